From an optimization exercise on the open Yosys and OpenROAD flow, aimed at small area, a short achievable clock period and few clock cycles; shortcuts taken in it are not production practice.
Where RTL was checked, it was by simulation tests only, not by an equivalence proof against the original.
Order is by start time. A run may have started before the one above it ended, and the first run may already hold edits.
The series may have gaps, and a smaller design here may also do less where the tests do not look.
Function not checked in runs 3 to 7, 15 and 16: the RTL went through the layout flow alone.
Power figures rest on the tool's default switching activity, not on a simulated workload.

--- design/flow/design.v ---
`default_nettype none
package cpu_isa_pkg;
	typedef logic [15:0] word_t;
	typedef logic [3:0] reg_idx_t;
	typedef enum logic [3:0] {
		HALT  = 4'h0,
		MOV   = 4'h1,
		MOVNZ = 4'h2,
		MOVEZ = 4'h3,
		BUS   = 4'h4,
		MEMR  = 4'h5,
		SET   = 4'h6,
		MEMW  = 4'h7,
		AND   = 4'h8,
		OR    = 4'h9,
		XOR   = 4'hA,
		ADD   = 4'hB,
		SHFT  = 4'hC,
		MUL   = 4'hD,
		GT    = 4'hE,
		EQ    = 4'hF
	} opcode_e;
	typedef struct packed {
		reg_idx_t cond;
		reg_idx_t dst;
		reg_idx_t src;
		opcode_e  op;
	} insn_fields_t;
	typedef struct packed {
		logic       shift_left;
		logic [2:0] shift_amt;
		reg_idx_t   dst;
		reg_idx_t   src;
		opcode_e    op;
	} insn_shift_t;
	typedef union packed {
		insn_fields_t fields;
		insn_shift_t  shift;
	} insn_u;
endpackage
`default_nettype wire
`default_nettype none
package cpu_core_pkg;
	localparam int NUM_REGS = 16;
	localparam int MEM_ADDR_W = 15;
	localparam int PC_W = 16;
	typedef enum logic [1:0] {
		LOAD    = 2'd0,
		EXEC    = 2'd1,
		COMMIT  = 2'd2,
		ADVANCE = 2'd3
	} state_e;
	typedef logic [MEM_ADDR_W-1:0] mem_addr_t;
endpackage
`default_nettype wire
`timescale 1ns/10ps
`default_nettype none
module cpu_regfile (
	input  logic                  clk,
	input  logic                  mem_read_ready_stor_reset,
	input  cpu_isa_pkg::reg_idx_t rd_idx,
	output cpu_isa_pkg::word_t    rd_data,
	input  cpu_isa_pkg::reg_idx_t wr_idx,
	input  cpu_isa_pkg::word_t    wr_data,
	input  logic                  wr_en,
	input  logic [1:0]            pc_step,
	output cpu_isa_pkg::word_t    pc
);
	cpu_isa_pkg::word_t regs [cpu_core_pkg::NUM_REGS];
	logic [cpu_core_pkg::PC_W-1:0] pc_q;
	always_ff @(posedge clk) begin
		if (mem_read_ready_stor_reset) begin
			for (int i = 0; i < cpu_core_pkg::NUM_REGS; i++) begin
				regs[i] <= '0;
			end
		end else if (wr_en) begin
			regs[wr_idx] <= wr_data;
		end
	end
	always_ff @(posedge clk) begin
		if (mem_read_ready_stor_reset) begin
			pc_q <= '0;
		end else begin
			pc_q <= pc_q + cpu_core_pkg::PC_W'(pc_step);
		end
	end
	assign rd_data = regs[rd_idx];
	assign pc = pc_q;
endmodule
`default_nettype wire
`timescale 1ns/10ps
`default_nettype none
module cpu_alu (
	input  cpu_isa_pkg::word_t op_a,
	input  cpu_isa_pkg::word_t op_b,
	input  cpu_isa_pkg::insn_u insn,
	output cpu_isa_pkg::word_t result
);
	cpu_isa_pkg::word_t product;
	assign product = op_a * op_b;
	always_comb begin
		result = '0;
		case (insn.fields.op)
			cpu_isa_pkg::AND: begin
				result = op_a & op_b;
			end
			cpu_isa_pkg::OR: begin
				result = op_a | op_b;
			end
			cpu_isa_pkg::XOR: begin
				result = op_a ^ op_b;
			end
			cpu_isa_pkg::ADD: begin
				result = op_a + op_b;
			end
			cpu_isa_pkg::MUL: begin
				result = product;
			end
			cpu_isa_pkg::GT: begin
				result = (op_a > op_b) ? 16'hFFFF : 16'h0000;
			end
			cpu_isa_pkg::EQ: begin
				result = (op_a == op_b) ? 16'hFFFF : 16'h0000;
			end
			cpu_isa_pkg::SHFT: begin
				if (insn.shift.shift_left) begin
					result = op_a << insn.shift.shift_amt;
				end else begin
					result = op_a >> insn.fields.cond;
				end
			end
			default: begin
				result = '0;
			end
		endcase
	end
endmodule
`default_nettype wire
`timescale 1ns/10ps
`default_nettype none
module cpu_control (
	input  logic                    clk,
	input  logic                    mem_read_ready_stor_reset,
	input  cpu_isa_pkg::word_t      prog_data,
	input  cpu_isa_pkg::word_t      pc,
	output logic [1:0]              pc_step,
	output cpu_isa_pkg::reg_idx_t   rd_idx,
	input  cpu_isa_pkg::word_t      rd_data,
	output cpu_isa_pkg::reg_idx_t   wr_idx,
	output cpu_isa_pkg::word_t      wr_data,
	output logic                    wr_en,
	output cpu_isa_pkg::word_t      alu_a,
	output cpu_isa_pkg::insn_u      alu_insn,
	input  cpu_isa_pkg::word_t      alu_result,
	output logic                    mem_req,
	output logic                    mem_we,
	output cpu_core_pkg::mem_addr_t mem_addr,
	output cpu_isa_pkg::word_t      mem_wdata,
	input  cpu_isa_pkg::word_t      mem_rdata,
	input  logic                    mem_ready,
	output logic                    halted
);
	cpu_core_pkg::state_e state_q;
	logic [1:0] step_q;
	logic wr_pend_q;
	logic halted_q;
	cpu_isa_pkg::insn_u insn_q;
	cpu_isa_pkg::word_t opa_q;
	cpu_isa_pkg::word_t wdata_q;
	cpu_isa_pkg::opcode_e op;
	logic cond_hit;
	assign op = insn_q.fields.op;
	assign cond_hit = (op == cpu_isa_pkg::MOVNZ) ? (rd_data != '0) : (rd_data == '0);
	assign rd_idx = (step_q == 2'd0) ? insn_q.fields.src : insn_q.fields.cond;
	always_comb begin
		pc_step = 2'd0;
		if (state_q == cpu_core_pkg::ADVANCE) begin
			pc_step = 2'd1;
		end else if (state_q == cpu_core_pkg::EXEC && op == cpu_isa_pkg::SET && pc == opa_q) begin
			pc_step = 2'd1;
		end
	end
	always_ff @(posedge clk) begin
		if (mem_read_ready_stor_reset) begin
			state_q <= cpu_core_pkg::LOAD;
			step_q <= 2'd0;
			wr_pend_q <= 1'b0;
			halted_q <= 1'b0;
			mem_req <= 1'b0;
			mem_we <= 1'b0;
		end else begin
			case (state_q)
				cpu_core_pkg::LOAD: begin
					step_q <= 2'd0;
					state_q <= cpu_core_pkg::EXEC;
				end
				cpu_core_pkg::EXEC: begin
					case (op)
						cpu_isa_pkg::HALT, cpu_isa_pkg::BUS: begin
							halted_q <= 1'b1;
						end
						cpu_isa_pkg::MOV: begin
							wr_pend_q <= 1'b1;
							state_q <= cpu_core_pkg::COMMIT;
						end
						cpu_isa_pkg::MOVNZ, cpu_isa_pkg::MOVEZ: begin
							if (step_q == 2'd0) begin
								step_q <= 2'd1;
							end else begin
								wr_pend_q <= cond_hit;
								state_q <= cpu_core_pkg::COMMIT;
							end
						end
						cpu_isa_pkg::SET: begin
							if (pc != opa_q) begin
								wr_pend_q <= 1'b1;
								state_q <= cpu_core_pkg::COMMIT;
							end
						end
						cpu_isa_pkg::MEMR: begin
							if (step_q == 2'd0) begin
								mem_req <= 1'b1;
								mem_we <= 1'b0;
								step_q <= 2'd1;
							end else if (mem_ready) begin
								mem_req <= 1'b0;
								wr_pend_q <= 1'b1;
								state_q <= cpu_core_pkg::COMMIT;
							end
						end
						cpu_isa_pkg::MEMW: begin
							if (step_q == 2'd0) begin
								step_q <= 2'd1;
							end else if (step_q == 2'd1) begin
								mem_req <= 1'b1;
								mem_we <= 1'b1;
								step_q <= 2'd2;
							end else if (mem_ready) begin
								mem_req <= 1'b0;
								mem_we <= 1'b0;
								state_q <= cpu_core_pkg::COMMIT;
							end
						end
						default: begin
							if (step_q == 2'd0) begin
								step_q <= 2'd1;
							end else begin
								wr_pend_q <= 1'b1;
								state_q <= cpu_core_pkg::COMMIT;
							end
						end
					endcase
				end
				cpu_core_pkg::COMMIT: begin
					wr_pend_q <= 1'b0;
					state_q <= cpu_core_pkg::ADVANCE;
				end
				default: begin
					state_q <= cpu_core_pkg::LOAD;
				end
			endcase
		end
	end
	always_ff @(posedge clk) begin
		if (state_q == cpu_core_pkg::LOAD) begin
			insn_q <= prog_data;
			opa_q <= pc;
		end else if (state_q == cpu_core_pkg::EXEC) begin
			if (step_q == 2'd0 && op != cpu_isa_pkg::SET) begin
				opa_q <= rd_data;
			end
			case (op)
				cpu_isa_pkg::MOV, cpu_isa_pkg::MOVNZ, cpu_isa_pkg::MOVEZ: begin
					if (step_q == 2'd0) begin
						wdata_q <= rd_data;
					end
				end
				cpu_isa_pkg::SET: begin
					if (pc != opa_q) begin
						wdata_q <= prog_data;
					end
				end
				cpu_isa_pkg::MEMR: begin
					if (mem_req && mem_ready) begin
						wdata_q <= mem_rdata;
					end
				end
				cpu_isa_pkg::MEMW: begin
					if (step_q == 2'd1) begin
						wdata_q <= rd_data;
					end
				end
				cpu_isa_pkg::HALT, cpu_isa_pkg::BUS: begin
				end
				default: begin
					if (step_q == 2'd1) begin
						wdata_q <= alu_result;
					end
				end
			endcase
		end
	end
	assign wr_idx = insn_q.fields.dst;
	assign wr_data = wdata_q;
	assign wr_en = (state_q == cpu_core_pkg::COMMIT) && wr_pend_q;
	assign alu_a = opa_q;
	assign alu_insn = insn_q;
	assign mem_addr = opa_q[cpu_core_pkg::MEM_ADDR_W-1:0];
	assign mem_wdata = wdata_q;
	assign halted = halted_q;
endmodule
`default_nettype wire
`timescale 1ns/10ps
`default_nettype none
module cpu_top (
	input  logic                    clk,
	input  logic                    mem_read_ready_stor_reset,
	output cpu_isa_pkg::word_t      prog_addr,
	input  cpu_isa_pkg::word_t      prog_data,
	output logic                    mem_req,
	output logic                    mem_we,
	output cpu_core_pkg::mem_addr_t mem_addr,
	output cpu_isa_pkg::word_t      mem_wdata,
	input  cpu_isa_pkg::word_t      mem_rdata,
	input  logic                    mem_ready,
	output logic                    halted
);
	cpu_isa_pkg::reg_idx_t rd_idx;
	cpu_isa_pkg::word_t rd_data;
	cpu_isa_pkg::reg_idx_t wr_idx;
	cpu_isa_pkg::word_t wr_data;
	logic wr_en;
	logic [1:0] pc_step;
	cpu_isa_pkg::word_t alu_a;
	cpu_isa_pkg::insn_u alu_insn;
	cpu_isa_pkg::word_t alu_result;
	cpu_control cpu_control_i (
		.clk                       (clk),
		.mem_read_ready_stor_reset (mem_read_ready_stor_reset),
		.prog_data                 (prog_data),
		.pc                        (prog_addr),
		.pc_step                   (pc_step),
		.rd_idx                    (rd_idx),
		.rd_data                   (rd_data),
		.wr_idx                    (wr_idx),
		.wr_data                   (wr_data),
		.wr_en                     (wr_en),
		.alu_a                     (alu_a),
		.alu_insn                  (alu_insn),
		.alu_result                (alu_result),
		.mem_req                   (mem_req),
		.mem_we                    (mem_we),
		.mem_addr                  (mem_addr),
		.mem_wdata                 (mem_wdata),
		.mem_rdata                 (mem_rdata),
		.mem_ready                 (mem_ready),
		.halted                    (halted)
	);
	cpu_regfile cpu_regfile_i (
		.clk                       (clk),
		.mem_read_ready_stor_reset (mem_read_ready_stor_reset),
		.rd_idx                    (rd_idx),
		.rd_data                   (rd_data),
		.wr_idx                    (wr_idx),
		.wr_data                   (wr_data),
		.wr_en                     (wr_en),
		.pc_step                   (pc_step),
		.pc                        (prog_addr)
	);
	cpu_alu cpu_alu_i (
		.op_a   (alu_a),
		.op_b   (rd_data),
		.insn   (alu_insn),
		.result (alu_result)
	);
endmodule
`default_nettype wire
--- design/flow/run.sh ---
#!/bin/bash
# synth_recipe.tcl (not shown) runs the flow's synth.tcl, then flattens the netlist and writes it again
# the make line also repeats each setting of config.mk as NAME=value (left out here)
make -C /OpenROAD-flow-scripts/flow DESIGN_CONFIG=/design/flow/config.mk WORK_HOME=/design/flow/orfs CLKGATE_MAP_FILE= SYNTH_SCRIPT=/design/flow/synth_recipe.tcl finish
--- design/flow/config.mk ---
export PLATFORM = sky130hd
export DESIGN_NAME = cpu_top
export DESIGN_NICKNAME = cpu_top
export VERILOG_FILES = /design/flow/design.v
export SDC_FILE = /design/flow/constraint.sdc
export NUM_CORES = 4
export LEC_CHECK = 0
export CAP_MARGIN = 20
export CORE_MARGIN = 2
export CORE_UTILIZATION = 40
export SLEW_MARGIN = 20
--- design/flow/constraint.sdc ---
create_clock -name core_clock -period 10.0 [get_ports {clk}]
set_input_delay 2.0000 -clock core_clock [delete_from_list [all_inputs] [get_ports {clk}]]
set_output_delay 2.0000 -clock core_clock [all_outputs]
set_load 0.01 [all_outputs]
==> summary.txt, run 1 <==
IO Count 85; Worst-Skew Late Latency 0.56 ns; HPWL Detailed 51,970 um; Worst Setup End Kind flip-flop; crit path time final 8.887 ns; Fillers 5,131; Routed WL 73,450 um; largest net degree at the start of global routing 53; Async S/R FF share, synth 0%; relative slew slack 27.95%; final max-slew violation count 0; syn avg cell area 10.67 um2; Post-Layout Cell Count 2,842; EDFF count, synth 304; dominant cell type by area after synthesis edfxtp_1; largest cells by area after synthesis edfxtp_1 (41%), fa_1 (7.4%), and2_1 (7.3%); HP Class reg -> reg; port bufs 84; HP Start cpu_control_i.wr_pend_q$_SDFFE_PP0P_; R2R depth 27; CP startpoint kind flip-flop; Die Area 0.05704 mm2; Detail Route Antenna Nets 0; Num CTS Buffers 37; number of remaining DRC errors 0; gpl congestion 0.9982; final worst path period share 88.87%; Die H 238.8 um; maxcap violations 0; Routed WL per cell 25.85 um; critical path required time 10.29 ns; root buffer cell clkbuf_16; Max Clock Skew 0.02562 ns; Least-Margin Pin Slew 1.081 ns; share of layout cells above drive strength 1 9.546%; vias in the first global route 16.55k; std cell rows 86; total negative slack 0 ns; Synth Flop Type edfxtp_1; placed insts 2,778; H-tree depth 2; vias per inst 5.718; clk sinks 328; first-pass GRT wire length 108,800 um; sequential area share after synthesis 43.57%; Layout Utilization 45.22%; antenna violations before repair 1; Final #Nets 2,334; worst-case clock buffer depth 3; flops & latches, synth 328; 1st-iter DRT viols 1,689; Initial Utilization 40.27%; Setup Crit Path Kind reg -> reg; setup violators final 0; top cell type's share of synthesized area 41.39%; CP Max Fanout 23; via count 16.25k; fmax 112.5 MHz; Multi-input gate area 0.01124 mm2; Synth Instances 2,068; grt total ovfl 0; post-CTS sizing 0; yosys synthesis warning count 3; worst hold stages 2; Clk pin slew, worst setup/hold paths 0.06 ns; syn_nets 2,289; Sequential Area 0.009609 mm2; Core Area 0.05477 mm2; Post-CTS Setup Inserts 0; synthesized cell area 0.02206 mm2; Fin. Hold Viols 0; CTS Hold Bufs 0; Initial DRT Pass Iterations 5; GRT Util Overall 25.91%; Die Wd 238.8 um; register-to-register setup slack 1.11 ns; reg-to-reg critical path endpoint cpu_control_i.wdata_q[15]$_DFFE_PP_; Critical Path AT 9.17 ns; reg-to-reg startpoint cpu_control_i.insn_q[15]$_DFFE_PP_; status timing/DRC/antenna clean; hold path endpoint cpu_control_i.wr_pend_q$_SDFFE_PP0P_; library cells used by synthesis 70; post-synthesis to final-layout area growth 12.29%; RSZ-0062 raised after global routing false; CTS tree done
==> state kept, by name, summed over array words and instances (netlist names) <==
register and count:
cpu_control_i.halted_q 1, cpu_control_i.insn_q 16, cpu_control_i.mem_req 1, cpu_control_i.mem_we 1, cpu_control_i.opa_q 16, cpu_control_i.state_q 2
cpu_control_i.step_q 2, cpu_control_i.wdata_q 16, cpu_control_i.wr_pend_q 1, cpu_regfile_i.pc_q 16, cpu_regfile_i.regs 256
==> worst max-delay path, cell delays in order (launching register included) <==
cell and delay (ns):
edfxtp_1 0.94, mux2_2 0.59, nor2_1 0.35, a32oi_1 0.26, a31oi_1 0.17, a21oi_2 0.64, clkinv_1 0.61, nor2_1 0.28
fa_1 0.47, ha_1 0.30, ha_1 0.21, fa_1 0.44, ha_1 0.29, inv_1 0.05, fa_1 0.48, inv_1 0.05
ha_1 0.31, o21ai_0 0.16, a21boi_0 0.19, o21ai_0 0.26, a21boi_0 0.15, o21ai_0 0.34, a21oi_1 0.13, o21ai_0 0.23
nand2b_1 0.08, a21oi_1 0.20, xnor2_1 0.11, a221o_1 0.29
==> area by class of cell <==
cell class                      count  area share [%]
Clock buffer                       49           3.920
Clock inverter                     14          0.4900
Sequential cell                   328           38.80
Inverter                          171           2.592
Timing Repair Buffer              143           5.234
Multi-Input combinational cell   1432           45.40
Antenna cell                        1         0.01010
Tap cell                          704           3.556
==> cells in the mapped netlist (10+ instances only) <==
| library cell | n |
|---|---|
| a21oi_1 | 55 |
| a221o_1 | 11 |
| a221oi_1 | 20 |
| a32oi_1 | 10 |
| and2_1 | 258 |
| buf_2 | 11 |
| buf_4 | 21 |
| clkbuf_1 | 92 |
| dfxtp_1 | 24 |
| edfxtp_1 | 304 |
| fa_1 | 81 |
| ha_1 | 105 |
| inv_1 | 162 |
| mux2_2 | 17 |
| mux2i_1 | 57 |
| mux4_2 | 40 |
| nand2_1 | 202 |
| nand3_1 | 25 |
| nand4_1 | 22 |
| nor2_1 | 163 |
| nor3_1 | 21 |
| o211ai_1 | 23 |
| o21ai_0 | 67 |
| o22ai_1 | 13 |
| or2_2 | 18 |
| xnor2_1 | 54 |
| xor2_1 | 21 |
==> per-layer routing <==
layer	global-route usage, %	part of all wire (%)	vias to the layer above	wire (um)
met2	43.48	48	725	35070
met4	8.902	3.4	0	2534
met3	3.834	7.5	137	5533
met1	34.28	41	8142	30320
li1	-	-	7246	-
met5	0	0	-	0
==> cell families (layout without fill, tap and decap cells) <==
logic type / Yosys count / in the layout / synth area share, %
simple gates: 755 / 755 / 17.11
flops: 328 / 328 / 43.57
xor+xnor: 79 / 79 / 3.387
fa+ha+maj: 186 / 186 / 13.31
buf+inv: 308 / 377 / 5.798
mux: 123 / 123 / 8.055
compound gates: 289 / 289 / 8.776
other cells: 0 / 1 / 0
==> placed cells by master, fill, tap and decap left out, types with 13 or more instances in the layout <==
master,Yosys,final
a21oi_1,55,55
inv_1,162,162
dfxtp_1,24,24
xnor2_1,54,54
mux4_2,40,40
xor2_1,21,21
o22ai_1,13,13
mux2_2,17,17
nand4_1,22,22
nor3_1,21,15
nand3_1,25,25
edfxtp_1,304,304
ha_1,105,104
fa_1,81,81
and2_1,258,258
buf_4,21,58
a221oi_1,20,20
mux2i_1,57,56
clkdlybuf4s50_1,0,84
o211ai_1,23,23
o21ai_0,67,67
clkbuf_16,0,37
nand2_1,202,202
clkinv_1,9,13
nor2_1,163,162
or2_2,18,18
==> how the worst max path moves through the flow <==
stage | slack [ns] | startpoint | endpoint | cells past startpoint
5_1_grt | 0.73 | cpu_control_i.insn_q[15]$_DFFE_PP_ | cpu_control_i.wdata_q[15]$_DFFE_PP_ | 25
3_3_place_gp | 1.37 | cpu_control_i.insn_q[15]$_DFFE_PP_ | cpu_control_i.wdata_q[15]$_DFFE_PP_ | 25
4_1_cts | 1.24 | cpu_control_i.insn_q[15]$_DFFE_PP_ | cpu_control_i.wdata_q[15]$_DFFE_PP_ | 27
3_5_place_dp | 1.28 | cpu_control_i.insn_q[15]$_DFFE_PP_ | cpu_control_i.wdata_q[15]$_DFFE_PP_ | 25
2_1_floorplan | 2.54 | cpu_control_i.step_q[1]$_SDFFE_PP0P_ | cpu_control_i.wdata_q[15]$_DFFE_PP_ | 26
6_report | 1.11 | cpu_control_i.insn_q[15]$_DFFE_PP_ | cpu_control_i.wdata_q[15]$_DFFE_PP_ | 27
==> stage by stage <==
step / cell area, um2 / hold WS [ns] / setup WS [ns]
finish: 24770 / 0.4657 / 1.113
global placement: 23650 / 0.4539 / 1.370
floorplan: 22060 / 0.4438 / 2.540
CTS: 24750 / 0.4658 / 1.239
detailed placement: 23660 / 0.4580 / 1.281
global route: 24770 / 0.4835 / 0.7268
Testbench counts, summed over its fixed seeds: cycles 45,679.
Power of run 1 is not shown: default switching activity piles up to over one toggle a cycle in this logic, so the estimate is an artifact.
==> inputs of run 2 (changes only) <==
==> design/flow/design.v (replaced) <==
`default_nettype none
package cpu_isa_pkg;
	typedef logic [15:0] word_t;
	typedef logic [3:0] reg_idx_t;
	typedef enum logic [3:0] {
		HALT  = 4'h0,
		MOV   = 4'h1,
		MOVNZ = 4'h2,
		MOVEZ = 4'h3,
		BUS   = 4'h4,
		MEMR  = 4'h5,
		SET   = 4'h6,
		MEMW  = 4'h7,
		AND   = 4'h8,
		OR    = 4'h9,
		XOR   = 4'hA,
		ADD   = 4'hB,
		SHFT  = 4'hC,
		MUL   = 4'hD,
		GT    = 4'hE,
		EQ    = 4'hF
	} opcode_e;
	typedef struct packed {
		reg_idx_t cond;
		reg_idx_t dst;
		reg_idx_t src;
		opcode_e  op;
	} insn_fields_t;
	typedef struct packed {
		logic       shift_left;
		logic [2:0] shift_amt;
		reg_idx_t   dst;
		reg_idx_t   src;
		opcode_e    op;
	} insn_shift_t;
	typedef union packed {
		insn_fields_t fields;
		insn_shift_t  shift;
	} insn_u;
endpackage
`default_nettype wire
`default_nettype none
package cpu_core_pkg;
	localparam int NUM_REGS = 16;
	localparam int MEM_ADDR_W = 15;
	localparam int PC_W = 16;
	typedef logic [MEM_ADDR_W-1:0] mem_addr_t;
endpackage
`default_nettype wire
`timescale 1ns/10ps
`default_nettype none
module cpu_regfile (
	input  logic                  clk,
	input  logic                  mem_read_ready_stor_reset,
	input  cpu_isa_pkg::reg_idx_t ra_idx,
	output cpu_isa_pkg::word_t    ra_data,
	input  cpu_isa_pkg::reg_idx_t rb_idx,
	output cpu_isa_pkg::word_t    rb_data,
	input  cpu_isa_pkg::reg_idx_t wr_idx,
	input  cpu_isa_pkg::word_t    wr_data,
	input  logic                  wr_en
);
	cpu_isa_pkg::word_t regs [cpu_core_pkg::NUM_REGS];
	cpu_isa_pkg::word_t wd;
	assign wd = mem_read_ready_stor_reset ? '0 : wr_data;
	always_ff @(posedge clk) begin
		for (int i = 0; i < cpu_core_pkg::NUM_REGS; i++) begin
			if (mem_read_ready_stor_reset || (wr_en && wr_idx == 4'(i))) begin
				regs[i] <= wd;
			end
		end
	end
	assign ra_data = regs[ra_idx];
	assign rb_data = regs[rb_idx];
endmodule
`default_nettype wire
`timescale 1ns/10ps
`default_nettype none
module cpu_alu (
	input  cpu_isa_pkg::word_t op_a,
	input  cpu_isa_pkg::word_t op_b,
	input  cpu_isa_pkg::insn_u insn,
	input  cpu_isa_pkg::word_t mul_acc,
	output cpu_isa_pkg::word_t mul_lo,
	output cpu_isa_pkg::word_t result
);
	logic [7:0] mul_hi;
	assign mul_lo = op_a * {8'h00, op_b[7:0]};
	assign mul_hi = op_a[7:0] * op_b[15:8];
	always_comb begin
		result = '0;
		case (insn.fields.op)
			cpu_isa_pkg::AND: result = op_a & op_b;
			cpu_isa_pkg::OR:  result = op_a | op_b;
			cpu_isa_pkg::XOR: result = op_a ^ op_b;
			cpu_isa_pkg::ADD: result = op_a + op_b;
			cpu_isa_pkg::MUL: result = mul_acc + {mul_hi, 8'h00};
			cpu_isa_pkg::GT:  result = (op_a > op_b) ? 16'hFFFF : 16'h0000;
			cpu_isa_pkg::EQ:  result = (op_a == op_b) ? 16'hFFFF : 16'h0000;
			cpu_isa_pkg::SHFT: begin
				if (insn.shift.shift_left) begin
					result = op_a << insn.shift.shift_amt;
				end else begin
					result = op_a >> insn.shift.shift_amt;
				end
			end
			default: result = op_a;
		endcase
	end
endmodule
`default_nettype wire
`timescale 1ns/10ps
`default_nettype none
module cpu_control (
	input  logic                    clk,
	input  logic                    mem_read_ready_stor_reset,
	output cpu_isa_pkg::word_t      prog_addr,
	input  cpu_isa_pkg::word_t      prog_data,
	output cpu_isa_pkg::reg_idx_t   ra_idx,
	input  cpu_isa_pkg::word_t      ra_data,
	output cpu_isa_pkg::reg_idx_t   rb_idx,
	input  cpu_isa_pkg::word_t      rb_data,
	output cpu_isa_pkg::reg_idx_t   wr_idx,
	output cpu_isa_pkg::word_t      wr_data,
	output logic                    wr_en,
	output cpu_isa_pkg::insn_u      alu_insn,
	input  cpu_isa_pkg::word_t      alu_result,
	input  cpu_isa_pkg::word_t      mul_lo,
	output cpu_isa_pkg::word_t      mul_acc,
	output logic                    mem_req,
	output logic                    mem_we,
	output cpu_core_pkg::mem_addr_t mem_addr,
	output cpu_isa_pkg::word_t      mem_wdata,
	input  cpu_isa_pkg::word_t      mem_rdata,
	input  logic                    mem_ready,
	output logic                    halted
);
	cpu_isa_pkg::word_t pc_q;
	cpu_isa_pkg::insn_u ir_q;
	logic halted_q;
	logic mul_ph_q;
	cpu_isa_pkg::word_t acc_q;
	cpu_isa_pkg::opcode_e op;
	logic is_mem;
	logic is_set;
	logic is_mul;
	logic stall;
	logic fetch_halt;
	logic cond_hit;
	logic writes;
	assign op = ir_q.fields.op;
	assign is_mem = (op == cpu_isa_pkg::MEMR) || (op == cpu_isa_pkg::MEMW);
	assign is_set = (op == cpu_isa_pkg::SET);
	assign is_mul = (op == cpu_isa_pkg::MUL);
	assign stall = (is_mem && !mem_ready) || (is_mul && !mul_ph_q);
	assign fetch_halt = !is_set &&
		((prog_data[3:0] == cpu_isa_pkg::HALT) || (prog_data[3:0] == cpu_isa_pkg::BUS));
	always_ff @(posedge clk) begin
		if (mem_read_ready_stor_reset) begin
			pc_q <= '0;
			ir_q <= '0;
			halted_q <= 1'b0;
			mul_ph_q <= 1'b0;
		end else begin
			mul_ph_q <= is_mul && !mul_ph_q;
			if (!stall && !halted_q) begin
				ir_q[15:4] <= prog_data[15:4];
				if (is_set || fetch_halt) begin
					ir_q[3:0] <= cpu_isa_pkg::HALT;
				end else begin
					ir_q[3:0] <= prog_data[3:0];
				end
				if (fetch_halt) begin
					halted_q <= 1'b1;
				end else begin
					pc_q <= pc_q + 16'd1;
				end
			end
		end
	end
	always_ff @(posedge clk) begin
		acc_q <= mul_lo;
	end
	assign mul_acc = acc_q;
	assign ra_idx = ir_q.fields.src;
	assign rb_idx = ir_q.fields.cond;
	assign cond_hit = (op == cpu_isa_pkg::MOVNZ) ? (rb_data != '0) : (rb_data == '0);
	always_comb begin
		case (op)
			cpu_isa_pkg::HALT, cpu_isa_pkg::BUS, cpu_isa_pkg::MEMW: writes = 1'b0;
			cpu_isa_pkg::MOVNZ, cpu_isa_pkg::MOVEZ: writes = cond_hit;
			default: writes = 1'b1;
		endcase
	end
	assign wr_en = writes && !stall;
	assign wr_idx = ir_q.fields.dst;
	assign wr_data = is_set ? prog_data :
		(op == cpu_isa_pkg::MEMR) ? mem_rdata : alu_result;
	assign alu_insn = ir_q;
	assign prog_addr = pc_q;
	assign mem_req = is_mem;
	assign mem_we = (op == cpu_isa_pkg::MEMW);
	assign mem_addr = ra_data[cpu_core_pkg::MEM_ADDR_W-1:0];
	assign mem_wdata = rb_data;
	assign halted = halted_q;
endmodule
`default_nettype wire
`timescale 1ns/10ps
`default_nettype none
module cpu_top (
	input  logic                    clk,
	input  logic                    mem_read_ready_stor_reset,
	output cpu_isa_pkg::word_t      prog_addr,
	input  cpu_isa_pkg::word_t      prog_data,
	output logic                    mem_req,
	output logic                    mem_we,
	output cpu_core_pkg::mem_addr_t mem_addr,
	output cpu_isa_pkg::word_t      mem_wdata,
	input  cpu_isa_pkg::word_t      mem_rdata,
	input  logic                    mem_ready,
	output logic                    halted
);
	cpu_isa_pkg::reg_idx_t ra_idx;
	cpu_isa_pkg::word_t ra_data;
	cpu_isa_pkg::reg_idx_t rb_idx;
	cpu_isa_pkg::word_t rb_data;
	cpu_isa_pkg::reg_idx_t wr_idx;
	cpu_isa_pkg::word_t wr_data;
	logic wr_en;
	cpu_isa_pkg::insn_u alu_insn;
	cpu_isa_pkg::word_t alu_result;
	cpu_isa_pkg::word_t mul_lo;
	cpu_isa_pkg::word_t mul_acc;
	cpu_control cpu_control_i (
		.clk                       (clk),
		.mem_read_ready_stor_reset (mem_read_ready_stor_reset),
		.prog_addr                 (prog_addr),
		.prog_data                 (prog_data),
		.ra_idx                    (ra_idx),
		.ra_data                   (ra_data),
		.rb_idx                    (rb_idx),
		.rb_data                   (rb_data),
		.wr_idx                    (wr_idx),
		.wr_data                   (wr_data),
		.wr_en                     (wr_en),
		.alu_insn                  (alu_insn),
		.alu_result                (alu_result),
		.mul_lo                    (mul_lo),
		.mul_acc                   (mul_acc),
		.mem_req                   (mem_req),
		.mem_we                    (mem_we),
		.mem_addr                  (mem_addr),
		.mem_wdata                 (mem_wdata),
		.mem_rdata                 (mem_rdata),
		.mem_ready                 (mem_ready),
		.halted                    (halted)
	);
	cpu_regfile cpu_regfile_i (
		.clk                       (clk),
		.mem_read_ready_stor_reset (mem_read_ready_stor_reset),
		.ra_idx                    (ra_idx),
		.ra_data                   (ra_data),
		.rb_idx                    (rb_idx),
		.rb_data                   (rb_data),
		.wr_idx                    (wr_idx),
		.wr_data                   (wr_data),
		.wr_en                     (wr_en)
	);
	cpu_alu cpu_alu_i (
		.op_a    (ra_data),
		.op_b    (rb_data),
		.insn    (alu_insn),
		.mul_acc (mul_acc),
		.mul_lo  (mul_lo),
		.result  (alu_result)
	);
endmodule
`default_nettype wire
==> summary.txt, run 2 <==
CP Max Fanout 40; yosys synthesis warning count 4; worst-case clock buffer depth 3; simple-gate share of the synthesized area 12.97%; relative slew slack 21.59%; std cell rows 85; Core Area 0.05392 mm2; CTS Hold Bufs 0; top cell type's share of synthesized area 35.16%; 1st-iter DRT viols 3,046; largest net degree at the start of global routing 75; post-CTS sizing 0; GRT Util Overall 32.99%; most frequent cells in the layout edfxtp_1 (256), nand2_1 (218), nor2_1 (162); share of layout cells above drive strength 1 11.05%; Power Dens Cells 274.4 mW/mm2; Least-Margin Pin Slew 1.174 ns; Detail Route Antenna Nets 0; synth cell count leaders edfxtp_1 (256), nand2_1 (218), nor2_1 (162), inv_1 (150), a21oi_1 (100); critical path required time 10.25 ns; multiplexer area fraction after synthesis 7.302%; maxcap violations 0; Max stage delay on crit path 0.89 ns; Synth Instances 2,155; CP startpoint kind flip-flop; max reg flops 256; syn_nets 2,360; most common cell after layout, fill and taps aside edfxtp_1; Worst Setup End Kind flip-flop; grt total ovfl 0; Die Area 0.05654 mm2; Top reg by flops cpu_regfile_i.regs; Sequential Area 0.008708 mm2; final worst path period share 80.36%; CTS tree done; library cells used by synthesis 94; Die Wd 237.8 um; Critical Path AT 8.29 ns; vias in the first global route 19.13k; Pleak 9.297 nW; gpl congestion 1.023; flops & latches, synth 306; Setup Crit Path Kind reg -> reg; Post-CTS Setup Inserts 0; Fillers 5,021; number of remaining DRC errors 0; Fin. Hold Viols 0; EDFF count, synth 256; cell with the most instances on the worst path fa_1; dpl cell area 0.02357 mm2; Initial Utilization 40.55%; vias per inst 6.672; Clk pin slew, worst setup/hold paths 0.06 ns; clk sinks 306; largest cells by area after synthesis edfxtp_1 (35%), fa_1 (6.8%), ha_1 (5.5%); total negative slack 0 ns; HPWL Detailed 67,530 um; Worst-Skew Late Latency 0.59 ns; Setup WS post-layout 1.964 ns; Max Clock Skew 0.02273 ns; status timing/DRC/antenna clean; fmax 124.4 MHz; port bufs 84; worst slack, placed 1.958 ns; Num CTS Buffers 36; root buffer cell clkbuf_16; Final #Nets 2,415; maximum vdd drop 351.3 uV; Adder-Cell Fraction of Synth Area 12.27%; largest family of logic cells by synthesized area compound AO/OA/AOI/OAI gates; Async S/R FF share, synth 0%; Die H 237.8 um; Multi-input gate area 0.01196 mm2; xor/xnor share of the synthesized area 2.816%; synthesized cell area 0.02186 mm2; antenna violations before repair 1; sequential area share after synthesis 39.74%; crit-path cells nor2b_1, a22o_1, a221oi_1, o21ai_0, and2_1, inv_1, nor2_1, fa_1, inv_1, fa_1, fa_1, fa_1, inv_1, ha_1, xnor2_1, ha_1, xnor2_1, a22oi_1, o21ai_0, a211oi_1, a311oi_4; final instance area 0.02483 mm2; top-count cell post-synth edfxtp_1; Routed WL 94,320 um; crit path time final 8.036 ns; Layout Utilization 46.04%; post-synthesis to final-layout area growth 13.55%; CP max-delay cell nor2b_1; RSZ-0062 raised after global routing false; via count 19.58k; dominant cell type by area after synthesis edfxtp_1; H-tree depth 2; Initial DRT Pass Iterations 6; setup violators final 0; register-to-register setup slack 1.96 ns; IO Count 85; Synth Flop Type edfxtp_1; WHS 0.4189 ns; Routed WL per cell 32.15 um; first-pass GRT wire length 135,200 um; HP Class reg -> reg; syn avg cell area 10.15 um2; Compound-Gate Fraction of Synth Area 18.51%; final max-slew violation count 0
[run 2: path summary, 6_finish.rpt]
| kind | depth (start not counted) | start | to |
|---|---|---|---|
| min | 1 | cpu_control_i.mul_ph_q$_SDFF_PP0_ | cpu_control_i.mul_ph_q$_SDFF_PP0_ |
| min reg2reg | 1 | cpu_control_i.mul_ph_q$_SDFF_PP0_ | cpu_control_i.mul_ph_q$_SDFF_PP0_ |
| max reg2reg | 21 | cpu_control_i.ir_q[7]$_SDFFE_PP0P_ | cpu_regfile_i.regs[8][14]$_DFFE_PP_ |
| max | 21 | cpu_control_i.ir_q[7]$_SDFFE_PP0P_ | cpu_regfile_i.regs[8][14]$_DFFE_PP_ |
[run 2: critical path, delay by kind of cell, from the launching register on]
family,cells,cell delay (ns)
XOR/XNOR,2,0.43
buffers and inverters,3,0.63
flip-flops,1,0.67
adder cells (fa/ha/maj),6,2.29
AO/OA/AOI/OAI,7,1.83
AND/OR/NAND/NOR,3,1.82
[run 2: stage by stage]
stage	total power, mW	instances
2_1_floorplan	4.225	2155
6_report	6.813	2934
3_3_place_gp	5.324	2867
5_1_grt	7.190	2932
4_1_cts	6.763	2932
3_5_place_dp	5.380	2868
[run 2: metal layers]
metal | global-route usage [%] | wire, um | vias to the layer above
met3 | 8.861 | 10960 | 366
met5 | 0 | 0 | -
met2 | 50.91 | 41310 | 1503
li1 | - | - | 8072
met4 | 17.88 | 6122 | 0
met1 | 42.16 | 35920 | 9634
[run 2: logic make-up after synthesis]
group	Yosys count
AND/OR/NAND/NOR	612
AO/OA/AOI/OAI	555
buffers and inverters	309
flip-flops	306
adder cells (fa/ha/maj)	170
multiplexers	139
XOR/XNOR	64
[run 2: final cells by class]
type	instances	area share [%]
Clock inverter	22	1.089
Antenna cell	2	0.02016
Timing Repair Buffer	171	5.998
Multi-Input combinational cell	1540	48.16
Clock buffer	42	3.805
Sequential cell	306	35.08
Tap cell	696	3.508
Inverter	155	2.344
[run 2: report_power, final]
part,switching [mW],internal [mW]
combinational,2.14,1.50
sequential,0.171,1.63
clock,0.577,0.793
Testbench counts for the RTL of run 2, summed over its fixed seeds: cycles 12,217.
==> inputs of run 3 (changes only) <==
--- a/design/flow/design.v
+++ b/design/flow/design.v
@@ -72,4 +72,14 @@
 	end
-	assign ra_data = regs[ra_idx];
-	assign rb_data = regs[rb_idx];
+	logic [cpu_core_pkg::NUM_REGS-1:0] ra_sel;
+	logic [cpu_core_pkg::NUM_REGS-1:0] rb_sel;
+	always_comb begin
+		ra_data = '0;
+		rb_data = '0;
+		for (int i = 0; i < cpu_core_pkg::NUM_REGS; i++) begin
+			ra_sel[i] = (ra_idx == 4'(i));
+			rb_sel[i] = (rb_idx == 4'(i));
+			ra_data = ra_data | (regs[i] & {16{ra_sel[i]}});
+			rb_data = rb_data | (regs[i] & {16{rb_sel[i]}});
+		end
+	end
 endmodule
@@ -126,2 +136,4 @@
 	output cpu_isa_pkg::insn_u      alu_insn,
+	output cpu_isa_pkg::word_t      alu_a,
+	output cpu_isa_pkg::word_t      alu_b,
 	input  cpu_isa_pkg::word_t      alu_result,
@@ -138,3 +150,8 @@
 	cpu_isa_pkg::word_t pc_q;
-	cpu_isa_pkg::insn_u ir_q;
+	cpu_isa_pkg::insn_u ir_d;
+	cpu_isa_pkg::insn_u ir_x;
+	cpu_isa_pkg::word_t opa_q;
+	cpu_isa_pkg::word_t opb_q;
+	logic req_q;
+	logic halt_pend_q;
 	logic halted_q;
@@ -142,17 +159,34 @@
 	cpu_isa_pkg::word_t acc_q;
-	cpu_isa_pkg::opcode_e op;
-	logic is_mem;
-	logic is_set;
-	logic is_mul;
+	cpu_isa_pkg::opcode_e d_op;
+	cpu_isa_pkg::opcode_e x_op;
+	logic d_set;
+	logic d_mem;
+	logic f_halt;
 	logic stall;
-	logic fetch_halt;
 	logic cond_hit;
-	logic writes;
-	assign op = ir_q.fields.op;
-	assign is_mem = (op == cpu_isa_pkg::MEMR) || (op == cpu_isa_pkg::MEMW);
-	assign is_set = (op == cpu_isa_pkg::SET);
-	assign is_mul = (op == cpu_isa_pkg::MUL);
-	assign stall = (is_mem && !mem_ready) || (is_mul && !mul_ph_q);
-	assign fetch_halt = !is_set &&
+	logic x_wr;
+	cpu_isa_pkg::word_t fwd_a;
+	cpu_isa_pkg::word_t fwd_b;
+	assign d_op = ir_d.fields.op;
+	assign x_op = ir_x.fields.op;
+	assign d_set = (d_op == cpu_isa_pkg::SET);
+	assign d_mem = (d_op == cpu_isa_pkg::MEMR) || (d_op == cpu_isa_pkg::MEMW);
+	assign f_halt = !d_set &&
 		((prog_data[3:0] == cpu_isa_pkg::HALT) || (prog_data[3:0] == cpu_isa_pkg::BUS));
+	assign stall = (req_q && !mem_ready) || ((x_op == cpu_isa_pkg::MUL) && !mul_ph_q);
+	assign cond_hit = (x_op == cpu_isa_pkg::MOVNZ) ? (opb_q != '0) : (opb_q == '0);
+	always_comb begin
+		case (x_op)
+			cpu_isa_pkg::HALT, cpu_isa_pkg::BUS, cpu_isa_pkg::MEMW: x_wr = 1'b0;
+			cpu_isa_pkg::MOVNZ, cpu_isa_pkg::MOVEZ: x_wr = cond_hit;
+			default: x_wr = 1'b1;
+		endcase
+	end
+	assign wr_en = x_wr && !stall;
+	assign wr_idx = ir_x.fields.dst;
+	assign wr_data = (x_op == cpu_isa_pkg::MEMR) ? mem_rdata : alu_result;
+	assign ra_idx = ir_d.fields.src;
+	assign rb_idx = ir_d.fields.cond;
+	assign fwd_a = (x_wr && ir_x.fields.dst == ir_d.fields.src) ? wr_data : ra_data;
+	assign fwd_b = (x_wr && ir_x.fields.dst == ir_d.fields.cond) ? wr_data : rb_data;
 	always_ff @(posedge clk) begin
@@ -160,3 +194,6 @@
 			pc_q <= '0;
-			ir_q <= '0;
+			ir_d.fields.op <= cpu_isa_pkg::HALT;
+			ir_x.fields.op <= cpu_isa_pkg::HALT;
+			req_q <= 1'b0;
+			halt_pend_q <= 1'b0;
 			halted_q <= 1'b0;
@@ -164,14 +201,20 @@
 		end else begin
-			mul_ph_q <= is_mul && !mul_ph_q;
-			if (!stall && !halted_q) begin
-				ir_q[15:4] <= prog_data[15:4];
-				if (is_set || fetch_halt) begin
-					ir_q[3:0] <= cpu_isa_pkg::HALT;
+			mul_ph_q <= (x_op == cpu_isa_pkg::MUL) && !mul_ph_q;
+			if (!stall) begin
+				ir_x <= ir_d;
+				req_q <= d_mem;
+				ir_d[15:4] <= prog_data[15:4];
+				if (d_set || f_halt || halt_pend_q || halted_q) begin
+					ir_d.fields.op <= cpu_isa_pkg::HALT;
 				end else begin
-					ir_q[3:0] <= prog_data[3:0];
-				end
-				if (fetch_halt) begin
+					ir_d.fields.op <= cpu_isa_pkg::opcode_e'(prog_data[3:0]);
+				end
+				if (!f_halt && !halt_pend_q && !halted_q) begin
+					pc_q <= pc_q + 16'd1;
+				end
+				if (f_halt) begin
+					halt_pend_q <= 1'b1;
+				end
+				if (halt_pend_q) begin
 					halted_q <= 1'b1;
-				end else begin
-					pc_q <= pc_q + 16'd1;
 				end
@@ -181,2 +224,8 @@
 	always_ff @(posedge clk) begin
+		if (!stall) begin
+			opa_q <= d_set ? prog_data : fwd_a;
+			opb_q <= fwd_b;
+		end
+	end
+	always_ff @(posedge clk) begin
 		acc_q <= mul_lo;
@@ -184,22 +233,10 @@
 	assign mul_acc = acc_q;
-	assign ra_idx = ir_q.fields.src;
-	assign rb_idx = ir_q.fields.cond;
-	assign cond_hit = (op == cpu_isa_pkg::MOVNZ) ? (rb_data != '0) : (rb_data == '0);
-	always_comb begin
-		case (op)
-			cpu_isa_pkg::HALT, cpu_isa_pkg::BUS, cpu_isa_pkg::MEMW: writes = 1'b0;
-			cpu_isa_pkg::MOVNZ, cpu_isa_pkg::MOVEZ: writes = cond_hit;
-			default: writes = 1'b1;
-		endcase
-	end
-	assign wr_en = writes && !stall;
-	assign wr_idx = ir_q.fields.dst;
-	assign wr_data = is_set ? prog_data :
-		(op == cpu_isa_pkg::MEMR) ? mem_rdata : alu_result;
-	assign alu_insn = ir_q;
+	assign alu_insn = ir_x;
+	assign alu_a = opa_q;
+	assign alu_b = opb_q;
 	assign prog_addr = pc_q;
-	assign mem_req = is_mem;
-	assign mem_we = (op == cpu_isa_pkg::MEMW);
-	assign mem_addr = ra_data[cpu_core_pkg::MEM_ADDR_W-1:0];
-	assign mem_wdata = rb_data;
+	assign mem_req = req_q;
+	assign mem_we = (x_op == cpu_isa_pkg::MEMW);
+	assign mem_addr = opa_q[cpu_core_pkg::MEM_ADDR_W-1:0];
+	assign mem_wdata = opb_q;
 	assign halted = halted_q;
@@ -233,2 +270,4 @@
 	cpu_isa_pkg::word_t mul_acc;
+	cpu_isa_pkg::word_t alu_a;
+	cpu_isa_pkg::word_t alu_b;
 	cpu_control cpu_control_i (
@@ -246,2 +285,4 @@
 		.alu_insn                  (alu_insn),
+		.alu_a                     (alu_a),
+		.alu_b                     (alu_b),
 		.alu_result                (alu_result),
@@ -269,4 +310,4 @@
 	cpu_alu cpu_alu_i (
-		.op_a    (ra_data),
-		.op_b    (rb_data),
+		.op_a    (alu_a),
+		.op_b    (alu_b),
 		.insn    (alu_insn),
--- a/design/flow/config.mk
+++ b/design/flow/config.mk
@@ -10,2 +10,3 @@
 export CORE_UTILIZATION = 40
+export SETUP_SLACK_MARGIN = 5
 export SLEW_MARGIN = 20
==> summary.txt, run 3 <==
status timing/DRC/antenna clean; number of remaining DRC errors 0; largest cells by area after synthesis edfxtp_1 (42%), fa_1 (6.8%), ha_1 (5.5%); share of layout cells above drive strength 1 10.06%; Top delay family on crit path adder cells; fmax 206.5 MHz; vias in the first global route 17.83k; synthesized cell area 0.02178 mm2; H-tree depth 2; max reg flops 256; Die Area 0.05634 mm2; Worst Path Buf+Inv 3; Least-Margin Pin Slew 1.297 ns; relative slew slack 13.28%; Layout Utilization 46.54%; reg-to-reg startpoint cpu_control_i.opb_q[2]$_DFFE_PN_; Routed WL 84,330 um; clk sinks 352; flops & latches, synth 352; synth cell count leaders edfxtp_1 (308), nor2_1 (193), nand2_1 (153), inv_1 (129), a22oi_1 (112); sequential area share after synthesis 46.50%; first-pass GRT wire length 121,600 um; std cell rows 85; Synth Flop Type edfxtp_1; most frequent cells in the layout edfxtp_1 (308), nor2_1 (182), nand2_1 (153); EDFF count, synth 308; RSZ-0062 raised after global routing false; Fillers 4,913; Logic pwr share 36.6%; register-to-register setup slack 5.16 ns; syn avg cell area 10.87 um2; maximum vdd drop 129.7 uV; post-synthesis to final-layout area growth 14.99%; Num CTS Buffers 39; Top reg by flops cpu_regfile_i.regs; largest net degree at the start of global routing 62; Final #Nets 2,284; crit-path cells inv_1, nor2_1, fa_1, inv_1, fa_1, inv_1, fa_1, fa_1, ha_1, o21a_1, o21ai_0, nand2b_1, a31o_2, a41o_1, o41a_1, xnor2_1; root buffer cell clkbuf_16; Setup Crit Path Kind reg -> reg; Sequential Area 0.01013 mm2; Power Dens Cells 218.4 mW/mm2; CP Max Fanout 13; Max stage delay on crit path 0.58 ns; crit path time final 4.842 ns; 1st-iter DRT viols 2,377; HPWL Detailed 55,600 um; Initial Utilization 40.48%; gpl congestion 0.9540; syn_nets 2,208; port bufs 84; yosys synthesis warning count 4; Switching Power 1.993 mW; Inserted Diodes 0; dominant cell type by area after synthesis edfxtp_1; grt total ovfl 0; Core Area 0.05381 mm2; Pleak 9.426 nW; Flop pwr share 37.4%; total negative slack 0 ns; worst-case clock buffer depth 3; final max-slew violation count 0; maxcap violations 0; worst hold stages 1; Routed WL per cell 30.07 um; Synth Instances 2,003; Die Wd 237.4 um; Fin. Hold Viols 0; Detail Route Antenna Nets 0; vias per inst 6.542; IO Count 85; CP max-delay cell edfxtp_1; Die H 237.4 um; Int Power 3.477 mW; critical path required time 10.46 ns; via count 18.34k; GRT Util Overall 29.50%; Sw Ratio 36.43%; Critical Path AT 5.30 ns; Multi-input gate area 0.01077 mm2; cell with the most instances on the worst path fa_1; Async S/R FF share, synth 0%; final worst path period share 48.42%; Worst Setup End Kind flip-flop; library cells used by synthesis 75; antenna violations before repair 1; reg-to-reg critical path endpoint cpu_control_i.acc_q[15]$_DFF_P_; Worst-Skew Late Latency 0.57 ns; clock power share 26.0%; CP startpoint kind flip-flop; HP Start cpu_control_i.mul_ph_q$_SDFF_PP0_; Worst Setup SP cpu_control_i.opb_q[2]$_DFFE_PN_; Max Clock Skew 0.02104 ns; R2R depth 16; top-count cell post-synth edfxtp_1; setup violators final 0; CTS tree done; hold path endpoint cpu_control_i.mul_ph_q$_SDFF_PP0_; Clk pin slew, worst setup/hold paths 0.06 ns; most common cell after layout, fill and taps aside edfxtp_1; Initial DRT Pass Iterations 7; top cell type's share of synthesized area 42.46%; CTS Hold Bufs 0; HP Class reg -> reg
-- run 3: cell types whose count changed after synthesis, moves of 27 or more --
cell / previous run / this run
a22o_1: 28 / 78
nor2_1: 162 / 193
nand2_1: 218 / 153
o21ai_0: 87 / 39
mux2_2: 35 / 5
clkbuf_1: 57 / 97
edfxtp_1: 256 / 308
a21oi_1: 100 / 73
a221oi_1: 29 / 81
buf_2: 58 / 14
a22oi_1: 44 / 112
mux2i_1: 89 / 52
-- run 3: final cells by class --
class | instances | area share (%)
inverter | 134 | 2.058
clock inverter | 20 | 0.7743
timing repair buffer | 170 | 6.115
tap | 696 | 3.477
clock buffer | 50 | 4.131
multi-input combinational | 1382 | 43.00
sequential | 352 | 40.44
-- run 3: metrics by stage --
| step | cell area [um2] | hold slack (ns) | power, mW | std cells | setup slack [ns] |
|---|---|---|---|---|---|
| after global placement | 23510 | 0.4047 | 3.956 | 2710 | 4.377 |
| after CTS | 24810 | 0.4163 | 5.420 | 2784 | 4.930 |
| after global routing | 25050 | 0.4328 | 5.757 | 2804 | 4.995 |
| final | 25050 | 0.4197 | 5.470 | 2804 | 5.159 |
| after floorplan | 21780 | 0.3986 | 3.341 | 2003 | 5.087 |
| after detailed placement | 23520 | 0.4057 | 3.990 | 2710 | 4.245 |
-- run 3: worst register-to-register path: stages, from the launching register on --
cell      delay [ns]
edfxtp_1        0.58
inv_1           0.45
nor2_1          0.14
fa_1            0.44
inv_1           0.08
fa_1            0.40
inv_1           0.09
fa_1            0.41
fa_1            0.44
ha_1            0.32
o21a_1          0.13
o21ai_0         0.17
nand2b_1        0.11
a31o_2          0.27
a41o_1          0.26
o41a_1          0.33
xnor2_1         0.13
-- run 3: cell families after synthesis --
kind of cell	after synthesis	synth area share [%]
simple gates	552	11.57
compound gates	523	18.00
flops	352	46.50
buf+inv	269	4.992
fa+ha+maj	170	12.32
xor+xnor	70	2.941
mux	67	3.682
-- run 3: timing repair --
action                     CTS  global route
gates cloned                 0             0
setup endpoints to repair  136           244
resized for setup           10            11
pin swaps                    0             2
setup buffers                4            20
-- run 3: worst max path at each step --
stage	depth (start not counted)	slack [ns]	to
2_1_floorplan	20	5.09	cpu_regfile_i.regs[0][13]$_DFFE_PP_
5_1_grt	19	5.00	cpu_regfile_i.regs[3][15]$_DFFE_PP_
6_report	16	5.16	cpu_control_i.acc_q[15]$_DFF_P_
4_1_cts	18	4.93	cpu_regfile_i.regs[15][15]$_DFFE_PP_
3_3_place_gp	18	4.38	cpu_regfile_i.regs[12][13]$_DFFE_PP_
3_5_place_dp	18	4.25	cpu_regfile_i.regs[5][13]$_DFFE_PP_
-- run 3: metal layers --
layer  up-vias  track usage, %  wire length (um)
met5         -               0                 0
met4         0           15.59              5324
met3       345           6.979              9036
met2      1284           46.61             37960
met1      9043           37.70             32010
li1       7672               -                 -
-- run 3: power groups by stage --
| stage | logic [mW] | clock network [mW] | registers (mW) |
|---|---|---|---|
| final | 2.00 | 1.42 | 2.05 |
| after global routing | 2.20 | 1.50 | 2.06 |
| after CTS | 1.93 | 1.44 | 2.06 |
| after detailed placement | 1.90 | 0 | 2.09 |
| after global placement | 1.86 | 0 | 2.09 |
| after floorplan | 1.37 | 0 | 1.97 |
==> inputs of run 4 (changes only) <==
==> design/flow/flow/run.sh (new file) <==
#!/bin/bash
# Standard ORFS layout, with repair_timing aiming for extra setup slack
set -euo pipefail
bash standard.sh SETUP_SLACK_MARGIN=6.5 finish > standard_flow.log 2>&1
==> design/flow/standard.sh (new file) <==
#!/bin/bash
# synth_recipe.tcl (not shown) runs the flow's synth.tcl, then flattens the netlist and writes it again
# the make line also repeats each setting of config.mk as NAME=value (left out here)
make -C /OpenROAD-flow-scripts/flow DESIGN_CONFIG=/design/flow/config.mk WORK_HOME=/design/flow/orfs CLKGATE_MAP_FILE= SYNTH_SCRIPT=/design/flow/synth_recipe.tcl "${@:-finish}"
--- a/design/flow/config.mk
+++ b/design/flow/config.mk
@@ -10,3 +10,2 @@
 export CORE_UTILIZATION = 40
-export SETUP_SLACK_MARGIN = 5
 export SLEW_MARGIN = 20
removed: design/flow/run.sh
==> summary.txt, run 4 <==
status timing/DRC/antenna clean; Fillers 4,643; H-tree depth 2; relative slew slack 21.91%; final worst path period share 45.65%; Least-Margin Pin Slew 1.168 ns; clk sinks 352; Pleak 10.70 nW; Sequential Area 0.01014 mm2; crit path time final 4.565 ns; Num CTS Buffers 39; maxcap violations 0; flops & latches, synth 352; Setup WS post-layout 5.435 ns; Initial DRT Pass Iterations 8; R2R depth 19; grt total ovfl 0; xor/xnor share of the synthesized area 2.941%; Layout Utilization 51.99%; crit-path cells inv_4, nor2_4, ha_4, fa_1, ha_4, inv_2, fa_1, inv_2, fa_1, ha_4, nand3_2, o2111ai_2, xor2_1, nand2_1, a32oi_1, a21oi_1, o21a_2, nor2_4, buf_12; yosys synthesis warning count 4; syn_nets 2,208; Routed WL per cell 30.04 um; simple-gate share of the synthesized area 11.57%; largest net degree at the start of global routing 63; Max stage delay on crit path 0.53 ns; synth cell count leaders edfxtp_1 (308), nor2_1 (193), nand2_1 (153), inv_1 (129), a22oi_1 (112); total negative slack 0 ns; reg-to-reg startpoint cpu_control_i.opa_q[1]$_DFFE_PN_; multiplexer area fraction after synthesis 3.682%; Multi-input gate area 0.01185 mm2; Post-Layout Cell Count 2,967; CP max-delay cell edfxtp_1; Routed WL 89,140 um; vias per inst 6.486; worst hold stages 0; HPWL Detailed 55,730 um; register-to-register setup slack 5.44 ns; worst slack, placed 4.925 ns; root buffer cell clkbuf_16; Die Area 0.05634 mm2; top cell type's share of synthesized area 42.46%; dpl cell area 0.02380 mm2; Inserted Diodes 0; most frequent cells in the layout edfxtp_1 (308), nor2_1 (170), buf_4 (155); sequential area share after synthesis 46.50%; final instance area 0.02798 mm2; top-count cell post-synth edfxtp_1; largest cells by area after synthesis edfxtp_1 (42%), fa_1 (6.8%), ha_1 (5.5%); setup violators final 0; Max Clock Skew 0.02465 ns; Die Wd 237.4 um; Worst-Skew Late Latency 0.58 ns; number of remaining DRC errors 0; HP Class reg -> reg; GRT Util Overall 31.26%; Adder-Cell Fraction of Synth Area 12.32%; placed insts 2,707; Design Power 6.280 mW; Synth Instances 2,003; final max-slew violation count 0; Top reg by flops cpu_regfile_i.regs; hold path endpoint cpu_control_i.ir_x[10]$_DFFE_PP_; RSZ-0062 raised after global routing true; share of layout cells above drive strength 1 25.67%; post-synthesis to final-layout area growth 28.45%; first-pass GRT wire length 128,300 um; Compound-Gate Fraction of Synth Area 18.00%; fmax 219.1 MHz; Critical Path AT 4.88 ns; Setup Crit Path Kind reg -> reg; std cell rows 85; CP startpoint kind flip-flop; EDFF count, synth 308; IO Count 85; syn avg cell area 10.87 um2; antenna violations before repair 1; vias in the first global route 19.04k; Clk pin slew, worst setup/hold paths 0.06 ns; Initial Utilization 40.48%; Die H 237.4 um; critical path required time 10.31 ns; dominant cell type by area after synthesis edfxtp_1; Async S/R FF share, synth 0%; largest family of logic cells by synthesized area compound AO/OA/AOI/OAI gates; 1st-iter DRT viols 2,815; Detail Route Antenna Nets 0; port bufs 84; Synth Flop Type edfxtp_1; Fin. Hold Viols 0; library cells used by synthesis 75; Power Dens Cells 224.5 mW/mm2; reg-to-reg critical path endpoint cpu_regfile_i.regs[1][13]$_DFFE_PP_; Final #Nets 2,448; HP Start cpu_control_i.ir_d[10]$_DFFE_PP_; synthesized cell area 0.02178 mm2; Worst Setup End Kind flip-flop; Core Area 0.05381 mm2; max reg flops 256; gpl congestion 0.9660; maximum vdd drop 147.4 uV; via count 19.25k; CTS tree done; worst-case clock buffer depth 3; CP Max Fanout 16; most common cell after layout, fill and taps aside edfxtp_1; WHS 0.4218 ns
run 4: cell count changes in the layout (fill, tap and decap cells not counted), moves of 19 or more:
cell             previous run  this run
buf_6                       0        81
buf_4                      82       155
clkdlybuf4s50_1            83        34
ha_1                       96        59
inv_1                     128        96
ha_4                        0        31
dlygate4sd2_1               0        21
buf_12                      4        23
inv_2                       2        21
run 4: how the worst max path moves through the flow:
stage	startpoint	end	slack (ns)	depth (start not counted)
after floorplan	cpu_control_i.opa_q[1]$_DFFE_PN_	cpu_regfile_i.regs[0][13]$_DFFE_PP_	5.67	20
after global placement	cpu_control_i.opa_q[2]$_DFFE_PN_	cpu_regfile_i.regs[14][15]$_DFFE_PP_	4.99	19
after detailed placement	cpu_control_i.opa_q[2]$_DFFE_PN_	cpu_regfile_i.regs[14][15]$_DFFE_PP_	4.93	19
after CTS	cpu_control_i.opb_q[11]$_DFFE_PN_	cpu_regfile_i.regs[1][14]$_DFFE_PP_	5.52	20
after global routing	cpu_control_i.opb_q[11]$_DFFE_PN_	cpu_regfile_i.regs[7][15]$_DFFE_PP_	5.31	19
final	cpu_control_i.opa_q[1]$_DFFE_PN_	cpu_regfile_i.regs[1][13]$_DFFE_PP_	5.44	19
run 4: area by class of cell:
cell class / instances / area share [%]
clock inverter: 20 / 0.6082
inverter: 134 / 2.017
multi-input combinational: 1383 / 42.36
timing repair buffer: 333 / 11.76
tap: 696 / 3.113
clock buffer: 49 / 3.882
sequential: 352 / 36.26
run 4: cells by family (layout without fill, tap and decap cells):
logic type	count (synthesis)	count (layout)
adders and majority gates	170	170
xor gates and xnor gates	70	70
AOI/OAI and AO/OA	523	523
DFF	352	352
muxes	67	67
and+or+nand+nor	552	553
buffers and inverters	269	536
run 4: timing repair:
| action | in CTS | in global routing |
|---|---|---|
| pin swaps | 54 | 27 |
| setup buffers | 154 | 32 |
| cloned | 5 | 0 |
| hold buffers | 0 | 0 |
| resized for setup | 347 | 95 |
| setup endpoints to repair | 608 | 562 |
run 4: critical path, delay by kind of cell, from the launching register on:
kind / cells / cell delay, ns
DFF: 1 / 0.53
xor gates and xnor gates: 1 / 0.10
buffers and inverters: 4 / 0.41
AOI/OAI and AO/OA: 4 / 0.72
adders and majority gates: 6 / 2.26
and+or+nand+nor: 4 / 0.26
run 4: report_power, final:
part	internal (mW)	switching, mW
Sequential	1.85	0.168
Clock	0.802	0.617
Combinational	1.31	1.54
Total	3.95	2.33
run 4: metal layers:
metal | vias to the layer above | share of wire (%) | GRT usage [%]
li1 | 8023 | - | -
met1 | 9400 | 37 | 39.19
met2 | 1438 | 45 | 48.19
met3 | 384 | 11 | 7.758
met4 | 0 | 7.3 | 20.39
met5 | - | 0 | 0.3463
==> inputs of run 5 (changes only) <==
==> design/flow/flow/run.sh (replaced) <==
#!/bin/bash
# Standard ORFS layout, with repair_timing aiming for extra setup slack
set -euo pipefail
bash standard.sh SETUP_SLACK_MARGIN=7.5 finish > standard_flow.log 2>&1
==> summary.txt, run 5 <==
status timing/DRC/antenna clean; antenna violations before repair 0; EDFF count, synth 308; HPWL Detailed 55,050 um; CTS Hold Bufs 0; post-synthesis to final-layout area growth 38.95%; fmax 223.3 MHz; dominant cell type by area after synthesis edfxtp_1; Async S/R FF share, synth 0%; HP Start cpu_control_i.ir_d[8]$_DFFE_PP_; relative slew slack 19.97%; std cell rows 85; Int Power 4.071 mW; Routed WL 94,420 um; H-tree depth 2; largest family of logic cells by synthesized area compound AO/OA/AOI/OAI gates; Pleak 11.60 nW; Worst Setup End Kind flip-flop; RSZ-0062 raised after global routing true; gpl congestion 0.9795; Die Area 0.05634 mm2; setup violators final 0; maximum vdd drop 137.2 uV; Worst-Skew Late Latency 0.58 ns; first-pass GRT wire length 133,100 um; reg-to-reg critical path endpoint cpu_regfile_i.regs[9][13]$_DFFE_PP_; Worst Setup SP cpu_control_i.opb_q[10]$_DFFE_PN_; Critical Path AT 4.89 ns; Core Area 0.05381 mm2; simple-gate share of the synthesized area 11.57%; IO Count 85; Detail Route Antenna Nets 0; syn_nets 2,208; register-to-register setup slack 5.52 ns; Routed WL per cell 30.74 um; Clk pin slew, worst setup/hold paths 0.07 ns; top-count cell post-synth edfxtp_1; sequential area share after synthesis 46.50%; Initial DRT Pass Iterations 9; Setup Crit Path Kind reg -> reg; Max Clock Skew 0.03767 ns; xor/xnor share of the synthesized area 2.941%; largest cells by area after synthesis edfxtp_1 (42%), fa_1 (6.8%), ha_1 (5.5%); Die Wd 237.4 um; via count 20.13k; Die H 237.4 um; top cell type's share of synthesized area 42.46%; root buffer cell clkbuf_16; Post-Layout Cell Count 3,072; number of remaining DRC errors 0; Final #Nets 2,552; last element of the critical path cpu_regfile_i.regs[9][13]$_DFFE_PP_; Least-Margin Pin Slew 1.189 ns; syn avg cell area 10.87 um2; most frequent cells in the layout edfxtp_1 (308), buf_4 (170), nor2_1 (158); Top reg by flops cpu_regfile_i.regs; largest net degree at the start of global routing 47; Logic pwr share 46.9%; final max-slew violation count 0; worst hold stages 0; R2R depth 19; placed insts 2,700; GRT Util Overall 32.58%; CTS tree done; synthesized cell area 0.02178 mm2; flops & latches, synth 352; critical path required time 10.42 ns; multiplexer area fraction after synthesis 3.682%; worst-case clock buffer depth 3; final worst path period share 44.77%; CP Max Fanout 16; Compound-Gate Fraction of Synth Area 18.00%; Synth Instances 2,003; clk sinks 352; library cells used by synthesis 75; Sw Ratio 37.02%; Fin. Hold Viols 0; 1st-iter DRT viols 3,150; maxcap violations 0; Initial Utilization 40.48%; grt total ovfl 0; Flop pwr share 31.3%; reg-to-reg startpoint cpu_control_i.opb_q[10]$_DFFE_PN_; Switching Power 2.393 mW; vias in the first global route 19.36k; Power Dens Cells 213.5 mW/mm2; synth cell count leaders edfxtp_1 (308), nor2_1 (193), nand2_1 (153), inv_1 (129), a22oi_1 (112); total negative slack 0 ns; HP Class reg -> reg; Adder-Cell Fraction of Synth Area 12.32%; max reg flops 256; yosys synthesis warning count 4; CP startpoint kind flip-flop; vias per inst 6.552; most common cell after layout, fill and taps aside edfxtp_1; port bufs 84; clock power share 21.8%; share of layout cells above drive strength 1 33.24%; crit path time final 4.477 ns; Synth Flop Type edfxtp_1; Num CTS Buffers 39
-- run 5: cell counts after synthesis --
Identical to the previous run, type by type.
-- run 5: logic make-up (layout without fill, tap and decap cells) --
group / Yosys count / after routing
XOR/XNOR: 70 / 70
flip-flops: 352 / 352
AO/OA/AOI/OAI: 523 / 523
buffers and inverters: 269 / 639
other: 0 / 2
AND/OR/NAND/NOR: 552 / 553
multiplexers: 67 / 67
adder cells (fa/ha/maj): 170 / 170
-- run 5: per-layer routing --
| metal | GRT usage, % | vias to the layer above | share of wire, % |
|---|---|---|---|
| met3 | 7.398 | 481 | 12 |
| met5 | 0 | - | 0 |
| met1 | 40.73 | 9798 | 35 |
| li1 | - | 8227 | - |
| met2 | 50.32 | 1622 | 44 |
| met4 | 22.57 | 0 | 8.9 |
-- run 5: per-stage QoR --
step	utilization, %	setup slack (ns)	hold slack, ns	area [um2]	total power, mW
4_1_cts	54.23	5.535	0.4202	29180	6.136
2_1_floorplan	-	5.675	0.4003	22940	3.614
5_1_grt	56.23	5.400	0.4350	30260	6.747
6_report	56.24	5.523	0.4180	30270	6.463
3_5_place_dp	45.05	4.961	0.4062	24240	4.234
3_3_place_gp	45.04	5.094	0.4064	24240	4.204
-- run 5: cell type report --
cell class | count | area (um2)
Antenna cell | 2 | 5.005
Clock inverter | 23 | 215.2
Tap cell | 696 | 870.8
Timing Repair Buffer | 432 | 4989
Multi-Input combinational cell | 1383 | 12360
Inverter | 134 | 584.3
Timing Repair inverter | 5 | 70.07
Fill cell | 4282 | 23550
Clock buffer | 45 | 998.5
Sequential cell | 352 | 10180
-- run 5: how the worst min path moves through the flow --
stage / slack [ns] / end
6_report: 0.42 / cpu_control_i.ir_x[8]$_DFFE_PP_
5_1_grt: 0.44 / cpu_control_i.ir_x[10]$_DFFE_PP_
4_1_cts: 0.42 / cpu_control_i.ir_x[8]$_DFFE_PP_
3_5_place_dp: 0.41 / cpu_control_i.ir_x[8]$_DFFE_PP_
3_3_place_gp: 0.41 / cpu_control_i.ir_x[8]$_DFFE_PP_
2_1_floorplan: 0.40 / cpu_control_i.ir_x[10]$_DFFE_PP_
-- run 5: what timing repair did --
item                       CTS  global route
pin swaps                   56            54
setup endpoints to repair  686           686
setup buffers              231            53
gates cloned                12             5
hold endpoints to repair     0             0
gates resized for setup    526           136
-- run 5: power groups by stage --
stage	Combinational (mW)	Clock (mW)	Sequential [mW]
finish	3.03	1.41	2.02
global placement	2.12	0	2.09
floorplan	1.64	0	1.97
global route	3.24	1.48	2.03
detailed placement	2.15	0	2.09
CTS	2.71	1.42	2.01
-- run 5: worst max-delay path, stage by stage, from the launching register on --
cell,delay (ns)
edfxtp_1,0.50
inv_2,0.15
nor2_4,0.05
ha_4,0.15
fa_1,0.44
ha_1,0.29
inv_1,0.05
fa_1,0.49
inv_2,0.05
fa_1,0.48
ha_4,0.32
nand3_2,0.08
o2111ai_2,0.21
xor2_1,0.17
nand2_1,0.08
a32oi_1,0.22
a21oi_1,0.06
o21a_2,0.23
nor2_4,0.14
buf_12,0.15
==> inputs of run 6 (changes only) <==
--- a/design/flow/design.v
+++ b/design/flow/design.v
@@ -92,9 +92,24 @@
 	input  cpu_isa_pkg::insn_u insn,
-	input  cpu_isa_pkg::word_t mul_acc,
 	output cpu_isa_pkg::word_t mul_lo,
+	output logic [7:0]         mul_hs,
+	output logic [7:0]         mul_hc,
+	input  cpu_isa_pkg::word_t mul_lo_q,
+	input  logic [7:0]         mul_hs_q,
+	input  logic [7:0]         mul_hc_q,
 	output cpu_isa_pkg::word_t result
 );
-	logic [7:0] mul_hi;
-	assign mul_lo = op_a * {8'h00, op_b[7:0]};
-	assign mul_hi = op_a[7:0] * op_b[15:8];
+	cpu_isa_pkg::word_t product;
+	cpu_mul_p1 cpu_mul_p1_i (
+		.a  (op_a),
+		.b  (op_b),
+		.lo (mul_lo),
+		.hs (mul_hs),
+		.hc (mul_hc)
+	);
+	cpu_mul_p2 cpu_mul_p2_i (
+		.acc (mul_lo_q),
+		.hs  (mul_hs_q),
+		.hc  (mul_hc_q),
+		.y   (product)
+	);
 	always_comb begin
@@ -106,3 +121,3 @@
 			cpu_isa_pkg::ADD: result = op_a + op_b;
-			cpu_isa_pkg::MUL: result = mul_acc + {mul_hi, 8'h00};
+			cpu_isa_pkg::MUL: result = product;
 			cpu_isa_pkg::GT:  result = (op_a > op_b) ? 16'hFFFF : 16'h0000;
@@ -123,2 +138,968 @@
 `default_nettype none
+module cpu_mul_p1 (
+	input  logic [15:0] a,
+	input  logic [15:0] b,
+	output logic [15:0] lo,
+	output logic [7:0]  hs,
+	output logic [7:0]  hc
+);
+	logic p1_0;
+	assign p1_0 = a[0] & b[0];
+	logic p1_1;
+	assign p1_1 = a[1] & b[0];
+	logic p1_2;
+	assign p1_2 = a[2] & b[0];
+	logic p1_3;
+	assign p1_3 = a[3] & b[0];
+	logic p1_4;
+	assign p1_4 = a[4] & b[0];
+	logic p1_5;
+	assign p1_5 = a[5] & b[0];
+	logic p1_6;
+	assign p1_6 = a[6] & b[0];
+	logic p1_7;
+	assign p1_7 = a[7] & b[0];
+	logic p1_8;
+	assign p1_8 = a[8] & b[0];
+	logic p1_9;
+	assign p1_9 = a[9] & b[0];
+	logic p1_10;
+	assign p1_10 = a[10] & b[0];
+	logic p1_11;
+	assign p1_11 = a[11] & b[0];
+	logic p1_12;
+	assign p1_12 = a[12] & b[0];
+	logic p1_13;
+	assign p1_13 = a[13] & b[0];
+	logic p1_14;
+	assign p1_14 = a[14] & b[0];
+	logic p1_15;
+	assign p1_15 = a[15] & b[0];
+	logic p1_16;
+	assign p1_16 = a[0] & b[1];
+	logic p1_17;
+	assign p1_17 = a[1] & b[1];
+	logic p1_18;
+	assign p1_18 = a[2] & b[1];
+	logic p1_19;
+	assign p1_19 = a[3] & b[1];
+	logic p1_20;
+	assign p1_20 = a[4] & b[1];
+	logic p1_21;
+	assign p1_21 = a[5] & b[1];
+	logic p1_22;
+	assign p1_22 = a[6] & b[1];
+	logic p1_23;
+	assign p1_23 = a[7] & b[1];
+	logic p1_24;
+	assign p1_24 = a[8] & b[1];
+	logic p1_25;
+	assign p1_25 = a[9] & b[1];
+	logic p1_26;
+	assign p1_26 = a[10] & b[1];
+	logic p1_27;
+	assign p1_27 = a[11] & b[1];
+	logic p1_28;
+	assign p1_28 = a[12] & b[1];
+	logic p1_29;
+	assign p1_29 = a[13] & b[1];
+	logic p1_30;
+	assign p1_30 = a[14] & b[1];
+	logic p1_31;
+	assign p1_31 = a[0] & b[2];
+	logic p1_32;
+	assign p1_32 = a[1] & b[2];
+	logic p1_33;
+	assign p1_33 = a[2] & b[2];
+	logic p1_34;
+	assign p1_34 = a[3] & b[2];
+	logic p1_35;
+	assign p1_35 = a[4] & b[2];
+	logic p1_36;
+	assign p1_36 = a[5] & b[2];
+	logic p1_37;
+	assign p1_37 = a[6] & b[2];
+	logic p1_38;
+	assign p1_38 = a[7] & b[2];
+	logic p1_39;
+	assign p1_39 = a[8] & b[2];
+	logic p1_40;
+	assign p1_40 = a[9] & b[2];
+	logic p1_41;
+	assign p1_41 = a[10] & b[2];
+	logic p1_42;
+	assign p1_42 = a[11] & b[2];
+	logic p1_43;
+	assign p1_43 = a[12] & b[2];
+	logic p1_44;
+	assign p1_44 = a[13] & b[2];
+	logic p1_45;
+	assign p1_45 = a[0] & b[3];
+	logic p1_46;
+	assign p1_46 = a[1] & b[3];
+	logic p1_47;
+	assign p1_47 = a[2] & b[3];
+	logic p1_48;
+	assign p1_48 = a[3] & b[3];
+	logic p1_49;
+	assign p1_49 = a[4] & b[3];
+	logic p1_50;
+	assign p1_50 = a[5] & b[3];
+	logic p1_51;
+	assign p1_51 = a[6] & b[3];
+	logic p1_52;
+	assign p1_52 = a[7] & b[3];
+	logic p1_53;
+	assign p1_53 = a[8] & b[3];
+	logic p1_54;
+	assign p1_54 = a[9] & b[3];
+	logic p1_55;
+	assign p1_55 = a[10] & b[3];
+	logic p1_56;
+	assign p1_56 = a[11] & b[3];
+	logic p1_57;
+	assign p1_57 = a[12] & b[3];
+	logic p1_58;
+	assign p1_58 = a[0] & b[4];
+	logic p1_59;
+	assign p1_59 = a[1] & b[4];
+	logic p1_60;
+	assign p1_60 = a[2] & b[4];
+	logic p1_61;
+	assign p1_61 = a[3] & b[4];
+	logic p1_62;
+	assign p1_62 = a[4] & b[4];
+	logic p1_63;
+	assign p1_63 = a[5] & b[4];
+	logic p1_64;
+	assign p1_64 = a[6] & b[4];
+	logic p1_65;
+	assign p1_65 = a[7] & b[4];
+	logic p1_66;
+	assign p1_66 = a[8] & b[4];
+	logic p1_67;
+	assign p1_67 = a[9] & b[4];
+	logic p1_68;
+	assign p1_68 = a[10] & b[4];
+	logic p1_69;
+	assign p1_69 = a[11] & b[4];
+	logic p1_70;
+	assign p1_70 = a[0] & b[5];
+	logic p1_71;
+	assign p1_71 = a[1] & b[5];
+	logic p1_72;
+	assign p1_72 = a[2] & b[5];
+	logic p1_73;
+	assign p1_73 = a[3] & b[5];
+	logic p1_74;
+	assign p1_74 = a[4] & b[5];
+	logic p1_75;
+	assign p1_75 = a[5] & b[5];
+	logic p1_76;
+	assign p1_76 = a[6] & b[5];
+	logic p1_77;
+	assign p1_77 = a[7] & b[5];
+	logic p1_78;
+	assign p1_78 = a[8] & b[5];
+	logic p1_79;
+	assign p1_79 = a[9] & b[5];
+	logic p1_80;
+	assign p1_80 = a[10] & b[5];
+	logic p1_81;
+	assign p1_81 = a[0] & b[6];
+	logic p1_82;
+	assign p1_82 = a[1] & b[6];
+	logic p1_83;
+	assign p1_83 = a[2] & b[6];
+	logic p1_84;
+	assign p1_84 = a[3] & b[6];
+	logic p1_85;
+	assign p1_85 = a[4] & b[6];
+	logic p1_86;
+	assign p1_86 = a[5] & b[6];
+	logic p1_87;
+	assign p1_87 = a[6] & b[6];
+	logic p1_88;
+	assign p1_88 = a[7] & b[6];
+	logic p1_89;
+	assign p1_89 = a[8] & b[6];
+	logic p1_90;
+	assign p1_90 = a[9] & b[6];
+	logic p1_91;
+	assign p1_91 = a[0] & b[7];
+	logic p1_92;
+	assign p1_92 = a[1] & b[7];
+	logic p1_93;
+	assign p1_93 = a[2] & b[7];
+	logic p1_94;
+	assign p1_94 = a[3] & b[7];
+	logic p1_95;
+	assign p1_95 = a[4] & b[7];
+	logic p1_96;
+	assign p1_96 = a[5] & b[7];
+	logic p1_97;
+	assign p1_97 = a[6] & b[7];
+	logic p1_98;
+	assign p1_98 = a[7] & b[7];
+	logic p1_99;
+	assign p1_99 = a[8] & b[7];
+	logic p1_100;
+	assign p1_100 = p1_6 ^ p1_21;
+	logic p1_101;
+	assign p1_101 = p1_6 & p1_21;
+	logic p1_102;
+	assign p1_102 = p1_7 ^ p1_22 ^ p1_36;
+	logic p1_103;
+	assign p1_103 = (p1_7 & p1_22) | (p1_7 & p1_36) | (p1_22 & p1_36);
+	logic p1_104;
+	assign p1_104 = p1_49 ^ p1_61;
+	logic p1_105;
+	assign p1_105 = p1_49 & p1_61;
+	logic p1_106;
+	assign p1_106 = p1_8 ^ p1_23 ^ p1_37;
+	logic p1_107;
+	assign p1_107 = (p1_8 & p1_23) | (p1_8 & p1_37) | (p1_23 & p1_37);
+	logic p1_108;
+	assign p1_108 = p1_50 ^ p1_62 ^ p1_73;
+	logic p1_109;
+	assign p1_109 = (p1_50 & p1_62) | (p1_50 & p1_73) | (p1_62 & p1_73);
+	logic p1_110;
+	assign p1_110 = p1_9 ^ p1_24 ^ p1_38;
+	logic p1_111;
+	assign p1_111 = (p1_9 & p1_24) | (p1_9 & p1_38) | (p1_24 & p1_38);
+	logic p1_112;
+	assign p1_112 = p1_51 ^ p1_63 ^ p1_74;
+	logic p1_113;
+	assign p1_113 = (p1_51 & p1_63) | (p1_51 & p1_74) | (p1_63 & p1_74);
+	logic p1_114;
+	assign p1_114 = p1_10 ^ p1_25 ^ p1_39;
+	logic p1_115;
+	assign p1_115 = (p1_10 & p1_25) | (p1_10 & p1_39) | (p1_25 & p1_39);
+	logic p1_116;
+	assign p1_116 = p1_52 ^ p1_64 ^ p1_75;
+	logic p1_117;
+	assign p1_117 = (p1_52 & p1_64) | (p1_52 & p1_75) | (p1_64 & p1_75);
+	logic p1_118;
+	assign p1_118 = p1_11 ^ p1_26 ^ p1_40;
+	logic p1_119;
+	assign p1_119 = (p1_11 & p1_26) | (p1_11 & p1_40) | (p1_26 & p1_40);
+	logic p1_120;
+	assign p1_120 = p1_53 ^ p1_65 ^ p1_76;
+	logic p1_121;
+	assign p1_121 = (p1_53 & p1_65) | (p1_53 & p1_76) | (p1_65 & p1_76);
+	logic p1_122;
+	assign p1_122 = p1_12 ^ p1_27 ^ p1_41;
+	logic p1_123;
+	assign p1_123 = (p1_12 & p1_27) | (p1_12 & p1_41) | (p1_27 & p1_41);
+	logic p1_124;
+	assign p1_124 = p1_54 ^ p1_66 ^ p1_77;
+	logic p1_125;
+	assign p1_125 = (p1_54 & p1_66) | (p1_54 & p1_77) | (p1_66 & p1_77);
+	logic p1_126;
+	assign p1_126 = p1_13 ^ p1_28 ^ p1_42;
+	logic p1_127;
+	assign p1_127 = (p1_13 & p1_28) | (p1_13 & p1_42) | (p1_28 & p1_42);
+	logic p1_128;
+	assign p1_128 = p1_55 ^ p1_67 ^ p1_78;
+	logic p1_129;
+	assign p1_129 = (p1_55 & p1_67) | (p1_55 & p1_78) | (p1_67 & p1_78);
+	logic p1_130;
+	assign p1_130 = p1_14 ^ p1_29 ^ p1_43;
+	logic p1_131;
+	assign p1_131 = (p1_14 & p1_29) | (p1_14 & p1_43) | (p1_29 & p1_43);
+	logic p1_132;
+	assign p1_132 = p1_56 ^ p1_68 ^ p1_79;
+	logic p1_133;
+	assign p1_133 = (p1_56 & p1_68) | (p1_56 & p1_79) | (p1_68 & p1_79);
+	logic p1_134;
+	assign p1_134 = p1_15 ^ p1_30 ^ p1_44;
+	logic p1_135;
+	assign p1_135 = p1_57 ^ p1_69 ^ p1_80;
+	logic p1_136;
+	assign p1_136 = p1_4 ^ p1_19;
+	logic p1_137;
+	assign p1_137 = p1_4 & p1_19;
+	logic p1_138;
+	assign p1_138 = p1_5 ^ p1_20 ^ p1_34;
+	logic p1_139;
+	assign p1_139 = (p1_5 & p1_20) | (p1_5 & p1_34) | (p1_20 & p1_34);
+	logic p1_140;
+	assign p1_140 = p1_47 ^ p1_59;
+	logic p1_141;
+	assign p1_141 = p1_47 & p1_59;
+	logic p1_142;
+	assign p1_142 = p1_100 ^ p1_35 ^ p1_48;
+	logic p1_143;
+	assign p1_143 = (p1_100 & p1_35) | (p1_100 & p1_48) | (p1_35 & p1_48);
+	logic p1_144;
+	assign p1_144 = p1_60 ^ p1_71 ^ p1_81;
+	logic p1_145;
+	assign p1_145 = (p1_60 & p1_71) | (p1_60 & p1_81) | (p1_71 & p1_81);
+	logic p1_146;
+	assign p1_146 = p1_101 ^ p1_102 ^ p1_104;
+	logic p1_147;
+	assign p1_147 = (p1_101 & p1_102) | (p1_101 & p1_104) | (p1_102 & p1_104);
+	logic p1_148;
+	assign p1_148 = p1_72 ^ p1_82 ^ p1_91;
+	logic p1_149;
+	assign p1_149 = (p1_72 & p1_82) | (p1_72 & p1_91) | (p1_82 & p1_91);
+	logic p1_150;
+	assign p1_150 = p1_103 ^ p1_105 ^ p1_106;
+	logic p1_151;
+	assign p1_151 = (p1_103 & p1_105) | (p1_103 & p1_106) | (p1_105 & p1_106);
+	logic p1_152;
+	assign p1_152 = p1_108 ^ p1_83 ^ p1_92;
+	logic p1_153;
+	assign p1_153 = (p1_108 & p1_83) | (p1_108 & p1_92) | (p1_83 & p1_92);
+	logic p1_154;
+	assign p1_154 = p1_107 ^ p1_109 ^ p1_110;
+	logic p1_155;
+	assign p1_155 = (p1_107 & p1_109) | (p1_107 & p1_110) | (p1_109 & p1_110);
+	logic p1_156;
+	assign p1_156 = p1_112 ^ p1_84 ^ p1_93;
+	logic p1_157;
+	assign p1_157 = (p1_112 & p1_84) | (p1_112 & p1_93) | (p1_84 & p1_93);
+	logic p1_158;
+	assign p1_158 = p1_111 ^ p1_113 ^ p1_114;
+	logic p1_159;
+	assign p1_159 = (p1_111 & p1_113) | (p1_111 & p1_114) | (p1_113 & p1_114);
+	logic p1_160;
+	assign p1_160 = p1_116 ^ p1_85 ^ p1_94;
+	logic p1_161;
+	assign p1_161 = (p1_116 & p1_85) | (p1_116 & p1_94) | (p1_85 & p1_94);
+	logic p1_162;
+	assign p1_162 = p1_115 ^ p1_117 ^ p1_118;
+	logic p1_163;
+	assign p1_163 = (p1_115 & p1_117) | (p1_115 & p1_118) | (p1_117 & p1_118);
+	logic p1_164;
+	assign p1_164 = p1_120 ^ p1_86 ^ p1_95;
+	logic p1_165;
+	assign p1_165 = (p1_120 & p1_86) | (p1_120 & p1_95) | (p1_86 & p1_95);
+	logic p1_166;
+	assign p1_166 = p1_119 ^ p1_121 ^ p1_122;
+	logic p1_167;
+	assign p1_167 = (p1_119 & p1_121) | (p1_119 & p1_122) | (p1_121 & p1_122);
+	logic p1_168;
+	assign p1_168 = p1_124 ^ p1_87 ^ p1_96;
+	logic p1_169;
+	assign p1_169 = (p1_124 & p1_87) | (p1_124 & p1_96) | (p1_87 & p1_96);
+	logic p1_170;
+	assign p1_170 = p1_123 ^ p1_125 ^ p1_126;
+	logic p1_171;
+	assign p1_171 = (p1_123 & p1_125) | (p1_123 & p1_126) | (p1_125 & p1_126);
+	logic p1_172;
+	assign p1_172 = p1_128 ^ p1_88 ^ p1_97;
+	logic p1_173;
+	assign p1_173 = (p1_128 & p1_88) | (p1_128 & p1_97) | (p1_88 & p1_97);
+	logic p1_174;
+	assign p1_174 = p1_127 ^ p1_129 ^ p1_130;
+	logic p1_175;
+	assign p1_175 = (p1_127 & p1_129) | (p1_127 & p1_130) | (p1_129 & p1_130);
+	logic p1_176;
+	assign p1_176 = p1_132 ^ p1_89 ^ p1_98;
+	logic p1_177;
+	assign p1_177 = (p1_132 & p1_89) | (p1_132 & p1_98) | (p1_89 & p1_98);
+	logic p1_178;
+	assign p1_178 = p1_131 ^ p1_133 ^ p1_134;
+	logic p1_179;
+	assign p1_179 = p1_135 ^ p1_90 ^ p1_99;
+	logic p1_180;
+	assign p1_180 = p1_3 ^ p1_18;
+	logic p1_181;
+	assign p1_181 = p1_3 & p1_18;
+	logic p1_182;
+	assign p1_182 = p1_136 ^ p1_33 ^ p1_46;
+	logic p1_183;
+	assign p1_183 = (p1_136 & p1_33) | (p1_136 & p1_46) | (p1_33 & p1_46);
+	logic p1_184;
+	assign p1_184 = p1_137 ^ p1_138 ^ p1_140;
+	logic p1_185;
+	assign p1_185 = (p1_137 & p1_138) | (p1_137 & p1_140) | (p1_138 & p1_140);
+	logic p1_186;
+	assign p1_186 = p1_139 ^ p1_141 ^ p1_142;
+	logic p1_187;
+	assign p1_187 = (p1_139 & p1_141) | (p1_139 & p1_142) | (p1_141 & p1_142);
+	logic p1_188;
+	assign p1_188 = p1_143 ^ p1_145 ^ p1_146;
+	logic p1_189;
+	assign p1_189 = (p1_143 & p1_145) | (p1_143 & p1_146) | (p1_145 & p1_146);
+	logic p1_190;
+	assign p1_190 = p1_147 ^ p1_149 ^ p1_150;
+	logic p1_191;
+	assign p1_191 = (p1_147 & p1_149) | (p1_147 & p1_150) | (p1_149 & p1_150);
+	logic p1_192;
+	assign p1_192 = p1_151 ^ p1_153 ^ p1_154;
+	logic p1_193;
+	assign p1_193 = (p1_151 & p1_153) | (p1_151 & p1_154) | (p1_153 & p1_154);
+	logic p1_194;
+	assign p1_194 = p1_155 ^ p1_157 ^ p1_158;
+	logic p1_195;
+	assign p1_195 = (p1_155 & p1_157) | (p1_155 & p1_158) | (p1_157 & p1_158);
+	logic p1_196;
+	assign p1_196 = p1_159 ^ p1_161 ^ p1_162;
+	logic p1_197;
+	assign p1_197 = (p1_159 & p1_161) | (p1_159 & p1_162) | (p1_161 & p1_162);
+	logic p1_198;
+	assign p1_198 = p1_163 ^ p1_165 ^ p1_166;
+	logic p1_199;
+	assign p1_199 = (p1_163 & p1_165) | (p1_163 & p1_166) | (p1_165 & p1_166);
+	logic p1_200;
+	assign p1_200 = p1_167 ^ p1_169 ^ p1_170;
+	logic p1_201;
+	assign p1_201 = (p1_167 & p1_169) | (p1_167 & p1_170) | (p1_169 & p1_170);
+	logic p1_202;
+	assign p1_202 = p1_171 ^ p1_173 ^ p1_174;
+	logic p1_203;
+	assign p1_203 = (p1_171 & p1_173) | (p1_171 & p1_174) | (p1_173 & p1_174);
+	logic p1_204;
+	assign p1_204 = p1_175 ^ p1_177 ^ p1_178;
+	logic p1_205;
+	assign p1_205 = p1_2 ^ p1_17;
+	logic p1_206;
+	assign p1_206 = p1_2 & p1_17;
+	logic p1_207;
+	assign p1_207 = p1_180 ^ p1_32 ^ p1_45;
+	logic p1_208;
+	assign p1_208 = (p1_180 & p1_32) | (p1_180 & p1_45) | (p1_32 & p1_45);
+	logic p1_209;
+	assign p1_209 = p1_181 ^ p1_182 ^ p1_58;
+	logic p1_210;
+	assign p1_210 = (p1_181 & p1_182) | (p1_181 & p1_58) | (p1_182 & p1_58);
+	logic p1_211;
+	assign p1_211 = p1_183 ^ p1_184 ^ p1_70;
+	logic p1_212;
+	assign p1_212 = (p1_183 & p1_184) | (p1_183 & p1_70) | (p1_184 & p1_70);
+	logic p1_213;
+	assign p1_213 = p1_185 ^ p1_186 ^ p1_144;
+	logic p1_214;
+	assign p1_214 = (p1_185 & p1_186) | (p1_185 & p1_144) | (p1_186 & p1_144);
+	logic p1_215;
+	assign p1_215 = p1_187 ^ p1_188 ^ p1_148;
+	logic p1_216;
+	assign p1_216 = (p1_187 & p1_188) | (p1_187 & p1_148) | (p1_188 & p1_148);
+	logic p1_217;
+	assign p1_217 = p1_189 ^ p1_190 ^ p1_152;
+	logic p1_218;
+	assign p1_218 = (p1_189 & p1_190) | (p1_189 & p1_152) | (p1_190 & p1_152);
+	logic p1_219;
+	assign p1_219 = p1_191 ^ p1_192 ^ p1_156;
+	logic p1_220;
+	assign p1_220 = (p1_191 & p1_192) | (p1_191 & p1_156) | (p1_192 & p1_156);
+	logic p1_221;
+	assign p1_221 = p1_193 ^ p1_194 ^ p1_160;
+	logic p1_222;
+	assign p1_222 = (p1_193 & p1_194) | (p1_193 & p1_160) | (p1_194 & p1_160);
+	logic p1_223;
+	assign p1_223 = p1_195 ^ p1_196 ^ p1_164;
+	logic p1_224;
+	assign p1_224 = (p1_195 & p1_196) | (p1_195 & p1_164) | (p1_196 & p1_164);
+	logic p1_225;
+	assign p1_225 = p1_197 ^ p1_198 ^ p1_168;
+	logic p1_226;
+	assign p1_226 = (p1_197 & p1_198) | (p1_197 & p1_168) | (p1_198 & p1_168);
+	logic p1_227;
+	assign p1_227 = p1_199 ^ p1_200 ^ p1_172;
+	logic p1_228;
+	assign p1_228 = (p1_199 & p1_200) | (p1_199 & p1_172) | (p1_200 & p1_172);
+	logic p1_229;
+	assign p1_229 = p1_201 ^ p1_202 ^ p1_176;
+	logic p1_230;
+	assign p1_230 = (p1_201 & p1_202) | (p1_201 & p1_176) | (p1_202 & p1_176);
+	logic p1_231;
+	assign p1_231 = p1_203 ^ p1_204 ^ p1_179;
+	logic p1_232;
+	assign p1_232 = p1_1 & p1_16;
+	logic p1_233;
+	assign p1_233 = p1_1 ^ p1_16;
+	logic p1_234;
+	assign p1_234 = p1_205 & p1_31;
+	logic p1_235;
+	assign p1_235 = p1_205 ^ p1_31;
+	logic p1_236;
+	assign p1_236 = p1_206 & p1_207;
+	logic p1_237;
+	assign p1_237 = p1_206 ^ p1_207;
+	logic p1_238;
+	assign p1_238 = p1_208 & p1_209;
+	logic p1_239;
+	assign p1_239 = p1_208 ^ p1_209;
+	logic p1_240;
+	assign p1_240 = p1_210 & p1_211;
+	logic p1_241;
+	assign p1_241 = p1_210 ^ p1_211;
+	logic p1_242;
+	assign p1_242 = p1_212 & p1_213;
+	logic p1_243;
+	assign p1_243 = p1_212 ^ p1_213;
+	logic p1_244;
+	assign p1_244 = p1_214 & p1_215;
+	logic p1_245;
+	assign p1_245 = p1_214 ^ p1_215;
+	logic p1_246;
+	assign p1_246 = p1_216 & p1_217;
+	logic p1_247;
+	assign p1_247 = p1_216 ^ p1_217;
+	logic p1_248;
+	assign p1_248 = p1_218 & p1_219;
+	logic p1_249;
+	assign p1_249 = p1_218 ^ p1_219;
+	logic p1_250;
+	assign p1_250 = p1_220 & p1_221;
+	logic p1_251;
+	assign p1_251 = p1_220 ^ p1_221;
+	logic p1_252;
+	assign p1_252 = p1_222 & p1_223;
+	logic p1_253;
+	assign p1_253 = p1_222 ^ p1_223;
+	logic p1_254;
+	assign p1_254 = p1_224 & p1_225;
+	logic p1_255;
+	assign p1_255 = p1_224 ^ p1_225;
+	logic p1_256;
+	assign p1_256 = p1_226 & p1_227;
+	logic p1_257;
+	assign p1_257 = p1_226 ^ p1_227;
+	logic p1_258;
+	assign p1_258 = p1_228 & p1_229;
+	logic p1_259;
+	assign p1_259 = p1_228 ^ p1_229;
+	logic p1_260;
+	assign p1_260 = p1_230 & p1_231;
+	logic p1_261;
+	assign p1_261 = p1_230 ^ p1_231;
+	logic p1_262;
+	assign p1_262 = p1_236 | (p1_237 & p1_234);
+	logic p1_263;
+	assign p1_263 = p1_237 & p1_235;
+	logic p1_264;
+	assign p1_264 = p1_240 | (p1_241 & p1_238);
+	logic p1_265;
+	assign p1_265 = p1_241 & p1_239;
+	logic p1_266;
+	assign p1_266 = p1_244 | (p1_245 & p1_242);
+	logic p1_267;
+	assign p1_267 = p1_245 & p1_243;
+	logic p1_268;
+	assign p1_268 = p1_248 | (p1_249 & p1_246);
+	logic p1_269;
+	assign p1_269 = p1_249 & p1_247;
+	logic p1_270;
+	assign p1_270 = p1_252 | (p1_253 & p1_250);
+	logic p1_271;
+	assign p1_271 = p1_253 & p1_251;
+	logic p1_272;
+	assign p1_272 = p1_256 | (p1_257 & p1_254);
+	logic p1_273;
+	assign p1_273 = p1_257 & p1_255;
+	logic p1_274;
+	assign p1_274 = p1_260 | (p1_261 & p1_258);
+	logic p1_275;
+	assign p1_275 = p1_261 & p1_259;
+	logic p1_276;
+	assign p1_276 = p1_234 | (p1_235 & p1_232);
+	logic p1_277;
+	assign p1_277 = p1_235 & p1_233;
+	logic p1_278;
+	assign p1_278 = p1_262 | (p1_263 & p1_232);
+	logic p1_279;
+	assign p1_279 = p1_263 & p1_233;
+	logic p1_280;
+	assign p1_280 = p1_242 | (p1_243 & p1_264);
+	logic p1_281;
+	assign p1_281 = p1_243 & p1_265;
+	logic p1_282;
+	assign p1_282 = p1_266 | (p1_267 & p1_264);
+	logic p1_283;
+	assign p1_283 = p1_267 & p1_265;
+	logic p1_284;
+	assign p1_284 = p1_250 | (p1_251 & p1_268);
+	logic p1_285;
+	assign p1_285 = p1_251 & p1_269;
+	logic p1_286;
+	assign p1_286 = p1_270 | (p1_271 & p1_268);
+	logic p1_287;
+	assign p1_287 = p1_271 & p1_269;
+	logic p1_288;
+	assign p1_288 = p1_258 | (p1_259 & p1_272);
+	logic p1_289;
+	assign p1_289 = p1_259 & p1_273;
+	logic p1_290;
+	assign p1_290 = p1_274 | (p1_275 & p1_272);
+	logic p1_291;
+	assign p1_291 = p1_275 & p1_273;
+	logic p1_292;
+	assign p1_292 = p1_238 | (p1_239 & p1_278);
+	logic p1_293;
+	assign p1_293 = p1_239 & p1_279;
+	logic p1_294;
+	assign p1_294 = p1_264 | (p1_265 & p1_278);
+	logic p1_295;
+	assign p1_295 = p1_265 & p1_279;
+	logic p1_296;
+	assign p1_296 = p1_280 | (p1_281 & p1_278);
+	logic p1_297;
+	assign p1_297 = p1_281 & p1_279;
+	logic p1_298;
+	assign p1_298 = p1_282 | (p1_283 & p1_278);
+	logic p1_299;
+	assign p1_299 = p1_283 & p1_279;
+	logic p1_300;
+	assign p1_300 = p1_254 | (p1_255 & p1_286);
+	logic p1_301;
+	assign p1_301 = p1_255 & p1_287;
+	logic p1_302;
+	assign p1_302 = p1_272 | (p1_273 & p1_286);
+	logic p1_303;
+	assign p1_303 = p1_273 & p1_287;
+	logic p1_304;
+	assign p1_304 = p1_288 | (p1_289 & p1_286);
+	logic p1_305;
+	assign p1_305 = p1_289 & p1_287;
+	logic p1_306;
+	assign p1_306 = p1_290 | (p1_291 & p1_286);
+	logic p1_307;
+	assign p1_307 = p1_291 & p1_287;
+	logic p1_308;
+	assign p1_308 = p1_246 | (p1_247 & p1_298);
+	logic p1_309;
+	assign p1_309 = p1_247 & p1_299;
+	logic p1_310;
+	assign p1_310 = p1_268 | (p1_269 & p1_298);
+	logic p1_311;
+	assign p1_311 = p1_269 & p1_299;
+	logic p1_312;
+	assign p1_312 = p1_284 | (p1_285 & p1_298);
+	logic p1_313;
+	assign p1_313 = p1_285 & p1_299;
+	logic p1_314;
+	assign p1_314 = p1_286 | (p1_287 & p1_298);
+	logic p1_315;
+	assign p1_315 = p1_287 & p1_299;
+	logic p1_316;
+	assign p1_316 = p1_300 | (p1_301 & p1_298);
+	logic p1_317;
+	assign p1_317 = p1_301 & p1_299;
+	logic p1_318;
+	assign p1_318 = p1_302 | (p1_303 & p1_298);
+	logic p1_319;
+	assign p1_319 = p1_303 & p1_299;
+	logic p1_320;
+	assign p1_320 = p1_304 | (p1_305 & p1_298);
+	logic p1_321;
+	assign p1_321 = p1_305 & p1_299;
+	logic p1_322;
+	assign p1_322 = p1_306 | (p1_307 & p1_298);
+	logic p1_323;
+	assign p1_323 = p1_307 & p1_299;
+	logic p1_324;
+	assign p1_324 = p1_235 ^ p1_232;
+	logic p1_325;
+	assign p1_325 = p1_237 ^ p1_276;
+	logic p1_326;
+	assign p1_326 = p1_239 ^ p1_278;
+	logic p1_327;
+	assign p1_327 = p1_241 ^ p1_292;
+	logic p1_328;
+	assign p1_328 = p1_243 ^ p1_294;
+	logic p1_329;
+	assign p1_329 = p1_245 ^ p1_296;
+	logic p1_330;
+	assign p1_330 = p1_247 ^ p1_298;
+	logic p1_331;
+	assign p1_331 = p1_249 ^ p1_308;
+	logic p1_332;
+	assign p1_332 = p1_251 ^ p1_310;
+	logic p1_333;
+	assign p1_333 = p1_253 ^ p1_312;
+	logic p1_334;
+	assign p1_334 = p1_255 ^ p1_314;
+	logic p1_335;
+	assign p1_335 = p1_257 ^ p1_316;
+	logic p1_336;
+	assign p1_336 = p1_259 ^ p1_318;
+	logic p1_337;
+	assign p1_337 = p1_261 ^ p1_320;
+	logic p1_338;
+	assign p1_338 = a[0] & b[8];
+	logic p1_339;
+	assign p1_339 = a[1] & b[8];
+	logic p1_340;
+	assign p1_340 = a[2] & b[8];
+	logic p1_341;
+	assign p1_341 = a[3] & b[8];
+	logic p1_342;
+	assign p1_342 = a[4] & b[8];
+	logic p1_343;
+	assign p1_343 = a[5] & b[8];
+	logic p1_344;
+	assign p1_344 = a[6] & b[8];
+	logic p1_345;
+	assign p1_345 = a[7] & b[8];
+	logic p1_346;
+	assign p1_346 = a[0] & b[9];
+	logic p1_347;
+	assign p1_347 = a[1] & b[9];
+	logic p1_348;
+	assign p1_348 = a[2] & b[9];
+	logic p1_349;
+	assign p1_349 = a[3] & b[9];
+	logic p1_350;
+	assign p1_350 = a[4] & b[9];
+	logic p1_351;
+	assign p1_351 = a[5] & b[9];
+	logic p1_352;
+	assign p1_352 = a[6] & b[9];
+	logic p1_353;
+	assign p1_353 = a[0] & b[10];
+	logic p1_354;
+	assign p1_354 = a[1] & b[10];
+	logic p1_355;
+	assign p1_355 = a[2] & b[10];
+	logic p1_356;
+	assign p1_356 = a[3] & b[10];
+	logic p1_357;
+	assign p1_357 = a[4] & b[10];
+	logic p1_358;
+	assign p1_358 = a[5] & b[10];
+	logic p1_359;
+	assign p1_359 = a[0] & b[11];
+	logic p1_360;
+	assign p1_360 = a[1] & b[11];
+	logic p1_361;
+	assign p1_361 = a[2] & b[11];
+	logic p1_362;
+	assign p1_362 = a[3] & b[11];
+	logic p1_363;
+	assign p1_363 = a[4] & b[11];
+	logic p1_364;
+	assign p1_364 = a[0] & b[12];
+	logic p1_365;
+	assign p1_365 = a[1] & b[12];
+	logic p1_366;
+	assign p1_366 = a[2] & b[12];
+	logic p1_367;
+	assign p1_367 = a[3] & b[12];
+	logic p1_368;
+	assign p1_368 = a[0] & b[13];
+	logic p1_369;
+	assign p1_369 = a[1] & b[13];
+	logic p1_370;
+	assign p1_370 = a[2] & b[13];
+	logic p1_371;
+	assign p1_371 = a[0] & b[14];
+	logic p1_372;
+	assign p1_372 = a[1] & b[14];
+	logic p1_373;
+	assign p1_373 = a[0] & b[15];
+	logic p1_374;
+	assign p1_374 = p1_344 ^ p1_351;
+	logic p1_375;
+	assign p1_375 = p1_344 & p1_351;
+	logic p1_376;
+	assign p1_376 = p1_345 ^ p1_352 ^ p1_358;
+	logic p1_377;
+	assign p1_377 = p1_363 ^ p1_367;
+	logic p1_378;
+	assign p1_378 = p1_342 ^ p1_349;
+	logic p1_379;
+	assign p1_379 = p1_342 & p1_349;
+	logic p1_380;
+	assign p1_380 = p1_343 ^ p1_350 ^ p1_356;
+	logic p1_381;
+	assign p1_381 = (p1_343 & p1_350) | (p1_343 & p1_356) | (p1_350 & p1_356);
+	logic p1_382;
+	assign p1_382 = p1_361 ^ p1_365;
+	logic p1_383;
+	assign p1_383 = p1_361 & p1_365;
+	logic p1_384;
+	assign p1_384 = p1_374 ^ p1_357 ^ p1_362;
+	logic p1_385;
+	assign p1_385 = (p1_374 & p1_357) | (p1_374 & p1_362) | (p1_357 & p1_362);
+	logic p1_386;
+	assign p1_386 = p1_366 ^ p1_369 ^ p1_371;
+	logic p1_387;
+	assign p1_387 = (p1_366 & p1_369) | (p1_366 & p1_371) | (p1_369 & p1_371);
+	logic p1_388;
+	assign p1_388 = p1_375 ^ p1_376 ^ p1_377;
+	logic p1_389;
+	assign p1_389 = p1_370 ^ p1_372 ^ p1_373;
+	logic p1_390;
+	assign p1_390 = p1_341 ^ p1_348;
+	logic p1_391;
+	assign p1_391 = p1_341 & p1_348;
+	logic p1_392;
+	assign p1_392 = p1_378 ^ p1_355 ^ p1_360;
+	logic p1_393;
+	assign p1_393 = (p1_378 & p1_355) | (p1_378 & p1_360) | (p1_355 & p1_360);
+	logic p1_394;
+	assign p1_394 = p1_379 ^ p1_380 ^ p1_382;
+	logic p1_395;
+	assign p1_395 = (p1_379 & p1_380) | (p1_379 & p1_382) | (p1_380 & p1_382);
+	logic p1_396;
+	assign p1_396 = p1_381 ^ p1_383 ^ p1_384;
+	logic p1_397;
+	assign p1_397 = (p1_381 & p1_383) | (p1_381 & p1_384) | (p1_383 & p1_384);
+	logic p1_398;
+	assign p1_398 = p1_385 ^ p1_387 ^ p1_388;
+	logic p1_399;
+	assign p1_399 = p1_340 ^ p1_347;
+	logic p1_400;
+	assign p1_400 = p1_340 & p1_347;
+	logic p1_401;
+	assign p1_401 = p1_390 ^ p1_354 ^ p1_359;
+	logic p1_402;
+	assign p1_402 = (p1_390 & p1_354) | (p1_390 & p1_359) | (p1_354 & p1_359);
+	logic p1_403;
+	assign p1_403 = p1_391 ^ p1_392 ^ p1_364;
+	logic p1_404;
+	assign p1_404 = (p1_391 & p1_392) | (p1_391 & p1_364) | (p1_392 & p1_364);
+	logic p1_405;
+	assign p1_405 = p1_393 ^ p1_394 ^ p1_368;
+	logic p1_406;
+	assign p1_406 = (p1_393 & p1_394) | (p1_393 & p1_368) | (p1_394 & p1_368);
+	logic p1_407;
+	assign p1_407 = p1_395 ^ p1_396 ^ p1_386;
+	logic p1_408;
+	assign p1_408 = (p1_395 & p1_396) | (p1_395 & p1_386) | (p1_396 & p1_386);
+	logic p1_409;
+	assign p1_409 = p1_397 ^ p1_398 ^ p1_389;
+	assign lo = {p1_337, p1_336, p1_335, p1_334, p1_333, p1_332, p1_331, p1_330, p1_329, p1_328, p1_327, p1_326, p1_325, p1_324, p1_233, p1_0};
+	assign hs = {p1_408, p1_406, p1_404, p1_402, p1_400, p1_399, p1_339, p1_338};
+	assign hc = {p1_409, p1_407, p1_405, p1_403, p1_401, p1_353, p1_346, 1'b0};
+endmodule
+module cpu_mul_p2 (
+	input  logic [15:0] acc,
+	input  logic [7:0]  hs,
+	input  logic [7:0]  hc,
+	output logic [15:0] y
+);
+	logic p2_0;
+	assign p2_0 = acc[8] ^ hs[0];
+	logic p2_1;
+	assign p2_1 = acc[8] & hs[0];
+	logic p2_2;
+	assign p2_2 = acc[9] ^ hs[1] ^ hc[1];
+	logic p2_3;
+	assign p2_3 = (acc[9] & hs[1]) | (acc[9] & hc[1]) | (hs[1] & hc[1]);
+	logic p2_4;
+	assign p2_4 = acc[10] ^ hs[2] ^ hc[2];
+	logic p2_5;
+	assign p2_5 = (acc[10] & hs[2]) | (acc[10] & hc[2]) | (hs[2] & hc[2]);
+	logic p2_6;
+	assign p2_6 = acc[11] ^ hs[3] ^ hc[3];
+	logic p2_7;
+	assign p2_7 = (acc[11] & hs[3]) | (acc[11] & hc[3]) | (hs[3] & hc[3]);
+	logic p2_8;
+	assign p2_8 = acc[12] ^ hs[4] ^ hc[4];
+	logic p2_9;
+	assign p2_9 = (acc[12] & hs[4]) | (acc[12] & hc[4]) | (hs[4] & hc[4]);
+	logic p2_10;
+	assign p2_10 = acc[13] ^ hs[5] ^ hc[5];
+	logic p2_11;
+	assign p2_11 = (acc[13] & hs[5]) | (acc[13] & hc[5]) | (hs[5] & hc[5]);
+	logic p2_12;
+	assign p2_12 = acc[14] ^ hs[6] ^ hc[6];
+	logic p2_13;
+	assign p2_13 = (acc[14] & hs[6]) | (acc[14] & hc[6]) | (hs[6] & hc[6]);
+	logic p2_14;
+	assign p2_14 = acc[15] ^ hs[7] ^ hc[7];
+	logic p2_15;
+	assign p2_15 = p2_0 & hc[0];
+	logic p2_16;
+	assign p2_16 = p2_0 ^ hc[0];
+	logic p2_17;
+	assign p2_17 = p2_1 & p2_2;
+	logic p2_18;
+	assign p2_18 = p2_1 ^ p2_2;
+	logic p2_19;
+	assign p2_19 = p2_3 & p2_4;
+	logic p2_20;
+	assign p2_20 = p2_3 ^ p2_4;
+	logic p2_21;
+	assign p2_21 = p2_5 & p2_6;
+	logic p2_22;
+	assign p2_22 = p2_5 ^ p2_6;
+	logic p2_23;
+	assign p2_23 = p2_7 & p2_8;
+	logic p2_24;
+	assign p2_24 = p2_7 ^ p2_8;
+	logic p2_25;
+	assign p2_25 = p2_9 & p2_10;
+	logic p2_26;
+	assign p2_26 = p2_9 ^ p2_10;
+	logic p2_27;
+	assign p2_27 = p2_11 & p2_12;
+	logic p2_28;
+	assign p2_28 = p2_11 ^ p2_12;
+	logic p2_29;
+	assign p2_29 = p2_13 & p2_14;
+	logic p2_30;
+	assign p2_30 = p2_13 ^ p2_14;
+	logic p2_31;
+	assign p2_31 = p2_17 | (p2_18 & p2_15);
+	logic p2_32;
+	assign p2_32 = p2_18 & p2_16;
+	logic p2_33;
+	assign p2_33 = p2_21 | (p2_22 & p2_19);
+	logic p2_34;
+	assign p2_34 = p2_22 & p2_20;
+	logic p2_35;
+	assign p2_35 = p2_25 | (p2_26 & p2_23);
+	logic p2_36;
+	assign p2_36 = p2_26 & p2_24;
+	logic p2_37;
+	assign p2_37 = p2_29 | (p2_30 & p2_27);
+	logic p2_38;
+	assign p2_38 = p2_30 & p2_28;
+	logic p2_39;
+	assign p2_39 = p2_19 | (p2_20 & p2_31);
+	logic p2_40;
+	assign p2_40 = p2_20 & p2_32;
+	logic p2_41;
+	assign p2_41 = p2_33 | (p2_34 & p2_31);
+	logic p2_42;
+	assign p2_42 = p2_34 & p2_32;
+	logic p2_43;
+	assign p2_43 = p2_27 | (p2_28 & p2_35);
+	logic p2_44;
+	assign p2_44 = p2_28 & p2_36;
+	logic p2_45;
+	assign p2_45 = p2_37 | (p2_38 & p2_35);
+	logic p2_46;
+	assign p2_46 = p2_38 & p2_36;
+	logic p2_47;
+	assign p2_47 = p2_23 | (p2_24 & p2_41);
+	logic p2_48;
+	assign p2_48 = p2_24 & p2_42;
+	logic p2_49;
+	assign p2_49 = p2_35 | (p2_36 & p2_41);
+	logic p2_50;
+	assign p2_50 = p2_36 & p2_42;
+	logic p2_51;
+	assign p2_51 = p2_43 | (p2_44 & p2_41);
+	logic p2_52;
+	assign p2_52 = p2_44 & p2_42;
+	logic p2_53;
+	assign p2_53 = p2_45 | (p2_46 & p2_41);
+	logic p2_54;
+	assign p2_54 = p2_46 & p2_42;
+	logic p2_55;
+	assign p2_55 = p2_18 ^ p2_15;
+	logic p2_56;
+	assign p2_56 = p2_20 ^ p2_31;
+	logic p2_57;
+	assign p2_57 = p2_22 ^ p2_39;
+	logic p2_58;
+	assign p2_58 = p2_24 ^ p2_41;
+	logic p2_59;
+	assign p2_59 = p2_26 ^ p2_47;
+	logic p2_60;
+	assign p2_60 = p2_28 ^ p2_49;
+	logic p2_61;
+	assign p2_61 = p2_30 ^ p2_51;
+	assign y = {p2_61, p2_60, p2_59, p2_58, p2_57, p2_56, p2_55, p2_16, acc[7:0]};
+endmodule
+`default_nettype wire
+`timescale 1ns/10ps
+`default_nettype none
 module cpu_control (
@@ -140,3 +1121,7 @@
 	input  cpu_isa_pkg::word_t      mul_lo,
-	output cpu_isa_pkg::word_t      mul_acc,
+	input  logic [7:0]              mul_hs,
+	input  logic [7:0]              mul_hc,
+	output cpu_isa_pkg::word_t      mul_lo_q,
+	output logic [7:0]              mul_hs_q,
+	output logic [7:0]              mul_hc_q,
 	output logic                    mem_req,
@@ -155,2 +1140,3 @@
 	logic req_q;
+	logic we_q;
 	logic halt_pend_q;
@@ -159,2 +1145,5 @@
 	cpu_isa_pkg::word_t acc_q;
+	logic [7:0] hs_q;
+	logic [7:0] hc_q;
+	logic mul_wait;
 	cpu_isa_pkg::opcode_e d_op;
@@ -175,3 +1164,4 @@
 		((prog_data[3:0] == cpu_isa_pkg::HALT) || (prog_data[3:0] == cpu_isa_pkg::BUS));
-	assign stall = (req_q && !mem_ready) || ((x_op == cpu_isa_pkg::MUL) && !mul_ph_q);
+	assign mul_wait = (x_op == cpu_isa_pkg::MUL) && !mul_ph_q;
+	assign stall = (req_q && !mem_ready) || mul_wait;
 	assign cond_hit = (x_op == cpu_isa_pkg::MOVNZ) ? (opb_q != '0) : (opb_q == '0);
@@ -184,3 +1174,3 @@
 	end
-	assign wr_en = x_wr && !stall;
+	assign wr_en = x_wr && !mul_wait;
 	assign wr_idx = ir_x.fields.dst;
@@ -197,2 +1187,3 @@
 			req_q <= 1'b0;
+			we_q <= 1'b0;
 			halt_pend_q <= 1'b0;
@@ -205,2 +1196,3 @@
 				req_q <= d_mem;
+				we_q <= (d_op == cpu_isa_pkg::MEMW);
 				ir_d[15:4] <= prog_data[15:4];
@@ -231,4 +1223,8 @@
 		acc_q <= mul_lo;
+		hs_q <= mul_hs;
+		hc_q <= mul_hc;
 	end
-	assign mul_acc = acc_q;
+	assign mul_lo_q = acc_q;
+	assign mul_hs_q = hs_q;
+	assign mul_hc_q = hc_q;
 	assign alu_insn = ir_x;
@@ -238,3 +1234,3 @@
 	assign mem_req = req_q;
-	assign mem_we = (x_op == cpu_isa_pkg::MEMW);
+	assign mem_we = we_q;
 	assign mem_addr = opa_q[cpu_core_pkg::MEM_ADDR_W-1:0];
@@ -269,3 +1265,7 @@
 	cpu_isa_pkg::word_t mul_lo;
-	cpu_isa_pkg::word_t mul_acc;
+	cpu_isa_pkg::word_t mul_lo_q;
+	logic [7:0] mul_hs;
+	logic [7:0] mul_hc;
+	logic [7:0] mul_hs_q;
+	logic [7:0] mul_hc_q;
 	cpu_isa_pkg::word_t alu_a;
@@ -289,3 +1289,7 @@
 		.mul_lo                    (mul_lo),
-		.mul_acc                   (mul_acc),
+		.mul_hs                    (mul_hs),
+		.mul_hc                    (mul_hc),
+		.mul_lo_q                  (mul_lo_q),
+		.mul_hs_q                  (mul_hs_q),
+		.mul_hc_q                  (mul_hc_q),
 		.mem_req                   (mem_req),
@@ -313,4 +1317,8 @@
 		.insn    (alu_insn),
-		.mul_acc (mul_acc),
-		.mul_lo  (mul_lo),
+		.mul_lo   (mul_lo),
+		.mul_hs   (mul_hs),
+		.mul_hc   (mul_hc),
+		.mul_lo_q (mul_lo_q),
+		.mul_hs_q (mul_hs_q),
+		.mul_hc_q (mul_hc_q),
 		.result  (alu_result)
==> design/flow/run.sh (new file) <==
#!/bin/bash
# synth_recipe.tcl (not shown) runs the flow's synth.tcl, then flattens the netlist and writes it again
# the make line also repeats each setting of config.mk as NAME=value (left out here)
make -C /OpenROAD-flow-scripts/flow DESIGN_CONFIG=/design/flow/config.mk WORK_HOME=/design/flow/orfs CLKGATE_MAP_FILE= SYNTH_SCRIPT=/design/flow/synth_recipe.tcl finish
--- a/design/flow/config.mk
+++ b/design/flow/config.mk
@@ -10,2 +10,3 @@
 export CORE_UTILIZATION = 40
+export SETUP_SLACK_MARGIN = 5
 export SLEW_MARGIN = 20
removed: design/flow/flow/run.sh
removed: design/flow/standard.sh
==> summary.txt, run 6 <==
Die Wd 245.2 um; H-tree depth 2; reg-to-reg startpoint cpu_control_i.opa_q[4]$_DFFE_PN_; dominant cell type by area after synthesis edfxtp_1; CTS Hold Bufs 0; library cells used by synthesis 90; top cell type's share of synthesized area 39.74%; Detail Route Antenna Nets 0; synth cell count leaders edfxtp_1 (308), nor2_1 (237), nand2_1 (185), inv_1 (137), a21oi_1 (121); final worst path period share 47.47%; Design Power 5.782 mW; Die H 245.2 um; final instance area 0.02642 mm2; fmax 210.7 MHz; multiplexer area fraction after synthesis 5.441%; via count 19.86k; maxcap violations 0; Fillers 5,364; port bufs 84; HP Class reg -> reg; setup violators final 0; register-to-register setup slack 5.25 ns; vias in the first global route 19.14k; number of remaining DRC errors 0; Multi-input gate area 0.01174 mm2; flops & latches, synth 368; post-synthesis to final-layout area growth 13.50%; vias per inst 6.491; Setup Crit Path Kind reg -> reg; HPWL Detailed 67,700 um; Worst Setup End Kind flip-flop; Power Dens Cells 218.9 mW/mm2; Final #Nets 2,458; antenna violations before repair 3; Layout Utilization 45.87%; final max-slew violation count 0; Inserted Diodes 0; Critical Path AT 5.22 ns; R2R depth 17; reg-to-reg critical path endpoint cpu_control_i.acc_q[14]$_DFF_P_; hold path endpoint cpu_control_i.ir_x[11]$_DFFE_PP_; share of layout cells above drive strength 1 10.68%; Initial Utilization 40.42%; total negative slack 0 ns; Pleak 9.966 nW; worst hold stages 0; 1st-iter DRT viols 3,044; IO Count 85; Sequential Area 0.01045 mm2; xor/xnor share of the synthesized area 2.785%; Clk pin slew, worst setup/hold paths 0.06 ns; crit-path cells ha_1, inv_1, maj3_1, fa_1, inv_1, fa_1, inv_1, fa_1, inv_1, ha_1, a21oi_1, o21bai_1, a21oi_1, o21ai_0, a21oi_1, o21bai_1, xor2_1; Critical Path Stages 17; EDFF count, synth 308; Synth Instances 2,219; Max stage delay on crit path 0.81 ns; dpl cell area 0.02490 mm2; Num CTS Buffers 41; largest net degree at the start of global routing 63; Worst Path Buf+Inv 4; Routed WL per cell 31.78 um; Synth Flop Type edfxtp_1; root buffer cell clkbuf_16; simple-gate share of the synthesized area 12.64%; sequential area share after synthesis 44.90%; Adder-Cell Fraction of Synth Area 11.16%; largest family of logic cells by synthesized area compound AO/OA/AOI/OAI gates; Top reg by flops cpu_regfile_i.regs; Least-Margin Pin Slew 1.217 ns; most common cell after layout, fill and taps aside edfxtp_1; yosys synthesis warning count 4; Fin. Hold Viols 0; Die Area 0.06013 mm2; Worst-Skew Late Latency 0.61 ns; WHS 0.4178 ns; most frequent cells in the layout edfxtp_1 (308), nor2_1 (232), nand2_1 (185); Initial DRT Pass Iterations 9; top-count cell post-synth edfxtp_1; clk sinks 368; CP max-delay cell edfxtp_1; first-pass GRT wire length 137,100 um; synthesized cell area 0.02327 mm2; grt total ovfl 0; cell with the most instances on the worst path inv_1; Async S/R FF share, synth 0%; RSZ-0062 raised after global routing false; GRT Util Overall 31.78%; Routed WL 97,240 um; HP Start cpu_control_i.ir_d[11]$_DFFE_PP_; maximum vdd drop 168.8 uV; gpl congestion 1.045; Core Area 0.05759 mm2; crit path time final 4.747 ns; Compound-Gate Fraction of Synth Area 17.65%; Max Clock Skew 0.02749 ns; max reg flops 256; CP startpoint kind flip-flop; largest cells by area after synthesis edfxtp_1 (40%), fa_1 (6.7%), dfxtp_1 (5.2%); critical path required time 10.47 ns; status timing/DRC/antenna clean; std cell rows 88; Top delay family on crit path adder cells; relative slew slack 18.58%; syn_nets 2,414; worst-case clock buffer depth 3; syn avg cell area 10.49 um2; CP Max Fanout 14; CTS tree done
## run 6: metrics by stage
step | instances | worst slack (ns)
floorplan | 2219 | 5.516
global placement | 2966 | 5.109
detailed placement | 2966 | 4.991
CTS | 3043 | 5.044
global route | 3060 | 5.005
finish | 3060 | 5.253
## run 6: area by class of cell
class | instances | share of cell area, %
inverters | 144 | 2.089
well taps | 765 | 3.624
repair buffers | 154 | 5.153
multi-input cells | 1554 | 44.44
flip-flops and latches | 368 | 39.56
clock inverters | 25 | 1.066
clock buffers | 50 | 4.064
## run 6: worst max-delay path by stage
stage | startpoint | to | slack [ns]
finish | cpu_control_i.opa_q[4]$_DFFE_PN_ | cpu_control_i.acc_q[14]$_DFF_P_ | 5.25
global route | cpu_control_i.opb_q[1]$_DFFE_PN_ | cpu_control_i.acc_q[14]$_DFF_P_ | 5.00
CTS | cpu_control_i.opa_q[6]$_DFFE_PN_ | cpu_control_i.acc_q[11]$_DFF_P_ | 5.04
detailed placement | cpu_control_i.opa_q[5]$_DFFE_PN_ | cpu_control_i.acc_q[11]$_DFF_P_ | 4.99
global placement | cpu_control_i.opa_q[5]$_DFFE_PN_ | cpu_control_i.acc_q[14]$_DFF_P_ | 5.11
floorplan | cpu_control_i.opb_q[0]$_DFFE_PN_ | cpu_control_i.acc_q[14]$_DFF_P_ | 5.52
## run 6: metal layers
metal | vias to the layer above | global-route usage, % | routed length, um
met5 | - | 0 | 9
met4 | 2 | 19.44 | 6927
met3 | 384 | 7.216 | 11320
met2 | 1563 | 50.51 | 43790
met1 | 9597 | 39.31 | 35190
li1 | 8317 | - | -
## run 6: cells by family after synthesis
kind of cell / count (synthesis)
AO/OA/AOI/OAI: 574
XOR/XNOR: 74
adder cells (fa/ha/maj): 161
buffers and inverters: 297
flip-flops: 368
multiplexers: 110
AND/OR/NAND/NOR: 635
## run 6: where the power goes
group	switching (mW)	internal [mW]	total (mW)	leakage [nW]
Sequential	0.199	1.92	2.12	3.67
Clock	0.687	0.860	1.55	0.654
Combinational	1.31	0.801	2.11	5.64
Total	2.20	3.59	5.78	9.97
## run 6: what timing repair did
action | CTS | global route
resized for setup | 0 | 3
endpoints found under the setup margin | 2 | 38
setup buffers | 2 | 17
==> inputs of run 7 (changes only) <==
==> design/flow/flow/run.sh (new file) <==
#!/bin/bash
# Standard ORFS layout, with repair_timing aiming for extra setup slack
set -euo pipefail
bash standard.sh SETUP_SLACK_MARGIN=6.5 finish > standard_flow.log 2>&1
==> design/flow/standard.sh (new file) <==
#!/bin/bash
# synth_recipe.tcl (not shown) runs the flow's synth.tcl, then flattens the netlist and writes it again
# the make line also repeats each setting of config.mk as NAME=value (left out here)
make -C /OpenROAD-flow-scripts/flow DESIGN_CONFIG=/design/flow/config.mk WORK_HOME=/design/flow/orfs CLKGATE_MAP_FILE= SYNTH_SCRIPT=/design/flow/synth_recipe.tcl "${@:-finish}"
--- a/design/flow/config.mk
+++ b/design/flow/config.mk
@@ -10,3 +10,2 @@
 export CORE_UTILIZATION = 40
-export SETUP_SLACK_MARGIN = 5
 export SLEW_MARGIN = 20
removed: design/flow/run.sh
==> summary.txt, run 7 <==
status timing/DRC/antenna clean; Final #Nets 2,576; synth cell count leaders edfxtp_1 (308), nor2_1 (237), nand2_1 (185), inv_1 (137), a21oi_1 (121); RSZ-0062 raised after global routing true; Top reg by flops cpu_regfile_i.regs; syn avg cell area 10.49 um2; syn_nets 2,414; Power Dens Cells 220.7 mW/mm2; Max Clock Skew 0.04470 ns; port bufs 84; Num CTS Buffers 42; Synth Instances 2,219; Async S/R FF share, synth 0%; register-to-register setup slack 5.83 ns; Die Wd 245.2 um; CP startpoint kind flip-flop; std cell rows 88; antenna violations before repair 2; HP Start cpu_control_i.ir_d[11]$_DFFE_PP_; Critical Path AT 4.70 ns; 1st-iter DRT viols 3,192; Synth Flop Type edfxtp_1; post-synthesis to final-layout area growth 22.82%; reg-to-reg startpoint cpu_control_i.opb_q[0]$_DFFE_PN_; vias in the first global route 20.15k; IO Count 85; CP Max Fanout 4; Routed WL 102,700 um; H-tree depth 2; final max-slew violation count 0; maximum vdd drop 251.3 uV; Setup Crit Path Kind reg -> reg; Routed WL per cell 32.31 um; Layout Utilization 49.64%; clk sinks 368; CTS Hold Bufs 0; reg-to-reg critical path endpoint cpu_control_i.acc_q[15]$_DFF_P_; yosys synthesis warning count 4; flops & latches, synth 368; Die H 245.2 um; total negative slack 0 ns; R2R depth 14; relative slew slack 16.72%; number of remaining DRC errors 0; top cell type's share of synthesized area 39.74%; HP Class reg -> reg; library cells used by synthesis 90; Clk pin slew, worst setup/hold paths 0.06 ns; Inserted Diodes 0; grt total ovfl 0; crit path time final 4.168 ns; via count 20.63k; Fin. Hold Viols 0; CTS tree done; most frequent cells in the layout edfxtp_1 (308), nor2_1 (202), nand2_1 (185); share of layout cells above drive strength 1 20.39%; largest cells by area after synthesis edfxtp_1 (40%), fa_1 (6.7%), dfxtp_1 (5.2%); max reg flops 256; Worst Setup End Kind flip-flop; critical path required time 10.53 ns; Detail Route Antenna Nets 0; most common cell after layout, fill and taps aside edfxtp_1; GRT Util Overall 33.44%; fmax 239.9 MHz; Initial Utilization 40.42%; Core Area 0.05759 mm2; Pleak 10.99 nW; root buffer cell clkbuf_16; Die Area 0.06013 mm2; Least-Margin Pin Slew 1.245 ns; hold path endpoint cpu_control_i.ir_x[11]$_DFFE_PP_; HPWL Detailed 69,810 um; synthesized cell area 0.02327 mm2; final worst path period share 41.68%; largest net degree at the start of global routing 63; Initial DRT Pass Iterations 6; worst hold stages 0; maxcap violations 0; vias per inst 6.491; first-pass GRT wire length 144,000 um; worst-case clock buffer depth 3; sequential area share after synthesis 44.90%; top-count cell post-synth edfxtp_1; dominant cell type by area after synthesis edfxtp_1; Worst-Skew Late Latency 0.63 ns; WHS 0.4135 ns; gpl congestion 1.051; EDFF count, synth 308; setup violators final 0
## run 7: cell count changes in the layout (fill, tap and decap cells not counted), moves of 15 or more
cell / change
dlygate4sd2_1: +33
buf_12: +34
buf_4: +51
ha_1: -17
clkdlybuf4s50_1: -52
inv_1: -15
buf_6: +33
nor2_4: +22
nor2_1: -30
## run 7: per-layer routing
metal / track usage (%) / part of all wire, %
met2: 53.25 / 45
met3: 7.533 / 11
met1: 41.26 / 36
met4: 20.61 / 7.5
met5: 0 / 0
## run 7: report_power, final
group	internal, mW	switching, mW	leakage [nW]
Sequential	1.92	0.164	3.67
Clock	0.861	0.680	0.658
Combinational	1.12	1.56	6.66
Total	3.90	2.40	11.0
## run 7: metrics by stage
step | total power, mW | cells | area (um2) | setup slack [ns]
floorplan | 3.516 | 2219 | 23370 | 5.932
global placement | 4.262 | 2978 | 25060 | 5.226
detailed placement | 4.305 | 2978 | 25060 | 5.243
CTS | 6.109 | 3150 | 27940 | 5.872
global route | 6.606 | 3178 | 28580 | 5.663
finish | 6.308 | 3178 | 28580 | 5.832
## run 7: area by class of cell
type                            instances  area (um2)
Tap cell                              765       957.2
Timing Repair inverter                  1       7.507
Clock inverter                         22       226.5
Inverter                              144       594.3
Fill cell                            5165       29000
Sequential cell                       368       10460
Timing Repair Buffer                  268        2729
Multi-Input combinational cell       1556       12480
Clock buffer                           54        1131
## run 7: what timing repair did
action / in CTS / in global routing
endpoints found under the setup margin: 613 / 274
cloned: 1 / 2
resized for setup: 215 / 90
setup buffers: 95 / 26
pin swaps: 37 / 32
## run 7: kinds of logic (layout without fill, tap and decap cells)
group                    Yosys count  after routing  share of synthesized area, %
AND/OR/NAND/NOR                  635            637                         12.64
AO/OA/AOI/OAI                    574            574                         17.66
flip-flops                       368            368                         44.90
buffers and inverters            297            489                         5.414
adder cells (fa/ha/maj)          161            161                         11.16
multiplexers                     110            110                         5.441
XOR/XNOR                          74             74                         2.785
## run 7: worst max-delay path, cell delays in order, from the launching register on
cell        delay, ns
edfxtp_1         0.52
clkinvlp_4       0.27
nor2_2           0.26
fa_1             0.43
inv_1            0.07
fa_1             0.44
fa_1             0.49
inv_1            0.05
fa_1             0.43
xor2_1           0.18
xnor2_1          0.22
xnor2_1          0.19
xnor2_2          0.12
xnor2_2          0.26
xnor2_1          0.14
## run 7: how the worst max path moves through the flow
stage	cells after the start	slack, ns	startpoint	to
global route	19	5.66	cpu_control_i.opb_q[0]$_DFFE_PN_	cpu_control_i.acc_q[14]$_DFF_P_
global placement	10	5.23	cpu_control_i.opa_q[9]$_DFFE_PN_	cpu_regfile_i.regs[10][13]$_DFFE_PP_
detailed placement	18	5.24	cpu_control_i.opa_q[9]$_DFFE_PN_	cpu_control_i.acc_q[14]$_DFF_P_
CTS	18	5.87	cpu_control_i.opb_q[0]$_DFFE_PN_	cpu_control_i.acc_q[11]$_DFF_P_
finish	14	5.83	cpu_control_i.opb_q[0]$_DFFE_PN_	cpu_control_i.acc_q[15]$_DFF_P_
floorplan	19	5.93	cpu_control_i.opb_q[1]$_DFFE_PN_	cpu_control_i.acc_q[14]$_DFF_P_
==> inputs of run 8 (changes only) <==
--- a/design/flow/design.v
+++ b/design/flow/design.v
@@ -92,6 +92,8 @@
 	input  cpu_isa_pkg::insn_u insn,
-	output cpu_isa_pkg::word_t mul_lo,
+	output cpu_isa_pkg::word_t mul_ls,
+	output cpu_isa_pkg::word_t mul_lc,
 	output logic [7:0]         mul_hs,
 	output logic [7:0]         mul_hc,
-	input  cpu_isa_pkg::word_t mul_lo_q,
+	input  cpu_isa_pkg::word_t mul_ls_q,
+	input  cpu_isa_pkg::word_t mul_lc_q,
 	input  logic [7:0]         mul_hs_q,
@@ -104,3 +106,4 @@
 		.b  (op_b),
-		.lo (mul_lo),
+		.ls (mul_ls),
+		.lc (mul_lc),
 		.hs (mul_hs),
@@ -109,6 +112,7 @@
 	cpu_mul_p2 cpu_mul_p2_i (
-		.acc (mul_lo_q),
-		.hs  (mul_hs_q),
-		.hc  (mul_hc_q),
-		.y   (product)
+		.ls (mul_ls_q),
+		.lc (mul_lc_q),
+		.hs (mul_hs_q),
+		.hc (mul_hc_q),
+		.y  (product)
 	);
@@ -141,3 +145,4 @@
 	input  logic [15:0] b,
-	output logic [15:0] lo,
+	output logic [15:0] ls,
+	output logic [15:0] lc,
 	output logic [7:0]  hs,
@@ -610,363 +615,153 @@
 	logic p1_232;
-	assign p1_232 = p1_1 & p1_16;
+	assign p1_232 = a[0] & b[8];
 	logic p1_233;
-	assign p1_233 = p1_1 ^ p1_16;
+	assign p1_233 = a[1] & b[8];
 	logic p1_234;
-	assign p1_234 = p1_205 & p1_31;
+	assign p1_234 = a[2] & b[8];
 	logic p1_235;
-	assign p1_235 = p1_205 ^ p1_31;
+	assign p1_235 = a[3] & b[8];
 	logic p1_236;
-	assign p1_236 = p1_206 & p1_207;
+	assign p1_236 = a[4] & b[8];
 	logic p1_237;
-	assign p1_237 = p1_206 ^ p1_207;
+	assign p1_237 = a[5] & b[8];
 	logic p1_238;
-	assign p1_238 = p1_208 & p1_209;
+	assign p1_238 = a[6] & b[8];
 	logic p1_239;
-	assign p1_239 = p1_208 ^ p1_209;
+	assign p1_239 = a[7] & b[8];
 	logic p1_240;
-	assign p1_240 = p1_210 & p1_211;
+	assign p1_240 = a[0] & b[9];
 	logic p1_241;
-	assign p1_241 = p1_210 ^ p1_211;
+	assign p1_241 = a[1] & b[9];
 	logic p1_242;
-	assign p1_242 = p1_212 & p1_213;
+	assign p1_242 = a[2] & b[9];
 	logic p1_243;
-	assign p1_243 = p1_212 ^ p1_213;
+	assign p1_243 = a[3] & b[9];
 	logic p1_244;
-	assign p1_244 = p1_214 & p1_215;
+	assign p1_244 = a[4] & b[9];
 	logic p1_245;
-	assign p1_245 = p1_214 ^ p1_215;
+	assign p1_245 = a[5] & b[9];
 	logic p1_246;
-	assign p1_246 = p1_216 & p1_217;
+	assign p1_246 = a[6] & b[9];
 	logic p1_247;
-	assign p1_247 = p1_216 ^ p1_217;
+	assign p1_247 = a[0] & b[10];
 	logic p1_248;
-	assign p1_248 = p1_218 & p1_219;
+	assign p1_248 = a[1] & b[10];
 	logic p1_249;
-	assign p1_249 = p1_218 ^ p1_219;
+	assign p1_249 = a[2] & b[10];
 	logic p1_250;
-	assign p1_250 = p1_220 & p1_221;
+	assign p1_250 = a[3] & b[10];
 	logic p1_251;
-	assign p1_251 = p1_220 ^ p1_221;
+	assign p1_251 = a[4] & b[10];
 	logic p1_252;
-	assign p1_252 = p1_222 & p1_223;
+	assign p1_252 = a[5] & b[10];
 	logic p1_253;
-	assign p1_253 = p1_222 ^ p1_223;
+	assign p1_253 = a[0] & b[11];
 	logic p1_254;
-	assign p1_254 = p1_224 & p1_225;
+	assign p1_254 = a[1] & b[11];
 	logic p1_255;
-	assign p1_255 = p1_224 ^ p1_225;
+	assign p1_255 = a[2] & b[11];
 	logic p1_256;
-	assign p1_256 = p1_226 & p1_227;
+	assign p1_256 = a[3] & b[11];
 	logic p1_257;
-	assign p1_257 = p1_226 ^ p1_227;
+	assign p1_257 = a[4] & b[11];
 	logic p1_258;
-	assign p1_258 = p1_228 & p1_229;
+	assign p1_258 = a[0] & b[12];
 	logic p1_259;
-	assign p1_259 = p1_228 ^ p1_229;
+	assign p1_259 = a[1] & b[12];
 	logic p1_260;
-	assign p1_260 = p1_230 & p1_231;
+	assign p1_260 = a[2] & b[12];
 	logic p1_261;
-	assign p1_261 = p1_230 ^ p1_231;
+	assign p1_261 = a[3] & b[12];
 	logic p1_262;
-	assign p1_262 = p1_236 | (p1_237 & p1_234);
+	assign p1_262 = a[0] & b[13];
 	logic p1_263;
-	assign p1_263 = p1_237 & p1_235;
+	assign p1_263 = a[1] & b[13];
 	logic p1_264;
-	assign p1_264 = p1_240 | (p1_241 & p1_238);
+	assign p1_264 = a[2] & b[13];
 	logic p1_265;
-	assign p1_265 = p1_241 & p1_239;
+	assign p1_265 = a[0] & b[14];
 	logic p1_266;
-	assign p1_266 = p1_244 | (p1_245 & p1_242);
+	assign p1_266 = a[1] & b[14];
 	logic p1_267;
-	assign p1_267 = p1_245 & p1_243;
+	assign p1_267 = a[0] & b[15];
 	logic p1_268;
-	assign p1_268 = p1_248 | (p1_249 & p1_246);
+	assign p1_268 = p1_238 ^ p1_245;
 	logic p1_269;
-	assign p1_269 = p1_249 & p1_247;
+	assign p1_269 = p1_238 & p1_245;
 	logic p1_270;
-	assign p1_270 = p1_252 | (p1_253 & p1_250);
+	assign p1_270 = p1_239 ^ p1_246 ^ p1_252;
 	logic p1_271;
-	assign p1_271 = p1_253 & p1_251;
+	assign p1_271 = p1_257 ^ p1_261;
 	logic p1_272;
-	assign p1_272 = p1_256 | (p1_257 & p1_254);
+	assign p1_272 = p1_236 ^ p1_243;
 	logic p1_273;
-	assign p1_273 = p1_257 & p1_255;
+	assign p1_273 = p1_236 & p1_243;
 	logic p1_274;
-	assign p1_274 = p1_260 | (p1_261 & p1_258);
+	assign p1_274 = p1_237 ^ p1_244 ^ p1_250;
 	logic p1_275;
-	assign p1_275 = p1_261 & p1_259;
+	assign p1_275 = (p1_237 & p1_244) | (p1_237 & p1_250) | (p1_244 & p1_250);
 	logic p1_276;
-	assign p1_276 = p1_234 | (p1_235 & p1_232);
+	assign p1_276 = p1_255 ^ p1_259;
 	logic p1_277;
-	assign p1_277 = p1_235 & p1_233;
+	assign p1_277 = p1_255 & p1_259;
 	logic p1_278;
-	assign p1_278 = p1_262 | (p1_263 & p1_232);
+	assign p1_278 = p1_268 ^ p1_251 ^ p1_256;
 	logic p1_279;
-	assign p1_279 = p1_263 & p1_233;
+	assign p1_279 = (p1_268 & p1_251) | (p1_268 & p1_256) | (p1_251 & p1_256);
 	logic p1_280;
-	assign p1_280 = p1_242 | (p1_243 & p1_264);
+	assign p1_280 = p1_260 ^ p1_263 ^ p1_265;
 	logic p1_281;
-	assign p1_281 = p1_243 & p1_265;
+	assign p1_281 = (p1_260 & p1_263) | (p1_260 & p1_265) | (p1_263 & p1_265);
 	logic p1_282;
-	assign p1_282 = p1_266 | (p1_267 & p1_264);
+	assign p1_282 = p1_269 ^ p1_270 ^ p1_271;
 	logic p1_283;
-	assign p1_283 = p1_267 & p1_265;
+	assign p1_283 = p1_264 ^ p1_266 ^ p1_267;
 	logic p1_284;
-	assign p1_284 = p1_250 | (p1_251 & p1_268);
+	assign p1_284 = p1_235 ^ p1_242;
 	logic p1_285;
-	assign p1_285 = p1_251 & p1_269;
+	assign p1_285 = p1_235 & p1_242;
 	logic p1_286;
-	assign p1_286 = p1_270 | (p1_271 & p1_268);
+	assign p1_286 = p1_272 ^ p1_249 ^ p1_254;
 	logic p1_287;
-	assign p1_287 = p1_271 & p1_269;
+	assign p1_287 = (p1_272 & p1_249) | (p1_272 & p1_254) | (p1_249 & p1_254);
 	logic p1_288;
-	assign p1_288 = p1_258 | (p1_259 & p1_272);
+	assign p1_288 = p1_273 ^ p1_274 ^ p1_276;
 	logic p1_289;
-	assign p1_289 = p1_259 & p1_273;
+	assign p1_289 = (p1_273 & p1_274) | (p1_273 & p1_276) | (p1_274 & p1_276);
 	logic p1_290;
-	assign p1_290 = p1_274 | (p1_275 & p1_272);
+	assign p1_290 = p1_275 ^ p1_277 ^ p1_278;
 	logic p1_291;
-	assign p1_291 = p1_275 & p1_273;
+	assign p1_291 = (p1_275 & p1_277) | (p1_275 & p1_278) | (p1_277 & p1_278);
 	logic p1_292;
-	assign p1_292 = p1_238 | (p1_239 & p1_278);
+	assign p1_292 = p1_279 ^ p1_281 ^ p1_282;
 	logic p1_293;
-	assign p1_293 = p1_239 & p1_279;
+	assign p1_293 = p1_234 ^ p1_241;
 	logic p1_294;
-	assign p1_294 = p1_264 | (p1_265 & p1_278);
+	assign p1_294 = p1_234 & p1_241;
 	logic p1_295;
-	assign p1_295 = p1_265 & p1_279;
+	assign p1_295 = p1_284 ^ p1_248 ^ p1_253;
 	logic p1_296;
-	assign p1_296 = p1_280 | (p1_281 & p1_278);
+	assign p1_296 = (p1_284 & p1_248) | (p1_284 & p1_253) | (p1_248 & p1_253);
 	logic p1_297;
-	assign p1_297 = p1_281 & p1_279;
+	assign p1_297 = p1_285 ^ p1_286 ^ p1_258;
 	logic p1_298;
-	assign p1_298 = p1_282 | (p1_283 & p1_278);
+	assign p1_298 = (p1_285 & p1_286) | (p1_285 & p1_258) | (p1_286 & p1_258);
 	logic p1_299;
-	assign p1_299 = p1_283 & p1_279;
+	assign p1_299 = p1_287 ^ p1_288 ^ p1_262;
 	logic p1_300;
-	assign p1_300 = p1_254 | (p1_255 & p1_286);
+	assign p1_300 = (p1_287 & p1_288) | (p1_287 & p1_262) | (p1_288 & p1_262);
 	logic p1_301;
-	assign p1_301 = p1_255 & p1_287;
+	assign p1_301 = p1_289 ^ p1_290 ^ p1_280;
 	logic p1_302;
-	assign p1_302 = p1_272 | (p1_273 & p1_286);
+	assign p1_302 = (p1_289 & p1_290) | (p1_289 & p1_280) | (p1_290 & p1_280);
 	logic p1_303;
-	assign p1_303 = p1_273 & p1_287;
-	logic p1_304;
-	assign p1_304 = p1_288 | (p1_289 & p1_286);
-	logic p1_305;
-	assign p1_305 = p1_289 & p1_287;
-	logic p1_306;
-	assign p1_306 = p1_290 | (p1_291 & p1_286);
-	logic p1_307;
-	assign p1_307 = p1_291 & p1_287;
-	logic p1_308;
-	assign p1_308 = p1_246 | (p1_247 & p1_298);
-	logic p1_309;
-	assign p1_309 = p1_247 & p1_299;
-	logic p1_310;
-	assign p1_310 = p1_268 | (p1_269 & p1_298);
-	logic p1_311;
-	assign p1_311 = p1_269 & p1_299;
-	logic p1_312;
-	assign p1_312 = p1_284 | (p1_285 & p1_298);
-	logic p1_313;
-	assign p1_313 = p1_285 & p1_299;
-	logic p1_314;
-	assign p1_314 = p1_286 | (p1_287 & p1_298);
-	logic p1_315;
-	assign p1_315 = p1_287 & p1_299;
-	logic p1_316;
-	assign p1_316 = p1_300 | (p1_301 & p1_298);
-	logic p1_317;
-	assign p1_317 = p1_301 & p1_299;
-	logic p1_318;
-	assign p1_318 = p1_302 | (p1_303 & p1_298);
-	logic p1_319;
-	assign p1_319 = p1_303 & p1_299;
-	logic p1_320;
-	assign p1_320 = p1_304 | (p1_305 & p1_298);
-	logic p1_321;
-	assign p1_321 = p1_305 & p1_299;
-	logic p1_322;
-	assign p1_322 = p1_306 | (p1_307 & p1_298);
-	logic p1_323;
-	assign p1_323 = p1_307 & p1_299;
-	logic p1_324;
-	assign p1_324 = p1_235 ^ p1_232;
-	logic p1_325;
-	assign p1_325 = p1_237 ^ p1_276;
-	logic p1_326;
-	assign p1_326 = p1_239 ^ p1_278;
-	logic p1_327;
-	assign p1_327 = p1_241 ^ p1_292;
-	logic p1_328;
-	assign p1_328 = p1_243 ^ p1_294;
-	logic p1_329;
-	assign p1_329 = p1_245 ^ p1_296;
-	logic p1_330;
-	assign p1_330 = p1_247 ^ p1_298;
-	logic p1_331;
-	assign p1_331 = p1_249 ^ p1_308;
-	logic p1_332;
-	assign p1_332 = p1_251 ^ p1_310;
-	logic p1_333;
-	assign p1_333 = p1_253 ^ p1_312;
-	logic p1_334;
-	assign p1_334 = p1_255 ^ p1_314;
-	logic p1_335;
-	assign p1_335 = p1_257 ^ p1_316;
-	logic p1_336;
-	assign p1_336 = p1_259 ^ p1_318;
-	logic p1_337;
-	assign p1_337 = p1_261 ^ p1_320;
-	logic p1_338;
-	assign p1_338 = a[0] & b[8];
-	logic p1_339;
-	assign p1_339 = a[1] & b[8];
-	logic p1_340;
-	assign p1_340 = a[2] & b[8];
-	logic p1_341;
-	assign p1_341 = a[3] & b[8];
-	logic p1_342;
-	assign p1_342 = a[4] & b[8];
-	logic p1_343;
-	assign p1_343 = a[5] & b[8];
-	logic p1_344;
-	assign p1_344 = a[6] & b[8];
-	logic p1_345;
-	assign p1_345 = a[7] & b[8];
-	logic p1_346;
-	assign p1_346 = a[0] & b[9];
-	logic p1_347;
-	assign p1_347 = a[1] & b[9];
-	logic p1_348;
-	assign p1_348 = a[2] & b[9];
-	logic p1_349;
-	assign p1_349 = a[3] & b[9];
-	logic p1_350;
-	assign p1_350 = a[4] & b[9];
-	logic p1_351;
-	assign p1_351 = a[5] & b[9];
-	logic p1_352;
-	assign p1_352 = a[6] & b[9];
-	logic p1_353;
-	assign p1_353 = a[0] & b[10];
-	logic p1_354;
-	assign p1_354 = a[1] & b[10];
-	logic p1_355;
-	assign p1_355 = a[2] & b[10];
-	logic p1_356;
-	assign p1_356 = a[3] & b[10];
-	logic p1_357;
-	assign p1_357 = a[4] & b[10];
-	logic p1_358;
-	assign p1_358 = a[5] & b[10];
-	logic p1_359;
-	assign p1_359 = a[0] & b[11];
-	logic p1_360;
-	assign p1_360 = a[1] & b[11];
-	logic p1_361;
-	assign p1_361 = a[2] & b[11];
-	logic p1_362;
-	assign p1_362 = a[3] & b[11];
-	logic p1_363;
-	assign p1_363 = a[4] & b[11];
-	logic p1_364;
-	assign p1_364 = a[0] & b[12];
-	logic p1_365;
-	assign p1_365 = a[1] & b[12];
-	logic p1_366;
-	assign p1_366 = a[2] & b[12];
-	logic p1_367;
-	assign p1_367 = a[3] & b[12];
-	logic p1_368;
-	assign p1_368 = a[0] & b[13];
-	logic p1_369;
-	assign p1_369 = a[1] & b[13];
-	logic p1_370;
-	assign p1_370 = a[2] & b[13];
-	logic p1_371;
-	assign p1_371 = a[0] & b[14];
-	logic p1_372;
-	assign p1_372 = a[1] & b[14];
-	logic p1_373;
-	assign p1_373 = a[0] & b[15];
-	logic p1_374;
-	assign p1_374 = p1_344 ^ p1_351;
-	logic p1_375;
-	assign p1_375 = p1_344 & p1_351;
-	logic p1_376;
-	assign p1_376 = p1_345 ^ p1_352 ^ p1_358;
-	logic p1_377;
-	assign p1_377 = p1_363 ^ p1_367;
-	logic p1_378;
-	assign p1_378 = p1_342 ^ p1_349;
-	logic p1_379;
-	assign p1_379 = p1_342 & p1_349;
-	logic p1_380;
-	assign p1_380 = p1_343 ^ p1_350 ^ p1_356;
-	logic p1_381;
-	assign p1_381 = (p1_343 & p1_350) | (p1_343 & p1_356) | (p1_350 & p1_356);
-	logic p1_382;
-	assign p1_382 = p1_361 ^ p1_365;
-	logic p1_383;
-	assign p1_383 = p1_361 & p1_365;
-	logic p1_384;
-	assign p1_384 = p1_374 ^ p1_357 ^ p1_362;
-	logic p1_385;
-	assign p1_385 = (p1_374 & p1_357) | (p1_374 & p1_362) | (p1_357 & p1_362);
-	logic p1_386;
-	assign p1_386 = p1_366 ^ p1_369 ^ p1_371;
-	logic p1_387;
-	assign p1_387 = (p1_366 & p1_369) | (p1_366 & p1_371) | (p1_369 & p1_371);
-	logic p1_388;
-	assign p1_388 = p1_375 ^ p1_376 ^ p1_377;
-	logic p1_389;
-	assign p1_389 = p1_370 ^ p1_372 ^ p1_373;
-	logic p1_390;
-	assign p1_390 = p1_341 ^ p1_348;
-	logic p1_391;
-	assign p1_391 = p1_341 & p1_348;
-	logic p1_392;
-	assign p1_392 = p1_378 ^ p1_355 ^ p1_360;
-	logic p1_393;
-	assign p1_393 = (p1_378 & p1_355) | (p1_378 & p1_360) | (p1_355 & p1_360);
-	logic p1_394;
-	assign p1_394 = p1_379 ^ p1_380 ^ p1_382;
-	logic p1_395;
-	assign p1_395 = (p1_379 & p1_380) | (p1_379 & p1_382) | (p1_380 & p1_382);
-	logic p1_396;
-	assign p1_396 = p1_381 ^ p1_383 ^ p1_384;
-	logic p1_397;
-	assign p1_397 = (p1_381 & p1_383) | (p1_381 & p1_384) | (p1_383 & p1_384);
-	logic p1_398;
-	assign p1_398 = p1_385 ^ p1_387 ^ p1_388;
-	logic p1_399;
-	assign p1_399 = p1_340 ^ p1_347;
-	logic p1_400;
-	assign p1_400 = p1_340 & p1_347;
-	logic p1_401;
-	assign p1_401 = p1_390 ^ p1_354 ^ p1_359;
-	logic p1_402;
-	assign p1_402 = (p1_390 & p1_354) | (p1_390 & p1_359) | (p1_354 & p1_359);
-	logic p1_403;
-	assign p1_403 = p1_391 ^ p1_392 ^ p1_364;
-	logic p1_404;
-	assign p1_404 = (p1_391 & p1_392) | (p1_391 & p1_364) | (p1_392 & p1_364);
-	logic p1_405;
-	assign p1_405 = p1_393 ^ p1_394 ^ p1_368;
-	logic p1_406;
-	assign p1_406 = (p1_393 & p1_394) | (p1_393 & p1_368) | (p1_394 & p1_368);
-	logic p1_407;
-	assign p1_407 = p1_395 ^ p1_396 ^ p1_386;
-	logic p1_408;
-	assign p1_408 = (p1_395 & p1_396) | (p1_395 & p1_386) | (p1_396 & p1_386);
-	logic p1_409;
-	assign p1_409 = p1_397 ^ p1_398 ^ p1_389;
-	assign lo = {p1_337, p1_336, p1_335, p1_334, p1_333, p1_332, p1_331, p1_330, p1_329, p1_328, p1_327, p1_326, p1_325, p1_324, p1_233, p1_0};
-	assign hs = {p1_408, p1_406, p1_404, p1_402, p1_400, p1_399, p1_339, p1_338};
-	assign hc = {p1_409, p1_407, p1_405, p1_403, p1_401, p1_353, p1_346, 1'b0};
+	assign p1_303 = p1_291 ^ p1_292 ^ p1_283;
+	assign ls = {p1_230, p1_228, p1_226, p1_224, p1_222, p1_220, p1_218, p1_216, p1_214, p1_212, p1_210, p1_208, p1_206, p1_205, p1_1, p1_0};
+	assign lc = {p1_231, p1_229, p1_227, p1_225, p1_223, p1_221, p1_219, p1_217, p1_215, p1_213, p1_211, p1_209, p1_207, p1_31, p1_16, 1'b0};
+	assign hs = {p1_302, p1_300, p1_298, p1_296, p1_294, p1_293, p1_233, p1_232};
+	assign hc = {p1_303, p1_301, p1_299, p1_297, p1_295, p1_247, p1_240, 1'b0};
 endmodule
 module cpu_mul_p2 (
-	input  logic [15:0] acc,
+	input  logic [15:0] ls,
+	input  logic [15:0] lc,
 	input  logic [7:0]  hs,
@@ -976,126 +771,284 @@
 	logic p2_0;
-	assign p2_0 = acc[8] ^ hs[0];
+	assign p2_0 = ls[8] ^ lc[8];
 	logic p2_1;
-	assign p2_1 = acc[8] & hs[0];
+	assign p2_1 = ls[8] & lc[8];
 	logic p2_2;
-	assign p2_2 = acc[9] ^ hs[1] ^ hc[1];
+	assign p2_2 = ls[9] ^ lc[9] ^ hs[1];
 	logic p2_3;
-	assign p2_3 = (acc[9] & hs[1]) | (acc[9] & hc[1]) | (hs[1] & hc[1]);
+	assign p2_3 = (ls[9] & lc[9]) | (ls[9] & hs[1]) | (lc[9] & hs[1]);
 	logic p2_4;
-	assign p2_4 = acc[10] ^ hs[2] ^ hc[2];
+	assign p2_4 = ls[10] ^ lc[10] ^ hs[2];
 	logic p2_5;
-	assign p2_5 = (acc[10] & hs[2]) | (acc[10] & hc[2]) | (hs[2] & hc[2]);
+	assign p2_5 = (ls[10] & lc[10]) | (ls[10] & hs[2]) | (lc[10] & hs[2]);
 	logic p2_6;
-	assign p2_6 = acc[11] ^ hs[3] ^ hc[3];
+	assign p2_6 = ls[11] ^ lc[11] ^ hs[3];
 	logic p2_7;
-	assign p2_7 = (acc[11] & hs[3]) | (acc[11] & hc[3]) | (hs[3] & hc[3]);
+	assign p2_7 = (ls[11] & lc[11]) | (ls[11] & hs[3]) | (lc[11] & hs[3]);
 	logic p2_8;
-	assign p2_8 = acc[12] ^ hs[4] ^ hc[4];
+	assign p2_8 = ls[12] ^ lc[12] ^ hs[4];
 	logic p2_9;
-	assign p2_9 = (acc[12] & hs[4]) | (acc[12] & hc[4]) | (hs[4] & hc[4]);
+	assign p2_9 = (ls[12] & lc[12]) | (ls[12] & hs[4]) | (lc[12] & hs[4]);
 	logic p2_10;
-	assign p2_10 = acc[13] ^ hs[5] ^ hc[5];
+	assign p2_10 = ls[13] ^ lc[13] ^ hs[5];
 	logic p2_11;
-	assign p2_11 = (acc[13] & hs[5]) | (acc[13] & hc[5]) | (hs[5] & hc[5]);
+	assign p2_11 = (ls[13] & lc[13]) | (ls[13] & hs[5]) | (lc[13] & hs[5]);
 	logic p2_12;
-	assign p2_12 = acc[14] ^ hs[6] ^ hc[6];
+	assign p2_12 = ls[14] ^ lc[14] ^ hs[6];
 	logic p2_13;
-	assign p2_13 = (acc[14] & hs[6]) | (acc[14] & hc[6]) | (hs[6] & hc[6]);
+	assign p2_13 = (ls[14] & lc[14]) | (ls[14] & hs[6]) | (lc[14] & hs[6]);
 	logic p2_14;
-	assign p2_14 = acc[15] ^ hs[7] ^ hc[7];
+	assign p2_14 = ls[15] ^ lc[15] ^ hs[7];
 	logic p2_15;
-	assign p2_15 = p2_0 & hc[0];
+	assign p2_15 = p2_0 ^ hs[0];
 	logic p2_16;
-	assign p2_16 = p2_0 ^ hc[0];
+	assign p2_16 = p2_0 & hs[0];
 	logic p2_17;
-	assign p2_17 = p2_1 & p2_2;
+	assign p2_17 = p2_1 ^ p2_2 ^ hc[1];
 	logic p2_18;
-	assign p2_18 = p2_1 ^ p2_2;
+	assign p2_18 = (p2_1 & p2_2) | (p2_1 & hc[1]) | (p2_2 & hc[1]);
 	logic p2_19;
-	assign p2_19 = p2_3 & p2_4;
+	assign p2_19 = p2_3 ^ p2_4 ^ hc[2];
 	logic p2_20;
-	assign p2_20 = p2_3 ^ p2_4;
+	assign p2_20 = (p2_3 & p2_4) | (p2_3 & hc[2]) | (p2_4 & hc[2]);
 	logic p2_21;
-	assign p2_21 = p2_5 & p2_6;
+	assign p2_21 = p2_5 ^ p2_6 ^ hc[3];
 	logic p2_22;
-	assign p2_22 = p2_5 ^ p2_6;
+	assign p2_22 = (p2_5 & p2_6) | (p2_5 & hc[3]) | (p2_6 & hc[3]);
 	logic p2_23;
-	assign p2_23 = p2_7 & p2_8;
+	assign p2_23 = p2_7 ^ p2_8 ^ hc[4];
 	logic p2_24;
-	assign p2_24 = p2_7 ^ p2_8;
+	assign p2_24 = (p2_7 & p2_8) | (p2_7 & hc[4]) | (p2_8 & hc[4]);
 	logic p2_25;
-	assign p2_25 = p2_9 & p2_10;
+	assign p2_25 = p2_9 ^ p2_10 ^ hc[5];
 	logic p2_26;
-	assign p2_26 = p2_9 ^ p2_10;
+	assign p2_26 = (p2_9 & p2_10) | (p2_9 & hc[5]) | (p2_10 & hc[5]);
 	logic p2_27;
-	assign p2_27 = p2_11 & p2_12;
+	assign p2_27 = p2_11 ^ p2_12 ^ hc[6];
 	logic p2_28;
-	assign p2_28 = p2_11 ^ p2_12;
+	assign p2_28 = (p2_11 & p2_12) | (p2_11 & hc[6]) | (p2_12 & hc[6]);
 	logic p2_29;
-	assign p2_29 = p2_13 & p2_14;
+	assign p2_29 = p2_13 ^ p2_14 ^ hc[7];
 	logic p2_30;
-	assign p2_30 = p2_13 ^ p2_14;
+	assign p2_30 = ls[0] & lc[0];
 	logic p2_31;
-	assign p2_31 = p2_17 | (p2_18 & p2_15);
+	assign p2_31 = ls[0] ^ lc[0];
 	logic p2_32;
-	assign p2_32 = p2_18 & p2_16;
+	assign p2_32 = ls[1] & lc[1];
 	logic p2_33;
-	assign p2_33 = p2_21 | (p2_22 & p2_19);
+	assign p2_33 = ls[1] ^ lc[1];
 	logic p2_34;
-	assign p2_34 = p2_22 & p2_20;
+	assign p2_34 = ls[2] & lc[2];
 	logic p2_35;
-	assign p2_35 = p2_25 | (p2_26 & p2_23);
+	assign p2_35 = ls[2] ^ lc[2];
 	logic p2_36;
-	assign p2_36 = p2_26 & p2_24;
+	assign p2_36 = ls[3] & lc[3];
 	logic p2_37;
-	assign p2_37 = p2_29 | (p2_30 & p2_27);
+	assign p2_37 = ls[3] ^ lc[3];
 	logic p2_38;
-	assign p2_38 = p2_30 & p2_28;
+	assign p2_38 = ls[4] & lc[4];
 	logic p2_39;
-	assign p2_39 = p2_19 | (p2_20 & p2_31);
+	assign p2_39 = ls[4] ^ lc[4];
 	logic p2_40;
-	assign p2_40 = p2_20 & p2_32;
+	assign p2_40 = ls[5] & lc[5];
 	logic p2_41;
-	assign p2_41 = p2_33 | (p2_34 & p2_31);
+	assign p2_41 = ls[5] ^ lc[5];
 	logic p2_42;
-	assign p2_42 = p2_34 & p2_32;
+	assign p2_42 = ls[6] & lc[6];
 	logic p2_43;
-	assign p2_43 = p2_27 | (p2_28 & p2_35);
+	assign p2_43 = ls[6] ^ lc[6];
 	logic p2_44;
-	assign p2_44 = p2_28 & p2_36;
+	assign p2_44 = ls[7] & lc[7];
 	logic p2_45;
-	assign p2_45 = p2_37 | (p2_38 & p2_35);
+	assign p2_45 = ls[7] ^ lc[7];
 	logic p2_46;
-	assign p2_46 = p2_38 & p2_36;
+	assign p2_46 = p2_15 & hc[0];
 	logic p2_47;
-	assign p2_47 = p2_23 | (p2_24 & p2_41);
+	assign p2_47 = p2_15 ^ hc[0];
 	logic p2_48;
-	assign p2_48 = p2_24 & p2_42;
+	assign p2_48 = p2_16 & p2_17;
 	logic p2_49;
-	assign p2_49 = p2_35 | (p2_36 & p2_41);
+	assign p2_49 = p2_16 ^ p2_17;
 	logic p2_50;
-	assign p2_50 = p2_36 & p2_42;
+	assign p2_50 = p2_18 & p2_19;
 	logic p2_51;
-	assign p2_51 = p2_43 | (p2_44 & p2_41);
+	assign p2_51 = p2_18 ^ p2_19;
 	logic p2_52;
-	assign p2_52 = p2_44 & p2_42;
+	assign p2_52 = p2_20 & p2_21;
 	logic p2_53;
-	assign p2_53 = p2_45 | (p2_46 & p2_41);
+	assign p2_53 = p2_20 ^ p2_21;
 	logic p2_54;
-	assign p2_54 = p2_46 & p2_42;
+	assign p2_54 = p2_22 & p2_23;
 	logic p2_55;
-	assign p2_55 = p2_18 ^ p2_15;
+	assign p2_55 = p2_22 ^ p2_23;
 	logic p2_56;
-	assign p2_56 = p2_20 ^ p2_31;
+	assign p2_56 = p2_24 & p2_25;
 	logic p2_57;
-	assign p2_57 = p2_22 ^ p2_39;
+	assign p2_57 = p2_24 ^ p2_25;
 	logic p2_58;
-	assign p2_58 = p2_24 ^ p2_41;
+	assign p2_58 = p2_26 & p2_27;
 	logic p2_59;
-	assign p2_59 = p2_26 ^ p2_47;
+	assign p2_59 = p2_26 ^ p2_27;
 	logic p2_60;
-	assign p2_60 = p2_28 ^ p2_49;
+	assign p2_60 = p2_28 & p2_29;
 	logic p2_61;
-	assign p2_61 = p2_30 ^ p2_51;
-	assign y = {p2_61, p2_60, p2_59, p2_58, p2_57, p2_56, p2_55, p2_16, acc[7:0]};
+	assign p2_61 = p2_28 ^ p2_29;
+	logic p2_62;
+	assign p2_62 = p2_32 | (p2_33 & p2_30);
+	logic p2_63;
+	assign p2_63 = p2_33 & p2_31;
+	logic p2_64;
+	assign p2_64 = p2_36 | (p2_37 & p2_34);
+	logic p2_65;
+	assign p2_65 = p2_37 & p2_35;
+	logic p2_66;
+	assign p2_66 = p2_40 | (p2_41 & p2_38);
+	logic p2_67;
+	assign p2_67 = p2_41 & p2_39;
+	logic p2_68;
+	assign p2_68 = p2_44 | (p2_45 & p2_42);
+	logic p2_69;
+	assign p2_69 = p2_45 & p2_43;
+	logic p2_70;
+	assign p2_70 = p2_48 | (p2_49 & p2_46);
+	logic p2_71;
+	assign p2_71 = p2_49 & p2_47;
+	logic p2_72;
+	assign p2_72 = p2_52 | (p2_53 & p2_50);
+	logic p2_73;
+	assign p2_73 = p2_53 & p2_51;
+	logic p2_74;
+	assign p2_74 = p2_56 | (p2_57 & p2_54);
+	logic p2_75;
+	assign p2_75 = p2_57 & p2_55;
+	logic p2_76;
+	assign p2_76 = p2_60 | (p2_61 & p2_58);
+	logic p2_77;
+	assign p2_77 = p2_61 & p2_59;
+	logic p2_78;
+	assign p2_78 = p2_34 | (p2_35 & p2_62);
+	logic p2_79;
+	assign p2_79 = p2_35 & p2_63;
+	logic p2_80;
+	assign p2_80 = p2_64 | (p2_65 & p2_62);
+	logic p2_81;
+	assign p2_81 = p2_65 & p2_63;
+	logic p2_82;
+	assign p2_82 = p2_42 | (p2_43 & p2_66);
+	logic p2_83;
+	assign p2_83 = p2_43 & p2_67;
+	logic p2_84;
+	assign p2_84 = p2_68 | (p2_69 & p2_66);
+	logic p2_85;
+	assign p2_85 = p2_69 & p2_67;
+	logic p2_86;
+	assign p2_86 = p2_50 | (p2_51 & p2_70);
+	logic p2_87;
+	assign p2_87 = p2_51 & p2_71;
+	logic p2_88;
+	assign p2_88 = p2_72 | (p2_73 & p2_70);
+	logic p2_89;
+	assign p2_89 = p2_73 & p2_71;
+	logic p2_90;
+	assign p2_90 = p2_58 | (p2_59 & p2_74);
+	logic p2_91;
+	assign p2_91 = p2_59 & p2_75;
+	logic p2_92;
+	assign p2_92 = p2_76 | (p2_77 & p2_74);
+	logic p2_93;
+	assign p2_93 = p2_77 & p2_75;
+	logic p2_94;
+	assign p2_94 = p2_38 | (p2_39 & p2_80);
+	logic p2_95;
+	assign p2_95 = p2_39 & p2_81;
+	logic p2_96;
+	assign p2_96 = p2_66 | (p2_67 & p2_80);
+	logic p2_97;
+	assign p2_97 = p2_67 & p2_81;
+	logic p2_98;
+	assign p2_98 = p2_82 | (p2_83 & p2_80);
+	logic p2_99;
+	assign p2_99 = p2_83 & p2_81;
+	logic p2_100;
+	assign p2_100 = p2_84 | (p2_85 & p2_80);
+	logic p2_101;
+	assign p2_101 = p2_85 & p2_81;
+	logic p2_102;
+	assign p2_102 = p2_54 | (p2_55 & p2_88);
+	logic p2_103;
+	assign p2_103 = p2_55 & p2_89;
+	logic p2_104;
+	assign p2_104 = p2_74 | (p2_75 & p2_88);
+	logic p2_105;
+	assign p2_105 = p2_75 & p2_89;
+	logic p2_106;
+	assign p2_106 = p2_90 | (p2_91 & p2_88);
+	logic p2_107;
+	assign p2_107 = p2_91 & p2_89;
+	logic p2_108;
+	assign p2_108 = p2_92 | (p2_93 & p2_88);
+	logic p2_109;
+	assign p2_109 = p2_93 & p2_89;
+	logic p2_110;
+	assign p2_110 = p2_46 | (p2_47 & p2_100);
+	logic p2_111;
+	assign p2_111 = p2_47 & p2_101;
+	logic p2_112;
+	assign p2_112 = p2_70 | (p2_71 & p2_100);
+	logic p2_113;
+	assign p2_113 = p2_71 & p2_101;
+	logic p2_114;
+	assign p2_114 = p2_86 | (p2_87 & p2_100);
+	logic p2_115;
+	assign p2_115 = p2_87 & p2_101;
+	logic p2_116;
+	assign p2_116 = p2_88 | (p2_89 & p2_100);
+	logic p2_117;
+	assign p2_117 = p2_89 & p2_101;
+	logic p2_118;
+	assign p2_118 = p2_102 | (p2_103 & p2_100);
+	logic p2_119;
+	assign p2_119 = p2_103 & p2_101;
+	logic p2_120;
+	assign p2_120 = p2_104 | (p2_105 & p2_100);
+	logic p2_121;
+	assign p2_121 = p2_105 & p2_101;
+	logic p2_122;
+	assign p2_122 = p2_106 | (p2_107 & p2_100);
+	logic p2_123;
+	assign p2_123 = p2_107 & p2_101;
+	logic p2_124;
+	assign p2_124 = p2_108 | (p2_109 & p2_100);
+	logic p2_125;
+	assign p2_125 = p2_109 & p2_101;
+	logic p2_126;
+	assign p2_126 = p2_33 ^ p2_30;
+	logic p2_127;
+	assign p2_127 = p2_35 ^ p2_62;
+	logic p2_128;
+	assign p2_128 = p2_37 ^ p2_78;
+	logic p2_129;
+	assign p2_129 = p2_39 ^ p2_80;
+	logic p2_130;
+	assign p2_130 = p2_41 ^ p2_94;
+	logic p2_131;
+	assign p2_131 = p2_43 ^ p2_96;
+	logic p2_132;
+	assign p2_132 = p2_45 ^ p2_98;
+	logic p2_133;
+	assign p2_133 = p2_47 ^ p2_100;
+	logic p2_134;
+	assign p2_134 = p2_49 ^ p2_110;
+	logic p2_135;
+	assign p2_135 = p2_51 ^ p2_112;
+	logic p2_136;
+	assign p2_136 = p2_53 ^ p2_114;
+	logic p2_137;
+	assign p2_137 = p2_55 ^ p2_116;
+	logic p2_138;
+	assign p2_138 = p2_57 ^ p2_118;
+	logic p2_139;
+	assign p2_139 = p2_59 ^ p2_120;
+	logic p2_140;
+	assign p2_140 = p2_61 ^ p2_122;
+	assign y = {p2_140, p2_139, p2_138, p2_137, p2_136, p2_135, p2_134, p2_133, p2_132, p2_131, p2_130, p2_129, p2_128, p2_127, p2_126, p2_31};
 endmodule
@@ -1120,6 +1073,8 @@
 	input  cpu_isa_pkg::word_t      alu_result,
-	input  cpu_isa_pkg::word_t      mul_lo,
+	input  cpu_isa_pkg::word_t      mul_ls,
+	input  cpu_isa_pkg::word_t      mul_lc,
 	input  logic [7:0]              mul_hs,
 	input  logic [7:0]              mul_hc,
-	output cpu_isa_pkg::word_t      mul_lo_q,
+	output cpu_isa_pkg::word_t      mul_ls_q,
+	output cpu_isa_pkg::word_t      mul_lc_q,
 	output logic [7:0]              mul_hs_q,
@@ -1144,3 +1099,4 @@
 	logic mul_ph_q;
-	cpu_isa_pkg::word_t acc_q;
+	cpu_isa_pkg::word_t ls_q;
+	cpu_isa_pkg::word_t lc_q;
 	logic [7:0] hs_q;
@@ -1222,3 +1178,4 @@
 	always_ff @(posedge clk) begin
-		acc_q <= mul_lo;
+		ls_q <= mul_ls;
+		lc_q <= mul_lc;
 		hs_q <= mul_hs;
@@ -1226,3 +1183,4 @@
 	end
-	assign mul_lo_q = acc_q;
+	assign mul_ls_q = ls_q;
+	assign mul_lc_q = lc_q;
 	assign mul_hs_q = hs_q;
@@ -1264,4 +1222,6 @@
 	cpu_isa_pkg::word_t alu_result;
-	cpu_isa_pkg::word_t mul_lo;
-	cpu_isa_pkg::word_t mul_lo_q;
+	cpu_isa_pkg::word_t mul_ls;
+	cpu_isa_pkg::word_t mul_lc;
+	cpu_isa_pkg::word_t mul_ls_q;
+	cpu_isa_pkg::word_t mul_lc_q;
 	logic [7:0] mul_hs;
@@ -1288,6 +1248,8 @@
 		.alu_result                (alu_result),
-		.mul_lo                    (mul_lo),
+		.mul_ls                    (mul_ls),
+		.mul_lc                    (mul_lc),
 		.mul_hs                    (mul_hs),
 		.mul_hc                    (mul_hc),
-		.mul_lo_q                  (mul_lo_q),
+		.mul_ls_q                  (mul_ls_q),
+		.mul_lc_q                  (mul_lc_q),
 		.mul_hs_q                  (mul_hs_q),
@@ -1317,6 +1279,8 @@
 		.insn    (alu_insn),
-		.mul_lo   (mul_lo),
+		.mul_ls   (mul_ls),
+		.mul_lc   (mul_lc),
 		.mul_hs   (mul_hs),
 		.mul_hc   (mul_hc),
-		.mul_lo_q (mul_lo_q),
+		.mul_ls_q (mul_ls_q),
+		.mul_lc_q (mul_lc_q),
 		.mul_hs_q (mul_hs_q),
==> summary.txt, run 8 <==
status timing/DRC/antenna clean; Critical Path AT 3.94 ns; HPWL Detailed 56,210 um; RSZ-0062 raised after global routing true; Least-Margin Pin Slew 1.213 ns; port bufs 84; Max stage delay on crit path 0.55 ns; synthesized cell area 0.02220 mm2; first-pass GRT wire length 127,100 um; synth cell count leaders edfxtp_1 (308), nor2_1 (190), inv_1 (142), nand2_1 (111), clkbuf_1 (108); H-tree depth 2; Layout Utilization 49.94%; Max Clock Skew 0.04620 ns; Worst-Skew Late Latency 0.60 ns; top-count cell post-synth edfxtp_1; final worst path period share 36.12%; Initial DRT Pass Iterations 7; yosys synthesis warning count 4; IO Count 85; vias per inst 6.432; std cell rows 86; Routed WL 89,490 um; number of remaining DRC errors 0; HP Start cpu_control_i.ir_d[8]$_DFFE_PP_; crit path time final 3.612 ns; 1st-iter DRT viols 2,773; via count 18.92k; syn_nets 2,179; Design Power 5.969 mW; library cells used by synthesis 81; Die Area 0.05739 mm2; top cell type's share of synthesized area 41.67%; Core Area 0.05499 mm2; CP max-delay cell fa_1; total negative slack 0 ns; final instance area 0.02746 mm2; share of layout cells above drive strength 1 20.15%; gpl congestion 0.9524; max reg flops 256; CP Max Fanout 3; EDFF count, synth 308; Routed WL per cell 30.42 um; clk sinks 383; final max-slew violation count 0; flops & latches, synth 383; Clk pin slew, worst setup/hold paths 0.07 ns; HP Class reg -> reg; Detail Route Antenna Nets 0; reg-to-reg startpoint cpu_control_i.ls_q[9]$_DFF_P_; crit-path cells fa_1, inv_1, fa_1, inv_2, ha_4, and2_4, o2111ai_4, o21a_4, a311oi_2, o211ai_1, a21oi_2, buf_6, buf_6, a21oi_2; CP startpoint kind flip-flop; relative slew slack 19.07%; Die H 239.6 um; Fillers 4,879; Multi-input gate area 0.01133 mm2; dominant cell type by area after synthesis edfxtp_1; Async S/R FF share, synth 0%; sequential area share after synthesis 48.43%; setup violators final 0; Sequential Area 0.01076 mm2; CTS Hold Bufs 0; worst hold stages 0; Inserted Diodes 0; Final #Nets 2,354; critical path required time 10.33 ns; Initial Utilization 40.37%; largest cells by area after synthesis edfxtp_1 (42%), fa_1 (7.4%), dfxtp_1 (6.8%); fmax 276.9 MHz; reg-to-reg critical path endpoint cpu_control_i.opb_q[11]$_DFFE_PN_; syn avg cell area 11.18 um2; Setup Crit Path Kind reg -> reg; Worst Setup End Kind flip-flop; antenna violations before repair 3; Pleak 10.50 nW; hold path endpoint cpu_control_i.ir_x[8]$_DFFE_PP_; Fin. Hold Viols 0; maxcap violations 0; Worst Setup SP cpu_control_i.ls_q[9]$_DFF_P_; Die Wd 239.6 um; post-synthesis to final-layout area growth 23.72%; register-to-register setup slack 6.39 ns; largest net degree at the start of global routing 65; grt total ovfl 0; most common cell after layout, fill and taps aside edfxtp_1; CTS tree done; GRT Util Overall 30.78%; maximum vdd drop 145.7 uV; dpl cell area 0.02416 mm2; Synth Flop Type edfxtp_1; Num CTS Buffers 43; most frequent cells in the layout edfxtp_1 (308), nor2_1 (167), buf_4 (148); Synth Instances 1,986; root buffer cell clkbuf_16; Top reg by flops cpu_regfile_i.regs; worst-case clock buffer depth 3; R2R depth 14; Power Dens Cells 217.3 mW/mm2; vias in the first global route 18.48k
[run 8: cell types whose count changed after synthesis, sizes merged, moves of 28 or more]
cell,change
mux2i,-35
nand2,-76
mux2,-28
buf,-39
nor2,-47
clkbuf,+28
a21oi,-47
a221oi,+54
a22o,+47
[run 8: how the worst max path moves through the flow]
stage	slack (ns)	cells past startpoint	to
after floorplan	6.51	10	cpu_regfile_i.regs[0][13]$_DFFE_PP_
after global placement	5.29	9	cpu_regfile_i.regs[3][10]$_DFFE_PP_
after detailed placement	5.19	9	cpu_regfile_i.regs[10][8]$_DFFE_PP_
after CTS	6.28	9	cpu_regfile_i.regs[13][14]$_DFFE_PP_
after global routing	6.29	14	cpu_control_i.opb_q[11]$_DFFE_PN_
final	6.39	14	cpu_control_i.opb_q[11]$_DFFE_PN_
[run 8: worst max-delay path, delay by kind of cell (launching register included)]
kind / cells / cell delay (ns)
buf+inv: 4 / 0.35
fa+ha+maj: 3 / 1.33
flops: 1 / 0.33
simple gates: 1 / 0.16
compound gates: 6 / 1.19
[run 8: report_power, final]
part	total [mW]	leakage [nW]	switching, mW	internal, mW
logic	2.31	6.05	1.40	0.903
registers	2.13	3.80	0.140	1.99
clock network	1.53	0.647	0.682	0.851
[run 8: timing repair]
action,CTS,global route
setup buffers,82,36
gates resized for setup,196,47
cloned,3,1
pin swaps,38,34
endpoints found under the setup margin,573,425
[run 8: cells by family after synthesis]
kind of cell | share of synthesized area, %
multiplexers | 2.926
adder cells (fa/ha/maj) | 11.68
flip-flops | 48.43
XOR/XNOR | 2.486
AND/OR/NAND/NOR | 11.54
buffers and inverters | 5.338
AO/OA/AOI/OAI | 17.59
[run 8: layout make-up]
class / instances / share of cell area [%]
clock buffers: 46 / 3.996
clock inverters: 32 / 0.8702
inverters: 148 / 2.141
multi-input cells: 1316 / 41.27
flip-flops and latches: 383 / 39.17
well taps: 748 / 3.408
repair buffers: 269 / 9.149
[run 8: per-stage QoR]
step           std cells  setup WS [ns]  hold slack (ns)
2_1_floorplan       1986          6.506           0.4003
3_3_place_gp        2741          5.292           0.4037
3_5_place_dp        2742          5.190           0.4099
4_1_cts             2905          6.282           0.4264
5_1_grt             2942          6.292           0.4343
6_report            2942          6.388           0.4255
[run 8: per-layer routing]
metal | wire [um] | global-route usage [%] | vias up
met1 | 32540 | 38.78 | 9173
met3 | 11270 | 8.113 | 371
met5 | 32 | 0 | -
li1 | - | - | 7832
met4 | 5417 | 16.08 | 4
met2 | 40230 | 48.63 | 1543
Testbench counts for the RTL of run 8, summed over its fixed seeds: cycles 12,249.
==> inputs of run 9 (changes only) <==
==> design/flow/flow/run.sh (replaced) <==
#!/bin/bash
# Standard ORFS layout, with repair_timing aiming for extra setup slack and
# plain buffers (instead of delay cells) on the ports
set -euo pipefail
bash standard.sh SETUP_SLACK_MARGIN=6.5 "BUFFER_PORTS_ARGS=-buffer_cell sky130_fd_sc_hd__buf_2" finish > standard_flow.log 2>&1
==> summary.txt, run 9 <==
Die H 239.6 um; dominant cell type by area after synthesis edfxtp_1; Switching Power 2.201 mW; synthesized cell area 0.02220 mm2; worst-case clock buffer depth 3; Die Area 0.05739 mm2; Layout Utilization 48.23%; Die Wd 239.6 um; WHS 0.4329 ns; sequential area share after synthesis 48.43%; Least-Margin Pin Slew 1.307 ns; synth cell count leaders edfxtp_1 (308), nor2_1 (190), inv_1 (142), nand2_1 (111), clkbuf_1 (108); crit path time final 3.619 ns; IO Count 85; CP startpoint kind flip-flop; CTS tree done; most common cell after layout, fill and taps aside edfxtp_1; top cell type's share of synthesized area 41.67%; HP Class reg -> reg; Max Clock Skew 0.02867 ns; Clk pin slew, worst setup/hold paths 0.06 ns; clock power share 26.4%; syn avg cell area 11.18 um2; Fin. Hold Viols 0; Flop pwr share 36.4%; first-pass GRT wire length 127,100 um; status timing/DRC/antenna clean; syn_nets 2,179; clk sinks 383; largest cells by area after synthesis edfxtp_1 (42%), fa_1 (7.4%), dfxtp_1 (6.8%); final instance area 0.02652 mm2; yosys synthesis warning count 4; gpl congestion 0.9948; relative slew slack 12.89%; Synth Instances 1,986; critical path required time 10.33 ns; RSZ-0062 raised after global routing true; Sw Ratio 37.19%; max reg flops 256; Power Dens Cells 223.2 mW/mm2; Pleak 10.11 nW; Worst-Skew Late Latency 0.58 ns; CP Max Fanout 16; port bufs 84; maxcap violations 0; vias per inst 6.497; root buffer cell clkbuf_16; Critical Path AT 3.95 ns; top-count cell post-synth edfxtp_1; Routed WL 89,010 um; post-synthesis to final-layout area growth 19.46%; Final #Nets 2,305; number of remaining DRC errors 0; Async S/R FF share, synth 0%; HPWL Detailed 56,740 um; Detail Route Antenna Nets 0; dpl cell area 0.02369 mm2; EDFF count, synth 308; Initial DRT Pass Iterations 6; Num CTS Buffers 41; std cell rows 86; share of layout cells above drive strength 1 21.38%; CTS Hold Bufs 0; final max-slew violation count 0; via count 18.78k; Routed WL per cell 30.79 um; total negative slack 0 ns; maximum vdd drop 148.0 uV; Top reg by flops cpu_regfile_i.regs; Core Area 0.05499 mm2; Logic pwr share 37.3%; library cells used by synthesis 81; Int Power 3.717 mW; Synth Flop Type edfxtp_1; most frequent cells in the layout edfxtp_1 (308), nor2_1 (173), inv_1 (133); 1st-iter DRT viols 2,575; antenna violations before repair 3; grt total ovfl 0; flops & latches, synth 383; final worst path period share 36.19%; Setup Crit Path Kind reg -> reg; GRT Util Overall 30.69%; Worst Setup End Kind flip-flop; H-tree depth 2; largest net degree at the start of global routing 66; fmax 276.3 MHz; setup violators final 0; vias in the first global route 18.32k; Initial Utilization 40.37%
-- run 9: kinds of logic (layout without fill, tap and decap cells) --
group,Yosys count,count (layout),share of synthesized area [%]
xor+xnor,63,63,2.486
fa+ha+maj,158,158,11.68
simple gates,519,523,11.54
other cells,0,1,0
buf+inv,290,442,5.338
flops,383,383,48.43
compound gates,524,524,17.59
mux,49,49,2.926
-- run 9: worst paths after layout --
kind | from | to | slack, ns | cells after the start
setup / recovery | cpu_control_i.hs_q[1]$_DFF_P_ | cpu_regfile_i.regs[9][12]$_DFFE_PP_ | 6.38 | 13
setup reg to reg | cpu_control_i.hs_q[1]$_DFF_P_ | cpu_regfile_i.regs[9][12]$_DFFE_PP_ | 6.38 | 13
hold / removal | cpu_control_i.ir_d[11]$_DFFE_PP_ | cpu_control_i.ir_x[11]$_DFFE_PP_ | 0.43 | 0
hold reg to reg | cpu_control_i.ir_d[11]$_DFFE_PP_ | cpu_control_i.ir_x[11]$_DFFE_PP_ | 0.43 | 0
-- run 9: per-layer routing --
| metal | share of wire (%) | vias up | GRT usage, % |
|---|---|---|---|
| met5 | 0 | - | 0 |
| met4 | 6.1 | 0 | 16.08 |
| met3 | 12 | 366 | 7.583 |
| met2 | 45 | 1427 | 48.29 |
| met1 | 37 | 9264 | 39.13 |
| li1 | - | 7727 | - |
-- run 9: what timing repair did --
action | CTS | global route
resized for setup | 110 | 51
endpoints found under the hold margin | 0 | 0
gates cloned | 3 | 3
setup buffers | 48 | 23
setup endpoints to repair | 445 | 388
pin swaps | 28 | 45
-- run 9: critical path, stage by stage (launching register included) --
cell and delay [ns]:
dfxtp_2 0.32, fa_1 0.54, inv_2 0.04, fa_1 0.51, inv_2 0.05, ha_4 0.29
and2_4 0.16, o2111ai_4 0.11, o211ai_1 0.31, xnor2_2 0.23, o211ai_1 0.26, nor2_4 0.28
nor2_4 0.08, buf_12 0.19
-- run 9: through the flow --
stage	total power, mW	setup slack (ns)	instances
2_1_floorplan	3.247	6.506	1986
6_report	5.918	6.381	2891
3_3_place_gp	3.961	5.168	2739
3_5_place_dp	3.967	5.145	2740
4_1_cts	5.801	6.359	2864
5_1_grt	6.157	6.275	2891
-- run 9: power by group through the flow --
stage          registers (mW)  logic (mW)  clock network [mW]
6_report                 2.15        2.20                1.56
5_1_grt                  2.17        2.35                1.64
4_1_cts                  2.14        2.08                1.57
3_5_place_dp             2.25        1.72                   0
3_3_place_gp             2.24        1.72                   0
2_1_floorplan            2.13        1.12                   0
-- run 9: area by class of cell --
type	count	area, um2
clock inverters	24	277.8
fillers	4957	28470
inverters	148	593.1
well taps	748	935.9
repair buffers	221	1665
flip-flops and latches	383	10760
multi-input cells	1317	11210
clock buffers	49	1077
diodes	1	2.502
==> inputs of run 10 (changes only) <==
--- a/design/flow/config.mk
+++ b/design/flow/config.mk
@@ -9,3 +9,4 @@
 export CORE_MARGIN = 2
-export CORE_UTILIZATION = 40
+export CORE_UTILIZATION = 55
+export CTS_BUF_LIST = sky130_fd_sc_hd__clkbuf_8
 export SLEW_MARGIN = 20
==> summary.txt, run 10 <==
Routed WL 87,820 um; setup violators final 0; HP Start cpu_control_i.ir_d[9]$_DFFE_PP_; Max Clock Skew 0.06500 ns; 1st-iter DRT viols 2,612; largest cells by area after synthesis edfxtp_1 (42%), fa_1 (7.4%), dfxtp_1 (6.8%); root buffer cell clkbuf_8; top cell type's share of synthesized area 41.67%; R2R depth 13; CTS Hold Bufs 0; total negative slack 0 ns; most common cell after layout, fill and taps aside edfxtp_1; HP Class reg -> reg; flops & latches, synth 383; Worst Setup End Kind flip-flop; CP max-delay cell edfxtp_1; Fin. Hold Viols 0; worst-case clock buffer depth 3; register-to-register setup slack 6.34 ns; Synth Flop Type edfxtp_1; reg-to-reg startpoint cpu_control_i.opb_q[12]$_DFFE_PN_; via count 19.10k; first-pass GRT wire length 124,500 um; EDFF count, synth 308; Pleak 10.40 nW; sequential area share after synthesis 48.43%; final max-slew violation count 0; Die Area 0.04198 mm2; post-synthesis to final-layout area growth 20.23%; final worst path period share 36.59%; CP Max Fanout 16; IO Count 85; Clk pin slew, worst setup/hold paths 0.07 ns; clk sinks 383; number of remaining DRC errors 0; Setup Crit Path Kind reg -> reg; vias per inst 6.955; Least-Margin Pin Slew 1.174 ns; antenna violations before repair 0; critical path required time 10.42 ns; Final #Nets 2,363; syn_nets 2,179; crit path time final 3.659 ns; Synth Instances 1,986; synth cell count leaders edfxtp_1 (308), nor2_1 (190), inv_1 (142), nand2_1 (111), clkbuf_1 (108); yosys synthesis warning count 4; HPWL Detailed 55,610 um; max reg flops 256; Die H 204.9 um; std cell rows 73; Initial Utilization 55.74%; Die Wd 204.9 um; Design Power 5.945 mW; RSZ-0062 raised after global routing true; cell with the most instances on the worst path buf_4; fmax 273.3 MHz; Async S/R FF share, synth 0%; syn avg cell area 11.18 um2; H-tree depth 2; Initial DRT Pass Iterations 8; CTS tree done; Inserted Diodes 0; share of layout cells above drive strength 1 23.68%; Top reg by flops cpu_regfile_i.regs; status timing/DRC/antenna clean; Routed WL per cell 31.98 um; Critical Path AT 4.08 ns; Max stage delay on crit path 0.56 ns; largest net degree at the start of global routing 66; top-count cell post-synth edfxtp_1; Power Dens Cells 222.8 mW/mm2; crit-path cells inv_1, ha_2, nor3b_1, nor3_1, a21boi_0, nor4_4, buf_4, buf_4, o221ai_1, a211oi_4, buf_6, nor2_4, buf_12; most frequent cells in the layout edfxtp_1 (308), nor2_1 (173), inv_1 (144); gpl congestion 1.035; worst hold stages 0; dominant cell type by area after synthesis edfxtp_1; grt total ovfl 0; reg-to-reg critical path endpoint cpu_regfile_i.regs[7][14]$_DFFE_PP_; Detail Route Antenna Nets 0; hold path endpoint cpu_control_i.ir_x[9]$_DFFE_PP_; Worst-Skew Late Latency 0.70 ns; synthesized cell area 0.02220 mm2; port bufs 84; Fillers 3,058; GRT Util Overall 41.75%; Num CTS Buffers 61; maximum vdd drop 166.1 uV; library cells used by synthesis 81; CP startpoint kind flip-flop; maxcap violations 0; Core Area 0.03982 mm2; vias in the first global route 18.39k; relative slew slack 21.71%
==> run 10: cell counts after synthesis <==
Identical to the previous run, type by type.
==> run 10: routing by layer <==
metal  global-route usage (%)  wire [um]  vias up
li1                         -          -     7863
met1                    49.88      29270     9203
met2                    66.06      39640     1543
met3                    11.42      11270      490
met4                    28.34       7636        0
met5                        0          0        -
==> run 10: worst max path at each step <==
stage / endpoint / cells past startpoint / startpoint
2_1_floorplan: cpu_regfile_i.regs[0][13]$_DFFE_PP_ / 10 / cpu_control_i.opa_q[4]$_DFFE_PN_
3_3_place_gp: cpu_regfile_i.regs[0][6]$_DFFE_PP_ / 9 / cpu_control_i.opa_q[1]$_DFFE_PN_
3_5_place_dp: cpu_regfile_i.regs[4][4]$_DFFE_PP_ / 9 / cpu_control_i.opa_q[1]$_DFFE_PN_
4_1_cts: cpu_regfile_i.regs[0][4]$_DFFE_PP_ / 9 / cpu_control_i.opa_q[7]$_DFFE_PN_
5_1_grt: cpu_control_i.opa_q[11]$_DFFE_PN_ / 13 / cpu_control_i.ls_q[9]$_DFF_P_
6_report: cpu_regfile_i.regs[7][14]$_DFFE_PP_ / 13 / cpu_control_i.opb_q[12]$_DFFE_PN_
==> run 10: repair_timing <==
item,in CTS,in global routing
endpoints found under the setup margin,455,385
pin swaps,25,39
cloned,4,1
gates resized for setup,122,60
setup buffers,83,36
==> run 10: area by class of cell <==
type | instances | area, um2 | area share, %
Sequential cell | 383 | 10760 | 40.30
Timing Repair Buffer | 260 | 2137 | 8.008
Clock inverter | 45 | 357.8 | 1.341
Clock buffer | 69 | 949.7 | 3.559
Tap cell | 525 | 656.9 | 2.462
Multi-Input combinational cell | 1316 | 11250 | 42.14
Inverter | 148 | 583.1 | 2.185
==> run 10: worst max-delay path, delay by kind of cell, from the launching register on <==
| kind | cells | cell delay, ns |
|---|---|---|
| adders and majority gates | 1 | 0.53 |
| buffers and inverters | 5 | 0.91 |
| DFF | 1 | 0.56 |
| AOI/OAI and AO/OA | 3 | 0.66 |
| and+or+nand+nor | 4 | 0.70 |
==> run 10: cells by family (layout without fill, tap and decap cells) <==
logic type | count (synthesis) | after routing | synth area share, %
AOI/OAI and AO/OA | 524 | 524 | 17.59
xor gates and xnor gates | 63 | 63 | 2.486
adders and majority gates | 158 | 158 | 11.68
buffers and inverters | 290 | 522 | 5.338
DFF | 383 | 383 | 48.43
muxes | 49 | 49 | 2.926
and+or+nand+nor | 519 | 522 | 11.54
==> run 10: power breakdown <==
part / switching [mW] / internal (mW) / leakage (nW)
Clock: 0.667 / 0.770 / 0.702
Sequential: 0.161 / 1.99 / 3.80
Combinational: 1.44 / 0.918 / 5.89
Total: 2.27 / 3.68 / 10.4
==> run 10: stage by stage <==
| step | instances | hold slack (ns) | util (%) | area (um2) | setup slack (ns) |
|---|---|---|---|---|---|
| after floorplan | 1986 | 0.4003 | - | 22220 | 6.506 |
| after global placement | 2508 | 0.4079 | 58.59 | 23330 | 5.102 |
| after detailed placement | 2508 | 0.4148 | 58.60 | 23340 | 5.094 |
| after CTS | 2709 | 0.4218 | 65.25 | 25980 | 6.383 |
| after global routing | 2746 | 0.4471 | 67.01 | 26690 | 6.290 |
| final | 2746 | 0.4243 | 67.01 | 26690 | 6.341 |
==> inputs of run 11 (changes only) <==
==> design/flow/flow/run.sh (replaced) <==
#!/bin/bash
# Standard ORFS layout, with repair_timing aiming for extra setup slack and
# plain buffers (instead of delay cells) on the ports
set -euo pipefail
bash standard.sh SETUP_SLACK_MARGIN=6.2 "BUFFER_PORTS_ARGS=-buffer_cell sky130_fd_sc_hd__buf_2" finish > standard_flow.log 2>&1
--- a/design/flow/config.mk
+++ b/design/flow/config.mk
@@ -9,4 +9,3 @@
 export CORE_MARGIN = 2
-export CORE_UTILIZATION = 55
-export CTS_BUF_LIST = sky130_fd_sc_hd__clkbuf_8
+export CORE_UTILIZATION = 40
 export SLEW_MARGIN = 20
==> summary.txt, run 11 <==
final max-slew violation count 0; met2 WL 40,530 um; CTS tree done; placed insts 2,743; met3 wire len 9552 um; top sig layer met5; std cell rows 86; Initial DRT Pass Iterations 6; share of layout cells above drive strength 1 18.32%; reg-to-reg startpoint cpu_control_i.ir_x[1]$_SDFFE_PP0N_; Clk pin slew, worst setup/hold paths 0.06 ns; register-to-register setup slack 6.09 ns; number of remaining DRC errors 0; largest net degree at the start of global routing 63; root buffer cell clkbuf_16; Num CTS Buffers 43; first-pass GRT wire length 125,000 um; CP startpoint kind flip-flop; syn_nets 2,179; reg-to-reg critical path endpoint cpu_control_i.opa_q[3]$_DFFE_PN_; Post-Layout Cell Count 2,862; Pleak 9.846 nW; CP max-delay cell a2111oi_1; Top delay family on crit path compound AO/OA/AOI/OAI gates; GRT Util Overall 30.53%; Initial Utilization 40.37%; status timing/DRC/antenna clean; maxcap violations 0; crit-path cells nand4bb_1, o22ai_1, a221o_1, a2111oi_1, o21ai_0, nor2_1, o21ai_0; Layout Utilization 46.80%; total negative slack 0 ns; Async S/R FF share, synth 0%; max reg flops 256; R2R depth 7; cell with the most instances on the worst path o21ai_0; port bufs 84; Synth Flop Type edfxtp_1; top-count cell post-synth edfxtp_1; fmax 255.7 MHz; final worst path period share 39.12%; most frequent cells in the layout edfxtp_1 (308), nor2_1 (174), inv_1 (141); Least-Margin Pin Slew 1.092 ns; Synth Instances 1,986; worst-case clock buffer depth 3; antenna violations before repair 3; Worst Setup End Kind flip-flop; syn avg cell area 11.18 um2; Final #Nets 2,271; Max stage delay on crit path 0.97 ns; Core Area 0.05499 mm2; clk sinks 383; relative slew slack 27.03%; HP Class reg -> reg; IO Count 85; synthesized cell area 0.02220 mm2; largest cells by area after synthesis edfxtp_1 (42%), fa_1 (7.4%), dfxtp_1 (6.8%); last element of the critical path cpu_control_i.opa_q[3]$_DFFE_PN_; Worst-Skew Late Latency 0.60 ns; synth cell count leaders edfxtp_1 (308), nor2_1 (190), inv_1 (142), nand2_1 (111), clkbuf_1 (108); post-synthesis to final-layout area growth 15.92%; H-tree depth 2; wl on met1 32,700 um; Worst Setup SP cpu_control_i.ir_x[1]$_SDFFE_PP0N_; crit path time final 3.912 ns; dominant cell type by area after synthesis edfxtp_1; vias per inst 6.430; yosys synthesis warning count 4; critical path required time 10.35 ns; Worst Path Buf+Inv 0; gpl congestion 0.9783; library cells used by synthesis 81; Critical Path AT 4.26 ns; top cell type's share of synthesized area 41.67%; CP Max Fanout 17; maximum vdd drop 155.0 uV; CTS Hold Bufs 0; most common cell after layout, fill and taps aside edfxtp_1; grt total ovfl 0; Setup Crit Path Kind reg -> reg; Top reg by flops cpu_regfile_i.regs; RSZ-0062 raised after global routing true; vias in the first global route 17.84k; Power Dens Cells 222.7 mW/mm2; Fin. Hold Viols 0; EDFF count, synth 308; Routed WL per cell 30.90 um; Max Clock Skew 0.02838 ns; sequential area share after synthesis 48.43%; Die Area 0.05739 mm2; 1st-iter DRT viols 2,491; Detail Route Antenna Nets 0; HPWL Detailed 58,350 um; Critical Path Stages 7; via count 18.40k; flops & latches, synth 383; Die H 239.6 um; Routed WL 88,430 um; Die Wd 239.6 um; setup violators final 0
## run 11: layout make-up
type                    instances  area [um2]
diodes                          1       2.502
clock buffers                  53        1145
clock inverters                27       267.8
fillers                      5046       29250
inverters                     148       560.5
multi-input cells            1314       10850
flip-flops and latches        383       10750
well taps                     748       935.9
repair buffers                188        1217
## run 11: metrics by stage
step | power [mW] | hold WS [ns] | cell area [um2] | worst slack [ns]
2_1_floorplan | 3.242 | 0.4003 | 22200 | 6.266
3_3_place_gp | 3.970 | 0.4066 | 23700 | 5.429
3_5_place_dp | 3.974 | 0.4101 | 23700 | 5.227
4_1_cts | 5.633 | 0.4183 | 25410 | 6.082
5_1_grt | 5.980 | 0.4133 | 25730 | 6.021
6_report | 5.730 | 0.4147 | 25730 | 6.089
## run 11: kinds of logic after synthesis
kind of cell,share of synthesized area [%]
buffers and inverters,5.338
muxes,2.926
and+or+nand+nor,11.54
xor gates and xnor gates,2.486
DFF,48.43
adders and majority gates,11.68
AOI/OAI and AO/OA,17.59
## run 11: how the worst min path moves through the flow
stage                                startpoint                               end  cells past startpoint
2_1_floorplan  cpu_control_i.ir_d[10]$_DFFE_PP_  cpu_control_i.ir_x[10]$_DFFE_PP_                      0
3_3_place_gp    cpu_control_i.ir_d[9]$_DFFE_PP_   cpu_control_i.ir_x[9]$_DFFE_PP_                      0
3_5_place_dp    cpu_control_i.ir_d[9]$_DFFE_PP_   cpu_control_i.ir_x[9]$_DFFE_PP_                      0
4_1_cts         cpu_control_i.ir_d[8]$_DFFE_PP_   cpu_control_i.ir_x[8]$_DFFE_PP_                      0
5_1_grt        cpu_control_i.ir_d[10]$_DFFE_PP_  cpu_control_i.ir_x[10]$_DFFE_PP_                      0
6_report        cpu_control_i.ir_d[8]$_DFFE_PP_   cpu_control_i.ir_x[8]$_DFFE_PP_                      0
## run 11: power breakdown
| part | internal [mW] | switching, mW |
|---|---|---|
| Sequential | 1.99 | 0.171 |
| Combinational | 0.710 | 1.26 |
| Clock | 0.902 | 0.692 |
| Total | 3.60 | 2.13 |
## run 11: repair_timing
| action | 4_1_cts | 5_1_grt |
|---|---|---|
| setup buffers | 19 | 18 |
| pin swaps | 1 | 9 |
| endpoints found under the setup margin | 296 | 338 |
| resized for setup | 42 | 28 |
| cloned | 0 | 1 |
## run 11: metal layers
metal | global-route usage [%] | up-vias
li1 | - | 7672
met1 | 38.98 | 9076
met2 | 48.67 | 1293
met3 | 6.131 | 357
met4 | 16.84 | 4
met5 | 0 | -
==> inputs of run 12 (changes only) <==
==> design/flow/flow/run.sh (replaced) <==
#!/bin/bash
# Standard ORFS layout, with repair_timing aiming for extra setup slack and
# plain buffers (instead of delay cells) on the ports
set -euo pipefail
bash standard.sh SETUP_SLACK_MARGIN=6.5 "BUFFER_PORTS_ARGS=-buffer_cell sky130_fd_sc_hd__buf_2" finish > standard_flow.log 2>&1
--- a/design/flow/config.mk
+++ b/design/flow/config.mk
@@ -7,5 +7,5 @@
 export LEC_CHECK = 0
-export CAP_MARGIN = 20
+export CAP_MARGIN = 5
 export CORE_MARGIN = 2
 export CORE_UTILIZATION = 40
-export SLEW_MARGIN = 20
+export SLEW_MARGIN = 5
==> summary.txt, run 12 <==
antenna violations before repair 1; top cell type's share of synthesized area 41.67%; worst-case clock buffer depth 3; H-tree depth 2; Power Dens Cells 223.0 mW/mm2; Detail Route Antenna Nets 0; final max-slew violation count 0; largest cells by area after synthesis edfxtp_1 (42%), fa_1 (7.4%), dfxtp_1 (6.8%); vias in the first global route 18.50k; Clk pin slew, worst setup/hold paths 0.06 ns; total negative slack 0 ns; Synth Flop Type edfxtp_1; EDFF count, synth 308; Critical Path AT 3.91 ns; CP startpoint kind flip-flop; Worst-Skew Late Latency 0.59 ns; Top reg by flops cpu_regfile_i.regs; Initial Utilization 40.37%; Routed WL per cell 30.60 um; root buffer cell clkbuf_16; dominant cell type by area after synthesis edfxtp_1; syn_nets 2,179; R2R depth 13; HPWL Detailed 56,460 um; grt total ovfl 0; Worst Setup End Kind flip-flop; gpl congestion 0.9948; Die Wd 239.6 um; crit path time final 3.642 ns; flops & latches, synth 383; post-synthesis to final-layout area growth 19.63%; fmax 274.5 MHz; first-pass GRT wire length 126,200 um; clk sinks 383; CTS tree done; HP Class reg -> reg; Setup Crit Path Kind reg -> reg; Layout Utilization 48.29%; RSZ-0062 raised after global routing true; top-count cell post-synth edfxtp_1; relative slew slack 10.56%; most frequent cells in the layout edfxtp_1 (308), nor2_1 (173), inv_1 (129); syn avg cell area 11.18 um2; Pleak 10.12 nW; GRT Util Overall 30.54%; library cells used by synthesis 81; yosys synthesis warning count 4; Final #Nets 2,309; vias per inst 6.487; port bufs 84; share of layout cells above drive strength 1 21.74%; final worst path period share 36.42%; sequential area share after synthesis 48.43%; Die H 239.6 um; Core Area 0.05499 mm2; critical path required time 10.26 ns; Async S/R FF share, synth 0%; Least-Margin Pin Slew 1.337 ns; status timing/DRC/antenna clean; Fin. Hold Viols 0; most common cell after layout, fill and taps aside edfxtp_1; synthesized cell area 0.02220 mm2; via count 18.79k; Die Area 0.05739 mm2; Initial DRT Pass Iterations 8; max reg flops 256; Routed WL 88,640 um; largest net degree at the start of global routing 66; number of remaining DRC errors 0; Max Clock Skew 0.03206 ns; CP Max Fanout 8; maximum vdd drop 173.9 uV; Fillers 4,915; maxcap violations 0; Num CTS Buffers 41; setup violators final 0; worst hold stages 0; synth cell count leaders edfxtp_1 (308), nor2_1 (190), inv_1 (142), nand2_1 (111), clkbuf_1 (108); std cell rows 86; 1st-iter DRT viols 2,600; IO Count 85; Synth Instances 1,986
[run 12: path summary, 6_finish.rpt]
path	from	end	slack (ns)
max	cpu_control_i.hs_q[1]$_DFF_P_	cpu_regfile_i.regs[5][9]$_DFFE_PP_	6.36
min	cpu_control_i.ir_d[9]$_DFFE_PP_	cpu_control_i.ir_x[9]$_DFFE_PP_	0.43
max reg2reg	cpu_control_i.hs_q[1]$_DFF_P_	cpu_regfile_i.regs[5][9]$_DFFE_PP_	6.36
min reg2reg	cpu_control_i.ir_d[9]$_DFFE_PP_	cpu_control_i.ir_x[9]$_DFFE_PP_	0.43
[run 12: per-stage QoR]
step	power (mW)	instance area (um2)	worst slack, ns	instances	hold slack [ns]
5_1_grt	6.172	26550	6.318	2896	0.4341
2_1_floorplan	3.247	22220	6.506	1986	0.4003
3_3_place_gp	3.961	23680	5.168	2739	0.4065
3_5_place_dp	3.959	23680	5.199	2739	0.4155
4_1_cts	5.779	26070	6.389	2872	0.4294
6_report	5.922	26550	6.358	2897	0.4268
[run 12: worst max-delay path: stages (launching register included)]
cell and delay, ns:
dfxtp_2 0.32, fa_1 0.55, inv_2 0.04, fa_1 0.50, inv_2 0.05, ha_4 0.22, buf_12 0.12, xnor2_4 0.19
o22ai_2 0.09, a221o_1 0.27, or4_4 0.58, nor3_4 0.18, buf_12 0.15, nor2_4 0.05
[run 12: cells by family after synthesis]
group                    after synthesis  synth area share [%]
AO/OA/AOI/OAI                        524                 17.59
XOR/XNOR                              63                 2.486
adder cells (fa/ha/maj)              158                 11.68
buffers and inverters                290                 5.338
flip-flops                           383                 48.43
multiplexers                          49                 2.926
AND/OR/NAND/NOR                      519                 11.54
[run 12: repair_timing]
item                                    in CTS  in global routing
setup buffers                               55                 23
pin swaps                                   25                 25
gates resized for setup                    110                 53
endpoints found under the setup margin     446                389
cloned                                       3                  1
hold buffers                                 0                  0
[run 12: power by group]
part | switching [mW] | total [mW] | internal [mW] | leakage, nW
Combinational | 1.39 | 2.24 | 0.851 | 5.67
Clock | 0.659 | 1.54 | 0.877 | 0.648
Sequential | 0.155 | 2.15 | 1.99 | 3.80
[run 12: layer usage]
metal	vias to the layer above	global-route usage [%]	share of wire (%)
li1	7733	-	-
met1	9292	39.08	37
met2	1433	48.57	45
met3	335	6.984	12
met4	0	15.47	5.8
met5	-	0	0
[run 12: layout make-up]
cell class	instances	area, um2	share of cell area (%)
Antenna cell	1	2.502	0.009424
Tap cell	748	935.9	3.524
Clock inverter	28	271.5	1.022
Clock buffer	47	1070	4.029
Multi-Input combinational cell	1316	11210	42.20
Inverter	148	595.6	2.243
Sequential cell	383	10760	40.50
Timing Repair Buffer	226	1718	6.469
==> inputs of run 13 (changes only) <==
--- a/design/flow/config.mk
+++ b/design/flow/config.mk
@@ -7,5 +7,6 @@
 export LEC_CHECK = 0
-export CAP_MARGIN = 5
+export ABC_AREA = 1
+export CAP_MARGIN = 20
 export CORE_MARGIN = 2
 export CORE_UTILIZATION = 40
-export SLEW_MARGIN = 5
+export SLEW_MARGIN = 20
==> summary.txt, run 13 <==
CP max-delay cell clkinv_1; grt total ovfl 0; vias in the first global route 20.63k; total negative slack 0 ns; Async S/R FF share, synth 0%; Power Dens Cells 219.8 mW/mm2; clock power share 30.2%; number of remaining DRC errors 0; R2R depth 8; largest cells by area after synthesis edfxtp_1 (39%), nand2_1 (10%), inv_1 (7.3%); hold path endpoint cpu_control_i.ir_x[11]$_DFFE_PP_; dominant cell type by area after synthesis edfxtp_1; Switching Power 2.262 mW; WHS 0.4275 ns; largest net degree at the start of global routing 42; gpl congestion 1.057; HPWL Detailed 72,870 um; Least-Margin Pin Slew 1.163 ns; CTS tree done; std cell rows 88; worst-case clock buffer depth 3; Final #Nets 3,042; top-count cell post-synth nand2_1; Flop pwr share 35.1%; clk sinks 383; maximum vdd drop 191.4 uV; share of layout cells above drive strength 1 13.37%; Die Area 0.06081 mm2; synthesized cell area 0.02354 mm2; library cells used by synthesis 61; Routed WL 102,200 um; Die H 246.6 um; Num CTS Buffers 45; Max Clock Skew 0.03148 ns; Sw Ratio 37.41%; cell with the most instances on the worst path nand2_1; fmax 288.1 MHz; final worst path period share 34.71%; post-synthesis to final-layout area growth 16.84%; HP Class reg -> reg; Die Wd 246.6 um; sequential area share after synthesis 45.67%; Max stage delay on crit path 0.70 ns; Pleak 12.17 nW; Detail Route Antenna Nets 0; 1st-iter DRT viols 2,365; Setup Crit Path Kind reg -> reg; root buffer cell clkbuf_16; Int Power 3.784 mW; syn_nets 2,908; Logic pwr share 34.7%; IO Count 85; critical path required time 10.34 ns; relative slew slack 22.15%; H-tree depth 2; Clk pin slew, worst setup/hold paths 0.07 ns; Initial Utilization 40.65%; Worst Path Buf+Inv 1; synth cell count leaders nand2_1 (631), inv_1 (460), edfxtp_1 (308), nand3_1 (218), nor2_1 (173); Fillers 5,651; crit-path cells nor2_1, nand2_1, clkinv_1, nand2_1, o211ai_1, a221oi_1, nand4_1, o21a_1; RSZ-0062 raised after global routing true; top cell type's share of synthesized area 39.29%; Top delay family on crit path simple AND/OR/NAND/NOR gates; worst hold stages 0; worst slack, placed 5.580 ns; setup violators final 0; Initial DRT Pass Iterations 6; Top reg by flops cpu_regfile_i.regs; antenna violations before repair 0; CP startpoint kind flip-flop; flops & latches, synth 383; reg-to-reg critical path endpoint cpu_control_i.opb_q[12]$_DFFE_PN_; Worst Setup End Kind flip-flop; Setup WS post-layout 6.529 ns; Worst-Skew Late Latency 0.61 ns; HP Start cpu_control_i.ir_d[11]$_DFFE_PP_; yosys synthesis warning count 4; reg-to-reg startpoint cpu_control_i.ir_d[14]$_DFFE_PP_; Core Area 0.05792 mm2; Critical Path Stages 8; status timing/DRC/antenna clean; Critical Path AT 3.82 ns; first-pass GRT wire length 145,700 um; syn avg cell area 8.671 um2; Inserted Diodes 0; most common cell after layout, fill and taps aside nand2_1; Routed WL per cell 28.01 um; register-to-register setup slack 6.53 ns; maxcap violations 0; final max-slew violation count 0; Fin. Hold Viols 0; CP Max Fanout 9; Synth Flop Type edfxtp_1; GRT Util Overall 33.63%; port bufs 84; EDFF count, synth 308; crit path time final 3.471 ns; via count 21.29k; Synth Instances 2,715; max reg flops 256; most frequent cells in the layout nand2_1 (623), inv_1 (453), edfxtp_1 (308); vias per inst 5.831
## run 13: changes by cell type after synthesis, sizes merged, moves of 20 or more
cell / previous run / this run
nand2: 111 / 641
clkbuf: 108 / 56
nand3: 35 / 219
a221oi: 82 / 46
a22oi: 105 / 0
a22o: 81 / 3
o22ai: 16 / 79
o21ai: 51 / 93
mux2i: 24 / 0
nand4: 37 / 57
inv: 145 / 474
## run 13: worst max path at each step
stage                                                start                              endpoint  slack (ns)
final                     cpu_control_i.ir_d[14]$_DFFE_PP_     cpu_control_i.opb_q[12]$_DFFE_PN_        6.53
after global routing         cpu_control_i.ls_q[9]$_DFF_P_  cpu_regfile_i.regs[14][15]$_DFFE_PP_        6.38
after CTS                    cpu_control_i.hs_q[2]$_DFF_P_   cpu_regfile_i.regs[8][14]$_DFFE_PP_        6.51
after detailed placement  cpu_control_i.opb_q[7]$_DFFE_PN_    cpu_regfile_i.regs[1][1]$_DFFE_PP_        5.58
after global placement    cpu_control_i.opb_q[7]$_DFFE_PN_   cpu_regfile_i.regs[3][12]$_DFFE_PP_        5.68
after floorplan                                  mem_ready      cpu_control_i.ir_d[10]$_DFFE_PP_        6.64
## run 13: kinds of logic after synthesis
family	after synthesis	share of synthesized area, %
AO/OA/AOI/OAI	406	11.06
XOR/XNOR	33	1.228
flip-flops	383	45.67
buffers and inverters	583	9.790
AND/OR/NAND/NOR	1152	21.24
adder cells (fa/ha/maj)	158	11.01
## run 13: area by class of cell
class	instances	area (um2)	share of cell area [%]
clock buffers	54	1211	4.403
clock inverters	30	436.7	1.588
inverters	478	1818	6.609
multi-input cells	1749	11040	40.15
flip-flops and latches	383	10750	39.09
well taps	765	957.2	3.480
repair buffers	191	1280	4.653
repair inverters	1	7.507	0.02729
## run 13: power by group through the flow
stage,clock network (mW),logic [mW],registers [mW]
2_1_floorplan,0,1.13,2.11
3_3_place_gp,0,1.74,2.21
3_5_place_dp,0,1.73,2.21
4_1_cts,1.85,2.00,2.12
5_1_grt,1.90,2.30,2.14
6_report,1.83,2.10,2.12
## run 13: worst register-to-register path, delay by kind of cell (launching register included)
family	cells	cell delay [ns]
buf+inv	1	0.71
compound gates	3	0.69
flops	1	0.57
simple gates	4	1.26
## run 13: per-stage QoR
stage          util, %  instances  instance area (um2)  power, mW
6_report         47.49       3651                27510      6.046
5_1_grt          47.49       3651                27510      6.342
4_1_cts          47.23       3649                27360      5.966
3_5_place_dp     43.37       3516                25120      3.941
3_3_place_gp     43.27       3512                25060      3.945
2_1_floorplan        -       2715                23540      3.240
## run 13: metal layers
layer | track usage [%] | vias up | share of wire [%]
li1 | - | 9352 | -
met1 | 41.83 | 10390 | 38
met2 | 55.38 | 1226 | 46
met3 | 5.839 | 323 | 8.7
met4 | 18.67 | 0 | 6.7
met5 | 0 | - | 0
## run 13: what timing repair did
action                     4_1_cts  5_1_grt
setup buffers                   48        1
gates resized for setup         40       31
hold buffers                     0        0
cloned                           1        0
setup endpoints to repair      386      235
pin swaps                       12       20
==> inputs of run 14 (changes only) <==
==> design/flow/flow/run.sh (replaced) <==
#!/bin/bash
# Standard ORFS layout, with repair_timing aiming for extra setup slack and
# plain buffers (instead of delay cells) on the ports
set -euo pipefail
bash standard.sh SETUP_SLACK_MARGIN=6.8 "BUFFER_PORTS_ARGS=-buffer_cell sky130_fd_sc_hd__buf_2" finish > standard_flow.log 2>&1
--- a/design/flow/config.mk
+++ b/design/flow/config.mk
@@ -7,6 +7,5 @@
 export LEC_CHECK = 0
-export ABC_AREA = 1
-export CAP_MARGIN = 20
+export CAP_MARGIN = 5
 export CORE_MARGIN = 2
 export CORE_UTILIZATION = 40
-export SLEW_MARGIN = 20
+export SLEW_MARGIN = 5
==> summary.txt, run 14 <==
status timing/DRC/antenna clean; Worst Path Buf+Inv 3; Clk pin slew, worst setup/hold paths 0.06 ns; via count 19.59k; Switching Power 2.301 mW; share of layout cells above drive strength 1 31.47%; Final #Nets 2,452; Fin. Hold Viols 0; Logic pwr share 40.4%; syn_nets 2,179; largest cells by area after synthesis edfxtp_1 (42%), fa_1 (7.4%), dfxtp_1 (6.8%); library cells used by synthesis 81; dominant cell type by area after synthesis edfxtp_1; max reg flops 256; Power Dens Cells 218.3 mW/mm2; yosys synthesis warning count 4; top cell type's share of synthesized area 41.67%; Max stage delay on crit path 0.53 ns; vias per inst 6.445; Worst Setup End Kind flip-flop; RSZ-0062 raised after global routing true; GRT Util Overall 32.13%; sequential area share after synthesis 48.43%; relative slew slack 4.390%; setup violators final 0; Fillers 4,611; post-synthesis to final-layout area growth 31.41%; Routed WL per cell 31.05 um; Least-Margin Pin Slew 1.434 ns; fmax 278.2 MHz; Top delay family on crit path adder cells; Pleak 11.16 nW; syn avg cell area 11.18 um2; R2R depth 13; synthesized cell area 0.02220 mm2; worst-case clock buffer depth 3; Int Power 4.067 mW; root buffer cell clkbuf_16; crit path time final 3.594 ns; Critical Path AT 3.88 ns; first-pass GRT wire length 131,300 um; Max Clock Skew 0.04133 ns; critical path required time 10.29 ns; Die H 239.6 um; Initial DRT Pass Iterations 6; clock power share 26.0%; Num CTS Buffers 42; IO Count 85; gpl congestion 0.9787; Worst-Skew Late Latency 0.61 ns; antenna violations before repair 1; CP startpoint kind flip-flop; cell with the most instances on the worst path fa_1; largest net degree at the start of global routing 64; 1st-iter DRT viols 2,819; final max-slew violation count 0; flops & latches, synth 383; WHS 0.4180 ns; Design Power 6.368 mW; Multi-input gate area 0.01176 mm2; Initial Utilization 40.37%; Routed WL 94,380 um; most common cell after layout, fill and taps aside edfxtp_1; HPWL Detailed 56,670 um; Setup Crit Path Kind reg -> reg; maxcap violations 0; Async S/R FF share, synth 0%; EDFF count, synth 308; std cell rows 86; synth cell count leaders edfxtp_1 (308), nor2_1 (190), inv_1 (142), nand2_1 (111), clkbuf_1 (108); HP Class reg -> reg; Critical Path Stages 13; Sequential Area 0.01076 mm2; CP Max Fanout 8; Synth Instances 1,986; total negative slack 0 ns; Die Area 0.05739 mm2; top-count cell post-synth edfxtp_1; number of remaining DRC errors 0; Top reg by flops cpu_regfile_i.regs; CP max-delay cell fa_1; maximum vdd drop 162.1 uV; grt total ovfl 0; vias in the first global route 19.05k; H-tree depth 2; Flop pwr share 33.5%; crit-path cells fa_1, inv_1, fa_1, inv_2, ha_4, and2_4, o2111ai_4, o21a_4, a311oi_4, o211ai_1, a21oi_2, buf_6, nor2_4; port bufs 84; most frequent cells in the layout edfxtp_1 (308), buf_4 (174), nor2_1 (151); Synth Flop Type edfxtp_1; worst hold stages 0; Core Area 0.05499 mm2; Sw Ratio 36.14%; Die Wd 239.6 um; clk sinks 383; CTS tree done; Detail Route Antenna Nets 0; final worst path period share 35.94%
run 14: metal layers:
metal  wire [um]  GRT usage (%)  vias to the layer above
li1            -              -                     8019
met1       33270          39.21                     9620
met2       42240          50.32                     1554
met3       12220          9.784                      401
met4        6649          18.77                        0
met5           0              0                        -
run 14: cell type report:
cell class                 count  area share, %
inverter                     148          2.175
clock inverter                27          1.218
multi-input combinational   1316          40.31
antenna                        1       0.008579
clock buffer                  49          3.766
tap                          748          3.209
sequential                   383          36.90
timing repair inverter         2        0.04290
timing repair buffer         366          12.36
run 14: worst reg2reg max path, delay by kind of cell, from the launching register on:
| kind | cells | cell delay, ns |
|---|---|---|
| adders and majority gates | 3 | 1.28 |
| and+or+nand+nor | 2 | 0.23 |
| AOI/OAI and AO/OA | 5 | 1.23 |
| buffers and inverters | 3 | 0.26 |
| DFF | 1 | 0.32 |
run 14: power by group through the flow:
| stage | clock, mW | sequential [mW] | combinational (mW) |
|---|---|---|---|
| 6_report | 1.66 | 2.14 | 2.58 |
| 5_1_grt | 1.73 | 2.16 | 2.74 |
| 4_1_cts | 1.66 | 2.13 | 2.28 |
| 3_5_place_dp | 0 | 2.23 | 1.69 |
| 3_3_place_gp | 0 | 2.22 | 1.69 |
| 2_1_floorplan | 0 | 2.13 | 1.15 |
run 14: path summary, 6_finish.rpt:
path / from / endpoint / slack (ns)
max: cpu_control_i.hs_q[1]$_DFF_P_ / cpu_regfile_i.regs[7][11]$_DFFE_PP_ / 6.41
min: cpu_control_i.ir_d[9]$_DFFE_PP_ / cpu_control_i.ir_x[9]$_DFFE_PP_ / 0.42
max reg2reg: cpu_control_i.hs_q[1]$_DFF_P_ / cpu_regfile_i.regs[7][11]$_DFFE_PP_ / 6.41
min reg2reg: cpu_control_i.ir_d[9]$_DFFE_PP_ / cpu_control_i.ir_x[9]$_DFFE_PP_ / 0.42
run 14: metrics by stage:
stage	util, %	setup slack, ns	area [um2]	cells
2_1_floorplan	-	6.630	22400	1986
3_3_place_gp	43.23	5.341	23770	2733
3_5_place_dp	43.23	5.326	23770	2733
4_1_cts	50.55	6.412	27800	2963
5_1_grt	53.04	6.288	29170	3039
6_report	53.05	6.406	29170	3040
run 14: repair_timing:
action / 4_1_cts / 5_1_grt
gates resized for setup: 267 / 168
hold buffers: 0 / 0
endpoints found under the setup margin: 610 / 598
pin swaps: 55 / 59
setup buffers: 149 / 69
gates cloned: 5 / 7
run 14: kinds of logic after synthesis:
family	share of synthesized area, %
AO/OA/AOI/OAI	17.59
XOR/XNOR	2.486
adder cells (fa/ha/maj)	11.68
buffers and inverters	5.338
flip-flops	48.43
multiplexers	2.926
AND/OR/NAND/NOR	11.54
==> inputs of run 15 (changes only) <==
--- a/design/flow/design.v
+++ b/design/flow/design.v
@@ -1096,2 +1096,7 @@
 	logic we_q;
+	cpu_core_pkg::mem_addr_t maddr_q;
+	cpu_isa_pkg::word_t mwdata_q;
+	logic mem_busy;
+	logic x_stall;
+	logic d_block;
 	logic halt_pend_q;
@@ -1121,3 +1126,6 @@
 	assign mul_wait = (x_op == cpu_isa_pkg::MUL) && !mul_ph_q;
-	assign stall = (req_q && !mem_ready) || mul_wait;
+	assign mem_busy = req_q && !mem_ready;
+	assign x_stall = ((x_op == cpu_isa_pkg::MEMR) && !mem_ready) || mul_wait;
+	assign d_block = d_mem && mem_busy;
+	assign stall = x_stall || d_block;
 	assign cond_hit = (x_op == cpu_isa_pkg::MOVNZ) ? (opb_q != '0) : (opb_q == '0);
@@ -1143,3 +1151,2 @@
 			req_q <= 1'b0;
-			we_q <= 1'b0;
 			halt_pend_q <= 1'b0;
@@ -1149,6 +1156,12 @@
 			mul_ph_q <= (x_op == cpu_isa_pkg::MUL) && !mul_ph_q;
+			if (!x_stall && d_block) begin
+				ir_x.fields.op <= cpu_isa_pkg::HALT;
+			end
+			if (!stall && d_mem) begin
+				req_q <= 1'b1;
+			end else if (mem_ready) begin
+				req_q <= 1'b0;
+			end
 			if (!stall) begin
 				ir_x <= ir_d;
-				req_q <= d_mem;
-				we_q <= (d_op == cpu_isa_pkg::MEMW);
 				ir_d[15:4] <= prog_data[15:4];
@@ -1165,3 +1178,3 @@
 				end
-				if (halt_pend_q) begin
+				if (halt_pend_q && !mem_busy) begin
 					halted_q <= 1'b1;
@@ -1172,5 +1185,12 @@
 	always_ff @(posedge clk) begin
-		if (!stall) begin
-			opa_q <= d_set ? prog_data : fwd_a;
-			opb_q <= fwd_b;
+		if (mem_read_ready_stor_reset) begin
+			we_q <= 1'b0;
+		end else if (!stall && d_mem) begin
+			we_q <= (d_op == cpu_isa_pkg::MEMW);
+		end
+	end
+	always_ff @(posedge clk) begin
+		if (!stall && d_mem) begin
+			maddr_q <= fwd_a[cpu_core_pkg::MEM_ADDR_W-1:0];
+			mwdata_q <= fwd_b;
 		end
@@ -1178,2 +1198,6 @@
 	always_ff @(posedge clk) begin
+		opa_q <= d_set ? prog_data : fwd_a;
+		opb_q <= fwd_b;
+	end
+	always_ff @(posedge clk) begin
 		ls_q <= mul_ls;
@@ -1193,4 +1217,4 @@
 	assign mem_we = we_q;
-	assign mem_addr = opa_q[cpu_core_pkg::MEM_ADDR_W-1:0];
-	assign mem_wdata = opb_q;
+	assign mem_addr = maddr_q;
+	assign mem_wdata = mwdata_q;
 	assign halted = halted_q;
==> design/flow/flow/run.sh (replaced) <==
#!/bin/bash
# Standard ORFS layout, with repair_timing aiming for extra setup slack and
# plain buffers (instead of delay cells) on the ports
set -euo pipefail
bash standard.sh SETUP_SLACK_MARGIN=6.5 "BUFFER_PORTS_ARGS=-buffer_cell sky130_fd_sc_hd__buf_2" finish > standard_flow.log 2>&1
--- a/design/flow/config.mk
+++ b/design/flow/config.mk
@@ -7,5 +7,5 @@
 export LEC_CHECK = 0
-export CAP_MARGIN = 5
+export CAP_MARGIN = 20
 export CORE_MARGIN = 2
 export CORE_UTILIZATION = 40
-export SLEW_MARGIN = 5
+export SLEW_MARGIN = 20
==> summary.txt, run 15 <==
status timing/DRC/antenna clean; fmax 269.7 MHz; Post-Layout Cell Count 2,986; Least-Margin Pin Slew 1.188 ns; Setup WS post-layout 6.292 ns; library cells used by synthesis 96; Setup Crit Path Kind reg -> reg; Design Power 6.355 mW; Initial DRT Pass Iterations 7; number of remaining DRC errors 0; Switching Power 2.318 mW; Final #Nets 2,389; final worst path period share 37.08%; HPWL Detailed 57,820 um; Fin. Hold Viols 0; Inserted Diodes 0; Worst-Skew Late Latency 0.62 ns; H-tree depth 2; Routed WL per cell 30.10 um; sequential area share after synthesis 49.63%; synthesized cell area 0.02289 mm2; Detail Route Antenna Nets 0; Max stage delay on crit path 0.54 ns; Die Area 0.05916 mm2; RSZ-0062 raised after global routing true; syn_nets 2,243; total negative slack 0 ns; Async S/R FF share, synth 0%; maximum vdd drop 209.1 uV; CP max-delay cell fa_1; Int Power 4.037 mW; Core Area 0.05650 mm2; 1st-iter DRT viols 2,485; crit path time final 3.708 ns; final max-slew violation count 0; IO Count 85; GRT Util Overall 29.87%; Sequential Area 0.01141 mm2; Layout Utilization 49.31%; Logic pwr share 36.7%; largest cells by area after synthesis edfxtp_1 (40%), dfxtp_1 (9.4%), fa_1 (7.2%); Pleak 10.56 nW; Routed WL 89,870 um; Max Clock Skew 0.03924 ns; share of layout cells above drive strength 1 23.09%; CTS Hold Bufs 0; placed insts 2,836; crit-path cells fa_1, inv_2, fa_1, inv_2, ha_4, o211ai_1, o21bai_2, buf_4, nand2_4, xnor2_4, a221oi_4, a31oi_4, a21oi_4, nor2_4; most frequent cells in the layout edfxtp_1 (307), nor2_1 (189), a22oi_1 (158); worst-case clock buffer depth 3; Clk pin slew, worst setup/hold paths 0.06 ns; top-count cell post-synth edfxtp_1; std cell rows 87; met1 Use GR 36.31%; Worst Path Buf+Inv 3; clock power share 27.0%; Synth Instances 2,050; global routing's busiest layer met2; first-pass GRT wire length 129,100 um; synth cell count leaders edfxtp_1 (307), nor2_1 (207), a22oi_1 (160), inv_1 (149), nand2_1 (121); register-to-register setup slack 6.29 ns; root buffer cell clkbuf_16; post-synthesis to final-layout area growth 21.68%; vias per inst 6.364; Top delay family on crit path adder cells; EDFF count, synth 307; CP Max Fanout 16; Top reg by flops cpu_regfile_i.regs; Die Wd 243.2 um; flops & latches, synth 414; maxcap violations 0; syn avg cell area 11.17 um2; met3 Use GR 7.674%; setup violators final 0; critical path required time 10.31 ns; WHS 0.4169 ns; grt total ovfl 0; Sw Ratio 36.48%; dominant cell type by area after synthesis edfxtp_1; Worst Setup End Kind flip-flop; relative slew slack 20.49%; max reg flops 256; Fillers 4,994; M2 GR Usage 48.84%; Flop pwr share 36.3%; HP Class reg -> reg; final instance area 0.02786 mm2; gpl congestion 0.9891; antenna violations before repair 0; CTS tree done; vias in the first global route 19.02k; port bufs 84; Critical Path AT 4.02 ns; top cell type's share of synthesized area 40.27%; Synth Flop Type edfxtp_1; Num CTS Buffers 46; Power Dens Cells 228.1 mW/mm2; largest net degree at the start of global routing 57; via count 19.00k; Die H 243.2 um; Multi-input gate area 0.01168 mm2; yosys synthesis warning count 4; clk sinks 414; CP startpoint kind flip-flop; dpl cell area 0.02451 mm2; worst slack, placed 5.407 ns; Initial Utilization 40.52%; most common cell after layout, fill and taps aside edfxtp_1
run 15: final cells by class:
| type | count | area share [%] |
|---|---|---|
| flip-flops and latches | 414 | 40.97 |
| repair buffers | 209 | 6.014 |
| inverters | 153 | 2.250 |
| multi-input cells | 1372 | 41.92 |
| clock inverters | 20 | 0.9523 |
| well taps | 756 | 3.396 |
| clock buffers | 62 | 4.496 |
run 15: worst paths after layout:
check / cells past startpoint / start / to
setup reg to reg: 14 / cpu_control_i.hs_q[1]$_DFF_P_ / cpu_regfile_i.regs[13][10]$_DFFE_PP_
hold reg to reg: 0 / cpu_control_i.ir_d[11]$_DFFE_PP_ / cpu_control_i.ir_x[11]$_DFFE_PP_
hold / removal: 0 / cpu_control_i.ir_d[11]$_DFFE_PP_ / cpu_control_i.ir_x[11]$_DFFE_PP_
setup / recovery: 14 / cpu_control_i.hs_q[1]$_DFF_P_ / cpu_regfile_i.regs[13][10]$_DFFE_PP_
run 15: logic make-up after synthesis:
group	after synthesis	share of synthesized area, %
AO/OA/AOI/OAI	541	17.55
AND/OR/NAND/NOR	540	11.26
flip-flops	414	49.63
buffers and inverters	267	4.591
adder cells (fa/ha/maj)	158	11.32
multiplexers	67	3.230
XOR/XNOR	63	2.410
run 15: power by group through the flow:
stage          clock network [mW]  logic [mW]  registers, mW
3_5_place_dp                    0        1.78           2.32
6_report                     1.71        2.33           2.31
3_3_place_gp                    0        1.76           2.32
4_1_cts                      1.73        2.08           2.30
5_1_grt                      1.81        2.51           2.33
2_1_floorplan                   0        1.18           2.24
run 15: timing repair:
| action | 4_1_cts | 5_1_grt |
|---|---|---|
| cloned | 5 | 0 |
| setup buffers | 40 | 22 |
| endpoints found under the hold margin | 0 | 0 |
| pin swaps | 28 | 39 |
| endpoints found under the setup margin | 578 | 493 |
| gates resized for setup | 164 | 87 |
run 15: worst register-to-register path, delay by kind of cell (launching register included):
kind	cells	cell delay, ns
simple gates	2	0.21
compound gates	5	1.16
xor+xnor	1	0.17
buf+inv	3	0.26
fa+ha+maj	3	1.30
flops	1	0.32
run 15: routing by layer:
layer / up-vias / wire, um
met3: 349 / 9863
li1: 7951 / -
met2: 1317 / 42170
met1: 9385 / 32490
met5: - / 0
met4: 0 / 5335
==> inputs of run 16 (changes only) <==
==> design/flow/design.v (replaced) <==
`default_nettype none
package cpu_isa_pkg;
	typedef logic [15:0] word_t;
	typedef logic [3:0] reg_idx_t;
	typedef enum logic [3:0] {
		HALT  = 4'h0,
		MOV   = 4'h1,
		MOVNZ = 4'h2,
		MOVEZ = 4'h3,
		BUS   = 4'h4,
		MEMR  = 4'h5,
		SET   = 4'h6,
		MEMW  = 4'h7,
		AND   = 4'h8,
		OR    = 4'h9,
		XOR   = 4'hA,
		ADD   = 4'hB,
		SHFT  = 4'hC,
		MUL   = 4'hD,
		GT    = 4'hE,
		EQ    = 4'hF
	} opcode_e;
	typedef struct packed {
		reg_idx_t cond;
		reg_idx_t dst;
		reg_idx_t src;
		opcode_e  op;
	} insn_fields_t;
	typedef struct packed {
		logic       shift_left;
		logic [2:0] shift_amt;
		reg_idx_t   dst;
		reg_idx_t   src;
		opcode_e    op;
	} insn_shift_t;
	typedef union packed {
		insn_fields_t fields;
		insn_shift_t  shift;
	} insn_u;
endpackage
`default_nettype wire
`default_nettype none
package cpu_core_pkg;
	localparam int NUM_REGS = 16;
	localparam int MEM_ADDR_W = 15;
	localparam int PC_W = 16;
	typedef logic [MEM_ADDR_W-1:0] mem_addr_t;
endpackage
`default_nettype wire
`timescale 1ns/10ps
`default_nettype none
module cpu_regfile (
	input  logic                  clk,
	input  logic                  mem_read_ready_stor_reset,
	input  cpu_isa_pkg::reg_idx_t ra_idx,
	output cpu_isa_pkg::word_t    ra_data,
	input  cpu_isa_pkg::reg_idx_t rb_idx,
	output cpu_isa_pkg::word_t    rb_data,
	input  cpu_isa_pkg::reg_idx_t wr_idx,
	input  cpu_isa_pkg::word_t    wr_data,
	input  logic                  wr_en
);
	cpu_isa_pkg::word_t regs [cpu_core_pkg::NUM_REGS];
	cpu_isa_pkg::word_t wd;
	assign wd = mem_read_ready_stor_reset ? '0 : wr_data;
	always_ff @(posedge clk) begin
		for (int i = 0; i < cpu_core_pkg::NUM_REGS; i++) begin
			if (mem_read_ready_stor_reset || (wr_en && wr_idx == 4'(i))) begin
				regs[i] <= wd;
			end
		end
	end
	logic [cpu_core_pkg::NUM_REGS-1:0] ra_sel;
	logic [cpu_core_pkg::NUM_REGS-1:0] rb_sel;
	always_comb begin
		ra_data = '0;
		rb_data = '0;
		for (int i = 0; i < cpu_core_pkg::NUM_REGS; i++) begin
			ra_sel[i] = (ra_idx == 4'(i));
			rb_sel[i] = (rb_idx == 4'(i));
			ra_data = ra_data | (regs[i] & {16{ra_sel[i]}});
			rb_data = rb_data | (regs[i] & {16{rb_sel[i]}});
		end
	end
endmodule
`default_nettype wire
`timescale 1ns/10ps
`default_nettype none
module cpu_alu (
	input  cpu_isa_pkg::word_t op_a,
	input  cpu_isa_pkg::word_t op_b,
	input  cpu_isa_pkg::insn_u insn,
	output cpu_isa_pkg::word_t mul_r0,
	output cpu_isa_pkg::word_t mul_r1,
	output cpu_isa_pkg::word_t mul_r2,
	input  cpu_isa_pkg::word_t mul_r0_q,
	input  cpu_isa_pkg::word_t mul_r1_q,
	input  cpu_isa_pkg::word_t mul_r2_q,
	output cpu_isa_pkg::word_t result
);
	cpu_isa_pkg::word_t product;
	cpu_mul_p1 cpu_mul_p1_i (
		.a  (op_a),
		.b  (op_b),
		.r0 (mul_r0),
		.r1 (mul_r1),
		.r2 (mul_r2)
	);
	cpu_mul_p2 cpu_mul_p2_i (
		.r0 (mul_r0_q),
		.r1 (mul_r1_q),
		.r2 (mul_r2_q),
		.y  (product)
	);
	always_comb begin
		result = '0;
		case (insn.fields.op)
			cpu_isa_pkg::AND: result = op_a & op_b;
			cpu_isa_pkg::OR:  result = op_a | op_b;
			cpu_isa_pkg::XOR: result = op_a ^ op_b;
			cpu_isa_pkg::ADD: result = op_a + op_b;
			cpu_isa_pkg::MUL: result = product;
			cpu_isa_pkg::GT:  result = (op_a > op_b) ? 16'hFFFF : 16'h0000;
			cpu_isa_pkg::EQ:  result = (op_a == op_b) ? 16'hFFFF : 16'h0000;
			cpu_isa_pkg::SHFT: begin
				if (insn.shift.shift_left) begin
					result = op_a << insn.shift.shift_amt;
				end else begin
					result = op_a >> insn.shift.shift_amt;
				end
			end
			default: result = op_a;
		endcase
	end
endmodule
`default_nettype wire
`timescale 1ns/10ps
`default_nettype none
module cpu_mul_p1 (
	input  logic [15:0] a,
	input  logic [15:0] b,
	output logic [15:0] r0,
	output logic [15:0] r1,
	output logic [15:0] r2
);
	logic p1_0;
	assign p1_0 = b[0];
	logic p1_1;
	assign p1_1 = b[1] & ~b[0];
	logic p1_2;
	assign p1_2 = (p1_0 & a[0]) ^ b[1];
	logic p1_3;
	assign p1_3 = ((p1_0 & a[1]) | (p1_1 & a[0])) ^ b[1];
	logic p1_4;
	assign p1_4 = ((p1_0 & a[2]) | (p1_1 & a[1])) ^ b[1];
	logic p1_5;
	assign p1_5 = ((p1_0 & a[3]) | (p1_1 & a[2])) ^ b[1];
	logic p1_6;
	assign p1_6 = ((p1_0 & a[4]) | (p1_1 & a[3])) ^ b[1];
	logic p1_7;
	assign p1_7 = ((p1_0 & a[5]) | (p1_1 & a[4])) ^ b[1];
	logic p1_8;
	assign p1_8 = ((p1_0 & a[6]) | (p1_1 & a[5])) ^ b[1];
	logic p1_9;
	assign p1_9 = ((p1_0 & a[7]) | (p1_1 & a[6])) ^ b[1];
	logic p1_10;
	assign p1_10 = ((p1_0 & a[8]) | (p1_1 & a[7])) ^ b[1];
	logic p1_11;
	assign p1_11 = ((p1_0 & a[9]) | (p1_1 & a[8])) ^ b[1];
	logic p1_12;
	assign p1_12 = ((p1_0 & a[10]) | (p1_1 & a[9])) ^ b[1];
	logic p1_13;
	assign p1_13 = ((p1_0 & a[11]) | (p1_1 & a[10])) ^ b[1];
	logic p1_14;
	assign p1_14 = ((p1_0 & a[12]) | (p1_1 & a[11])) ^ b[1];
	logic p1_15;
	assign p1_15 = ((p1_0 & a[13]) | (p1_1 & a[12])) ^ b[1];
	logic p1_16;
	assign p1_16 = ((p1_0 & a[14]) | (p1_1 & a[13])) ^ b[1];
	logic p1_17;
	assign p1_17 = ((p1_0 & a[15]) | (p1_1 & a[14])) ^ b[1];
	logic p1_18;
	assign p1_18 = b[2] ^ b[1];
	logic p1_19;
	assign p1_19 = (b[3] & ~b[2] & ~b[1]) | (~b[3] & b[2] & b[1]);
	logic p1_20;
	assign p1_20 = (p1_18 & a[0]) ^ b[3];
	logic p1_21;
	assign p1_21 = ((p1_18 & a[1]) | (p1_19 & a[0])) ^ b[3];
	logic p1_22;
	assign p1_22 = ((p1_18 & a[2]) | (p1_19 & a[1])) ^ b[3];
	logic p1_23;
	assign p1_23 = ((p1_18 & a[3]) | (p1_19 & a[2])) ^ b[3];
	logic p1_24;
	assign p1_24 = ((p1_18 & a[4]) | (p1_19 & a[3])) ^ b[3];
	logic p1_25;
	assign p1_25 = ((p1_18 & a[5]) | (p1_19 & a[4])) ^ b[3];
	logic p1_26;
	assign p1_26 = ((p1_18 & a[6]) | (p1_19 & a[5])) ^ b[3];
	logic p1_27;
	assign p1_27 = ((p1_18 & a[7]) | (p1_19 & a[6])) ^ b[3];
	logic p1_28;
	assign p1_28 = ((p1_18 & a[8]) | (p1_19 & a[7])) ^ b[3];
	logic p1_29;
	assign p1_29 = ((p1_18 & a[9]) | (p1_19 & a[8])) ^ b[3];
	logic p1_30;
	assign p1_30 = ((p1_18 & a[10]) | (p1_19 & a[9])) ^ b[3];
	logic p1_31;
	assign p1_31 = ((p1_18 & a[11]) | (p1_19 & a[10])) ^ b[3];
	logic p1_32;
	assign p1_32 = ((p1_18 & a[12]) | (p1_19 & a[11])) ^ b[3];
	logic p1_33;
	assign p1_33 = ((p1_18 & a[13]) | (p1_19 & a[12])) ^ b[3];
	logic p1_34;
	assign p1_34 = b[4] ^ b[3];
	logic p1_35;
	assign p1_35 = (b[5] & ~b[4] & ~b[3]) | (~b[5] & b[4] & b[3]);
	logic p1_36;
	assign p1_36 = (p1_34 & a[0]) ^ b[5];
	logic p1_37;
	assign p1_37 = ((p1_34 & a[1]) | (p1_35 & a[0])) ^ b[5];
	logic p1_38;
	assign p1_38 = ((p1_34 & a[2]) | (p1_35 & a[1])) ^ b[5];
	logic p1_39;
	assign p1_39 = ((p1_34 & a[3]) | (p1_35 & a[2])) ^ b[5];
	logic p1_40;
	assign p1_40 = ((p1_34 & a[4]) | (p1_35 & a[3])) ^ b[5];
	logic p1_41;
	assign p1_41 = ((p1_34 & a[5]) | (p1_35 & a[4])) ^ b[5];
	logic p1_42;
	assign p1_42 = ((p1_34 & a[6]) | (p1_35 & a[5])) ^ b[5];
	logic p1_43;
	assign p1_43 = ((p1_34 & a[7]) | (p1_35 & a[6])) ^ b[5];
	logic p1_44;
	assign p1_44 = ((p1_34 & a[8]) | (p1_35 & a[7])) ^ b[5];
	logic p1_45;
	assign p1_45 = ((p1_34 & a[9]) | (p1_35 & a[8])) ^ b[5];
	logic p1_46;
	assign p1_46 = ((p1_34 & a[10]) | (p1_35 & a[9])) ^ b[5];
	logic p1_47;
	assign p1_47 = ((p1_34 & a[11]) | (p1_35 & a[10])) ^ b[5];
	logic p1_48;
	assign p1_48 = b[6] ^ b[5];
	logic p1_49;
	assign p1_49 = (b[7] & ~b[6] & ~b[5]) | (~b[7] & b[6] & b[5]);
	logic p1_50;
	assign p1_50 = (p1_48 & a[0]) ^ b[7];
	logic p1_51;
	assign p1_51 = ((p1_48 & a[1]) | (p1_49 & a[0])) ^ b[7];
	logic p1_52;
	assign p1_52 = ((p1_48 & a[2]) | (p1_49 & a[1])) ^ b[7];
	logic p1_53;
	assign p1_53 = ((p1_48 & a[3]) | (p1_49 & a[2])) ^ b[7];
	logic p1_54;
	assign p1_54 = ((p1_48 & a[4]) | (p1_49 & a[3])) ^ b[7];
	logic p1_55;
	assign p1_55 = ((p1_48 & a[5]) | (p1_49 & a[4])) ^ b[7];
	logic p1_56;
	assign p1_56 = ((p1_48 & a[6]) | (p1_49 & a[5])) ^ b[7];
	logic p1_57;
	assign p1_57 = ((p1_48 & a[7]) | (p1_49 & a[6])) ^ b[7];
	logic p1_58;
	assign p1_58 = ((p1_48 & a[8]) | (p1_49 & a[7])) ^ b[7];
	logic p1_59;
	assign p1_59 = ((p1_48 & a[9]) | (p1_49 & a[8])) ^ b[7];
	logic p1_60;
	assign p1_60 = b[8] ^ b[7];
	logic p1_61;
	assign p1_61 = (b[9] & ~b[8] & ~b[7]) | (~b[9] & b[8] & b[7]);
	logic p1_62;
	assign p1_62 = (p1_60 & a[0]) ^ b[9];
	logic p1_63;
	assign p1_63 = ((p1_60 & a[1]) | (p1_61 & a[0])) ^ b[9];
	logic p1_64;
	assign p1_64 = ((p1_60 & a[2]) | (p1_61 & a[1])) ^ b[9];
	logic p1_65;
	assign p1_65 = ((p1_60 & a[3]) | (p1_61 & a[2])) ^ b[9];
	logic p1_66;
	assign p1_66 = ((p1_60 & a[4]) | (p1_61 & a[3])) ^ b[9];
	logic p1_67;
	assign p1_67 = ((p1_60 & a[5]) | (p1_61 & a[4])) ^ b[9];
	logic p1_68;
	assign p1_68 = ((p1_60 & a[6]) | (p1_61 & a[5])) ^ b[9];
	logic p1_69;
	assign p1_69 = ((p1_60 & a[7]) | (p1_61 & a[6])) ^ b[9];
	logic p1_70;
	assign p1_70 = b[10] ^ b[9];
	logic p1_71;
	assign p1_71 = (b[11] & ~b[10] & ~b[9]) | (~b[11] & b[10] & b[9]);
	logic p1_72;
	assign p1_72 = (p1_70 & a[0]) ^ b[11];
	logic p1_73;
	assign p1_73 = ((p1_70 & a[1]) | (p1_71 & a[0])) ^ b[11];
	logic p1_74;
	assign p1_74 = ((p1_70 & a[2]) | (p1_71 & a[1])) ^ b[11];
	logic p1_75;
	assign p1_75 = ((p1_70 & a[3]) | (p1_71 & a[2])) ^ b[11];
	logic p1_76;
	assign p1_76 = ((p1_70 & a[4]) | (p1_71 & a[3])) ^ b[11];
	logic p1_77;
	assign p1_77 = ((p1_70 & a[5]) | (p1_71 & a[4])) ^ b[11];
	logic p1_78;
	assign p1_78 = b[12] ^ b[11];
	logic p1_79;
	assign p1_79 = (b[13] & ~b[12] & ~b[11]) | (~b[13] & b[12] & b[11]);
	logic p1_80;
	assign p1_80 = (p1_78 & a[0]) ^ b[13];
	logic p1_81;
	assign p1_81 = ((p1_78 & a[1]) | (p1_79 & a[0])) ^ b[13];
	logic p1_82;
	assign p1_82 = ((p1_78 & a[2]) | (p1_79 & a[1])) ^ b[13];
	logic p1_83;
	assign p1_83 = ((p1_78 & a[3]) | (p1_79 & a[2])) ^ b[13];
	logic p1_84;
	assign p1_84 = b[14] ^ b[13];
	logic p1_85;
	assign p1_85 = (b[15] & ~b[14] & ~b[13]) | (~b[15] & b[14] & b[13]);
	logic p1_86;
	assign p1_86 = (p1_84 & a[0]) ^ b[15];
	logic p1_87;
	assign p1_87 = ((p1_84 & a[1]) | (p1_85 & a[0])) ^ b[15];
	logic p1_88;
	assign p1_88 = p1_12 ^ p1_28;
	logic p1_89;
	assign p1_89 = p1_12 & p1_28;
	logic p1_90;
	assign p1_90 = p1_13 ^ p1_29;
	logic p1_91;
	assign p1_91 = p1_13 & p1_29;
	logic p1_92;
	assign p1_92 = p1_14 ^ p1_30 ^ p1_44;
	logic p1_93;
	assign p1_93 = (p1_14 & p1_30) | (p1_14 & p1_44) | (p1_30 & p1_44);
	logic p1_94;
	assign p1_94 = p1_56 ^ p1_66;
	logic p1_95;
	assign p1_95 = p1_56 & p1_66;
	logic p1_96;
	assign p1_96 = p1_15 ^ p1_31 ^ p1_45;
	logic p1_97;
	assign p1_97 = (p1_15 & p1_31) | (p1_15 & p1_45) | (p1_31 & p1_45);
	logic p1_98;
	assign p1_98 = p1_57 ^ p1_67;
	logic p1_99;
	assign p1_99 = p1_57 & p1_67;
	logic p1_100;
	assign p1_100 = p1_16 ^ p1_32 ^ p1_46;
	logic p1_101;
	assign p1_101 = (p1_16 & p1_32) | (p1_16 & p1_46) | (p1_32 & p1_46);
	logic p1_102;
	assign p1_102 = p1_58 ^ p1_68 ^ p1_76;
	logic p1_103;
	assign p1_103 = (p1_58 & p1_68) | (p1_58 & p1_76) | (p1_68 & p1_76);
	logic p1_104;
	assign p1_104 = p1_82 ^ p1_86;
	logic p1_105;
	assign p1_105 = p1_82 & p1_86;
	logic p1_106;
	assign p1_106 = p1_17 ^ p1_33 ^ p1_47;
	logic p1_107;
	assign p1_107 = p1_59 ^ p1_69 ^ p1_77;
	logic p1_108;
	assign p1_108 = p1_83 ^ p1_87;
	logic p1_109;
	assign p1_109 = p1_8 ^ p1_24;
	logic p1_110;
	assign p1_110 = p1_8 & p1_24;
	logic p1_111;
	assign p1_111 = p1_9 ^ p1_25;
	logic p1_112;
	assign p1_112 = p1_9 & p1_25;
	logic p1_113;
	assign p1_113 = p1_10 ^ p1_26 ^ p1_40;
	logic p1_114;
	assign p1_114 = (p1_10 & p1_26) | (p1_10 & p1_40) | (p1_26 & p1_40);
	logic p1_115;
	assign p1_115 = p1_52 ^ p1_62;
	logic p1_116;
	assign p1_116 = p1_52 & p1_62;
	logic p1_117;
	assign p1_117 = p1_11 ^ p1_27 ^ p1_41;
	logic p1_118;
	assign p1_118 = (p1_11 & p1_27) | (p1_11 & p1_41) | (p1_27 & p1_41);
	logic p1_119;
	assign p1_119 = p1_53 ^ p1_63;
	logic p1_120;
	assign p1_120 = p1_53 & p1_63;
	logic p1_121;
	assign p1_121 = p1_88 ^ p1_42 ^ p1_54;
	logic p1_122;
	assign p1_122 = (p1_88 & p1_42) | (p1_88 & p1_54) | (p1_42 & p1_54);
	logic p1_123;
	assign p1_123 = p1_64 ^ p1_72 ^ b[11];
	logic p1_124;
	assign p1_124 = (p1_64 & p1_72) | (p1_64 & b[11]) | (p1_72 & b[11]);
	logic p1_125;
	assign p1_125 = p1_89 ^ p1_90 ^ p1_43;
	logic p1_126;
	assign p1_126 = (p1_89 & p1_90) | (p1_89 & p1_43) | (p1_90 & p1_43);
	logic p1_127;
	assign p1_127 = p1_55 ^ p1_65 ^ p1_73;
	logic p1_128;
	assign p1_128 = (p1_55 & p1_65) | (p1_55 & p1_73) | (p1_65 & p1_73);
	logic p1_129;
	assign p1_129 = p1_91 ^ p1_92 ^ p1_94;
	logic p1_130;
	assign p1_130 = (p1_91 & p1_92) | (p1_91 & p1_94) | (p1_92 & p1_94);
	logic p1_131;
	assign p1_131 = p1_74 ^ p1_80 ^ b[13];
	logic p1_132;
	assign p1_132 = (p1_74 & p1_80) | (p1_74 & b[13]) | (p1_80 & b[13]);
	logic p1_133;
	assign p1_133 = p1_93 ^ p1_95 ^ p1_96;
	logic p1_134;
	assign p1_134 = (p1_93 & p1_95) | (p1_93 & p1_96) | (p1_95 & p1_96);
	logic p1_135;
	assign p1_135 = p1_98 ^ p1_75 ^ p1_81;
	logic p1_136;
	assign p1_136 = (p1_98 & p1_75) | (p1_98 & p1_81) | (p1_75 & p1_81);
	logic p1_137;
	assign p1_137 = p1_97 ^ p1_99 ^ p1_100;
	logic p1_138;
	assign p1_138 = (p1_97 & p1_99) | (p1_97 & p1_100) | (p1_99 & p1_100);
	logic p1_139;
	assign p1_139 = p1_102 ^ p1_104 ^ b[15];
	logic p1_140;
	assign p1_140 = (p1_102 & p1_104) | (p1_102 & b[15]) | (p1_104 & b[15]);
	logic p1_141;
	assign p1_141 = p1_101 ^ p1_103 ^ p1_105;
	logic p1_142;
	assign p1_142 = p1_106 ^ p1_107 ^ p1_108;
	logic p1_143;
	assign p1_143 = p1_6 ^ p1_22;
	logic p1_144;
	assign p1_144 = p1_6 & p1_22;
	logic p1_145;
	assign p1_145 = p1_7 ^ p1_23;
	logic p1_146;
	assign p1_146 = p1_7 & p1_23;
	logic p1_147;
	assign p1_147 = p1_109 ^ p1_38 ^ p1_50;
	logic p1_148;
	assign p1_148 = (p1_109 & p1_38) | (p1_109 & p1_50) | (p1_38 & p1_50);
	logic p1_149;
	assign p1_149 = p1_110 ^ p1_111 ^ p1_39;
	logic p1_150;
	assign p1_150 = (p1_110 & p1_111) | (p1_110 & p1_39) | (p1_111 & p1_39);
	logic p1_151;
	assign p1_151 = p1_112 ^ p1_113 ^ p1_115;
	logic p1_152;
	assign p1_152 = (p1_112 & p1_113) | (p1_112 & p1_115) | (p1_113 & p1_115);
	logic p1_153;
	assign p1_153 = p1_114 ^ p1_116 ^ p1_117;
	logic p1_154;
	assign p1_154 = (p1_114 & p1_116) | (p1_114 & p1_117) | (p1_116 & p1_117);
	logic p1_155;
	assign p1_155 = p1_118 ^ p1_120 ^ p1_121;
	logic p1_156;
	assign p1_156 = (p1_118 & p1_120) | (p1_118 & p1_121) | (p1_120 & p1_121);
	logic p1_157;
	assign p1_157 = p1_122 ^ p1_124 ^ p1_125;
	logic p1_158;
	assign p1_158 = (p1_122 & p1_124) | (p1_122 & p1_125) | (p1_124 & p1_125);
	logic p1_159;
	assign p1_159 = p1_126 ^ p1_128 ^ p1_129;
	logic p1_160;
	assign p1_160 = (p1_126 & p1_128) | (p1_126 & p1_129) | (p1_128 & p1_129);
	logic p1_161;
	assign p1_161 = p1_130 ^ p1_132 ^ p1_133;
	logic p1_162;
	assign p1_162 = (p1_130 & p1_132) | (p1_130 & p1_133) | (p1_132 & p1_133);
	logic p1_163;
	assign p1_163 = p1_134 ^ p1_136 ^ p1_137;
	logic p1_164;
	assign p1_164 = (p1_134 & p1_136) | (p1_134 & p1_137) | (p1_136 & p1_137);
	logic p1_165;
	assign p1_165 = p1_138 ^ p1_140 ^ p1_141;
	assign r0 = {p1_164, p1_162, p1_160, p1_158, p1_156, p1_154, p1_152, p1_150, p1_148, p1_146, p1_144, p1_143, p1_5, p1_4, p1_3, p1_2};
	assign r1 = {p1_165, p1_163, p1_161, p1_159, p1_157, p1_155, p1_153, p1_151, p1_149, p1_147, p1_145, p1_36, p1_21, p1_20, 1'b0, b[1]};
	assign r2 = {p1_142, p1_139, p1_135, p1_131, p1_127, p1_123, p1_119, b[9], p1_51, b[7], p1_37, b[5], 1'b0, b[3], 1'b0, 1'b0};
endmodule
module cpu_mul_p2 (
	input  logic [15:0] r0,
	input  logic [15:0] r1,
	input  logic [15:0] r2,
	output logic [15:0] y
);
	logic p2_0;
	assign p2_0 = r0[0] ^ r1[0];
	logic p2_1;
	assign p2_1 = r0[0] & r1[0];
	logic p2_2;
	assign p2_2 = r0[1] ^ r1[1] ^ r2[1];
	logic p2_3;
	assign p2_3 = (r0[1] & r1[1]) | (r0[1] & r2[1]) | (r1[1] & r2[1]);
	logic p2_4;
	assign p2_4 = r0[2] ^ r1[2] ^ r2[2];
	logic p2_5;
	assign p2_5 = (r0[2] & r1[2]) | (r0[2] & r2[2]) | (r1[2] & r2[2]);
	logic p2_6;
	assign p2_6 = r0[3] ^ r1[3] ^ r2[3];
	logic p2_7;
	assign p2_7 = (r0[3] & r1[3]) | (r0[3] & r2[3]) | (r1[3] & r2[3]);
	logic p2_8;
	assign p2_8 = r0[4] ^ r1[4] ^ r2[4];
	logic p2_9;
	assign p2_9 = (r0[4] & r1[4]) | (r0[4] & r2[4]) | (r1[4] & r2[4]);
	logic p2_10;
	assign p2_10 = r0[5] ^ r1[5] ^ r2[5];
	logic p2_11;
	assign p2_11 = (r0[5] & r1[5]) | (r0[5] & r2[5]) | (r1[5] & r2[5]);
	logic p2_12;
	assign p2_12 = r0[6] ^ r1[6] ^ r2[6];
	logic p2_13;
	assign p2_13 = (r0[6] & r1[6]) | (r0[6] & r2[6]) | (r1[6] & r2[6]);
	logic p2_14;
	assign p2_14 = r0[7] ^ r1[7] ^ r2[7];
	logic p2_15;
	assign p2_15 = (r0[7] & r1[7]) | (r0[7] & r2[7]) | (r1[7] & r2[7]);
	logic p2_16;
	assign p2_16 = r0[8] ^ r1[8] ^ r2[8];
	logic p2_17;
	assign p2_17 = (r0[8] & r1[8]) | (r0[8] & r2[8]) | (r1[8] & r2[8]);
	logic p2_18;
	assign p2_18 = r0[9] ^ r1[9] ^ r2[9];
	logic p2_19;
	assign p2_19 = (r0[9] & r1[9]) | (r0[9] & r2[9]) | (r1[9] & r2[9]);
	logic p2_20;
	assign p2_20 = r0[10] ^ r1[10] ^ r2[10];
	logic p2_21;
	assign p2_21 = (r0[10] & r1[10]) | (r0[10] & r2[10]) | (r1[10] & r2[10]);
	logic p2_22;
	assign p2_22 = r0[11] ^ r1[11] ^ r2[11];
	logic p2_23;
	assign p2_23 = (r0[11] & r1[11]) | (r0[11] & r2[11]) | (r1[11] & r2[11]);
	logic p2_24;
	assign p2_24 = r0[12] ^ r1[12] ^ r2[12];
	logic p2_25;
	assign p2_25 = (r0[12] & r1[12]) | (r0[12] & r2[12]) | (r1[12] & r2[12]);
	logic p2_26;
	assign p2_26 = r0[13] ^ r1[13] ^ r2[13];
	logic p2_27;
	assign p2_27 = (r0[13] & r1[13]) | (r0[13] & r2[13]) | (r1[13] & r2[13]);
	logic p2_28;
	assign p2_28 = r0[14] ^ r1[14] ^ r2[14];
	logic p2_29;
	assign p2_29 = (r0[14] & r1[14]) | (r0[14] & r2[14]) | (r1[14] & r2[14]);
	logic p2_30;
	assign p2_30 = r0[15] ^ r1[15] ^ r2[15];
	logic p2_31;
	assign p2_31 = p2_0 & r2[0];
	logic p2_32;
	assign p2_32 = p2_0 ^ r2[0];
	logic p2_33;
	assign p2_33 = p2_1 & p2_2;
	logic p2_34;
	assign p2_34 = p2_1 ^ p2_2;
	logic p2_35;
	assign p2_35 = p2_3 & p2_4;
	logic p2_36;
	assign p2_36 = p2_3 ^ p2_4;
	logic p2_37;
	assign p2_37 = p2_5 & p2_6;
	logic p2_38;
	assign p2_38 = p2_5 ^ p2_6;
	logic p2_39;
	assign p2_39 = p2_7 & p2_8;
	logic p2_40;
	assign p2_40 = p2_7 ^ p2_8;
	logic p2_41;
	assign p2_41 = p2_9 & p2_10;
	logic p2_42;
	assign p2_42 = p2_9 ^ p2_10;
	logic p2_43;
	assign p2_43 = p2_11 & p2_12;
	logic p2_44;
	assign p2_44 = p2_11 ^ p2_12;
	logic p2_45;
	assign p2_45 = p2_13 & p2_14;
	logic p2_46;
	assign p2_46 = p2_13 ^ p2_14;
	logic p2_47;
	assign p2_47 = p2_15 & p2_16;
	logic p2_48;
	assign p2_48 = p2_15 ^ p2_16;
	logic p2_49;
	assign p2_49 = p2_17 & p2_18;
	logic p2_50;
	assign p2_50 = p2_17 ^ p2_18;
	logic p2_51;
	assign p2_51 = p2_19 & p2_20;
	logic p2_52;
	assign p2_52 = p2_19 ^ p2_20;
	logic p2_53;
	assign p2_53 = p2_21 & p2_22;
	logic p2_54;
	assign p2_54 = p2_21 ^ p2_22;
	logic p2_55;
	assign p2_55 = p2_23 & p2_24;
	logic p2_56;
	assign p2_56 = p2_23 ^ p2_24;
	logic p2_57;
	assign p2_57 = p2_25 & p2_26;
	logic p2_58;
	assign p2_58 = p2_25 ^ p2_26;
	logic p2_59;
	assign p2_59 = p2_27 & p2_28;
	logic p2_60;
	assign p2_60 = p2_27 ^ p2_28;
	logic p2_61;
	assign p2_61 = p2_29 & p2_30;
	logic p2_62;
	assign p2_62 = p2_29 ^ p2_30;
	logic p2_63;
	assign p2_63 = p2_33 | (p2_34 & p2_31);
	logic p2_64;
	assign p2_64 = p2_34 & p2_32;
	logic p2_65;
	assign p2_65 = p2_37 | (p2_38 & p2_35);
	logic p2_66;
	assign p2_66 = p2_38 & p2_36;
	logic p2_67;
	assign p2_67 = p2_41 | (p2_42 & p2_39);
	logic p2_68;
	assign p2_68 = p2_42 & p2_40;
	logic p2_69;
	assign p2_69 = p2_45 | (p2_46 & p2_43);
	logic p2_70;
	assign p2_70 = p2_46 & p2_44;
	logic p2_71;
	assign p2_71 = p2_49 | (p2_50 & p2_47);
	logic p2_72;
	assign p2_72 = p2_50 & p2_48;
	logic p2_73;
	assign p2_73 = p2_53 | (p2_54 & p2_51);
	logic p2_74;
	assign p2_74 = p2_54 & p2_52;
	logic p2_75;
	assign p2_75 = p2_57 | (p2_58 & p2_55);
	logic p2_76;
	assign p2_76 = p2_58 & p2_56;
	logic p2_77;
	assign p2_77 = p2_61 | (p2_62 & p2_59);
	logic p2_78;
	assign p2_78 = p2_62 & p2_60;
	logic p2_79;
	assign p2_79 = p2_35 | (p2_36 & p2_63);
	logic p2_80;
	assign p2_80 = p2_36 & p2_64;
	logic p2_81;
	assign p2_81 = p2_65 | (p2_66 & p2_63);
	logic p2_82;
	assign p2_82 = p2_66 & p2_64;
	logic p2_83;
	assign p2_83 = p2_43 | (p2_44 & p2_67);
	logic p2_84;
	assign p2_84 = p2_44 & p2_68;
	logic p2_85;
	assign p2_85 = p2_69 | (p2_70 & p2_67);
	logic p2_86;
	assign p2_86 = p2_70 & p2_68;
	logic p2_87;
	assign p2_87 = p2_51 | (p2_52 & p2_71);
	logic p2_88;
	assign p2_88 = p2_52 & p2_72;
	logic p2_89;
	assign p2_89 = p2_73 | (p2_74 & p2_71);
	logic p2_90;
	assign p2_90 = p2_74 & p2_72;
	logic p2_91;
	assign p2_91 = p2_59 | (p2_60 & p2_75);
	logic p2_92;
	assign p2_92 = p2_60 & p2_76;
	logic p2_93;
	assign p2_93 = p2_77 | (p2_78 & p2_75);
	logic p2_94;
	assign p2_94 = p2_78 & p2_76;
	logic p2_95;
	assign p2_95 = p2_39 | (p2_40 & p2_81);
	logic p2_96;
	assign p2_96 = p2_40 & p2_82;
	logic p2_97;
	assign p2_97 = p2_67 | (p2_68 & p2_81);
	logic p2_98;
	assign p2_98 = p2_68 & p2_82;
	logic p2_99;
	assign p2_99 = p2_83 | (p2_84 & p2_81);
	logic p2_100;
	assign p2_100 = p2_84 & p2_82;
	logic p2_101;
	assign p2_101 = p2_85 | (p2_86 & p2_81);
	logic p2_102;
	assign p2_102 = p2_86 & p2_82;
	logic p2_103;
	assign p2_103 = p2_55 | (p2_56 & p2_89);
	logic p2_104;
	assign p2_104 = p2_56 & p2_90;
	logic p2_105;
	assign p2_105 = p2_75 | (p2_76 & p2_89);
	logic p2_106;
	assign p2_106 = p2_76 & p2_90;
	logic p2_107;
	assign p2_107 = p2_91 | (p2_92 & p2_89);
	logic p2_108;
	assign p2_108 = p2_92 & p2_90;
	logic p2_109;
	assign p2_109 = p2_93 | (p2_94 & p2_89);
	logic p2_110;
	assign p2_110 = p2_94 & p2_90;
	logic p2_111;
	assign p2_111 = p2_47 | (p2_48 & p2_101);
	logic p2_112;
	assign p2_112 = p2_48 & p2_102;
	logic p2_113;
	assign p2_113 = p2_71 | (p2_72 & p2_101);
	logic p2_114;
	assign p2_114 = p2_72 & p2_102;
	logic p2_115;
	assign p2_115 = p2_87 | (p2_88 & p2_101);
	logic p2_116;
	assign p2_116 = p2_88 & p2_102;
	logic p2_117;
	assign p2_117 = p2_89 | (p2_90 & p2_101);
	logic p2_118;
	assign p2_118 = p2_90 & p2_102;
	logic p2_119;
	assign p2_119 = p2_103 | (p2_104 & p2_101);
	logic p2_120;
	assign p2_120 = p2_104 & p2_102;
	logic p2_121;
	assign p2_121 = p2_105 | (p2_106 & p2_101);
	logic p2_122;
	assign p2_122 = p2_106 & p2_102;
	logic p2_123;
	assign p2_123 = p2_107 | (p2_108 & p2_101);
	logic p2_124;
	assign p2_124 = p2_108 & p2_102;
	logic p2_125;
	assign p2_125 = p2_109 | (p2_110 & p2_101);
	logic p2_126;
	assign p2_126 = p2_110 & p2_102;
	logic p2_127;
	assign p2_127 = p2_34 ^ p2_31;
	logic p2_128;
	assign p2_128 = p2_36 ^ p2_63;
	logic p2_129;
	assign p2_129 = p2_38 ^ p2_79;
	logic p2_130;
	assign p2_130 = p2_40 ^ p2_81;
	logic p2_131;
	assign p2_131 = p2_42 ^ p2_95;
	logic p2_132;
	assign p2_132 = p2_44 ^ p2_97;
	logic p2_133;
	assign p2_133 = p2_46 ^ p2_99;
	logic p2_134;
	assign p2_134 = p2_48 ^ p2_101;
	logic p2_135;
	assign p2_135 = p2_50 ^ p2_111;
	logic p2_136;
	assign p2_136 = p2_52 ^ p2_113;
	logic p2_137;
	assign p2_137 = p2_54 ^ p2_115;
	logic p2_138;
	assign p2_138 = p2_56 ^ p2_117;
	logic p2_139;
	assign p2_139 = p2_58 ^ p2_119;
	logic p2_140;
	assign p2_140 = p2_60 ^ p2_121;
	logic p2_141;
	assign p2_141 = p2_62 ^ p2_123;
	assign y = {p2_141, p2_140, p2_139, p2_138, p2_137, p2_136, p2_135, p2_134, p2_133, p2_132, p2_131, p2_130, p2_129, p2_128, p2_127, p2_32};
endmodule
`default_nettype wire
`timescale 1ns/10ps
`default_nettype none
module cpu_control (
	input  logic                    clk,
	input  logic                    mem_read_ready_stor_reset,
	output cpu_isa_pkg::word_t      prog_addr,
	input  cpu_isa_pkg::word_t      prog_data,
	output cpu_isa_pkg::reg_idx_t   ra_idx,
	input  cpu_isa_pkg::word_t      ra_data,
	output cpu_isa_pkg::reg_idx_t   rb_idx,
	input  cpu_isa_pkg::word_t      rb_data,
	output cpu_isa_pkg::reg_idx_t   wr_idx,
	output cpu_isa_pkg::word_t      wr_data,
	output logic                    wr_en,
	output cpu_isa_pkg::insn_u      alu_insn,
	output cpu_isa_pkg::word_t      alu_a,
	output cpu_isa_pkg::word_t      alu_b,
	input  cpu_isa_pkg::word_t      alu_result,
	input  cpu_isa_pkg::word_t      mul_r0,
	input  cpu_isa_pkg::word_t      mul_r1,
	input  cpu_isa_pkg::word_t      mul_r2,
	output cpu_isa_pkg::word_t      mul_r0_q,
	output cpu_isa_pkg::word_t      mul_r1_q,
	output cpu_isa_pkg::word_t      mul_r2_q,
	output logic                    mem_req,
	output logic                    mem_we,
	output cpu_core_pkg::mem_addr_t mem_addr,
	output cpu_isa_pkg::word_t      mem_wdata,
	input  cpu_isa_pkg::word_t      mem_rdata,
	input  logic                    mem_ready,
	output logic                    halted
);
	cpu_isa_pkg::word_t pc_q;
	cpu_isa_pkg::insn_u ir_d;
	cpu_isa_pkg::insn_u ir_x;
	cpu_isa_pkg::word_t opa_q;
	cpu_isa_pkg::word_t opb_q;
	logic req_q;
	logic we_q;
	logic halt_pend_q;
	logic halted_q;
	logic mul_ph_q;
	cpu_isa_pkg::word_t r0_q;
	cpu_isa_pkg::word_t r1_q;
	cpu_isa_pkg::word_t r2_q;
	logic mul_wait;
	cpu_isa_pkg::opcode_e d_op;
	cpu_isa_pkg::opcode_e x_op;
	logic d_set;
	logic d_mem;
	logic f_halt;
	logic stall;
	logic cond_hit;
	logic x_wr;
	cpu_isa_pkg::word_t fwd_a;
	cpu_isa_pkg::word_t fwd_b;
	assign d_op = ir_d.fields.op;
	assign x_op = ir_x.fields.op;
	assign d_set = (d_op == cpu_isa_pkg::SET);
	assign d_mem = (d_op == cpu_isa_pkg::MEMR) || (d_op == cpu_isa_pkg::MEMW);
	assign f_halt = !d_set &&
		((prog_data[3:0] == cpu_isa_pkg::HALT) || (prog_data[3:0] == cpu_isa_pkg::BUS));
	assign mul_wait = (x_op == cpu_isa_pkg::MUL) && !mul_ph_q;
	assign stall = (req_q && !mem_ready) || mul_wait;
	assign cond_hit = (x_op == cpu_isa_pkg::MOVNZ) ? (opb_q != '0) : (opb_q == '0);
	always_comb begin
		case (x_op)
			cpu_isa_pkg::HALT, cpu_isa_pkg::BUS, cpu_isa_pkg::MEMW: x_wr = 1'b0;
			cpu_isa_pkg::MOVNZ, cpu_isa_pkg::MOVEZ: x_wr = cond_hit;
			default: x_wr = 1'b1;
		endcase
	end
	assign wr_en = x_wr && !mul_wait;
	assign wr_idx = ir_x.fields.dst;
	assign wr_data = (x_op == cpu_isa_pkg::MEMR) ? mem_rdata : alu_result;
	assign ra_idx = ir_d.fields.src;
	assign rb_idx = ir_d.fields.cond;
	assign fwd_a = (x_wr && ir_x.fields.dst == ir_d.fields.src) ? wr_data : ra_data;
	assign fwd_b = (x_wr && ir_x.fields.dst == ir_d.fields.cond) ? wr_data : rb_data;
	always_ff @(posedge clk) begin
		if (mem_read_ready_stor_reset) begin
			pc_q <= '0;
			ir_d.fields.op <= cpu_isa_pkg::HALT;
			ir_x.fields.op <= cpu_isa_pkg::HALT;
			req_q <= 1'b0;
			we_q <= 1'b0;
			halt_pend_q <= 1'b0;
			halted_q <= 1'b0;
			mul_ph_q <= 1'b0;
		end else begin
			mul_ph_q <= (x_op == cpu_isa_pkg::MUL) && !mul_ph_q;
			if (!stall) begin
				ir_x <= ir_d;
				req_q <= d_mem;
				we_q <= (d_op == cpu_isa_pkg::MEMW);
				ir_d[15:4] <= prog_data[15:4];
				if (d_set || f_halt || halt_pend_q || halted_q) begin
					ir_d.fields.op <= cpu_isa_pkg::HALT;
				end else begin
					ir_d.fields.op <= cpu_isa_pkg::opcode_e'(prog_data[3:0]);
				end
				if (!f_halt && !halt_pend_q && !halted_q) begin
					pc_q <= pc_q + 16'd1;
				end
				if (f_halt) begin
					halt_pend_q <= 1'b1;
				end
				if (halt_pend_q) begin
					halted_q <= 1'b1;
				end
			end
		end
	end
	always_ff @(posedge clk) begin
		if (!stall) begin
			opa_q <= d_set ? prog_data : fwd_a;
			opb_q <= fwd_b;
		end
	end
	always_ff @(posedge clk) begin
		r0_q <= mul_r0;
		r1_q <= mul_r1;
		r2_q <= mul_r2;
	end
	assign mul_r0_q = r0_q;
	assign mul_r1_q = r1_q;
	assign mul_r2_q = r2_q;
	assign alu_insn = ir_x;
	assign alu_a = opa_q;
	assign alu_b = opb_q;
	assign prog_addr = pc_q;
	assign mem_req = req_q;
	assign mem_we = we_q;
	assign mem_addr = opa_q[cpu_core_pkg::MEM_ADDR_W-1:0];
	assign mem_wdata = opb_q;
	assign halted = halted_q;
endmodule
`default_nettype wire
`timescale 1ns/10ps
`default_nettype none
module cpu_top (
	input  logic                    clk,
	input  logic                    mem_read_ready_stor_reset,
	output cpu_isa_pkg::word_t      prog_addr,
	input  cpu_isa_pkg::word_t      prog_data,
	output logic                    mem_req,
	output logic                    mem_we,
	output cpu_core_pkg::mem_addr_t mem_addr,
	output cpu_isa_pkg::word_t      mem_wdata,
	input  cpu_isa_pkg::word_t      mem_rdata,
	input  logic                    mem_ready,
	output logic                    halted
);
	cpu_isa_pkg::reg_idx_t ra_idx;
	cpu_isa_pkg::word_t ra_data;
	cpu_isa_pkg::reg_idx_t rb_idx;
	cpu_isa_pkg::word_t rb_data;
	cpu_isa_pkg::reg_idx_t wr_idx;
	cpu_isa_pkg::word_t wr_data;
	logic wr_en;
	cpu_isa_pkg::insn_u alu_insn;
	cpu_isa_pkg::word_t alu_result;
	cpu_isa_pkg::word_t mul_r0;
	cpu_isa_pkg::word_t mul_r1;
	cpu_isa_pkg::word_t mul_r2;
	cpu_isa_pkg::word_t mul_r0_q;
	cpu_isa_pkg::word_t mul_r1_q;
	cpu_isa_pkg::word_t mul_r2_q;
	cpu_isa_pkg::word_t alu_a;
	cpu_isa_pkg::word_t alu_b;
	cpu_control cpu_control_i (
		.clk                       (clk),
		.mem_read_ready_stor_reset (mem_read_ready_stor_reset),
		.prog_addr                 (prog_addr),
		.prog_data                 (prog_data),
		.ra_idx                    (ra_idx),
		.ra_data                   (ra_data),
		.rb_idx                    (rb_idx),
		.rb_data                   (rb_data),
		.wr_idx                    (wr_idx),
		.wr_data                   (wr_data),
		.wr_en                     (wr_en),
		.alu_insn                  (alu_insn),
		.alu_a                     (alu_a),
		.alu_b                     (alu_b),
		.alu_result                (alu_result),
		.mul_r0                    (mul_r0),
		.mul_r1                    (mul_r1),
		.mul_r2                    (mul_r2),
		.mul_r0_q                  (mul_r0_q),
		.mul_r1_q                  (mul_r1_q),
		.mul_r2_q                  (mul_r2_q),
		.mem_req                   (mem_req),
		.mem_we                    (mem_we),
		.mem_addr                  (mem_addr),
		.mem_wdata                 (mem_wdata),
		.mem_rdata                 (mem_rdata),
		.mem_ready                 (mem_ready),
		.halted                    (halted)
	);
	cpu_regfile cpu_regfile_i (
		.clk                       (clk),
		.mem_read_ready_stor_reset (mem_read_ready_stor_reset),
		.ra_idx                    (ra_idx),
		.ra_data                   (ra_data),
		.rb_idx                    (rb_idx),
		.rb_data                   (rb_data),
		.wr_idx                    (wr_idx),
		.wr_data                   (wr_data),
		.wr_en                     (wr_en)
	);
	cpu_alu cpu_alu_i (
		.op_a    (alu_a),
		.op_b    (alu_b),
		.insn    (alu_insn),
		.mul_r0   (mul_r0),
		.mul_r1   (mul_r1),
		.mul_r2   (mul_r2),
		.mul_r0_q (mul_r0_q),
		.mul_r1_q (mul_r1_q),
		.mul_r2_q (mul_r2_q),
		.result  (alu_result)
	);
endmodule
`default_nettype wire
==> summary.txt, run 16 <==
status timing/DRC/antenna clean; Async S/R FF share, synth 0%; gpl congestion 0.9831; std cell rows 86; post-synthesis to final-layout area growth 21.23%; GRT Util Overall 29.53%; Inserted Diodes 0; Synth Flop Type edfxtp_1; CP startpoint kind flip-flop; largest net degree at the start of global routing 64; fmax 278.8 MHz; root buffer cell clkbuf_16; number of remaining DRC errors 0; Num CTS Buffers 43; port bufs 84; library cells used by synthesis 77; IO Count 85; syn avg cell area 10.97 um2; grt total ovfl 0; most common cell after layout, fill and taps aside edfxtp_1; H-tree depth 2; Initial Utilization 40.40%; Pleak 9.948 nW; Initial DRT Pass Iterations 6; clk sinks 381; Power Dens Cells 245.6 mW/mm2; HPWL Detailed 55,810 um; Worst Setup End Kind flip-flop; Max Clock Skew 0.04217 ns; final max-slew violation count 0; vias per inst 6.674; total negative slack 0 ns; dpl cell area 0.02365 mm2; M2 GR Usage 47.14%; Die Area 0.05754 mm2; Clk pin slew, worst setup/hold paths 0.06 ns; maxcap violations 0; worst-case clock buffer depth 3; HP Class reg -> reg; Critical Path AT 3.88 ns; dominant cell type by area after synthesis edfxtp_1; synth cell count leaders edfxtp_1 (308), nor2_1 (179), a22oi_1 (127), clkbuf_1 (120), a221oi_1 (117); final instance area 0.02698 mm2; syn_nets 2,178; met1 Use GR 37.03%; RSZ-0062 raised after global routing true; setup violators final 0; antenna violations before repair 3; final worst path period share 35.87%; vias in the first global route 18.54k; Routed WL 88,140 um; CTS tree done; top-count cell post-synth edfxtp_1; yosys synthesis warning count 4; via count 19.64k; CTS Hold Bufs 0; Routed WL per cell 29.95 um; 1st-iter DRT viols 2,877; share of layout cells above drive strength 1 23.69%; Setup Crit Path Kind reg -> reg; maximum vdd drop 192.9 uV; crit path time final 3.587 ns; EDFF count, synth 308; Die Wd 239.9 um; met3 Use GR 6.992%; Fin. Hold Viols 0; critical path required time 10.29 ns; Worst-Skew Late Latency 0.62 ns; Layout Utilization 48.98%; Setup WS post-layout 6.413 ns; Top reg by flops cpu_regfile_i.regs; largest cells by area after synthesis edfxtp_1 (42%), dfxtp_1 (6.6%), a221oi_1 (4.6%); global routing's busiest layer met2; top cell type's share of synthesized area 41.56%; Least-Margin Pin Slew 1.077 ns; Synth Instances 2,029; max reg flops 256; Final #Nets 2,309; synthesized cell area 0.02226 mm2; worst slack, placed 5.195 ns; most frequent cells in the layout edfxtp_1 (308), nor2_1 (159), buf_4 (143); relative slew slack 27.43%; first-pass GRT wire length 124,500 um; Core Area 0.05509 mm2; CP Max Fanout 26; Detail Route Antenna Nets 0; flops & latches, synth 381; sequential area share after synthesis 48.12%; Die H 239.9 um
==> run 16: cell types whose count changed in the layout (fill, tap and decap cells not counted), sizes merged, moves of 27 or more <==
cell	previous run	this run
inv	141	60
buf	208	253
fa	82	38
a211oi	11	49
nor2	208	179
a21oi	65	92
nand2	122	93
a22oi	160	127
dfxtp	107	73
a221oi	57	118
==> run 16: layout make-up <==
class                   count  area, um2
clock inverters            29      322.8
multi-input cells        1408      11460
fillers                  4894      28110
clock buffers              51       1126
flip-flops and latches    381      10710
repair buffers            260       2145
inverters                  66      281.5
well taps                 748      935.9
==> run 16: cells by family after synthesis <==
logic type                 Yosys count  synth area share, %
and+or+nand+nor                    489                10.59
buffers and inverters              240                4.464
xor gates and xnor gates            88                3.463
AOI/OAI and AO/OA                  656                21.78
adders and majority gates          115                7.736
muxes                               60                3.851
DFF                                381                48.12
==> run 16: report_power, final <==
group          switching (mW)  total (mW)  internal [mW]
Sequential              0.162        2.17           2.01
Combinational            1.67        2.83           1.16
Clock                   0.702        1.63          0.925
==> run 16: routing by layer <==
layer | part of all wire [%] | vias to the layer above | wire [um]
met1 | 36 | 9519 | 31880
li1 | - | 8166 | -
met3 | 12 | 431 | 10550
met4 | 7.0 | 2 | 6190
met2 | 45 | 1525 | 39500
met5 | 0.015 | - | 13
==> run 16: timing repair <==
action                     CTS  global route
setup endpoints to repair  567           328
setup buffers               49            44
resized for setup          118            67
cloned                       1             7
pin swaps                   13            32
==> run 16: critical path, stage by stage (launching register included) <==
cell and delay (ns):
edfxtp_1 0.37, buf_6 0.21, nor2_1 0.13, buf_4 0.30, nand4_1 0.25, or4_1 0.58, o311a_2 0.37, o41ai_1 0.83
a21oi_1 0.19
==> run 16: worst paths after layout <==
check                                                 startpoint                          endpoint  slack [ns]  depth (start not counted)
worst min-delay path             cpu_control_i.ir_d[8]$_DFFE_PP_   cpu_control_i.ir_x[8]$_DFFE_PP_        0.44                          0
worst max-delay path            cpu_control_i.opb_q[1]$_DFFE_PN_  cpu_control_i.opa_q[8]$_DFFE_PN_        6.41                          8
worst min register to register   cpu_control_i.ir_d[8]$_DFFE_PP_   cpu_control_i.ir_x[8]$_DFFE_PP_        0.44                          0
worst max register to register  cpu_control_i.opb_q[1]$_DFFE_PN_  cpu_control_i.opa_q[8]$_DFFE_PN_        6.41                          8
==> run 16: through the flow <==
| step | hold WS (ns) | power (mW) | std cells |
|---|---|---|---|
| 2_1_floorplan | 0.4003 | 3.679 | 2029 |
| 3_3_place_gp | 0.4021 | 4.414 | 2762 |
| 3_5_place_dp | 0.4090 | 4.448 | 2762 |
| 4_1_cts | 0.4366 | 6.343 | 2892 |
| 5_1_grt | 0.4460 | 6.929 | 2943 |
| 6_report | 0.4372 | 6.625 | 2943 |
==> inputs of run 17 (changes only) <==
--- a/design/flow/design.v
+++ b/design/flow/design.v
@@ -813,2 +813,7 @@
 	logic we_q;
+	cpu_core_pkg::mem_addr_t maddr_q;
+	cpu_isa_pkg::word_t mwdata_q;
+	logic mem_busy;
+	logic x_stall;
+	logic d_block;
 	logic halt_pend_q;
@@ -837,3 +842,6 @@
 	assign mul_wait = (x_op == cpu_isa_pkg::MUL) && !mul_ph_q;
-	assign stall = (req_q && !mem_ready) || mul_wait;
+	assign mem_busy = req_q && !mem_ready;
+	assign x_stall = ((x_op == cpu_isa_pkg::MEMR) && !mem_ready) || mul_wait;
+	assign d_block = d_mem && mem_busy;
+	assign stall = x_stall || d_block;
 	assign cond_hit = (x_op == cpu_isa_pkg::MOVNZ) ? (opb_q != '0) : (opb_q == '0);
@@ -859,3 +867,2 @@
 			req_q <= 1'b0;
-			we_q <= 1'b0;
 			halt_pend_q <= 1'b0;
@@ -865,6 +872,12 @@
 			mul_ph_q <= (x_op == cpu_isa_pkg::MUL) && !mul_ph_q;
+			if (!x_stall && d_block) begin
+				ir_x.fields.op <= cpu_isa_pkg::HALT;
+			end
+			if (!stall && d_mem) begin
+				req_q <= 1'b1;
+			end else if (mem_ready) begin
+				req_q <= 1'b0;
+			end
 			if (!stall) begin
 				ir_x <= ir_d;
-				req_q <= d_mem;
-				we_q <= (d_op == cpu_isa_pkg::MEMW);
 				ir_d[15:4] <= prog_data[15:4];
@@ -881,3 +894,3 @@
 				end
-				if (halt_pend_q) begin
+				if (halt_pend_q && !mem_busy) begin
 					halted_q <= 1'b1;
@@ -888,5 +901,12 @@
 	always_ff @(posedge clk) begin
-		if (!stall) begin
-			opa_q <= d_set ? prog_data : fwd_a;
-			opb_q <= fwd_b;
+		if (mem_read_ready_stor_reset) begin
+			we_q <= 1'b0;
+		end else if (!stall && d_mem) begin
+			we_q <= (d_op == cpu_isa_pkg::MEMW);
+		end
+	end
+	always_ff @(posedge clk) begin
+		if (!stall && d_mem) begin
+			maddr_q <= fwd_a[cpu_core_pkg::MEM_ADDR_W-1:0];
+			mwdata_q <= fwd_b;
 		end
@@ -894,2 +914,6 @@
 	always_ff @(posedge clk) begin
+		opa_q <= d_set ? prog_data : fwd_a;
+		opb_q <= fwd_b;
+	end
+	always_ff @(posedge clk) begin
 		r0_q <= mul_r0;
@@ -907,4 +931,4 @@
 	assign mem_we = we_q;
-	assign mem_addr = opa_q[cpu_core_pkg::MEM_ADDR_W-1:0];
-	assign mem_wdata = opb_q;
+	assign mem_addr = maddr_q;
+	assign mem_wdata = mwdata_q;
 	assign halted = halted_q;
==> summary.txt, run 17 <==
final worst path period share 35.71%; EDFF count, synth 307; synth cell count leaders edfxtp_1 (307), nor2_1 (208), a22oi_1 (175), clkbuf_1 (118), dfxtp_1 (105); sequential area share after synthesis 48.81%; CTS tree done; most common cell after layout, fill and taps aside edfxtp_1; port bufs 84; grt total ovfl 0; Worst Setup End Kind flip-flop; CTS Hold Bufs 0; Fin. Hold Viols 0; Final #Nets 2,330; syn avg cell area 11.02 um2; fmax 280.0 MHz; Pleak 10.11 nW; HP Class reg -> reg; syn_nets 2,254; IO Count 85; top cell type's share of synthesized area 39.75%; synthesized cell area 0.02319 mm2; maximum vdd drop 231.4 uV; Initial Utilization 40.35%; max reg flops 256; Routed WL 93,720 um; CP startpoint kind flip-flop; critical path required time 10.36 ns; relative slew slack 35.50%; vias per inst 6.595; Power Dens Cells 247.2 mW/mm2; worst-case clock buffer depth 3; share of layout cells above drive strength 1 20.61%; post-synthesis to final-layout area growth 18.42%; Die Wd 244.8 um; RSZ-0062 raised after global routing true; GRT Util Overall 30.44%; dominant cell type by area after synthesis edfxtp_1; crit path time final 3.571 ns; Critical Path AT 3.93 ns; H-tree depth 2; Worst-Skew Late Latency 0.61 ns; gpl congestion 1.007; Routed WL per cell 31.42 um; Max Clock Skew 0.01945 ns; library cells used by synthesis 97; Num CTS Buffers 45; root buffer cell clkbuf_16; Core Area 0.05748 mm2; largest cells by area after synthesis edfxtp_1 (40%), dfxtp_1 (9.1%), a22oi_1 (5.7%); HPWL Detailed 59,900 um; Top reg by flops cpu_regfile_i.regs; std cell rows 88; total negative slack 0 ns; dpl cell area 0.02467 mm2; most frequent cells in the layout edfxtp_1 (307), nor2_1 (188), a22oi_1 (175); maxcap violations 0; Die H 244.8 um; CP Max Fanout 4; top-count cell post-synth edfxtp_1; Least-Margin Pin Slew 0.9649 ns; Async S/R FF share, synth 0%; Synth Instances 2,105; Clk pin slew, worst setup/hold paths 0.06 ns; largest net degree at the start of global routing 62; final instance area 0.02746 mm2; Detail Route Antenna Nets 0; Fillers 5,200; Setup WS post-layout 6.429 ns; antenna violations before repair 2; Initial DRT Pass Iterations 6; Synth Flop Type edfxtp_1; vias in the first global route 18.79k; via count 19.67k; worst slack, placed 5.420 ns; setup violators final 0; final max-slew violation count 0; number of remaining DRC errors 0; yosys synthesis warning count 4; 1st-iter DRT viols 2,737; Layout Utilization 47.78%; status timing/DRC/antenna clean; flops & latches, synth 412; clk sinks 412; first-pass GRT wire length 132,800 um; Setup Crit Path Kind reg -> reg; Die Area 0.05992 mm2
## run 17: path summary, 6_finish.rpt
check | slack (ns) | start | depth (start not counted) | end
min | 0.42 | cpu_control_i.ir_d[10]$_DFFE_PP_ | 0 | cpu_control_i.ir_x[10]$_DFFE_PP_
max reg2reg | 6.43 | cpu_control_i.r0_q[5]$_DFF_P_ | 14 | cpu_control_i.maddr_q[9]$_DFFE_PP_
max | 6.43 | cpu_control_i.r0_q[5]$_DFF_P_ | 14 | cpu_control_i.maddr_q[9]$_DFFE_PP_
min reg2reg | 0.42 | cpu_control_i.ir_d[10]$_DFFE_PP_ | 0 | cpu_control_i.ir_x[10]$_DFFE_PP_
## run 17: repair_timing
item | in CTS | in global routing
cloned | 2 | 2
pin swaps | 19 | 21
setup buffers | 16 | 17
gates resized for setup | 114 | 62
endpoints found under the setup margin | 483 | 393
## run 17: routing by layer
| layer | up-vias | GRT usage, % | share of wire [%] |
|---|---|---|---|
| met5 | - | 0.7353 | 0.013 |
| met4 | 2 | 15.10 | 5.6 |
| met3 | 308 | 8.233 | 12 |
| met2 | 1428 | 46.48 | 45 |
| met1 | 9628 | 39.82 | 38 |
| li1 | 8307 | - | - |
## run 17: area by class of cell
class                           count  area (um2)  area share, %
Clock inverter                     33       450.4          1.640
Inverter                           72       299.0          1.089
Antenna cell                        1       2.502       0.009112
Timing Repair Buffer              189        1441          5.248
Timing Repair inverter              1       7.507        0.02733
Clock buffer                       50        1166          4.246
Multi-Input combinational cell   1460       11790          42.92
Tap cell                          765       957.2          3.485
Sequential cell                   412       11350          41.33
## run 17: kinds of logic after synthesis
| kind of cell | Yosys count | synth area share [%] |
|---|---|---|
| XOR/XNOR | 88 | 3.323 |
| buffers and inverters | 236 | 4.197 |
| AND/OR/NAND/NOR | 518 | 11.07 |
| adder cells (fa/ha/maj) | 115 | 7.423 |
| flip-flops | 412 | 48.81 |
| AO/OA/AOI/OAI | 656 | 20.68 |
| multiplexers | 80 | 4.494 |
## run 17: critical path: stages, from the launching register on
cell and delay (ns):
dfxtp_2 0.32, fa_1 0.52, ha_4 0.30, o21ai_2 0.05
o21bai_2 0.20, a21oi_2 0.10, o21ba_4 0.20, fa_2 0.39
xnor2_4 0.17, a311oi_2 0.37, o21ai_2 0.13, nor4_4 0.17
buf_6 0.19, nand2_2 0.06, and2_1 0.14
## run 17: power breakdown
| part | leakage [nW] | internal [mW] | total, mW | switching [mW] |
|---|---|---|---|---|
| combinational | 5.35 | 1.02 | 2.63 | 1.61 |
| clock | 0.773 | 1.09 | 1.82 | 0.737 |
| sequential | 3.99 | 2.13 | 2.33 | 0.207 |
## run 17: through the flow
step	hold WS (ns)	total power [mW]	instances
6_report	0.4204	6.788	2983
5_1_grt	0.4289	7.094	2982
4_1_cts	0.4226	6.635	2963
3_5_place_dp	0.4052	4.601	2862
3_3_place_gp	0.4052	4.585	2862
2_1_floorplan	0.3529	3.768	2105
Testbench counts for the RTL of run 17, summed over its fixed seeds: cycles 11,716.
==> inputs of run 18 (changes only) <==
--- a/design/flow/config.mk
+++ b/design/flow/config.mk
@@ -7,2 +7,3 @@
 export LEC_CHECK = 0
+export ABC_AREA = 1
 export CAP_MARGIN = 20
==> summary.txt, run 18 <==
top cell type's share of synthesized area 39.86%; Routed WL 92,110 um; EDFF count, synth 307; final max-slew violation count 0; port bufs 84; largest net degree at the start of global routing 36; Async S/R FF share, synth 0%; root buffer cell clkbuf_16; maximum vdd drop 178.0 uV; Die Area 0.05976 mm2; top-count cell post-synth nand2_1; most common cell after layout, fill and taps aside nand2_1; synthesized cell area 0.02313 mm2; flops & latches, synth 412; GRT Util Overall 30.36%; Worst-Skew Late Latency 0.62 ns; Final #Nets 2,858; Top delay family on crit path buffers and inverters; crit path time final 3.590 ns; Power Dens Cells 235.1 mW/mm2; CP Max Fanout 13; clk sinks 412; Least-Margin Pin Slew 1.082 ns; Die H 244.5 um; hold path endpoint cpu_control_i.ir_x[11]$_DFFE_PP_; largest cells by area after synthesis edfxtp_1 (40%), nand2_1 (11%), dfxtp_1 (9.1%); H-tree depth 2; critical path required time 10.30 ns; most frequent cells in the layout nand2_1 (675), edfxtp_1 (307), inv_1 (255); CP max-delay cell inv_1; Max stage delay on crit path 0.89 ns; number of remaining DRC errors 0; via count 20.89k; CP startpoint kind flip-flop; final instance area 0.02681 mm2; vias per inst 5.952; CTS tree done; RSZ-0062 raised after global routing true; synth cell count leaders nand2_1 (684), edfxtp_1 (307), inv_1 (266), nand3_1 (182), nor2_1 (140); status timing/DRC/antenna clean; final worst path period share 35.90%; share of layout cells above drive strength 1 13.52%; dominant cell type by area after synthesis edfxtp_1; yosys synthesis warning count 4; Worst Setup End Kind flip-flop; vias in the first global route 19.95k; fmax 278.6 MHz; first-pass GRT wire length 132,200 um; Clk pin slew, worst setup/hold paths 0.07 ns; Synth Instances 2,590; Top reg by flops cpu_regfile_i.regs; Num CTS Buffers 45; library cells used by synthesis 64; max reg flops 256; Max Clock Skew 0.04396 ns; Detail Route Antenna Nets 0; setup violators final 0; R2R depth 8; relative slew slack 27.72%; syn_nets 2,739; HP Class reg -> reg; gpl congestion 1.061; Synth Flop Type edfxtp_1; crit-path cells inv_1, nor2_1, nand3_1, inv_1, a221oi_1, nand4_1, nor2_1, a31oi_1; Initial Utilization 40.24%; Worst Path Buf+Inv 2; Inserted Diodes 0; dpl cell area 0.02460 mm2; IO Count 85; reg-to-reg critical path endpoint cpu_control_i.mwdata_q[11]$_DFFE_PP_; Critical Path AT 3.89 ns; maxcap violations 0; grt total ovfl 0; worst-case clock buffer depth 3; HPWL Detailed 64,350 um; post-synthesis to final-layout area growth 15.92%; Fin. Hold Viols 0; register-to-register setup slack 6.41 ns; syn avg cell area 8.929 um2; reg-to-reg startpoint cpu_control_i.ir_d[14]$_DFFE_PP_; Design Power 6.303 mW; Pleak 10.92 nW; Die Wd 244.5 um; 1st-iter DRT viols 2,731; Initial DRT Pass Iterations 6; Setup Crit Path Kind reg -> reg; antenna violations before repair 1; sequential area share after synthesis 48.95%; worst hold stages 0; total negative slack 0 ns; Routed WL per cell 26.24 um; std cell rows 88; Core Area 0.05748 mm2; HP Start cpu_control_i.ir_d[11]$_DFFE_PP_; Layout Utilization 46.64%
==> run 18: cell types whose count changed after synthesis, moves of 44 or more <==
cell | before | now
o21ai_0 | 37 | 116
clkbuf_1 | 118 | 63
nand3_1 | 56 | 182
inv_1 | 68 | 266
a22oi_1 | 175 | 0
xor2_1 | 35 | 85
a221oi_1 | 85 | 36
mux2i_1 | 52 | 1
a22o_1 | 56 | 7
nor2_1 | 208 | 140
a211oi_1 | 47 | 3
nand2_1 | 89 | 684
==> run 18: worst register-to-register path, cell delays in order (launching register included) <==
cell and delay [ns]:
edfxtp_1 0.48, inv_1 0.11, nor2_1 0.20, nand3_1 0.42, inv_1 0.89, a221oi_1 0.20, nand4_1 0.24, nor2_1 0.07
a31oi_1 0.67
==> run 18: timing repair <==
| item | 4_1_cts | 5_1_grt |
|---|---|---|
| hold buffers | 0 | 0 |
| cloned | 0 | 2 |
| resized for setup | 41 | 65 |
| setup buffers | 3 | 22 |
| endpoints found under the setup margin | 534 | 395 |
| pin swaps | 3 | 13 |
==> run 18: metrics by stage <==
| step | cells | worst slack, ns | hold WS (ns) |
|---|---|---|---|
| after detailed placement | 3399 | 5.477 | 0.4112 |
| after CTS | 3485 | 6.500 | 0.4256 |
| after floorplan | 2590 | 6.503 | 0.3550 |
| after global placement | 3398 | 5.531 | 0.4014 |
| after global routing | 3510 | 6.451 | 0.4393 |
| final | 3510 | 6.410 | 0.4316 |
==> run 18: cell type report <==
type	instances	area [um2]
inverters	290	1150
well taps	765	957.2
clock buffers	55	1164
multi-input cells	1801	10780
fillers	5498	30670
flip-flops and latches	412	11350
clock inverters	28	341.6
repair buffers	158	1057
repair inverters	1	7.507
==> run 18: routing by layer <==
metal  GRT usage, %  vias up  part of all wire (%)
li1               -     9185                     -
met1          38.31     9931                    37
met2          47.23     1409                    44
met3          7.112      366                    12
met4          18.65        0                   7.3
met5              0        -                     0
==> run 18: power breakdown <==
| group | total (mW) | switching, mW | internal (mW) |
|---|---|---|---|
| clock network | 1.70 | 0.729 | 0.970 |
| logic | 2.30 | 1.46 | 0.837 |
| registers | 2.30 | 0.179 | 2.13 |
==> run 18: cells by family (layout without fill, tap and decap cells) <==
logic type | after synthesis | in the layout | synth area share (%)
DFF | 412 | 412 | 48.95
buffers and inverters | 378 | 532 | 6.465
adders and majority gates | 114 | 114 | 7.401
AOI/OAI and AO/OA | 441 | 442 | 12.19
xor gates and xnor gates | 101 | 101 | 3.857
muxes | 1 | 1 | 0.04328
and+or+nand+nor | 1143 | 1143 | 21.09
==> run 18: worst max path at each step <==
stage                     slack [ns]                             start                                    to  cells past startpoint
final                           6.41  cpu_control_i.ir_d[14]$_DFFE_PP_  cpu_control_i.mwdata_q[11]$_DFFE_PP_                      8
after global routing            6.45     cpu_control_i.r0_q[5]$_DFF_P_    cpu_regfile_i.regs[4][9]$_DFFE_PP_                     14
after CTS                       6.50         mem_read_ready_stor_reset   cpu_regfile_i.regs[6][12]$_DFFE_PP_                      5
after detailed placement        5.48    cpu_control_i.opb_q[3]$_DFF_P_   cpu_regfile_i.regs[13][8]$_DFFE_PP_                      9
after global placement          5.53    cpu_control_i.opb_q[3]$_DFF_P_    cpu_regfile_i.regs[6][5]$_DFFE_PP_                     10
after floorplan                 6.50                         mem_ready    cpu_control_i.maddr_q[0]$_DFFE_PP_                      4
==> inputs of run 19 (changes only) <==
--- a/design/flow/config.mk
+++ b/design/flow/config.mk
@@ -7,3 +7,2 @@
 export LEC_CHECK = 0
-export ABC_AREA = 1
 export CAP_MARGIN = 20
@@ -11,2 +10,4 @@
 export CORE_UTILIZATION = 40
+export CTS_CLUSTER_DIAMETER = 100
+export CTS_CLUSTER_SIZE = 20
 export SLEW_MARGIN = 20
==> summary.txt, run 19 <==
status timing/DRC/antenna clean; first-pass GRT wire length 132,000 um; Setup WS post-layout 6.432 ns; yosys synthesis warning count 4; reg-to-reg critical path endpoint cpu_control_i.maddr_q[9]$_DFFE_PP_; root buffer cell clkbuf_16; grt total ovfl 0; Fillers 5,282; Synth Instances 2,105; CTS tree done; Multi-input gate area 0.01176 mm2; share of layout cells above drive strength 1 19.18%; Layout Utilization 46.26%; top-count cell post-synth edfxtp_1; relative slew slack 25.57%; post-synthesis to final-layout area growth 14.63%; CP startpoint kind flip-flop; antenna violations before repair 3; R2R depth 14; HP Start cpu_control_i.ir_d[9]$_DFFE_PP_; setup violators final 0; syn avg cell area 11.02 um2; Detail Route Antenna Nets 0; number of remaining DRC errors 0; Initial Utilization 40.35%; Die Wd 244.8 um; CP max-delay cell fa_1; library cells used by synthesis 97; IO Count 85; worst slack, placed 5.420 ns; dominant cell type by area after synthesis edfxtp_1; max reg flops 256; critical path required time 10.37 ns; dpl cell area 0.02467 mm2; Num CTS Buffers 25; CP Max Fanout 4; Initial DRT Pass Iterations 8; Die H 244.8 um; EDFF count, synth 307; worst-case clock buffer depth 3; H-tree depth 1; WHS 0.4331 ns; Fin. Hold Viols 0; Setup Crit Path Kind reg -> reg; Async S/R FF share, synth 0%; via count 19.69k; Top reg by flops cpu_regfile_i.regs; total negative slack 0 ns; Routed WL 93,050 um; Core Area 0.05748 mm2; CTS Hold Bufs 0; HPWL Detailed 59,900 um; synth cell count leaders edfxtp_1 (307), nor2_1 (208), a22oi_1 (175), clkbuf_1 (118), dfxtp_1 (105); crit-path cells fa_1, ha_4, o21ai_2, o21bai_2, a21oi_2, o21ba_4, fa_2, xnor2_4, a311oi_2, o21ai_2, nor4_4, buf_6, nand2_2, and2_1; largest cells by area after synthesis edfxtp_1 (40%), dfxtp_1 (9.1%), a22oi_1 (5.7%); HP Class reg -> reg; Worst Setup End Kind flip-flop; largest net degree at the start of global routing 62; Synth Flop Type edfxtp_1; gpl congestion 1.007; GRT Util Overall 30.13%; Pleak 9.706 nW; Final #Nets 2,315; flops & latches, synth 412; vias per inst 6.673; sequential area share after synthesis 48.81%; cell with the most instances on the worst path o21ai_2; Power Dens Cells 226.8 mW/mm2; top cell type's share of synthesized area 39.75%; Sequential Area 0.01135 mm2; final max-slew violation count 0; hold path endpoint cpu_control_i.ir_x[9]$_DFFE_PP_; reg-to-reg startpoint cpu_control_i.r0_q[5]$_DFF_P_; Max stage delay on crit path 0.52 ns; register-to-register setup slack 6.43 ns; Max Clock Skew 0.01753 ns; Clk pin slew, worst setup/hold paths 0.10 ns; clk sinks 412; crit path time final 3.568 ns; most common cell after layout, fill and taps aside edfxtp_1; Least-Margin Pin Slew 1.117 ns; Routed WL per cell 31.53 um; syn_nets 2,254; worst hold stages 0; most frequent cells in the layout edfxtp_1 (307), nor2_1 (188), a22oi_1 (175); fmax 280.3 MHz; std cell rows 88; final instance area 0.02659 mm2; final worst path period share 35.68%; 1st-iter DRT viols 3,008; Critical Path AT 3.94 ns; maxcap violations 0; Die Area 0.05992 mm2; synthesized cell area 0.02319 mm2; port bufs 84; maximum vdd drop 222.1 uV; vias in the first global route 18.60k; RSZ-0062 raised after global routing true; Worst-Skew Late Latency 0.60 ns
-- run 19: worst max path at each step --
stage	slack, ns	start	to	cells after the start
final	6.43	cpu_control_i.r0_q[5]$_DFF_P_	cpu_control_i.maddr_q[9]$_DFFE_PP_	14
after global routing	6.40	cpu_control_i.r0_q[4]$_DFF_P_	cpu_control_i.maddr_q[9]$_DFFE_PP_	14
after CTS	6.44	cpu_control_i.r0_q[5]$_DFF_P_	cpu_control_i.maddr_q[9]$_DFFE_PP_	14
after detailed placement	5.42	cpu_control_i.opa_q[6]$_DFF_P_	cpu_regfile_i.regs[15][12]$_DFFE_PP_	10
after global placement	5.57	cpu_control_i.r2_q[5]$_DFF_P_	cpu_regfile_i.regs[2][9]$_DFFE_PP_	12
after floorplan	6.50	mem_ready	cpu_control_i.pc_q[15]$_SDFFE_PP0P_	8
-- run 19: repair_timing --
item / 4_1_cts / 5_1_grt
setup endpoints to repair: 489 / 419
gates cloned: 3 / 1
setup buffers: 13 / 25
hold endpoints to repair: 0 / 0
pin swaps: 18 / 28
gates resized for setup: 115 / 54
-- run 19: layout make-up --
type	instances	area share, %
antenna	1	0.009413
clock buffer	41	2.579
clock inverter	5	0.2165
inverter	72	1.139
multi-input combinational	1460	44.23
sequential	412	42.69
tap	765	3.600
timing repair buffer	194	5.511
timing repair inverter	1	0.02824
-- run 19: worst max-delay path: cells and delay by family, from the launching register on --
family | cells | cell delay [ns]
AOI/OAI and AO/OA | 6 | 1.07
and+or+nand+nor | 3 | 0.37
buffers and inverters | 1 | 0.19
adders and majority gates | 3 | 1.22
xor gates and xnor gates | 1 | 0.17
DFF | 1 | 0.33
-- run 19: logic make-up after synthesis --
logic type	synth area share, %
flip-flops	48.81
AND/OR/NAND/NOR	11.07
XOR/XNOR	3.323
buffers and inverters	4.197
adder cells (fa/ha/maj)	7.423
multiplexers	4.494
AO/OA/AOI/OAI	20.68
-- run 19: report_power, final --
part | leakage [nW] | switching, mW | total [mW] | internal (mW)
Clock | 0.356 | 0.600 | 1.08 | 0.481
Sequential | 3.98 | 0.201 | 2.32 | 2.12
Combinational | 5.37 | 1.60 | 2.62 | 1.02
Total | 9.71 | 2.41 | 6.03 | 3.62
-- run 19: per-stage QoR --
step                      instances  total power [mW]
after floorplan                2105             3.768
after global placement         2862             4.585
after detailed placement       2862             4.601
after CTS                      2924             5.876
after global routing           2950             6.316
final                          2951             6.030
-- run 19: routing by layer --
| metal | GRT usage (%) | part of all wire (%) |
|---|---|---|
| met1 | 39.86 | 38 |
| met2 | 46.10 | 44 |
| met3 | 7.960 | 12 |
| met4 | 14.06 | 5.5 |
| met5 | 0 | 0 |
==> inputs of run 20 (changes only) <==
--- a/design/flow/config.mk
+++ b/design/flow/config.mk
@@ -10,4 +10,4 @@
 export CORE_UTILIZATION = 40
-export CTS_CLUSTER_DIAMETER = 100
-export CTS_CLUSTER_SIZE = 20
+export CTS_CLUSTER_DIAMETER = 110
+export CTS_CLUSTER_SIZE = 24
 export SLEW_MARGIN = 20
==> summary.txt, run 20 <==
Worst-Skew Late Latency 0.58 ns; CP startpoint kind flip-flop; syn avg cell area 11.02 um2; post-synthesis to final-layout area growth 14.55%; met3 Use GR 8.069%; H-tree depth 1; top cell type's share of synthesized area 39.75%; maximum vdd drop 266.3 uV; fmax 282.7 MHz; worst-case clock buffer depth 3; register-to-register setup slack 6.46 ns; library cells used by synthesis 97; Initial Utilization 40.35%; HP Class reg -> reg; Clk pin slew, worst setup/hold paths 0.11 ns; Detail Route Antenna Nets 0; 1st-iter DRT viols 2,842; Critical Path AT 3.89 ns; number of remaining DRC errors 0; top-count cell post-synth edfxtp_1; largest cells by area after synthesis edfxtp_1 (40%), dfxtp_1 (9.1%), a22oi_1 (5.7%); IO Count 85; CTS Hold Bufs 0; dominant cell type by area after synthesis edfxtp_1; setup violators final 0; final worst path period share 35.38%; via count 19.55k; GRT Util Overall 30.13%; root buffer cell clkbuf_16; vias per inst 6.635; Worst Setup End Kind flip-flop; Pleak 9.695 nW; Fin. Hold Viols 0; worst slack, placed 5.420 ns; CTS tree done; Core Area 0.05748 mm2; share of layout cells above drive strength 1 19.43%; Least-Margin Pin Slew 0.9754 ns; Power Dens Cells 227.7 mW/mm2; Async S/R FF share, synth 0%; RSZ-0062 raised after global routing true; vias in the first global route 18.63k; yosys synthesis warning count 4; Routed WL 92,970 um; most frequent cells in the layout edfxtp_1 (307), nor2_1 (188), a22oi_1 (175); crit path time final 3.538 ns; Die Wd 244.8 um; Num CTS Buffers 22; HPWL Detailed 59,900 um; synth cell count leaders edfxtp_1 (307), nor2_1 (208), a22oi_1 (175), clkbuf_1 (118), dfxtp_1 (105); status timing/DRC/antenna clean; clk sinks 412; Synth Flop Type edfxtp_1; most common cell after layout, fill and taps aside edfxtp_1; Inserted Diodes 0; Setup WS post-layout 6.462 ns; gpl congestion 1.007; Initial DRT Pass Iterations 6; max reg flops 256; Routed WL per cell 31.55 um; Final #Nets 2,315; final max-slew violation count 0; antenna violations before repair 1; std cell rows 88; EDFF count, synth 307; first-pass GRT wire length 132,000 um; Synth Instances 2,105; Design Power 6.050 mW; M2 GR Usage 46.32%; CP Max Fanout 4; Die Area 0.05992 mm2; flops & latches, synth 412; met1 Use GR 39.70%; global routing's busiest layer met2; Max Clock Skew 0.02070 ns; port bufs 84; maxcap violations 0; relative slew slack 34.97%; critical path required time 10.35 ns; largest net degree at the start of global routing 62; syn_nets 2,254; synthesized cell area 0.02319 mm2; Top reg by flops cpu_regfile_i.regs; grt total ovfl 0; Setup Crit Path Kind reg -> reg; total negative slack 0 ns; Die H 244.8 um; sequential area share after synthesis 48.81%
run 20: cell types whose count changed in the layout (fill, tap and decap cells not counted), moves of 2 or more:
| cell | before | now |
|---|---|---|
| ha_4 | 4 | 9 |
| xor2_1 | 34 | 32 |
| buf_8 | 1 | 4 |
| inv_12 | 0 | 2 |
| buf_12 | 14 | 11 |
| buf_4 | 86 | 92 |
| mux2i_2 | 6 | 4 |
| clkbuf_1 | 16 | 14 |
| ha_1 | 67 | 63 |
| xor2_2 | 1 | 3 |
| clkbuf_16 | 25 | 23 |
| buf_6 | 8 | 6 |
| mux2i_1 | 46 | 48 |
run 20: final cells by class:
class	count	area (um2)
multi-input combinational	1459	11800
clock inverter	4	65.06
inverter	72	299.0
clock buffer	36	603.1
tap	765	957.2
sequential	412	11350
timing repair buffer	198	1484
fill	5307	30910
timing repair inverter	1	7.507
run 20: path summary, 6_finish.rpt:
kind | start | endpoint | cells past startpoint
worst max-delay path | cpu_control_i.r0_q[5]$_DFF_P_ | cpu_control_i.maddr_q[9]$_DFFE_PP_ | 14
worst min-delay path | cpu_control_i.ir_d[9]$_DFFE_PP_ | cpu_control_i.ir_x[9]$_DFFE_PP_ | 0
worst max register to register | cpu_control_i.r0_q[5]$_DFF_P_ | cpu_control_i.maddr_q[9]$_DFFE_PP_ | 14
worst min register to register | cpu_control_i.ir_d[9]$_DFFE_PP_ | cpu_control_i.ir_x[9]$_DFFE_PP_ | 0
run 20: through the flow:
stage	utilization [%]	area [um2]	instances	hold WS (ns)
after floorplan	-	23200	2105	0.3529
after global placement	42.92	24670	2862	0.4052
final	46.22	26570	2947	0.4336
after CTS	45.27	26020	2923	0.4320
after detailed placement	42.93	24670	2862	0.4052
after global routing	46.22	26570	2947	0.4406
run 20: logic make-up after synthesis:
group / Yosys count / synth area share, %
muxes: 80 / 4.494
adders and majority gates: 115 / 7.423
xor gates and xnor gates: 88 / 3.323
AOI/OAI and AO/OA: 656 / 20.68
buffers and inverters: 236 / 4.197
and+or+nand+nor: 518 / 11.07
DFF: 412 / 48.81
run 20: power by group:
part	internal [mW]	total, mW	leakage, nW	switching [mW]
combinational	1.07	2.71	5.39	1.63
clock	0.431	1.01	0.316	0.581
sequential	2.12	2.33	3.99	0.207
run 20: worst max-delay path: stages, from the launching register on:
cell	delay, ns
dfxtp_2	0.33
fa_1	0.52
ha_4	0.30
o21ai_2	0.05
o21bai_2	0.20
a21oi_2	0.10
o21ba_4	0.20
fa_2	0.39
xnor2_4	0.17
a311oi_2	0.37
o21ai_2	0.12
nor4_4	0.16
buf_6	0.18
nand2_2	0.06
and2_4	0.14
run 20: what timing repair did:
| action | 4_1_cts | 5_1_grt |
|---|---|---|
| setup buffers | 19 | 22 |
| pin swaps | 19 | 33 |
| cloned | 2 | 2 |
| setup endpoints to repair | 489 | 445 |
| resized for setup | 117 | 55 |
run 20: layer usage:
layer	routed length, um	vias up
met2	41220	1429
met5	0	-
met1	34980	9585
met4	5254	0
met3	11520	290
li1	-	8248
==> inputs of run 21 (changes only) <==
--- a/design/flow/config.mk
+++ b/design/flow/config.mk
@@ -7,2 +7,3 @@
 export LEC_CHECK = 0
+export ABC_AREA = 1
 export CAP_MARGIN = 20
@@ -10,4 +11,4 @@
 export CORE_UTILIZATION = 40
-export CTS_CLUSTER_DIAMETER = 110
-export CTS_CLUSTER_SIZE = 24
+export CTS_CLUSTER_DIAMETER = 100
+export CTS_CLUSTER_SIZE = 20
 export SLEW_MARGIN = 20
==> summary.txt, run 21 <==
status timing/DRC/antenna clean; Sw Ratio 39.60%; Switching Power 2.255 mW; sequential area share after synthesis 48.95%; Design Power 5.695 mW; Core Area 0.05748 mm2; HPWL Detailed 64,350 um; RSZ-0062 raised after global routing true; Worst Setup SP cpu_control_i.opa_q[11]$_DFF_P_; CTS Hold Bufs 0; grt total ovfl 0; H-tree depth 1; Initial Utilization 40.24%; Post-Layout Cell Count 3,471; port bufs 84; Routed WL 91,410 um; Logic pwr share 39.8%; reg-to-reg critical path endpoint cpu_control_i.mwdata_q[14]$_DFFE_PP_; vias in the first global route 19.85k; final max-slew violation count 0; clk sinks 412; EDFF count, synth 307; Die Area 0.05976 mm2; max reg flops 256; maximum vdd drop 169.3 uV; first-pass GRT wire length 131,300 um; most frequent cells in the layout nand2_1 (673), edfxtp_1 (307), inv_1 (258); largest family of logic cells by synthesized area simple AND/OR/NAND/NOR gates; crit path time final 3.502 ns; multiplexer area fraction after synthesis 0.04328%; vias per inst 5.955; IO Count 85; Async S/R FF share, synth 0%; dominant cell type by area after synthesis edfxtp_1; Pleak 10.58 nW; syn_nets 2,739; number of remaining DRC errors 0; Inserted Diodes 0; Initial DRT Pass Iterations 8; Synth Flop Type edfxtp_1; Final #Nets 2,835; yosys synthesis warning count 4; std cell rows 88; Adder-Cell Fraction of Synth Area 7.401%; total negative slack 0 ns; HP Class reg -> reg; GRT Util Overall 30.09%; CP Max Fanout 7; clock power share 19.8%; library cells used by synthesis 64; maxcap violations 0; Setup Crit Path Kind reg -> reg; simple-gate share of the synthesized area 21.09%; Compound-Gate Fraction of Synth Area 12.19%; top-count cell post-synth nand2_1; flops & latches, synth 412; via count 20.67k; xor/xnor share of the synthesized area 3.857%; critical path required time 10.24 ns; register-to-register setup slack 6.50 ns; synth cell count leaders nand2_1 (684), edfxtp_1 (307), inv_1 (266), nand3_1 (182), nor2_1 (140); Least-Margin Pin Slew 1.077 ns; Int Power 3.440 mW; relative slew slack 27.97%; gpl congestion 1.061; Max Clock Skew 0.02850 ns; syn avg cell area 8.929 um2; setup violators final 0; Clk pin slew, worst setup/hold paths 0.09 ns; CP startpoint kind flip-flop; Critical Path AT 3.74 ns; Power Dens Cells 218.2 mW/mm2; Num CTS Buffers 26; synthesized cell area 0.02313 mm2; final worst path period share 35.02%; root buffer cell clkbuf_16; fmax 285.6 MHz; largest cells by area after synthesis edfxtp_1 (40%), nand2_1 (11%), dfxtp_1 (9.1%); worst-case clock buffer depth 3; Die H 244.5 um; Detail Route Antenna Nets 0; top cell type's share of synthesized area 39.86%; Flop pwr share 40.4%; largest net degree at the start of global routing 36; CTS tree done; 1st-iter DRT viols 2,643; reg-to-reg startpoint cpu_control_i.opa_q[11]$_DFF_P_; last element of the critical path cpu_control_i.mwdata_q[14]$_DFFE_PP_; most common cell after layout, fill and taps aside nand2_1; Routed WL per cell 26.34 um; Fin. Hold Viols 0; Worst-Skew Late Latency 0.63 ns; Synth Instances 2,590; Top reg by flops cpu_regfile_i.regs; R2R depth 13; post-synthesis to final-layout area growth 12.87%; antenna violations before repair 2; share of layout cells above drive strength 1 12.31%; placed insts 3,399; Die Wd 244.5 um; Worst Setup End Kind flip-flop
[run 21: cell count changes after synthesis, moves of 51 or more]
cell / change
a22oi_1: -175
mux2i_1: -51
o21ai_0: +79
inv_1: +198
nand3_1: +126
nand2_1: +595
clkbuf_1: -55
nor2_1: -68
[run 21: metal layers]
layer	track usage, %	wire (um)	part of all wire, %
met4	18.94	7212	7.9
met5	0	12	0.013
met2	46.95	40200	44
met1	37.73	33600	37
met3	6.925	10390	11
[run 21: power groups by stage]
stage / clock (mW) / sequential [mW] / combinational (mW)
2_1_floorplan: 0 / 2.26 / 1.45
3_3_place_gp: 0 / 2.32 / 2.08
3_5_place_dp: 0 / 2.33 / 2.10
4_1_cts: 1.14 / 2.29 / 2.17
5_1_grt: 1.20 / 2.33 / 2.54
6_report: 1.13 / 2.30 / 2.27
[run 21: timing repair]
action | 4_1_cts | 5_1_grt
pin swaps | 0 | 17
resized for setup | 43 | 63
cloned | 0 | 3
setup buffers | 1 | 19
endpoints found under the setup margin | 513 | 389
[run 21: critical path, cell delays in order, from the launching register on]
cell	delay, ns
dfxtp_2	0.49
inv_1	0.26
ha_1	0.48
inv_1	0.15
a21oi_1	0.15
nand2_1	0.06
a21oi_1	0.26
nand2_1	0.16
a21oi_1	0.31
nand4_1	0.12
nand2_1	0.22
nand2_1	0.08
nand2_1	0.06
o21ai_0	0.30
[run 21: final cells by class]
| cell class | instances | area [um2] |
|---|---|---|
| fill | 5549 | 31370 |
| sequential | 412 | 11350 |
| multi-input combinational | 1801 | 10800 |
| inverter | 290 | 1142 |
| timing repair buffer | 153 | 1036 |
| tap | 765 | 957.2 |
| clock buffer | 43 | 715.7 |
| clock inverter | 5 | 87.58 |
| timing repair inverter | 2 | 15.01 |
[run 21: metrics by stage]
stage / hold WS (ns) / setup slack (ns) / instance area, um2 / util (%)
6_report: 0.4358 / 6.498 / 26100 / 45.42
5_1_grt: 0.4537 / 6.453 / 26100 / 45.42
4_1_cts: 0.4412 / 6.487 / 25580 / 44.50
3_5_place_dp: 0.4112 / 5.477 / 24600 / 42.81
3_3_place_gp: 0.4014 / 5.531 / 24570 / 42.75
2_1_floorplan: 0.3550 / 6.503 / 23130 / -
[run 21: cells by family (layout without fill, tap and decap cells)]
kind of cell | after synthesis | in the layout
compound gates | 441 | 442
fa+ha+maj | 114 | 114
xor+xnor | 101 | 101
simple gates | 1143 | 1143
mux | 1 | 1
flops | 412 | 412
buf+inv | 378 | 493
[run 21: how the worst min path moves through the flow]
stage                                     startpoint                                to  cells past startpoint
floorplan             cpu_control_i.opb_q[3]$_DFF_P_     cpu_control_i.r2_q[2]$_DFF_P_                      0
global placement     cpu_control_i.ir_d[8]$_DFFE_PP_   cpu_control_i.ir_x[8]$_DFFE_PP_                      0
detailed placement   cpu_control_i.ir_d[8]$_DFFE_PP_   cpu_control_i.ir_x[8]$_DFFE_PP_                      0
CTS                 cpu_control_i.ir_d[11]$_DFFE_PP_  cpu_control_i.ir_x[11]$_DFFE_PP_                      0
global route        cpu_control_i.ir_d[11]$_DFFE_PP_  cpu_control_i.ir_x[11]$_DFFE_PP_                      0
finish               cpu_control_i.ir_d[9]$_DFFE_PP_   cpu_control_i.ir_x[9]$_DFFE_PP_                      0
==> inputs of run 22 (changes only) <==
--- a/design/flow/design.v
+++ b/design/flow/design.v
@@ -818,3 +818,10 @@
 	logic d_block;
-	logic halt_pend_q;
+	logic lit_q;
+	cpu_isa_pkg::word_t pf_q;
+	logic pf_v_q;
+	logic f_ok;
+	logic f_take;
+	logic s0_v;
+	cpu_isa_pkg::word_t s0;
+	logic s1_v;
 	logic halted_q;
@@ -839,4 +846,9 @@
 	assign d_mem = (d_op == cpu_isa_pkg::MEMR) || (d_op == cpu_isa_pkg::MEMW);
-	assign f_halt = !d_set &&
+	assign f_halt = !lit_q &&
 		((prog_data[3:0] == cpu_isa_pkg::HALT) || (prog_data[3:0] == cpu_isa_pkg::BUS));
+	assign f_ok = !f_halt && !halted_q;
+	assign s0_v = pf_v_q || f_ok;
+	assign s0 = pf_v_q ? pf_q : prog_data;
+	assign s1_v = pf_v_q && f_ok;
+	assign f_take = f_ok && (!stall || !pf_v_q);
 	assign mul_wait = (x_op == cpu_isa_pkg::MUL) && !mul_ph_q;
@@ -867,3 +879,4 @@
 			req_q <= 1'b0;
-			halt_pend_q <= 1'b0;
+			lit_q <= 1'b0;
+			pf_v_q <= 1'b0;
 			halted_q <= 1'b0;
@@ -880,19 +893,22 @@
 			end
+			if (f_take) begin
+				pc_q <= pc_q + 16'd1;
+				lit_q <= !lit_q && (prog_data[3:0] == cpu_isa_pkg::SET);
+			end
 			if (!stall) begin
 				ir_x <= ir_d;
-				ir_d[15:4] <= prog_data[15:4];
-				if (d_set || f_halt || halt_pend_q || halted_q) begin
-					ir_d.fields.op <= cpu_isa_pkg::HALT;
+				if (d_set) begin
+					ir_d[15:4] <= prog_data[15:4];
+					ir_d.fields.op <= s1_v ? cpu_isa_pkg::opcode_e'(prog_data[3:0]) : cpu_isa_pkg::HALT;
+					pf_v_q <= 1'b0;
 				end else begin
-					ir_d.fields.op <= cpu_isa_pkg::opcode_e'(prog_data[3:0]);
-				end
-				if (!f_halt && !halt_pend_q && !halted_q) begin
-					pc_q <= pc_q + 16'd1;
-				end
-				if (f_halt) begin
-					halt_pend_q <= 1'b1;
+					ir_d[15:4] <= s0[15:4];
+					ir_d.fields.op <= s0_v ? cpu_isa_pkg::opcode_e'(s0[3:0]) : cpu_isa_pkg::HALT;
+					pf_v_q <= s1_v;
 				end
-				if (halt_pend_q && !mem_busy) begin
+				if (f_halt && !pf_v_q && d_op == cpu_isa_pkg::HALT && !mem_busy) begin
 					halted_q <= 1'b1;
 				end
+			end else if (!pf_v_q) begin
+				pf_v_q <= f_ok;
 			end
@@ -901,2 +917,7 @@
 	always_ff @(posedge clk) begin
+		if (f_take) begin
+			pf_q <= prog_data;
+		end
+	end
+	always_ff @(posedge clk) begin
 		if (mem_read_ready_stor_reset) begin
@@ -914,3 +935,3 @@
 	always_ff @(posedge clk) begin
-		opa_q <= d_set ? prog_data : fwd_a;
+		opa_q <= d_set ? s0 : fwd_a;
 		opb_q <= fwd_b;
==> summary.txt, run 22 <==
status timing/DRC/antenna clean; Top reg by flops cpu_regfile_i.regs; Die Area 0.06205 mm2; CTS Hold Bufs 0; most frequent cells in the layout nand2_1 (704), edfxtp_1 (323), inv_1 (270); largest net degree at the start of global routing 45; Initial DRT Pass Iterations 6; top-count cell post-synth nand2_1; met1 Use GR 42.93%; Num CTS Buffers 25; maxcap violations 0; worst-case clock buffer depth 3; Pleak 11.08 nW; Routed WL 98,910 um; relative slew slack 22.71%; critical path required time 10.45 ns; clk sinks 429; dominant cell type by area after synthesis edfxtp_1; final worst path period share 34.70%; M2 GR Usage 48.67%; Power Dens Cells 229.7 mW/mm2; CTS tree done; final max-slew violation count 0; post-synthesis to final-layout area growth 13.04%; Initial Utilization 40.56%; Fin. Hold Viols 0; vias in the first global route 19.94k; IO Count 85; met3 Use GR 4.284%; most common cell after layout, fill and taps aside nand2_1; Die H 249.1 um; HP Class reg -> reg; Setup Crit Path Kind reg -> reg; share of layout cells above drive strength 1 11.45%; port bufs 84; Async S/R FF share, synth 0%; Max stage delay on crit path 0.54 ns; syn avg cell area 8.917 um2; CP max-delay cell dfxtp_1; Max Clock Skew 0.03151 ns; Routed WL per cell 27.66 um; HPWL Detailed 72,770 um; std cell rows 89; Detail Route Antenna Nets 0; antenna violations before repair 4; top cell type's share of synthesized area 40.36%; GRT Util Overall 30.83%; setup violators final 0; RSZ-0062 raised after global routing true; 1st-iter DRT viols 2,795; Core Area 0.05924 mm2; Synth Instances 2,695; number of remaining DRC errors 0; Least-Margin Pin Slew 1.155 ns; largest cells by area after synthesis edfxtp_1 (40%), nand2_1 (11%), dfxtp_1 (8.8%); H-tree depth 1; vias per inst 5.913; CP Max Fanout 9; first-pass GRT wire length 140,400 um; Synth Flop Type edfxtp_1; yosys synthesis warning count 4; Die Wd 249.1 um; crit-path cells inv_1, ha_1, inv_1, a21oi_1, o21ai_0, a21oi_1, nand2_1, nand2_2, nand2_1, o21ai_1, and2_1, nand2_1, nand3_1, nand2_1; Worst-Skew Late Latency 0.60 ns; syn_nets 2,844; EDFF count, synth 323; via count 21.15k; root buffer cell clkbuf_16; synthesized cell area 0.02403 mm2; global routing's busiest layer met2; fmax 288.2 MHz; max reg flops 256; Final #Nets 2,933; maximum vdd drop 177.2 uV; total negative slack 0 ns; flops & latches, synth 429; library cells used by synthesis 62; cell with the most instances on the worst path nand2_1; CP startpoint kind flip-flop; synth cell count leaders nand2_1 (709), edfxtp_1 (323), inv_1 (275), nand3_1 (206), nor2_1 (144); crit path time final 3.470 ns; Inserted Diodes 0; WHS 0.4457 ns; Clk pin slew, worst setup/hold paths 0.09 ns; sequential area share after synthesis 49.19%; grt total ovfl 0; Critical Path AT 3.92 ns; Worst Setup End Kind flip-flop; gpl congestion 1.012
-- run 22: final cells by class --
class | instances | area, um2
Tap cell | 773 | 967.2
Clock buffer | 43 | 715.7
Multi-Input combinational cell | 1873 | 11180
Inverter | 302 | 1182
Fill cell | 5742 | 32080
Sequential cell | 429 | 11830
Clock inverter | 3 | 18.77
Timing Repair Buffer | 153 | 1272
-- run 22: power breakdown --
part           switching, mW  leakage (nW)  internal (mW)
Combinational           1.71          6.57          0.977
Sequential             0.207          4.15           2.24
Clock                  0.611         0.356          0.492
Total                   2.53          11.1           3.71
-- run 22: metal layers --
| metal | wire [um] | part of all wire, % | up-vias |
|---|---|---|---|
| li1 | - | - | 9470 |
| met1 | 40850 | 41 | 10240 |
| met2 | 44350 | 45 | 1220 |
| met3 | 8925 | 9.0 | 215 |
| met4 | 4748 | 4.8 | 6 |
| met5 | 35 | 0.035 | - |
-- run 22: final timing paths --
kind	slack [ns]	endpoint	cells after the start	from
min reg2reg	0.45	cpu_control_i.ir_x[10]$_DFFE_PP_	0	cpu_control_i.ir_d[10]$_DFFE_PP_
max	6.53	cpu_control_i.opa_q[1]$_DFF_P_	14	cpu_control_i.opb_q[15]$_DFF_P_
min	0.45	cpu_control_i.ir_x[10]$_DFFE_PP_	0	cpu_control_i.ir_d[10]$_DFFE_PP_
max reg2reg	6.53	cpu_control_i.opa_q[1]$_DFF_P_	14	cpu_control_i.opb_q[15]$_DFF_P_
-- run 22: kinds of logic after synthesis --
| kind of cell | share of synthesized area [%] |
|---|---|
| multiplexers | 0.08331 |
| AND/OR/NAND/NOR | 21.52 |
| buffers and inverters | 6.586 |
| adder cells (fa/ha/maj) | 7.123 |
| flip-flops | 49.19 |
| XOR/XNOR | 3.462 |
| AO/OA/AOI/OAI | 12.03 |
-- run 22: what timing repair did --
item	in CTS	in global routing
endpoints found under the setup margin	582	288
setup buffers	19	10
gates resized for setup	47	41
pin swaps	23	11
cloned	1	2
-- run 22: worst max-delay path: cells and delay by family (launching register included) --
family | cells | cell delay, ns
simple gates | 7 | 1.28
compound gates | 4 | 0.68
flops | 1 | 0.54
fa+ha+maj | 1 | 0.46
buf+inv | 2 | 0.39
-- run 22: through the flow --
| step | util, % | setup WS [ns] | power [mW] | cell area (um2) | cells |
|---|---|---|---|---|---|
| after floorplan | - | 6.554 | 4.065 | 24040 | 2695 |
| after CTS | 45.26 | 6.493 | 6.161 | 26820 | 3563 |
| after global placement | 42.81 | 5.398 | 4.920 | 25360 | 3496 |
| final | 45.85 | 6.530 | 6.239 | 27160 | 3576 |
| after detailed placement | 43.03 | 5.353 | 4.959 | 25490 | 3497 |
| after global routing | 45.85 | 6.421 | 6.609 | 27160 | 3576 |
Testbench counts for the RTL of run 22, summed over its fixed seeds: cycles 11,282.
==> inputs of run 23 (changes only) <==
--- a/design/flow/design.v
+++ b/design/flow/design.v
@@ -818,10 +818,3 @@
 	logic d_block;
-	logic lit_q;
-	cpu_isa_pkg::word_t pf_q;
-	logic pf_v_q;
-	logic f_ok;
-	logic f_take;
-	logic s0_v;
-	cpu_isa_pkg::word_t s0;
-	logic s1_v;
+	logic halt_pend_q;
 	logic halted_q;
@@ -846,9 +839,4 @@
 	assign d_mem = (d_op == cpu_isa_pkg::MEMR) || (d_op == cpu_isa_pkg::MEMW);
-	assign f_halt = !lit_q &&
+	assign f_halt = !d_set &&
 		((prog_data[3:0] == cpu_isa_pkg::HALT) || (prog_data[3:0] == cpu_isa_pkg::BUS));
-	assign f_ok = !f_halt && !halted_q;
-	assign s0_v = pf_v_q || f_ok;
-	assign s0 = pf_v_q ? pf_q : prog_data;
-	assign s1_v = pf_v_q && f_ok;
-	assign f_take = f_ok && (!stall || !pf_v_q);
 	assign mul_wait = (x_op == cpu_isa_pkg::MUL) && !mul_ph_q;
@@ -879,4 +867,3 @@
 			req_q <= 1'b0;
-			lit_q <= 1'b0;
-			pf_v_q <= 1'b0;
+			halt_pend_q <= 1'b0;
 			halted_q <= 1'b0;
@@ -893,22 +880,19 @@
 			end
-			if (f_take) begin
-				pc_q <= pc_q + 16'd1;
-				lit_q <= !lit_q && (prog_data[3:0] == cpu_isa_pkg::SET);
-			end
 			if (!stall) begin
 				ir_x <= ir_d;
-				if (d_set) begin
-					ir_d[15:4] <= prog_data[15:4];
-					ir_d.fields.op <= s1_v ? cpu_isa_pkg::opcode_e'(prog_data[3:0]) : cpu_isa_pkg::HALT;
-					pf_v_q <= 1'b0;
+				ir_d[15:4] <= prog_data[15:4];
+				if (d_set || f_halt || halt_pend_q || halted_q) begin
+					ir_d.fields.op <= cpu_isa_pkg::HALT;
 				end else begin
-					ir_d[15:4] <= s0[15:4];
-					ir_d.fields.op <= s0_v ? cpu_isa_pkg::opcode_e'(s0[3:0]) : cpu_isa_pkg::HALT;
-					pf_v_q <= s1_v;
+					ir_d.fields.op <= cpu_isa_pkg::opcode_e'(prog_data[3:0]);
+				end
+				if (!f_halt && !halt_pend_q && !halted_q) begin
+					pc_q <= pc_q + 16'd1;
+				end
+				if (f_halt) begin
+					halt_pend_q <= 1'b1;
 				end
-				if (f_halt && !pf_v_q && d_op == cpu_isa_pkg::HALT && !mem_busy) begin
+				if (halt_pend_q && !mem_busy) begin
 					halted_q <= 1'b1;
 				end
-			end else if (!pf_v_q) begin
-				pf_v_q <= f_ok;
 			end
@@ -917,7 +901,2 @@
 	always_ff @(posedge clk) begin
-		if (f_take) begin
-			pf_q <= prog_data;
-		end
-	end
-	always_ff @(posedge clk) begin
 		if (mem_read_ready_stor_reset) begin
@@ -935,3 +914,3 @@
 	always_ff @(posedge clk) begin
-		opa_q <= d_set ? s0 : fwd_a;
+		opa_q <= d_set ? prog_data : fwd_a;
 		opb_q <= fwd_b;
--- a/design/flow/config.mk
+++ b/design/flow/config.mk
@@ -11,4 +11,4 @@
 export CORE_UTILIZATION = 40
-export CTS_CLUSTER_DIAMETER = 100
-export CTS_CLUSTER_SIZE = 20
+export CTS_CLUSTER_DIAMETER = 110
+export CTS_CLUSTER_SIZE = 24
 export SLEW_MARGIN = 20
==> summary.txt, run 23 <==
status timing/DRC/antenna clean; xor/xnor share of the synthesized area 3.857%; Setup Crit Path Kind reg -> reg; dpl cell area 0.02460 mm2; CP Max Fanout 8; Synth Flop Type edfxtp_1; Flop pwr share 40.7%; largest cells by area after synthesis edfxtp_1 (40%), nand2_1 (11%), dfxtp_1 (9.1%); total negative slack 0 ns; Pleak 10.54 nW; std cell rows 88; Worst-Skew Late Latency 0.59 ns; Die H 244.5 um; syn avg cell area 8.929 um2; Synth Instances 2,590; Sequential Area 0.01134 mm2; maximum vdd drop 202.4 uV; Max stage delay on crit path 0.50 ns; worst hold stages 0; Clk pin slew, worst setup/hold paths 0.10 ns; clk sinks 412; maxcap violations 0; vias per inst 5.986; EDFF count, synth 307; top-count cell post-synth nand2_1; number of remaining DRC errors 0; final instance area 0.02601 mm2; Power Dens Cells 217.2 mW/mm2; root buffer cell clkbuf_16; Final #Nets 2,830; final max-slew violation count 0; Num CTS Buffers 23; first-pass GRT wire length 131,100 um; crit-path cells inv_1, ha_2, inv_1, a21oi_1, nand2_1, a21oi_1, nand2_1, a21boi_2, nand2_1, a21oi_1, nand3_1, nand2_2, clkinvlp_4; Core Area 0.05748 mm2; R2R depth 13; H-tree depth 1; Routed WL 91,550 um; critical path required time 10.29 ns; synth cell count leaders nand2_1 (684), edfxtp_1 (307), inv_1 (266), nand3_1 (182), nor2_1 (140); share of layout cells above drive strength 1 12.23%; Initial Utilization 40.24%; vias in the first global route 19.74k; sequential area share after synthesis 48.95%; Die Wd 244.5 um; Inserted Diodes 0; most common cell after layout, fill and taps aside nand2_1; HPWL Detailed 64,350 um; grt total ovfl 0; setup violators final 0; CTS Hold Bufs 0; fmax 289.4 MHz; final worst path period share 34.56%; simple-gate share of the synthesized area 21.09%; IO Count 85; antenna violations before repair 1; Sw Ratio 39.61%; flops & latches, synth 412; dominant cell type by area after synthesis edfxtp_1; gpl congestion 1.061; Compound-Gate Fraction of Synth Area 12.19%; Adder-Cell Fraction of Synth Area 7.401%; Critical Path AT 3.75 ns; crit path time final 3.456 ns; largest net degree at the start of global routing 36; CP max-delay cell dfxtp_2; library cells used by synthesis 64; largest family of logic cells by synthesized area simple AND/OR/NAND/NOR gates; most frequent cells in the layout nand2_1 (673), edfxtp_1 (307), inv_1 (259); synthesized cell area 0.02313 mm2; clock power share 19.3%; Fin. Hold Viols 0; relative slew slack 28.50%; Least-Margin Pin Slew 1.069 ns; Max Clock Skew 0.02616 ns; Detail Route Antenna Nets 0; top cell type's share of synthesized area 39.86%; post-synthesis to final-layout area growth 12.48%; Fillers 5,574; Multi-input gate area 0.01080 mm2; Initial DRT Pass Iterations 6; GRT Util Overall 30.02%; CP startpoint kind flip-flop; 1st-iter DRT viols 2,544; CTS tree done; Die Area 0.05976 mm2; worst-case clock buffer depth 3; multiplexer area fraction after synthesis 0.04328%; port bufs 84; via count 20.73k; Worst Setup End Kind flip-flop; Routed WL per cell 26.44 um; Switching Power 2.238 mW; Top reg by flops cpu_regfile_i.regs; max reg flops 256; HP Class reg -> reg; syn_nets 2,739; RSZ-0062 raised after global routing true; Async S/R FF share, synth 0%; yosys synthesis warning count 4; Logic pwr share 40.0%; Int Power 3.412 mW
==> run 23: kinds of logic (layout without fill, tap and decap cells) <==
| kind of cell | after synthesis | count (layout) |
|---|---|---|
| simple gates | 1143 | 1143 |
| compound gates | 441 | 442 |
| flops | 412 | 412 |
| buf+inv | 378 | 485 |
| fa+ha+maj | 114 | 114 |
| xor+xnor | 101 | 101 |
| mux | 1 | 1 |
==> run 23: worst max-delay path, delay by kind of cell (launching register included) <==
kind | cells | cell delay (ns)
DFF | 1 | 0.50
AOI/OAI and AO/OA | 4 | 0.82
buffers and inverters | 3 | 0.63
adders and majority gates | 1 | 0.47
and+or+nand+nor | 5 | 0.75
==> run 23: power by group through the flow <==
stage	registers [mW]	logic (mW)	clock network (mW)
CTS	2.29	2.16	1.11
global route	2.32	2.53	1.16
global placement	2.32	2.08	0
detailed placement	2.33	2.10	0
finish	2.30	2.26	1.09
floorplan	2.26	1.45	0
==> run 23: final cells by class <==
cell class	count	share of cell area, %
sequential	412	43.61
multi-input combinational	1801	41.52
inverter	290	4.387
timing repair buffer	151	3.877
tap	765	3.680
clock buffer	37	2.573
clock inverter	5	0.2982
timing repair inverter	2	0.05772
==> run 23: routing by layer <==
layer | wire length (um) | part of all wire (%) | track usage [%]
met5 | 0 | 0 | 0
met4 | 6573 | 7.2 | 18.01
met3 | 10480 | 11 | 6.826
met2 | 40890 | 45 | 47.39
met1 | 33610 | 37 | 37.60
==> run 23: path summary, 6_finish.rpt <==
kind | slack, ns | end | start
max | 6.54 | cpu_regfile_i.regs[6][15]$_DFFE_PP_ | cpu_control_i.opa_q[11]$_DFF_P_
min reg2reg | 0.43 | cpu_control_i.ir_x[11]$_DFFE_PP_ | cpu_control_i.ir_d[11]$_DFFE_PP_
max reg2reg | 6.54 | cpu_regfile_i.regs[6][15]$_DFFE_PP_ | cpu_control_i.opa_q[11]$_DFF_P_
min | 0.43 | cpu_control_i.ir_x[11]$_DFFE_PP_ | cpu_control_i.ir_d[11]$_DFFE_PP_
==> run 23: timing repair <==
action	CTS	global route
endpoints found under the setup margin	545	379
pin swaps	1	15
setup buffers	3	15
gates cloned	0	3
gates resized for setup	40	64
==> run 23: through the flow <==
stage | instances | utilization (%) | hold slack [ns] | total power, mW | setup WS [ns]
global placement | 3398 | 42.75 | 0.4014 | 4.403 | 5.531
global route | 3463 | 45.26 | 0.4491 | 6.020 | 6.431
CTS | 3444 | 44.45 | 0.4349 | 5.568 | 6.494
detailed placement | 3399 | 42.81 | 0.4112 | 4.430 | 5.477
floorplan | 2590 | - | 0.3550 | 3.705 | 6.503
finish | 3463 | 45.26 | 0.4338 | 5.651 | 6.544
Testbench counts for the RTL of run 23, summed over its fixed seeds: cycles 11,716.
==> inputs of run 24 (changes only) <==
--- a/design/flow/design.v
+++ b/design/flow/design.v
@@ -818,3 +818,10 @@
 	logic d_block;
-	logic halt_pend_q;
+	logic lit_q;
+	cpu_isa_pkg::word_t pf_q;
+	logic pf_v_q;
+	logic f_ok;
+	logic f_take;
+	logic s0_v;
+	cpu_isa_pkg::word_t s0;
+	logic s1_v;
 	logic halted_q;
@@ -839,4 +846,9 @@
 	assign d_mem = (d_op == cpu_isa_pkg::MEMR) || (d_op == cpu_isa_pkg::MEMW);
-	assign f_halt = !d_set &&
+	assign f_halt = !lit_q &&
 		((prog_data[3:0] == cpu_isa_pkg::HALT) || (prog_data[3:0] == cpu_isa_pkg::BUS));
+	assign f_ok = !f_halt && !halted_q;
+	assign s0_v = pf_v_q || f_ok;
+	assign s0 = pf_v_q ? pf_q : prog_data;
+	assign s1_v = pf_v_q && f_ok;
+	assign f_take = f_ok && (!stall || !pf_v_q);
 	assign mul_wait = (x_op == cpu_isa_pkg::MUL) && !mul_ph_q;
@@ -867,3 +879,4 @@
 			req_q <= 1'b0;
-			halt_pend_q <= 1'b0;
+			lit_q <= 1'b0;
+			pf_v_q <= 1'b0;
 			halted_q <= 1'b0;
@@ -880,19 +893,22 @@
 			end
+			if (f_take) begin
+				pc_q <= pc_q + 16'd1;
+				lit_q <= !lit_q && (prog_data[3:0] == cpu_isa_pkg::SET);
+			end
 			if (!stall) begin
 				ir_x <= ir_d;
-				ir_d[15:4] <= prog_data[15:4];
-				if (d_set || f_halt || halt_pend_q || halted_q) begin
-					ir_d.fields.op <= cpu_isa_pkg::HALT;
+				if (d_set) begin
+					ir_d[15:4] <= prog_data[15:4];
+					ir_d.fields.op <= s1_v ? cpu_isa_pkg::opcode_e'(prog_data[3:0]) : cpu_isa_pkg::HALT;
+					pf_v_q <= 1'b0;
 				end else begin
-					ir_d.fields.op <= cpu_isa_pkg::opcode_e'(prog_data[3:0]);
-				end
-				if (!f_halt && !halt_pend_q && !halted_q) begin
-					pc_q <= pc_q + 16'd1;
-				end
-				if (f_halt) begin
-					halt_pend_q <= 1'b1;
+					ir_d[15:4] <= s0[15:4];
+					ir_d.fields.op <= s0_v ? cpu_isa_pkg::opcode_e'(s0[3:0]) : cpu_isa_pkg::HALT;
+					pf_v_q <= s1_v;
 				end
-				if (halt_pend_q && !mem_busy) begin
+				if (f_halt && !pf_v_q && d_op == cpu_isa_pkg::HALT && !mem_busy) begin
 					halted_q <= 1'b1;
 				end
+			end else if (!pf_v_q) begin
+				pf_v_q <= f_ok;
 			end
@@ -901,2 +917,7 @@
 	always_ff @(posedge clk) begin
+		if (f_take) begin
+			pf_q <= prog_data;
+		end
+	end
+	always_ff @(posedge clk) begin
 		if (mem_read_ready_stor_reset) begin
@@ -914,3 +935,3 @@
 	always_ff @(posedge clk) begin
-		opa_q <= d_set ? prog_data : fwd_a;
+		opa_q <= d_set ? s0 : fwd_a;
 		opb_q <= fwd_b;
==> summary.txt, run 24 <==
worst slack, placed 5.353 ns; reg-to-reg startpoint cpu_control_i.opb_q[13]$_DFF_P_; Design Power 6.150 mW; Power Dens Cells 227.3 mW/mm2; Least-Margin Pin Slew 1.157 ns; Initial Utilization 40.56%; Die H 249.1 um; reg-to-reg critical path endpoint cpu_control_i.maddr_q[14]$_DFFE_PP_; Core Area 0.05924 mm2; Pleak 11.02 nW; Fillers 5,749; Critical Path AT 3.79 ns; maximum vdd drop 165.2 uV; Synth Instances 2,695; top-count cell post-synth nand2_1; 1st-iter DRT viols 2,925; vias per inst 5.932; Logic pwr share 43.3%; CP startpoint kind flip-flop; library cells used by synthesis 62; Flop pwr share 39.8%; EDFF count, synth 323; maxcap violations 0; yosys synthesis warning count 4; Sw Ratio 40.98%; max reg flops 256; Die Wd 249.1 um; Int Power 3.629 mW; RSZ-0062 raised after global routing false; R2R depth 12; most frequent cells in the layout nand2_1 (704), edfxtp_1 (323), inv_1 (269); share of layout cells above drive strength 1 11.41%; fmax 288.2 MHz; final worst path period share 34.69%; Setup WS post-layout 6.531 ns; syn avg cell area 8.917 um2; antenna violations before repair 4; synthesized cell area 0.02403 mm2; Initial DRT Pass Iterations 8; CP Max Fanout 7; largest cells by area after synthesis edfxtp_1 (40%), nand2_1 (11%), dfxtp_1 (8.8%); worst-case clock buffer depth 3; clk sinks 429; Die Area 0.06205 mm2; Setup Crit Path Kind reg -> reg; Worst Setup End Kind flip-flop; total negative slack 0 ns; syn_nets 2,844; CTS tree done; IO Count 85; HP Start cpu_control_i.ir_d[11]$_DFFE_PP_; crit path time final 3.469 ns; Async S/R FF share, synth 0%; status timing/DRC/antenna clean; post-synthesis to final-layout area growth 12.57%; HPWL Detailed 72,770 um; Switching Power 2.520 mW; Top reg by flops cpu_regfile_i.regs; number of remaining DRC errors 0; dominant cell type by area after synthesis edfxtp_1; top cell type's share of synthesized area 40.36%; final max-slew violation count 0; GRT Util Overall 30.86%; hold path endpoint cpu_control_i.ir_x[11]$_DFFE_PP_; clock power share 16.9%; synth cell count leaders nand2_1 (709), edfxtp_1 (323), inv_1 (275), nand3_1 (206), nor2_1 (144); flops & latches, synth 429; relative slew slack 22.58%; worst hold stages 0; port bufs 84; Layout Utilization 45.66%; Fin. Hold Viols 0; Inserted Diodes 0; Worst-Skew Late Latency 0.61 ns; via count 21.18k; Max Clock Skew 0.05407 ns; root buffer cell clkbuf_16; first-pass GRT wire length 140,500 um; vias in the first global route 19.94k; register-to-register setup slack 6.53 ns; Synth Flop Type edfxtp_1; gpl congestion 1.012; Routed WL per cell 27.68 um; Clk pin slew, worst setup/hold paths 0.11 ns; largest net degree at the start of global routing 45; std cell rows 89; most common cell after layout, fill and taps aside nand2_1; grt total ovfl 0; Num CTS Buffers 22; Final #Nets 2,930; H-tree depth 1; critical path required time 10.32 ns; CTS Hold Bufs 0; setup violators final 0; sequential area share after synthesis 49.19%; HP Class reg -> reg; Detail Route Antenna Nets 0; Routed WL 98,800 um
[run 24: cell types whose count changed in the layout (fill, tap and decap cells not counted), moves of 14 or more]
cell,change
edfxtp_1,+16
buf_4,-16
nand3_1,+22
o2111ai_1,-14
nand2_1,+31
buf_12,+16
[run 24: worst max path at each step]
stage	start	endpoint	slack [ns]	depth (start not counted)
CTS	cpu_control_i.opb_q[5]$_DFF_P_	cpu_regfile_i.regs[9][11]$_DFFE_PP_	6.49	9
global route	cpu_control_i.r0_q[5]$_DFF_P_	cpu_control_i.opa_q[9]$_DFF_P_	6.49	17
global placement	cpu_control_i.opb_q[5]$_DFF_P_	cpu_regfile_i.regs[4][10]$_DFFE_PP_	5.40	11
finish	cpu_control_i.opb_q[13]$_DFF_P_	cpu_control_i.maddr_q[14]$_DFFE_PP_	6.53	12
detailed placement	cpu_control_i.opb_q[5]$_DFF_P_	cpu_regfile_i.regs[6][8]$_DFFE_PP_	5.35	11
floorplan	mem_ready	cpu_control_i.maddr_q[0]$_DFFE_PP_	6.55	6
[run 24: timing repair]
item / CTS / global route
setup buffers: 19 / 11
gates resized for setup: 44 / 45
endpoints found under the setup margin: 580 / 295
gates cloned: 1 / 1
pin swaps: 21 / 15
[run 24: stage by stage]
| step | cell area, um2 | cells | hold WS, ns |
|---|---|---|---|
| after CTS | 26710 | 3557 | 0.4602 |
| after global placement | 25360 | 3496 | 0.4018 |
| after floorplan | 24040 | 2695 | 0.3550 |
| after detailed placement | 25490 | 3497 | 0.4070 |
| final | 27050 | 3570 | 0.4502 |
| after global routing | 27050 | 3570 | 0.4621 |
[run 24: per-layer routing]
layer	global-route usage, %	routed length [um]	vias up
li1	-	-	9443
met1	43.23	41190	10300
met2	48.77	44510	1213
met3	4.117	8391	214
met4	11.65	4693	4
met5	0	27	-
[run 24: logic make-up (layout without fill, tap and decap cells)]
logic type,Yosys count,count (layout),share of synthesized area (%)
buf+inv,394,495,6.586
simple gates,1203,1203,21.52
fa+ha+maj,114,114,7.123
flops,429,429,49.19
compound gates,458,459,12.03
xor+xnor,95,95,3.462
mux,2,2,0.08331
[run 24: final cells by class]
type | instances | area, um2 | area share, %
well taps | 773 | 967.2 | 3.575
flip-flops and latches | 429 | 11840 | 43.76
clock inverters | 4 | 50.05 | 0.1850
clock buffers | 36 | 603.1 | 2.229
repair buffers | 153 | 1247 | 4.611
multi-input cells | 1873 | 11160 | 41.26
inverters | 302 | 1186 | 4.385
[run 24: critical path: stages (launching register included)]
cell and delay [ns]:
dfxtp_1 0.60, inv_2 0.16, ha_1 0.44, inv_1 0.14
a21oi_1 0.14, o21ai_0 0.11, a21oi_1 0.21, nand2_1 0.17
a21oi_2 0.47, nand4_1 0.20, nand2_1 0.22, nand3_1 0.12
and2_1 0.20
[run 24: power groups by stage]
| stage | registers (mW) | logic [mW] | clock network [mW] |
|---|---|---|---|
| global placement | 2.47 | 2.45 | 0 |
| finish | 2.45 | 2.66 | 1.04 |
| CTS | 2.44 | 2.58 | 1.06 |
| floorplan | 2.39 | 1.68 | 0 |
| detailed placement | 2.48 | 2.48 | 0 |
| global route | 2.47 | 2.95 | 1.11 |
Testbench counts for the RTL of run 24, summed over its fixed seeds: cycles 11,282.
==> inputs of run 25 (changes only) <==
--- a/design/flow/design.v
+++ b/design/flow/design.v
@@ -818,10 +818,3 @@
 	logic d_block;
-	logic lit_q;
-	cpu_isa_pkg::word_t pf_q;
-	logic pf_v_q;
-	logic f_ok;
-	logic f_take;
-	logic s0_v;
-	cpu_isa_pkg::word_t s0;
-	logic s1_v;
+	logic halt_pend_q;
 	logic halted_q;
@@ -846,9 +839,4 @@
 	assign d_mem = (d_op == cpu_isa_pkg::MEMR) || (d_op == cpu_isa_pkg::MEMW);
-	assign f_halt = !lit_q &&
+	assign f_halt = !d_set &&
 		((prog_data[3:0] == cpu_isa_pkg::HALT) || (prog_data[3:0] == cpu_isa_pkg::BUS));
-	assign f_ok = !f_halt && !halted_q;
-	assign s0_v = pf_v_q || f_ok;
-	assign s0 = pf_v_q ? pf_q : prog_data;
-	assign s1_v = pf_v_q && f_ok;
-	assign f_take = f_ok && (!stall || !pf_v_q);
 	assign mul_wait = (x_op == cpu_isa_pkg::MUL) && !mul_ph_q;
@@ -879,4 +867,3 @@
 			req_q <= 1'b0;
-			lit_q <= 1'b0;
-			pf_v_q <= 1'b0;
+			halt_pend_q <= 1'b0;
 			halted_q <= 1'b0;
@@ -893,22 +880,19 @@
 			end
-			if (f_take) begin
-				pc_q <= pc_q + 16'd1;
-				lit_q <= !lit_q && (prog_data[3:0] == cpu_isa_pkg::SET);
-			end
 			if (!stall) begin
 				ir_x <= ir_d;
-				if (d_set) begin
-					ir_d[15:4] <= prog_data[15:4];
-					ir_d.fields.op <= s1_v ? cpu_isa_pkg::opcode_e'(prog_data[3:0]) : cpu_isa_pkg::HALT;
-					pf_v_q <= 1'b0;
+				ir_d[15:4] <= prog_data[15:4];
+				if (d_set || f_halt || halt_pend_q || halted_q) begin
+					ir_d.fields.op <= cpu_isa_pkg::HALT;
 				end else begin
-					ir_d[15:4] <= s0[15:4];
-					ir_d.fields.op <= s0_v ? cpu_isa_pkg::opcode_e'(s0[3:0]) : cpu_isa_pkg::HALT;
-					pf_v_q <= s1_v;
+					ir_d.fields.op <= cpu_isa_pkg::opcode_e'(prog_data[3:0]);
+				end
+				if (!f_halt && !halt_pend_q && !halted_q) begin
+					pc_q <= pc_q + 16'd1;
+				end
+				if (f_halt) begin
+					halt_pend_q <= 1'b1;
 				end
-				if (f_halt && !pf_v_q && d_op == cpu_isa_pkg::HALT && !mem_busy) begin
+				if (halt_pend_q && !mem_busy) begin
 					halted_q <= 1'b1;
 				end
-			end else if (!pf_v_q) begin
-				pf_v_q <= f_ok;
 			end
@@ -917,7 +901,2 @@
 	always_ff @(posedge clk) begin
-		if (f_take) begin
-			pf_q <= prog_data;
-		end
-	end
-	always_ff @(posedge clk) begin
 		if (mem_read_ready_stor_reset) begin
@@ -935,3 +914,3 @@
 	always_ff @(posedge clk) begin
-		opa_q <= d_set ? s0 : fwd_a;
+		opa_q <= d_set ? prog_data : fwd_a;
 		opb_q <= fwd_b;
--- a/design/flow/config.mk
+++ b/design/flow/config.mk
@@ -10,3 +10,3 @@
 export CORE_MARGIN = 2
-export CORE_UTILIZATION = 40
+export CORE_UTILIZATION = 50
 export CTS_CLUSTER_DIAMETER = 110
==> summary.txt, run 25 <==
status timing/DRC/antenna clean; yosys synthesis warning count 4; Final #Nets 2,856; vias in the first global route 19.41k; dpl cell area 0.02440 mm2; IO Count 85; setup violators final 0; first-pass GRT wire length 130,200 um; syn avg cell area 8.929 um2; post-synthesis to final-layout area growth 12.33%; final worst path period share 34.38%; 1st-iter DRT viols 2,532; maximum vdd drop 260.4 uV; Switching Power 2.301 mW; Routed WL per cell 27.65 um; dominant cell type by area after synthesis edfxtp_1; Layout Utilization 57.12%; multiplexer area fraction after synthesis 0.04328%; Critical Path AT 3.87 ns; Initial Utilization 50.85%; Max Clock Skew 0.04179 ns; Die Area 0.04799 mm2; Die Wd 219.1 um; port bufs 84; Compound-Gate Fraction of Synth Area 12.19%; Synth Instances 2,590; synthesized cell area 0.02313 mm2; final max-slew violation count 0; wl on met1 34,180 um; Clk pin slew, worst setup/hold paths 0.11 ns; vias per inst 6.193; Design Power 5.753 mW; CTS tree done; RSZ-0062 raised after global routing true; CP startpoint kind flip-flop; top-count cell post-synth nand2_1; Worst-Skew Late Latency 0.62 ns; top cell type's share of synthesized area 39.86%; gpl congestion 1.054; Detail Route Antenna Nets 0; Worst Setup End Kind flip-flop; EDFF count, synth 307; std cell rows 78; Top reg by flops cpu_regfile_i.regs; xor/xnor share of the synthesized area 3.857%; fmax 290.9 MHz; H-tree depth 1; GRT Util Overall 37.74%; clk sinks 412; HPWL Detailed 65,040 um; Initial DRT Pass Iterations 6; relative slew slack 21.68%; total negative slack 0 ns; Adder-Cell Fraction of Synth Area 7.401%; synth cell count leaders nand2_1 (684), edfxtp_1 (307), inv_1 (266), nand3_1 (182), nor2_1 (140); Synth Flop Type edfxtp_1; WHS 0.4609 ns; Int Power 3.452 mW; library cells used by synthesis 64; number of remaining DRC errors 0; met2 WL 41,950 um; flops & latches, synth 412; Async S/R FF share, synth 0%; Flop pwr share 39.7%; largest net degree at the start of global routing 36; Num CTS Buffers 22; placed insts 3,236; sequential area share after synthesis 48.95%; Pleak 10.63 nW; worst slack, placed 5.589 ns; CP Max Fanout 11; Core Area 0.04548 mm2; clock power share 18.6%; most common cell after layout, fill and taps aside nand2_1; Post-Layout Cell Count 3,325; simple-gate share of the synthesized area 21.09%; crit path time final 3.438 ns; share of layout cells above drive strength 1 12.63%; HP Class reg -> reg; max reg flops 256; root buffer cell clkbuf_16; antenna violations before repair 2; maxcap violations 0; Sw Ratio 40.00%; final instance area 0.02598 mm2; Setup WS post-layout 6.562 ns; top sig layer met5; met3 wire len 9269 um; Die H 219.1 um; Fillers 4,172; syn_nets 2,739; Fin. Hold Viols 0; critical path required time 10.43 ns; most frequent cells in the layout nand2_1 (674), edfxtp_1 (307), inv_1 (257); via count 20.59k; grt total ovfl 0; Setup Crit Path Kind reg -> reg; Logic pwr share 41.7%; largest family of logic cells by synthesized area simple AND/OR/NAND/NOR gates; worst-case clock buffer depth 3; Least-Margin Pin Slew 1.174 ns; largest cells by area after synthesis edfxtp_1 (40%), nand2_1 (11%), dfxtp_1 (9.1%); Routed WL 91,920 um; Power Dens Cells 221.5 mW/mm2
-- run 25: final timing paths --
check | depth (start not counted) | endpoint | start | slack (ns)
worst min-delay path | 0 | cpu_control_i.ir_x[10]$_DFFE_PP_ | cpu_control_i.ir_d[10]$_DFFE_PP_ | 0.46
worst min register to register | 0 | cpu_control_i.ir_x[10]$_DFFE_PP_ | cpu_control_i.ir_d[10]$_DFFE_PP_ | 0.46
worst max register to register | 12 | cpu_control_i.opa_q[13]$_DFF_P_ | cpu_control_i.opa_q[7]$_DFF_P_ | 6.56
worst max-delay path | 12 | cpu_control_i.opa_q[13]$_DFF_P_ | cpu_control_i.opa_q[7]$_DFF_P_ | 6.56
-- run 25: critical path, stage by stage (launching register included) --
cell	delay (ns)
dfxtp_2	0.50
inv_1	0.26
ha_1	0.48
inv_2	0.10
nand2_1	0.10
nor3_2	0.29
a21oi_1	0.17
a21boi_2	0.32
nand2_1	0.11
nor2_2	0.29
nand3_1	0.14
nand3_1	0.30
nand2_1	0.18
-- run 25: area by class of cell --
class                      count  area, um2  area share [%]
tap                          600      750.7           2.890
antenna                        2      5.005         0.01927
timing repair inverter         2      15.01         0.05780
multi-input combinational   1801      10760           41.41
clock inverter                 5      108.9          0.4190
timing repair buffer         178       1254           4.826
clock buffer                  35      599.3           2.307
inverter                     290       1152           4.436
sequential                   412      11340           43.64
-- run 25: logic make-up (layout without fill, tap and decap cells) --
| family | after synthesis | count (layout) |
|---|---|---|
| multiplexers | 1 | 1 |
| buffers and inverters | 378 | 510 |
| XOR/XNOR | 101 | 101 |
| AND/OR/NAND/NOR | 1143 | 1143 |
| other | 0 | 2 |
| AO/OA/AOI/OAI | 441 | 442 |
| flip-flops | 412 | 412 |
| adder cells (fa/ha/maj) | 114 | 114 |
-- run 25: layer usage --
layer,up-vias,track usage (%)
li1,9148,-
met1,9791,47.41
met2,1322,60.58
met3,330,7.540
met4,2,22.16
met5,-,0
-- run 25: timing repair --
item	4_1_cts	5_1_grt
pin swaps	4	19
hold buffers	0	0
gates cloned	1	3
setup buffers	11	31
resized for setup	44	57
endpoints found under the setup margin	413	322
-- run 25: power groups by stage --
stage	Combinational (mW)	Clock [mW]	Sequential (mW)
CTS	2.26	1.07	2.28
global route	2.62	1.13	2.31
global placement	2.16	0	2.31
finish	2.40	1.07	2.29
detailed placement	2.16	0	2.32
floorplan	1.45	0	2.26
Testbench counts for the RTL of run 25, summed over its fixed seeds: cycles 11,716.

## static timing again, ports no longer ideal
The results above use ideal ports. As a check the final layouts listed here were re-extracted and re-timed, cells and wires unchanged.
Step 1 sets driving cells, clkbuf_16 on the clock port and buf_2 on the other inputs (assumed; they add their load-dependent delay and slew).
Step 2, shift: input delay + t, output delay - t, t = (earliest + latest rising clock arrival at the registers) / 2. This alone moves slack from input paths to output paths.
Slacks: ideal ports / drivers / drivers and shift; pairs: ideal ports / drivers.
run | t, ns | setup WS [ns] | cell pins on the clock port's net
run 1 | 0.605 | 1.113 / 1.113 / 1.113 | 1
run 2 | 0.633 | 1.964 / 1.964 / 1.964 | 1
run 3 | 0.618 | 5.158 / 5.158 / 4.793 | 1
run 4 | 0.627 | 5.435 / 5.435 / 5.435 | 1
run 5 | 0.623 | 5.523 / 5.523 / 5.523 | 1
run 6 | 0.657 | 5.253 / 5.253 / 5.253 | 1
run 7 | 0.669 | 5.832 / 5.832 / 5.832 | 1
run 8 | 0.636 | 6.388 / 6.388 / 5.852 | 1
run 9 | 0.623 | 6.381 / 6.381 / 5.832 | 1
run 10 | 0.725 | 6.341 / 6.341 / 5.758 | 1
run 11 | 0.649 | 6.088 / 6.088 / 5.878 | 1
run 12 | 0.627 | 6.358 / 6.358 / 5.836 | 1
run 13 | 0.656 | 6.529 / 6.483 / 6.123 | 1
run 14 | 0.642 | 6.406 / 6.406 / 6.101 | 1
run 15 | 0.666 | 6.292 / 6.292 / 5.850 | 1
run 16 | 0.654 | 6.413 / 6.413 / 5.984 | 1
run 17 | 0.656 | 6.429 / 6.429 / 5.966 | 1
run 18 | 0.658 | 6.410 / 6.410 / 6.047 | 1
run 19 | 0.655 | 6.432 / 6.432 / 5.910 | 1
run 20 | 0.629 | 6.462 / 6.462 / 5.998 | 1
run 21 | 0.674 | 6.498 / 6.498 / 6.004 | 1
run 22 | 0.652 | 6.530 / 6.530 / 6.206 | 1
run 23 | 0.640 | 6.544 / 6.544 / 6.044 | 1
run 24 | 0.648 | 6.531 / 6.531 / 6.187 | 1
run 25 | 0.660 | 6.562 / 6.562 / 6.088 | 1
After both steps setup and hold are still met in every run listed. The setup slack of run 10, which loses most, moves by 0.000 ns with the drivers and by -0.583 ns with both steps.
